From an optimization exercise on the open Yosys and OpenROAD flow, aimed at small area; shortcuts taken in it are not production practice. Where RTL was checked, it was by simulation tests only, not by an equivalence proof against the original. Order is by start time. A run may have started before the one above it ended, and the first run may already hold edits. Some runs may be left out. An edit can pass the tests and still lose a function that they never use. The RTL of runs 1, 2, 7, 10 to 16, 18 to 20 and 24 to 27 was laid out without a check of its function.

### flow/run.sh
#!/bin/bash
# synth_recipe.tcl (not shown) runs the flow's synth.tcl, then flattens the netlist and writes it again
# the make line also repeats each setting of config.mk as NAME=value (left out here)
make -C /OpenROAD-flow-scripts/flow DESIGN_CONFIG=/design/flow/config.mk WORK_HOME=/design/flow/orfs CLKGATE_MAP_FILE= SYNTH_SCRIPT=/design/flow/synth_recipe.tcl finish
### flow/config.mk
export PLATFORM = sky130hd
export DESIGN_NAME = light_cycle_top
export DESIGN_NICKNAME = light_cycle_top
export VERILOG_FILES = /design/flow/design.v
export SDC_FILE = /design/flow/constraint.sdc
export NUM_CORES = 4
export LEC_CHECK = 0
export CAP_MARGIN = 20
export CORE_MARGIN = 2
export CORE_UTILIZATION = 30
export SLEW_MARGIN = 20
### flow/constraint.sdc
create_clock -name core_clock -period 4.0 [get_ports {Clk}]
set_input_delay 0.8000 -clock core_clock [delete_from_list [all_inputs] [get_ports {Clk}]]
set_output_delay 0.8000 -clock core_clock [all_outputs]
set_load 0.01 [all_outputs]
### flow/design.v
`timescale 1ns/1ns
`default_nettype none
module cycle_motion (
	input  wire       Clk,
	input  wire       rst,
	input  wire       step,
	input  wire [1:0] blue_turn,
	input  wire [1:0] red_turn,
	input  wire       playing,
	input  wire       round_reset,
	output reg        heads_step,
	output reg  [7:0] blue_head,
	output reg  [7:0] red_head
);
	localparam [1:0] DIR_NORTH = 2'd0;
	localparam [1:0] DIR_EAST = 2'd1;
	localparam [1:0] DIR_SOUTH = 2'd2;
	localparam [1:0] DIR_WEST = 2'd3;
	localparam [1:0] TURN_LEFT = 2'd1;
	localparam [1:0] TURN_RIGHT = 2'd2;
	localparam [7:0] BLUE_START = 8'h82;
	localparam [7:0] RED_START = 8'h8D;
	localparam [1:0] BLUE_START_DIR = DIR_EAST;
	localparam [1:0] RED_START_DIR = DIR_WEST;
	reg  [1:0] blue_dir;
	reg  [1:0] red_dir;
	wire [1:0] blue_dir_next;
	wire [1:0] red_dir_next;
	wire [7:0] blue_adv;
	wire [7:0] red_adv;
	assign blue_dir_next = (blue_turn == TURN_LEFT) ? blue_dir - 2'd1 :
	                       (blue_turn == TURN_RIGHT) ? blue_dir + 2'd1 : blue_dir;
	assign red_dir_next = (red_turn == TURN_LEFT) ? red_dir - 2'd1 :
	                      (red_turn == TURN_RIGHT) ? red_dir + 2'd1 : red_dir;
	assign blue_adv = (blue_dir_next == DIR_NORTH) ? {blue_head[7:4] - 4'd1, blue_head[3:0]} :
	                  (blue_dir_next == DIR_SOUTH) ? {blue_head[7:4] + 4'd1, blue_head[3:0]} :
	                  (blue_dir_next == DIR_EAST) ? {blue_head[7:4], blue_head[3:0] + 4'd1} :
	                  {blue_head[7:4], blue_head[3:0] - 4'd1};
	assign red_adv = (red_dir_next == DIR_NORTH) ? {red_head[7:4] - 4'd1, red_head[3:0]} :
	                 (red_dir_next == DIR_SOUTH) ? {red_head[7:4] + 4'd1, red_head[3:0]} :
	                 (red_dir_next == DIR_EAST) ? {red_head[7:4], red_head[3:0] + 4'd1} :
	                 {red_head[7:4], red_head[3:0] - 4'd1};
	always @(posedge Clk)
	begin
		if (rst || round_reset)
		begin
			blue_dir <= BLUE_START_DIR;
			red_dir <= RED_START_DIR;
			blue_head <= BLUE_START;
			red_head <= RED_START;
			heads_step <= 1'b0;
		end
		else
		begin
			heads_step <= 1'b0;
			if (step && playing)
			begin
				blue_dir <= blue_dir_next;
				red_dir <= red_dir_next;
				blue_head <= blue_adv;
				red_head <= red_adv;
				heads_step <= 1'b1;
			end
		end
	end
endmodule
`default_nettype wire
`timescale 1ns/1ns
`default_nettype none
module trail_collision (
	input  wire       Clk,
	input  wire       rst,
	input  wire       heads_step,
	input  wire [7:0] blue_head,
	input  wire [7:0] red_head,
	input  wire       round_reset,
	output reg        outcome,
	output reg        blue_crash,
	output reg        red_crash
);
	localparam integer GRID_DIM = 16;
	localparam integer CELLS = GRID_DIM * GRID_DIM;
	localparam [7:0] BLUE_START = 8'h82;
	localparam [7:0] RED_START = 8'h8D;
	reg [CELLS-1:0] occupied;
	wire blue_border;
	wire red_border;
	wire blue_hit;
	wire red_hit;
	wire heads_meet;
	assign blue_border = (blue_head[7:4] == 4'd0) || (blue_head[7:4] == 4'd15) ||
	                     (blue_head[3:0] == 4'd0) || (blue_head[3:0] == 4'd15);
	assign red_border = (red_head[7:4] == 4'd0) || (red_head[7:4] == 4'd15) ||
	                    (red_head[3:0] == 4'd0) || (red_head[3:0] == 4'd15);
	assign heads_meet = (blue_head == red_head);
	assign blue_hit = blue_border || occupied[blue_head] || heads_meet;
	assign red_hit = red_border || occupied[red_head] || heads_meet;
	always @(posedge Clk)
	begin
		if (rst)
		begin
			occupied <= {CELLS{1'b0}};
			outcome <= 1'b0;
		end
		else if (round_reset)
		begin
			occupied <= {CELLS{1'b0}};
			occupied[BLUE_START] <= 1'b1;
			occupied[RED_START] <= 1'b1;
			outcome <= 1'b0;
		end
		else
		begin
			outcome <= heads_step;
			if (heads_step)
			begin
				occupied[blue_head] <= 1'b1;
				occupied[red_head] <= 1'b1;
			end
		end
	end
	always @(posedge Clk)
	begin
		if (heads_step)
		begin
			blue_crash <= blue_hit;
			red_crash <= red_hit;
		end
	end
endmodule
`default_nettype wire
`timescale 1ns/1ns
`default_nettype none
module match_score (
	input  wire       Clk,
	input  wire       rst,
	input  wire       start,
	input  wire       outcome,
	input  wire       blue_crash,
	input  wire       red_crash,
	output reg  [1:0] score_blue,
	output reg  [1:0] score_red,
	output reg        round_over,
	output reg        round_reset,
	output wire       playing,
	output reg        blue_wins,
	output reg        red_wins
);
	localparam [1:0] MATCH_IDLE = 2'd0;
	localparam [1:0] MATCH_PLAYING = 2'd1;
	localparam [1:0] MATCH_WON = 2'd2;
	localparam [1:0] WIN_POINTS = 2'd3;
	reg  [1:0] state;
	wire       any_crash;
	wire [1:0] blue_next;
	wire [1:0] red_next;
	assign any_crash = blue_crash || red_crash;
	assign blue_next = score_blue + 2'd1;
	assign red_next = score_red + 2'd1;
	assign playing = (state == MATCH_PLAYING);
	always @(posedge Clk)
	begin
		if (rst)
		begin
			state <= MATCH_IDLE;
			score_blue <= 2'd0;
			score_red <= 2'd0;
			round_over <= 1'b0;
			round_reset <= 1'b0;
			blue_wins <= 1'b0;
			red_wins <= 1'b0;
		end
		else
		begin
			round_over <= 1'b0;
			round_reset <= 1'b0;
			case (state)
				MATCH_PLAYING:
				begin
					if (outcome && any_crash)
					begin
						round_over <= 1'b1;
						if (red_crash && !blue_crash)
						begin
							score_blue <= blue_next;
							if (blue_next == WIN_POINTS)
							begin
								state <= MATCH_WON;
								blue_wins <= 1'b1;
							end
							else
								round_reset <= 1'b1;
						end
						else if (blue_crash && !red_crash)
						begin
							score_red <= red_next;
							if (red_next == WIN_POINTS)
							begin
								state <= MATCH_WON;
								red_wins <= 1'b1;
							end
							else
								round_reset <= 1'b1;
						end
						else
							round_reset <= 1'b1;
					end
				end
				default:
				begin
					if (start)
					begin
						state <= MATCH_PLAYING;
						score_blue <= 2'd0;
						score_red <= 2'd0;
						blue_wins <= 1'b0;
						red_wins <= 1'b0;
						round_reset <= 1'b1;
					end
				end
			endcase
		end
	end
endmodule
`default_nettype wire
`timescale 1ns/1ns
`default_nettype none
module light_cycle_top (
	input  wire       Clk,
	input  wire       rst,
	input  wire       step,
	input  wire       start,
	input  wire [1:0] blue_turn,
	input  wire [1:0] red_turn,
	output wire [7:0] blue_head,
	output wire [7:0] red_head,
	output wire [1:0] score_blue,
	output wire [1:0] score_red,
	output wire       round_over,
	output wire       blue_wins,
	output wire       red_wins,
	output wire       playing
);
	wire heads_step;
	wire outcome;
	wire blue_crash;
	wire red_crash;
	wire round_reset;
	cycle_motion u_motion (
		.Clk(Clk),
		.rst(rst),
		.step(step),
		.blue_turn(blue_turn),
		.red_turn(red_turn),
		.playing(playing),
		.round_reset(round_reset),
		.heads_step(heads_step),
		.blue_head(blue_head),
		.red_head(red_head)
	);
	trail_collision u_collision (
		.Clk(Clk),
		.rst(rst),
		.heads_step(heads_step),
		.blue_head(blue_head),
		.red_head(red_head),
		.round_reset(round_reset),
		.outcome(outcome),
		.blue_crash(blue_crash),
		.red_crash(red_crash)
	);
	match_score u_score (
		.Clk(Clk),
		.rst(rst),
		.start(start),
		.outcome(outcome),
		.blue_crash(blue_crash),
		.red_crash(red_crash),
		.score_blue(score_blue),
		.score_red(score_red),
		.round_over(round_over),
		.round_reset(round_reset),
		.playing(playing),
		.blue_wins(blue_wins),
		.red_wins(red_wins)
	);
endmodule
`default_nettype wire
==> results of run 1 <==
==> logic make-up (layout without fill, tap and decap cells) <==
family                     Yosys count  count (layout)  share of synthesized area [%]
AOI/OAI and AO/OA                  746             746                           24.3
DFF                                290             290                           30.8
muxes                              156             156                           16.6
buffers and inverters              418             367                           8.85
xor gates and xnor gates            36              36                           1.67
and+or+nand+nor                    599             599                           16.1
adders and majority gates           24              24                           1.67
==> routing by layer <==
layer / routed length, um / vias to the layer above / GRT usage, %
met1: 33600 / 9543 / 34.6
li1: - / 8347 / -
met2: 35400 / 1359 / 36.9
met3: 9710 / 280 / 5.51
met5: 13 / - / 0
met4: 4420 / 2 / 12.7
==> tightest hold or removal path: stages (launching register included) <==
cell and delay, ns:
dfxtp_1 0.32, nand2_1 0.05, nand2_1 0.04
==> Yosys cell counts (all sizes together) (12+ instances only) <==
| cell | instances | share of area [%] |
|---|---|---|
| clkbuf | 156 | 3.1 |
| a211oi | 54 | 2.1 |
| a22oi | 22 | 0.87 |
| nand3 | 26 | 0.69 |
| buf | 98 | 2.5 |
| dfxtp | 288 | 30 |
| nor2 | 138 | 2.8 |
| o2111ai | 12 | 0.69 |
| nor3 | 193 | 5.1 |
| o211ai | 15 | 0.60 |
| nor4 | 89 | 3.2 |
| a21oi | 273 | 7.2 |
| o21ai | 180 | 4.8 |
| o32ai | 46 | 2.1 |
| mux2i | 22 | 1.2 |
| o22ai | 52 | 1.7 |
| xnor2 | 27 | 1.2 |
| mux4 | 126 | 15 |
| inv | 163 | 3.2 |
| ha | 22 | 1.5 |
| a2111oi | 17 | 0.79 |
| o21bai | 15 | 0.60 |
| nand2 | 81 | 1.6 |
==> sequential cells by signal, indices dropped and copies added, names as in the netlist <==
register                cells
u_motion.blue_dir           2
u_motion.heads_step         1
u_score.red_wins            1
u_score.round_reset         1
u_collision.outcome         1
u_score.score_red           2
u_motion.blue_head          8
u_score.round_over          1
u_collision.blue_crash      1
u_collision.red_crash       1
u_motion.red_dir            2
u_score.score_blue          2
u_motion.red_head           8
u_score.blue_wins           1
u_score.state               2
u_collision.occupied      256
==> through the flow <==
step / utilization [%] / setup WS (ns) / instance area, um2 / hold slack (ns)
final: 34.4 / 0.493 / 21600 / 0.456
after global routing: 34.4 / 0.441 / 21600 / 0.472
after CTS: 34.4 / 0.495 / 21600 / 0.453
after detailed placement: 32.5 / 0.676 / 20400 / 0.444
after global placement: 32.5 / 0.724 / 20400 / 0.439
after floorplan: - / 0.552 / 18900 / 0.425
==> cell type report <==
cell class	count	area, um2	area share (%)
sequential	290	5850	27.1
inverter	164	616	2.85
tap	846	1060	4.91
timing repair buffer	143	1280	5.92
clock buffer	51	1030	4.78
multi-input combinational	1561	11600	53.7
clock inverter	9	158	0.731
==> worst paths after layout <==
check,endpoint,slack [ns],cells after the start
min reg2reg,u_collision.occupied[98]$_SDFFE_PP0P_,0.46,2
max,red_head[2],0.49,3
max reg2reg,u_collision.occupied[55]$_SDFFE_PP0P_,0.60,9
min,u_collision.occupied[98]$_SDFFE_PP0P_,0.46,2
==> key figures, run 1 <==
Run status
  • Status: complete, no violations

Cells and area
  • Commonest non-fill, non-tap cell in the layout: dfxtp_1
  • Post-Layout Cell Count: 3064
  • Ant diodes: 0
  • Layout cell share with drive strength beyond 1: 15.7%
  • Most frequent cells in the layout: dfxtp_1 (281), a21oi_1 (273), nor3_1 (192), inv_1 (162), nor2_1 (137)
  • FILL cells: 6464
  • Layout Area Growth over Synthesis: 13.9%
  • Nets: 2227

Critical path
  • Worst reg2reg path startpoint: u_motion.red_head[1]$_SDFFE_PP0P_
  • Critical path, cell by cell: buf_4, buf_4, clkdlybuf4s50_1
  • Critical path origin: u_motion.red_head[2]$_SDFFE_PP1P_
  • Worst setup SP type: flip-flop
  • CP max stage cell: dfxtp_2
  • CP max FO: 20
  • Critical path buffers and inverters: 3
  • CP most frequent cell: buf_4
  • CP delay by family, top: buffers and inverters
  • Required time worst endpoint: 3.20 ns
  • CP max stage delay: 0.78 ns
  • Critical Path End Type: primary output
  • CP Class: reg2out
  • Crit path DAT: 2.71 ns

Hold path
  • HP Start: u_collision.occupied[98]$_SDFFE_PP0P_
  • HP Class: reg2reg

Synthesis
  • Synth warn: 3
  • Post-Syn Area: 18900 um2
  • EDFF count, synth: 2
  • Syn Area/Cell: 8.34 um2
  • Netlist cell types: 77
  • Share of the yosys chip area belonging to registers: 30.8%
  • Main synth FF type: dfxtp_1
  • Syn Inst Count: 2269
  • Asr flop ratio synth: 0%
  • Post-synthesis register bit count: 290

Placement
  • Placer Congestion: 0.994
  • Placed cell count: 3004
  • Port Buffers: 31
  • Dpl hpwl: 52.2 mm

GRT
  • Largest net degree at the start of global routing: 132
  • Initial antenna violation count: 3
  • First-pass GRT wire length: 122 mm
  • All-Layer GR Usage: 25.1%
  • Total grt overflow: 0
  • Vias in the first global route: 18000

Floorplan
  • DIE HEIGHT: 255 um
  • Starting Density: 30.2%
  • Core area: 62700 um2
  • Die W: 255 um
  • Die footprint: 65100 um2
  • Row count: 92
  • Ports: 32

Route
  • Via density: 6.37
  • DR pass1 iterations: 8
  • Final wirelength: 83.1 mm
  • Antenna Violating Nets Remaining: 0
  • DR vias: 19500
  • WL/cell: 27.1 um
  • Residual DRC: 0
  • Initial drt markers: 2836

CTS
  • CTS Buffer Depth: 3
  • Post-CTS Setup Inserts: 0
  • Clock Pin Slew Worst Setup and Hold Paths: 0.06 ns
  • Clock latency on the worst-skew pair: 0.57 ns
  • CTS tree: done
  • Hold_buf cts: 0
  • Clock Sinks: 290
  • Post_cts resized: 0
  • CTS H-tree lvls: 2
  • CTS Buf Count: 35
  • CTS Root Cell: clkbuf_16

Timing
  • Worst Clk Skew: 0.0169 ns
  • RSZ-0062 raised after global routing: no
  • Slew @ Worst Pin: 1.20 ns
  • Min cycle time layout: 3.51 ns
  • Final setup viols: 0
  • Max Clk Rate: 0.285 GHz
  • Slew Limit Fails: 0
  • Period Utilization, post-route: 87.7%
  • Slew headroom: 19.7%
  • Setup TNS Final: 0 ns
  • Final Hold Viols: 0

Job
  • Max cap viols: 0
Power of run 1 is not shown: the default activity estimate is doubtful for this run.
==> run 2, diff against run 1 <==
--- a/flow/design.v
+++ b/flow/design.v
@@ -69,5 +69,21 @@
 `default_nettype none
+module trail_cell (
+	input  wire Clk,
+	input  wire keep,
+	input  wire row_sel,
+	input  wire col_sel,
+	output reg  taken
+);
+	always @(posedge Clk)
+		taken <= (taken && keep) || (row_sel && col_sel);
+endmodule
+module trail_row_read (
+	input  wire [13:0] taken,
+	input  wire [13:0] col_sel,
+	output wire        hit
+);
+	assign hit = |(taken & col_sel);
+endmodule
 module trail_collision (
 	input  wire       Clk,
-	input  wire       rst,
 	input  wire       heads_step,
@@ -78,53 +94,60 @@
 	output reg        blue_crash,
-	output reg        red_crash
-);
-	localparam integer GRID_DIM = 16;
-	localparam integer CELLS = GRID_DIM * GRID_DIM;
+	output wire       red_crash
+);
 	localparam [7:0] BLUE_START = 8'h82;
 	localparam [7:0] RED_START = 8'h8D;
-	reg [CELLS-1:0] occupied;
-	wire blue_border;
-	wire red_border;
-	wire blue_hit;
-	wire red_hit;
-	wire heads_meet;
-	assign blue_border = (blue_head[7:4] == 4'd0) || (blue_head[7:4] == 4'd15) ||
-	                     (blue_head[3:0] == 4'd0) || (blue_head[3:0] == 4'd15);
-	assign red_border = (red_head[7:4] == 4'd0) || (red_head[7:4] == 4'd15) ||
-	                    (red_head[3:0] == 4'd0) || (red_head[3:0] == 4'd15);
-	assign heads_meet = (blue_head == red_head);
-	assign blue_hit = blue_border || occupied[blue_head] || heads_meet;
-	assign red_hit = red_border || occupied[red_head] || heads_meet;
-	always @(posedge Clk)
-	begin
-		if (rst)
-		begin
-			occupied <= {CELLS{1'b0}};
-			outcome <= 1'b0;
-		end
-		else if (round_reset)
-		begin
-			occupied <= {CELLS{1'b0}};
-			occupied[BLUE_START] <= 1'b1;
-			occupied[RED_START] <= 1'b1;
-			outcome <= 1'b0;
-		end
-		else
-		begin
-			outcome <= heads_step;
-			if (heads_step)
-			begin
-				occupied[blue_head] <= 1'b1;
-				occupied[red_head] <= 1'b1;
-			end
-		end
-	end
-	always @(posedge Clk)
-	begin
-		if (heads_step)
-		begin
-			blue_crash <= blue_hit;
-			red_crash <= red_hit;
-		end
-	end
+	wire [7:0] addr;
+	wire       border;
+	wire       hit;
+	reg  [15:0] row_sel;
+	reg  [15:0] col_sel;
+	wire [13:0] row_hit;
+	assign addr = heads_step ? blue_head : red_head;
+	assign border = (addr[7:4] == 4'd0) || (addr[7:4] == 4'd15) ||
+	                (addr[3:0] == 4'd0) || (addr[3:0] == 4'd15);
+	integer k;
+	always @(*)
+	begin
+		for (k = 0; k < 16; k = k + 1)
+		begin
+			row_sel[k] = (heads_step || outcome) && (addr[7:4] == k);
+			col_sel[k] = (addr[3:0] == k);
+		end
+	end
+	genvar r, c;
+	generate
+		for (r = 1; r < 15; r = r + 1)
+		begin : g_row
+			wire [13:0] taken;
+			for (c = 1; c < 15; c = c + 1)
+			begin : g_col
+				if (r*16+c == BLUE_START || r*16+c == RED_START)
+				begin : g_start
+					assign taken[c-1] = 1'b1;
+				end
+				else
+				begin : g_cell
+					trail_cell u_cell (
+						.Clk(Clk),
+						.keep(!round_reset),
+						.row_sel(row_sel[r]),
+						.col_sel(col_sel[c]),
+						.taken(taken[c-1])
+					);
+				end
+			end
+			trail_row_read u_read (
+				.taken(taken),
+				.col_sel(col_sel[14:1]),
+				.hit(row_hit[r-1])
+			);
+		end
+	endgenerate
+	assign hit = border || (|(row_hit & row_sel[14:1]));
+	always @(posedge Clk)
+	begin
+		outcome <= heads_step;
+		blue_crash <= hit || (blue_head == red_head);
+	end
+	assign red_crash = hit;
 endmodule
@@ -144,18 +167,12 @@
 	output reg        round_reset,
-	output wire       playing,
-	output reg        blue_wins,
-	output reg        red_wins
-);
-	localparam [1:0] MATCH_IDLE = 2'd0;
-	localparam [1:0] MATCH_PLAYING = 2'd1;
-	localparam [1:0] MATCH_WON = 2'd2;
-	localparam [1:0] WIN_POINTS = 2'd3;
-	reg  [1:0] state;
-	wire       any_crash;
+	output reg        playing,
+	output wire       blue_wins,
+	output wire       red_wins
+);
 	wire [1:0] blue_next;
 	wire [1:0] red_next;
-	assign any_crash = blue_crash || red_crash;
 	assign blue_next = score_blue + 2'd1;
 	assign red_next = score_red + 2'd1;
-	assign playing = (state == MATCH_PLAYING);
+	assign blue_wins = &score_blue;
+	assign red_wins = &score_red;
 	always @(posedge Clk)
@@ -164,3 +181,3 @@
 		begin
-			state <= MATCH_IDLE;
+			playing <= 1'b0;
 			score_blue <= 2'd0;
@@ -169,4 +186,2 @@
 			round_reset <= 1'b0;
-			blue_wins <= 1'b0;
-			red_wins <= 1'b0;
 		end
@@ -176,30 +191,12 @@
 			round_reset <= 1'b0;
-			case (state)
-				MATCH_PLAYING:
+			if (playing)
+			begin
+				if (outcome && (blue_crash || red_crash))
 				begin
-					if (outcome && any_crash)
+					round_over <= 1'b1;
+					if (red_crash && !blue_crash)
 					begin
-						round_over <= 1'b1;
-						if (red_crash && !blue_crash)
-						begin
-							score_blue <= blue_next;
-							if (blue_next == WIN_POINTS)
-							begin
-								state <= MATCH_WON;
-								blue_wins <= 1'b1;
-							end
-							else
-								round_reset <= 1'b1;
-						end
-						else if (blue_crash && !red_crash)
-						begin
-							score_red <= red_next;
-							if (red_next == WIN_POINTS)
-							begin
-								state <= MATCH_WON;
-								red_wins <= 1'b1;
-							end
-							else
-								round_reset <= 1'b1;
-						end
+						score_blue <= blue_next;
+						if (&blue_next)
+							playing <= 1'b0;
 						else
@@ -207,16 +204,21 @@
 					end
+					else if (blue_crash && !red_crash)
+					begin
+						score_red <= red_next;
+						if (&red_next)
+							playing <= 1'b0;
+						else
+							round_reset <= 1'b1;
+					end
+					else
+						round_reset <= 1'b1;
 				end
-				default:
-				begin
-					if (start)
-					begin
-						state <= MATCH_PLAYING;
-						score_blue <= 2'd0;
-						score_red <= 2'd0;
-						blue_wins <= 1'b0;
-						red_wins <= 1'b0;
-						round_reset <= 1'b1;
-					end
-				end
-			endcase
+			end
+			else if (start)
+			begin
+				playing <= 1'b1;
+				score_blue <= 2'd0;
+				score_red <= 2'd0;
+				round_reset <= 1'b1;
+			end
 		end
@@ -262,3 +264,2 @@
 		.Clk(Clk),
-		.rst(rst),
 		.heads_step(heads_step),
--- a/flow/config.mk
+++ b/flow/config.mk
@@ -9,3 +9,4 @@
 export CORE_MARGIN = 2
-export CORE_UTILIZATION = 30
+export CORE_UTILIZATION = 60
 export SLEW_MARGIN = 20
+export SYNTH_HIERARCHICAL = 1
==> run 2 against run 1 <==
Effect of this change:
- wire length fell by 71%
- synthesized cell count fell by 63%
- clock skew fell by 0.0059 ns
- worst hold slack improved by 0.027 ns
- via count fell by 61%
- cell count fell by 63%
- die area fell by 75%
- register-to-register slack got worse by 0.38 ns
- sequential share of layout area rose by 15 points
- non-clock buffer count fell by 75
- first-iteration DRC count fell by 79%
- maximum frequency fell by 7.3%
==> key figures, run 2 <==
Run status
  • Status: complete, no violations

CTS
  • Clock Pin Slew Worst Setup and Hold Paths: 0.06 ns (about the same)
  • CTS Root Cell: clkbuf_16
  • Clock Sinks: 224 (-23%)
  • CTS tree: done
  • Hold_buf cts: 0 (unchanged)
  • CTS Buf Count: 23 (-34%)
  • CTS Buffer Depth: 3 (unchanged)
  • CTS H-tree lvls: 1 (-1)
  • Clock latency on the worst-skew pair: 0.51 ns (-0.06 ns)

Route
  • Initial drt markers: 607 (-79%)
  • Top sig layer: met4
  • M1 WL: 10.8 mm (-68%)
  • Final wirelength: 23.9 mm (-71%)
  • WL/cell: 21.1 um (-22%)
  • Residual DRC: 0 (unchanged)
  • Antenna Violating Nets Remaining: 0 (unchanged)
  • Met3 routed WL: 1.03 mm (-89%)
  • DR vias: 7707 (-61%)
  • DR WL met2: 11.7 mm (-67%)
  • Via density: 6.80 (+6.6%)
  • DR pass1 iterations: 5 (-3)

Timing
  • Min cycle time layout: 3.78 ns (+0.275 ns)
  • Slew headroom: 29.7% (+10 points)
  • Worst Clk Skew: 0.0110 ns (-0.00591 ns)
  • Slew Limit Fails: 0 (unchanged)
  • Final Hold Viols: 0 (unchanged)
  • Final setup viols: 0 (unchanged)
  • Period Utilization, post-route: 94.6% (+6.9 points)
  • Slew @ Worst Pin: 1.04 ns (-0.158 ns)
  • Max Clk Rate: 0.264 GHz (-7.3%)
  • RSZ-0062 raised after global routing: no
  • Setup TNS Final: 0 ns (unchanged)

Cells and area
  • Ant diodes: 0 (unchanged)
  • Commonest non-fill, non-tap cell in the layout: dfxtp_1
  • Top flop regs: u_collision.g_row.g_col.g_cell.u_cell.taken x194, u_motion.blue_head x8, u_motion.red_head x8
  • Most frequent cells in the layout: dfxtp_1 (222), a22o_1 (209), a22oi_1 (70), nor2_1 (34), buf_4 (33)
  • FILL cells: 1122 (-83%)
  • Multi-input gate area: 4610 um2 (-60%)
  • Layout cell share with drive strength beyond 1: 12.6% (-3.1 points)
  • Layout Area Growth over Synthesis: 17.0%
  • Most flop-heavy register: u_collision.g_row.g_col.g_cell.u_cell.taken
  • Register area: 4490 um2 (-23%)
  • Largest register FFs: 194 (-24%)
  • Nets: 952 (-57%)

Critical path
  • CP max FO: 13 (-35%)
  • Worst setup SP type: flip-flop
  • Critical Path End Type: flip-flop
  • Crit path DAT: 4.22 ns (+1.51 ns)
  • CP Class: reg2reg
  • Required time worst endpoint: 4.44 ns (+1.24 ns)

Hold path
  • HP Class: reg2reg

Synthesis
  • Post-synthesis register bit count: 224 (-23%)
  • Leading post-synthesis cells by cell area: dfxtp_1 (49%), a22o_1 (20%), a22oi_1 (5.7%)
  • Asr flop ratio synth: 0% (unchanged)
  • Netlist cell types: 69 (-10%)
  • EDFF count, synth: 0 (-2)
  • Synth top area share: 48.8% (+18 points)
  • Share of the yosys chip area belonging to registers: 48.8% (+18 points)
  • Main synth FF type: dfxtp_1
  • Top-count cell post-synth: dfxtp_1
  • Syn Inst Count: 848 (-63%)
  • Top cells by count, synth: dfxtp_1 (224), a22o_1 (209), a22oi_1 (70), nor2_1 (48), nand2_1 (31)
  • Yosys top cell by area: dfxtp_1
  • Syn Area/Cell: 10.8 um2 (+30%)
  • Post-Syn Area: 9200 um2 (-51%)
  • Synth warn: 10 (+7)

Floorplan
  • DIE HEIGHT: 128 um (-50%)
  • Die footprint: 16300 um2 (-75%)
  • Core area: 15100 um2 (-76%)
  • Starting Density: 61.0% (+31 points)
  • Die W: 128 um (-50%)
  • Ports: 32 (unchanged)
  • Row count: 45 (-51%)

GRT
  • Total grt overflow: 0 (unchanged)
  • First-pass GRT wire length: 38.4 mm (-69%)
  • All-Layer GR Usage: 28.9% (+3.8 points)
  • Vias in the first global route: 7255 (-60%)
  • Largest net degree at the start of global routing: 108 (-18%)
  • Initial antenna violation count: 0 (-3)

Placement
  • Placer Congestion: 0.830 (-16%)
  • Dpl hpwl: 15.7 mm (-70%)
  • Port Buffers: 31 (unchanged)

Job
  • Max cap viols: 0 (unchanged)
## run 2: layer usage
layer  global-route usage [%]  vias up
met4                     7.95        0
met3                     3.38       33
met1                     39.7     3871
met5                        0        -
li1                         -     3605
met2                     48.5      198
## run 2: path summary, 6_finish.rpt
path / startpoint / slack [ns] / to / cells past startpoint
setup reg to reg: u_motion.red_head[2]$_SDFFE_PP1P_ / 0.22 / u_score.score_blue[1]$_SDFFE_PP0P_ / 14
setup / recovery: u_motion.red_head[2]$_SDFFE_PP1P_ / 0.22 / u_score.score_blue[1]$_SDFFE_PP0P_ / 14
hold reg to reg: u_collision.g_row[6].g_col[14].g_cell.u_cell.taken$_DFF_P_ / 0.48 / u_collision.g_row[6].g_col[14].g_cell.u_cell.taken$_DFF_P_ / 1
hold / removal: u_collision.g_row[6].g_col[14].g_cell.u_cell.taken$_DFF_P_ / 0.48 / u_collision.g_row[6].g_col[14].g_cell.u_cell.taken$_DFF_P_ / 1
## run 2: stage by stage
step	cell area, um2	utilization [%]	cells	hold slack (ns)	setup WS (ns)
floorplan	9200	-	849	0.359	0.371
global route	10800	71.3	1134	0.497	0.0427
CTS	10700	71.2	1134	0.487	0.224
detailed placement	10000	66.4	1093	0.471	0.253
global placement	10000	66.4	1093	0.466	0.340
finish	10800	71.3	1134	0.483	0.217
## run 2: cell families (layout without fill, tap and decap cells)
kind of cell,after synthesis,count (layout),synth area share [%]
flops,224,224,48.8
compound gates,365,365,33.6
mux,8,8,0.952
fa+ha+maj,14,14,2.07
other cells,1,2,0.0408
xor+xnor,19,19,2.14
simple gates,186,186,10.8
buf+inv,31,128,1.67
## run 2: worst max-delay path: stages, from the launching register on
cell      delay [ns]
dfxtp_1         0.53
inv_1           0.08
o32a_1          0.42
nor2_2          0.63
buf_4           0.30
a22oi_1         0.09
and3_1          0.18
nand4_1         0.10
inv_1           0.06
o31ai_1         0.39
a221oi_1        0.09
nand3_1         0.24
nand4b_1        0.23
or2_0           0.25
a21oi_1         0.11
## run 2: cell type report
| type | count | share of cell area [%] |
|---|---|---|
| multi-input combinational | 594 | 42.8 |
| sequential | 224 | 41.7 |
| clock buffer | 30 | 5.96 |
| timing repair buffer | 68 | 5.85 |
| tap | 188 | 2.19 |
| clock inverter | 11 | 0.814 |
| inverter | 19 | 0.686 |
## run 2: what timing repair did
item,CTS,global route
gates resized for setup,0,5
setup buffers,0,0
endpoints found under the setup margin,0,3
## run 2: Yosys stat by module, one instance, submodules excluded, a selection
module | flops+latches | copies in the design | cell area [um2] | cells inside
trail_collision | 2 | 1 | 830 | 127
trail_row_read | 0 | 14 | 73.8 | 9
cycle_motion | 21 | 1 | 1410 | 169
trail_cell | 1 | 194 | 28.8 | 2
match_score | 7 | 1 | 342 | 38
Power of run 2 is not shown: the default activity estimate is doubtful for this run.
==> run 3, diff against run 2 <==
--- a/flow/design.v
+++ b/flow/design.v
@@ -2,2 +2,53 @@
 `default_nettype none
+module cycle_coord #(
+	parameter [3:0] START = 4'd0
+) (
+	input  wire       Clk,
+	input  wire       clear,
+	input  wire       move,
+	input  wire       down,
+	output reg  [3:0] coord
+);
+	wire [2:0] flip;
+	wire [3:0] toggle;
+	assign flip = coord[2:0] ^ {3{down}};
+	assign toggle[0] = move;
+	assign toggle[1] = toggle[0] & flip[0];
+	assign toggle[2] = toggle[1] & flip[1];
+	assign toggle[3] = toggle[2] & flip[2];
+	always @(posedge Clk)
+		coord <= clear ? START : coord ^ toggle;
+endmodule
+module cycle_head #(
+	parameter [7:0] START = 8'h00,
+	parameter [1:0] START_DIR = 2'd0
+) (
+	input  wire       Clk,
+	input  wire       clear,
+	input  wire       move,
+	input  wire [1:0] turn,
+	output wire [7:0] head
+);
+	reg  [1:0] dir;
+	wire [1:0] dir_next;
+	assign dir_next[0] = dir[0] ^ turn[0] ^ turn[1];
+	assign dir_next[1] = dir[1] ^ ((turn[0] && !turn[1] && !dir[0]) ||
+	                               (turn[1] && !turn[0] && dir[0]));
+	always @(posedge Clk)
+		dir <= clear ? START_DIR : (move ? dir_next : dir);
+	cycle_coord #(.START(START[7:4])) u_row (
+		.Clk(Clk),
+		.clear(clear),
+		.move(move && !dir_next[0]),
+		.down(!dir_next[1]),
+		.coord(head[7:4])
+	);
+	cycle_coord #(.START(START[3:0])) u_col (
+		.Clk(Clk),
+		.clear(clear),
+		.move(move && dir_next[0]),
+		.down(dir_next[1]),
+		.coord(head[3:0])
+	);
+endmodule
 module cycle_motion (
@@ -11,56 +62,25 @@
 	output reg        heads_step,
-	output reg  [7:0] blue_head,
-	output reg  [7:0] red_head
+	output wire [7:0] blue_head,
+	output wire [7:0] red_head
 );
-	localparam [1:0] DIR_NORTH = 2'd0;
-	localparam [1:0] DIR_EAST = 2'd1;
-	localparam [1:0] DIR_SOUTH = 2'd2;
-	localparam [1:0] DIR_WEST = 2'd3;
-	localparam [1:0] TURN_LEFT = 2'd1;
-	localparam [1:0] TURN_RIGHT = 2'd2;
-	localparam [7:0] BLUE_START = 8'h82;
-	localparam [7:0] RED_START = 8'h8D;
-	localparam [1:0] BLUE_START_DIR = DIR_EAST;
-	localparam [1:0] RED_START_DIR = DIR_WEST;
-	reg  [1:0] blue_dir;
-	reg  [1:0] red_dir;
-	wire [1:0] blue_dir_next;
-	wire [1:0] red_dir_next;
-	wire [7:0] blue_adv;
-	wire [7:0] red_adv;
-	assign blue_dir_next = (blue_turn == TURN_LEFT) ? blue_dir - 2'd1 :
-	                       (blue_turn == TURN_RIGHT) ? blue_dir + 2'd1 : blue_dir;
-	assign red_dir_next = (red_turn == TURN_LEFT) ? red_dir - 2'd1 :
-	                      (red_turn == TURN_RIGHT) ? red_dir + 2'd1 : red_dir;
-	assign blue_adv = (blue_dir_next == DIR_NORTH) ? {blue_head[7:4] - 4'd1, blue_head[3:0]} :
-	                  (blue_dir_next == DIR_SOUTH) ? {blue_head[7:4] + 4'd1, blue_head[3:0]} :
-	                  (blue_dir_next == DIR_EAST) ? {blue_head[7:4], blue_head[3:0] + 4'd1} :
-	                  {blue_head[7:4], blue_head[3:0] - 4'd1};
-	assign red_adv = (red_dir_next == DIR_NORTH) ? {red_head[7:4] - 4'd1, red_head[3:0]} :
-	                 (red_dir_next == DIR_SOUTH) ? {red_head[7:4] + 4'd1, red_head[3:0]} :
-	                 (red_dir_next == DIR_EAST) ? {red_head[7:4], red_head[3:0] + 4'd1} :
-	                 {red_head[7:4], red_head[3:0] - 4'd1};
+	wire clear;
+	wire move;
+	assign clear = rst || round_reset;
+	assign move = step && playing;
+	cycle_head #(.START(8'h82), .START_DIR(2'd1)) u_blue (
+		.Clk(Clk),
+		.clear(clear),
+		.move(move),
+		.turn(blue_turn),
+		.head(blue_head)
+	);
+	cycle_head #(.START(8'h8D), .START_DIR(2'd3)) u_red (
+		.Clk(Clk),
+		.clear(clear),
+		.move(move),
+		.turn(red_turn),
+		.head(red_head)
+	);
 	always @(posedge Clk)
-	begin
-		if (rst || round_reset)
-		begin
-			blue_dir <= BLUE_START_DIR;
-			red_dir <= RED_START_DIR;
-			blue_head <= BLUE_START;
-			red_head <= RED_START;
-			heads_step <= 1'b0;
-		end
-		else
-		begin
-			heads_step <= 1'b0;
-			if (step && playing)
-			begin
-				blue_dir <= blue_dir_next;
-				red_dir <= red_dir_next;
-				blue_head <= blue_adv;
-				red_head <= red_adv;
-				heads_step <= 1'b1;
-			end
-		end
-	end
+		heads_step <= move && !clear;
 endmodule
@@ -79,2 +99,9 @@
 endmodule
+module trail_read3 (
+	input  wire [2:0] taken,
+	input  wire [2:0] col_sel,
+	output wire       free_n
+);
+	assign free_n = !(|(taken & col_sel));
+endmodule
 module trail_row_read (
@@ -82,5 +109,12 @@
 	input  wire [13:0] col_sel,
-	output wire        hit
+	input  wire        row_sel,
+	output wire        hit_n
 );
-	assign hit = |(taken & col_sel);
+	wire [4:0] part_n;
+	trail_read3 u_p0 (.taken(taken[2:0]), .col_sel(col_sel[2:0]), .free_n(part_n[0]));
+	trail_read3 u_p1 (.taken(taken[5:3]), .col_sel(col_sel[5:3]), .free_n(part_n[1]));
+	trail_read3 u_p2 (.taken(taken[8:6]), .col_sel(col_sel[8:6]), .free_n(part_n[2]));
+	trail_read3 u_p3 (.taken(taken[11:9]), .col_sel(col_sel[11:9]), .free_n(part_n[3]));
+	assign part_n[4] = !((taken[12] && col_sel[12]) || (taken[13] && col_sel[13]));
+	assign hit_n = !(row_sel && !(&part_n));
 endmodule
@@ -103,3 +137,3 @@
 	reg  [15:0] col_sel;
-	wire [13:0] row_hit;
+	wire [13:0] row_hit_n;
 	assign addr = heads_step ? blue_head : red_head;
@@ -141,3 +175,4 @@
 				.col_sel(col_sel[14:1]),
-				.hit(row_hit[r-1])
+				.row_sel(row_sel[r]),
+				.hit_n(row_hit_n[r-1])
 			);
@@ -145,3 +180,3 @@
 	endgenerate
-	assign hit = border || (|(row_hit & row_sel[14:1]));
+	assign hit = border || !(&row_hit_n);
 	always @(posedge Clk)
==> run 3 against run 2 <==
Effect of this change:
- still clean
- via count is 7.8% lower
- clock-buffer cell count fell by 2
- first-iteration DRC count is 51% higher
- sequential share of layout area is 1.9 points higher
- area after synthesis shrank 6.4%
- flip-flop and latch count did not move
- wire length down 9.4%
- design area shrank 4.4%
==> key figures, run 3 <==
Cells and area
  • Most frequent cells in the layout: dfxtp_1 (224), a22o_1 (208), a222oi_1 (56), nor2_1 (33), clkdlybuf4s50_1 (31)
  • Nets: 857 (-10%)
  • Layout cell share with drive strength beyond 1: 12.0% (-0.59 points)
  • Commonest non-fill, non-tap cell in the layout: dfxtp_1
  • Largest register FFs: 194 (unchanged)
  • Final Cell Area: 10300 um2 (-4.4%)
  • Ant diodes: 0 (unchanged)
  • Most flop-heavy register: u_collision.g_row.g_col.g_cell.u_cell.taken
  • Layout Area Growth over Synthesis: 19.6%

Route
  • DR vias: 7109 (-7.8%)
  • Initial drt markers: 915 (+51%)
  • WL/cell: 20.9 um (-1.1%)
  • Antenna Violating Nets Remaining: 0 (unchanged)
  • DR pass1 iterations: 7 (+2)
  • Via density: 6.84 (+0.67%)
  • Final wirelength: 21.7 mm (-9.4%)
  • Residual DRC: 0 (unchanged)

Synthesis
  • Yosys top cell by area: dfxtp_1
  • Asr flop ratio synth: 0% (unchanged)
  • Mux cell area share after synthesis: 1.47% (+0.52 points)
  • Main synth FF type: dfxtp_1
  • Synth top area share: 52.1% (+3.4 points)
  • Netlist cell types: 52 (-25%)
  • EDFF count, synth: 0 (unchanged)
  • Area share of fa/ha/maj cells after synthesis: 0.582% (-1.5 points)
  • Post-synthesis register bit count: 224 (unchanged)
  • Top-count cell post-synth: dfxtp_1
  • Post-Syn Area: 8600 um2 (-6.4%)
  • Syn Inst Count: 760 (-10%)
  • Compound-gate portion of the synthesized area: 32.3% (-1.3 points)
  • Simple-gate share of the synthesized area: 10.1% (-0.65 points)
  • Leading post-synthesis cells by cell area: dfxtp_1 (52%), a22o_1 (21%), a222oi_1 (6.5%)
  • Synth warn: 15 (+5)
  • XOR/XNOR Fraction of Synth Area: 2.44% (+0.31 points)
  • Largest family of logic cells by synthesized area: compound AO/OA/AOI/OAI gates
  • Top cells by count, synth: dfxtp_1 (224), a22o_1 (208), a222oi_1 (56), nor2_1 (48), o21ai_1 (18)
  • Share of the yosys chip area belonging to registers: 52.1% (+3.4 points)
  • Syn Area/Cell: 11.3 um2 (+4.4%)

Timing
  • Final Hold Viols: 0 (unchanged)
  • Setup TNS Final: 0 ns (unchanged)
  • Slew Limit Fails: 0 (unchanged)
  • Slew headroom: 27.3% (-2.4 points)
  • Worst setup margin: 0.241 ns (+0.0236 ns)
  • RSZ-0062 raised after global routing: no
  • Period Utilization, post-route: 94.0% (-0.59 points)
  • Max Clk Rate: 0.266 GHz (+0.63%)
  • Final setup viols: 0 (unchanged)
  • Worst Clk Skew: 0.0106 ns (-0.000393 ns)
  • Slew @ Worst Pin: 1.09 ns (+0.0431 ns)
  • Min cycle time layout: 3.76 ns (-0.0236 ns)

Floorplan
  • Starting Density: 61.7% (+0.80 points)
  • Core area: 13900 um2 (-7.7%)
  • Row count: 43 (-4.4%)
  • Ports: 32 (unchanged)
  • DIE HEIGHT: 124 um (-3.2%)
  • Die footprint: 15300 um2 (-6.2%)
  • Die W: 124 um (-3.2%)

CTS
  • Clock latency on the worst-skew pair: 0.50 ns (about the same)
  • CTS H-tree lvls: 1 (unchanged)
  • Clock Pin Slew Worst Setup and Hold Paths: 0.07 ns (about the same)
  • CTS Root Cell: clkbuf_16
  • CTS tree: done
  • CTS Buf Count: 23 (unchanged)
  • Clock Sinks: 224 (unchanged)
  • CTS Buffer Depth: 3 (unchanged)

Critical path
  • Crit path DAT: 4.19 ns (-0.03 ns)
  • Critical path, cell by cell: buf_6, and3b_1, a31oi_4, nor2_2, buf_4, a222oi_1, nand4_1, o21ai_1, nand4_1, nor4_2, buf_4, o211ai_1, nand4b_1, or2_0, a21oi_1
  • Required time worst endpoint: 4.43 ns (about the same)
  • CP max stage delay: 0.37 ns (-0.26 ns)
  • CP max FO: 30 (+17)
  • CP max stage cell: a222oi_1
  • Worst setup SP type: flip-flop
  • Critical Path End Type: flip-flop
  • CP Class: reg2reg
  • Internal reg-to-reg setup slack: 0.24 ns (+0.02 ns)

Run status
  • Status: complete, no violations

GRT
  • Total grt overflow: 0 (unchanged)
  • Largest net degree at the start of global routing: 101 (-6.5%)
  • All-Layer GR Usage: 28.2% (-0.68 points)
  • Initial antenna violation count: 0 (unchanged)
  • Vias in the first global route: 6626 (-8.7%)
  • First-pass GRT wire length: 34.5 mm (-10%)

Placement
  • Port Buffers: 31 (unchanged)
  • Dpl ws: 0.103 ns (-0.150 ns)
  • Placer Congestion: 0.781 (-5.9%)
  • Placed cell area: 9410 um2 (-6.1%)
  • Dpl hpwl: 13.0 mm (-17%)

Hold path
  • HP Class: reg2reg

Job
  • Max cap viols: 0 (unchanged)
run 3: cell count changes in the layout (fill, tap and decap cells not counted), sizes merged, moves of 6 or more:
cell and change:
a221oi -15, o21ai +16, nand3 -14, ha -8, and3 -17, buf -6
nand2 -19, a222oi +56, a22oi -70
run 3: logic make-up after synthesis:
kind of cell    after synthesis
buf+inv                      19
other cells                   1
mux                          12
xor+xnor                     24
fa+ha+maj                     4
flops                       224
compound gates              326
simple gates                150
run 3: path summary, 6_finish.rpt:
path | cells after the start | from | to
worst max-delay path | 15 | u_motion.heads_step$_DFF_P_ | u_score.score_red[1]$_SDFFE_PP0P_
worst min-delay path | 1 | u_collision.g_row[4].g_col[8].g_cell.u_cell.taken$_DFF_P_ | u_collision.g_row[4].g_col[8].g_cell.u_cell.taken$_DFF_P_
worst max register to register | 15 | u_motion.heads_step$_DFF_P_ | u_score.score_red[1]$_SDFFE_PP0P_
worst min register to register | 1 | u_collision.g_row[4].g_col[8].g_cell.u_cell.taken$_DFF_P_ | u_collision.g_row[4].g_col[8].g_cell.u_cell.taken$_DFF_P_
run 3: timing repair:
item / in CTS / in global routing
hold endpoints to repair: 0 / 0
resized for setup: 0 / 6
endpoints found under the setup margin: 0 / 7
hold buffers: 0 / 0
setup buffers: 0 / 0
run 3: area by class of cell:
cell class | instances | area [um2]
clock buffer | 28 | 634
clock inverter | 11 | 190
fill | 964 | 3640
inverter | 16 | 62.6
multi-input combinational | 518 | 4140
sequential | 224 | 4480
tap | 180 | 225
timing repair buffer | 62 | 559
run 3: per-stage QoR:
step	hold slack (ns)	cells	util, %
after global routing	0.494	1039	73.9
after floorplan	0.383	761	-
final	0.484	1039	73.9
after CTS	0.487	1039	73.4
after global placement	0.465	1000	67.5
after detailed placement	0.470	1000	67.5
run 3: Yosys stat by module, one instance, submodules excluded, a selection:
module           copies in the design  flops+latches
trail_row_read                     14              0
trail_collision                     1              2
match_score                         1              7
trail_read3                        56              0
trail_cell                        194              1
cycle_motion                        1              1
run 3: worst max-delay path: cells and delay by family (launching register included):
kind / cells / cell delay, ns
DFF: 1 / 0.36
and+or+nand+nor: 7 / 1.50
AOI/OAI and AO/OA: 5 / 1.13
buffers and inverters: 3 / 0.68
run 3: layer usage:
layer	GRT usage, %	wire [um]
met5	0	0
met4	9.16	442
met3	4.26	1070
met2	45.7	10200
met1	38.8	9940
Power of run 3 is not shown: the default activity estimate is doubtful for this run.
==> run 4, diff against run 3 <==
--- a/flow/config.mk
+++ b/flow/config.mk
@@ -9,3 +9,4 @@
 export CORE_MARGIN = 2
-export CORE_UTILIZATION = 60
+export CORE_UTILIZATION = 75
+export CTS_BUF_LIST = sky130_fd_sc_hd__clkbuf_4
 export SLEW_MARGIN = 20
==> run 4 against run 3 <==
Effect of this change:
- clock-buffer cell count rose by 48
- flip-flop and latch count did not move
- via count increased by 7.6%
- core utilization is 15 points higher
- setup slack worse by 0.021 ns
- critical path type unchanged
- critical endpoint unchanged
- largest cell class unchanged
==> key figures, run 4 <==
Floorplan
  • Starting Density: 76.0% (+14 points)
  • Row count: 39 (-9.3%)
  • DIE HEIGHT: 111 um (-10%)
  • Die W: 111 um (-10%)
  • Core area: 11300 um2 (-19%)
  • Die footprint: 12300 um2 (-19%)
  • Ports: 32 (unchanged)

Synthesis
  • Main synth FF type: dfxtp_1
  • EDFF count, synth: 0 (unchanged)
  • Netlist cell types: 52 (unchanged)
  • Post-Syn Area: 8600 um2 (unchanged)
  • Asr flop ratio synth: 0% (unchanged)
  • Syn Inst Count: 760 (unchanged)
  • Top-count cell post-synth: dfxtp_1
  • Leading post-synthesis cells by cell area: dfxtp_1 (52%), a22o_1 (21%), a222oi_1 (6.5%)
  • Post-synthesis register bit count: 224 (unchanged)
  • Syn Area/Cell: 11.3 um2 (unchanged)
  • Yosys top cell by area: dfxtp_1
  • Share of the yosys chip area belonging to registers: 52.1% (unchanged)
  • Top cells by count, synth: dfxtp_1 (224), a22o_1 (208), a222oi_1 (56), nor2_1 (48), o21ai_1 (18)
  • Synth top area share: 52.1% (unchanged)
  • Synth warn: 15 (unchanged)

Timing
  • Hold WS: 0.485 ns (+0.00135 ns)
  • Period Utilization, post-route: 94.5% (+0.53 points)
  • Slew Limit Fails: 0 (unchanged)
  • Setup TNS Final: 0 ns (unchanged)
  • Max Clk Rate: 0.265 GHz (-0.56%)
  • Final setup viols: 0 (unchanged)
  • Slew @ Worst Pin: 1.05 ns (-0.0320 ns)
  • RSZ-0062 raised after global routing: no
  • Slew headroom: 29.4% (+2.1 points)
  • Worst Clk Skew: 0.0447 ns (+0.0341 ns)
  • Final Hold Viols: 0 (unchanged)
  • Min cycle time layout: 3.78 ns (+0.0210 ns)

CTS
  • Clock Pin Slew Worst Setup and Hold Paths: 0.06 ns (about the same)
  • Clock Sinks: 224 (unchanged)
  • CTS Root Cell: clkbuf_4
  • CTS Buffer Depth: 3 (unchanged)
  • Clock latency on the worst-skew pair: 0.67 ns (+0.17 ns)
  • CTS tree: done
  • CTS H-tree lvls: 2 (+1)
  • Hold_buf cts: 0 (unchanged)
  • CTS Buf Count: 53 (+130%)

Route
  • DR vias: 7646 (+7.6%)
  • DR pass1 iterations: 9 (+2)
  • Via density: 7.25 (+6.0%)
  • WL/cell: 22.5 um (+7.7%)
  • Antenna Violating Nets Remaining: 0 (unchanged)
  • Initial drt markers: 1134 (+24%)
  • Final wirelength: 23.7 mm (+9.2%)
  • Residual DRC: 0 (unchanged)

Cells and area
  • Layout cell share with drive strength beyond 1: 16.5% (+4.5 points)
  • Ant diodes: 0 (unchanged)
  • Most flop-heavy register: u_collision.g_row.g_col.g_cell.u_cell.taken
  • Layout Area Growth over Synthesis: 17.0%
  • Commonest non-fill, non-tap cell in the layout: dfxtp_1
  • Post-Layout Cell Count: 1054 (+1.4%)
  • Nets: 890 (+3.9%)
  • Final core utilization: 88.9% (+15 points)
  • Most frequent cells in the layout: dfxtp_1 (222), a22o_1 (208), clkbuf_4 (76), a222oi_1 (56), nor2_1 (34)
  • FILL cells: 523 (-46%)
  • Largest register FFs: 194 (unchanged)

Critical path
  • Crit path DAT: 4.35 ns (+0.16 ns)
  • R2r endpoint: u_score.score_red[1]$_SDFFE_PP0P_
  • Critical path origin: u_motion.heads_step$_DFF_P_
  • R2R depth: 14 (-1)
  • CP max FO: 18 (-40%)
  • Worst setup endpoint: u_score.score_red[1]$_SDFFE_PP0P_
  • Worst reg2reg path startpoint: u_motion.heads_step$_DFF_P_
  • CP Class: reg2reg
  • Worst setup SP type: flip-flop
  • Required time worst endpoint: 4.57 ns (+0.14 ns)
  • Internal reg-to-reg setup slack: 0.22 ns (-0.02 ns)
  • Critical Path End Type: flip-flop

Hold path
  • HP Class: reg2reg

Placement
  • Placed cell count: 964 (-3.6%)
  • Placer Congestion: 0.887 (+13%)
  • Port Buffers: 31 (unchanged)
  • Dpl hpwl: 13.7 mm (+6.0%)

GRT
  • Vias in the first global route: 7653 (+15%)
  • Largest net degree at the start of global routing: 121 (+20%)
  • Initial antenna violation count: 0 (unchanged)
  • All-Layer GR Usage: 37.9% (+9.7 points)
  • First-pass GRT wire length: 38.4 mm (+11%)
  • Total grt overflow: 0 (unchanged)

Run status
  • Status: complete, no violations

Job
  • Max cap viols: 0 (unchanged)
-- run 4: cell counts after synthesis --
Identical to the previous run, type by type.
-- run 4: per-layer routing --
metal  GRT usage (%)  part of all wire (%)  up-vias
met5               0                     0        -
met4            18.7                   3.1        0
met3            7.98                   8.7       88
met2            62.7                    49      443
met1            47.4                    39     3707
li1                -                     -     3408
-- run 4: cell type report --
class | count | area [um2] | share of cell area (%)
sequential | 224 | 4490 | 44.6
multi-input combinational | 518 | 4130 | 41.1
timing repair buffer | 65 | 582 | 5.78
clock buffer | 76 | 571 | 5.67
tap | 143 | 179 | 1.78
inverter | 16 | 65.1 | 0.646
clock inverter | 12 | 50.0 | 0.497
-- run 4: stage by stage --
step	setup WS [ns]	area (um2)
after floorplan	0.527	8610
after global placement	0.203	9370
after detailed placement	-0.0799	9370
after CTS	0.0536	10000
after global routing	0.0419	10100
final	0.220	10100
-- run 4: logic make-up (layout without fill, tap and decap cells) --
logic type,count (synthesis),count (layout),synth area share (%)
AND/OR/NAND/NOR,150,150,10.1
other,1,2,0.0436
AO/OA/AOI/OAI,326,326,32.3
flip-flops,224,224,52.1
adder cells (fa/ha/maj),4,4,0.582
multiplexers,12,12,1.47
buffers and inverters,19,169,0.945
XOR/XNOR,24,24,2.44
-- run 4: worst max-delay path, stage by stage, from the launching register on --
cell and delay [ns]:
dfxtp_2 0.39, buf_4 0.23, a32oi_2 0.28, buf_4 0.21
nor2_2 0.06, buf_4 0.21, a222oi_1 0.45, nand4_1 0.22
o21ai_1 0.24, nand4_1 0.23, nor4_4 0.34, o211ai_1 0.21
nand4b_1 0.28, or2_0 0.24, a21oi_1 0.12
-- run 4: worst min path at each step --
stage	end	slack [ns]	from	cells after the start
3_3_place_gp	u_collision.g_row[13].g_col[7].g_cell.u_cell.taken$_DFF_P_	0.47	u_collision.g_row[13].g_col[7].g_cell.u_cell.taken$_DFF_P_	1
2_1_floorplan	u_collision.outcome$_DFF_P_	0.38	u_motion.heads_step$_DFF_P_	0
5_1_grt	u_collision.g_row[5].g_col[14].g_cell.u_cell.taken$_DFF_P_	0.50	u_collision.g_row[5].g_col[14].g_cell.u_cell.taken$_DFF_P_	1
6_report	u_collision.g_row[14].g_col[10].g_cell.u_cell.taken$_DFF_P_	0.49	u_collision.g_row[14].g_col[10].g_cell.u_cell.taken$_DFF_P_	1
4_1_cts	u_collision.g_row[14].g_col[10].g_cell.u_cell.taken$_DFF_P_	0.49	u_collision.g_row[14].g_col[10].g_cell.u_cell.taken$_DFF_P_	1
3_5_place_dp	u_collision.g_row[6].g_col[10].g_cell.u_cell.taken$_DFF_P_	0.47	u_collision.g_row[6].g_col[10].g_cell.u_cell.taken$_DFF_P_	1
-- run 4: per-module statistics from Yosys (local to each module, per instance), a selection --
module	copies in the design	cells inside	flops+latches
trail_cell	194	2	1
cycle_motion	1	4	1
match_score	1	38	7
trail_read3	56	1	0
trail_collision	1	101	2
trail_row_read	14	3	0
-- run 4: what timing repair did --
item / 4_1_cts / 5_1_grt
resized for setup: 1 / 9
setup buffers: 0 / 1
pin swaps: 0 / 3
endpoints found under the setup margin: 2 / 7
Power of run 4 is not shown: the default activity estimate is doubtful for this run.
==> run 5, diff against run 4 <==
--- a/flow/config.mk
+++ b/flow/config.mk
@@ -9,4 +9,6 @@
 export CORE_MARGIN = 2
-export CORE_UTILIZATION = 75
-export CTS_BUF_LIST = sky130_fd_sc_hd__clkbuf_4
+export CORE_UTILIZATION = 80
+export CTS_BUF_LIST = sky130_fd_sc_hd__clkbuf_16
+export CTS_CLUSTER_DIAMETER = 200
+export CTS_CLUSTER_SIZE = 50
 export SLEW_MARGIN = 20
==> run 5 against run 4 <==
Effect of this change:
- the run now fails in global routing
- synthesized cell count is the same
- area after synthesis is the same
==> key figures, run 5 <==
Run status
  • Status: stopped before the end
  • Halt Stage: global routing
  • Tool error: [ERROR GRT-0232] Routing congestion too high. Check the congestion heatmap in the GUI.

Synthesis
  • Synth top area share: 52.1% (unchanged)
  • Leading post-synthesis cells by cell area: dfxtp_1 (52%), a22o_1 (21%), a222oi_1 (6.5%)
  • Top-count cell post-synth: dfxtp_1
  • XOR/XNOR Fraction of Synth Area: 2.44% (unchanged)
  • Largest family of logic cells by synthesized area: compound AO/OA/AOI/OAI gates
  • EDFF count, synth: 0 (unchanged)
  • Compound-gate portion of the synthesized area: 32.3% (unchanged)
  • Syn Inst Count: 760 (unchanged)
  • Syn Area/Cell: 11.3 um2 (unchanged)
  • Area share of fa/ha/maj cells after synthesis: 0.582% (unchanged)
  • Post-Syn Area: 8600 um2 (unchanged)
  • Netlist cell types: 52 (unchanged)
  • Asr flop ratio synth: 0% (unchanged)
  • Share of the yosys chip area belonging to registers: 52.1% (unchanged)
  • Mux cell area share after synthesis: 1.47% (unchanged)
  • Simple-gate share of the synthesized area: 10.1% (unchanged)
  • Post-synthesis register bit count: 224 (unchanged)
  • Main synth FF type: dfxtp_1
  • Synth warn: 15 (unchanged)
  • Top cells by count, synth: dfxtp_1 (224), a22o_1 (208), a222oi_1 (56), nor2_1 (48), o21ai_1 (18)
  • Yosys top cell by area: dfxtp_1

Floorplan
  • Ports: 32 (unchanged)
  • Row count: 37 (-5.1%)
  • Die W: 108 um (-3.1%)
  • Starting Density: 83.0% (+7.0 points)
  • DIE HEIGHT: 108 um (-3.1%)

CTS
  • CTS Buf Count: 8 (-85%)
  • Clock Sinks: 224 (unchanged)
  • CTS Buffer Depth: 3 (unchanged)
  • Post-CTS Setup Inserts: 0 (unchanged)
  • CTS H-tree lvls: 1 (-1)
  • Hold_buf cts: 0 (unchanged)
  • CTS Root Cell: clkbuf_16

GRT
  • Total grt overflow: 377
  • All-Layer GR Usage: 93.1%
  • Initial antenna violation count: 4
  • Largest net degree at the start of global routing: 116

Timing
  • Worst EP Category: register input
  • Worst Endpoint after GRT Repair: u_score.score_red[1]$_SDFFE_PP0P_/D

Placement
  • Placer Congestion: 0.879 (-0.81%)
  • Port Buffers: 31 (unchanged)
  • Dpl hpwl: 14.9 mm (+8.7%)
run 5: cell counts after synthesis:
No cell type changed its count.
run 5: how the worst max path moves through the flow:
stage	start	to	slack (ns)	depth (start not counted)
global placement	u_motion.heads_step$_DFF_P_	u_score.score_red[1]$_SDFFE_PP0P_	0.03	12
detailed placement	u_motion.heads_step$_DFF_P_	u_score.score_red[0]$_SDFFE_PP0P_	-0.58	13
floorplan	u_score.round_reset$_SDFF_PP0_	u_collision.g_row[10].g_col[10].g_cell.u_cell.taken$_DFF_P_	0.53	2
CTS	u_motion.u_blue.u_col.coord[2]$_SDFF_PP0_	u_score.score_red[1]$_SDFFE_PP0P_	0.0008	13
run 5: kinds of logic after synthesis:
kind of cell               Yosys count
adders and majority gates            4
buffers and inverters               19
AOI/OAI and AO/OA                  326
and+or+nand+nor                    150
other                                1
DFF                                224
muxes                               12
xor gates and xnor gates            24
run 5: per-module statistics from Yosys, one instance, submodules excluded, a selection:
module	cell area (um2)	cells	times used
match_score	342	38	1
trail_cell	28.8	2	194
cycle_motion	45.0	4	1
trail_collision	611	101	1
trail_read3	10.0	1	56
trail_row_read	20.0	3	14
run 5: timing repair:
item                                    in CTS
gates resized for setup                     11
hold endpoints to repair                     0
endpoints found under the setup margin       8
run 5: metal layers:
metal | GRT overflow | track usage [%]
met1 | 12 | 89.3
met2 | 189 | 105
met3 | 16 | 79.6
met4 | 160 | 104
met5 | 0 | 58.6
run 5: per-stage QoR:
stage / area, um2 / instances / setup slack, ns / hold slack (ns) / setup TNS [ns]
floorplan: 8610 / 761 / 0.527 / 0.383 / 0
global placement: 9320 / 949 / 0.0309 / 0.465 / 0
detailed placement: 9330 / 949 / -0.577 / 0.471 / -2.98
CTS: 9640 / 959 / 0.000828 / 0.493 / 0
==> run 6, diff against run 5 <==
--- a/flow/config.mk
+++ b/flow/config.mk
@@ -10,5 +10,5 @@
 export CORE_UTILIZATION = 80
-export CTS_BUF_LIST = sky130_fd_sc_hd__clkbuf_16
-export CTS_CLUSTER_DIAMETER = 200
-export CTS_CLUSTER_SIZE = 50
+export CTS_BUF_LIST = sky130_fd_sc_hd__clkbuf_8
+export CTS_CLUSTER_DIAMETER = 100
+export CTS_CLUSTER_SIZE = 30
 export SLEW_MARGIN = 20
==> run 6 against run 5 <==
Effect of this change:
- area after synthesis did not move
- synthesized cell count did not move
- the flow again stops in global routing
==> key figures, run 6 <==
CTS
  • CTS Buffer Depth: 3 (unchanged)
  • Hold_buf cts: 0 (unchanged)
  • Clock Sinks: 224 (unchanged)
  • CTS Buf Count: 11 (+3)
  • CTS H-tree lvls: 1 (unchanged)
  • CTS Root Cell: clkbuf_8

Floorplan
  • Row count: 37 (unchanged)
  • Die W: 108 um (unchanged)
  • Starting Density: 83.0% (unchanged)
  • DIE HEIGHT: 108 um (unchanged)
  • Ports: 32 (unchanged)

Synthesis
  • Top cells by count, synth: dfxtp_1 (224), a22o_1 (208), a222oi_1 (56), nor2_1 (48), o21ai_1 (18)
  • Yosys top cell by area: dfxtp_1
  • Synth top area share: 52.1% (unchanged)
  • Syn Area/Cell: 11.3 um2 (unchanged)
  • Share of the yosys chip area belonging to registers: 52.1% (unchanged)
  • Top-count cell post-synth: dfxtp_1
  • Post-synthesis register bit count: 224 (unchanged)
  • Leading post-synthesis cells by cell area: dfxtp_1 (52%), a22o_1 (21%), a222oi_1 (6.5%)
  • Area share of fa/ha/maj cells after synthesis: 0.582% (unchanged)
  • Post-Syn Area: 8600 um2 (unchanged)
  • Netlist cell types: 52 (unchanged)
  • Mux cell area share after synthesis: 1.47% (unchanged)
  • XOR/XNOR Fraction of Synth Area: 2.44% (unchanged)
  • Asr flop ratio synth: 0% (unchanged)
  • Largest family of logic cells by synthesized area: compound AO/OA/AOI/OAI gates
  • Synth warn: 15 (unchanged)
  • Syn Inst Count: 760 (unchanged)
  • Simple-gate share of the synthesized area: 10.1% (unchanged)
  • Compound-gate portion of the synthesized area: 32.3% (unchanged)
  • Main synth FF type: dfxtp_1
  • EDFF count, synth: 0 (unchanged)

Run status
  • Halt Stage: global routing
  • Tool error: [ERROR DPL-0033] detailed placement checks failed during check placement.
  • Status: stopped before the end

Placement
  • Placed cell count: 949 (unchanged)
  • Placer Congestion: 0.879 (unchanged)
  • Dpl hpwl: 14.9 mm (unchanged)
  • Port Buffers: 31 (unchanged)

Timing
  • Worst Endpoint after GRT Repair: u_score.playing$_SDFF_PP0_/D
  • Worst EP Category: register input

GRT
  • Initial antenna violation count: 3
  • Largest net degree at the start of global routing: 116
-- run 6: cell counts after synthesis --
No cell type changed its count.
-- run 6: worst min path at each step --
| stage | end | slack, ns | depth (start not counted) |
|---|---|---|---|
| 2_1_floorplan | u_collision.outcome$_DFF_P_ | 0.38 | 0 |
| 3_3_place_gp | u_collision.g_row[11].g_col[4].g_cell.u_cell.taken$_DFF_P_ | 0.47 | 1 |
| 3_5_place_dp | u_collision.g_row[11].g_col[2].g_cell.u_cell.taken$_DFF_P_ | 0.47 | 1 |
| 4_1_cts | u_collision.outcome$_DFF_P_ | 0.49 | 0 |
-- run 6: per-module statistics from Yosys (local to each module, per instance), a selection --
| module | times used | flip-flops and latches | cells |
|---|---|---|---|
| trail_read3 | 56 | 0 | 1 |
| trail_collision | 1 | 2 | 101 |
| trail_cell | 194 | 1 | 2 |
| trail_row_read | 14 | 0 | 3 |
| match_score | 1 | 7 | 38 |
| cycle_motion | 1 | 1 | 4 |
-- run 6: cells by family after synthesis --
logic type,after synthesis
AOI/OAI and AO/OA,326
xor gates and xnor gates,24
adders and majority gates,4
buffers and inverters,19
DFF,224
muxes,12
other,1
and+or+nand+nor,150
-- run 6: per-stage QoR --
stage	util (%)	hold slack [ns]	area [um2]	TNS, ns	worst slack [ns]
floorplan	-	0.383	8610	0	0.527
global placement	89.9	0.465	9320	0	0.0309
detailed placement	90.0	0.471	9330	-2.98	-0.577
CTS	92.0	0.488	9540	0	0.0250
-- run 6: repair_timing --
| item | CTS |
|---|---|
| gates resized for setup | 8 |
| endpoints found under the setup margin | 7 |
| gates cloned | 0 |
| setup buffers | 0 |
==> run 7, diff against run 6 <==
--- a/flow/design.v
+++ b/flow/design.v
@@ -2,2 +2,13 @@
 `default_nettype none
+module cycle_coord_bit #(
+	parameter START = 1'b0
+) (
+	input  wire Clk,
+	input  wire clear,
+	input  wire toggle,
+	output reg  q
+);
+	always @(posedge Clk)
+		q <= clear ? START : q ^ toggle;
+endmodule
 module cycle_coord #(
@@ -9,3 +20,3 @@
 	input  wire       down,
-	output reg  [3:0] coord
+	output wire [3:0] coord
 );
@@ -18,4 +29,14 @@
 	assign toggle[3] = toggle[2] & flip[2];
-	always @(posedge Clk)
-		coord <= clear ? START : coord ^ toggle;
+	genvar i;
+	generate
+		for (i = 0; i < 4; i = i + 1)
+		begin : g_bit
+			cycle_coord_bit #(.START(START[i])) u_bit (
+				.Clk(Clk),
+				.clear(clear),
+				.toggle(toggle[i]),
+				.q(coord[i])
+			);
+		end
+	endgenerate
 endmodule
@@ -23,3 +44,4 @@
 	parameter [7:0] START = 8'h00,
-	parameter [1:0] START_DIR = 2'd0
+	parameter       START_AXIS = 1'b0,
+	parameter       START_DOWN = 1'b0
 ) (
@@ -31,9 +53,25 @@
 );
-	reg  [1:0] dir;
-	wire [1:0] dir_next;
-	assign dir_next[0] = dir[0] ^ turn[0] ^ turn[1];
-	assign dir_next[1] = dir[1] ^ ((turn[0] && !turn[1] && !dir[0]) ||
-	                               (turn[1] && !turn[0] && dir[0]));
+	reg  axis;
+	reg  down;
+	wire turning;
+	wire right;
+	wire axis_next;
+	wire down_next;
+	assign turning = turn[0] ^ turn[1];
+	assign right = turn[1] & !turn[0];
+	assign axis_next = axis ^ turning;
+	assign down_next = down ^ right ^ (turning & axis);
 	always @(posedge Clk)
-		dir <= clear ? START_DIR : (move ? dir_next : dir);
+	begin
+		if (clear)
+		begin
+			axis <= START_AXIS;
+			down <= START_DOWN;
+		end
+		else if (move)
+		begin
+			axis <= axis_next;
+			down <= down_next;
+		end
+	end
 	cycle_coord #(.START(START[7:4])) u_row (
@@ -41,4 +79,4 @@
 		.clear(clear),
-		.move(move && !dir_next[0]),
-		.down(!dir_next[1]),
+		.move(move && !axis_next),
+		.down(down_next),
 		.coord(head[7:4])
@@ -48,4 +86,4 @@
 		.clear(clear),
-		.move(move && dir_next[0]),
-		.down(dir_next[1]),
+		.move(move && axis_next),
+		.down(down_next),
 		.coord(head[3:0])
@@ -69,3 +107,3 @@
 	assign move = step && playing;
-	cycle_head #(.START(8'h82), .START_DIR(2'd1)) u_blue (
+	cycle_head #(.START(8'h82), .START_AXIS(1'b1), .START_DOWN(1'b0)) u_blue (
 		.Clk(Clk),
@@ -76,3 +114,3 @@
 	);
-	cycle_head #(.START(8'h8D), .START_DIR(2'd3)) u_red (
+	cycle_head #(.START(8'h8D), .START_AXIS(1'b1), .START_DOWN(1'b1)) u_red (
 		.Clk(Clk),
==> flow/flow/run.sh (new file) <==
#!/bin/bash
# Own layout flow: the standard flow (standard.sh) with smaller port
# buffers, ABC's buffers removed before placement and power (size)
# recovery after global routing. Each tool's output goes to logs here and
# under orfs/logs.
set -euo pipefail
export BUFFER_PORTS_ARGS="-buffer_cell sky130_fd_sc_hd__buf_1"
export REMOVE_ABC_BUFFERS=1
export RECOVER_POWER=100
bash standard.sh > standard.log 2>&1
==> flow/standard.sh (new file) <==
#!/bin/bash
# synth_recipe.tcl (not shown) runs the flow's synth.tcl, then flattens the netlist and writes it again
# the make line also repeats each setting of config.mk as NAME=value (left out here)
make -C /OpenROAD-flow-scripts/flow DESIGN_CONFIG=/design/flow/config.mk WORK_HOME=/design/flow/orfs CLKGATE_MAP_FILE= SYNTH_SCRIPT=/design/flow/synth_recipe.tcl "${@:-finish}"
--- a/flow/config.mk
+++ b/flow/config.mk
@@ -9,6 +9,6 @@
 export CORE_MARGIN = 2
-export CORE_UTILIZATION = 80
+export CORE_UTILIZATION = 75
 export CTS_BUF_LIST = sky130_fd_sc_hd__clkbuf_8
-export CTS_CLUSTER_DIAMETER = 100
-export CTS_CLUSTER_SIZE = 30
+export CTS_CLUSTER_DIAMETER = 50
+export CTS_CLUSTER_SIZE = 16
 export SLEW_MARGIN = 20
removed: flow/run.sh
==> run 7 against run 6 <==
Effect of this change:
- the run now finishes clean
- synthesized cell count down 2.6%
- area after synthesis is 1.4% lower
==> key figures, run 7 <==
Route
  • Initial drt markers: 1015
  • WL/cell: 21.6 um
  • DR pass1 iterations: 9
  • Residual DRC: 0
  • Antenna Violating Nets Remaining: 0
  • DR vias: 6930
  • Final wirelength: 20.8 mm
  • Via density: 7.20

Floorplan
  • Ports: 32 (unchanged)
  • Die footprint: 12200 um2
  • Row count: 38 (+2.7%)
  • Core area: 10900 um2
  • Die W: 110 um (+2.5%)
  • DIE HEIGHT: 110 um (+2.5%)
  • Starting Density: 77.6% (-5.4 points)

Timing
  • Slew headroom: 27.5%
  • RSZ-0062 raised after global routing: no
  • Period Utilization, post-route: 93.4%
  • Setup TNS Final: 0 ns
  • Min cycle time layout: 3.74 ns
  • Final Hold Viols: 0
  • Slew Limit Fails: 0
  • Slew @ Worst Pin: 1.09 ns
  • Worst Clk Skew: 0.0200 ns
  • Worst setup margin: 0.263 ns
  • Final setup viols: 0
  • Max Clk Rate: 0.268 GHz

Synthesis
  • Netlist cell types: 46 (-12%)
  • Syn Area/Cell: 11.5 um2 (+1.3%)
  • Yosys top cell by area: dfxtp_1
  • Top cells by count, synth: dfxtp_1 (224), a22o_1 (208), a222oi_1 (56), nor2_1 (49), xnor2_1 (20)
  • Synth top area share: 52.8% (+0.73 points)
  • Asr flop ratio synth: 0% (unchanged)
  • Post-synthesis register bit count: 224 (unchanged)
  • Mux cell area share after synthesis: 0.619% (-0.85 points)
  • Share of the yosys chip area belonging to registers: 52.8% (+0.73 points)
  • Area share of fa/ha/maj cells after synthesis: 1.18% (+0.60 points)
  • Synth warn: 14 (-1)
  • Top-count cell post-synth: dfxtp_1
  • EDFF count, synth: 0 (unchanged)
  • Simple-gate share of the synthesized area: 9.02% (-1.1 points)
  • Largest family of logic cells by synthesized area: compound AO/OA/AOI/OAI gates
  • Leading post-synthesis cells by cell area: dfxtp_1 (53%), a22o_1 (21%), a222oi_1 (6.6%)
  • Main synth FF type: dfxtp_1
  • Syn Inst Count: 740 (-2.6%)
  • Post-Syn Area: 8490 um2 (-1.4%)
  • XOR/XNOR Fraction of Synth Area: 3.30% (+0.86 points)
  • Compound-gate portion of the synthesized area: 32.0% (-0.30 points)

Critical path
  • CP max FO: 28
  • CP delay by family, top: simple AND/OR/NAND/NOR gates
  • R2R depth: 15
  • Critical path buffers and inverters: 3
  • Crit path DAT: 4.17 ns
  • CP Class: reg2reg
  • Critical path, cell by cell: buf_4, nor3_1, a21oi_1, buf_4, nor2_2, buf_4, a222oi_1, nand4_1, o21ai_1, nand4_1, nor4_2, o211ai_1, nand4b_1, or2_0, a21oi_1
  • R2r endpoint: u_score.score_red[1]$_SDFFE_PP0P_
  • CP max stage cell: a222oi_1
  • CP most frequent cell: buf_4
  • CP max stage delay: 0.47 ns
  • Internal reg-to-reg setup slack: 0.26 ns
  • WP depth: 15
  • Critical Path End Type: flip-flop
  • Worst setup SP type: flip-flop
  • Required time worst endpoint: 4.43 ns
  • Worst reg2reg path startpoint: u_motion.heads_step$_DFF_P_

GRT
  • Total grt overflow: 0
  • Largest net degree at the start of global routing: 115
  • First-pass GRT wire length: 32.8 mm
  • All-Layer GR Usage: 34.0%
  • Vias in the first global route: 6591
  • Initial antenna violation count: 0

CTS
  • CTS tree: done
  • CTS Buf Count: 18 (+7)
  • Clock Sinks: 224 (unchanged)
  • Clock latency on the worst-skew pair: 0.51 ns
  • CTS H-tree lvls: 1 (unchanged)
  • CTS Root Cell: clkbuf_8
  • Clock Pin Slew Worst Setup and Hold Paths: 0.09 ns
  • CTS Buffer Depth: 3 (unchanged)

Cells and area
  • Most frequent cells in the layout: dfxtp_1 (222), a22o_1 (208), a222oi_1 (56), nor2_1 (35), buf_1 (30)
  • Layout Area Growth over Synthesis: 10.4%
  • Nets: 834
  • Commonest non-fill, non-tap cell in the layout: dfxtp_1
  • Ant diodes: 0
  • Largest register FFs: 194
  • Final Cell Area: 9360 um2
  • Most flop-heavy register: u_collision.g_row.g_col.g_cell.u_cell.taken
  • Layout cell share with drive strength beyond 1: 8.88%

Run status
  • Status: complete, no violations

Placement
  • Placer Congestion: 0.904 (+2.8%)
  • Dpl hpwl: 12.7 mm (-15%)
  • Placed cell area: 9060 um2 (-2.9%)
  • Dpl ws: 0.0390 ns (+0.616 ns)
  • Port Buffers: 31 (unchanged)

Hold path
  • HP Start: u_collision.g_row[12].g_col[1].g_cell.u_cell.taken$_DFF_P_
  • Hold path depth: 1
  • Hold path endpoint: u_collision.g_row[12].g_col[1].g_cell.u_cell.taken$_DFF_P_
  • HP Class: reg2reg

Job
  • Max cap viols: 0
==> run 7: changes by cell type after synthesis, sizes merged, moves of 5 or more <==
cell / previous run / this run
or3b: 0 / 5
a21boi: 0 / 8
nor2b: 7 / 1
a21oi: 17 / 6
xnor2: 11 / 20
o21ai: 25 / 16
==> run 7: layout make-up <==
| cell class | count | area, um2 |
|---|---|---|
| clock buffer | 20 | 275 |
| clock inverter | 4 | 23.8 |
| fill | 613 | 1570 |
| inverter | 17 | 66.3 |
| multi-input combinational | 497 | 3980 |
| sequential | 224 | 4490 |
| tap | 140 | 175 |
| timing repair buffer | 60 | 358 |
==> run 7: cells by family (layout without fill, tap and decap cells) <==
logic type	Yosys count	in the layout
mux	5	5
flops	224	224
fa+ha+maj	8	8
other cells	1	2
compound gates	312	312
buf+inv	20	101
simple gates	138	138
xor+xnor	32	32
==> run 7: modules after synthesis (local to each module, per instance), a selection <==
module / flops+latches / cells inside / cell area (um2) / copies in the design
trail_row_read: 0 / 3 / 20.0 / 14
cycle_motion: 1 / 4 / 45.0 / 1
trail_cell: 1 / 2 / 28.8 / 194
trail_read3: 0 / 1 / 10.0 / 56
match_score: 7 / 38 / 342 / 1
trail_collision: 2 / 101 / 611 / 1
==> run 7: what timing repair did <==
| item | in CTS | in global routing |
|---|---|---|
| gates resized for setup | 1 | 3 |
| setup buffers | 0 | 0 |
| hold buffers | 0 | 0 |
| setup endpoints to repair | 1 | 7 |
==> run 7: worst max-delay path by stage <==
stage / start / endpoint / slack (ns)
final: u_motion.heads_step$_DFF_P_ / u_score.score_red[1]$_SDFFE_PP0P_ / 0.26
after global routing: u_motion.heads_step$_DFF_P_ / u_score.score_red[1]$_SDFFE_PP0P_ / 0.03
after CTS: u_motion.heads_step$_DFF_P_ / u_score.score_red[1]$_SDFFE_PP0P_ / 0.10
after detailed placement: u_motion.u_red.u_col.g_bit[0].u_bit.q$_SDFF_PP1_ / u_score.score_red[1]$_SDFFE_PP0P_ / 0.04
after global placement: u_motion.heads_step$_DFF_P_ / u_score.score_red[1]$_SDFFE_PP0P_ / 0.30
after floorplan: u_score.round_reset$_SDFF_PP0_ / u_collision.g_row[10].g_col[10].g_cell.u_cell.taken$_DFF_P_ / 0.53
==> run 7: per-stage QoR <==
| stage | hold WS, ns | cells | util [%] |
|---|---|---|---|
| after detailed placement | 0.471 | 938 | 82.9 |
| after global placement | 0.454 | 938 | 82.9 |
| final | 0.491 | 962 | 85.6 |
| after CTS | 0.493 | 962 | 85.7 |
| after global routing | 0.504 | 962 | 85.6 |
| after floorplan | 0.446 | 738 | - |
==> run 7: layer usage <==
layer	up-vias	GRT usage [%]	part of all wire [%]
met5	-	0	0
met1	3356	45.8	43
li1	3191	-	-
met4	0	12.9	2.4
met3	56	5.23	7.8
met2	327	55.5	47
Power of run 7 is not shown: the default activity estimate is doubtful for this run.
==> run 8, diff against run 7 <==
--- a/flow/design.v
+++ b/flow/design.v
@@ -129,30 +129,72 @@
 	input  wire Clk,
-	input  wire keep,
-	input  wire row_sel,
-	input  wire col_sel,
-	output reg  taken
+	input  wire row_n,
+	input  wire col_n,
+	output reg  q
 );
 	always @(posedge Clk)
-		taken <= (taken && keep) || (row_sel && col_sel);
+		q <= !(q && (row_n || col_n));
 endmodule
-module trail_read3 (
-	input  wire [2:0] taken,
-	input  wire [2:0] col_sel,
-	output wire       free_n
+module trail_read2 (
+	input  wire [1:0] q,
+	input  wire [1:0] col_n,
+	output wire       zero
 );
-	assign free_n = !(|(taken & col_sel));
+	assign zero = !((q[0] || col_n[0]) && (q[1] || col_n[1]));
 endmodule
 module trail_row_read (
-	input  wire [13:0] taken,
-	input  wire [13:0] col_sel,
+	input  wire [13:0] q,
+	input  wire [13:0] col_n,
 	input  wire        row_sel,
-	output wire        hit_n
+	output wire        zero_n
 );
-	wire [4:0] part_n;
-	trail_read3 u_p0 (.taken(taken[2:0]), .col_sel(col_sel[2:0]), .free_n(part_n[0]));
-	trail_read3 u_p1 (.taken(taken[5:3]), .col_sel(col_sel[5:3]), .free_n(part_n[1]));
-	trail_read3 u_p2 (.taken(taken[8:6]), .col_sel(col_sel[8:6]), .free_n(part_n[2]));
-	trail_read3 u_p3 (.taken(taken[11:9]), .col_sel(col_sel[11:9]), .free_n(part_n[3]));
-	assign part_n[4] = !((taken[12] && col_sel[12]) || (taken[13] && col_sel[13]));
-	assign hit_n = !(row_sel && !(&part_n));
+	wire [6:0] part;
+	genvar i;
+	generate
+		for (i = 0; i < 7; i = i + 1)
+		begin : g_part
+			trail_read2 u_part (
+				.q(q[2*i+1:2*i]),
+				.col_n(col_n[2*i+1:2*i]),
+				.zero(part[i])
+			);
+		end
+	endgenerate
+	assign zero_n = !(row_sel && (|part));
+endmodule
+module trail_addr (
+	input  wire       port_blue,
+	input  wire [7:0] blue_head,
+	input  wire [7:0] red_head,
+	output wire [7:0] addr
+);
+	assign addr = port_blue ? blue_head : red_head;
+endmodule
+module trail_row_dec (
+	input  wire [3:0]  row,
+	input  wire        write,
+	input  wire        clear,
+	output wire [13:0] row_n,
+	output wire [13:0] row_sel
+);
+	genvar i;
+	generate
+		for (i = 0; i < 14; i = i + 1)
+		begin : g_row
+			assign row_sel[i] = (row == i + 1);
+			assign row_n[i] = !((write && row_sel[i]) || clear);
+		end
+	endgenerate
+endmodule
+module trail_col_dec (
+	input  wire [3:0]  col,
+	input  wire        clear,
+	output wire [13:0] col_n
+);
+	genvar i;
+	generate
+		for (i = 0; i < 14; i = i + 1)
+		begin : g_col
+			assign col_n[i] = !((col == i + 1) || clear);
+		end
+	endgenerate
 endmodule
@@ -160,2 +202,3 @@
 	input  wire       Clk,
+	input  wire       rst,
 	input  wire       heads_step,
@@ -170,20 +213,42 @@
 	localparam [7:0] RED_START = 8'h8D;
+	reg        phase;
+	reg        clear_late;
+	reg        blue_pending;
+	reg        red_pending;
+	wire       clear;
+	wire       port_blue;
+	wire       write;
 	wire [7:0] addr;
 	wire       border;
+	wire       meet;
+	wire       zero;
 	wire       hit;
-	reg  [15:0] row_sel;
-	reg  [15:0] col_sel;
-	wire [13:0] row_hit_n;
-	assign addr = heads_step ? blue_head : red_head;
+	wire [13:0] row_sel;
+	wire [13:0] row_n;
+	wire [13:0] col_n;
+	wire [13:0] row_zero_n;
+	assign clear = !phase && (round_reset || clear_late);
+	assign port_blue = heads_step || (!outcome && blue_pending);
+	assign write = phase && (port_blue ? (heads_step || blue_pending) : (outcome || red_pending));
 	assign border = (addr[7:4] == 4'd0) || (addr[7:4] == 4'd15) ||
 	                (addr[3:0] == 4'd0) || (addr[3:0] == 4'd15);
-	integer k;
-	always @(*)
-	begin
-		for (k = 0; k < 16; k = k + 1)
-		begin
-			row_sel[k] = (heads_step || outcome) && (addr[7:4] == k);
-			col_sel[k] = (addr[3:0] == k);
-		end
-	end
+	assign meet = (blue_head == red_head);
+	trail_addr u_addr (
+		.port_blue(port_blue),
+		.blue_head(blue_head),
+		.red_head(red_head),
+		.addr(addr)
+	);
+	trail_row_dec u_row_dec (
+		.row(addr[7:4]),
+		.write(write),
+		.clear(clear),
+		.row_n(row_n),
+		.row_sel(row_sel)
+	);
+	trail_col_dec u_col_dec (
+		.col(addr[3:0]),
+		.clear(clear),
+		.col_n(col_n)
+	);
 	genvar r, c;
@@ -192,3 +257,3 @@
 		begin : g_row
-			wire [13:0] taken;
+			wire [13:0] q;
 			for (c = 1; c < 15; c = c + 1)
@@ -197,3 +262,3 @@
 				begin : g_start
-					assign taken[c-1] = 1'b1;
+					assign q[c-1] = !phase;
 				end
@@ -203,6 +268,5 @@
 						.Clk(Clk),
-						.keep(!round_reset),
-						.row_sel(row_sel[r]),
-						.col_sel(col_sel[c]),
-						.taken(taken[c-1])
+						.row_n(row_n[r-1]),
+						.col_n(col_n[c-1]),
+						.q(q[c-1])
 					);
@@ -211,6 +275,6 @@
 			trail_row_read u_read (
-				.taken(taken),
-				.col_sel(col_sel[14:1]),
-				.row_sel(row_sel[r]),
-				.hit_n(row_hit_n[r-1])
+				.q(q),
+				.col_n(col_n),
+				.row_sel(row_sel[r-1]),
+				.zero_n(row_zero_n[r-1])
 			);
@@ -218,7 +282,12 @@
 	endgenerate
-	assign hit = border || !(&row_hit_n);
+	assign zero = !(&row_zero_n);
+	assign hit = border || meet || (zero == phase);
 	always @(posedge Clk)
 	begin
+		phase <= !phase && !rst;
+		clear_late <= round_reset && phase;
+		blue_pending <= !clear && ((heads_step && !phase) || (blue_pending && !(write && port_blue)));
+		red_pending <= !clear && ((outcome && !phase) || (red_pending && !(write && !port_blue)));
 		outcome <= heads_step;
-		blue_crash <= hit || (blue_head == red_head);
+		blue_crash <= hit;
 	end
@@ -337,2 +406,3 @@
 		.Clk(Clk),
+		.rst(rst),
 		.heads_step(heads_step),
==> run 8 against run 7 <==
Effect of this change:
- the run now fails in global routing
- synthesized cell count rose by 6.1%
- area after synthesis fell by 4.3%
==> key figures, run 8 <==
Run status
  • Status: stopped before the end
  • Halt Stage: global routing
  • Tool error: [ERROR GRT-0232] Routing congestion too high. Check the congestion heatmap in the GUI.

Synthesis
  • Leading post-synthesis cells by cell area: dfxtp_1 (56%), o21ai_1 (12%), o22ai_1 (7.6%)
  • Post-Syn Area: 8120 um2 (-4.3%)
  • Asr flop ratio synth: 0% (unchanged)
  • EDFF count, synth: 0 (unchanged)
  • Syn Inst Count: 785 (+6.1%)
  • Top cells by count, synth: dfxtp_1 (228), o21ai_1 (194), o22ai_1 (99), nor2_1 (32), xnor2_1 (29)
  • Post-synthesis register bit count: 228 (+1.8%)
  • Share of the yosys chip area belonging to registers: 56.2% (+3.4 points)
  • Main synth FF type: dfxtp_1
  • Top-count cell post-synth: dfxtp_1
  • Yosys top cell by area: dfxtp_1
  • Syn Area/Cell: 10.3 um2 (-9.8%)
  • Synth top area share: 56.2% (+3.4 points)
  • Netlist cell types: 49 (+6.5%)
  • Synth warn: 14 (unchanged)

Floorplan
  • Ports: 32 (unchanged)
  • DIE HEIGHT: 108 um (-2.1%)
  • Row count: 37 (-2.6%)
  • Starting Density: 78.0% (+0.37 points)
  • Die W: 108 um (-2.1%)

Placement
  • Dpl hpwl: 14.3 mm (+13%)
  • Port Buffers: 31 (unchanged)
  • Placed cell area: 9040 um2 (-0.29%)
  • Placer Congestion: 0.912 (+0.92%)
  • Placed cell count: 1004 (+7.0%)
  • Dpl ws: -0.345 ns (-0.384 ns)

CTS
  • CTS Buf Count: 18 (unchanged)
  • CTS Root Cell: clkbuf_8
  • Clock Sinks: 228 (+1.8%)
  • Hold_buf cts: 0 (unchanged)
  • CTS H-tree lvls: 1 (unchanged)
  • CTS Buffer Depth: 3 (unchanged)

GRT
  • All-Layer GR Usage: 75.6%
  • Largest net degree at the start of global routing: 29
  • Total grt overflow: 7
-- run 8: routing by layer --
metal	global-route usage, %	GRT overflow
met1	74.3	0
met2	92.8	5
met3	60.7	0
met4	74.2	2
met5	35.3	0
-- run 8: per-stage QoR --
stage / setup TNS, ns / utilization [%]
3_3_place_gp: -0.953 / 86.8
3_5_place_dp: -1.98 / 86.8
2_1_floorplan: -4.55 / -
4_1_cts: -0.406 / 96.6
-- run 8: kinds of logic after synthesis --
| logic type | after synthesis | share of synthesized area [%] |
|---|---|---|
| DFF | 228 | 56.2 |
| muxes | 9 | 1.62 |
| and+or+nand+nor | 127 | 9.80 |
| adders and majority gates | 8 | 1.23 |
| buffers and inverters | 19 | 1.11 |
| AOI/OAI and AO/OA | 361 | 26.5 |
| xor gates and xnor gates | 33 | 3.56 |
-- run 8: worst max-delay path by stage --
stage | startpoint | to | slack, ns | depth (start not counted)
2_1_floorplan | u_collision.outcome$_DFF_P_ | u_score.score_red[1]$_SDFFE_PP0P_ | -0.72 | 15
3_3_place_gp | u_collision.outcome$_DFF_P_ | u_score.score_red[1]$_SDFFE_PP0P_ | -0.20 | 16
3_5_place_dp | u_collision.blue_pending$_DFF_P_ | u_score.score_red[1]$_SDFFE_PP0P_ | -0.35 | 15
4_1_cts | u_collision.outcome$_DFF_P_ | u_score.score_red[1]$_SDFFE_PP0P_ | -0.11 | 19
-- run 8: modules after synthesis, one instance, submodules excluded, excerpt --
| module | area [um2] | copies in the design | cells | flip-flops and latches |
|---|---|---|---|---|
| trail_cell | 25.0 | 194 | 2 | 1 |
| trail_addr | 131 | 1 | 9 | 0 |
| match_score | 342 | 1 | 38 | 7 |
| trail_collision | 355 | 1 | 42 | 6 |
| cycle_motion | 45.0 | 1 | 4 | 1 |
| trail_col_dec | 136 | 1 | 21 | 0 |
| trail_row_read | 23.8 | 14 | 2 | 0 |
| trail_row_dec | 246 | 1 | 46 | 0 |
| trail_read2 | 6.26 | 98 | 1 | 0 |
-- run 8: repair_timing --
item | CTS
pin swaps | 15
gates cloned | 5
setup buffers | 31
endpoints found under the setup margin | 7
hold endpoints to repair | 0
resized for setup | 56
==> run 9, diff against run 8 <==
--- a/flow/config.mk
+++ b/flow/config.mk
@@ -9,3 +9,3 @@
 export CORE_MARGIN = 2
-export CORE_UTILIZATION = 75
+export CORE_UTILIZATION = 65
 export CTS_BUF_LIST = sky130_fd_sc_hd__clkbuf_8
==> run 9 against run 8 <==
Effect of this change:
- now fails the layout checks on setup timing
- area after synthesis is the same
- synthesized cell count is the same
==> key figures, run 9 <==
Run status
  • Status: complete, but fails checks
  • Violated checks: setup timing

Route
  • DR vias: 7161
  • DR pass1 iterations: 7
  • Initial drt markers: 714
  • Residual DRC: 0
  • Final wirelength: 22.5 mm
  • Antenna Violating Nets Remaining: 0
  • Via density: 6.45
  • WL/cell: 20.2 um

CTS
  • Clock Sinks: 228 (unchanged)
  • Clock Pin Slew Worst Setup and Hold Paths: 0.09 ns
  • CTS Root Cell: clkbuf_8
  • CTS Buffer Depth: 3 (unchanged)
  • CTS Buf Count: 19 (+1)
  • CTS tree: done
  • CTS H-tree lvls: 1 (unchanged)
  • Clock latency on the worst-skew pair: 0.52 ns

Synthesis
  • Netlist cell types: 49 (unchanged)
  • Synth warn: 14 (unchanged)
  • Top-count cell post-synth: dfxtp_1
  • Syn Inst Count: 785 (unchanged)
  • Top cells by count, synth: dfxtp_1 (228), o21ai_1 (194), o22ai_1 (99), nor2_1 (32), xnor2_1 (29)
  • EDFF count, synth: 0 (unchanged)
  • Synth top area share: 56.2% (unchanged)
  • Post-Syn Area: 8120 um2 (unchanged)
  • Post-synthesis register bit count: 228 (unchanged)
  • Main synth FF type: dfxtp_1
  • Leading post-synthesis cells by cell area: dfxtp_1 (56%), o21ai_1 (12%), o22ai_1 (7.6%)
  • Asr flop ratio synth: 0% (unchanged)
  • Share of the yosys chip area belonging to registers: 56.2% (unchanged)
  • Yosys top cell by area: dfxtp_1
  • Syn Area/Cell: 10.3 um2 (unchanged)

Floorplan
  • Starting Density: 67.1% (-11 points)
  • Ports: 32 (unchanged)
  • DIE HEIGHT: 116 um (+7.1%)
  • Die W: 116 um (+7.1%)
  • Row count: 40 (+8.1%)
  • Core area: 12100 um2
  • Die footprint: 13400 um2

GRT
  • Total grt overflow: 0
  • All-Layer GR Usage: 33.6%
  • Initial antenna violation count: 0
  • GR Util met2: 58.9%
  • GRT busiest layer: met2
  • Largest net degree at the start of global routing: 29
  • Met1 GRT Util: 41.1%
  • M3 GR Usage: 5.13%
  • Vias in the first global route: 7140
  • First-pass GRT wire length: 35.6 mm

Critical path
  • CP max FO: 6
  • Crit path DAT: 4.69 ns
  • CP most frequent cell: buf_6
  • CP max stage delay: 0.44 ns
  • CP max stage cell: or4_1
  • CP Class: reg2reg
  • Critical Path End Type: flip-flop
  • Worst setup SP type: flip-flop
  • Critical path origin: u_collision.outcome$_DFF_P_
  • Worst reg2reg path startpoint: u_collision.outcome$_DFF_P_
  • Required time worst endpoint: 4.45 ns
  • Critical path, cell by cell: inv_2, a21o_4, mux2_4, and2b_4, buf_6, a21oi_4, buf_6, buf_6, o22ai_1, or4_1, o41ai_2, nand2_1, nor4_2, buf_4, xnor2_4, o2111ai_4, nand4b_1, or2_0, a21oi_1

Timing
  • Final setup viols: 7
  • RSZ-0062 raised after global routing: yes
  • Period Utilization, post-route: 106%
  • Final Hold Viols: 0
  • Slew @ Worst Pin: 1.15 ns
  • Worst Clk Skew: 0.00985 ns
  • Slew Limit Fails: 0
  • Min cycle time layout: 4.23 ns
  • Worst setup margin: -0.235 ns
  • Max Clk Rate: 0.236 GHz
  • Slew headroom: 23.1%

Cells and area
  • Largest register FFs: 194
  • Register area: 4570 um2
  • Most flop-heavy register: u_collision.g_row.g_col.g_cell.u_cell.q
  • FILL cells: 717
  • Multi-input gate area: 3760 um2
  • Ant diodes: 0
  • Layout cell share with drive strength beyond 1: 21.1%
  • Commonest non-fill, non-tap cell in the layout: dfxtp_1
  • Most frequent cells in the layout: dfxtp_1 (227), o21ai_1 (194), o22ai_1 (97), buf_4 (76), buf_1 (31)
  • Layout Area Growth over Synthesis: 24.8%
  • Post-Layout Cell Count: 1111
  • Nets: 954

Placement
  • Placer Congestion: 0.871 (-4.6%)
  • Dpl hpwl: 14.1 mm (-1.5%)
  • Port Buffers: 31 (unchanged)
  • Placed cell count: 1057 (+5.3%)

Hold path
  • HP Start: u_collision.g_row[10].g_col[12].g_cell.u_cell.q$_DFF_P_
  • HP Class: reg2reg

Job
  • Max cap viols: 0
## run 9: logic make-up after synthesis
group | count (synthesis) | share of synthesized area, %
AOI/OAI and AO/OA | 361 | 26.5
xor gates and xnor gates | 33 | 3.56
adders and majority gates | 8 | 1.23
buffers and inverters | 19 | 1.11
DFF | 228 | 56.2
muxes | 9 | 1.62
and+or+nand+nor | 127 | 9.80
## run 9: layout make-up
type,count,share of cell area (%)
sequential,228,45.0
multi-input combinational,538,37.1
timing repair buffer,139,12.0
clock buffer,19,2.58
tap,168,2.07
clock inverter,7,0.728
inverter,12,0.444
## run 9: through the flow
stage | hold WS, ns | utilization [%] | area, um2 | TNS (ns) | setup WS, ns
after floorplan | 0.369 | - | 8080 | -4.55 | -0.725
after global placement | 0.380 | 76.6 | 9270 | -1.53 | -0.285
after detailed placement | 0.387 | 76.6 | 9270 | -2.28 | -0.381
after CTS | 0.408 | 82.3 | 9970 | -1.23 | -0.241
after global routing | 0.417 | 83.7 | 10100 | -2.55 | -0.409
final | 0.407 | 83.7 | 10100 | -1.36 | -0.235
## run 9: routing by layer
metal | vias up | routed length (um)
li1 | 3311 | -
met1 | 3431 | 9060
met2 | 323 | 11000
met3 | 96 | 1430
met4 | 0 | 988
met5 | - | 0
## run 9: modules after synthesis, one instance, submodules excluded, a selection
module	flip-flops and latches	copies in the design	cell area (um2)	cells inside
trail_collision	6	1	355	42
trail_row_dec	0	1	246	46
trail_cell	1	194	25.0	2
trail_read2	0	98	6.26	1
cycle_motion	1	1	45.0	4
trail_addr	0	1	131	9
trail_row_read	0	14	23.8	2
match_score	7	1	342	38
## run 9: path summary, 6_finish.rpt
| kind | slack, ns | endpoint | cells past startpoint |
|---|---|---|---|
| worst max-delay path | -0.23 | u_score.score_red[1]$_SDFFE_PP0P_ | 19 |
| worst min-delay path | 0.41 | u_collision.g_row[10].g_col[12].g_cell.u_cell.q$_DFF_P_ | 1 |
| worst max register to register | -0.23 | u_score.score_red[1]$_SDFFE_PP0P_ | 19 |
| worst min register to register | 0.41 | u_collision.g_row[10].g_col[12].g_cell.u_cell.q$_DFF_P_ | 1 |
## run 9: what timing repair did
action	in CTS	in global routing
resized for setup	27	16
hold buffers	0	0
setup buffers	24	5
setup endpoints to repair	8	7
pin swaps	18	11
## run 9: worst max-delay path, delay by kind of cell, from the launching register on
kind            cells  cell delay [ns]
simple gates        6             1.64
compound gates      6             1.05
xor+xnor            1             0.13
flops               1             0.35
mux                 1             0.33
buf+inv             5             0.66
Power of run 9 is not shown: the default activity estimate is doubtful for this run.
==> run 10, diff against run 9 <==
--- a/flow/design.v
+++ b/flow/design.v
@@ -163,38 +163,34 @@
 endmodule
-module trail_addr (
-	input  wire       port_blue,
-	input  wire [7:0] blue_head,
-	input  wire [7:0] red_head,
-	output wire [7:0] addr
+module trail_addr_bit (
+	input  wire port_blue,
+	input  wire blue,
+	input  wire red,
+	output wire addr
 );
-	assign addr = port_blue ? blue_head : red_head;
+	assign addr = port_blue ? blue : red;
 endmodule
-module trail_row_dec (
-	input  wire [3:0]  row,
-	input  wire        write,
-	input  wire        clear,
-	output wire [13:0] row_n,
-	output wire [13:0] row_sel
+module trail_predec (
+	input  wire [1:0] bits,
+	input  wire       enable,
+	output wire [3:0] line
 );
-	genvar i;
-	generate
-		for (i = 0; i < 14; i = i + 1)
-		begin : g_row
-			assign row_sel[i] = (row == i + 1);
-			assign row_n[i] = !((write && row_sel[i]) || clear);
-		end
-	endgenerate
+	assign line[0] = enable && bits == 2'd0;
+	assign line[1] = enable && bits == 2'd1;
+	assign line[2] = enable && bits == 2'd2;
+	assign line[3] = enable && bits == 2'd3;
 endmodule
-module trail_col_dec (
-	input  wire [3:0]  col,
-	input  wire        clear,
-	output wire [13:0] col_n
+module trail_line_n (
+	input  wire high,
+	input  wire low,
+	input  wire clear,
+	output wire line_n
 );
-	genvar i;
-	generate
-		for (i = 0; i < 14; i = i + 1)
-		begin : g_col
-			assign col_n[i] = !((col == i + 1) || clear);
-		end
-	endgenerate
+	assign line_n = !((high && low) || clear);
+endmodule
+module trail_line (
+	input  wire high,
+	input  wire low,
+	output wire line
+);
+	assign line = high && low;
 endmodule
@@ -218,3 +214,4 @@
 	wire       clear;
-	wire       port_blue;
+	reg        port_blue;
+	wire       red_pending_next;
 	wire       write;
@@ -230,3 +227,2 @@
 	assign clear = !phase && (round_reset || clear_late);
-	assign port_blue = heads_step || (!outcome && blue_pending);
 	assign write = phase && (port_blue ? (heads_step || blue_pending) : (outcome || red_pending));
@@ -235,20 +231,46 @@
 	assign meet = (blue_head == red_head);
-	trail_addr u_addr (
-		.port_blue(port_blue),
-		.blue_head(blue_head),
-		.red_head(red_head),
-		.addr(addr)
-	);
-	trail_row_dec u_row_dec (
-		.row(addr[7:4]),
-		.write(write),
-		.clear(clear),
-		.row_n(row_n),
-		.row_sel(row_sel)
-	);
-	trail_col_dec u_col_dec (
-		.col(addr[3:0]),
-		.clear(clear),
-		.col_n(col_n)
-	);
+	wire [3:0] row_hi;
+	wire [3:0] row_hi_write;
+	wire [3:0] row_lo;
+	wire [3:0] col_hi;
+	wire [3:0] col_lo;
+	genvar i;
+	generate
+		for (i = 0; i < 8; i = i + 1)
+		begin : g_addr
+			trail_addr_bit u_addr (
+				.port_blue(port_blue),
+				.blue(blue_head[i]),
+				.red(red_head[i]),
+				.addr(addr[i])
+			);
+		end
+	endgenerate
+	trail_predec u_row_hi (.bits(addr[7:6]), .enable(1'b1), .line(row_hi));
+	trail_predec u_row_hi_write (.bits(addr[7:6]), .enable(write), .line(row_hi_write));
+	trail_predec u_row_lo (.bits(addr[5:4]), .enable(1'b1), .line(row_lo));
+	trail_predec u_col_hi (.bits(addr[3:2]), .enable(1'b1), .line(col_hi));
+	trail_predec u_col_lo (.bits(addr[1:0]), .enable(1'b1), .line(col_lo));
+	generate
+		for (i = 1; i < 15; i = i + 1)
+		begin : g_line
+			trail_line u_row_sel (
+				.high(row_hi[i/4]),
+				.low(row_lo[i%4]),
+				.line(row_sel[i-1])
+			);
+			trail_line_n u_row_n (
+				.high(row_hi_write[i/4]),
+				.low(row_lo[i%4]),
+				.clear(clear),
+				.line_n(row_n[i-1])
+			);
+			trail_line_n u_col_n (
+				.high(col_hi[i/4]),
+				.low(col_lo[i%4]),
+				.clear(clear),
+				.line_n(col_n[i-1])
+			);
+		end
+	endgenerate
 	genvar r, c;
@@ -284,2 +306,3 @@
 	assign hit = border || meet || (zero == phase);
+	assign red_pending_next = !clear && ((outcome && !phase) || (red_pending && !(write && !port_blue)));
 	always @(posedge Clk)
@@ -289,3 +312,4 @@
 		blue_pending <= !clear && ((heads_step && !phase) || (blue_pending && !(write && port_blue)));
-		red_pending <= !clear && ((outcome && !phase) || (red_pending && !(write && !port_blue)));
+		red_pending <= red_pending_next;
+		port_blue <= !(heads_step || red_pending_next);
 		outcome <= heads_step;
==> flow/flow/run.sh (replaced) <==
#!/bin/bash
# Own layout flow: the standard flow (standard.sh, which runs the
# standard synthesis script) with smaller port buffers and ABC's
# buffers removed before placement. standard.sh's output goes to
# standard.log here; each ORFS step logs under orfs/logs.
set -euo pipefail
export BUFFER_PORTS_ARGS="-buffer_cell sky130_fd_sc_hd__buf_1"
export REMOVE_ABC_BUFFERS=1
bash standard.sh > standard.log 2>&1
==> run 10 against run 9 <==
Effect of this change:
- still fails the layout checks on setup timing
- die area grew 1.8%
- via count shrank 4.7%
- maximum frequency grew 3.2%
- non-clock buffer count shrank 33
- highest routed layer unchanged
- flip-flop and latch count grew 1
- clock skew grew 0.0089 ns
- core utilization shrank 4.4 points
- cell count shrank 0.90%
- first-iteration DRC count shrank 27%
- synthesized cell count shrank 0.38%
- design area shrank 2.1%
- clock-buffer cell count is the same
==> key figures, run 10 <==
Synthesis
  • Netlist cell types: 42 (-14%)
  • Yosys top cell by area: dfxtp_1
  • Asr flop ratio synth: 0% (unchanged)
  • Top-count cell post-synth: dfxtp_1
  • EDFF count, synth: 0 (unchanged)
  • Top cells by count, synth: dfxtp_1 (229), o21ai_1 (194), o22ai_1 (99), xnor2_1 (29), a21oi_2 (28)
  • Leading post-synthesis cells by cell area: dfxtp_1 (55%), o21ai_1 (12%), o22ai_1 (7.5%)
  • Syn Inst Count: 782 (-0.38%)
  • Main synth FF type: dfxtp_1
  • Share of the yosys chip area belonging to registers: 55.4% (-0.79 points)
  • Synth warn: 14 (unchanged)
  • Synth top area share: 55.4% (-0.79 points)
  • Syn Area/Cell: 10.6 um2 (+2.3%)
  • Post-synthesis register bit count: 229 (+0.44%)
  • Post-Syn Area: 8270 um2 (+1.9%)

Hold path
  • HP Class: reg2reg

CTS
  • CTS Buf Count: 19 (unchanged)
  • CTS Root Cell: clkbuf_8
  • Clock latency on the worst-skew pair: 0.51 ns (about the same)
  • CTS tree: done
  • CTS H-tree lvls: 1 (unchanged)
  • Clock Sinks: 229 (+0.44%)
  • CTS Buffer Depth: 3 (unchanged)
  • Hold_buf cts: 0 (unchanged)
  • Clock Pin Slew Worst Setup and Hold Paths: 0.10 ns (about the same)

Cells and area
  • Nets: 940 (-1.5%)
  • FILL cells: 857 (+20%)
  • Ant diodes: 0 (unchanged)
  • Layout Area Growth over Synthesis: 19.9%
  • Most frequent cells in the layout: dfxtp_1 (228), o21ai_1 (194), o22ai_1 (94), buf_4 (52), buf_1 (31)
  • Commonest non-fill, non-tap cell in the layout: dfxtp_1
  • Largest register FFs: 194 (unchanged)
  • Register area: 4590 um2 (+0.49%)
  • Multi-input gate area: 3870 um2 (+2.8%)
  • Layout cell share with drive strength beyond 1: 19.8% (-1.3 points)
  • Most flop-heavy register: u_collision.g_row.g_col.g_cell.u_cell.q

Timing
  • Period Utilization, post-route: 103% (-3.2 points)
  • Slew Limit Fails: 0 (unchanged)
  • Worst setup margin: -0.105 ns (+0.130 ns)
  • Max Clk Rate: 0.244 GHz (+3.2%)
  • Final Hold Viols: 0 (unchanged)
  • Min cycle time layout: 4.10 ns (-0.130 ns)
  • Hold WS: 0.381 ns (-0.0265 ns)
  • Slew @ Worst Pin: 0.778 ns (-0.375 ns)
  • Slew headroom: 48.2% (+25 points)
  • RSZ-0062 raised after global routing: yes
  • Worst Clk Skew: 0.0188 ns (+0.00894 ns)
  • Final setup viols: 7 (unchanged)

Job
  • Max cap viols: 0 (unchanged)

Floorplan
  • Ports: 32 (unchanged)
  • DIE HEIGHT: 117 um (+0.89%)
  • Core area: 12500 um2 (+3.3%)
  • Die W: 117 um (+0.89%)
  • Starting Density: 66.1% (-0.96 points)
  • Die footprint: 13600 um2 (+1.8%)
  • Row count: 41 (+2.5%)

Critical path
  • CP max stage cell: or4_4
  • CP max stage delay: 0.53 ns (+0.09 ns)
  • Critical path, cell by cell: mux2_4, and3b_2, a21oi_4, buf_6, bufbuf_16, o22ai_1, or4_4, o41ai_2, nand2_1, nor4_4, xnor2_1, o2111ai_2, buf_4, o211ai_1, or2_1, o22ai_2
  • Critical Path End Type: flip-flop
  • CP Class: reg2reg
  • Worst setup SP type: flip-flop
  • CP max FO: 10 (+4)
  • Crit path DAT: 4.49 ns (-0.20 ns)
  • CP delay by family, top: simple AND/OR/NAND/NOR gates
  • Required time worst endpoint: 4.39 ns (-0.06 ns)
  • Critical path buffers and inverters: 3 (-2)

Route
  • DR WL met2: 10.3 mm (-6.4%)
  • Initial drt markers: 521 (-27%)
  • Via density: 6.20 (-3.8%)
  • WL/cell: 18.9 um (-6.4%)
  • Met3 routed WL: 1.08 mm (-24%)
  • DR pass1 iterations: 5 (-2)
  • Residual DRC: 0 (unchanged)
  • DR vias: 6828 (-4.7%)
  • M1 WL: 8.71 mm (-3.9%)
  • Top sig layer: met4
  • Final wirelength: 20.8 mm (-7.3%)
  • Antenna Violating Nets Remaining: 0 (unchanged)

GRT
  • Largest net degree at the start of global routing: 29 (unchanged)
  • Initial antenna violation count: 0 (unchanged)
  • First-pass GRT wire length: 33.4 mm (-6.4%)
  • All-Layer GR Usage: 31.2% (-2.4 points)
  • Total grt overflow: 0 (unchanged)
  • Vias in the first global route: 6585 (-7.8%)

Run status
  • Violated checks: setup timing
  • Status: complete, but fails checks

Placement
  • Dpl hpwl: 14.2 mm (+0.63%)
  • Placer Congestion: 0.884 (+1.6%)
  • Dpl ws: -0.413 ns (-0.0311 ns)
  • Port Buffers: 31 (unchanged)
## run 10: stage by stage
stage	cells	utilization [%]	area, um2	setup TNS (ns)
finish	1101	79.2	9920	-0.380
detailed placement	1062	74.2	9280	-2.22
CTS	1101	78.9	9870	-0.0580
global placement	1062	74.2	9280	-1.67
global route	1101	79.2	9920	-1.82
floorplan	797	-	8330	-0.679
## run 10: logic make-up (layout without fill, tap and decap cells)
| family | after synthesis | in the layout | synth area share (%) |
|---|---|---|---|
| muxes | 9 | 9 | 1.59 |
| and+or+nand+nor | 130 | 130 | 10.7 |
| other | 1 | 16 | 0.0453 |
| adders and majority gates | 8 | 8 | 1.21 |
| AOI/OAI and AO/OA | 360 | 360 | 27.0 |
| buffers and inverters | 12 | 144 | 0.544 |
| xor gates and xnor gates | 33 | 33 | 3.49 |
| DFF | 229 | 229 | 55.4 |
## run 10: cell type report
type                       instances  area share, %
timing repair buffer             106           9.03
inverter                          12          0.454
sequential                       229           46.3
tap                              172           2.17
clock inverter                     7          0.467
multi-input combinational        556           39.0
clock buffer                      19           2.64
## run 10: Yosys stat by module (local to each module, per instance), a selection
module | cells inside | flops+latches
trail_cell | 2 | 1
trail_collision | 45 | 7
trail_line | 1 | 0
trail_read2 | 1 | 0
trail_line_n | 1 | 0
trail_predec | 4 | 0
cycle_motion | 4 | 1
trail_row_read | 2 | 0
match_score | 38 | 7
## run 10: repair_timing
item | CTS | global route
pin swaps | 13 | 3
endpoints found under the setup margin | 7 | 7
gates cloned | 1 | 0
resized for setup | 31 | 8
setup buffers | 12 | 0
## run 10: routing by layer
metal  track usage, %  vias to the layer above
li1                 -                     3267
met3             5.05                       58
met2             54.8                      227
met5                0                        -
met4             12.1                        0
met1             38.5                     3276
## run 10: path summary, 6_finish.rpt
check / end / depth (start not counted) / slack (ns) / startpoint
setup / recovery: u_score.round_reset$_SDFF_PP0_ / 16 / -0.10 / u_collision.port_blue$_DFF_P_
hold / removal: u_collision.outcome$_DFF_P_ / 0 / 0.38 / u_motion.heads_step$_DFF_P_
setup reg to reg: u_score.round_reset$_SDFF_PP0_ / 16 / -0.10 / u_collision.port_blue$_DFF_P_
hold reg to reg: u_collision.outcome$_DFF_P_ / 0 / 0.38 / u_motion.heads_step$_DFF_P_
## run 10: worst reg2reg max path: cells and delay by family, from the launching register on
kind            cells  cell delay [ns]
mux                 1             0.32
xor+xnor            1             0.18
simple gates        5             1.45
flops               1             0.40
buf+inv             3             0.59
compound gates      6             1.04
Power of run 10 is not shown: the default activity estimate is doubtful for this run.
==> run 11, diff against run 10 <==
==> flow/flow/run.sh (replaced) <==
#!/bin/bash
# Own layout flow: the standard flow (standard.sh, which runs the
# standard synthesis script) with ABC mapping for a light load (small cells; placement repair sizes them), smaller port buffers and ABC's
# buffers removed before placement. standard.sh's output goes to
# standard.log here; each ORFS step logs under orfs/logs.
set -euo pipefail
export BUFFER_PORTS_ARGS="-buffer_cell sky130_fd_sc_hd__buf_1"
export REMOVE_ABC_BUFFERS=1
bash standard.sh ABC_LOAD_IN_FF=1 finish > standard.log 2>&1
==> run 11 against run 10 <==
Effect of this change:
- clock-buffer cell count is the same
- critical path depth is the same
- largest cell class unchanged
- sequential share of layout area shrank 1.6 points
- first-iteration DRC count grew 74%
- the layout still fails its checks (setup timing)
==> key figures, run 11 <==
Critical path
  • WP depth: 16 (unchanged)
  • Worst setup endpoint: u_score.score_red[1]$_SDFFE_PP0P_
  • Critical path buffers and inverters: 3 (unchanged)
  • CP max stage cell: or4_4
  • Critical path, cell by cell: mux2_4, and3b_2, a21oi_2, buf_4, buf_4, o22ai_1, or4_4, o41ai_2, buf_4, nand4_1, nor4_4, xnor2_1, o2111ai_2, nand4b_1, or2_0, a21oi_1
  • CP most frequent cell: buf_4
  • Critical Path End Type: flip-flop
  • CP Class: reg2reg
  • R2r endpoint: u_score.score_red[1]$_SDFFE_PP0P_
  • Critical path origin: u_collision.port_blue$_DFF_P_
  • R2R depth: 16 (unchanged)
  • CP delay by family, top: simple AND/OR/NAND/NOR gates
  • CP max stage delay: 0.54 ns (about the same)
  • Crit path DAT: 4.76 ns (+0.27 ns)
  • CP max FO: 7 (-3)
  • Worst reg2reg path startpoint: u_collision.port_blue$_DFF_P_
  • Worst setup SP type: flip-flop
  • Internal reg-to-reg setup slack: -0.31 ns (-0.20 ns)
  • Required time worst endpoint: 4.45 ns (+0.06 ns)

GRT
  • Total grt overflow: 0 (unchanged)
  • Largest net degree at the start of global routing: 29 (unchanged)
  • All-Layer GR Usage: 34.3% (+3.1 points)
  • Initial antenna violation count: 0 (unchanged)
  • Vias in the first global route: 7103 (+7.9%)
  • First-pass GRT wire length: 35.9 mm (+7.7%)

Cells and area
  • Nets: 991 (+5.4%)
  • Ant diodes: 0 (unchanged)
  • Commonest non-fill, non-tap cell in the layout: dfxtp_1
  • Final core utilization: 85.5% (+6.3 points)
  • FILL cells: 685 (-20%)
  • Most frequent cells in the layout: dfxtp_1 (228), o21ai_1 (194), buf_4 (96), o22ai_1 (95), buf_1 (31)
  • Most flop-heavy register: u_collision.g_row.g_col.g_cell.u_cell.q
  • Largest register FFs: 194 (unchanged)
  • Layout cell share with drive strength beyond 1: 22.4% (+2.6 points)
  • Layout Area Growth over Synthesis: 28.3%

Synthesis
  • Post-Syn Area: 8010 um2 (-3.2%)
  • Top-count cell post-synth: dfxtp_1
  • Netlist cell types: 43 (+2.4%)
  • Synth top area share: 57.3% (+1.8 points)
  • Share of the yosys chip area belonging to registers: 57.3% (+1.8 points)
  • EDFF count, synth: 0 (unchanged)
  • Syn Area/Cell: 10.2 um2 (-3.2%)
  • Yosys top cell by area: dfxtp_1
  • Main synth FF type: dfxtp_1
  • Asr flop ratio synth: 0% (unchanged)
  • Syn Inst Count: 782 (unchanged)
  • Leading post-synthesis cells by cell area: dfxtp_1 (57%), o21ai_1 (12%), o22ai_1 (7.7%)
  • Top cells by count, synth: dfxtp_1 (229), o21ai_1 (194), o22ai_1 (99), a21oi_1 (34), xnor2_1 (29)
  • Post-synthesis register bit count: 229 (unchanged)
  • Synth warn: 14 (unchanged)

Timing
  • Worst Clk Skew: 0.0276 ns (+0.00879 ns)
  • Slew Limit Fails: 0 (unchanged)
  • Slew headroom: 25.3% (-23 points)
  • Min cycle time layout: 4.31 ns (+0.202 ns)
  • Worst setup margin: -0.307 ns (-0.202 ns)
  • RSZ-0062 raised after global routing: yes
  • Final setup viols: 7 (unchanged)
  • Max Clk Rate: 0.232 GHz (-4.7%)
  • Slew @ Worst Pin: 1.12 ns (+0.342 ns)
  • Final Hold Viols: 0 (unchanged)
  • Period Utilization, post-route: 108% (+5.0 points)

Run status
  • Violated checks: setup timing
  • Status: complete, but fails checks

Route
  • Final wirelength: 24.7 mm (+18%)
  • Antenna Violating Nets Remaining: 0 (unchanged)
  • DR pass1 iterations: 13 (+8)
  • Residual DRC: 0 (unchanged)
  • WL/cell: 21.9 um (+16%)
  • DR vias: 7560 (+11%)
  • Via density: 6.71 (+8.3%)
  • Initial drt markers: 905 (+74%)

Floorplan
  • Die footprint: 13200 um2 (-3.1%)
  • Core area: 12000 um2 (-4.0%)
  • Die W: 115 um (-1.6%)
  • Ports: 32 (unchanged)
  • Row count: 40 (-2.4%)
  • Starting Density: 66.7% (+0.56 points)
  • DIE HEIGHT: 115 um (-1.6%)

Placement
  • Placer Congestion: 0.913 (+3.2%)
  • Dpl hpwl: 14.5 mm (+2.3%)
  • Port Buffers: 31 (unchanged)

Hold path
  • HP Class: reg2reg

CTS
  • Clock Sinks: 229 (unchanged)
  • Hold_buf cts: 0 (unchanged)
  • CTS Root Cell: clkbuf_8
  • Clock latency on the worst-skew pair: 0.52 ns (about the same)
  • CTS tree: done
  • CTS Buffer Depth: 3 (unchanged)
  • Clock Pin Slew Worst Setup and Hold Paths: 0.10 ns (about the same)
  • CTS H-tree lvls: 1 (unchanged)
  • CTS Buf Count: 19 (unchanged)

Job
  • Max cap viols: 0 (unchanged)
run 11: cell count changes in the layout (fill, tap and decap cells not counted), moves of 6 or more:
cell     change
buf_4       +44
and2_1      -20
and2_0      +19
a21oi_2     -11
a21oi_1      +6
run 11: worst min-delay path by stage:
stage | startpoint | end | slack [ns] | depth (start not counted)
6_report | u_motion.heads_step$_DFF_P_ | u_collision.outcome$_DFF_P_ | 0.38 | 0
3_3_place_gp | u_motion.heads_step$_DFF_P_ | u_collision.outcome$_DFF_P_ | 0.36 | 0
2_1_floorplan | u_motion.heads_step$_DFF_P_ | u_collision.outcome$_DFF_P_ | 0.35 | 0
4_1_cts | u_motion.heads_step$_DFF_P_ | u_collision.outcome$_DFF_P_ | 0.38 | 0
5_1_grt | u_motion.heads_step$_DFF_P_ | u_collision.outcome$_DFF_P_ | 0.39 | 0
3_5_place_dp | u_motion.heads_step$_DFF_P_ | u_collision.outcome$_DFF_P_ | 0.37 | 0
run 11: what timing repair did:
action / 4_1_cts / 5_1_grt
gates resized for setup: 51 / 21
setup buffers: 20 / 18
cloned: 1 / 1
setup endpoints to repair: 7 / 7
pin swaps: 18 / 25
run 11: worst register-to-register path, delay by kind of cell, from the launching register on:
family                 cells  cell delay [ns]
AO/OA/AOI/OAI              5             0.91
XOR/XNOR                   1             0.18
buffers and inverters      3             0.49
flip-flops                 1             0.40
multiplexers               1             0.34
AND/OR/NAND/NOR            6             1.93
run 11: modules after synthesis, one instance, submodules excluded, a selection:
module	cells	area, um2	flops+latches
match_score	38	342	7
cycle_motion	4	43.8	1
trail_predec	4	32.5	0
trail_cell	2	25.0	1
trail_addr_bit	1	11.3	0
trail_line	1	6.26	0
trail_line_n	1	5.00	0
run 11: layer usage:
layer | routed length (um) | vias up | track usage (%)
li1 | - | 3364 | -
met1 | 9440 | 3635 | 41.9
met2 | 12000 | 441 | 59.3
met3 | 1900 | 120 | 5.32
met4 | 1330 | 0 | 16.9
met5 | 0 | - | 0
run 11: cell families (layout without fill, tap and decap cells):
family                     count (synthesis)  count (layout)  share of synthesized area (%)
adders and majority gates                  8               8                           1.25
and+or+nand+nor                          130             130                           10.7
muxes                                      9               9                           1.27
AOI/OAI and AO/OA                        360             360                           25.3
DFF                                      229             229                           57.3
buffers and inverters                     12             194                          0.563
other                                      1              16                         0.0468
xor gates and xnor gates                  33              33                           3.61
run 11: final cells by class:
class	instances	area, um2	area share (%)
inverter	12	45.0	0.439
multi-input combinational	556	3800	37.0
clock inverter	6	70.1	0.682
sequential	229	4590	44.7
clock buffer	19	262	2.55
timing repair buffer	157	1320	12.8
tap	147	184	1.79
run 11: per-stage QoR:
stage          area [um2]  std cells  TNS, ns  hold WS [ns]  worst slack (ns)
2_1_floorplan        8060        797    -3.25         0.351            -0.563
3_3_place_gp         9180       1062    -1.44         0.364            -0.254
3_5_place_dp         9180       1062    -2.21         0.369            -0.374
4_1_cts              9940       1108  -0.0268         0.382           -0.0268
5_1_grt             10300       1126    -2.62         0.390            -0.409
6_report            10300       1126    -1.68         0.381            -0.307
Power of run 11 is not shown: the default activity estimate is doubtful for this run.
==> run 12, diff against run 11 <==
--- a/flow/config.mk
+++ b/flow/config.mk
@@ -13,2 +13,3 @@
 export CTS_CLUSTER_SIZE = 16
+export GPL_TIMING_DRIVEN = 0
 export SLEW_MARGIN = 20
==> run 12 against run 11 <==
Effect of this change:
- the layout still fails its checks (setup timing)
- flip-flop and latch count unchanged
- first-iteration DRC count up 18%
- via count up 2.4%
- area after synthesis unchanged
- setup slack worse by 0.10 ns
- critical endpoint unchanged
==> key figures, run 12 <==
Timing
  • Max Clk Rate: 0.227 GHz (-2.3%)
  • Worst Clk Skew: 0.0312 ns (+0.00362 ns)
  • Slew headroom: 13.7% (-12 points)
  • Final Hold Viols: 0 (unchanged)
  • Slew Limit Fails: 0 (unchanged)
  • Final setup viols: 7 (unchanged)
  • Worst setup margin: -0.409 ns (-0.102 ns)
  • Period Utilization, post-route: 110% (+2.6 points)
  • Min cycle time layout: 4.41 ns (+0.102 ns)
  • Slew @ Worst Pin: 1.29 ns (+0.174 ns)
  • RSZ-0062 raised after global routing: yes

Synthesis
  • Share of the yosys chip area belonging to registers: 57.3% (unchanged)
  • EDFF count, synth: 0 (unchanged)
  • Post-Syn Area: 8010 um2 (unchanged)
  • Main synth FF type: dfxtp_1
  • Synth warn: 14 (unchanged)
  • Yosys top cell by area: dfxtp_1
  • Asr flop ratio synth: 0% (unchanged)
  • Syn Inst Count: 782 (unchanged)
  • Leading post-synthesis cells by cell area: dfxtp_1 (57%), o21ai_1 (12%), o22ai_1 (7.7%)
  • Syn Area/Cell: 10.2 um2 (unchanged)
  • Synth top area share: 57.3% (unchanged)
  • Post-synthesis register bit count: 229 (unchanged)
  • Top cells by count, synth: dfxtp_1 (229), o21ai_1 (194), o22ai_1 (99), a21oi_1 (34), xnor2_1 (29)
  • Top-count cell post-synth: dfxtp_1
  • Netlist cell types: 43 (unchanged)

Placement
  • Port Buffers: 31 (unchanged)
  • Placed cell area: 8690 um2 (-5.3%)
  • Dpl hpwl: 12.6 mm (-14%)
  • Placer Congestion: 0.794 (-13%)

CTS
  • CTS tree: done
  • CTS Buf Count: 19 (unchanged)
  • CTS Buffer Depth: 3 (unchanged)
  • Clock latency on the worst-skew pair: 0.53 ns (about the same)
  • CTS Root Cell: clkbuf_8
  • CTS H-tree lvls: 1 (unchanged)
  • Clock Pin Slew Worst Setup and Hold Paths: 0.09 ns (about the same)
  • Hold_buf cts: 0 (unchanged)
  • Clock Sinks: 229 (unchanged)

Critical path
  • CP Class: reg2reg
  • Internal reg-to-reg setup slack: -0.41 ns (-0.10 ns)
  • R2r endpoint: u_score.score_red[1]$_SDFFE_PP0P_
  • CP max stage delay: 0.55 ns (about the same)
  • Crit path DAT: 4.85 ns (+0.09 ns)
  • Worst reg2reg path startpoint: u_collision.port_blue$_DFF_P_
  • Critical Path End Type: flip-flop
  • Worst setup SP type: flip-flop
  • CP max stage cell: or4_1
  • WP depth: 15 (-1)
  • R2R depth: 15 (-1)
  • Critical path, cell by cell: mux2_4, and3b_2, a21oi_4, buf_12, buf_4, o22ai_1, or4_1, o41ai_1, nand4_1, nor4_4, xnor2_1, o2111ai_2, nand4b_1, or2_1, a21oi_1
  • Critical path buffers and inverters: 2 (-1)
  • CP delay by family, top: simple AND/OR/NAND/NOR gates
  • CP max FO: 7 (unchanged)
  • Required time worst endpoint: 4.45 ns (about the same)

Route
  • Via density: 7.09 (+5.5%)
  • Antenna Violating Nets Remaining: 0 (unchanged)
  • Final wirelength: 26.5 mm (+7.4%)
  • Initial drt markers: 1067 (+18%)
  • WL/cell: 24.3 um (+11%)
  • DR vias: 7738 (+2.4%)
  • DR pass1 iterations: 8 (-5)
  • Residual DRC: 0 (unchanged)

Floorplan
  • Row count: 40 (unchanged)
  • DIE HEIGHT: 115 um (unchanged)
  • Die W: 115 um (unchanged)
  • Die footprint: 13200 um2 (unchanged)
  • Core area: 12000 um2 (unchanged)
  • Starting Density: 66.7% (unchanged)
  • Ports: 32 (unchanged)

Cells and area
  • Commonest non-fill, non-tap cell in the layout: dfxtp_1
  • Ant diodes: 0 (unchanged)
  • Final core utilization: 84.8% (-0.68 points)
  • Most frequent cells in the layout: dfxtp_1 (224), o21ai_1 (194), o22ai_1 (94), buf_4 (58), buf_1 (31)
  • Nets: 959 (-3.2%)
  • Layout cell share with drive strength beyond 1: 20.5% (-1.8 points)
  • Most flop-heavy register: u_collision.g_row.g_col.g_cell.u_cell.q
  • Final Cell Area: 10200 um2 (-0.79%)
  • Largest register FFs: 194 (unchanged)
  • Layout Area Growth over Synthesis: 27.3%

Run status
  • Status: complete, but fails checks
  • Violated checks: setup timing

GRT
  • Vias in the first global route: 7057 (-0.65%)
  • Largest net degree at the start of global routing: 29 (unchanged)
  • All-Layer GR Usage: 35.7% (+1.4 points)
  • Initial antenna violation count: 0 (unchanged)
  • Total grt overflow: 0 (unchanged)
  • First-pass GRT wire length: 37.1 mm (+3.4%)

Hold path
  • HP Start: u_motion.heads_step$_DFF_P_
  • HP Class: reg2reg
  • Hold path endpoint: u_collision.outcome$_DFF_P_
  • Hold path depth: 0 (unchanged)

Job
  • Max cap viols: 0 (unchanged)
==> run 12: cell types whose count changed in the layout (fill, tap and decap cells not counted), moves of 4 or more <==
| cell | before | now |
|---|---|---|
| buf_6 | 14 | 10 |
| buf_4 | 96 | 58 |
| o41ai_4 | 4 | 8 |
| a21oi_4 | 7 | 14 |
| a21oi_2 | 15 | 9 |
| dfxtp_1 | 228 | 224 |
| dfxtp_2 | 0 | 4 |
| a21oi_1 | 12 | 16 |
==> run 12: Yosys stat by module (local to each module, per instance), excerpt <==
module / cells inside / times used / cell area, um2
trail_line: 1 / 14 / 6.26
trail_cell: 2 / 194 / 25.0
match_score: 38 / 1 / 342
trail_read2: 1 / 98 / 6.26
trail_predec: 4 / 5 / 32.5
trail_row_read: 2 / 14 / 16.3
==> run 12: worst max-delay path by stage <==
| stage | from | end | slack, ns |
|---|---|---|---|
| 6_report | u_collision.port_blue$_DFF_P_ | u_score.score_red[1]$_SDFFE_PP0P_ | -0.41 |
| 5_1_grt | u_collision.port_blue$_DFF_P_ | u_score.score_red[1]$_SDFFE_PP0P_ | -0.55 |
| 4_1_cts | u_collision.port_blue$_DFF_P_ | u_score.score_red[1]$_SDFFE_PP0P_ | -0.11 |
| 3_5_place_dp | u_collision.port_blue$_DFF_P_ | u_score.score_red[1]$_SDFFE_PP0P_ | -1.02 |
| 3_3_place_gp | u_collision.port_blue$_DFF_P_ | u_score.score_red[1]$_SDFFE_PP0P_ | -2.25 |
| 2_1_floorplan | u_collision.port_blue$_DFF_P_ | u_score.score_red[1]$_SDFFE_PP0P_ | -0.56 |
==> run 12: cell type report <==
type	count	area, um2
Timing Repair Buffer	120	1080
Clock buffer	19	262
Inverter	12	45.0
Multi-Input combinational cell	561	3990
Clock inverter	4	35.0
Tap cell	147	184
Fill cell	629	1820
Sequential cell	229	4590
==> run 12: metal layers <==
metal / global-route usage (%) / routed length, um / vias up / part of all wire (%)
met4: 18.6 / 1820 / 0 / 6.9
met1: 46.8 / 9780 / 3618 / 37
li1: - / - / 3309 / -
met2: 58.0 / 12200 / 626 / 46
met5: 0 / 0 / - / 0
met3: 4.96 / 2750 / 185 / 10
==> run 12: logic make-up after synthesis <==
logic type	count (synthesis)	synth area share, %
and+or+nand+nor	130	10.7
xor gates and xnor gates	33	3.61
AOI/OAI and AO/OA	360	25.3
adders and majority gates	8	1.25
other	1	0.0468
muxes	9	1.27
buffers and inverters	12	0.563
DFF	229	57.3
==> run 12: stage by stage <==
stage / worst slack (ns) / cells / hold WS [ns] / setup TNS [ns]
floorplan: -0.563 / 797 / 0.351 / -3.25
global placement: -2.25 / 975 / 0.366 / -16.69
detailed placement: -1.02 / 984 / 0.367 / -6.86
CTS: -0.113 / 1072 / 0.381 / -0.383
global route: -0.552 / 1092 / 0.392 / -3.26
finish: -0.409 / 1092 / 0.387 / -2.46
==> run 12: timing repair <==
item                                    in CTS  in global routing
endpoints found under the setup margin       8                  7
gates cloned                                 3                  3
endpoints found under the hold margin        0                  0
resized for setup                           55                 30
pin swaps                                   27                 14
setup buffers                               62                 18
Power of run 12 is not shown: the default activity estimate is doubtful for this run.
==> run 13, diff against run 12 <==
--- a/flow/design.v
+++ b/flow/design.v
@@ -322,2 +322,10 @@
 `default_nettype none
+module match_pick (
+	input  wire sel,
+	input  wire if_one,
+	input  wire if_zero,
+	output wire y
+);
+	assign y = sel ? if_one : if_zero;
+endmodule
 module match_score (
@@ -337,56 +345,54 @@
 );
-	wire [1:0] blue_next;
-	wire [1:0] red_next;
-	assign blue_next = score_blue + 2'd1;
-	assign red_next = score_red + 2'd1;
-	assign blue_wins = &score_blue;
-	assign red_wins = &score_red;
-	always @(posedge Clk)
-	begin
-		if (rst)
+	function [6:0] next_state;
+		input       rst_in;
+		input       start_in;
+		input       outcome_in;
+		input       blue_in;
+		input       red_in;
+		input       playing_in;
+		input [1:0] blue_score;
+		input [1:0] red_score;
+		reg         crash;
+		reg         blue_point;
+		reg         red_point;
+		reg         won;
 		begin
-			playing <= 1'b0;
-			score_blue <= 2'd0;
-			score_red <= 2'd0;
-			round_over <= 1'b0;
-			round_reset <= 1'b0;
+			crash = outcome_in && (blue_in || red_in);
+			blue_point = outcome_in && red_in && !blue_in;
+			red_point = outcome_in && blue_in && !red_in;
+			won = (blue_point && blue_score == 2'd2) || (red_point && red_score == 2'd2);
+			if (rst_in)
+				next_state = 7'b0;
+			else if (playing_in)
+				next_state = {!won,
+				              blue_point ? blue_score + 2'd1 : blue_score,
+				              red_point ? red_score + 2'd1 : red_score,
+				              crash, crash && !won};
+			else if (start_in)
+				next_state = {1'b1, 2'd0, 2'd0, 1'b0, 1'b1};
+			else
+				next_state = {1'b0, blue_score, red_score, 1'b0, 1'b0};
 		end
-		else
-		begin
-			round_over <= 1'b0;
-			round_reset <= 1'b0;
-			if (playing)
-			begin
-				if (outcome && (blue_crash || red_crash))
-				begin
-					round_over <= 1'b1;
-					if (red_crash && !blue_crash)
-					begin
-						score_blue <= blue_next;
-						if (&blue_next)
-							playing <= 1'b0;
-						else
-							round_reset <= 1'b1;
-					end
-					else if (blue_crash && !red_crash)
-					begin
-						score_red <= red_next;
-						if (&red_next)
-							playing <= 1'b0;
-						else
-							round_reset <= 1'b1;
-					end
-					else
-						round_reset <= 1'b1;
-				end
-			end
-			else if (start)
-			begin
-				playing <= 1'b1;
-				score_blue <= 2'd0;
-				score_red <= 2'd0;
-				round_reset <= 1'b1;
-			end
+	endfunction
+	wire [6:0] next_red;
+	wire [6:0] next_no_red;
+	wire [6:0] next;
+	assign next_red = next_state(rst, start, outcome, blue_crash, 1'b1, playing, score_blue, score_red);
+	assign next_no_red = next_state(rst, start, outcome, blue_crash, 1'b0, playing, score_blue, score_red);
+	genvar i;
+	generate
+		for (i = 0; i < 7; i = i + 1)
+		begin : g_pick
+			match_pick u_pick (
+				.sel(red_crash),
+				.if_one(next_red[i]),
+				.if_zero(next_no_red[i]),
+				.y(next[i])
+			);
 		end
-	end
+	endgenerate
+	assign blue_wins = &score_blue;
+	assign red_wins = &score_red;
+	always @(posedge Clk)
+		{playing, score_blue, score_red, round_over, round_reset} <= next;
 endmodule
==> run 13 against run 12 <==
Effect of this change:
- setup slack improved by 0.20 ns
- cell count is 2.3% higher
- flip-flop and latch count stayed put
- clock skew is essentially flat
- the layout still fails its checks (setup timing)
- critical endpoint is now u_score.round_reset$_DFF_P_
- wire length is 0.18% lower
- non-clock buffer count shrank 18
- core utilization decreased by 1.6 points
- sequential share of layout area is 0.31 points higher
- via count increased by 0.62%
==> key figures, run 13 <==
Critical path
  • Required time worst endpoint: 4.41 ns (-0.04 ns)
  • Worst setup SP type: flip-flop
  • CP delay by family, top: simple AND/OR/NAND/NOR gates
  • CP max FO: 8 (+1)
  • Critical Path End Type: flip-flop
  • Crit path DAT: 4.61 ns (-0.24 ns)
  • Internal reg-to-reg setup slack: -0.21 ns (+0.20 ns)
  • CP max stage cell: or4_1
  • Critical path, cell by cell: mux2_4, and3b_2, buf_6, a21oi_4, buf_6, buf_4, o22ai_1, or4_1, o41ai_2, nand4_1, nor4_4, xnor2_2, o2111ai_4, mux2_4
  • Critical path buffers and inverters: 3 (+1)
  • CP Class: reg2reg
  • CP max stage delay: 0.60 ns (+0.05 ns)

Hold path
  • HP Class: reg2reg

CTS
  • CTS tree: done
  • CTS Buffer Depth: 3 (unchanged)
  • Clock latency on the worst-skew pair: 0.52 ns (about the same)
  • CTS Root Cell: clkbuf_8
  • Clock Sinks: 229 (unchanged)
  • Hold_buf cts: 0 (unchanged)
  • Clock Pin Slew Worst Setup and Hold Paths: 0.09 ns (about the same)
  • CTS H-tree lvls: 1 (unchanged)
  • CTS Buf Count: 18 (-1)

Placement
  • Placed cell area: 8850 um2 (+1.8%)
  • Dpl hpwl: 13.3 mm (+6.3%)
  • Port Buffers: 31 (unchanged)
  • Placer Congestion: 0.763 (-4.0%)

Timing
  • Worst Clk Skew: 0.0308 ns (-0.000363 ns)
  • Max Clk Rate: 0.238 GHz (+4.8%)
  • Final Hold Viols: 0 (unchanged)
  • Min cycle time layout: 4.21 ns (-0.203 ns)
  • Slew @ Worst Pin: 1.14 ns (-0.158 ns)
  • Final setup viols: 7 (unchanged)
  • RSZ-0062 raised after global routing: yes
  • Period Utilization, post-route: 105% (-5.1 points)
  • Worst setup margin: -0.206 ns (+0.203 ns)
  • Slew Limit Fails: 0 (unchanged)
  • Slew headroom: 24.2% (+11 points)

Route
  • Residual DRC: 0 (unchanged)
  • Via density: 6.97 (-1.6%)
  • WL/cell: 23.7 um (-2.4%)
  • Antenna Violating Nets Remaining: 0 (unchanged)
  • Final wirelength: 26.5 mm (-0.18%)
  • DR vias: 7786 (+0.62%)
  • DR pass1 iterations: 6 (-2)
  • Initial drt markers: 978 (-8.3%)

GRT
  • First-pass GRT wire length: 37.7 mm (+1.5%)
  • Vias in the first global route: 7278 (+3.1%)
  • Total grt overflow: 0 (unchanged)
  • All-Layer GR Usage: 35.7% (about the same)
  • Initial antenna violation count: 1 (+1)
  • Largest net degree at the start of global routing: 29 (unchanged)

Synthesis
  • Asr flop ratio synth: 0% (unchanged)
  • Share of the yosys chip area belonging to registers: 56.1% (-1.2 points)
  • Main synth FF type: dfxtp_1
  • Top-count cell post-synth: dfxtp_1
  • Synth warn: 14 (unchanged)
  • Leading post-synthesis cells by cell area: dfxtp_1 (56%), o21ai_1 (12%), o22ai_1 (7.5%)
  • Netlist cell types: 48 (+12%)
  • Post-Syn Area: 8170 um2 (+2.1%)
  • Syn Area/Cell: 10.2 um2 (-0.71%)
  • Top cells by count, synth: dfxtp_1 (229), o21ai_1 (194), o22ai_1 (98), a21oi_1 (32), xnor2_1 (29)
  • Post-synthesis register bit count: 229 (unchanged)
  • Synth top area share: 56.1% (-1.2 points)
  • Syn Inst Count: 804 (+2.8%)
  • Yosys top cell by area: dfxtp_1
  • EDFF count, synth: 0 (unchanged)

Cells and area
  • Most flop-heavy register: u_collision.g_row.g_col.g_cell.u_cell.q
  • Most frequent cells in the layout: dfxtp_1 (224), o21ai_1 (194), o22ai_1 (96), buf_4 (44), buf_1 (31)
  • Largest register FFs: 194 (unchanged)
  • Commonest non-fill, non-tap cell in the layout: dfxtp_1
  • FILL cells: 693 (+10%)
  • Nets: 960 (+0.10%)
  • Layout cell share with drive strength beyond 1: 18.4% (-2.2 points)
  • Final Cell Area: 10100 um2 (-0.68%)
  • Layout Area Growth over Synthesis: 23.8%

Floorplan
  • Starting Density: 67.2% (+0.55 points)
  • Row count: 40 (unchanged)
  • DIE HEIGHT: 116 um (+1.0%)
  • Die footprint: 13500 um2 (+2.0%)
  • Core area: 12200 um2 (+1.3%)
  • Die W: 116 um (+1.0%)
  • Ports: 32 (unchanged)

Run status
  • Status: complete, but fails checks
  • Violated checks: setup timing

Job
  • Max cap viols: 0 (unchanged)
## run 13: cell types whose count changed after synthesis, moves of 2 or more
| cell | change |
|---|---|
| or2_0 | -2 |
| a21oi_1 | -2 |
| mux2_1 | +7 |
| and2_0 | +2 |
| a31oi_1 | +4 |
| nand2_1 | +5 |
| nor3_1 | +4 |
| nor2_1 | +2 |
## run 13: path summary, 6_finish.rpt
check                                start                          end  cells past startpoint
max          u_collision.port_blue$_DFF_P_  u_score.round_reset$_DFF_P_                     14
min            u_motion.heads_step$_DFF_P_  u_collision.outcome$_DFF_P_                      0
max reg2reg  u_collision.port_blue$_DFF_P_  u_score.round_reset$_DFF_P_                     14
min reg2reg    u_motion.heads_step$_DFF_P_  u_collision.outcome$_DFF_P_                      0
## run 13: layer usage
metal,vias to the layer above,GRT usage (%),share of wire (%)
met1,3671,44.2,37
met4,0,17.1,6.7
met2,591,60.8,46
met3,158,6.18,9.9
li1,3366,-,-
met5,-,0,0
## run 13: what timing repair did
action	in CTS	in global routing
endpoints found under the setup margin	8	7
gates resized for setup	53	14
cloned	3	2
setup buffers	49	13
pin swaps	22	16
## run 13: per-stage QoR
step | util [%] | hold slack (ns) | setup WS, ns | cells | TNS, ns
6_report | 83.2 | 0.379 | -0.206 | 1117 | -1.41
5_1_grt | 83.2 | 0.391 | -0.236 | 1117 | -1.63
4_1_cts | 81.0 | 0.378 | 0.00683 | 1098 | 0
3_5_place_dp | 72.8 | 0.363 | -1.15 | 1025 | -8.85
3_3_place_gp | 70.3 | 0.365 | -2.45 | 1016 | -19.33
2_1_floorplan | - | 0.351 | -0.557 | 817 | -4.18
## run 13: cells by family (layout without fill, tap and decap cells)
kind of cell               after synthesis  after routing  share of synthesized area (%)
AOI/OAI and AO/OA                      360            365                           24.8
xor gates and xnor gates                33             33                           3.54
adders and majority gates                8              8                           1.22
buffers and inverters                   13            137                          0.643
DFF                                    229            229                           56.1
muxes                                   16             16                           2.20
other                                    1             17                         0.0459
and+or+nand+nor                        144            144                           11.4
## run 13: area by class of cell
class,count,area [um2],share of cell area [%]
sequential,229,4590,45.4
multi-input combinational,582,4100,40.5
timing repair buffer,102,876,8.65
clock buffer,20,275,2.72
tap,168,210,2.08
inverter,11,41.3,0.408
clock inverter,4,23.8,0.235
antenna,1,2.50,0.0247
## run 13: Yosys stat by module, one instance, submodules excluded, excerpt
module | flip-flops and latches | copies in the design
cycle_motion | 1 | 1
trail_line | 0 | 14
trail_predec | 0 | 5
trail_collision | 7 | 1
trail_row_read | 0 | 14
trail_cell | 1 | 194
trail_read2 | 0 | 98
Power of run 13 is not shown: the default activity estimate is doubtful for this run.
==> run 14, diff against run 13 <==
--- a/flow/design.v
+++ b/flow/design.v
@@ -173,2 +173,11 @@
 	input  wire [1:0] bits,
+	output wire [3:0] line
+);
+	assign line[0] = bits == 2'd0;
+	assign line[1] = bits == 2'd1;
+	assign line[2] = bits == 2'd2;
+	assign line[3] = bits == 2'd3;
+endmodule
+module trail_predec_en (
+	input  wire [1:0] bits,
 	input  wire       enable,
@@ -205,3 +214,3 @@
 	output reg        blue_crash,
-	output wire       red_crash
+	output reg        red_crash
 );
@@ -215,2 +224,3 @@
 	reg        port_blue;
+	reg        read_red;
 	wire       red_pending_next;
@@ -227,3 +237,3 @@
 	assign clear = !phase && (round_reset || clear_late);
-	assign write = phase && (port_blue ? (heads_step || blue_pending) : (outcome || red_pending));
+	assign write = phase && (port_blue ? (heads_step || blue_pending) : (read_red || red_pending));
 	assign border = (addr[7:4] == 4'd0) || (addr[7:4] == 4'd15) ||
@@ -248,7 +258,7 @@
 	endgenerate
-	trail_predec u_row_hi (.bits(addr[7:6]), .enable(1'b1), .line(row_hi));
-	trail_predec u_row_hi_write (.bits(addr[7:6]), .enable(write), .line(row_hi_write));
-	trail_predec u_row_lo (.bits(addr[5:4]), .enable(1'b1), .line(row_lo));
-	trail_predec u_col_hi (.bits(addr[3:2]), .enable(1'b1), .line(col_hi));
-	trail_predec u_col_lo (.bits(addr[1:0]), .enable(1'b1), .line(col_lo));
+	trail_predec u_row_hi (.bits(addr[7:6]), .line(row_hi));
+	trail_predec_en u_row_hi_write (.bits(addr[7:6]), .enable(write), .line(row_hi_write));
+	trail_predec u_row_lo (.bits(addr[5:4]), .line(row_lo));
+	trail_predec u_col_hi (.bits(addr[3:2]), .line(col_hi));
+	trail_predec u_col_lo (.bits(addr[1:0]), .line(col_lo));
 	generate
@@ -306,3 +316,3 @@
 	assign hit = border || meet || (zero == phase);
-	assign red_pending_next = !clear && ((outcome && !phase) || (red_pending && !(write && !port_blue)));
+	assign red_pending_next = !clear && ((read_red && !phase) || (red_pending && !(write && !port_blue)));
 	always @(posedge Clk)
@@ -314,6 +324,7 @@
 		port_blue <= !(heads_step || red_pending_next);
-		outcome <= heads_step;
-		blue_crash <= hit;
+		read_red <= heads_step && !rst;
+		outcome <= read_red && !rst;
+		red_crash <= hit;
+		blue_crash <= red_crash;
 	end
-	assign red_crash = hit;
 endmodule
@@ -322,10 +333,2 @@
 `default_nettype none
-module match_pick (
-	input  wire sel,
-	input  wire if_one,
-	input  wire if_zero,
-	output wire y
-);
-	assign y = sel ? if_one : if_zero;
-endmodule
 module match_score (
@@ -337,7 +340,7 @@
 	input  wire       red_crash,
-	output reg  [1:0] score_blue,
-	output reg  [1:0] score_red,
-	output reg        round_over,
-	output reg        round_reset,
-	output reg        playing,
+	output wire [1:0] score_blue,
+	output wire [1:0] score_red,
+	output wire       round_over,
+	output wire       round_reset,
+	output wire       playing,
 	output wire       blue_wins,
@@ -345,50 +348,17 @@
 );
-	function [6:0] next_state;
-		input       rst_in;
-		input       start_in;
-		input       outcome_in;
-		input       blue_in;
-		input       red_in;
-		input       playing_in;
-		input [1:0] blue_score;
-		input [1:0] red_score;
-		reg         crash;
-		reg         blue_point;
-		reg         red_point;
-		reg         won;
-		begin
-			crash = outcome_in && (blue_in || red_in);
-			blue_point = outcome_in && red_in && !blue_in;
-			red_point = outcome_in && blue_in && !red_in;
-			won = (blue_point && blue_score == 2'd2) || (red_point && red_score == 2'd2);
-			if (rst_in)
-				next_state = 7'b0;
-			else if (playing_in)
-				next_state = {!won,
-				              blue_point ? blue_score + 2'd1 : blue_score,
-				              red_point ? red_score + 2'd1 : red_score,
-				              crash, crash && !won};
-			else if (start_in)
-				next_state = {1'b1, 2'd0, 2'd0, 1'b0, 1'b1};
-			else
-				next_state = {1'b0, blue_score, red_score, 1'b0, 1'b0};
-		end
-	endfunction
-	wire [6:0] next_red;
-	wire [6:0] next_no_red;
-	wire [6:0] next;
-	assign next_red = next_state(rst, start, outcome, blue_crash, 1'b1, playing, score_blue, score_red);
-	assign next_no_red = next_state(rst, start, outcome, blue_crash, 1'b0, playing, score_blue, score_red);
-	genvar i;
-	generate
-		for (i = 0; i < 7; i = i + 1)
-		begin : g_pick
-			match_pick u_pick (
-				.sel(red_crash),
-				.if_one(next_red[i]),
-				.if_zero(next_no_red[i]),
-				.y(next[i])
-			);
-		end
-	endgenerate
+	reg  [1:0] blue_points;
+	reg  [1:0] red_points;
+	reg        in_match;
+	reg        started;
+	wire       blue_point;
+	wire       red_point;
+	wire       won;
+	assign round_over = outcome && (blue_crash || red_crash);
+	assign blue_point = outcome && red_crash && !blue_crash;
+	assign red_point = outcome && blue_crash && !red_crash;
+	assign won = (blue_point && blue_points == 2'd2) || (red_point && red_points == 2'd2);
+	assign score_blue = blue_points + {1'b0, blue_point};
+	assign score_red = red_points + {1'b0, red_point};
+	assign playing = in_match && !won;
+	assign round_reset = started || (round_over && !won);
 	assign blue_wins = &score_blue;
@@ -396,3 +366,16 @@
 	always @(posedge Clk)
-		{playing, score_blue, score_red, round_over, round_reset} <= next;
+	begin
+		in_match <= !rst && (playing || start);
+		started <= !rst && !playing && start;
+		if (rst || (!playing && start))
+		begin
+			blue_points <= 2'd0;
+			red_points <= 2'd0;
+		end
+		else
+		begin
+			blue_points <= score_blue;
+			red_points <= score_red;
+		end
+	end
 endmodule
==> flow/flow/run.sh (replaced) <==
#!/bin/bash
# Own layout flow: the standard flow (standard.sh, which runs the
# standard synthesis script) with smaller port buffers and ABC's
# buffers removed before placement. standard.sh's output goes to
# standard.log here; each ORFS step logs under orfs/logs.
set -euo pipefail
export BUFFER_PORTS_ARGS="-buffer_cell sky130_fd_sc_hd__buf_1"
export REMOVE_ABC_BUFFERS=1
bash standard.sh > standard.log 2>&1
==> run 14 against run 13 <==
Effect of this change:
- now clean on timing, DRC and antenna
- setup slack better by 0.37 ns
- global-route usage down 3.2 points
- critical path depth fell by 1
- sequential share of layout area up 3.0 points
==> key figures, run 14 <==
Run status
  • Status: complete, no violations

CTS
  • CTS H-tree lvls: 1 (unchanged)
  • CTS Buf Count: 19 (+1)
  • CTS Buffer Depth: 3 (unchanged)
  • CTS tree: done
  • Clock latency on the worst-skew pair: 0.51 ns (about the same)
  • Clock Pin Slew Worst Setup and Hold Paths: 0.10 ns (about the same)
  • CTS Root Cell: clkbuf_8
  • Clock Sinks: 230 (+0.44%)

Cells and area
  • Multi-input gate area: 3880 um2 (-5.4%)
  • FILL cells: 930 (+34%)
  • Ant diodes: 0 (-1)
  • Final core utilization: 76.0% (-7.2 points)
  • Commonest non-fill, non-tap cell in the layout: dfxtp_1
  • Nets: 887 (-7.6%)
  • Post-Layout Cell Count: 1049 (-6.1%)
  • Layout cell share with drive strength beyond 1: 15.7% (-2.6 points)
  • Largest register FFs: 194 (unchanged)
  • Most frequent cells in the layout: dfxtp_1 (229), o21ai_1 (194), o22ai_1 (98), buf_1 (31), xnor2_1 (29)
  • Register area: 4610 um2 (+0.27%)
  • Layout Area Growth over Synthesis: 14.9%
  • Most flop-heavy register: u_collision.g_row.g_col.g_cell.u_cell.q

Placement
  • Placed cell count: 986 (-3.8%)
  • Placer Congestion: 0.852 (+12%)
  • Dpl ws: -0.273 ns (+0.882 ns)
  • Dpl hpwl: 11.8 mm (-11%)
  • Port Buffers: 31 (unchanged)

Hold path
  • Hold path depth: 0 (unchanged)
  • HP Class: reg2reg

Critical path
  • Required time worst endpoint: 4.37 ns (-0.04 ns)
  • Crit path DAT: 4.20 ns (-0.41 ns)
  • CP Class: reg2reg
  • R2R depth: 13 (-1)
  • Internal reg-to-reg setup slack: 0.17 ns (+0.37 ns)
  • Critical Path End Type: flip-flop
  • CP max FO: 22 (+14)
  • Worst setup SP type: flip-flop

Route
  • DR pass1 iterations: 5 (-1)
  • Antenna Violating Nets Remaining: 0 (unchanged)
  • DR vias: 7089 (-9.0%)
  • Residual DRC: 0 (unchanged)
  • Via density: 6.76 (-3.0%)
  • Initial drt markers: 884 (-9.6%)
  • WL/cell: 21.6 um (-9.0%)
  • Final wirelength: 22.6 mm (-14%)

Timing
  • Worst setup margin: 0.167 ns (+0.373 ns)
  • Min cycle time layout: 3.83 ns (-0.373 ns)
  • Final Hold Viols: 0 (unchanged)
  • Slew @ Worst Pin: 1.23 ns (+0.0933 ns)
  • Slew Limit Fails: 0 (unchanged)
  • Max Clk Rate: 0.261 GHz (+9.7%)
  • RSZ-0062 raised after global routing: no
  • Worst Clk Skew: 0.0345 ns (+0.00365 ns)
  • Period Utilization, post-route: 95.8% (-9.3 points)
  • Slew headroom: 17.8% (-6.4 points)
  • Final setup viols: 0 (-7)
  • Hold WS: 0.393 ns (+0.0141 ns)

Synthesis
  • Asr flop ratio synth: 0% (unchanged)
  • Synth top area share: 55.6% (-0.48 points)
  • Syn Area/Cell: 10.6 um2 (+4.3%)
  • Post-Syn Area: 8280 um2 (+1.3%)
  • Simple-gate share of the synthesized area: 10.3% (-1.1 points)
  • Main synth FF type: dfxtp_1
  • XOR/XNOR Fraction of Synth Area: 3.70% (+0.17 points)
  • Post-synthesis register bit count: 230 (+0.44%)
  • Mux cell area share after synthesis: 1.59% (-0.62 points)
  • EDFF count, synth: 0 (unchanged)
  • Leading post-synthesis cells by cell area: dfxtp_1 (56%), o21ai_1 (12%), o22ai_1 (7.4%)
  • Top-count cell post-synth: dfxtp_1
  • Area share of fa/ha/maj cells after synthesis: 0.907% (-0.32 points)
  • Top cells by count, synth: dfxtp_1 (230), o21ai_1 (194), o22ai_1 (98), xnor2_1 (29), a21oi_2 (28)
  • Share of the yosys chip area belonging to registers: 55.6% (-0.48 points)
  • Yosys top cell by area: dfxtp_1
  • Compound-gate portion of the synthesized area: 27.4% (+2.5 points)
  • Largest family of logic cells by synthesized area: compound AO/OA/AOI/OAI gates
  • Synth warn: 14 (unchanged)
  • Syn Inst Count: 781 (-2.9%)
  • Netlist cell types: 45 (-6.3%)

Floorplan
  • Die footprint: 13700 um2 (+1.3%)
  • Row count: 41 (+2.5%)
  • DIE HEIGHT: 117 um (+0.63%)
  • Ports: 32 (unchanged)
  • Core area: 12500 um2 (+2.9%)
  • Starting Density: 66.1% (-1.1 points)
  • Die W: 117 um (+0.63%)

GRT
  • Vias in the first global route: 6456 (-11%)
  • First-pass GRT wire length: 34.2 mm (-9.2%)
  • Initial antenna violation count: 0 (-1)
  • Largest net degree at the start of global routing: 29 (unchanged)
  • Total grt overflow: 0 (unchanged)
  • All-Layer GR Usage: 32.5% (-3.2 points)

Job
  • Max cap viols: 0 (unchanged)
run 14: cell families after synthesis:
family	after synthesis
AOI/OAI and AO/OA	361
DFF	230
and+or+nand+nor	128
xor gates and xnor gates	35
buffers and inverters	12
muxes	9
adders and majority gates	6
run 14: worst max-delay path, stage by stage, from the launching register on:
cell	delay [ns]
dfxtp_1	0.41
nand3b_4	0.12
o22a_2	0.24
a21o_1	0.23
nor2_4	0.16
nor2_4	0.12
buf_12	0.22
a21oi_4	0.47
o22ai_1	0.21
o41ai_2	0.49
nand4_1	0.28
nor4_4	0.38
xnor2_1	0.17
o2111ai_1	0.16
run 14: cell type report:
class                           count  share of cell area [%]
Timing Repair Buffer               57                    4.54
Clock buffer                       20                    2.89
Multi-Input combinational cell    553                    40.8
Tap cell                          172                    2.26
Inverter                           12                   0.474
Clock inverter                      5                   0.618
Sequential cell                   230                    48.4
run 14: worst paths after layout:
check                                   endpoint                     startpoint
setup / recovery   u_collision.red_crash$_DFF_P_    u_collision.outcome$_DFF_P_
setup reg to reg   u_collision.red_crash$_DFF_P_    u_collision.outcome$_DFF_P_
hold reg to reg   u_collision.blue_crash$_DFF_P_  u_collision.red_crash$_DFF_P_
hold / removal    u_collision.blue_crash$_DFF_P_  u_collision.red_crash$_DFF_P_
run 14: timing repair:
| action | 4_1_cts | 5_1_grt |
|---|---|---|
| gates resized for setup | 1 | 3 |
| hold buffers | 0 | 0 |
| cloned | 10 | 4 |
| setup endpoints to repair | 1 | 1 |
| setup buffers | 16 | 8 |
| pin swaps | 5 | 5 |
run 14: per-layer routing:
metal	vias to the layer above	global-route usage [%]	share of wire, %
li1	3192	-	-
met1	3404	43.3	40
met2	398	53.4	46
met3	95	4.99	9.4
met4	0	13.1	4.6
met5	-	0	0
run 14: through the flow:
step / TNS (ns) / instance area [um2]
after floorplan: -0.0917 / 8280
after global placement: -48.87 / 8610
after detailed placement: -0.273 / 8760
after CTS: 0 / 9400
after global routing: 0 / 9510
final: 0 / 9510
run 14: modules after synthesis (local to each module, per instance), a selection:
module / cells / times used / cell area, um2 / flops+latches
trail_collision: 48 / 1 / 429 / 9
trail_cell: 2 / 194 / 25.0 / 1
match_score: 34 / 1 / 344 / 6
trail_predec_en: 4 / 1 / 37.5 / 0
trail_read2: 1 / 98 / 6.26 / 0
trail_line: 1 / 14 / 6.26 / 0
trail_row_read: 2 / 14 / 23.8 / 0
trail_predec: 4 / 4 / 26.3 / 0
cycle_motion: 4 / 1 / 45.0 / 1
trail_line_n: 1 / 28 / 8.76 / 0
trail_addr_bit: 1 / 8 / 15.0 / 0
Power of run 14 is not shown: the default activity estimate is doubtful for this run.
==> run 15, diff against run 14 <==
==> flow/flow/run.sh (replaced) <==
#!/bin/bash
# Own layout flow: the standard flow (standard.sh, which runs the
# standard synthesis script) with ABC mapping for a light load (small cells; placement repair sizes them), smaller port buffers and ABC's
# buffers removed before placement. standard.sh's output goes to
# standard.log here; each ORFS step logs under orfs/logs.
set -euo pipefail
export BUFFER_PORTS_ARGS="-buffer_cell sky130_fd_sc_hd__buf_1"
export REMOVE_ABC_BUFFERS=1
bash standard.sh ABC_LOAD_IN_FF=1 finish > standard.log 2>&1
==> run 15 against run 14 <==
Effect of this change:
- setup slack lost 0.087 ns
- maximum frequency shrank 2.2%
- non-clock buffer count grew 11
- synthesized cell count is the same
- critical path depth shrank 1
- worst hold slack lost 0.022 ns
- clock-buffer cell count shrank 1
- via count shrank 2.7%
- first-iteration DRC count shrank 12%
- design area shrank 0.79%
- flip-flop and latch count is the same
- sequential share of layout area grew 0.40 points
- critical path type unchanged
- highest routed layer unchanged
==> key figures, run 15 <==
Route
  • WL/cell: 20.7 um (-4.0%)
  • Antenna Violating Nets Remaining: 0 (unchanged)
  • DR pass1 iterations: 5 (unchanged)
  • Top sig layer: met4
  • Initial drt markers: 776 (-12%)
  • M1 WL: 8.93 mm (-1.6%)
  • DR WL met2: 10.3 mm (-1.1%)
  • Final wirelength: 21.2 mm (-6.4%)
  • Met3 routed WL: 1.26 mm (-41%)
  • Residual DRC: 0 (unchanged)
  • DR vias: 6898 (-2.7%)
  • Via density: 6.74 (-0.22%)

Synthesis
  • Share of the yosys chip area belonging to registers: 57.6% (+1.9 points)
  • Post-Syn Area: 8000 um2 (-3.4%)
  • Synth top area share: 57.6% (+1.9 points)
  • Top-count cell post-synth: dfxtp_1
  • Main synth FF type: dfxtp_1
  • Syn Inst Count: 781 (unchanged)
  • Yosys top cell by area: dfxtp_1
  • Top cells by count, synth: dfxtp_1 (230), o21ai_1 (194), o22ai_1 (98), a21oi_1 (35), xnor2_1 (29)
  • Leading post-synthesis cells by cell area: dfxtp_1 (58%), o21ai_1 (12%), o22ai_1 (7.7%)
  • Post-synthesis register bit count: 230 (unchanged)
  • Asr flop ratio synth: 0% (unchanged)
  • EDFF count, synth: 0 (unchanged)
  • Syn Area/Cell: 10.2 um2 (-3.4%)
  • Netlist cell types: 44 (-2.2%)
  • Synth warn: 14 (unchanged)

Floorplan
  • Starting Density: 66.6% (+0.46 points)
  • Die footprint: 13200 um2 (-3.3%)
  • Core area: 12000 um2 (-4.0%)
  • Ports: 32 (unchanged)
  • DIE HEIGHT: 115 um (-1.6%)
  • Die W: 115 um (-1.6%)
  • Row count: 40 (-2.4%)

CTS
  • Clock Pin Slew Worst Setup and Hold Paths: 0.10 ns (about the same)
  • CTS Buffer Depth: 3 (unchanged)
  • Clock latency on the worst-skew pair: 0.53 ns (+0.02 ns)
  • CTS Buf Count: 19 (unchanged)
  • Hold_buf cts: 0 (unchanged)
  • CTS H-tree lvls: 1 (unchanged)
  • CTS Root Cell: clkbuf_8
  • CTS tree: done
  • Clock Sinks: 230 (unchanged)

Timing
  • Period Utilization, post-route: 98.0% (+2.2 points)
  • Slew Limit Fails: 0 (unchanged)
  • Max Clk Rate: 0.255 GHz (-2.2%)
  • Min cycle time layout: 3.92 ns (+0.0867 ns)
  • Slew headroom: 19.9% (+2.1 points)
  • Final setup viols: 0 (unchanged)
  • Worst setup margin: 0.0806 ns (-0.0867 ns)
  • Hold WS: 0.370 ns (-0.0225 ns)
  • Worst Clk Skew: 0.0392 ns (+0.00472 ns)
  • RSZ-0062 raised after global routing: no
  • Final Hold Viols: 0 (unchanged)
  • Slew @ Worst Pin: 1.20 ns (-0.0288 ns)

Placement
  • Dpl ws: -0.405 ns (-0.132 ns)
  • Dpl hpwl: 12.7 mm (+7.8%)
  • Port Buffers: 31 (unchanged)
  • Placer Congestion: 0.816 (-4.2%)

Critical path
  • Worst setup SP type: flip-flop
  • R2r endpoint: u_collision.red_crash$_DFF_P_
  • Critical Path End Type: flip-flop
  • CP max FO: 12 (-45%)
  • Internal reg-to-reg setup slack: 0.08 ns (-0.09 ns)
  • CP Class: reg2reg
  • R2R depth: 12 (-1)
  • Worst reg2reg path startpoint: u_collision.port_blue$_DFF_P_
  • Required time worst endpoint: 4.35 ns (-0.02 ns)
  • Critical path origin: u_collision.port_blue$_DFF_P_
  • Crit path DAT: 4.27 ns (+0.07 ns)

Cells and area
  • Most flop-heavy register: u_collision.g_row.g_col.g_cell.u_cell.q
  • Register area: 4610 um2 (about the same)
  • Largest register FFs: 194 (unchanged)
  • Ant diodes: 0 (unchanged)
  • FILL cells: 797 (-14%)
  • Layout cell share with drive strength beyond 1: 12.0% (-3.7 points)
  • Layout Area Growth over Synthesis: 17.9%
  • Multi-input gate area: 3660 um2 (-5.5%)
  • Commonest non-fill, non-tap cell in the layout: dfxtp_1
  • Most frequent cells in the layout: dfxtp_1 (228), o21ai_1 (194), o22ai_1 (98), buf_1 (31), xnor2_1 (28)
  • Nets: 887 (unchanged)

GRT
  • Largest net degree at the start of global routing: 29 (unchanged)
  • Initial antenna violation count: 0 (unchanged)
  • All-Layer GR Usage: 31.1% (-1.4 points)
  • Total grt overflow: 0 (unchanged)
  • Vias in the first global route: 6489 (+0.51%)
  • First-pass GRT wire length: 32.6 mm (-4.8%)

Hold path
  • Hold path endpoint: u_collision.blue_crash$_DFF_P_
  • HP Start: u_collision.red_crash$_DFF_P_
  • HP Class: reg2reg
  • Hold path depth: 0 (unchanged)

Job
  • Max cap viols: 0 (unchanged)

Run status
  • Status: complete, no violations
[run 15: cell type report]
type | count | area share, %
flip-flops and latches | 230 | 48.8
inverters | 12 | 0.477
repair buffers | 68 | 6.72
multi-input cells | 542 | 38.8
well taps | 147 | 1.95
clock inverters | 5 | 0.411
clock buffers | 19 | 2.77
[run 15: layer usage]
metal	vias to the layer above	GRT usage (%)
met4	0	12.1
met5	-	0
li1	3161	-
met2	303	53.3
met3	67	3.85
met1	3367	40.5
[run 15: how the worst max path moves through the flow]
stage          slack, ns                             to
2_1_floorplan      -0.10  u_collision.red_crash$_DFF_P_
3_3_place_gp       -1.88  u_collision.red_crash$_DFF_P_
3_5_place_dp       -0.40  u_collision.red_crash$_DFF_P_
4_1_cts             0.01  u_collision.red_crash$_DFF_P_
5_1_grt            0.005  u_collision.red_crash$_DFF_P_
6_report            0.08  u_collision.red_crash$_DFF_P_
[run 15: stage by stage]
stage	area, um2	setup TNS (ns)	util [%]	std cells
3_3_place_gp	8300	-1.88	69.1	959
5_1_grt	9440	0	78.6	1023
6_report	9440	0	78.6	1023
4_1_cts	9270	0	77.1	1015
2_1_floorplan	8000	-0.104	-	781
3_5_place_dp	8680	-0.405	72.3	968
[run 15: modules after synthesis (local to each module, per instance), excerpt]
module | flip-flops and latches | times used
trail_line_n | 0 | 28
trail_read2 | 0 | 98
match_score | 6 | 1
trail_line | 0 | 14
trail_addr_bit | 0 | 8
trail_predec | 0 | 4
trail_cell | 1 | 194
trail_collision | 9 | 1
trail_row_read | 0 | 14
cycle_motion | 1 | 1
trail_predec_en | 0 | 1
[run 15: kinds of logic (layout without fill, tap and decap cells)]
group | after synthesis | in the layout | synth area share [%]
xor gates and xnor gates | 35 | 35 | 3.83
adders and majority gates | 6 | 6 | 0.938
AOI/OAI and AO/OA | 361 | 364 | 25.5
buffers and inverters | 12 | 104 | 0.563
and+or+nand+nor | 128 | 128 | 10.3
muxes | 9 | 9 | 1.27
DFF | 230 | 230 | 57.6
[run 15: critical path, stage by stage, from the launching register on]
cell,delay [ns]
dfxtp_2,0.51
mux2_1,0.45
and2_1,0.39
a21oi_4,0.29
buf_12,0.15
buf_12,0.09
o22ai_1,0.08
or4_4,0.51
o41ai_4,0.34
nand4_1,0.25
nor4_4,0.36
xnor2_2,0.16
o2111ai_2,0.16
[run 15: what timing repair did]
action | 4_1_cts | 5_1_grt
gates resized for setup | 7 | 12
setup buffers | 21 | 6
gates cloned | 2 | 2
setup endpoints to repair | 1 | 1
pin swaps | 3 | 7
Power of run 15 is not shown: the default activity estimate is doubtful for this run.
==> run 16, diff against run 15 <==
--- a/flow/design.v
+++ b/flow/design.v
@@ -8,6 +8,8 @@
 	input  wire toggle,
+	output wire q_next,
 	output reg  q
 );
+	assign q_next = clear ? START : q ^ toggle;
 	always @(posedge Clk)
-		q <= clear ? START : q ^ toggle;
+		q <= q_next;
 endmodule
@@ -20,2 +22,3 @@
 	input  wire       down,
+	output wire [3:0] coord_next,
 	output wire [3:0] coord
@@ -37,2 +40,3 @@
 				.toggle(toggle[i]),
+				.q_next(coord_next[i]),
 				.q(coord[i])
@@ -51,2 +55,3 @@
 	input  wire [1:0] turn,
+	output wire [7:0] head_next,
 	output wire [7:0] head
@@ -81,2 +86,3 @@
 		.down(down_next),
+		.coord_next(head_next[7:4]),
 		.coord(head[7:4])
@@ -88,2 +94,3 @@
 		.down(down_next),
+		.coord_next(head_next[3:0]),
 		.coord(head[3:0])
@@ -100,2 +107,4 @@
 	output reg        heads_step,
+	output wire [7:0] blue_next,
+	output wire [7:0] red_next,
 	output wire [7:0] blue_head,
@@ -112,2 +121,3 @@
 		.turn(blue_turn),
+		.head_next(blue_next),
 		.head(blue_head)
@@ -119,2 +129,3 @@
 		.turn(red_turn),
+		.head_next(red_next),
 		.head(red_head)
@@ -209,2 +220,4 @@
 	input  wire       heads_step,
+	input  wire [7:0] blue_next,
+	input  wire [7:0] red_next,
 	input  wire [7:0] blue_head,
@@ -227,3 +240,5 @@
 	wire       write;
-	wire [7:0] addr;
+	reg  [7:0] addr;
+	wire [7:0] addr_next;
+	wire       port_blue_next;
 	wire       border;
@@ -251,6 +266,6 @@
 			trail_addr_bit u_addr (
-				.port_blue(port_blue),
-				.blue(blue_head[i]),
-				.red(red_head[i]),
-				.addr(addr[i])
+				.port_blue(port_blue_next),
+				.blue(blue_next[i]),
+				.red(red_next[i]),
+				.addr(addr_next[i])
 			);
@@ -316,2 +331,3 @@
 	assign hit = border || meet || (zero == phase);
+	assign port_blue_next = !(heads_step || red_pending_next);
 	assign red_pending_next = !clear && ((read_red && !phase) || (red_pending && !(write && !port_blue)));
@@ -323,3 +339,4 @@
 		red_pending <= red_pending_next;
-		port_blue <= !(heads_step || red_pending_next);
+		port_blue <= port_blue_next;
+		addr <= addr_next;
 		read_red <= heads_step && !rst;
@@ -401,2 +418,4 @@
 	wire heads_step;
+	wire [7:0] blue_next;
+	wire [7:0] red_next;
 	wire outcome;
@@ -414,2 +433,4 @@
 		.heads_step(heads_step),
+		.blue_next(blue_next),
+		.red_next(red_next),
 		.blue_head(blue_head),
@@ -421,2 +442,4 @@
 		.heads_step(heads_step),
+		.blue_next(blue_next),
+		.red_next(red_next),
 		.blue_head(blue_head),
==> run 16 against run 15 <==
Effect of this change:
- maximum frequency rose by 1.4%
- core utilization increased by 0.99 points
- clock-buffer cell count unchanged
- non-clock buffer count is 3 higher
- critical path type unchanged
==> key figures, run 16 <==
Cells and area
  • Top flop regs: u_collision.g_row.g_col.g_cell.u_cell.q x194, u_collision.addr x8
  • Post-Layout Cell Count: 1056 (+3.2%)
  • Largest register FFs: 194 (unchanged)
  • Commonest non-fill, non-tap cell in the layout: dfxtp_1
  • Nets: 898 (+1.2%)
  • Layout cell share with drive strength beyond 1: 12.6% (+0.63 points)
  • Ant diodes: 0 (unchanged)
  • Layout Area Growth over Synthesis: 18.1%
  • Most frequent cells in the layout: dfxtp_1 (235), o21ai_1 (194), o22ai_1 (98), buf_1 (31), xnor2_1 (28)
  • Most flop-heavy register: u_collision.g_row.g_col.g_cell.u_cell.q

Synthesis
  • Syn Inst Count: 789 (+1.0%)
  • EDFF count, synth: 0 (unchanged)
  • Synth top area share: 58.4% (+0.83 points)
  • Top-count cell post-synth: dfxtp_1
  • Top cells by count, synth: dfxtp_1 (238), o21ai_1 (194), o22ai_1 (98), a21oi_1 (35), xnor2_1 (29)
  • Yosys top cell by area: dfxtp_1
  • Main synth FF type: dfxtp_1
  • Synth warn: 14 (unchanged)
  • Asr flop ratio synth: 0% (unchanged)
  • Leading post-synthesis cells by cell area: dfxtp_1 (58%), o21ai_1 (12%), o22ai_1 (7.5%)
  • Post-Syn Area: 8160 um2 (+2.0%)
  • Post-synthesis register bit count: 238 (+3.5%)
  • Share of the yosys chip area belonging to registers: 58.4% (+0.83 points)
  • Syn Area/Cell: 10.3 um2 (+0.97%)
  • Netlist cell types: 44 (unchanged)

Timing
  • Slew @ Worst Pin: 1.10 ns (-0.0997 ns)
  • Period Utilization, post-route: 96.6% (-1.3 points)
  • Slew Limit Fails: 0 (unchanged)
  • Slew headroom: 26.6% (+6.6 points)
  • Final Hold Viols: 0 (unchanged)
  • Worst Clk Skew: 0.0191 ns (-0.0201 ns)
  • Max Clk Rate: 0.259 GHz (+1.4%)
  • Final setup viols: 0 (unchanged)
  • Min cycle time layout: 3.87 ns (-0.0535 ns)

GRT
  • Largest net degree at the start of global routing: 29 (unchanged)
  • First-pass GRT wire length: 32.7 mm (+0.42%)
  • Vias in the first global route: 6560 (+1.1%)
  • All-Layer GR Usage: 30.6% (-0.51 points)
  • Total grt overflow: 0 (unchanged)
  • Initial antenna violation count: 0 (unchanged)

Floorplan
  • Die footprint: 13500 um2 (+1.9%)
  • DIE HEIGHT: 116 um (+0.96%)
  • Row count: 40 (unchanged)
  • Die W: 116 um (+0.96%)
  • Core area: 12100 um2 (+0.83%)
  • Ports: 32 (unchanged)
  • Starting Density: 67.4% (+0.77 points)

Placement
  • Port Buffers: 31 (unchanged)
  • Placer Congestion: 0.822 (+0.67%)
  • Dpl hpwl: 13.4 mm (+4.7%)
  • Placed cell count: 998 (+3.1%)

Critical path
  • Critical Path End Type: flip-flop
  • CP max stage delay: 0.55 ns (+0.04 ns)
  • Critical path, cell by cell: nand3b_4, o22a_1, a21o_1, nor2_2, nor2_4, buf_12, a21oi_4, clkbuf_16, o22ai_1, or4_4, o41ai_4, nand4_1, nor4_4, xnor2_2, o2111ai_2
  • CP max stage cell: or4_4
  • CP max FO: 16 (+4)
  • Required time worst endpoint: 4.37 ns (+0.02 ns)
  • CP delay by family, top: simple AND/OR/NAND/NOR gates
  • CP Class: reg2reg
  • Crit path DAT: 4.23 ns (-0.04 ns)
  • Critical path buffers and inverters: 2 (unchanged)
  • Worst setup SP type: flip-flop

CTS
  • CTS Root Cell: clkbuf_8
  • CTS Buffer Depth: 3 (unchanged)
  • Clock latency on the worst-skew pair: 0.51 ns (-0.02 ns)
  • Clock Pin Slew Worst Setup and Hold Paths: 0.10 ns (about the same)
  • CTS tree: done
  • CTS Buf Count: 19 (unchanged)
  • Clock Sinks: 238 (+3.5%)
  • CTS H-tree lvls: 1 (unchanged)

Route
  • WL/cell: 21.0 um (+1.2%)
  • Residual DRC: 0 (unchanged)
  • Via density: 6.67 (-1.1%)
  • DR vias: 7039 (+2.0%)
  • Initial drt markers: 848 (+9.3%)
  • Antenna Violating Nets Remaining: 0 (unchanged)
  • Final wirelength: 22.1 mm (+4.5%)
  • DR pass1 iterations: 5 (unchanged)

Job
  • Max cap viols: 0 (unchanged)

Run status
  • Status: complete, no violations

Hold path
  • HP Class: reg2reg
-- run 16: cell count changes in the layout (fill, tap and decap cells not counted), sizes merged --
cell,previous run,this run
clkinv,1,2
clkbuf,20,26
buf,67,64
clkinvlp,2,0
dfxtp,230,238
inv,14,16
-- run 16: stage by stage --
| step | cell area [um2] | hold slack [ns] | utilization [%] | setup TNS, ns | worst slack (ns) |
|---|---|---|---|---|---|
| 2_1_floorplan | 8160 | 0.364 | - | -0.104 | -0.104 |
| 3_3_place_gp | 8490 | 0.370 | 70.1 | -1.89 | -1.89 |
| 3_5_place_dp | 8910 | 0.387 | 73.5 | -0.375 | -0.375 |
| 4_1_cts | 9350 | 0.408 | 77.2 | 0 | 0.0121 |
| 5_1_grt | 9630 | 0.398 | 79.5 | -0.0288 | -0.0288 |
| 6_report | 9630 | 0.384 | 79.5 | 0 | 0.134 |
-- run 16: path summary, 6_finish.rpt --
kind	from	end	slack, ns	cells past startpoint
max	u_collision.red_crash$_DFF_P_	u_collision.red_crash$_DFF_P_	0.13	15
min	u_collision.red_crash$_DFF_P_	u_collision.blue_crash$_DFF_P_	0.38	0
max reg2reg	u_collision.red_crash$_DFF_P_	u_collision.red_crash$_DFF_P_	0.13	15
min reg2reg	u_collision.red_crash$_DFF_P_	u_collision.blue_crash$_DFF_P_	0.38	0
-- run 16: layout make-up --
cell class                      count  area [um2]
Clock buffer                       19         262
Clock inverter                      6        32.5
Fill cell                         799        2480
Inverter                           12        45.0
Multi-Input combinational cell    542        3700
Sequential cell                   238        4770
Tap cell                          168         210
Timing Repair Buffer               71         618
-- run 16: worst reg2reg max path: cells and delay by family (launching register included) --
family	cells	cell delay, ns
AOI/OAI and AO/OA	6	1.16
xor gates and xnor gates	1	0.18
buffers and inverters	2	0.40
DFF	1	0.35
and+or+nand+nor	6	1.63
-- run 16: modules after synthesis (local to each module, per instance), a selection --
| module | flip-flops and latches | cells | copies in the design |
|---|---|---|---|
| trail_read2 | 0 | 1 | 98 |
| trail_predec_en | 0 | 4 | 1 |
| trail_addr_bit | 0 | 1 | 8 |
| cycle_motion | 1 | 4 | 1 |
| trail_line_n | 0 | 1 | 28 |
| trail_cell | 1 | 2 | 194 |
| trail_collision | 17 | 56 | 1 |
| trail_predec | 0 | 4 | 4 |
| trail_line | 0 | 1 | 14 |
| match_score | 6 | 34 | 1 |
| trail_row_read | 0 | 2 | 14 |
-- run 16: kinds of logic after synthesis --
kind of cell    Yosys count  share of synthesized area (%)
compound gates          361                           25.0
xor+xnor                 35                           3.76
fa+ha+maj                 6                          0.920
buf+inv                  12                          0.552
flops                   238                           58.4
mux                       9                           1.24
simple gates            128                           10.1
-- run 16: per-layer routing --
| layer | GRT usage (%) | wire length, um |
|---|---|---|
| met5 | 0 | 0 |
| met4 | 10.0 | 577 |
| met3 | 4.60 | 1650 |
| met2 | 53.5 | 10900 |
| met1 | 39.2 | 9010 |
-- run 16: repair_timing --
item                       in CTS  in global routing
gates cloned                    0                  4
setup endpoints to repair       1                  1
pin swaps                       3                  9
hold buffers                    0                  0
resized for setup               9                 19
setup buffers                  10                 18
Power of run 16 is not shown: the default activity estimate is doubtful for this run.
==> run 17, diff against run 16 <==
--- a/flow/design.v
+++ b/flow/design.v
@@ -154,2 +154,10 @@
 endmodule
+module trail_row_pick (
+	input  wire low_n,
+	input  wire high_n,
+	input  wire row_sel,
+	output wire zero_n
+);
+	assign zero_n = !(row_sel && !(low_n && high_n));
+endmodule
 module trail_row_read (
@@ -172,3 +180,7 @@
 	endgenerate
-	assign zero_n = !(row_sel && (|part));
+	wire low_n;
+	wire high_n;
+	assign low_n = !(|part[3:0]);
+	assign high_n = !(|part[6:4]);
+	trail_row_pick u_pick (.low_n(low_n), .high_n(high_n), .row_sel(row_sel), .zero_n(zero_n));
 endmodule
@@ -209,2 +221,9 @@
 endmodule
+module trail_line_rd_n (
+	input  wire high,
+	input  wire low,
+	output wire line_n
+);
+	assign line_n = !(high && low);
+endmodule
 module trail_line (
@@ -250,2 +269,3 @@
 	wire [13:0] col_n;
+	wire [13:0] col_rd_n;
 	wire [13:0] row_zero_n;
@@ -298,2 +318,7 @@
 			);
+			trail_line_rd_n u_col_rd_n (
+				.high(col_hi[i/4]),
+				.low(col_lo[i%4]),
+				.line_n(col_rd_n[i-1])
+			);
 		end
@@ -323,3 +348,3 @@
 				.q(q),
-				.col_n(col_n),
+				.col_n(col_rd_n),
 				.row_sel(row_sel[r-1]),
==> run 17 against run 16 <==
Effect of this change:
- non-clock buffer count is 37 lower
- clock skew increased by 0.018 ns
- wire length fell by 7.1%
- setup slack better by 0.67 ns
- clock-buffer cell count is 1 higher
- critical path depth down 6
- first-iteration DRC count down 22%
- design area is 5.0% lower
- worst hold slack improved by 0.0082 ns
- core utilization is 6.4 points lower
- global-route usage fell by 0.44 points
- critical path type unchanged
- largest cell class unchanged
==> key figures, run 17 <==
Synthesis
  • Netlist cell types: 43 (-2.3%)
  • Syn Inst Count: 817 (+3.5%)
  • EDFF count, synth: 0 (unchanged)
  • Post-synthesis register bit count: 238 (unchanged)
  • Synth top area share: 57.5% (-0.86 points)
  • Post-Syn Area: 8280 um2 (+1.5%)
  • Yosys top cell by area: dfxtp_1
  • Top-count cell post-synth: dfxtp_1
  • Leading post-synthesis cells by cell area: dfxtp_1 (58%), o21ai_1 (12%), o22ai_1 (7.4%)
  • Asr flop ratio synth: 0% (unchanged)
  • Syn Area/Cell: 10.1 um2 (-2.0%)
  • Share of the yosys chip area belonging to registers: 57.5% (-0.86 points)
  • Main synth FF type: dfxtp_1
  • Top cells by count, synth: dfxtp_1 (238), o21ai_1 (194), o22ai_1 (98), a21oi_1 (35), xnor2_1 (29)
  • Synth warn: 14 (unchanged)

Critical path
  • Internal reg-to-reg setup slack: 0.80 ns (+0.67 ns)
  • Critical Path End Type: flip-flop
  • Crit path DAT: 3.56 ns (-0.67 ns)
  • Required time worst endpoint: 4.36 ns (about the same)
  • Worst setup SP type: flip-flop
  • CP Class: reg2reg
  • CP max FO: 14 (-2)
  • Worst reg2reg path startpoint: u_collision.addr[1]$_DFF_P_
  • Critical path origin: u_collision.addr[1]$_DFF_P_
  • R2r endpoint: u_collision.red_crash$_DFF_P_
  • R2R depth: 9 (-6)

CTS
  • Post-CTS Setup Inserts: 0 (-10)
  • Clock Sinks: 238 (unchanged)
  • CTS Buf Count: 20 (+1)
  • Post_cts resized: 0 (-9)
  • Clock latency on the worst-skew pair: 0.53 ns (+0.02 ns)
  • CTS tree: done
  • CTS Buffer Depth: 3 (unchanged)
  • Clock Pin Slew Worst Setup and Hold Paths: 0.09 ns (about the same)
  • CTS H-tree lvls: 1 (unchanged)
  • CTS Root Cell: clkbuf_8
  • Hold_buf cts: 0 (unchanged)

Route
  • Initial drt markers: 659 (-22%)
  • Via density: 6.38 (-4.3%)
  • Residual DRC: 0 (unchanged)
  • WL/cell: 19.6 um (-6.6%)
  • DR pass1 iterations: 6 (+1)
  • Antenna Violating Nets Remaining: 0 (unchanged)
  • DR vias: 6706 (-4.7%)
  • Final wirelength: 20.6 mm (-7.1%)

Cells and area
  • Largest register FFs: 194 (unchanged)
  • Layout cell share with drive strength beyond 1: 7.39% (-5.2 points)
  • Top flop regs: u_collision.g_row.g_col.g_cell.u_cell.q x194, u_collision.addr x8
  • Layout Area Growth over Synthesis: 10.5%
  • Most flop-heavy register: u_collision.g_row.g_col.g_cell.u_cell.q
  • Commonest non-fill, non-tap cell in the layout: dfxtp_1
  • Ant diodes: 0 (unchanged)
  • Most frequent cells in the layout: dfxtp_1 (238), o21ai_1 (194), o22ai_1 (98), buf_1 (31), xnor2_1 (29)
  • FILL cells: 959 (+20%)
  • Nets: 887 (-1.2%)

Floorplan
  • Die W: 117 um (+0.72%)
  • DIE HEIGHT: 117 um (+0.72%)
  • Die footprint: 13700 um2 (+1.5%)
  • Ports: 32 (unchanged)
  • Row count: 41 (+2.5%)
  • Starting Density: 66.2% (-1.2 points)
  • Core area: 12500 um2 (+3.3%)

Timing
  • Slew headroom: 33.8% (+7.2 points)
  • Min cycle time layout: 3.20 ns (-0.665 ns)
  • RSZ-0062 raised after global routing: no
  • Worst Clk Skew: 0.0373 ns (+0.0182 ns)
  • Max Clk Rate: 0.312 GHz (+21%)
  • Final Hold Viols: 0 (unchanged)
  • Slew Limit Fails: 0 (unchanged)
  • Setup TNS Final: 0 ns (unchanged)
  • Final setup viols: 0 (unchanged)
  • Period Utilization, post-route: 80.0% (-17 points)
  • Slew @ Worst Pin: 0.993 ns (-0.108 ns)
  • Hold WS: 0.392 ns (+0.00823 ns)

GRT
  • All-Layer GR Usage: 30.2% (-0.44 points)
  • Initial antenna violation count: 0 (unchanged)
  • Total grt overflow: 0 (unchanged)
  • First-pass GRT wire length: 32.3 mm (-1.3%)
  • Largest net degree at the start of global routing: 30 (+3.4%)
  • Vias in the first global route: 6400 (-2.4%)

Job
  • Max cap viols: 0 (unchanged)

Hold path
  • HP Class: reg2reg
  • Hold path endpoint: u_collision.blue_crash$_DFF_P_
  • Hold path depth: 0 (unchanged)
  • HP Start: u_collision.red_crash$_DFF_P_

Placement
  • Port Buffers: 31 (unchanged)
  • Placer Congestion: 0.835 (+1.6%)
  • Dpl hpwl: 13.5 mm (+1.3%)

Run status
  • Status: complete, no violations
run 17: worst max path at each step:
stage                                     to
2_1_floorplan    u_collision.addr[6]$_DFF_P_
3_3_place_gp     u_collision.addr[2]$_DFF_P_
3_5_place_dp     u_collision.addr[6]$_DFF_P_
4_1_cts        u_collision.red_crash$_DFF_P_
5_1_grt        u_collision.red_crash$_DFF_P_
6_report       u_collision.red_crash$_DFF_P_
run 17: layout make-up:
cell class / count / area (um2) / area share [%]
Timing Repair Buffer: 34 / 149 / 1.63
Sequential cell: 238 / 4760 / 52.0
Tap cell: 172 / 215 / 2.35
Clock inverter: 8 / 133 / 1.45
Clock buffer: 20 / 275 / 3.01
Multi-Input combinational cell: 567 / 3570 / 39.0
Inverter: 12 / 45.0 / 0.492
run 17: critical path: stages (launching register included):
cell       delay [ns]
dfxtp_1          0.37
and2_0           0.32
nand2_1          0.59
o22ai_1          0.23
nor4_1           0.58
a21bo_1          0.20
nand4_1          0.10
nor4_2           0.33
xnor2_1          0.17
o2111ai_1        0.15
run 17: through the flow:
stage          instance area (um2)  util (%)  std cells  setup WS [ns]
3_5_place_dp                  8710      69.6       1022          0.440
5_1_grt                       9160      73.2       1051          0.668
3_3_place_gp                  8610      68.8       1020          0.532
2_1_floorplan                 8280         -        817          0.866
6_report                      9160      73.2       1051          0.799
4_1_cts                       9120      72.9       1050          0.841
run 17: layer usage:
layer / vias to the layer above / GRT usage, % / share of wire, %
met5: - / 0 / 0
met4: 0 / 12.0 / 3.7
met3: 68 / 4.43 / 6.4
met2: 258 / 51.7 / 48
met1: 3206 / 38.6 / 42
li1: 3174 / - / -
run 17: Yosys stat by module, one instance, submodules excluded, a selection:
module | cells inside | cell area [um2] | copies in the design
trail_addr_bit | 1 | 11.3 | 8
trail_row_read | 2 | 11.3 | 14
trail_predec_en | 4 | 32.5 | 1
trail_read2 | 1 | 6.26 | 98
trail_line_rd_n | 1 | 3.75 | 14
trail_collision | 56 | 589 | 1
trail_cell | 2 | 25.0 | 194
trail_line | 1 | 6.26 | 14
trail_line_n | 1 | 5.00 | 28
match_score | 34 | 327 | 1
trail_row_pick | 1 | 10.0 | 14
run 17: logic make-up after synthesis:
family | after synthesis | share of synthesized area (%)
compound gates | 361 | 24.9
xor+xnor | 35 | 3.70
fa+ha+maj | 6 | 0.906
buf+inv | 12 | 0.544
flops | 238 | 57.5
mux | 9 | 1.22
simple gates | 156 | 11.2
Power of run 17 is not shown: the default activity estimate is doubtful for this run.
==> run 18, diff against run 17 <==
--- a/flow/design.v
+++ b/flow/design.v
@@ -157,6 +157,6 @@
 	input  wire high_n,
-	input  wire row_sel,
-	output wire zero_n
+	input  wire row_sel_n,
+	output wire found
 );
-	assign zero_n = !(row_sel && !(low_n && high_n));
+	assign found = !(row_sel_n || (low_n && high_n));
 endmodule
@@ -165,6 +165,8 @@
 	input  wire [13:0] col_n,
-	input  wire        row_sel,
-	output wire        zero_n
+	input  wire        row_sel_n,
+	output wire        found
 );
 	wire [6:0] part;
+	wire       low_n;
+	wire       high_n;
 	genvar i;
@@ -180,7 +182,5 @@
 	endgenerate
-	wire low_n;
-	wire high_n;
 	assign low_n = !(|part[3:0]);
 	assign high_n = !(|part[6:4]);
-	trail_row_pick u_pick (.low_n(low_n), .high_n(high_n), .row_sel(row_sel), .zero_n(zero_n));
+	trail_row_pick u_pick (.low_n(low_n), .high_n(high_n), .row_sel_n(row_sel_n), .found(found));
 endmodule
@@ -228,9 +228,2 @@
 endmodule
-module trail_line (
-	input  wire high,
-	input  wire low,
-	output wire line
-);
-	assign line = high && low;
-endmodule
 module trail_collision (
@@ -266,3 +259,3 @@
 	wire       hit;
-	wire [13:0] row_sel;
+	wire [13:0] row_sel_n;
 	wire [13:0] row_n;
@@ -270,3 +263,3 @@
 	wire [13:0] col_rd_n;
-	wire [13:0] row_zero_n;
+	wire [13:0] row_found;
 	assign clear = !phase && (round_reset || clear_late);
@@ -301,6 +294,6 @@
 		begin : g_line
-			trail_line u_row_sel (
+			trail_line_rd_n u_row_sel_n (
 				.high(row_hi[i/4]),
 				.low(row_lo[i%4]),
-				.line(row_sel[i-1])
+				.line_n(row_sel_n[i-1])
 			);
@@ -349,4 +342,4 @@
 				.col_n(col_rd_n),
-				.row_sel(row_sel[r-1]),
-				.zero_n(row_zero_n[r-1])
+				.row_sel_n(row_sel_n[r-1]),
+				.found(row_found[r-1])
 			);
@@ -354,3 +347,3 @@
 	endgenerate
-	assign zero = !(&row_zero_n);
+	assign zero = |row_found;
 	assign hit = border || meet || (zero == phase);
==> flow/flow/run.sh (replaced) <==
#!/bin/bash
# Own layout flow: the standard flow (standard.sh, which runs the
# standard synthesis script) with
# - ABC mapping for a light load, so it picks small cells (placement
#   repair sizes up the ones that need it),
# - the smallest buffer on the ports,
# - ABC's buffers removed before placement,
# - clock tree synthesis without dummy loads.
# standard.sh's output goes to standard.log here; each ORFS step logs
# under orfs/logs.
set -euo pipefail
export BUFFER_PORTS_ARGS="-buffer_cell sky130_fd_sc_hd__buf_1"
export REMOVE_ABC_BUFFERS=1
export CTS_ARGS="-sink_clustering_enable -repair_clock_nets -dont_use_dummy_load -buf_list sky130_fd_sc_hd__clkbuf_8 -sink_clustering_size 16 -sink_clustering_max_diameter 50"
bash standard.sh ABC_LOAD_IN_FF=1 finish > standard.log 2>&1
--- a/flow/config.mk
+++ b/flow/config.mk
@@ -7,3 +7,3 @@
 export LEC_CHECK = 0
-export CAP_MARGIN = 20
+export CAP_MARGIN = 0
 export CORE_MARGIN = 2
@@ -14,3 +14,3 @@
 export GPL_TIMING_DRIVEN = 0
-export SLEW_MARGIN = 20
+export SLEW_MARGIN = 0
 export SYNTH_HIERARCHICAL = 1
==> run 18 against run 17 <==
Effect of this change:
- flip-flop and latch count unchanged
- core utilization shrank 1.8 points
- synthesized cell count unchanged
- cell count is 0.48% lower
- first-iteration DRC count down 0.91%
- via count up 0.16%
- critical path depth did not move
- wire length grew 0.76%
- area after synthesis fell by 1.1%
- clock-buffer cell count did not move
- critical path type unchanged
==> key figures, run 18 <==
Run status
  • Status: complete, no violations

Synthesis
  • Syn Area/Cell: 10.0 um2 (-1.1%)
  • XOR/XNOR Fraction of Synth Area: 3.74% (+0.041 points)
  • Top-count cell post-synth: dfxtp_1
  • Netlist cell types: 43 (unchanged)
  • Area share of fa/ha/maj cells after synthesis: 0.916% (+0.010 points)
  • Main synth FF type: dfxtp_1
  • EDFF count, synth: 0 (unchanged)
  • Compound-gate portion of the synthesized area: 24.3% (-0.58 points)
  • Mux cell area share after synthesis: 1.24% (+0.014 points)
  • Simple-gate share of the synthesized area: 11.1% (-0.15 points)
  • Yosys top cell by area: dfxtp_1
  • Post-Syn Area: 8190 um2 (-1.1%)
  • Synth top area share: 58.2% (+0.64 points)
  • Post-synthesis register bit count: 238 (unchanged)
  • Top cells by count, synth: dfxtp_1 (238), o21ai_1 (194), o22ai_1 (98), a21oi_1 (49)
  • Largest family of logic cells by synthesized area: compound AO/OA/AOI/OAI gates
  • Share of the yosys chip area belonging to registers: 58.2% (+0.64 points)
  • Syn Inst Count: 817 (unchanged)
  • Leading post-synthesis cells by cell area: dfxtp_1 (58%), o21ai_1 (12%), o22ai_1 (7.5%)
  • Asr flop ratio synth: 0% (unchanged)
  • Synth warn: 14 (unchanged)

Cells and area
  • Final Cell Area: 8890 um2 (-2.9%)
  • Layout Area Growth over Synthesis: 8.54%
  • Nets: 890 (+0.34%)
  • Top flop regs: u_collision.g_row.g_col.g_cell.u_cell.q x194, u_collision.addr x8
  • Largest register FFs: 194 (unchanged)
  • Most frequent cells in the layout: dfxtp_1 (238), o21ai_1 (194), o22ai_1 (98), a21oi_1 (42), buf_1 (31)
  • Ant diodes: 0 (unchanged)
  • Commonest non-fill, non-tap cell in the layout: dfxtp_1
  • Most flop-heavy register: u_collision.g_row.g_col.g_cell.u_cell.q
  • Layout cell share with drive strength beyond 1: 5.26% (-2.1 points)

GRT
  • Met1 GRT Util: 42.1% (+3.4 points)
  • Total grt overflow: 0 (unchanged)
  • Vias in the first global route: 6331 (-1.1%)
  • GRT busiest layer: met2
  • M3 GR Usage: 4.20% (-0.22 points)
  • Initial antenna violation count: 0 (unchanged)
  • First-pass GRT wire length: 32.5 mm (+0.68%)
  • GR Util met2: 50.3% (-1.4 points)
  • Largest net degree at the start of global routing: 30 (unchanged)
  • All-Layer GR Usage: 30.9% (+0.74 points)

CTS
  • CTS H-tree lvls: 1 (unchanged)
  • Clock Pin Slew Worst Setup and Hold Paths: 0.10 ns (about the same)
  • CTS Buffer Depth: 3 (unchanged)
  • Post_cts resized: 0 (unchanged)
  • CTS tree: done
  • CTS Buf Count: 20 (unchanged)
  • Clock latency on the worst-skew pair: 0.53 ns (about the same)
  • CTS Root Cell: clkbuf_8
  • Post-CTS Setup Inserts: 0 (unchanged)
  • Hold_buf cts: 0 (unchanged)
  • Clock Sinks: 238 (unchanged)

Placement
  • Placer Congestion: 0.947 (+13%)
  • Port Buffers: 31 (unchanged)
  • Placed cell area: 8570 um2 (-1.7%)
  • Dpl hpwl: 13.3 mm (-1.8%)

Route
  • DR pass1 iterations: 5 (-1)
  • Residual DRC: 0 (unchanged)
  • Final wirelength: 20.7 mm (+0.76%)
  • Initial drt markers: 653 (-0.91%)
  • Antenna Violating Nets Remaining: 0 (unchanged)
  • Via density: 6.42 (+0.64%)
  • WL/cell: 19.8 um (+1.2%)
  • DR vias: 6717 (+0.16%)

Critical path
  • CP Class: reg2reg
  • Required time worst endpoint: 4.39 ns (+0.03 ns)
  • Worst setup SP type: flip-flop
  • Critical Path End Type: flip-flop
  • Crit path DAT: 3.56 ns (about the same)
  • CP max FO: 14 (unchanged)

Timing
  • Min cycle time layout: 3.17 ns (-0.0266 ns)
  • Final setup viols: 0 (unchanged)
  • Worst Clk Skew: 0.0436 ns (+0.00628 ns)
  • Max Clk Rate: 0.315 GHz (+0.84%)
  • Slew Limit Fails: 0 (unchanged)
  • Setup TNS Final: 0 ns (unchanged)
  • RSZ-0062 raised after global routing: no
  • Slew headroom: 14.9% (-19 points)
  • Slew @ Worst Pin: 1.28 ns (+0.284 ns)
  • Final Hold Viols: 0 (unchanged)
  • Period Utilization, post-route: 79.4% (-0.67 points)

Floorplan
  • DIE HEIGHT: 116 um (-0.53%)
  • Starting Density: 65.7% (-0.46 points)
  • Row count: 41 (unchanged)
  • Core area: 12500 um2 (-0.41%)
  • Ports: 32 (unchanged)
  • Die W: 116 um (-0.53%)
  • Die footprint: 13500 um2 (-1.1%)

Hold path
  • HP Class: reg2reg

Job
  • Max cap viols: 0 (unchanged)
-- run 18: final timing paths --
check                           slack (ns)  cells past startpoint                     startpoint                              to
worst max-delay path                  0.83                      9    u_collision.addr[1]$_DFF_P_   u_collision.red_crash$_DFF_P_
worst min-delay path                  0.39                      0  u_collision.red_crash$_DFF_P_  u_collision.blue_crash$_DFF_P_
worst max register to register        0.83                      9    u_collision.addr[1]$_DFF_P_   u_collision.red_crash$_DFF_P_
worst min register to register        0.39                      0  u_collision.red_crash$_DFF_P_  u_collision.blue_crash$_DFF_P_
-- run 18: logic make-up after synthesis --
logic type / after synthesis
adder cells (fa/ha/maj): 6
buffers and inverters: 12
multiplexers: 9
AND/OR/NAND/NOR: 156
AO/OA/AOI/OAI: 361
XOR/XNOR: 35
flip-flops: 238
-- run 18: area by class of cell --
| cell class | instances | area, um2 |
|---|---|---|
| Sequential cell | 238 | 4760 |
| Multi-Input combinational cell | 567 | 3410 |
| Inverter | 12 | 46.3 |
| Timing Repair Buffer | 37 | 180 |
| Tap cell | 172 | 215 |
| Fill cell | 995 | 3570 |
| Clock buffer | 20 | 275 |
-- run 18: Yosys stat by module (local to each module, per instance), excerpt --
module           cells  cell area (um2)
match_score         34              327
trail_addr_bit       1             11.3
trail_row_read       2             11.3
trail_predec         4             22.5
trail_read2          1             6.26
cycle_motion         4             43.8
trail_line_rd_n      1             3.75
trail_collision     56              603
trail_row_pick       1             5.00
trail_cell           2             25.0
trail_line_n         1             5.00
trail_predec_en      4             32.5
-- run 18: critical path, stage by stage, from the launching register on --
cell       delay, ns
dfxtp_1         0.43
nor2b_1         0.19
nand2_1         0.63
o22ai_1         0.22
nor4_1          0.49
a21oi_1         0.16
nor4_2          0.35
nand4_1         0.24
xnor2_1         0.19
o2111ai_1       0.13
-- run 18: through the flow --
step	cells	hold WS (ns)	util [%]	setup slack, ns
2_1_floorplan	817	0.364	-	0.866
3_3_place_gp	1020	0.376	68.4	0.523
3_5_place_dp	1023	0.385	68.7	0.433
4_1_cts	1043	0.394	70.9	0.933
5_1_grt	1046	0.411	71.3	0.701
6_report	1046	0.394	71.3	0.826
-- run 18: routing by layer --
| metal | wire length, um | vias to the layer above |
|---|---|---|
| met3 | 1400 | 61 |
| li1 | - | 3172 |
| met2 | 9710 | 283 |
| met4 | 786 | 0 |
| met5 | 0 | - |
| met1 | 8830 | 3201 |
Power of run 18 is not shown: the default activity estimate is doubtful for this run.
==> run 19, diff against run 18 <==
--- a/flow/flow/run.sh
+++ b/flow/flow/run.sh
@@ -13,3 +13,3 @@
 export REMOVE_ABC_BUFFERS=1
-export CTS_ARGS="-sink_clustering_enable -repair_clock_nets -dont_use_dummy_load -buf_list sky130_fd_sc_hd__clkbuf_8 -sink_clustering_size 16 -sink_clustering_max_diameter 50"
+export CTS_ARGS="-sink_clustering_enable -repair_clock_nets -dont_use_dummy_load -buf_list sky130_fd_sc_hd__clkbuf_4 -sink_clustering_size 10 -sink_clustering_max_diameter 40"
 bash standard.sh ABC_LOAD_IN_FF=1 finish > standard.log 2>&1
--- a/flow/config.mk
+++ b/flow/config.mk
@@ -10,5 +10,5 @@
 export CORE_UTILIZATION = 65
-export CTS_BUF_LIST = sky130_fd_sc_hd__clkbuf_8
-export CTS_CLUSTER_DIAMETER = 50
-export CTS_CLUSTER_SIZE = 16
+export CTS_BUF_LIST = sky130_fd_sc_hd__clkbuf_4
+export CTS_CLUSTER_DIAMETER = 40
+export CTS_CLUSTER_SIZE = 10
 export GPL_TIMING_DRIVEN = 0
==> run 19 against run 18 <==
Effect of this change:
- worst hold slack improved by 0.0014 ns
- maximum frequency fell by 1.7%
- non-clock buffer count is the same
- setup slack lost 0.055 ns
- core utilization down 0.16 points
- first-iteration DRC count rose by 1.1%
- wire length grew 0.30%
- via count grew 2.0%
- critical path depth unchanged
- area after synthesis stayed put
==> key figures, run 19 <==
Route
  • Antenna Violating Nets Remaining: 0 (unchanged)
  • Final wirelength: 20.8 mm (+0.30%)
  • WL/cell: 19.6 um (-1.0%)
  • DR pass1 iterations: 5 (unchanged)
  • DR vias: 6853 (+2.0%)
  • Via density: 6.47 (+0.68%)
  • Residual DRC: 0 (unchanged)
  • Initial drt markers: 660 (+1.1%)

Critical path
  • Critical Path End Type: flip-flop
  • CP max FO: 14 (unchanged)
  • Worst reg2reg path startpoint: u_collision.addr[1]$_DFF_P_
  • Internal reg-to-reg setup slack: 0.77 ns (-0.05 ns)
  • R2R depth: 9 (unchanged)
  • Required time worst endpoint: 4.44 ns (+0.05 ns)
  • R2r endpoint: u_collision.red_crash$_DFF_P_
  • CP Class: reg2reg
  • Worst setup SP type: flip-flop
  • Crit path DAT: 3.67 ns (+0.11 ns)

CTS
  • Clock latency on the worst-skew pair: 0.61 ns (+0.08 ns)
  • Post_cts resized: 0 (unchanged)
  • CTS H-tree lvls: 2 (+1)
  • CTS Buf Count: 34 (+70%)
  • CTS Root Cell: clkbuf_4
  • Hold_buf cts: 0 (unchanged)
  • CTS Buffer Depth: 3 (unchanged)
  • Clock Pin Slew Worst Setup and Hold Paths: 0.10 ns (about the same)
  • Post-CTS Setup Inserts: 0 (unchanged)
  • Clock Sinks: 238 (unchanged)
  • CTS tree: done

Timing
  • Min cycle time layout: 3.23 ns (+0.0549 ns)
  • Slew Limit Fails: 0 (unchanged)
  • Slew headroom: 15.9% (+0.99 points)
  • RSZ-0062 raised after global routing: no
  • Final Hold Viols: 0 (unchanged)
  • Worst Clk Skew: 0.0703 ns (+0.0267 ns)
  • Slew @ Worst Pin: 1.26 ns (-0.0149 ns)
  • Setup TNS Final: 0 ns (unchanged)
  • Period Utilization, post-route: 80.7% (+1.4 points)
  • Worst setup margin: 0.771 ns (-0.0549 ns)
  • Max Clk Rate: 0.310 GHz (-1.7%)
  • Final setup viols: 0 (unchanged)

Synthesis
  • Syn Inst Count: 817 (unchanged)
  • Leading post-synthesis cells by cell area: dfxtp_1 (58%), o21ai_1 (12%), o22ai_1 (7.5%)
  • Post-Syn Area: 8190 um2 (unchanged)
  • Syn Area/Cell: 10.0 um2 (unchanged)
  • Yosys top cell by area: dfxtp_1
  • Main synth FF type: dfxtp_1
  • EDFF count, synth: 0 (unchanged)
  • Post-synthesis register bit count: 238 (unchanged)
  • Synth top area share: 58.2% (unchanged)
  • Asr flop ratio synth: 0% (unchanged)
  • Share of the yosys chip area belonging to registers: 58.2% (unchanged)
  • Top-count cell post-synth: dfxtp_1
  • Netlist cell types: 43 (unchanged)
  • Synth warn: 14 (unchanged)
  • Top cells by count, synth: dfxtp_1 (238), o21ai_1 (194), o22ai_1 (98), a21oi_1 (49)

Cells and area
  • Most flop-heavy register: u_collision.g_row.g_col.g_cell.u_cell.q
  • Most frequent cells in the layout: dfxtp_1 (238), o21ai_1 (194), o22ai_1 (98), a21oi_1 (42), clkbuf_4 (34)
  • Ant diodes: 0 (unchanged)
  • Layout Area Growth over Synthesis: 8.29%
  • Top flop regs: u_collision.g_row.g_col.g_cell.u_cell.q x194, u_collision.addr x8
  • Commonest non-fill, non-tap cell in the layout: dfxtp_1
  • Nets: 904 (+1.6%)
  • Layout cell share with drive strength beyond 1: 6.76% (+1.5 points)
  • Largest register FFs: 194 (unchanged)

GRT
  • Initial antenna violation count: 0 (unchanged)
  • Vias in the first global route: 6388 (+0.90%)
  • All-Layer GR Usage: 31.2% (+0.26 points)
  • Largest net degree at the start of global routing: 30 (unchanged)
  • Total grt overflow: 0 (unchanged)
  • First-pass GRT wire length: 32.7 mm (+0.47%)

Floorplan
  • DIE HEIGHT: 116 um (unchanged)
  • Starting Density: 65.7% (unchanged)
  • Die W: 116 um (unchanged)
  • Die footprint: 13500 um2 (unchanged)
  • Row count: 41 (unchanged)
  • Ports: 32 (unchanged)
  • Core area: 12500 um2 (unchanged)

Job
  • Max cap viols: 0 (unchanged)

Placement
  • Dpl ws: 0.433 ns (unchanged)
  • Placer Congestion: 0.947 (unchanged)
  • Dpl hpwl: 13.3 mm (unchanged)
  • Port Buffers: 31 (unchanged)

Run status
  • Status: complete, no violations

Hold path
  • Hold path depth: 0 (unchanged)
  • HP Start: u_collision.red_crash$_DFF_P_
  • Hold path endpoint: u_collision.blue_crash$_DFF_P_
  • HP Class: reg2reg
==> run 19: cell counts after synthesis <==
No cell type changed its count.
==> run 19: worst max path at each step <==
stage                           startpoint                       endpoint  cells past startpoint
2_1_floorplan                  red_turn[0]    u_collision.addr[6]$_DFF_P_                     11
3_3_place_gp                  blue_turn[0]    u_collision.addr[2]$_DFF_P_                     12
3_5_place_dp                  blue_turn[0]    u_collision.addr[2]$_DFF_P_                     12
4_1_cts        u_collision.addr[1]$_DFF_P_  u_collision.red_crash$_DFF_P_                      9
5_1_grt        u_collision.addr[1]$_DFF_P_  u_collision.red_crash$_DFF_P_                      9
6_report       u_collision.addr[1]$_DFF_P_  u_collision.red_crash$_DFF_P_                      9
==> run 19: layout make-up <==
cell class | instances | area (um2)
sequential | 238 | 4760
tap | 172 | 215
fill | 1015 | 3590
multi-input combinational | 567 | 3410
inverter | 12 | 46.3
timing repair buffer | 37 | 180
clock buffer | 34 | 255
==> run 19: stage by stage <==
| stage | util (%) | cell area (um2) | std cells | hold slack [ns] |
|---|---|---|---|---|
| 2_1_floorplan | - | 8190 | 817 | 0.364 |
| 3_3_place_gp | 68.4 | 8520 | 1020 | 0.376 |
| 3_5_place_dp | 68.7 | 8570 | 1023 | 0.385 |
| 4_1_cts | 70.8 | 8820 | 1057 | 0.396 |
| 5_1_grt | 71.2 | 8870 | 1060 | 0.408 |
| 6_report | 71.2 | 8870 | 1060 | 0.395 |
==> run 19: critical path, cell delays in order (launching register included) <==
cell,delay [ns]
dfxtp_1,0.43
nor2b_1,0.19
nand2_1,0.62
o22ai_1,0.21
nor4_1,0.62
a21oi_1,0.21
nor4_2,0.29
nand4_1,0.21
xnor2_1,0.19
o2111ai_1,0.13
==> run 19: modules after synthesis, one instance, submodules excluded, a selection <==
| module | cells inside | flip-flops and latches |
|---|---|---|
| trail_predec | 4 | 0 |
| trail_row_pick | 1 | 0 |
| trail_collision | 56 | 17 |
| match_score | 34 | 6 |
| trail_addr_bit | 1 | 0 |
| trail_read2 | 1 | 0 |
==> run 19: kinds of logic (layout without fill, tap and decap cells) <==
kind of cell / after synthesis / count (layout) / share of synthesized area [%]
AOI/OAI and AO/OA: 361 / 361 / 24.3
DFF: 238 / 238 / 58.2
and+or+nand+nor: 156 / 156 / 11.1
xor gates and xnor gates: 35 / 35 / 3.74
buffers and inverters: 12 / 83 / 0.565
muxes: 9 / 9 / 1.24
adders and majority gates: 6 / 6 / 0.916
==> run 19: layer usage <==
metal  vias up  GRT usage [%]  part of all wire (%)
li1       3226              -                     -
met1      3239           41.5                    42
met2       321           51.0                    48
met3        67           5.29                   7.2
met4         0           12.6                   3.3
met5         -              0                     0
Power of run 19 is not shown: the default activity estimate is doubtful for this run.
==> run 20, diff against run 19 <==
--- a/flow/design.v
+++ b/flow/design.v
@@ -7,9 +7,21 @@
 	input  wire clear,
+	input  wire down,
 	input  wire toggle,
-	output wire q_next,
+	output wire carry,
 	output reg  q
 );
-	assign q_next = clear ? START : q ^ toggle;
+	assign carry = toggle && (q ^ down);
 	always @(posedge Clk)
-		q <= q_next;
+		q <= clear ? START : q ^ toggle;
+endmodule
+module cycle_coord_msb #(
+	parameter START = 1'b0
+) (
+	input  wire Clk,
+	input  wire clear,
+	input  wire toggle,
+	output reg  q
+);
+	always @(posedge Clk)
+		q <= clear ? START : q ^ toggle;
 endmodule
@@ -22,15 +34,9 @@
 	input  wire       down,
-	output wire [3:0] coord_next,
 	output wire [3:0] coord
 );
-	wire [2:0] flip;
 	wire [3:0] toggle;
-	assign flip = coord[2:0] ^ {3{down}};
 	assign toggle[0] = move;
-	assign toggle[1] = toggle[0] & flip[0];
-	assign toggle[2] = toggle[1] & flip[1];
-	assign toggle[3] = toggle[2] & flip[2];
 	genvar i;
 	generate
-		for (i = 0; i < 4; i = i + 1)
+		for (i = 0; i < 3; i = i + 1)
 		begin : g_bit
@@ -39,4 +45,5 @@
 				.clear(clear),
+				.down(down),
 				.toggle(toggle[i]),
-				.q_next(coord_next[i]),
+				.carry(toggle[i+1]),
 				.q(coord[i])
@@ -45,2 +52,8 @@
 	endgenerate
+	cycle_coord_msb #(.START(START[3])) u_msb (
+		.Clk(Clk),
+		.clear(clear),
+		.toggle(toggle[3]),
+		.q(coord[3])
+	);
 endmodule
@@ -55,3 +68,2 @@
 	input  wire [1:0] turn,
-	output wire [7:0] head_next,
 	output wire [7:0] head
@@ -86,3 +98,2 @@
 		.down(down_next),
-		.coord_next(head_next[7:4]),
 		.coord(head[7:4])
@@ -94,3 +105,2 @@
 		.down(down_next),
-		.coord_next(head_next[3:0]),
 		.coord(head[3:0])
@@ -107,4 +117,2 @@
 	output reg        heads_step,
-	output wire [7:0] blue_next,
-	output wire [7:0] red_next,
 	output wire [7:0] blue_head,
@@ -121,3 +129,2 @@
 		.turn(blue_turn),
-		.head_next(blue_next),
 		.head(blue_head)
@@ -129,3 +136,2 @@
 		.turn(red_turn),
-		.head_next(red_next),
 		.head(red_head)
@@ -232,4 +238,2 @@
 	input  wire       heads_step,
-	input  wire [7:0] blue_next,
-	input  wire [7:0] red_next,
 	input  wire [7:0] blue_head,
@@ -252,4 +256,3 @@
 	wire       write;
-	reg  [7:0] addr;
-	wire [7:0] addr_next;
+	wire [7:0] addr;
 	wire       port_blue_next;
@@ -279,6 +282,6 @@
 			trail_addr_bit u_addr (
-				.port_blue(port_blue_next),
-				.blue(blue_next[i]),
-				.red(red_next[i]),
-				.addr(addr_next[i])
+				.port_blue(port_blue),
+				.blue(blue_head[i]),
+				.red(red_head[i]),
+				.addr(addr[i])
 			);
@@ -358,3 +361,2 @@
 		port_blue <= port_blue_next;
-		addr <= addr_next;
 		read_red <= heads_step && !rst;
@@ -436,4 +438,2 @@
 	wire heads_step;
-	wire [7:0] blue_next;
-	wire [7:0] red_next;
 	wire outcome;
@@ -451,4 +451,2 @@
 		.heads_step(heads_step),
-		.blue_next(blue_next),
-		.red_next(red_next),
 		.blue_head(blue_head),
@@ -460,4 +458,2 @@
 		.heads_step(heads_step),
-		.blue_next(blue_next),
-		.red_next(red_next),
 		.blue_head(blue_head),
--- a/flow/flow/run.sh
+++ b/flow/flow/run.sh
@@ -13,3 +13,3 @@
 export REMOVE_ABC_BUFFERS=1
-export CTS_ARGS="-sink_clustering_enable -repair_clock_nets -dont_use_dummy_load -buf_list sky130_fd_sc_hd__clkbuf_4 -sink_clustering_size 10 -sink_clustering_max_diameter 40"
+export CTS_ARGS="-sink_clustering_enable -repair_clock_nets -dont_use_dummy_load -buf_list sky130_fd_sc_hd__clkbuf_8 -sink_clustering_size 16 -sink_clustering_max_diameter 50"
 bash standard.sh ABC_LOAD_IN_FF=1 finish > standard.log 2>&1
==> flow/config.mk (replaced) <==
export PLATFORM = sky130hd
export DESIGN_NAME = light_cycle_top
export DESIGN_NICKNAME = light_cycle_top
export VERILOG_FILES = /design/flow/design.v
export SDC_FILE = /design/flow/constraint.sdc
export NUM_CORES = 4
export LEC_CHECK = 0
export CAP_MARGIN = 10
export CORE_MARGIN = 2
export CORE_UTILIZATION = 65
export CTS_BUF_LIST = sky130_fd_sc_hd__clkbuf_8
export CTS_CLUSTER_DIAMETER = 50
export CTS_CLUSTER_SIZE = 16
export GPL_TIMING_DRIVEN = 0
export SLEW_MARGIN = 10
export SYNTH_HIERARCHICAL = 1
==> run 20 against run 19 <==
Effect of this change:
- maximum frequency down 15%
- via count down 3.3%
- worst hold slack better by 0.0040 ns
- cell count down 5.8%
- design area down 2.9%
- flip-flop and latch count down 8
- wire length down 2.9%
- sequential share of layout area down 0.24 points
- synthesized cell count down 2.0%
- still clean on timing, DRC and antenna
- non-clock buffer count down 5
==> key figures, run 20 <==
Run status
  • Status: complete, no violations

Route
  • Antenna Violating Nets Remaining: 0 (unchanged)
  • DR vias: 6624 (-3.3%)
  • Final wirelength: 20.2 mm (-2.9%)
  • DR pass1 iterations: 5 (unchanged)
  • Residual DRC: 0 (unchanged)
  • Via density: 6.63 (+2.6%)
  • Initial drt markers: 819 (+24%)
  • WL/cell: 20.2 um (+3.0%)

CTS
  • Post-CTS Setup Inserts: 0 (unchanged)
  • CTS Buf Count: 19 (-44%)
  • CTS tree: done
  • Clock Pin Slew Worst Setup and Hold Paths: 0.10 ns (about the same)
  • CTS Buffer Depth: 3 (unchanged)
  • CTS Root Cell: clkbuf_8
  • Clock latency on the worst-skew pair: 0.52 ns (-0.09 ns)
  • Clock Sinks: 230 (-3.4%)
  • Post_cts resized: 0 (unchanged)
  • Hold_buf cts: 0 (unchanged)
  • CTS H-tree lvls: 1 (-1)

Cells and area
  • Post-Layout Cell Count: 999 (-5.8%)
  • Ant diodes: 0 (unchanged)
  • Most frequent cells in the layout: dfxtp_1 (230), o21ai_1 (194), o22ai_1 (98), a21oi_1 (31), buf_1 (31)
  • Nets: 868 (-4.0%)
  • Commonest non-fill, non-tap cell in the layout: dfxtp_1
  • Layout cell share with drive strength beyond 1: 6.10% (-0.65 points)
  • Most flop-heavy register: u_collision.g_row.g_col.g_cell.u_cell.q
  • Final core utilization: 72.0% (+0.82 points)
  • Layout Area Growth over Synthesis: 8.29% (about the same)
  • Largest register FFs: 194 (unchanged)

Synthesis
  • Top-count cell post-synth: dfxtp_1
  • Yosys top cell by area: dfxtp_1
  • Asr flop ratio synth: 0% (unchanged)
  • Synth top area share: 57.9% (-0.26 points)
  • Main synth FF type: dfxtp_1
  • Post-synthesis register bit count: 230 (-3.4%)
  • Post-Syn Area: 7950 um2 (-2.9%)
  • EDFF count, synth: 0 (unchanged)
  • Synth warn: 16 (+2)
  • Share of the yosys chip area belonging to registers: 57.9% (-0.26 points)
  • Syn Inst Count: 801 (-2.0%)
  • Leading post-synthesis cells by cell area: dfxtp_1 (58%), o21ai_1 (12%), o22ai_1 (7.7%)
  • Netlist cell types: 38 (-12%)
  • Syn Area/Cell: 9.93 um2 (-0.99%)
  • Top cells by count, synth: dfxtp_1 (230), o21ai_1 (194), o22ai_1 (98), a21oi_1 (49)

Critical path
  • Critical Path End Type: flip-flop
  • Required time worst endpoint: 4.33 ns (-0.11 ns)
  • CP Class: reg2reg
  • Critical path buffers and inverters: 0 (unchanged)
  • CP max stage delay: 0.63 ns (about the same)
  • Crit path DAT: 4.14 ns (+0.47 ns)
  • Internal reg-to-reg setup slack: 0.19 ns (-0.58 ns)
  • Critical path origin: u_collision.port_blue$_DFF_P_
  • Worst setup SP type: flip-flop
  • CP delay by family, top: simple AND/OR/NAND/NOR gates
  • Worst reg2reg path startpoint: u_collision.port_blue$_DFF_P_
  • R2r endpoint: u_collision.red_crash$_DFF_P_
  • Critical path, cell by cell: mux2_1, nor2b_1, nand2_1, o22ai_1, nor4_1, a21oi_1, nor4_2, nand4_1, xnor2_1, o2111ai_1
  • R2R depth: 10 (+1)
  • CP max stage cell: dfxtp_1
  • CP max FO: 14 (unchanged)

Timing
  • Max Clk Rate: 0.263 GHz (-15%)
  • Slew headroom: 10.2% (-5.6 points)
  • Slew Limit Fails: 0 (unchanged)
  • Period Utilization, post-route: 95.2% (+14 points)
  • Slew @ Worst Pin: 1.35 ns (+0.0844 ns)
  • Worst setup margin: 0.193 ns (-0.578 ns)
  • RSZ-0062 raised after global routing: no
  • Worst Clk Skew: 0.0887 ns (+0.0184 ns)
  • Min cycle time layout: 3.81 ns (+0.578 ns)
  • Final Hold Viols: 0 (unchanged)
  • Final setup viols: 0 (unchanged)
  • Setup TNS Final: 0 ns (unchanged)

Floorplan
  • Ports: 32 (unchanged)
  • Die W: 115 um (-1.4%)
  • Die footprint: 13100 um2 (-2.8%)
  • Starting Density: 66.5% (+0.76 points)
  • Core area: 12000 um2 (-4.0%)
  • Row count: 40 (-2.4%)
  • DIE HEIGHT: 115 um (-1.4%)

Hold path
  • HP Class: reg2reg
  • Hold path depth: 0 (unchanged)
  • HP Start: u_collision.red_crash$_DFF_P_
  • Hold path endpoint: u_collision.blue_crash$_DFF_P_

Placement
  • Port Buffers: 31 (unchanged)
  • Dpl ws: 0.196 ns (-0.237 ns)
  • Placed cell count: 980 (-4.2%)
  • Placer Congestion: 0.879 (-7.2%)
  • Dpl hpwl: 13.2 mm (-0.31%)

GRT
  • Initial antenna violation count: 0 (unchanged)
  • All-Layer GR Usage: 31.1% (-0.053 points)
  • Total grt overflow: 0 (unchanged)
  • Vias in the first global route: 6382 (-0.094%)
  • First-pass GRT wire length: 32.2 mm (-1.5%)
  • Largest net degree at the start of global routing: 23 (-23%)

Job
  • Max cap viols: 0 (unchanged)
## run 20: changes by cell type in the layout (fill, tap and decap cells not counted), sizes merged
cell | before | now
clkbuf | 34 | 19
a21boi | 8 | 0
and2 | 14 | 22
dfxtp | 238 | 230
xor2 | 6 | 14
buf | 37 | 32
nand3b | 6 | 2
nand4b | 4 | 0
or3b | 5 | 1
or4b | 4 | 0
## run 20: how the worst max path moves through the flow
stage                                                     to  slack (ns)  cells past startpoint
finish                         u_collision.red_crash$_DFF_P_        0.19                     10
global route                   u_collision.red_crash$_DFF_P_       0.002                     10
CTS                            u_collision.red_crash$_DFF_P_        0.18                     10
detailed placement             u_collision.red_crash$_DFF_P_        0.20                     10
global placement               u_collision.red_crash$_DFF_P_        0.29                     10
floorplan           u_motion.u_blue.u_col.u_msb.q$_SDFF_PP0_        1.11                     12
## run 20: stage by stage
stage / hold slack, ns / cell area (um2)
after CTS: 0.398 / 8580
after detailed placement: 0.387 / 8320
final: 0.399 / 8610
after global routing: 0.414 / 8610
after floorplan: 0.364 / 7950
after global placement: 0.374 / 8250
## run 20: cells by family after synthesis
group	after synthesis	synth area share (%)
AOI/OAI and AO/OA	353	24.3
xor gates and xnor gates	43	4.74
adders and majority gates	6	0.944
buffers and inverters	12	0.582
DFF	230	57.9
muxes	9	1.27
and+or+nand+nor	148	10.3
## run 20: Yosys stat by module (local to each module, per instance), a selection
module,cell area (um2),cells
trail_predec_en,32.5,4
cycle_motion,43.8,4
trail_predec,22.5,4
match_score,327,34
trail_row_pick,5.00,1
trail_collision,443,48
trail_addr_bit,11.3,1
trail_line_n,5.00,1
trail_row_read,11.3,2
trail_read2,6.26,1
trail_line_rd_n,3.75,1
trail_cell,25.0,2
## run 20: cell type report
cell class / count / area [um2]
multi-input cells: 559 / 3380
fillers: 912 / 3350
inverters: 12 / 46.3
repair buffers: 32 / 131
flip-flops and latches: 230 / 4600
well taps: 147 / 184
clock buffers: 19 / 262
## run 20: layer usage
metal | up-vias | part of all wire, % | track usage (%)
met3 | 65 | 7.6 | 4.66
met5 | - | 0 | 0
li1 | 3083 | - | -
met1 | 3148 | 43 | 41.4
met2 | 328 | 47 | 51.7
met4 | 0 | 2.9 | 11.5
## run 20: worst register-to-register path: cells and delay by family (launching register included)
| family | cells | cell delay [ns] |
|---|---|---|
| muxes | 1 | 0.45 |
| DFF | 1 | 0.63 |
| xor gates and xnor gates | 1 | 0.18 |
| AOI/OAI and AO/OA | 3 | 0.58 |
| and+or+nand+nor | 5 | 1.82 |
Power of run 20 is not shown: the default activity estimate is doubtful for this run.
==> run 21, diff against run 20 <==
--- a/flow/design.v
+++ b/flow/design.v
@@ -249,4 +249,3 @@
 	reg        clear_late;
-	reg        blue_pending;
-	reg        red_pending;
+	reg        last_turn;
 	wire       clear;
@@ -254,6 +253,4 @@
 	reg        read_red;
-	wire       red_pending_next;
 	wire       write;
 	wire [7:0] addr;
-	wire       port_blue_next;
 	wire       border;
@@ -268,3 +265,3 @@
 	assign clear = !phase && (round_reset || clear_late);
-	assign write = phase && (port_blue ? (heads_step || blue_pending) : (read_red || red_pending));
+	assign write = phase && (heads_step || read_red || outcome || last_turn);
 	assign border = (addr[7:4] == 4'd0) || (addr[7:4] == 4'd15) ||
@@ -352,4 +349,2 @@
 	assign hit = border || meet || (zero == phase);
-	assign port_blue_next = !(heads_step || red_pending_next);
-	assign red_pending_next = !clear && ((read_red && !phase) || (red_pending && !(write && !port_blue)));
 	always @(posedge Clk)
@@ -358,5 +353,4 @@
 		clear_late <= round_reset && phase;
-		blue_pending <= !clear && ((heads_step && !phase) || (blue_pending && !(write && port_blue)));
-		red_pending <= red_pending_next;
-		port_blue <= port_blue_next;
+		last_turn <= outcome && !clear;
+		port_blue <= !(heads_step || read_red);
 		read_red <= heads_step && !rst;
--- a/flow/flow/run.sh
+++ b/flow/flow/run.sh
@@ -13,3 +13,3 @@
 export REMOVE_ABC_BUFFERS=1
-export CTS_ARGS="-sink_clustering_enable -repair_clock_nets -dont_use_dummy_load -buf_list sky130_fd_sc_hd__clkbuf_8 -sink_clustering_size 16 -sink_clustering_max_diameter 50"
+export CTS_ARGS="-sink_clustering_enable -repair_clock_nets -dont_use_dummy_load -buf_list sky130_fd_sc_hd__clkbuf_4 -sink_clustering_size 10 -sink_clustering_max_diameter 40"
 bash standard.sh ABC_LOAD_IN_FF=1 finish > standard.log 2>&1
--- a/flow/config.mk
+++ b/flow/config.mk
@@ -9,6 +9,6 @@
 export CORE_MARGIN = 2
-export CORE_UTILIZATION = 65
-export CTS_BUF_LIST = sky130_fd_sc_hd__clkbuf_8
-export CTS_CLUSTER_DIAMETER = 50
-export CTS_CLUSTER_SIZE = 16
+export CORE_UTILIZATION = 72
+export CTS_BUF_LIST = sky130_fd_sc_hd__clkbuf_4
+export CTS_CLUSTER_DIAMETER = 40
+export CTS_CLUSTER_SIZE = 10
 export GPL_TIMING_DRIVEN = 0
==> run 21 against run 20 <==
Effect of this change:
- core utilization grew 6.9 points
- design area shrank 1.6%
- worst hold slack lost 0.00059 ns
- wire length shrank 1.8%
- critical path depth is the same
- synthesized cell count shrank 1.0%
- still clean on timing, DRC and antenna
- maximum frequency shrank 1.3%
==> key figures, run 21 <==
Cells and area
  • Layout Area Growth over Synthesis: 7.54%
  • Most flop-heavy register: u_collision.g_row.g_col.g_cell.u_cell.q
  • Multi-input gate area: 3310 um2 (-2.2%)
  • Most frequent cells in the layout: dfxtp_1 (229), o21ai_1 (194), o22ai_1 (98), a21oi_1 (36), buf_1 (31)
  • FILL cells: 746 (-18%)
  • Register area: 4580 um2 (-0.43%)
  • Nets: 872 (+0.46%)
  • Commonest non-fill, non-tap cell in the layout: dfxtp_1
  • Largest register FFs: 194 (unchanged)
  • Ant diodes: 0 (unchanged)
  • Layout cell share with drive strength beyond 1: 6.07% (-0.029 points)

Synthesis
  • Post-Syn Area: 7880 um2 (-0.90%)
  • Share of the yosys chip area belonging to registers: 58.2% (+0.27 points)
  • Asr flop ratio synth: 0% (unchanged)
  • Top cells by count, synth: dfxtp_1 (229), o21ai_1 (194), o22ai_1 (98), a21oi_1 (48), xnor2_1 (29)
  • Top-count cell post-synth: dfxtp_1
  • Post-synthesis register bit count: 229 (-0.43%)
  • Synth top area share: 58.2% (+0.27 points)
  • Syn Area/Cell: 9.94 um2 (+0.10%)
  • Main synth FF type: dfxtp_1
  • Yosys top cell by area: dfxtp_1
  • Synth warn: 16 (unchanged)
  • Netlist cell types: 35 (-7.9%)
  • EDFF count, synth: 0 (unchanged)
  • Leading post-synthesis cells by cell area: dfxtp_1 (58%), o21ai_1 (12%), o22ai_1 (7.8%)
  • Syn Inst Count: 793 (-1.0%)

Job
  • Max cap viols: 0 (unchanged)

CTS
  • CTS H-tree lvls: 1 (unchanged)
  • Clock latency on the worst-skew pair: 0.64 ns (+0.12 ns)
  • CTS Buf Count: 28 (+9)
  • Post-CTS Setup Inserts: 0 (unchanged)
  • CTS tree: done
  • Post_cts resized: 0 (unchanged)
  • CTS Buffer Depth: 3 (unchanged)
  • Hold_buf cts: 0 (unchanged)
  • CTS Root Cell: clkbuf_4
  • Clock Pin Slew Worst Setup and Hold Paths: 0.10 ns (about the same)
  • Clock Sinks: 229 (-0.43%)

Critical path
  • Critical Path End Type: flip-flop
  • Critical path, cell by cell: mux2_1, nor2b_1, nand2_1, o22ai_1, nor4_1, a21oi_1, nor4_1, nand4_1, xnor2_1, o2111ai_1
  • CP max stage delay: 0.58 ns (-0.05 ns)
  • Worst setup SP type: flip-flop
  • Crit path DAT: 4.32 ns (+0.18 ns)
  • CP most frequent cell: nor4_1
  • Internal reg-to-reg setup slack: 0.14 ns (-0.05 ns)
  • CP Class: reg2reg
  • CP max FO: 14 (unchanged)
  • Required time worst endpoint: 4.47 ns (+0.14 ns)
  • CP max stage cell: nand2_1

Floorplan
  • Core area: 10700 um2 (-10%)
  • Die footprint: 11800 um2 (-10%)
  • Starting Density: 73.3% (+6.9 points)
  • Die W: 109 um (-5.2%)
  • Ports: 32 (unchanged)
  • DIE HEIGHT: 109 um (-5.2%)
  • Row count: 38 (-5.0%)

Route
  • DR vias: 6692 (+1.0%)
  • Residual DRC: 0 (unchanged)
  • Antenna Violating Nets Remaining: 0 (unchanged)
  • DR pass1 iterations: 6 (+1)
  • WL/cell: 19.9 um (-1.5%)
  • Via density: 6.72 (+1.3%)
  • Final wirelength: 19.8 mm (-1.8%)
  • Initial drt markers: 857 (+4.6%)

Run status
  • Status: complete, no violations

Timing
  • Min cycle time layout: 3.86 ns (+0.0497 ns)
  • Slew Limit Fails: 0 (unchanged)
  • Slew headroom: 13.8% (+3.6 points)
  • Worst Clk Skew: 0.0561 ns (-0.0326 ns)
  • Period Utilization, post-route: 96.4% (+1.2 points)
  • Final Hold Viols: 0 (unchanged)
  • Final setup viols: 0 (unchanged)
  • Setup TNS Final: 0 ns (unchanged)
  • Max Clk Rate: 0.259 GHz (-1.3%)
  • Slew @ Worst Pin: 1.29 ns (-0.0535 ns)
  • RSZ-0062 raised after global routing: no

GRT
  • All-Layer GR Usage: 33.8% (+2.6 points)
  • Initial antenna violation count: 0 (unchanged)
  • First-pass GRT wire length: 31.1 mm (-3.3%)
  • Total grt overflow: 0 (unchanged)
  • Vias in the first global route: 6436 (+0.85%)
  • Largest net degree at the start of global routing: 25 (+8.7%)

Placement
  • Dpl hpwl: 12.9 mm (-2.6%)
  • Placer Congestion: 0.887 (+0.89%)
  • Port Buffers: 31 (unchanged)

Hold path
  • HP Class: reg2reg
[run 21: layout make-up]
class	instances	area share, %
clock buffers	28	2.48
inverters	11	0.487
multi-input cells	553	39.1
flip-flops and latches	229	54.1
well taps	140	2.07
repair buffers	35	1.82
[run 21: cell families (layout without fill, tap and decap cells)]
family / count (synthesis) / in the layout / synth area share, %
xor+xnor: 43 / 43 / 4.78
buf+inv: 11 / 74 / 0.524
mux: 9 / 9 / 1.29
flops: 229 / 229 / 58.2
fa+ha+maj: 6 / 6 / 0.953
simple gates: 145 / 145 / 10.0
compound gates: 350 / 350 / 24.3
[run 21: per-layer routing]
metal | vias to the layer above | wire length, um | GRT usage, %
li1 | 3087 | - | -
met1 | 3188 | 8000 | 43.6
met2 | 349 | 9180 | 55.3
met3 | 68 | 1970 | 7.17
met4 | 0 | 668 | 14.4
met5 | - | 0 | 0
[run 21: Yosys stat by module (local to each module, per instance), a selection]
module	copies in the design	cells
cycle_motion	1	4
match_score	1	34
trail_cell	194	2
trail_collision	1	40
trail_line_n	28	1
trail_line_rd_n	28	1
trail_predec_en	1	4
trail_read2	98	1
trail_row_pick	14	1
trail_row_read	14	2
[run 21: worst paths after layout]
kind | from | end | cells past startpoint
setup / recovery | u_collision.port_blue$_DFF_P_ | u_collision.red_crash$_DFF_P_ | 10
hold / removal | u_collision.red_crash$_DFF_P_ | u_collision.blue_crash$_DFF_P_ | 0
setup reg to reg | u_collision.port_blue$_DFF_P_ | u_collision.red_crash$_DFF_P_ | 10
hold reg to reg | u_collision.red_crash$_DFF_P_ | u_collision.blue_crash$_DFF_P_ | 0
[run 21: per-stage QoR]
step | instance area [um2] | setup slack, ns | cells | hold slack (ns) | utilization, %
after CTS | 8420 | 0.279 | 993 | 0.395 | 78.4
after detailed placement | 8210 | 0.311 | 965 | 0.381 | 76.4
after global routing | 8470 | 0.00740 | 996 | 0.394 | 78.9
after global placement | 8170 | 0.445 | 964 | 0.373 | 76.0
after floorplan | 7880 | 1.11 | 793 | 0.364 | -
final | 8470 | 0.143 | 996 | 0.398 | 78.9
[run 21: worst max-delay path: cells and delay by family (launching register included)]
kind	cells	cell delay, ns
and+or+nand+nor	5	1.95
DFF	1	0.57
AOI/OAI and AO/OA	3	0.52
xor gates and xnor gates	1	0.20
muxes	1	0.45
Power of run 21 is not shown: the default activity estimate is doubtful for this run.
==> run 22, diff against run 21 <==
--- a/flow/config.mk
+++ b/flow/config.mk
@@ -9,3 +9,3 @@
 export CORE_MARGIN = 2
-export CORE_UTILIZATION = 72
+export CORE_UTILIZATION = 65
 export CTS_BUF_LIST = sky130_fd_sc_hd__clkbuf_4
==> run 22 against run 21 <==
Effect of this change:
- synthesized cell count stayed put
- core utilization shrank 7.6 points
- clock-buffer cell count up 1
- cell count is 0.60% higher
- global-route usage down 2.7 points
- critical path depth did not move
- non-clock buffer count shrank 2
- maximum frequency is 1.7% higher
==> key figures, run 22 <==
CTS
  • Clock latency on the worst-skew pair: 0.65 ns (about the same)
  • Hold_buf cts: 0 (unchanged)
  • Clock Sinks: 229 (unchanged)
  • Clock Pin Slew Worst Setup and Hold Paths: 0.10 ns (about the same)
  • CTS H-tree lvls: 1 (unchanged)
  • CTS Buffer Depth: 3 (unchanged)
  • CTS Root Cell: clkbuf_4
  • CTS Buf Count: 29 (+3.6%)
  • CTS tree: done

Job
  • Max cap viols: 0 (unchanged)

Cells and area
  • Layout cell share with drive strength beyond 1: 6.32% (+0.24 points)
  • Most frequent cells in the layout: dfxtp_1 (229), o21ai_1 (194), o22ai_1 (98), a21oi_1 (32), buf_1 (31)
  • Largest register FFs: 194 (unchanged)
  • Ant diodes: 0 (unchanged)
  • Most flop-heavy register: u_collision.g_row.g_col.g_cell.u_cell.q
  • Nets: 871 (-0.11%)
  • Layout Area Growth over Synthesis: 7.72%
  • FILL cells: 932 (+25%)
  • Commonest non-fill, non-tap cell in the layout: dfxtp_1

Hold path
  • Hold path depth: 2 (+2)
  • HP Class: in2reg

Timing
  • Final setup viols: 0 (unchanged)
  • Max Clk Rate: 0.264 GHz (+1.7%)
  • Min cycle time layout: 3.79 ns (-0.0642 ns)
  • RSZ-0062 raised after global routing: no
  • Setup TNS Final: 0 ns (unchanged)
  • Slew Limit Fails: 0 (unchanged)
  • Final Hold Viols: 0 (unchanged)
  • Slew headroom: 12.0% (-1.8 points)
  • Worst Clk Skew: 0.0872 ns (+0.0311 ns)
  • Slew @ Worst Pin: 1.32 ns (+0.0274 ns)
  • Period Utilization, post-route: 94.8% (-1.6 points)

Critical path
  • CP max stage cell: nand2_1
  • Critical path buffers and inverters: 0 (unchanged)
  • Critical Path End Type: flip-flop
  • Critical path, cell by cell: mux2_1, nor2b_1, nand2_1, o22ai_1, nor4_1, a21oi_1, nor4_1, nand4_1, xnor2_1, o2111ai_1
  • R2R depth: 10 (unchanged)
  • Worst setup SP type: flip-flop
  • CP most frequent cell: nor4_1
  • CP max stage delay: 0.56 ns (-0.02 ns)
  • CP max FO: 14 (unchanged)
  • Crit path DAT: 4.30 ns (-0.02 ns)
  • CP Class: reg2reg
  • Required time worst endpoint: 4.51 ns (+0.04 ns)
  • WP depth: 10 (unchanged)
  • CP delay by family, top: simple AND/OR/NAND/NOR gates

Floorplan
  • Core area: 11900 um2 (+11%)
  • Die footprint: 13000 um2 (+10%)
  • Die W: 114 um (+5.1%)
  • Ports: 32 (unchanged)
  • Starting Density: 66.2% (-7.2 points)
  • Row count: 40 (+5.3%)
  • DIE HEIGHT: 114 um (+5.1%)

Route
  • Antenna Violating Nets Remaining: 0 (unchanged)
  • Met3 routed WL: 1.63 mm (-18%)
  • Via density: 6.57 (-2.1%)
  • DR vias: 6588 (-1.6%)
  • Final wirelength: 20.1 mm (+1.6%)
  • M1 WL: 8.38 mm (+4.8%)
  • Residual DRC: 0 (unchanged)
  • WL/cell: 20.1 um (+0.96%)
  • Initial drt markers: 679 (-21%)
  • DR WL met2: 9.52 mm (+3.7%)
  • DR pass1 iterations: 6 (unchanged)
  • Top sig layer: met4

Synthesis
  • Netlist cell types: 35 (unchanged)
  • Share of the yosys chip area belonging to registers: 58.2% (unchanged)
  • Post-synthesis register bit count: 229 (unchanged)
  • Synth warn: 16 (unchanged)
  • Yosys top cell by area: dfxtp_1
  • Asr flop ratio synth: 0% (unchanged)
  • Synth top area share: 58.2% (unchanged)
  • Main synth FF type: dfxtp_1
  • Syn Area/Cell: 9.94 um2 (unchanged)
  • Top-count cell post-synth: dfxtp_1
  • EDFF count, synth: 0 (unchanged)
  • Post-Syn Area: 7880 um2 (unchanged)
  • Syn Inst Count: 793 (unchanged)
  • Top cells by count, synth: dfxtp_1 (229), o21ai_1 (194), o22ai_1 (98), a21oi_1 (48), xnor2_1 (29)
  • Leading post-synthesis cells by cell area: dfxtp_1 (58%), o21ai_1 (12%), o22ai_1 (7.8%)

GRT
  • All-Layer GR Usage: 31.1% (-2.7 points)
  • Vias in the first global route: 6444 (+0.12%)
  • Total grt overflow: 0 (unchanged)
  • Initial antenna violation count: 0 (unchanged)
  • First-pass GRT wire length: 32.3 mm (+3.7%)
  • Largest net degree at the start of global routing: 24 (-4.0%)

Run status
  • Status: complete, no violations

Placement
  • Dpl hpwl: 13.1 mm (+1.3%)
  • Port Buffers: 31 (unchanged)
  • Placer Congestion: 0.957 (+7.9%)
==> run 22: cell counts after synthesis <==
No cell type changed its count.
==> run 22: per-module statistics from Yosys (local to each module, per instance), excerpt <==
module           flip-flops and latches  copies in the design  cell area (um2)
trail_read2                           0                    98             6.26
trail_line_n                          0                    28             5.00
trail_addr_bit                        0                     8             11.3
match_score                           6                     1              327
trail_predec                          0                     4             22.5
trail_collision                       8                     1              372
trail_predec_en                       0                     1             32.5
trail_row_read                        0                    14             11.3
trail_cell                            1                   194             25.0
trail_row_pick                        0                    14             5.00
cycle_motion                          1                     1             43.8
trail_line_rd_n                       0                    28             3.75
==> run 22: path summary, 6_finish.rpt <==
kind,from,to,slack (ns)
max,u_collision.port_blue$_DFF_P_,u_collision.red_crash$_DFF_P_,0.21
min,step,u_motion.heads_step$_DFF_P_,0.38
max reg2reg,u_collision.port_blue$_DFF_P_,u_collision.red_crash$_DFF_P_,0.21
min reg2reg,u_collision.g_row[13].g_col[4].g_cell.u_cell.q$_DFF_P_,u_collision.g_row[13].g_col[4].g_cell.u_cell.q$_DFF_P_,0.40
==> run 22: layout make-up <==
type	count	area [um2]	share of cell area (%)
flip-flops and latches	229	4580	54.0
multi-input cells	553	3320	39.1
clock buffers	29	218	2.56
well taps	147	184	2.17
repair buffers	33	139	1.64
inverters	11	41.3	0.486
==> run 22: per-stage QoR <==
stage	std cells	utilization (%)	hold slack (ns)	area (um2)	setup slack (ns)
global route	1002	71.3	0.387	8490	0.0145
detailed placement	972	69.1	0.384	8240	0.266
global placement	971	68.7	0.374	8180	0.323
finish	1002	71.3	0.382	8490	0.208
floorplan	793	-	0.364	7880	1.11
CTS	1001	71.0	0.367	8450	0.242
==> run 22: worst reg2reg max path, cell delays in order (launching register included) <==
cell	delay, ns
dfxtp_1	0.55
mux2_1	0.46
nor2b_1	0.29
nand2_1	0.56
o22ai_1	0.20
nor4_1	0.49
a21oi_1	0.19
nor4_1	0.36
nand4_1	0.21
xnor2_1	0.19
o2111ai_1	0.15
==> run 22: logic make-up after synthesis <==
| kind of cell | Yosys count | share of synthesized area (%) |
|---|---|---|
| multiplexers | 9 | 1.29 |
| buffers and inverters | 11 | 0.524 |
| AND/OR/NAND/NOR | 145 | 10.0 |
| AO/OA/AOI/OAI | 350 | 24.3 |
| XOR/XNOR | 43 | 4.78 |
| flip-flops | 229 | 58.2 |
| adder cells (fa/ha/maj) | 6 | 0.953 |
==> run 22: per-layer routing <==
layer | track usage (%) | vias up
li1 | - | 3086
met3 | 5.35 | 59
met5 | 0 | -
met4 | 12.1 | 0
met1 | 41.7 | 3138
met2 | 50.6 | 305
==> run 22: what timing repair did <==
action,in CTS,in global routing
endpoints found under the setup margin,0,1
gates resized for setup,0,2
setup buffers,0,0
Power of run 22 is not shown: the default activity estimate is doubtful for this run.
==> run 23, diff against run 22 <==
--- a/flow/flow/run.sh
+++ b/flow/flow/run.sh
@@ -13,3 +13,3 @@
 export REMOVE_ABC_BUFFERS=1
-export CTS_ARGS="-sink_clustering_enable -repair_clock_nets -dont_use_dummy_load -buf_list sky130_fd_sc_hd__clkbuf_4 -sink_clustering_size 10 -sink_clustering_max_diameter 40"
+export CTS_ARGS="-sink_clustering_enable -repair_clock_nets -dont_use_dummy_load -buf_list sky130_fd_sc_hd__clkbuf_8 -sink_clustering_size 22 -sink_clustering_max_diameter 60"
 bash standard.sh ABC_LOAD_IN_FF=1 finish > standard.log 2>&1
--- a/flow/config.mk
+++ b/flow/config.mk
@@ -10,5 +10,5 @@
 export CORE_UTILIZATION = 65
-export CTS_BUF_LIST = sky130_fd_sc_hd__clkbuf_4
-export CTS_CLUSTER_DIAMETER = 40
-export CTS_CLUSTER_SIZE = 10
+export CTS_BUF_LIST = sky130_fd_sc_hd__clkbuf_8
+export CTS_CLUSTER_DIAMETER = 60
+export CTS_CLUSTER_SIZE = 22
 export GPL_TIMING_DRIVEN = 0
==> run 23 against run 22 <==
Effect of this change:
- critical endpoint unchanged
- non-clock buffer count is 1 higher
- wire length down 1.4%
- via count down 2.1%
- critical path type unchanged
- largest cell class unchanged
- core utilization fell by 0.15 points
- critical path depth is the same
- worst hold slack better by 0.020 ns
==> key figures, run 23 <==
CTS
  • Clock latency on the worst-skew pair: 0.49 ns (-0.16 ns)
  • Clock Pin Slew Worst Setup and Hold Paths: 0.11 ns (about the same)
  • CTS Buf Count: 14 (-52%)
  • CTS H-tree lvls: 1 (unchanged)
  • CTS Buffer Depth: 3 (unchanged)
  • Post-CTS Setup Inserts: 0 (unchanged)
  • Hold_buf cts: 0 (unchanged)
  • CTS tree: done
  • Clock Sinks: 229 (unchanged)
  • CTS Root Cell: clkbuf_8

Critical path
  • Critical Path End Type: flip-flop
  • Critical path origin: u_collision.port_blue$_DFF_P_
  • Worst reg2reg path startpoint: u_collision.port_blue$_DFF_P_
  • Worst setup SP type: flip-flop
  • R2r endpoint: u_collision.red_crash$_DFF_P_
  • Crit path DAT: 4.17 ns (-0.13 ns)
  • Internal reg-to-reg setup slack: 0.17 ns (-0.04 ns)
  • CP max FO: 14 (unchanged)
  • CP Class: reg2reg
  • R2R depth: 10 (unchanged)
  • Required time worst endpoint: 4.34 ns (-0.17 ns)

Cells and area
  • Commonest non-fill, non-tap cell in the layout: dfxtp_1
  • Largest register FFs: 194 (unchanged)
  • Ant diodes: 0 (unchanged)
  • Layout Area Growth over Synthesis: 7.49%
  • Nets: 857 (-1.6%)
  • Layout cell share with drive strength beyond 1: 4.76% (-1.6 points)
  • Post-Layout Cell Count: 988 (-1.4%)
  • FILL cells: 935 (+0.32%)
  • Most frequent cells in the layout: dfxtp_1 (229), o21ai_1 (194), o22ai_1 (98), a21oi_1 (32), buf_1 (31)
  • Most flop-heavy register: u_collision.g_row.g_col.g_cell.u_cell.q

Synthesis
  • Leading post-synthesis cells by cell area: dfxtp_1 (58%), o21ai_1 (12%), o22ai_1 (7.8%)
  • Share of the yosys chip area belonging to registers: 58.2% (unchanged)
  • Syn Inst Count: 793 (unchanged)
  • Top-count cell post-synth: dfxtp_1
  • Main synth FF type: dfxtp_1
  • EDFF count, synth: 0 (unchanged)
  • Synth warn: 16 (unchanged)
  • Post-Syn Area: 7880 um2 (unchanged)
  • Top cells by count, synth: dfxtp_1 (229), o21ai_1 (194), o22ai_1 (98), a21oi_1 (48), xnor2_1 (29)
  • Yosys top cell by area: dfxtp_1
  • Post-synthesis register bit count: 229 (unchanged)
  • Synth top area share: 58.2% (unchanged)
  • Syn Area/Cell: 9.94 um2 (unchanged)
  • Asr flop ratio synth: 0% (unchanged)
  • Netlist cell types: 35 (unchanged)

Timing
  • RSZ-0062 raised after global routing: no
  • Setup TNS Final: 0 ns (unchanged)
  • Period Utilization, post-route: 95.7% (+0.93 points)
  • Slew @ Worst Pin: 1.31 ns (-0.0122 ns)
  • Slew Limit Fails: 0 (unchanged)
  • Min cycle time layout: 3.83 ns (+0.0370 ns)
  • Slew headroom: 12.8% (+0.82 points)
  • Worst Clk Skew: 0.0255 ns (-0.0617 ns)
  • Final Hold Viols: 0 (unchanged)
  • Final setup viols: 0 (unchanged)
  • Max Clk Rate: 0.261 GHz (-0.97%)

Floorplan
  • Ports: 32 (unchanged)
  • Core area: 11900 um2 (unchanged)
  • Die W: 114 um (unchanged)
  • Row count: 40 (unchanged)
  • Starting Density: 66.2% (unchanged)
  • DIE HEIGHT: 114 um (unchanged)
  • Die footprint: 13000 um2 (unchanged)

Route
  • WL/cell: 20.1 um (about the same)
  • Antenna Violating Nets Remaining: 0 (unchanged)
  • Met3 routed WL: 1.42 mm (-12%)
  • DR WL met2: 9.25 mm (-2.8%)
  • Residual DRC: 0 (unchanged)
  • Initial drt markers: 708 (+4.3%)
  • M1 WL: 8.62 mm (+2.8%)
  • Top sig layer: met4
  • Final wirelength: 19.8 mm (-1.4%)
  • DR vias: 6450 (-2.1%)
  • DR pass1 iterations: 6 (unchanged)
  • Via density: 6.53 (-0.71%)

Run status
  • Status: complete, no violations

Placement
  • Placer Congestion: 0.957 (unchanged)
  • Dpl hpwl: 13.1 mm (unchanged)
  • Placed cell count: 972 (unchanged)
  • Port Buffers: 31 (unchanged)

GRT
  • Vias in the first global route: 6280 (-2.5%)
  • Largest net degree at the start of global routing: 24 (unchanged)
  • Initial antenna violation count: 0 (unchanged)
  • Total grt overflow: 0 (unchanged)
  • First-pass GRT wire length: 31.8 mm (-1.3%)
  • All-Layer GR Usage: 30.6% (-0.45 points)

Hold path
  • Hold path endpoint: u_collision.blue_crash$_DFF_P_
  • HP Start: u_collision.red_crash$_DFF_P_
  • HP Class: reg2reg
  • Hold path depth: 0 (-2)

Job
  • Max cap viols: 0 (unchanged)
run 23: cell types whose count changed in the layout (fill, tap and decap cells not counted):
| cell | previous run | this run |
|---|---|---|
| clkbuf_8 | 0 | 14 |
| clkbuf_4 | 29 | 0 |
| buf_4 | 1 | 2 |
run 23: timing repair:
item,4_1_cts,5_1_grt
hold endpoints to repair,0,0
endpoints found under the setup margin,0,1
gates resized for setup,0,2
run 23: cell type report:
type | instances | area [um2] | share of cell area (%)
clock buffer | 14 | 193 | 2.27
inverter | 11 | 41.3 | 0.487
multi-input combinational | 553 | 3320 | 39.2
sequential | 229 | 4580 | 54.1
tap | 147 | 184 | 2.17
timing repair buffer | 34 | 146 | 1.73
run 23: per-layer routing:
metal,up-vias,track usage (%)
met5,-,0
met1,3084,42.1
met4,0,10.7
met2,256,49.8
li1,3052,-
met3,58,4.50
run 23: worst max-delay path: stages, from the launching register on:
cell       delay, ns
dfxtp_1         0.55
mux2_1          0.46
nor2b_1         0.29
nand2_1         0.58
o22ai_1         0.20
nor4_1          0.56
a21oi_1         0.15
nor4_1          0.33
nand4_1         0.21
xnor2_1         0.19
o2111ai_1       0.16
run 23: how the worst max path moves through the flow:
stage	cells after the start	end
after global routing	10	u_collision.red_crash$_DFF_P_
after floorplan	12	u_motion.u_blue.u_col.u_msb.q$_SDFF_PP0_
after CTS	10	u_collision.red_crash$_DFF_P_
after global placement	10	u_collision.red_crash$_DFF_P_
final	10	u_collision.red_crash$_DFF_P_
after detailed placement	10	u_collision.red_crash$_DFF_P_
run 23: cell families (layout without fill, tap and decap cells):
kind of cell,count (synthesis),count (layout),share of synthesized area (%)
AOI/OAI and AO/OA,350,350,24.3
DFF,229,229,58.2
and+or+nand+nor,145,145,10.0
xor gates and xnor gates,43,43,4.78
buffers and inverters,11,59,0.524
muxes,9,9,1.29
adders and majority gates,6,6,0.953
run 23: through the flow:
step	util [%]	hold slack (ns)	setup slack [ns]	area, um2
after detailed placement	69.1	0.384	0.266	8240
final	71.1	0.402	0.171	8470
after global routing	71.1	0.414	0.0220	8470
after CTS	70.8	0.402	0.238	8430
after floorplan	-	0.364	1.11	7880
after global placement	68.7	0.374	0.323	8180
run 23: Yosys stat by module, one instance, submodules excluded, a selection:
module	flip-flops and latches	copies in the design
match_score	6	1
trail_collision	8	1
cycle_motion	1	1
trail_addr_bit	0	8
trail_predec	0	4
trail_line_rd_n	0	28
trail_line_n	0	28
trail_row_pick	0	14
trail_cell	1	194
trail_predec_en	0	1
trail_row_read	0	14
trail_read2	0	98
Power of run 23 is not shown: the default activity estimate is doubtful for this run.
==> run 24, diff against run 23 <==
--- a/flow/design.v
+++ b/flow/design.v
@@ -385,3 +385,2 @@
 	wire       red_point;
-	wire       won;
 	assign round_over = outcome && (blue_crash || red_crash);
@@ -389,7 +388,6 @@
 	assign red_point = outcome && blue_crash && !red_crash;
-	assign won = (blue_point && blue_points == 2'd2) || (red_point && red_points == 2'd2);
 	assign score_blue = blue_points + {1'b0, blue_point};
 	assign score_red = red_points + {1'b0, red_point};
-	assign playing = in_match && !won;
-	assign round_reset = started || (round_over && !won);
+	assign playing = in_match && !blue_wins && !red_wins;
+	assign round_reset = started || (round_over && !blue_wins && !red_wins);
 	assign blue_wins = &score_blue;
--- a/flow/flow/run.sh
+++ b/flow/flow/run.sh
@@ -13,3 +13,3 @@
 export REMOVE_ABC_BUFFERS=1
-export CTS_ARGS="-sink_clustering_enable -repair_clock_nets -dont_use_dummy_load -buf_list sky130_fd_sc_hd__clkbuf_8 -sink_clustering_size 22 -sink_clustering_max_diameter 60"
+export CTS_ARGS="-sink_clustering_enable -repair_clock_nets -dont_use_dummy_load -buf_list sky130_fd_sc_hd__clkbuf_4 -sink_clustering_size 12 -sink_clustering_max_diameter 45"
 bash standard.sh ABC_LOAD_IN_FF=1 finish > standard.log 2>&1
--- a/flow/config.mk
+++ b/flow/config.mk
@@ -10,5 +10,5 @@
 export CORE_UTILIZATION = 65
-export CTS_BUF_LIST = sky130_fd_sc_hd__clkbuf_8
-export CTS_CLUSTER_DIAMETER = 60
-export CTS_CLUSTER_SIZE = 22
+export CTS_BUF_LIST = sky130_fd_sc_hd__clkbuf_4
+export CTS_CLUSTER_DIAMETER = 45
+export CTS_CLUSTER_SIZE = 12
 export GPL_TIMING_DRIVEN = 0
==> run 24 against run 23 <==
Effect of this change:
- still clean on timing, DRC and antenna
- first-iteration DRC count down 11%
- flip-flop and latch count unchanged
- clock-buffer cell count up 11
- register-to-register slack worse by 0.11 ns
- worst hold slack worse by 0.0086 ns
- area after synthesis down 0.33%
- critical path type unchanged
==> key figures, run 24 <==
GRT
  • Vias in the first global route: 6378 (+1.6%)
  • M3 GR Usage: 6.27% (+1.8 points)
  • Initial antenna violation count: 0 (unchanged)
  • First-pass GRT wire length: 31.8 mm (about the same)
  • GR Util met2: 50.8% (+1.0 points)
  • Largest net degree at the start of global routing: 25 (+4.2%)
  • All-Layer GR Usage: 30.8% (+0.15 points)
  • GRT busiest layer: met2
  • Total grt overflow: 0 (unchanged)
  • Met1 GRT Util: 40.9% (-1.3 points)

Route
  • DR pass1 iterations: 5 (-1)
  • Residual DRC: 0 (unchanged)
  • Final wirelength: 20.1 mm (+1.1%)
  • Initial drt markers: 630 (-11%)
  • Antenna Violating Nets Remaining: 0 (unchanged)
  • DR vias: 6615 (+2.6%)
  • Via density: 6.62 (+1.3%)
  • WL/cell: 20.1 um (about the same)

Cells and area
  • Layout cell share with drive strength beyond 1: 6.33% (+1.6 points)
  • Commonest non-fill, non-tap cell in the layout: dfxtp_1
  • Most frequent cells in the layout: dfxtp_1 (229), o21ai_1 (194), o22ai_1 (98), buf_1 (31)
  • Ant diodes: 0 (unchanged)
  • Register area: 4580 um2 (unchanged)
  • Multi-input gate area: 3280 um2 (-1.2%)
  • Nets: 869 (+1.4%)
  • Layout Area Growth over Synthesis: 7.66%
  • FILL cells: 923 (-1.3%)
  • Largest register FFs: 194 (unchanged)
  • Most flop-heavy register: u_collision.g_row.g_col.g_cell.u_cell.q

Run status
  • Status: complete, no violations

Critical path
  • CP delay by family, top: simple AND/OR/NAND/NOR gates
  • Critical path, cell by cell: mux2_1, nor2b_1, nand2_1, o22ai_1, nor4_1, a21oi_1, nor4_1, nand4_1, xnor2_1, o2111ai_1
  • Required time worst endpoint: 4.46 ns (+0.12 ns)
  • Worst setup SP type: flip-flop
  • CP max FO: 14 (unchanged)
  • Critical Path End Type: flip-flop
  • CP Class: reg2reg
  • CP most frequent cell: nor4_1
  • CP max stage delay: 0.57 ns (about the same)
  • Critical path buffers and inverters: 0 (unchanged)
  • CP max stage cell: nor4_1
  • Crit path DAT: 4.40 ns (+0.23 ns)

Hold path
  • HP Class: reg2reg

Timing
  • Setup TNS Final: 0 ns (unchanged)
  • RSZ-0062 raised after global routing: no
  • Slew Limit Fails: 0 (unchanged)
  • Final Hold Viols: 0 (unchanged)
  • Min cycle time layout: 3.94 ns (+0.107 ns)
  • Slew @ Worst Pin: 1.27 ns (-0.0424 ns)
  • Period Utilization, post-route: 98.4% (+2.7 points)
  • Final setup viols: 0 (unchanged)
  • Max Clk Rate: 0.254 GHz (-2.7%)
  • Slew headroom: 15.6% (+2.8 points)
  • Worst Clk Skew: 0.0448 ns (+0.0194 ns)

Floorplan
  • Row count: 40 (unchanged)
  • Die footprint: 13000 um2 (-0.32%)
  • Die W: 114 um (-0.16%)
  • DIE HEIGHT: 114 um (-0.16%)
  • Starting Density: 65.9% (-0.22 points)
  • Ports: 32 (unchanged)
  • Core area: 11900 um2 (unchanged)

Synthesis
  • Synth warn: 16 (unchanged)
  • Syn Area/Cell: 9.93 um2 (about the same)
  • Share of the yosys chip area belonging to registers: 58.4% (+0.19 points)
  • Simple-gate share of the synthesized area: 9.40% (-0.62 points)
  • EDFF count, synth: 0 (unchanged)
  • Mux cell area share after synthesis: 1.29% (+0.0043 points)
  • Compound-gate portion of the synthesized area: 24.4% (+0.11 points)
  • Post-synthesis register bit count: 229 (unchanged)
  • Netlist cell types: 35 (unchanged)
  • Main synth FF type: dfxtp_1
  • Post-Syn Area: 7850 um2 (-0.33%)
  • Leading post-synthesis cells by cell area: dfxtp_1 (58%), o21ai_1 (12%), o22ai_1 (7.8%)
  • XOR/XNOR Fraction of Synth Area: 4.99% (+0.21 points)
  • Area share of fa/ha/maj cells after synthesis: 0.956% (+0.0032 points)
  • Asr flop ratio synth: 0% (unchanged)
  • Syn Inst Count: 791 (-0.25%)
  • Top cells by count, synth: dfxtp_1 (229), o21ai_1 (194), o22ai_1 (98), a21oi_1 (44), nand2_1 (30)
  • Yosys top cell by area: dfxtp_1
  • Synth top area share: 58.4% (+0.19 points)
  • Top-count cell post-synth: dfxtp_1
  • Largest family of logic cells by synthesized area: compound AO/OA/AOI/OAI gates

CTS
  • CTS H-tree lvls: 1 (unchanged)
  • CTS Buf Count: 25 (+11)
  • CTS Root Cell: clkbuf_4
  • CTS Buffer Depth: 3 (unchanged)
  • Clock Sinks: 229 (unchanged)
  • Post-CTS Setup Inserts: 0 (unchanged)
  • Clock latency on the worst-skew pair: 0.63 ns (+0.14 ns)
  • Clock Pin Slew Worst Setup and Hold Paths: 0.12 ns (about the same)
  • CTS tree: done

Placement
  • Dpl hpwl: 13.2 mm (+1.4%)
  • Placer Congestion: 0.966 (+0.97%)
  • Port Buffers: 31 (unchanged)

Job
  • Max cap viols: 0 (unchanged)
## run 24: logic make-up after synthesis
family | Yosys count
compound gates | 349
buf+inv | 13
fa+ha+maj | 6
simple gates | 142
flops | 229
xor+xnor | 43
mux | 9
## run 24: final cells by class
| type | count | area share, % |
|---|---|---|
| clock buffers | 25 | 2.22 |
| inverters | 13 | 0.577 |
| multi-input cells | 549 | 38.8 |
| flip-flops and latches | 229 | 54.2 |
| well taps | 147 | 2.18 |
| repair buffers | 37 | 2.00 |
## run 24: stage by stage
step	cells	instance area [um2]	hold WS, ns	utilization (%)	setup slack [ns]
2_1_floorplan	791	7850	0.364	-	1.11
3_3_place_gp	969	8150	0.376	68.5	0.284
3_5_place_dp	971	8200	0.379	68.8	0.250
4_1_cts	996	8390	0.396	70.4	0.219
5_1_grt	1000	8460	0.405	71.0	0.0108
6_report	1000	8460	0.393	71.0	0.0636
## run 24: metal layers
metal  share of wire (%)  routed length (um)  vias up
li1                    -                   -     3080
met1                  43                8580     3193
met2                  47                9370      285
met3                 7.9                1580       57
met4                 2.6                 531        0
met5                   0                   0        -
## run 24: per-module statistics from Yosys (local to each module, per instance), a selection
| module | area, um2 | times used | cells | flip-flops and latches |
|---|---|---|---|---|
| match_score | 300 | 1 | 32 | 6 |
| trail_predec | 22.5 | 4 | 4 | 0 |
| trail_addr_bit | 11.3 | 8 | 1 | 0 |
| trail_row_read | 11.3 | 14 | 2 | 0 |
| trail_line_n | 5.00 | 28 | 1 | 0 |
| trail_row_pick | 5.00 | 14 | 1 | 0 |
## run 24: final timing paths
kind,start,endpoint,slack [ns],depth (start not counted)
worst min register to register,u_collision.red_crash$_DFF_P_,u_collision.blue_crash$_DFF_P_,0.39,0
worst max register to register,u_collision.port_blue$_DFF_P_,u_collision.red_crash$_DFF_P_,0.06,10
worst max-delay path,u_collision.port_blue$_DFF_P_,u_collision.red_crash$_DFF_P_,0.06,10
worst min-delay path,u_collision.red_crash$_DFF_P_,u_collision.blue_crash$_DFF_P_,0.39,0
## run 24: timing repair
item | 4_1_cts | 5_1_grt
hold buffers | 0 | 0
endpoints found under the setup margin | 0 | 1
gates resized for setup | 0 | 1
hold endpoints to repair | 0 | 0
Power of run 24 is not shown: the default activity estimate is doubtful for this run.
==> run 25, diff against run 24 <==
--- a/flow/flow/run.sh
+++ b/flow/flow/run.sh
@@ -13,3 +13,3 @@
 export REMOVE_ABC_BUFFERS=1
-export CTS_ARGS="-sink_clustering_enable -repair_clock_nets -dont_use_dummy_load -buf_list sky130_fd_sc_hd__clkbuf_4 -sink_clustering_size 12 -sink_clustering_max_diameter 45"
+export CTS_ARGS="-sink_clustering_enable -repair_clock_nets -dont_use_dummy_load -buf_list sky130_fd_sc_hd__clkbuf_4 -sink_clustering_size 10 -sink_clustering_max_diameter 40"
 bash standard.sh ABC_LOAD_IN_FF=1 finish > standard.log 2>&1
--- a/flow/config.mk
+++ b/flow/config.mk
@@ -11,4 +11,4 @@
 export CTS_BUF_LIST = sky130_fd_sc_hd__clkbuf_4
-export CTS_CLUSTER_DIAMETER = 45
-export CTS_CLUSTER_SIZE = 12
+export CTS_CLUSTER_DIAMETER = 40
+export CTS_CLUSTER_SIZE = 10
 export GPL_TIMING_DRIVEN = 0
==> run 25 against run 24 <==
Effect of this change:
- non-clock buffer count increased by 1
- clock skew increased by 0.0032 ns
- design area increased by 0.62%
- synthesized cell count unchanged
- register-to-register slack improved by 0.09 ns
- core utilization increased by 0.44 points
- highest routed layer unchanged
- largest cell class unchanged
- global-route usage increased by 0.47 points
- still clean on timing, DRC and antenna
- area after synthesis unchanged
==> key figures, run 25 <==
CTS
  • CTS tree: done
  • Clock Sinks: 229 (unchanged)
  • CTS Root Cell: clkbuf_4
  • Post_cts resized: 0 (unchanged)
  • CTS Buf Count: 31 (+24%)
  • Post-CTS Setup Inserts: 0 (unchanged)
  • Hold_buf cts: 0 (unchanged)
  • Clock latency on the worst-skew pair: 0.67 ns (+0.04 ns)
  • Clock Pin Slew Worst Setup and Hold Paths: 0.10 ns (-0.02 ns)
  • CTS Buffer Depth: 3 (unchanged)
  • CTS H-tree lvls: 1 (unchanged)

Route
  • DR pass1 iterations: 5 (unchanged)
  • Final wirelength: 20.1 mm (about the same)
  • WL/cell: 19.9 um (-0.75%)
  • Via density: 6.61 (about the same)
  • Antenna Violating Nets Remaining: 0 (unchanged)
  • Residual DRC: 0 (unchanged)
  • Initial drt markers: 610 (-3.2%)
  • DR vias: 6658 (+0.65%)

Critical path
  • Critical path, cell by cell: mux2_1, and2_0, nand2_1, o22ai_1, nor4_1, a21oi_1, nor4_1, nand4_1, xnor2_1, o2111ai_1
  • CP max FO: 14 (unchanged)
  • Internal reg-to-reg setup slack: 0.15 ns (+0.09 ns)
  • Worst setup endpoint: u_collision.red_crash$_DFF_P_
  • CP most frequent cell: nor4_1
  • R2R depth: 10 (unchanged)
  • Worst reg2reg path startpoint: u_collision.port_blue$_DFF_P_
  • R2r endpoint: u_collision.red_crash$_DFF_P_
  • Worst setup SP type: flip-flop
  • CP max stage cell: dfxtp_1
  • CP max stage delay: 0.55 ns (-0.02 ns)
  • CP Class: reg2reg
  • Critical path origin: u_collision.port_blue$_DFF_P_
  • Required time worst endpoint: 4.52 ns (+0.06 ns)
  • Crit path DAT: 4.37 ns (-0.03 ns)
  • Critical Path End Type: flip-flop

Floorplan
  • Core area: 11900 um2 (unchanged)
  • DIE HEIGHT: 114 um (unchanged)
  • Die W: 114 um (unchanged)
  • Die footprint: 13000 um2 (unchanged)
  • Ports: 32 (unchanged)
  • Starting Density: 65.9% (unchanged)
  • Row count: 40 (unchanged)

Cells and area
  • Nets: 876 (+0.81%)
  • Commonest non-fill, non-tap cell in the layout: dfxtp_1
  • Final Cell Area: 8510 um2 (+0.62%)
  • Layout Area Growth over Synthesis: 8.33%
  • Final core utilization: 71.4% (+0.44 points)
  • Ant diodes: 0 (unchanged)
  • Largest register FFs: 194 (unchanged)
  • Most flop-heavy register: u_collision.g_row.g_col.g_cell.u_cell.q
  • Layout cell share with drive strength beyond 1: 7.09% (+0.76 points)
  • Most frequent cells in the layout: dfxtp_1 (229), o21ai_1 (194), o22ai_1 (98), clkbuf_4 (31), buf_1 (31)

Timing
  • RSZ-0062 raised after global routing: no
  • Hold WS: 0.361 ns (-0.0318 ns)
  • Final setup viols: 0 (unchanged)
  • Worst Clk Skew: 0.0480 ns (+0.00320 ns)
  • Final Hold Viols: 0 (unchanged)
  • Slew headroom: 13.8% (-1.8 points)
  • Period Utilization, post-route: 96.1% (-2.3 points)
  • Max Clk Rate: 0.260 GHz (+2.4%)
  • Slew Limit Fails: 0 (unchanged)
  • Setup TNS Final: 0 ns (unchanged)
  • Slew @ Worst Pin: 1.29 ns (+0.0266 ns)
  • Min cycle time layout: 3.85 ns (-0.0911 ns)

Synthesis
  • Simple-gate share of the synthesized area: 9.40% (unchanged)
  • Synth top area share: 58.4% (unchanged)
  • Area share of fa/ha/maj cells after synthesis: 0.956% (unchanged)
  • Compound-gate portion of the synthesized area: 24.4% (unchanged)
  • Post-synthesis register bit count: 229 (unchanged)
  • Yosys top cell by area: dfxtp_1
  • Largest family of logic cells by synthesized area: compound AO/OA/AOI/OAI gates
  • Main synth FF type: dfxtp_1
  • EDFF count, synth: 0 (unchanged)
  • Mux cell area share after synthesis: 1.29% (unchanged)
  • Syn Inst Count: 791 (unchanged)
  • Post-Syn Area: 7850 um2 (unchanged)
  • Leading post-synthesis cells by cell area: dfxtp_1 (58%), o21ai_1 (12%), o22ai_1 (7.8%)
  • Top cells by count, synth: dfxtp_1 (229), o21ai_1 (194), o22ai_1 (98), a21oi_1 (44), nand2_1 (30)
  • Top-count cell post-synth: dfxtp_1
  • Share of the yosys chip area belonging to registers: 58.4% (unchanged)
  • Synth warn: 16 (unchanged)
  • Asr flop ratio synth: 0% (unchanged)
  • Netlist cell types: 35 (unchanged)
  • Syn Area/Cell: 9.93 um2 (unchanged)
  • XOR/XNOR Fraction of Synth Area: 4.99% (unchanged)

Run status
  • Status: complete, no violations

GRT
  • All-Layer GR Usage: 31.2% (+0.47 points)
  • Vias in the first global route: 6434 (+0.88%)
  • First-pass GRT wire length: 32.2 mm (+1.1%)
  • Initial antenna violation count: 0 (unchanged)
  • Total grt overflow: 0 (unchanged)
  • Largest net degree at the start of global routing: 25 (unchanged)

Placement
  • Placer Congestion: 0.966 (unchanged)
  • Port Buffers: 31 (unchanged)
  • Dpl hpwl: 13.2 mm (unchanged)
  • Placed cell area: 8200 um2 (unchanged)

Job
  • Max cap viols: 0 (unchanged)

Hold path
  • HP Class: in2reg
  • Hold path depth: 2 (+2)
run 25: through the flow:
stage | cells | setup slack (ns)
2_1_floorplan | 791 | 1.11
3_3_place_gp | 969 | 0.284
3_5_place_dp | 971 | 0.250
4_1_cts | 1002 | 0.234
5_1_grt | 1007 | 0.00534
6_report | 1007 | 0.155
run 25: cell type report:
class / count / area (um2)
clock buffer: 31 / 233
fill: 939 / 3400
inverter: 13 / 48.8
multi-input combinational: 549 / 3280
sequential: 229 / 4580
tap: 147 / 184
timing repair buffer: 38 / 176
run 25: how the worst min path moves through the flow:
| stage | startpoint | end |
|---|---|---|
| 4_1_cts | step | u_motion.heads_step$_DFF_P_ |
| 3_5_place_dp | u_collision.red_crash$_DFF_P_ | u_collision.blue_crash$_DFF_P_ |
| 6_report | step | u_motion.heads_step$_DFF_P_ |
| 3_3_place_gp | u_collision.red_crash$_DFF_P_ | u_collision.blue_crash$_DFF_P_ |
| 5_1_grt | step | u_motion.heads_step$_DFF_P_ |
| 2_1_floorplan | u_collision.red_crash$_DFF_P_ | u_collision.blue_crash$_DFF_P_ |
run 25: modules after synthesis, one instance, submodules excluded, excerpt:
| module | flip-flops and latches | cells inside | times used |
|---|---|---|---|
| cycle_motion | 1 | 4 | 1 |
| match_score | 6 | 32 | 1 |
| trail_addr_bit | 0 | 1 | 8 |
| trail_cell | 1 | 2 | 194 |
| trail_collision | 8 | 40 | 1 |
| trail_line_n | 0 | 1 | 28 |
| trail_line_rd_n | 0 | 1 | 28 |
| trail_predec_en | 0 | 4 | 1 |
| trail_row_read | 0 | 2 | 14 |
run 25: critical path, delay by kind of cell (launching register included):
kind,cells,cell delay (ns)
flops,1,0.55
xor+xnor,1,0.18
mux,1,0.45
compound gates,3,0.53
simple gates,5,1.99
run 25: per-layer routing:
metal / vias to the layer above / share of wire [%] / global-route usage (%)
met5: - / 0 / 0
met4: 0 / 2.3 / 10.4
met3: 46 / 8.7 / 6.27
met2: 305 / 47 / 51.9
met1: 3206 / 42 / 41.2
li1: 3101 / - / -
run 25: logic make-up after synthesis:
| family | after synthesis |
|---|---|
| AOI/OAI and AO/OA | 349 |
| DFF | 229 |
| and+or+nand+nor | 142 |
| xor gates and xnor gates | 43 |
| buffers and inverters | 13 |
| muxes | 9 |
| adders and majority gates | 6 |
Power of run 25 is not shown: the default activity estimate is doubtful for this run.
==> run 26, diff against run 25 <==
--- a/flow/design.v
+++ b/flow/design.v
@@ -234,2 +234,10 @@
 endmodule
+module trail_hit_pick (
+	input  wire zero,
+	input  wire if_zero,
+	input  wire if_one,
+	output wire hit
+);
+	assign hit = zero ? if_zero : if_one;
+endmodule
 module trail_collision (
@@ -248,3 +256,2 @@
 	reg        phase;
-	reg        clear_late;
 	reg        last_turn;
@@ -264,3 +271,3 @@
 	wire [13:0] row_found;
-	assign clear = !phase && (round_reset || clear_late);
+	assign clear = round_reset;
 	assign write = phase && (heads_step || read_red || outcome || last_turn);
@@ -348,7 +355,11 @@
 	assign zero = |row_found;
-	assign hit = border || meet || (zero == phase);
+	trail_hit_pick u_hit (
+		.zero(zero),
+		.if_zero(border || meet || phase),
+		.if_one(border || meet || !phase),
+		.hit(hit)
+	);
 	always @(posedge Clk)
 	begin
-		phase <= !phase && !rst;
-		clear_late <= round_reset && phase;
+		phase <= !rst && (clear || !phase);
 		last_turn <= outcome && !clear;
==> run 26 against run 25 <==
Effect of this change:
- maximum frequency down 1.8%
- via count down 1.5%
- critical path type unchanged
- wire length up 0.44%
- synthesized cell count down 0.13%
- clock-buffer cell count down 1
- critical path depth down 1
- area after synthesis down 0.14%
- design area down 0.22%
- setup slack worse by 0.071 ns
- cell count down 0.40%
==> key figures, run 26 <==
Critical path
  • CP max stage cell: nor4_1
  • Critical path origin: u_collision.port_blue$_DFF_P_
  • Worst setup SP type: flip-flop
  • Crit path DAT: 4.40 ns (+0.03 ns)
  • CP max stage delay: 0.57 ns (+0.02 ns)
  • Worst setup endpoint: u_collision.red_crash$_DFF_P_
  • Required time worst endpoint: 4.48 ns (-0.04 ns)
  • R2r endpoint: u_collision.red_crash$_DFF_P_
  • R2R depth: 9 (-1)
  • CP max FO: 14 (unchanged)
  • Critical Path End Type: flip-flop
  • Critical path, cell by cell: mux2_1, nor2b_1, nand2_1, o22ai_1, nor4_1, a21oi_1, nor4_1, nand4_1, mux2_1
  • CP Class: reg2reg
  • Internal reg-to-reg setup slack: 0.08 ns (-0.07 ns)
  • Worst reg2reg path startpoint: u_collision.port_blue$_DFF_P_

Job
  • Max cap viols: 0 (unchanged)

Synthesis
  • Post-Syn Area: 7840 um2 (-0.14%)
  • EDFF count, synth: 0 (unchanged)
  • Top cells by count, synth: dfxtp_1 (228), o21ai_1 (194), o22ai_1 (98), a21oi_1 (45), nand2_1 (30)
  • Asr flop ratio synth: 0% (unchanged)
  • Top-count cell post-synth: dfxtp_1
  • Syn Area/Cell: 9.93 um2 (about the same)
  • Leading post-synthesis cells by cell area: dfxtp_1 (58%), o21ai_1 (12%), o22ai_1 (7.8%)
  • Post-synthesis register bit count: 228 (-0.44%)
  • Synth top area share: 58.2% (-0.17 points)
  • Yosys top cell by area: dfxtp_1
  • Main synth FF type: dfxtp_1
  • Syn Inst Count: 790 (-0.13%)
  • Synth warn: 16 (unchanged)
  • Share of the yosys chip area belonging to registers: 58.2% (-0.17 points)
  • Netlist cell types: 36 (+2.9%)

Cells and area
  • Most flop-heavy register: u_collision.g_row.g_col.g_cell.u_cell.q
  • Most frequent cells in the layout: dfxtp_1 (228), o21ai_1 (194), o22ai_1 (98), buf_1 (31)
  • FILL cells: 964 (+2.7%)
  • Post-Layout Cell Count: 1003 (-0.40%)
  • Nets: 872 (-0.46%)
  • Layout Area Growth over Synthesis: 8.25% (about the same)
  • Commonest non-fill, non-tap cell in the layout: dfxtp_1
  • Layout cell share with drive strength beyond 1: 7.24% (+0.15 points)
  • Largest register FFs: 194 (unchanged)
  • Ant diodes: 0 (unchanged)

CTS
  • Hold_buf cts: 0 (unchanged)
  • Clock Sinks: 228 (-0.44%)
  • CTS H-tree lvls: 1 (unchanged)
  • Clock latency on the worst-skew pair: 0.67 ns (about the same)
  • CTS Buf Count: 30 (-3.2%)
  • CTS tree: done
  • CTS Buffer Depth: 3 (unchanged)
  • Clock Pin Slew Worst Setup and Hold Paths: 0.10 ns (about the same)
  • CTS Root Cell: clkbuf_4

Timing
  • Worst setup margin: 0.0839 ns (-0.0708 ns)
  • Setup TNS Final: 0 ns (unchanged)
  • Final Hold Viols: 0 (unchanged)
  • Max Clk Rate: 0.255 GHz (-1.8%)
  • Period Utilization, post-route: 97.9% (+1.8 points)
  • Slew @ Worst Pin: 1.26 ns (-0.0355 ns)
  • Min cycle time layout: 3.92 ns (+0.0708 ns)
  • Slew headroom: 16.2% (+2.4 points)
  • Worst Clk Skew: 0.0722 ns (+0.0242 ns)
  • Final setup viols: 0 (unchanged)
  • Slew Limit Fails: 0 (unchanged)

GRT
  • First-pass GRT wire length: 31.8 mm (-1.3%)
  • Largest net degree at the start of global routing: 33 (+32%)
  • Vias in the first global route: 6356 (-1.2%)
  • Total grt overflow: 0 (unchanged)
  • Initial antenna violation count: 0 (unchanged)
  • All-Layer GR Usage: 31.2% (about the same)

Placement
  • Dpl hpwl: 12.9 mm (-2.2%)
  • Port Buffers: 31 (unchanged)
  • Placer Congestion: 0.885 (-8.4%)
  • Dpl ws: 0.210 ns (-0.0402 ns)
  • Placed cell count: 973 (+0.21%)

Floorplan
  • Die W: 114 um (about the same)
  • DIE HEIGHT: 114 um (about the same)
  • Die footprint: 13000 um2 (-0.14%)
  • Ports: 32 (unchanged)
  • Core area: 11900 um2 (unchanged)
  • Starting Density: 65.8% (-0.095 points)
  • Row count: 40 (unchanged)

Route
  • Residual DRC: 0 (unchanged)
  • WL/cell: 20.1 um (+0.84%)
  • Initial drt markers: 657 (+7.7%)
  • DR pass1 iterations: 5 (unchanged)
  • Via density: 6.54 (-1.1%)
  • Antenna Violating Nets Remaining: 0 (unchanged)
  • DR vias: 6559 (-1.5%)
  • Final wirelength: 20.1 mm (+0.44%)

Hold path
  • HP Class: reg2reg
  • Hold path depth: 0 (-2)

Run status
  • Status: complete, no violations
==> run 26: worst max-delay path, delay by kind of cell (launching register included) <==
family / cells / cell delay (ns)
compound gates: 2 / 0.32
flops: 1 / 0.54
mux: 2 / 0.82
simple gates: 5 / 2.07
==> run 26: timing repair <==
action	in CTS	in global routing
endpoints found under the setup margin	0	1
resized for setup	0	4
setup buffers	0	0
==> run 26: worst min-delay path by stage <==
stage / from / to / slack, ns
after floorplan: u_collision.red_crash$_DFF_P_ / u_collision.blue_crash$_DFF_P_ / 0.36
after global placement: u_collision.red_crash$_DFF_P_ / u_collision.blue_crash$_DFF_P_ / 0.38
after detailed placement: u_collision.red_crash$_DFF_P_ / u_collision.blue_crash$_DFF_P_ / 0.38
after CTS: u_collision.red_crash$_DFF_P_ / u_collision.blue_crash$_DFF_P_ / 0.36
after global routing: step / u_motion.heads_step$_DFF_P_ / 0.36
final: u_collision.red_crash$_DFF_P_ / u_collision.blue_crash$_DFF_P_ / 0.36
==> run 26: layer usage <==
metal | track usage (%) | share of wire, %
met4 | 11.5 | 3.0
met5 | 0 | 0
met2 | 51.7 | 47
met1 | 40.7 | 41
met3 | 6.64 | 9.3
==> run 26: cell families after synthesis <==
| kind of cell | count (synthesis) | share of synthesized area (%) |
|---|---|---|
| AO/OA/AOI/OAI | 349 | 24.3 |
| XOR/XNOR | 42 | 4.88 |
| flip-flops | 228 | 58.2 |
| AND/OR/NAND/NOR | 141 | 9.52 |
| buffers and inverters | 14 | 0.670 |
| multiplexers | 10 | 1.44 |
| adder cells (fa/ha/maj) | 6 | 0.957 |
==> run 26: modules after synthesis (local to each module, per instance), a selection <==
module | flops+latches | area (um2) | times used | cells
trail_row_read | 0 | 11.3 | 14 | 2
trail_collision | 7 | 349 | 1 | 38
trail_addr_bit | 0 | 11.3 | 8 | 1
trail_hit_pick | 0 | 11.3 | 1 | 1
trail_read2 | 0 | 6.26 | 98 | 1
trail_line_rd_n | 0 | 3.75 | 28 | 1
trail_row_pick | 0 | 5.00 | 14 | 1
trail_line_n | 0 | 5.00 | 28 | 1
trail_predec | 0 | 22.5 | 4 | 4
trail_cell | 1 | 25.0 | 194 | 2
trail_predec_en | 0 | 32.5 | 1 | 4
cycle_motion | 1 | 43.8 | 1 | 4
match_score | 6 | 300 | 1 | 32
==> run 26: cell type report <==
class / instances / area [um2] / area share [%]
sequential: 228 / 4560 / 53.8
multi-input combinational: 548 / 3290 / 38.8
clock buffer: 30 / 225 / 2.65
tap: 147 / 184 / 2.17
timing repair buffer: 36 / 169 / 1.99
inverter: 14 / 52.6 / 0.619
==> run 26: stage by stage <==
step | util (%) | area (um2) | hold slack [ns]
2_1_floorplan | - | 7840 | 0.364
3_3_place_gp | 68.4 | 8140 | 0.377
3_5_place_dp | 69.1 | 8240 | 0.383
4_1_cts | 71.0 | 8460 | 0.361
5_1_grt | 71.3 | 8490 | 0.363
6_report | 71.3 | 8490 | 0.361
Power of run 26 is not shown: the default activity estimate is doubtful for this run.
==> run 27, diff against run 26 <==
--- a/flow/design.v
+++ b/flow/design.v
@@ -202,8 +202,9 @@
 	input  wire [1:0] bits,
+	input  wire       clear,
 	output wire [3:0] line
 );
-	assign line[0] = bits == 2'd0;
-	assign line[1] = bits == 2'd1;
-	assign line[2] = bits == 2'd2;
-	assign line[3] = bits == 2'd3;
+	assign line[0] = clear || bits == 2'd0;
+	assign line[1] = clear || bits == 2'd1;
+	assign line[2] = clear || bits == 2'd2;
+	assign line[3] = clear || bits == 2'd3;
 endmodule
@@ -212,8 +213,9 @@
 	input  wire       enable,
+	input  wire       clear,
 	output wire [3:0] line
 );
-	assign line[0] = enable && bits == 2'd0;
-	assign line[1] = enable && bits == 2'd1;
-	assign line[2] = enable && bits == 2'd2;
-	assign line[3] = enable && bits == 2'd3;
+	assign line[0] = clear || (enable && bits == 2'd0);
+	assign line[1] = clear || (enable && bits == 2'd1);
+	assign line[2] = clear || (enable && bits == 2'd2);
+	assign line[3] = clear || (enable && bits == 2'd3);
 endmodule
@@ -222,10 +224,2 @@
 	input  wire low,
-	input  wire clear,
-	output wire line_n
-);
-	assign line_n = !((high && low) || clear);
-endmodule
-module trail_line_rd_n (
-	input  wire high,
-	input  wire low,
 	output wire line_n
@@ -269,3 +263,2 @@
 	wire [13:0] col_n;
-	wire [13:0] col_rd_n;
 	wire [13:0] row_found;
@@ -293,7 +286,7 @@
 	endgenerate
-	trail_predec u_row_hi (.bits(addr[7:6]), .line(row_hi));
-	trail_predec_en u_row_hi_write (.bits(addr[7:6]), .enable(write), .line(row_hi_write));
-	trail_predec u_row_lo (.bits(addr[5:4]), .line(row_lo));
-	trail_predec u_col_hi (.bits(addr[3:2]), .line(col_hi));
-	trail_predec u_col_lo (.bits(addr[1:0]), .line(col_lo));
+	trail_predec u_row_hi (.bits(addr[7:6]), .clear(clear), .line(row_hi));
+	trail_predec_en u_row_hi_write (.bits(addr[7:6]), .enable(write), .clear(clear), .line(row_hi_write));
+	trail_predec u_row_lo (.bits(addr[5:4]), .clear(clear), .line(row_lo));
+	trail_predec u_col_hi (.bits(addr[3:2]), .clear(clear), .line(col_hi));
+	trail_predec u_col_lo (.bits(addr[1:0]), .clear(clear), .line(col_lo));
 	generate
@@ -301,3 +294,3 @@
 		begin : g_line
-			trail_line_rd_n u_row_sel_n (
+			trail_line_n u_row_sel_n (
 				.high(row_hi[i/4]),
@@ -309,3 +302,2 @@
 				.low(row_lo[i%4]),
-				.clear(clear),
 				.line_n(row_n[i-1])
@@ -315,10 +307,4 @@
 				.low(col_lo[i%4]),
-				.clear(clear),
 				.line_n(col_n[i-1])
 			);
-			trail_line_rd_n u_col_rd_n (
-				.high(col_hi[i/4]),
-				.low(col_lo[i%4]),
-				.line_n(col_rd_n[i-1])
-			);
 		end
@@ -348,3 +334,3 @@
 				.q(q),
-				.col_n(col_rd_n),
+				.col_n(col_n),
 				.row_sel_n(row_sel_n[r-1]),
==> run 27 against run 26 <==
Effect of this change:
- core utilization increased by 1.3 points
- setup slack improved by 0.037 ns
- register-to-register slack improved by 0.04 ns
- flip-flop and latch count unchanged
- clock-buffer cell count decreased by 1
- cell count decreased by 0.90%
- die area decreased by 0.33%
- synthesized cell count decreased by 1.0%
- wire length decreased by 0.42%
- first-iteration DRC count increased by 7.3%
- clock skew about the same
- critical endpoint unchanged
- highest routed layer unchanged
==> key figures, run 27 <==
Run status
  • Status: complete, no violations

Critical path
  • CP delay by family, top: simple AND/OR/NAND/NOR gates
  • Critical Path End Type: flip-flop
  • Internal reg-to-reg setup slack: 0.12 ns (+0.04 ns)
  • CP max stage cell: nor4_2
  • CP max FO: 24 (+10)
  • Critical path origin: u_collision.outcome$_DFF_P_
  • Critical path buffers and inverters: 0 (unchanged)
  • CP most frequent cell: nor4_2
  • Worst reg2reg path startpoint: u_collision.outcome$_DFF_P_
  • CP Class: reg2reg
  • R2r endpoint: u_collision.red_crash$_DFF_P_
  • Crit path DAT: 4.40 ns (about the same)
  • CP max stage delay: 0.43 ns (-0.14 ns)
  • Worst setup SP type: flip-flop
  • Critical path, cell by cell: nand2_1, nor2_1, ha_1, xnor2_2, o221ai_1, nand2b_4, o21bai_4, nand2_4, o22ai_1, nor4_2, a21oi_1, nor4_2, nand4_1, mux2_1
  • R2R depth: 14 (+5)
  • Required time worst endpoint: 4.52 ns (+0.04 ns)

CTS
  • Clock latency on the worst-skew pair: 0.68 ns (about the same)
  • CTS tree: done
  • Post-CTS Setup Inserts: 0 (unchanged)
  • Hold_buf cts: 0 (unchanged)
  • Clock Sinks: 228 (unchanged)
  • CTS H-tree lvls: 1 (unchanged)
  • Clock Pin Slew Worst Setup and Hold Paths: 0.11 ns (about the same)
  • CTS Buf Count: 29 (-3.3%)
  • CTS Root Cell: clkbuf_4
  • CTS Buffer Depth: 3 (unchanged)

Route
  • Antenna Violating Nets Remaining: 0 (unchanged)
  • DR vias: 6525 (-0.52%)
  • Initial drt markers: 705 (+7.3%)
  • DR pass1 iterations: 5 (unchanged)
  • Final wirelength: 20.1 mm (-0.42%)
  • Residual DRC: 0 (unchanged)
  • WL/cell: 20.2 um (+0.48%)
  • Via density: 6.56 (+0.38%)

GRT
  • Vias in the first global route: 6063 (-4.6%)
  • First-pass GRT wire length: 31.5 mm (-0.93%)
  • All-Layer GR Usage: 30.9% (-0.35 points)
  • Initial antenna violation count: 0 (unchanged)
  • Largest net degree at the start of global routing: 29 (-12%)
  • Total grt overflow: 0 (unchanged)

Placement
  • Dpl hpwl: 11.1 mm (-14%)
  • Placed cell area: 8120 um2 (-1.5%)
  • Port Buffers: 31 (unchanged)
  • Placer Congestion: 0.820 (-7.3%)

Synthesis
  • Post-synthesis register bit count: 228 (unchanged)
  • Share of the yosys chip area belonging to registers: 58.4% (+0.20 points)
  • Top-count cell post-synth: dfxtp_1
  • Synth top area share: 58.4% (+0.20 points)
  • Synth warn: 16 (unchanged)
  • Asr flop ratio synth: 0% (unchanged)
  • Top cells by count, synth: dfxtp_1 (228), o21ai_1 (194), o22ai_1 (98), nand2_1 (44), xnor2_1 (28)
  • Post-Syn Area: 7810 um2 (-0.35%)
  • Leading post-synthesis cells by cell area: dfxtp_1 (58%), o21ai_1 (12%), o22ai_1 (7.8%)
  • Syn Inst Count: 782 (-1.0%)
  • Yosys top cell by area: dfxtp_1
  • EDFF count, synth: 0 (unchanged)
  • Syn Area/Cell: 9.99 um2 (+0.67%)
  • Main synth FF type: dfxtp_1
  • Netlist cell types: 38 (+5.6%)

Cells and area
  • Most flop-heavy register: u_collision.g_row.g_col.g_cell.u_cell.q
  • Layout Area Growth over Synthesis: 10.2%
  • Layout cell share with drive strength beyond 1: 8.15% (+0.90 points)
  • Nets: 863 (-1.0%)
  • Final Cell Area: 8610 um2 (+1.4%)
  • Largest register FFs: 194 (unchanged)
  • Ant diodes: 0 (unchanged)
  • Most frequent cells in the layout: dfxtp_1 (228), o21ai_1 (194), o22ai_1 (98), buf_1 (31), nand2_1 (30)
  • Commonest non-fill, non-tap cell in the layout: dfxtp_1

Timing
  • Final Hold Viols: 0 (unchanged)
  • Period Utilization, post-route: 97.0% (-0.92 points)
  • Final setup viols: 0 (unchanged)
  • Min cycle time layout: 3.88 ns (-0.0368 ns)
  • Hold WS: 0.388 ns (+0.0268 ns)
  • Slew Limit Fails: 0 (unchanged)
  • Worst Clk Skew: 0.0721 ns (-0.000163 ns)
  • Slew headroom: 29.0% (+13 points)
  • Max Clk Rate: 0.258 GHz (+0.95%)
  • Slew @ Worst Pin: 1.06 ns (-0.193 ns)

Floorplan
  • Starting Density: 65.9% (about the same)
  • Row count: 40 (unchanged)
  • DIE HEIGHT: 114 um (-0.17%)
  • Ports: 32 (unchanged)
  • Die W: 114 um (-0.17%)
  • Die footprint: 12900 um2 (-0.33%)
  • Core area: 11900 um2 (-0.42%)

Hold path
  • HP Start: step
  • Hold path endpoint: u_motion.heads_step$_DFF_P_
  • Hold path depth: 2 (+2)
  • HP Class: in2reg

Job
  • Max cap viols: 0 (unchanged)
==> run 27: cell types whose count changed in the layout (fill, tap and decap cells not counted), sizes merged, moves of 8 or more <==
| cell | previous run | this run |
|---|---|---|
| a21o | 0 | 8 |
| a21oi | 45 | 17 |
| nand2 | 30 | 49 |
| nor2b | 12 | 4 |
| o21bai | 0 | 10 |
==> run 27: per-module statistics from Yosys, one instance, submodules excluded, excerpt <==
module / area (um2) / copies in the design / cells
trail_row_pick: 5.00 / 14 / 1
trail_line_n: 3.75 / 42 / 1
trail_addr_bit: 11.3 / 8 / 1
trail_row_read: 11.3 / 14 / 2
trail_predec: 35.0 / 4 / 5
trail_hit_pick: 11.3 / 1 / 1
trail_cell: 25.0 / 194 / 2
match_score: 300 / 1 / 32
trail_predec_en: 42.5 / 1 / 6
==> run 27: per-stage QoR <==
step / worst slack [ns] / util [%] / instances / setup TNS [ns]
global placement: -0.728 / 68.4 / 960 / -0.728
global route: -0.00577 / 72.6 / 994 / -0.00577
floorplan: 0.561 / - / 782 / 0
CTS: 0.0157 / 72.0 / 994 / 0
finish: 0.121 / 72.6 / 994 / 0
detailed placement: -0.822 / 68.4 / 960 / -0.822
==> run 27: timing repair <==
action,in CTS,in global routing
gates resized for setup,41,10
cloned,5,0
pin swaps,5,0
endpoints found under the setup margin,1,1
endpoints found under the hold margin,0,0
==> run 27: worst max-delay path by stage <==
stage,endpoint,cells after the start
after floorplan,u_collision.red_crash$_DFF_P_,14
after global placement,u_collision.red_crash$_DFF_P_,14
after detailed placement,u_collision.red_crash$_DFF_P_,14
after CTS,u_collision.red_crash$_DFF_P_,14
after global routing,u_collision.red_crash$_DFF_P_,14
final,u_collision.red_crash$_DFF_P_,14
==> run 27: cells by family after synthesis <==
kind of cell	Yosys count	share of synthesized area, %
compound gates	341	24.6
xor+xnor	42	4.90
fa+ha+maj	6	0.961
buf+inv	19	0.912
flops	228	58.4
mux	10	1.44
simple gates	136	8.74
==> run 27: area by class of cell <==
type / count / area, um2
clock buffer: 29 / 218
fill: 906 / 3250
inverter: 19 / 71.3
multi-input combinational: 540 / 3460
sequential: 228 / 4560
tap: 147 / 184
timing repair buffer: 31 / 116
==> run 27: routing by layer <==
| metal | vias up | track usage [%] | part of all wire (%) |
|---|---|---|---|
| li1 | 3059 | - | - |
| met1 | 3136 | 41.9 | 44 |
| met2 | 264 | 49.1 | 46 |
| met3 | 66 | 5.37 | 7.0 |
| met4 | 0 | 13.3 | 3.2 |
| met5 | - | 0 | 0 |
==> run 27: worst register-to-register path, cell delays in order, from the launching register on <==
cell and delay, ns:
dfxtp_1 0.42, nand2_1 0.08, nor2_1 0.11, ha_1 0.20, xnor2_2 0.12, o221ai_1 0.28
nand2b_4 0.22, o21bai_4 0.35, nand2_4 0.29, o22ai_1 0.16, nor4_2 0.33, a21oi_1 0.22
nor4_2 0.43, nand4_1 0.21, mux2_1 0.35
Power of run 27 is not shown: the default activity estimate is doubtful for this run.
==> run 28, diff against run 27 <==
--- a/flow/design.v
+++ b/flow/design.v
@@ -251,3 +251,3 @@
 	reg        last_turn;
-	wire       clear;
+	reg        clear;
 	reg        port_blue;
@@ -264,3 +264,2 @@
 	wire [13:0] row_found;
-	assign clear = round_reset;
 	assign write = phase && (heads_step || read_red || outcome || last_turn);
@@ -350,3 +349,4 @@
 		phase <= !rst && (clear || !phase);
-		last_turn <= outcome && !clear;
+		last_turn <= outcome;
+		clear <= round_reset;
 		port_blue <= !(heads_step || read_red);
==> run 28 against run 27 <==
Effect of this change:
- wire length fell by 14%
- maximum frequency grew 2.4%
- global-route usage fell by 3.8 points
- highest routed layer unchanged
- cell count fell by 0.40%
- clock-buffer cell count increased by 1
- sequential share of layout area increased by 1.7 points
- clock skew decreased by 0.023 ns
- design area is 2.6% lower
- critical path depth is 4 lower
- flip-flop and latch count grew 1
==> key figures, run 28 <==
Cells and area
  • Commonest non-fill, non-tap cell in the layout: dfxtp_1
  • Most frequent cells in the layout: dfxtp_1 (229), o21ai_1 (194), o22ai_1 (98), nand2_1 (31), buf_1 (31)
  • Final core utilization: 70.7% (-1.9 points)
  • Ant diodes: 0 (unchanged)
  • Layout cell share with drive strength beyond 1: 6.41% (-1.7 points)
  • Most flop-heavy register: u_collision.g_row.g_col.g_cell.u_cell.q
  • Largest register FFs: 194 (unchanged)
  • FILL cells: 933 (+3.0%)
  • Nets: 859 (-0.46%)
  • Multi-input gate area: 3210 um2 (-7.3%)
  • Register area: 4580 um2 (+0.44%)
  • Post-Layout Cell Count: 990 (-0.40%)
  • Layout Area Growth over Synthesis: 7.13%

CTS
  • Hold_buf cts: 0 (unchanged)
  • CTS tree: done
  • Post_cts resized: 7 (-83%)
  • CTS Buffer Depth: 3 (unchanged)
  • Clock latency on the worst-skew pair: 0.64 ns (-0.04 ns)
  • Clock Sinks: 229 (+0.44%)
  • CTS H-tree lvls: 1 (unchanged)
  • Post-CTS Setup Inserts: 0 (unchanged)
  • CTS Buf Count: 30 (+3.4%)
  • Clock Pin Slew Worst Setup and Hold Paths: 0.11 ns (about the same)
  • CTS Root Cell: clkbuf_4

Placement
  • Dpl ws: -0.0329 ns (+0.789 ns)
  • Placer Congestion: 0.785 (-4.3%)
  • Dpl hpwl: 11.1 mm (-0.50%)
  • Port Buffers: 31 (unchanged)
  • Placed cell count: 960 (unchanged)

Synthesis
  • Synth warn: 16 (unchanged)
  • Main synth FF type: dfxtp_1
  • Netlist cell types: 38 (unchanged)
  • Share of the yosys chip area belonging to registers: 58.6% (+0.15 points)
  • Post-synthesis register bit count: 229 (+0.44%)
  • Synth top area share: 58.6% (+0.15 points)
  • Top-count cell post-synth: dfxtp_1
  • Post-Syn Area: 7830 um2 (+0.18%)
  • Yosys top cell by area: dfxtp_1
  • Syn Inst Count: 782 (unchanged)
  • Syn Area/Cell: 10.0 um2 (+0.18%)
  • Top cells by count, synth: dfxtp_1 (229), o21ai_1 (194), o22ai_1 (98), nand2_1 (44), xnor2_1 (28)
  • Asr flop ratio synth: 0% (unchanged)
  • EDFF count, synth: 0 (unchanged)
  • Leading post-synthesis cells by cell area: dfxtp_1 (59%), o21ai_1 (12%), o22ai_1 (7.8%)

Critical path
  • Worst setup SP type: flip-flop
  • Required time worst endpoint: 4.49 ns (-0.03 ns)
  • CP max FO: 28 (+17%)
  • CP Class: reg2reg
  • Crit path DAT: 4.28 ns (-0.12 ns)
  • Critical Path End Type: flip-flop

Route
  • DR pass1 iterations: 5 (unchanged)
  • M1 WL: 8.09 mm (-7.9%)
  • WL/cell: 17.5 um (-13%)
  • DR WL met2: 8.02 mm (-13%)
  • Antenna Violating Nets Remaining: 0 (unchanged)
  • Via density: 6.23 (-5.1%)
  • Final wirelength: 17.3 mm (-14%)
  • Initial drt markers: 443 (-37%)
  • DR vias: 6165 (-5.5%)
  • Residual DRC: 0 (unchanged)
  • Met3 routed WL: 864 um (-39%)
  • Top sig layer: met4

Floorplan
  • DIE HEIGHT: 114 um (about the same)
  • Ports: 32 (unchanged)
  • Core area: 11900 um2 (unchanged)
  • Starting Density: 66.0% (+0.12 points)
  • Die footprint: 12900 um2 (+0.17%)
  • Row count: 40 (unchanged)
  • Die W: 114 um (about the same)

GRT
  • Largest net degree at the start of global routing: 29 (unchanged)
  • Total grt overflow: 0 (unchanged)
  • All-Layer GR Usage: 27.1% (-3.8 points)
  • Initial antenna violation count: 0 (unchanged)
  • First-pass GRT wire length: 28.5 mm (-9.4%)
  • Vias in the first global route: 5906 (-2.6%)

Timing
  • Slew headroom: 27.8% (-1.2 points)
  • Final setup viols: 0 (unchanged)
  • Max Clk Rate: 0.264 GHz (+2.4%)
  • Worst Clk Skew: 0.0495 ns (-0.0226 ns)
  • Min cycle time layout: 3.79 ns (-0.0914 ns)
  • Final Hold Viols: 0 (unchanged)
  • Period Utilization, post-route: 94.7% (-2.3 points)
  • RSZ-0062 raised after global routing: no
  • Slew Limit Fails: 0 (unchanged)
  • Slew @ Worst Pin: 1.08 ns (+0.0187 ns)
  • Hold WS: 0.371 ns (-0.0172 ns)
  • Worst setup margin: 0.212 ns (+0.0914 ns)

Job
  • Max cap viols: 0 (unchanged)

Run status
  • Status: complete, no violations

Hold path
  • HP Class: reg2reg
run 28: cell types whose count changed after synthesis, sizes merged:
cell   before  now
nor2b       4    3
dfxtp     228  229
run 28: kinds of logic (layout without fill, tap and decap cells):
family	Yosys count	after routing	synth area share, %
DFF	229	229	58.6
buffers and inverters	19	80	0.911
xor gates and xnor gates	42	42	4.89
adders and majority gates	6	6	0.959
AOI/OAI and AO/OA	341	341	24.6
muxes	10	10	1.44
and+or+nand+nor	135	135	8.65
run 28: routing by layer:
layer	GRT usage [%]	up-vias
met5	0	-
met4	9.02	0
met3	4.09	29
met2	43.9	144
met1	37.7	2943
li1	-	3049
run 28: stage by stage:
stage	setup TNS, ns	area (um2)
final	0	8390
after global routing	0	8390
after CTS	0	8370
after detailed placement	-0.0329	8130
after global placement	0	8130
after floorplan	0	7830
run 28: per-module statistics from Yosys (local to each module, per instance), excerpt:
| module | flops+latches | cell area (um2) |
|---|---|---|
| trail_addr_bit | 0 | 11.3 |
| trail_row_read | 0 | 11.3 |
| match_score | 6 | 300 |
| trail_predec | 0 | 35.0 |
| cycle_motion | 1 | 43.8 |
| trail_predec_en | 0 | 42.5 |
run 28: worst paths after layout:
kind	from	end	slack (ns)	cells past startpoint
worst min-delay path	u_collision.red_crash$_DFF_P_	u_collision.blue_crash$_DFF_P_	0.37	0
worst min register to register	u_collision.red_crash$_DFF_P_	u_collision.blue_crash$_DFF_P_	0.37	0
worst max register to register	u_collision.port_blue$_DFF_P_	u_collision.red_crash$_DFF_P_	0.21	10
worst max-delay path	u_collision.port_blue$_DFF_P_	u_collision.red_crash$_DFF_P_	0.21	10
run 28: cell type report:
cell class | count | area share, %
sequential | 229 | 54.7
multi-input combinational | 534 | 38.2
clock buffer | 30 | 2.69
tap | 147 | 2.19
timing repair buffer | 31 | 1.39
inverter | 19 | 0.850
run 28: worst max-delay path, cell delays in order, from the launching register on:
cell,delay [ns]
dfxtp_1,0.55
mux2_1,0.44
inv_1,0.10
o21bai_1,0.16
nand2_2,0.57
o22ai_1,0.19
nor4_1,0.45
a21oi_1,0.13
nor4_1,0.44
nand4_1,0.23
mux2_1,0.38
Power of run 28 is not shown: the default activity estimate is doubtful for this run.
==> run 29, diff against run 28 <==
--- a/flow/config.mk
+++ b/flow/config.mk
@@ -13,2 +13,3 @@
 export CTS_CLUSTER_SIZE = 10
+export GPL_ROUTABILITY_DRIVEN = 0
 export GPL_TIMING_DRIVEN = 0
==> run 29 against run 28 <==
Effect of this change:
- still clean
- flip-flop and latch count did not move
- setup slack unchanged
- via count unchanged
- worst hold slack stayed put
- critical endpoint unchanged
==> key figures, run 29 <==
Timing
  • Min cycle time layout: 3.79 ns (unchanged)
  • Slew Limit Fails: 0 (unchanged)
  • Max Clk Rate: 0.264 GHz (unchanged)
  • RSZ-0062 raised after global routing: no
  • Worst Clk Skew: 0.0495 ns (unchanged)
  • Period Utilization, post-route: 94.7% (unchanged)
  • Setup TNS Final: 0 ns (unchanged)
  • Slew headroom: 27.8% (unchanged)
  • Final setup viols: 0 (unchanged)
  • Slew @ Worst Pin: 1.08 ns (unchanged)
  • Final Hold Viols: 0 (unchanged)

Critical path
  • CP max stage cell: nand2_2
  • Critical path buffers and inverters: 1 (unchanged)
  • R2R depth: 10 (unchanged)
  • CP delay by family, top: simple AND/OR/NAND/NOR gates
  • Worst setup SP type: flip-flop
  • Critical path, cell by cell: mux2_1, inv_1, o21bai_1, nand2_2, o22ai_1, nor4_1, a21oi_1, nor4_1, nand4_1, mux2_1
  • CP Class: reg2reg
  • Internal reg-to-reg setup slack: 0.21 ns (about the same)
  • CP max FO: 28 (unchanged)
  • Worst reg2reg path startpoint: u_collision.port_blue$_DFF_P_
  • CP max stage delay: 0.57 ns (about the same)
  • R2r endpoint: u_collision.red_crash$_DFF_P_
  • Critical Path End Type: flip-flop
  • Crit path DAT: 4.28 ns (about the same)
  • Required time worst endpoint: 4.49 ns (about the same)

GRT
  • Vias in the first global route: 5906 (unchanged)
  • Initial antenna violation count: 0 (unchanged)
  • Total grt overflow: 0 (unchanged)
  • First-pass GRT wire length: 28.5 mm (unchanged)
  • All-Layer GR Usage: 27.1% (unchanged)
  • Largest net degree at the start of global routing: 29 (unchanged)

Floorplan
  • Starting Density: 66.0% (unchanged)
  • DIE HEIGHT: 114 um (unchanged)
  • Die footprint: 12900 um2 (unchanged)
  • Ports: 32 (unchanged)
  • Row count: 40 (unchanged)
  • Core area: 11900 um2 (unchanged)
  • Die W: 114 um (unchanged)

CTS
  • Clock latency on the worst-skew pair: 0.64 ns (about the same)
  • CTS Root Cell: clkbuf_4
  • CTS Buffer Depth: 3 (unchanged)
  • CTS Buf Count: 30 (unchanged)
  • CTS H-tree lvls: 1 (unchanged)
  • Clock Sinks: 229 (unchanged)
  • Clock Pin Slew Worst Setup and Hold Paths: 0.11 ns (about the same)
  • Hold_buf cts: 0 (unchanged)
  • CTS tree: done

Hold path
  • Hold path depth: 0 (unchanged)
  • HP Start: u_collision.red_crash$_DFF_P_
  • HP Class: reg2reg
  • Hold path endpoint: u_collision.blue_crash$_DFF_P_

Job
  • Max cap viols: 0 (unchanged)

Route
  • Residual DRC: 0 (unchanged)
  • WL/cell: 17.5 um (unchanged)
  • DR vias: 6165 (unchanged)
  • DR pass1 iterations: 5 (unchanged)
  • Via density: 6.23 (unchanged)
  • Antenna Violating Nets Remaining: 0 (unchanged)
  • Initial drt markers: 443 (unchanged)
  • Final wirelength: 17.3 mm (unchanged)

Cells and area
  • Most frequent cells in the layout: dfxtp_1 (229), o21ai_1 (194), o22ai_1 (98), nand2_1 (31), buf_1 (31)
  • Layout cell share with drive strength beyond 1: 6.41% (unchanged)
  • Commonest non-fill, non-tap cell in the layout: dfxtp_1
  • Ant diodes: 0 (unchanged)
  • Largest register FFs: 194 (unchanged)
  • FILL cells: 933 (unchanged)
  • Layout Area Growth over Synthesis: 7.13% (unchanged)
  • Most flop-heavy register: u_collision.g_row.g_col.g_cell.u_cell.q
  • Nets: 859 (unchanged)

Synthesis
  • Leading post-synthesis cells by cell area: dfxtp_1 (59%), o21ai_1 (12%), o22ai_1 (7.8%)
  • Asr flop ratio synth: 0% (unchanged)
  • Top-count cell post-synth: dfxtp_1
  • Synth top area share: 58.6% (unchanged)
  • Share of the yosys chip area belonging to registers: 58.6% (unchanged)
  • EDFF count, synth: 0 (unchanged)
  • Yosys top cell by area: dfxtp_1
  • Syn Inst Count: 782 (unchanged)
  • Post-Syn Area: 7830 um2 (unchanged)
  • Main synth FF type: dfxtp_1
  • Netlist cell types: 38 (unchanged)
  • Syn Area/Cell: 10.0 um2 (unchanged)
  • Post-synthesis register bit count: 229 (unchanged)
  • Synth warn: 16 (unchanged)
  • Top cells by count, synth: dfxtp_1 (229), o21ai_1 (194), o22ai_1 (98), nand2_1 (44), xnor2_1 (28)

Placement
  • Port Buffers: 31 (unchanged)
  • Dpl hpwl: 11.1 mm (unchanged)

Run status
  • Status: complete, no violations
-- run 29: cell counts after synthesis --
Identical to the previous run, type by type.
-- run 29: kinds of logic (layout without fill, tap and decap cells) --
| group | after synthesis | in the layout | share of synthesized area (%) |
|---|---|---|---|
| simple gates | 135 | 135 | 8.65 |
| flops | 229 | 229 | 58.6 |
| mux | 10 | 10 | 1.44 |
| fa+ha+maj | 6 | 6 | 0.959 |
| compound gates | 341 | 341 | 24.6 |
| buf+inv | 19 | 80 | 0.911 |
| xor+xnor | 42 | 42 | 4.89 |
-- run 29: area by class of cell --
cell class	instances	area, um2	share of cell area (%)
multi-input combinational	534	3210	38.2
clock buffer	30	225	2.69
timing repair buffer	31	116	1.39
inverter	19	71.3	0.850
sequential	229	4580	54.7
tap	147	184	2.19
-- run 29: per-layer routing --
layer	part of all wire, %	GRT usage [%]	wire, um
met5	0	0	0
met4	1.9	9.02	321
met3	5.0	4.09	864
met2	46	43.9	8020
met1	47	37.7	8090
-- run 29: metrics by stage --
stage | hold slack [ns] | cell area [um2] | util (%) | cells | worst slack, ns
after detailed placement | 0.378 | 8130 | 68.5 | 960 | -0.0329
after CTS | 0.369 | 8370 | 70.6 | 990 | 0.0225
after global placement | 0.374 | 8130 | 68.5 | 960 | 0.0105
after global routing | 0.381 | 8390 | 70.7 | 990 | 0.0455
final | 0.371 | 8390 | 70.7 | 990 | 0.212
after floorplan | 0.364 | 7830 | - | 782 | 1.10
-- run 29: worst max path at each step --
| stage | start | cells past startpoint | slack, ns | to |
|---|---|---|---|---|
| after floorplan | u_collision.port_blue$_DFF_P_ | 9 | 1.10 | u_collision.red_crash$_DFF_P_ |
| after global placement | u_collision.port_blue$_DFF_P_ | 9 | 0.01 | u_collision.red_crash$_DFF_P_ |
| after detailed placement | u_collision.port_blue$_DFF_P_ | 9 | -0.03 | u_collision.red_crash$_DFF_P_ |
| after CTS | u_collision.port_blue$_DFF_P_ | 9 | 0.02 | u_collision.red_crash$_DFF_P_ |
| after global routing | u_collision.port_blue$_DFF_P_ | 10 | 0.05 | u_collision.red_crash$_DFF_P_ |
| final | u_collision.port_blue$_DFF_P_ | 10 | 0.21 | u_collision.red_crash$_DFF_P_ |
-- run 29: per-module statistics from Yosys (local to each module, per instance), excerpt --
module           cells inside  area [um2]
trail_row_read              2        11.3
match_score                32         300
trail_collision            38         363
cycle_motion                4        43.8
trail_row_pick              1        5.00
trail_predec_en             6        42.5
trail_addr_bit              1        11.3
trail_read2                 1        6.26
trail_line_n                1        3.75
-- run 29: worst register-to-register path, cell delays in order (launching register included) --
cell	delay [ns]
dfxtp_1	0.55
mux2_1	0.44
inv_1	0.10
o21bai_1	0.16
nand2_2	0.57
o22ai_1	0.20
nor4_1	0.45
a21oi_1	0.13
nor4_1	0.44
nand4_1	0.23
mux2_1	0.38
-- run 29: repair_timing --
item / CTS / global route
setup endpoints to repair: 1 / 1
hold endpoints to repair: 0 / 0
setup buffers: 0 / 0
resized for setup: 7 / 6
Power of run 29 is not shown: the default activity estimate is doubtful for this run.
==> run 30, diff against run 29 <==
--- a/flow/config.mk
+++ b/flow/config.mk
@@ -9,3 +9,3 @@
 export CORE_MARGIN = 2
-export CORE_UTILIZATION = 65
+export CORE_UTILIZATION = 60
 export CTS_BUF_LIST = sky130_fd_sc_hd__clkbuf_4
@@ -13,3 +13,2 @@
 export CTS_CLUSTER_SIZE = 10
-export GPL_ROUTABILITY_DRIVEN = 0
 export GPL_TIMING_DRIVEN = 0
==> run 30 against run 29 <==
Effect of this change:
- design area rose by 0.13%
- global-route usage fell by 0.84 points
- die area rose by 8.0%
- critical path type unchanged
- highest routed layer unchanged
- still clean
- critical endpoint unchanged
- setup slack got worse by 0.10 ns
- core utilization fell by 4.4 points
- non-clock buffer count did not move
==> key figures, run 30 <==
Route
  • Initial drt markers: 523 (+18%)
  • DR WL met2: 8.15 mm (+1.6%)
  • DR pass1 iterations: 5 (unchanged)
  • Residual DRC: 0 (unchanged)
  • Antenna Violating Nets Remaining: 0 (unchanged)
  • Top sig layer: met4
  • Final wirelength: 18.1 mm (+4.4%)
  • Met3 routed WL: 907 um (+5.0%)
  • Via density: 6.09 (-2.1%)
  • DR vias: 6173 (+0.13%)
  • M1 WL: 8.75 mm (+8.1%)
  • WL/cell: 17.8 um (+2.0%)

Cells and area
  • Layout cell share with drive strength beyond 1: 5.95% (-0.46 points)
  • Ant diodes: 0 (unchanged)
  • Most frequent cells in the layout: dfxtp_1 (229), o21ai_1 (194), o22ai_1 (98), nand2_1 (33), buf_1 (31)
  • Nets: 857 (-0.23%)
  • Commonest non-fill, non-tap cell in the layout: dfxtp_1
  • Layout Area Growth over Synthesis: 7.27%
  • Largest register FFs: 194 (unchanged)
  • Most flop-heavy register: u_collision.g_row.g_col.g_cell.u_cell.q

Critical path
  • Worst setup SP type: flip-flop
  • CP Class: reg2reg
  • CP most frequent cell: mux2_1
  • Critical path, cell by cell: mux2_1, a21o_2, nand2_1, o22ai_1, nor3_1, a21oi_1, nor4_1, nand4_1, mux2_1
  • CP max stage cell: nand2_1
  • Crit path DAT: 4.39 ns (+0.11 ns)
  • CP max stage delay: 0.82 ns (+0.25 ns)
  • Critical Path End Type: flip-flop
  • Required time worst endpoint: 4.50 ns (about the same)
  • CP max FO: 28 (unchanged)

Placement
  • Placer Congestion: 0.801
  • Dpl hpwl: 11.2 mm (+1.3%)
  • Port Buffers: 31 (unchanged)

CTS
  • CTS Buffer Depth: 3 (unchanged)
  • Clock Sinks: 229 (unchanged)
  • Post-CTS Setup Inserts: 0 (unchanged)
  • Clock latency on the worst-skew pair: 0.63 ns (about the same)
  • CTS H-tree lvls: 1 (unchanged)
  • CTS tree: done
  • CTS Buf Count: 28 (-6.7%)
  • CTS Root Cell: clkbuf_4
  • Clock Pin Slew Worst Setup and Hold Paths: 0.10 ns (about the same)

Timing
  • RSZ-0062 raised after global routing: no
  • Slew headroom: 24.7% (-3.1 points)
  • Min cycle time layout: 3.89 ns (+0.102 ns)
  • Worst Clk Skew: 0.0250 ns (-0.0246 ns)
  • Slew @ Worst Pin: 1.13 ns (+0.0465 ns)
  • Slew Limit Fails: 0 (unchanged)
  • Max Clk Rate: 0.257 GHz (-2.6%)
  • Setup TNS Final: 0 ns (unchanged)
  • Final setup viols: 0 (unchanged)
  • Final Hold Viols: 0 (unchanged)
  • Period Utilization, post-route: 97.3% (+2.6 points)

Job
  • Max cap viols: 0 (unchanged)

Synthesis
  • Synth warn: 16 (unchanged)
  • Post-synthesis register bit count: 229 (unchanged)
  • Synth top area share: 58.6% (unchanged)
  • Syn Area/Cell: 10.0 um2 (unchanged)
  • EDFF count, synth: 0 (unchanged)
  • Main synth FF type: dfxtp_1
  • Leading post-synthesis cells by cell area: dfxtp_1 (59%), o21ai_1 (12%), o22ai_1 (7.8%)
  • Share of the yosys chip area belonging to registers: 58.6% (unchanged)
  • Netlist cell types: 38 (unchanged)
  • Yosys top cell by area: dfxtp_1
  • Top-count cell post-synth: dfxtp_1
  • Asr flop ratio synth: 0% (unchanged)
  • Top cells by count, synth: dfxtp_1 (229), o21ai_1 (194), o22ai_1 (98), nand2_1 (44), xnor2_1 (28)
  • Post-Syn Area: 7830 um2 (unchanged)
  • Syn Inst Count: 782 (unchanged)

Floorplan
  • Die footprint: 14000 um2 (+8.0%)
  • Row count: 41 (+2.5%)
  • Die W: 118 um (+3.9%)
  • Core area: 12700 um2 (+6.8%)
  • Starting Density: 61.8% (-4.2 points)
  • DIE HEIGHT: 118 um (+3.9%)
  • Ports: 32 (unchanged)

GRT
  • Vias in the first global route: 5835 (-1.2%)
  • Total grt overflow: 0 (unchanged)
  • First-pass GRT wire length: 29.8 mm (+4.7%)
  • All-Layer GR Usage: 26.3% (-0.84 points)
  • Initial antenna violation count: 0 (unchanged)
  • Largest net degree at the start of global routing: 29 (unchanged)

Hold path
  • HP Class: reg2reg

Run status
  • Status: complete, no violations
[run 30: worst paths after layout]
check                                 from                             end  slack (ns)  depth (start not counted)
max reg2reg  u_collision.port_blue$_DFF_P_   u_collision.red_crash$_DFF_P_        0.11                          9
min reg2reg  u_collision.red_crash$_DFF_P_  u_collision.blue_crash$_DFF_P_        0.39                          0
min          u_collision.red_crash$_DFF_P_  u_collision.blue_crash$_DFF_P_        0.39                          0
max          u_collision.port_blue$_DFF_P_   u_collision.red_crash$_DFF_P_        0.11                          9
[run 30: stage by stage]
stage | hold WS, ns | utilization (%) | instance area (um2) | std cells | setup WS, ns
after global routing | 0.386 | 66.3 | 8400 | 1013 | 0.0247
final | 0.392 | 66.3 | 8400 | 1013 | 0.110
after global placement | 0.375 | 64.4 | 8160 | 985 | 0.0604
after detailed placement | 0.377 | 64.4 | 8160 | 985 | 0.0246
after floorplan | 0.364 | - | 7830 | 782 | 1.10
after CTS | 0.389 | 66.1 | 8380 | 1013 | 0.0189
[run 30: cells by family (layout without fill, tap and decap cells)]
logic type | after synthesis | count (layout) | synth area share [%]
buffers and inverters | 19 | 78 | 0.911
muxes | 10 | 10 | 1.44
and+or+nand+nor | 135 | 135 | 8.65
adders and majority gates | 6 | 6 | 0.959
AOI/OAI and AO/OA | 341 | 341 | 24.6
DFF | 229 | 229 | 58.6
xor gates and xnor gates | 42 | 42 | 4.89
[run 30: modules after synthesis (local to each module, per instance), a selection]
| module | area [um2] | cells inside | times used | flops+latches |
|---|---|---|---|---|
| trail_collision | 363 | 38 | 1 | 8 |
| trail_hit_pick | 11.3 | 1 | 1 | 0 |
| trail_read2 | 6.26 | 1 | 98 | 0 |
| cycle_motion | 43.8 | 4 | 1 | 1 |
| trail_predec | 35.0 | 5 | 4 | 0 |
| match_score | 300 | 32 | 1 | 6 |
| trail_addr_bit | 11.3 | 1 | 8 | 0 |
[run 30: metal layers]
layer / GRT usage [%] / vias to the layer above
met4: 7.45 / 0
met5: 0 / -
met3: 3.72 / 29
li1: - / 3031
met1: 38.5 / 2965
met2: 40.7 / 148
[run 30: final cells by class]
type / count / area [um2]
Sequential cell: 229 / 4580
Fill cell: 1065 / 4270
Multi-Input combinational cell: 534 / 3200
Tap cell: 172 / 215
Clock buffer: 28 / 210
Timing Repair Buffer: 31 / 116
Inverter: 19 / 71.3
[run 30: what timing repair did]
item / 4_1_cts / 5_1_grt
pin swaps: 0 / 0
gates resized for setup: 2 / 9
setup endpoints to repair: 1 / 1
hold buffers: 0 / 0
[run 30: critical path: cells and delay by family (launching register included)]
kind            cells  cell delay, ns
flops               1            0.55
simple gates        4            1.80
compound gates      3            0.55
mux                 2            0.86
Power of run 30 is not shown: the default activity estimate is doubtful for this run.
==> run 31, diff against run 30 <==
--- a/flow/flow/run.sh
+++ b/flow/flow/run.sh
@@ -13,3 +13,3 @@
 export REMOVE_ABC_BUFFERS=1
-export CTS_ARGS="-sink_clustering_enable -repair_clock_nets -dont_use_dummy_load -buf_list sky130_fd_sc_hd__clkbuf_4 -sink_clustering_size 10 -sink_clustering_max_diameter 40"
+export CTS_ARGS="-sink_clustering_enable -repair_clock_nets -dont_use_dummy_load -buf_list sky130_fd_sc_hd__clkbuf_4 -sink_clustering_size 12 -sink_clustering_max_diameter 35"
 bash standard.sh ABC_LOAD_IN_FF=1 finish > standard.log 2>&1
--- a/flow/config.mk
+++ b/flow/config.mk
@@ -9,6 +9,6 @@
 export CORE_MARGIN = 2
-export CORE_UTILIZATION = 60
+export CORE_UTILIZATION = 65
 export CTS_BUF_LIST = sky130_fd_sc_hd__clkbuf_4
-export CTS_CLUSTER_DIAMETER = 40
-export CTS_CLUSTER_SIZE = 10
+export CTS_CLUSTER_DIAMETER = 35
+export CTS_CLUSTER_SIZE = 12
 export GPL_TIMING_DRIVEN = 0
==> run 31 against run 30 <==
Effect of this change:
- still clean on timing, DRC and antenna
- first-iteration DRC count down 1.3%
- global-route usage up 1.3 points
- critical path type unchanged
- core utilization up 4.7 points
- worst hold slack worse by 0.056 ns
- register-to-register slack better by 0.16 ns
- design area up 0.19%
==> key figures, run 31 <==
Run status
  • Status: complete, no violations

Timing
  • Max Clk Rate: 0.268 GHz (+4.4%)
  • Min cycle time layout: 3.73 ns (-0.164 ns)
  • Slew Limit Fails: 0 (unchanged)
  • Period Utilization, post-route: 93.2% (-4.1 points)
  • Hold WS: 0.336 ns (-0.0559 ns)
  • Slew headroom: 29.5% (+4.8 points)
  • Final setup viols: 0 (unchanged)
  • RSZ-0062 raised after global routing: no
  • Worst Clk Skew: 0.0776 ns (+0.0526 ns)
  • Final Hold Viols: 0 (unchanged)
  • Slew @ Worst Pin: 1.06 ns (-0.0722 ns)

Synthesis
  • Synth top area share: 58.6% (unchanged)
  • Top-count cell post-synth: dfxtp_1
  • Synth warn: 16 (unchanged)
  • Post-Syn Area: 7830 um2 (unchanged)
  • Main synth FF type: dfxtp_1
  • Top cells by count, synth: dfxtp_1 (229), o21ai_1 (194), o22ai_1 (98), nand2_1 (44), xnor2_1 (28)
  • Netlist cell types: 38 (unchanged)
  • Syn Area/Cell: 10.0 um2 (unchanged)
  • Leading post-synthesis cells by cell area: dfxtp_1 (59%), o21ai_1 (12%), o22ai_1 (7.8%)
  • EDFF count, synth: 0 (unchanged)
  • Share of the yosys chip area belonging to registers: 58.6% (unchanged)
  • Asr flop ratio synth: 0% (unchanged)
  • Yosys top cell by area: dfxtp_1
  • Syn Inst Count: 782 (unchanged)
  • Post-synthesis register bit count: 229 (unchanged)

Job
  • Max cap viols: 0 (unchanged)

Cells and area
  • Post-Layout Cell Count: 995 (-1.8%)
  • FILL cells: 942 (-12%)
  • Nets: 863 (+0.70%)
  • Commonest non-fill, non-tap cell in the layout: dfxtp_1
  • Final core utilization: 70.9% (+4.7 points)
  • Most flop-heavy register: u_collision.g_row.g_col.g_cell.u_cell.q
  • Largest register FFs: 194 (unchanged)
  • Most frequent cells in the layout: dfxtp_1 (229), o21ai_1 (194), o22ai_1 (98), clkbuf_4 (34), nand2_1 (33)
  • Layout Area Growth over Synthesis: 7.48%
  • Layout cell share with drive strength beyond 1: 6.61% (+0.67 points)

Placement
  • Dpl hpwl: 11.1 mm (-1.3%)
  • Port Buffers: 31 (unchanged)
  • Placed cell count: 960 (-2.5%)
  • Placer Congestion: 0.785 (-2.0%)

Floorplan
  • DIE HEIGHT: 114 um (-3.8%)
  • Die W: 114 um (-3.8%)
  • Starting Density: 66.0% (+4.2 points)
  • Die footprint: 12900 um2 (-7.4%)
  • Ports: 32 (unchanged)
  • Core area: 11900 um2 (-6.4%)
  • Row count: 40 (-2.4%)

Route
  • Initial drt markers: 516 (-1.3%)
  • Antenna Violating Nets Remaining: 0 (unchanged)
  • DR vias: 6265 (+1.5%)
  • Residual DRC: 0 (unchanged)
  • Final wirelength: 17.4 mm (-3.9%)
  • Via density: 6.30 (+3.3%)
  • WL/cell: 17.5 um (-2.1%)
  • DR pass1 iterations: 5 (unchanged)

Critical path
  • Critical path origin: u_collision.port_blue$_DFF_P_
  • Worst reg2reg path startpoint: u_collision.port_blue$_DFF_P_
  • Required time worst endpoint: 4.46 ns (-0.04 ns)
  • Worst setup SP type: flip-flop
  • CP max FO: 28 (unchanged)
  • Crit path DAT: 4.19 ns (-0.20 ns)
  • Critical Path End Type: flip-flop
  • CP Class: reg2reg

CTS
  • Post_cts resized: 5 (+3)
  • Clock Sinks: 229 (unchanged)
  • CTS Buf Count: 34 (+21%)
  • Clock latency on the worst-skew pair: 0.63 ns (about the same)
  • CTS Root Cell: clkbuf_4
  • CTS tree: done
  • Hold_buf cts: 0 (unchanged)
  • CTS Buffer Depth: 3 (unchanged)
  • Clock Pin Slew Worst Setup and Hold Paths: 0.11 ns (about the same)
  • Post-CTS Setup Inserts: 0 (unchanged)
  • CTS H-tree lvls: 2 (+1)

GRT
  • Vias in the first global route: 5882 (+0.81%)
  • Total grt overflow: 0 (unchanged)
  • First-pass GRT wire length: 28.5 mm (-4.4%)
  • Largest net degree at the start of global routing: 29 (unchanged)
  • Initial antenna violation count: 1 (+1)
  • All-Layer GR Usage: 27.6% (+1.3 points)

Hold path
  • HP Class: reg2reg
  • HP Start: u_collision.red_crash$_DFF_P_
-- run 31: cell counts after synthesis --
No cell type changed its count.
-- run 31: layout make-up --
cell class | count | area [um2] | area share [%]
sequential | 229 | 4580 | 54.5
multi-input combinational | 534 | 3200 | 38.0
clock buffer | 34 | 255 | 3.03
tap | 147 | 184 | 2.19
timing repair buffer | 31 | 116 | 1.38
inverter | 19 | 71.3 | 0.848
antenna | 1 | 2.50 | 0.0297
-- run 31: per-module statistics from Yosys, one instance, submodules excluded, a selection --
module           times used  flops+latches  cells inside
trail_cell              194              1             2
trail_row_read           14              0             2
trail_read2              98              0             1
trail_hit_pick            1              0             1
trail_row_pick           14              0             1
trail_addr_bit            8              0             1
cycle_motion              1              1             4
trail_predec_en           1              0             6
trail_line_n             42              0             1
trail_collision           1              8            38
-- run 31: worst paths after layout --
path / cells past startpoint / slack (ns) / endpoint
max: 10 / 0.27 / u_collision.red_crash$_DFF_P_
min: 0 / 0.34 / u_collision.blue_crash$_DFF_P_
max reg2reg: 10 / 0.27 / u_collision.red_crash$_DFF_P_
min reg2reg: 0 / 0.34 / u_collision.blue_crash$_DFF_P_
-- run 31: routing by layer --
| metal | track usage [%] | routed length [um] | vias up |
|---|---|---|---|
| li1 | - | - | 3060 |
| met1 | 38.0 | 7990 | 3002 |
| met2 | 43.6 | 8060 | 174 |
| met3 | 5.95 | 1000 | 29 |
| met4 | 9.43 | 310 | 0 |
| met5 | 0 | 0 | - |
-- run 31: logic make-up (layout without fill, tap and decap cells) --
logic type,Yosys count,in the layout,synth area share [%]
other,0,1,0
adder cells (fa/ha/maj),6,6,0.959
multiplexers,10,10,1.44
flip-flops,229,229,58.6
buffers and inverters,19,84,0.911
XOR/XNOR,42,42,4.89
AO/OA/AOI/OAI,341,341,24.6
AND/OR/NAND/NOR,135,135,8.65
-- run 31: metrics by stage --
stage	cell area, um2	TNS, ns	setup slack [ns]
3_3_place_gp	8130	0	0.0105
2_1_floorplan	7830	0	1.10
4_1_cts	8400	0	0.0104
3_5_place_dp	8130	-0.0329	-0.0329
6_report	8410	0	0.274
5_1_grt	8410	0	0.0245
-- run 31: critical path, stage by stage, from the launching register on --
cell      delay [ns]
dfxtp_1         0.54
mux2_1          0.44
inv_1           0.10
o21bai_1        0.16
nand2_2         0.58
o22ai_1         0.19
nor4_1          0.40
a21oi_1         0.13
nor4_1          0.43
nand4_1         0.22
mux2_1          0.38
Power of run 31 is not shown: the default activity estimate is doubtful for this run.
==> run 32, diff against run 31 <==
--- a/flow/design.v
+++ b/flow/design.v
@@ -265,4 +265,2 @@
 	assign write = phase && (heads_step || read_red || outcome || last_turn);
-	assign border = (addr[7:4] == 4'd0) || (addr[7:4] == 4'd15) ||
-	                (addr[3:0] == 4'd0) || (addr[3:0] == 4'd15);
 	assign meet = (blue_head == red_head);
@@ -339,2 +337,4 @@
 	endgenerate
+	assign border = (row_hi[0] && row_lo[0]) || (row_hi[3] && row_lo[3]) ||
+	                (col_hi[0] && col_lo[0]) || (col_hi[3] && col_lo[3]);
 	assign zero = |row_found;
--- a/flow/flow/run.sh
+++ b/flow/flow/run.sh
@@ -13,3 +13,3 @@
 export REMOVE_ABC_BUFFERS=1
-export CTS_ARGS="-sink_clustering_enable -repair_clock_nets -dont_use_dummy_load -buf_list sky130_fd_sc_hd__clkbuf_4 -sink_clustering_size 12 -sink_clustering_max_diameter 35"
+export CTS_ARGS="-sink_clustering_enable -repair_clock_nets -dont_use_dummy_load -buf_list sky130_fd_sc_hd__clkbuf_4 -sink_clustering_size 10 -sink_clustering_max_diameter 40"
 bash standard.sh ABC_LOAD_IN_FF=1 finish > standard.log 2>&1
--- a/flow/config.mk
+++ b/flow/config.mk
@@ -11,4 +11,4 @@
 export CTS_BUF_LIST = sky130_fd_sc_hd__clkbuf_4
-export CTS_CLUSTER_DIAMETER = 35
-export CTS_CLUSTER_SIZE = 12
+export CTS_CLUSTER_DIAMETER = 40
+export CTS_CLUSTER_SIZE = 10
 export GPL_TIMING_DRIVEN = 0
==> run 32 against run 31 <==
Effect of this change:
- critical path depth fell by 1
- area after synthesis fell by 0.21%
- register-to-register slack got worse by 0.04 ns
- highest routed layer unchanged
- cell count fell by 0.80%
- still clean on timing, DRC and antenna
- clock skew fell by 0.040 ns
- critical endpoint unchanged
- via count fell by 0.65%
- flip-flop and latch count did not move
- die area fell by 0.20%
==> key figures, run 32 <==
Floorplan
  • Die footprint: 12900 um2 (-0.20%)
  • Core area: 11900 um2 (unchanged)
  • DIE HEIGHT: 114 um (-0.10%)
  • Ports: 32 (unchanged)
  • Die W: 114 um (-0.10%)
  • Row count: 40 (unchanged)
  • Starting Density: 65.9% (-0.14 points)

Route
  • Initial drt markers: 542 (+5.0%)
  • Residual DRC: 0 (unchanged)
  • Final wirelength: 18.2 mm (+4.5%)
  • Antenna Violating Nets Remaining: 0 (unchanged)
  • Via density: 6.31 (+0.15%)
  • WL/cell: 18.4 um (+5.4%)
  • DR pass1 iterations: 5 (unchanged)
  • DR vias: 6224 (-0.65%)

Synthesis
  • Synth top area share: 58.7% (+0.12 points)
  • Top cells by count, synth: dfxtp_1 (229), o21ai_1 (194), o22ai_1 (98), nand2_1 (44), xnor2_1 (28)
  • Syn Area/Cell: 10.0 um2 (about the same)
  • Top-count cell post-synth: dfxtp_1
  • Syn Inst Count: 781 (-0.13%)
  • Asr flop ratio synth: 0% (unchanged)
  • Post-Syn Area: 7810 um2 (-0.21%)
  • Leading post-synthesis cells by cell area: dfxtp_1 (59%), o21ai_1 (12%), o22ai_1 (7.8%)
  • Yosys top cell by area: dfxtp_1
  • Post-synthesis register bit count: 229 (unchanged)
  • EDFF count, synth: 0 (unchanged)
  • Synth warn: 16 (unchanged)
  • Netlist cell types: 36 (-5.3%)
  • Share of the yosys chip area belonging to registers: 58.7% (+0.12 points)
  • Main synth FF type: dfxtp_1

Cells and area
  • Largest register FFs: 194 (unchanged)
  • Most frequent cells in the layout: dfxtp_1 (229), o21ai_1 (194), o22ai_1 (98), nand2_1 (36), buf_1 (31)
  • Post-Layout Cell Count: 987 (-0.80%)
  • Layout cell share with drive strength beyond 1: 5.48% (-1.1 points)
  • Nets: 856 (-0.81%)
  • Ant diodes: 0 (-1)
  • Layout Area Growth over Synthesis: 6.79%
  • Commonest non-fill, non-tap cell in the layout: dfxtp_1
  • Most flop-heavy register: u_collision.g_row.g_col.g_cell.u_cell.q
  • FILL cells: 944 (+0.21%)

Hold path
  • HP Start: step
  • Hold path endpoint: u_motion.heads_step$_DFF_P_
  • HP Class: in2reg
  • Hold path depth: 2 (+2)

CTS
  • Clock Pin Slew Worst Setup and Hold Paths: 0.10 ns (about the same)
  • CTS Buf Count: 28 (-18%)
  • CTS Root Cell: clkbuf_4
  • Hold_buf cts: 0 (unchanged)
  • Clock latency on the worst-skew pair: 0.65 ns (+0.02 ns)
  • Clock Sinks: 229 (unchanged)
  • CTS H-tree lvls: 1 (-1)
  • CTS Buffer Depth: 3 (unchanged)
  • Post_cts resized: 2 (-3)
  • CTS tree: done
  • Post-CTS Setup Inserts: 0 (unchanged)

Timing
  • Max Clk Rate: 0.265 GHz (-1.1%)
  • Hold WS: 0.379 ns (+0.0431 ns)
  • Min cycle time layout: 3.77 ns (+0.0427 ns)
  • Slew @ Worst Pin: 1.10 ns (+0.0411 ns)
  • Slew headroom: 26.8% (-2.7 points)
  • Slew Limit Fails: 0 (unchanged)
  • Worst setup margin: 0.231 ns (-0.0427 ns)
  • Worst Clk Skew: 0.0378 ns (-0.0397 ns)
  • Final Hold Viols: 0 (unchanged)
  • RSZ-0062 raised after global routing: no
  • Final setup viols: 0 (unchanged)
  • Period Utilization, post-route: 94.2% (+1.1 points)

Placement
  • Port Buffers: 31 (unchanged)
  • Placed cell count: 959 (-0.10%)
  • Dpl ws: -0.0994 ns (-0.0665 ns)
  • Placer Congestion: 0.827 (+5.3%)
  • Dpl hpwl: 11.7 mm (+5.8%)

GRT
  • Total grt overflow: 0 (unchanged)
  • First-pass GRT wire length: 29.2 mm (+2.4%)
  • Largest net degree at the start of global routing: 29 (unchanged)
  • Initial antenna violation count: 0 (-1)
  • Vias in the first global route: 5947 (+1.1%)
  • All-Layer GR Usage: 28.2% (+0.59 points)

Critical path
  • R2r endpoint: u_collision.red_crash$_DFF_P_
  • Critical path buffers and inverters: 0 (-1)
  • Critical Path End Type: flip-flop
  • Worst reg2reg path startpoint: u_collision.port_blue$_DFF_P_
  • Critical path, cell by cell: mux2_1, a21o_1, nand2_2, o22ai_1, nor4_1, a21oi_1, nor4_1, nand4_1, mux2_1
  • Required time worst endpoint: 4.53 ns (+0.07 ns)
  • Critical path origin: u_collision.port_blue$_DFF_P_
  • CP Class: reg2reg
  • Worst setup SP type: flip-flop
  • CP max FO: 28 (unchanged)
  • Crit path DAT: 4.30 ns (+0.11 ns)
  • Internal reg-to-reg setup slack: 0.23 ns (-0.04 ns)
  • CP max stage cell: dfxtp_1
  • CP max stage delay: 0.56 ns (-0.02 ns)
  • CP delay by family, top: simple AND/OR/NAND/NOR gates
  • R2R depth: 9 (-1)

Run status
  • Status: complete, no violations

Job
  • Max cap viols: 0 (unchanged)
## run 32: cell count changes after synthesis, sizes merged
cell	delta
a22o	+2
nor3	+2
and4	-2
o211ai	-2
nor4	-3
o21ai	+2
## run 32: how the worst max path moves through the flow
| stage | slack, ns | cells past startpoint | endpoint |
|---|---|---|---|
| 2_1_floorplan | 1.11 | 12 | u_motion.u_blue.u_col.u_msb.q$_SDFF_PP0_ |
| 3_3_place_gp | -0.03 | 9 | u_collision.red_crash$_DFF_P_ |
| 3_5_place_dp | -0.1 | 9 | u_collision.red_crash$_DFF_P_ |
| 4_1_cts | 0.004 | 9 | u_collision.red_crash$_DFF_P_ |
| 5_1_grt | 0.10 | 10 | u_collision.red_crash$_DFF_P_ |
| 6_report | 0.23 | 9 | u_collision.red_crash$_DFF_P_ |
## run 32: cells by family after synthesis
group	after synthesis	synth area share [%]
compound gates	343	24.8
flops	229	58.7
simple gates	132	8.30
xor+xnor	42	4.90
buf+inv	19	0.913
mux	10	1.44
fa+ha+maj	6	0.961
## run 32: per-stage QoR
stage	TNS [ns]	util, %	cell area (um2)
floorplan	0	-	7810
detailed placement	-0.0994	68.4	8110
CTS	0	70.2	8330
global route	0	70.3	8340
global placement	-0.0262	68.4	8110
finish	0	70.3	8340
## run 32: routing by layer
| layer | GRT usage [%] | part of all wire, % | vias up |
|---|---|---|---|
| met5 | 0.392 | 0 | - |
| met4 | 9.84 | 3.0 | 0 |
| met3 | 5.26 | 5.7 | 40 |
| met2 | 46.0 | 47 | 178 |
| met1 | 37.9 | 44 | 2980 |
| li1 | - | - | 3026 |
## run 32: layout make-up
type                       instances  area (um2)  area share (%)
clock buffer                      28         210            2.52
inverter                          19        71.3           0.855
multi-input combinational        533        3180            38.1
sequential                       229        4580            54.9
tap                              147         184            2.20
timing repair buffer              31         116            1.39
## run 32: Yosys stat by module (local to each module, per instance), a selection
module / area [um2] / copies in the design / cells inside
trail_hit_pick: 11.3 / 1 / 1
trail_predec: 35.0 / 4 / 5
trail_predec_en: 42.5 / 1 / 6
trail_line_n: 3.75 / 42 / 1
trail_read2: 6.26 / 98 / 1
trail_cell: 25.0 / 194 / 2
trail_row_read: 11.3 / 14 / 2
cycle_motion: 43.8 / 1 / 4
trail_collision: 347 / 1 / 37
trail_addr_bit: 11.3 / 8 / 1
trail_row_pick: 5.00 / 14 / 1
match_score: 300 / 1 / 32
Power of run 32 is not shown: the default activity estimate is doubtful for this run.
==> run 33, diff against run 32 <==
--- a/flow/flow/run.sh
+++ b/flow/flow/run.sh
@@ -13,3 +13,3 @@
 export REMOVE_ABC_BUFFERS=1
-export CTS_ARGS="-sink_clustering_enable -repair_clock_nets -dont_use_dummy_load -buf_list sky130_fd_sc_hd__clkbuf_4 -sink_clustering_size 10 -sink_clustering_max_diameter 40"
+export CTS_ARGS="-sink_clustering_enable -repair_clock_nets -dont_use_dummy_load -buf_list {sky130_fd_sc_hd__clkbuf_2 sky130_fd_sc_hd__clkbuf_4} -sink_clustering_size 10 -sink_clustering_max_diameter 40"
 bash standard.sh ABC_LOAD_IN_FF=1 finish > standard.log 2>&1
--- a/flow/config.mk
+++ b/flow/config.mk
@@ -10,3 +10,3 @@
 export CORE_UTILIZATION = 65
-export CTS_BUF_LIST = sky130_fd_sc_hd__clkbuf_4
+export CTS_BUF_LIST = sky130_fd_sc_hd__clkbuf_2 sky130_fd_sc_hd__clkbuf_4
 export CTS_CLUSTER_DIAMETER = 40
==> run 33 against run 32 <==
Effect of this change:
- synthesized cell count is the same
- wire length unchanged
- first-iteration DRC count stayed put
- flip-flop and latch count stayed put
- via count is the same
==> key figures, run 33 <==
Run status
  • Status: complete, no violations

Synthesis
  • Synth top area share: 58.7% (unchanged)
  • Largest family of logic cells by synthesized area: compound AO/OA/AOI/OAI gates
  • XOR/XNOR Fraction of Synth Area: 4.90% (unchanged)
  • Area share of fa/ha/maj cells after synthesis: 0.961% (unchanged)
  • Compound-gate portion of the synthesized area: 24.8% (unchanged)
  • Yosys top cell by area: dfxtp_1
  • Share of the yosys chip area belonging to registers: 58.7% (unchanged)
  • Mux cell area share after synthesis: 1.44% (unchanged)
  • Asr flop ratio synth: 0% (unchanged)
  • Top cells by count, synth: dfxtp_1 (229), o21ai_1 (194), o22ai_1 (98), nand2_1 (44), xnor2_1 (28)
  • Post-synthesis register bit count: 229 (unchanged)
  • EDFF count, synth: 0 (unchanged)
  • Syn Area/Cell: 10.0 um2 (unchanged)
  • Simple-gate share of the synthesized area: 8.30% (unchanged)
  • Leading post-synthesis cells by cell area: dfxtp_1 (59%), o21ai_1 (12%), o22ai_1 (7.8%)
  • Post-Syn Area: 7810 um2 (unchanged)
  • Top-count cell post-synth: dfxtp_1
  • Main synth FF type: dfxtp_1
  • Syn Inst Count: 781 (unchanged)
  • Synth warn: 16 (unchanged)
  • Netlist cell types: 36 (unchanged)

Critical path
  • CP Class: reg2reg
  • R2r endpoint: u_collision.red_crash$_DFF_P_
  • Worst setup SP type: flip-flop
  • Critical Path End Type: flip-flop
  • R2R depth: 9 (unchanged)
  • CP max FO: 28 (unchanged)
  • Crit path DAT: 4.30 ns (about the same)
  • Worst reg2reg path startpoint: u_collision.port_blue$_DFF_P_
  • Required time worst endpoint: 4.53 ns (about the same)
  • Internal reg-to-reg setup slack: 0.23 ns (about the same)

CTS
  • Post-CTS Setup Inserts: 0 (unchanged)
  • CTS Buf Count: 28 (unchanged)
  • Clock Pin Slew Worst Setup and Hold Paths: 0.10 ns (about the same)
  • CTS Root Cell: clkbuf_4
  • CTS tree: done
  • CTS Buffer Depth: 3 (unchanged)
  • Clock latency on the worst-skew pair: 0.65 ns (about the same)
  • Clock Sinks: 229 (unchanged)
  • CTS H-tree lvls: 1 (unchanged)

Timing
  • Final Hold Viols: 0 (unchanged)
  • Max Clk Rate: 0.265 GHz (unchanged)
  • Slew headroom: 26.8% (unchanged)
  • Worst Clk Skew: 0.0378 ns (unchanged)
  • Min cycle time layout: 3.77 ns (unchanged)
  • Final setup viols: 0 (unchanged)
  • RSZ-0062 raised after global routing: no
  • Setup TNS Final: 0 ns (unchanged)
  • Period Utilization, post-route: 94.2% (unchanged)
  • Slew @ Worst Pin: 1.10 ns (unchanged)
  • Slew Limit Fails: 0 (unchanged)

Floorplan
  • Core area: 11900 um2 (unchanged)
  • Row count: 40 (unchanged)
  • Die W: 114 um (unchanged)
  • Starting Density: 65.9% (unchanged)
  • Die footprint: 12900 um2 (unchanged)
  • Ports: 32 (unchanged)
  • DIE HEIGHT: 114 um (unchanged)

Cells and area
  • Layout Area Growth over Synthesis: 6.79% (unchanged)
  • Most frequent cells in the layout: dfxtp_1 (229), o21ai_1 (194), o22ai_1 (98), nand2_1 (36), buf_1 (31)
  • Nets: 856 (unchanged)
  • Ant diodes: 0 (unchanged)
  • Most flop-heavy register: u_collision.g_row.g_col.g_cell.u_cell.q
  • Largest register FFs: 194 (unchanged)
  • Commonest non-fill, non-tap cell in the layout: dfxtp_1
  • Final Cell Area: 8340 um2 (unchanged)
  • Layout cell share with drive strength beyond 1: 5.48% (unchanged)

Placement
  • Port Buffers: 31 (unchanged)
  • Dpl hpwl: 11.7 mm (unchanged)
  • Placer Congestion: 0.827 (unchanged)
  • Placed cell area: 8110 um2 (unchanged)

Route
  • Residual DRC: 0 (unchanged)
  • Initial drt markers: 542 (unchanged)
  • DR pass1 iterations: 5 (unchanged)
  • Via density: 6.31 (unchanged)
  • WL/cell: 18.4 um (unchanged)
  • Final wirelength: 18.2 mm (unchanged)
  • DR vias: 6224 (unchanged)
  • Antenna Violating Nets Remaining: 0 (unchanged)

GRT
  • Largest net degree at the start of global routing: 29 (unchanged)
  • Total grt overflow: 0 (unchanged)
  • Vias in the first global route: 5947 (unchanged)
  • Initial antenna violation count: 0 (unchanged)
  • All-Layer GR Usage: 28.2% (unchanged)
  • First-pass GRT wire length: 29.2 mm (unchanged)

Hold path
  • Hold path depth: 2 (unchanged)
  • HP Start: step
  • HP Class: in2reg
  • Hold path endpoint: u_motion.heads_step$_DFF_P_

Job
  • Max cap viols: 0 (unchanged)
-- run 33: cell counts after synthesis --
No cell type changed its count.
-- run 33: worst max-delay path by stage --
stage | from | to | slack, ns
2_1_floorplan | blue_turn[0] | u_motion.u_blue.u_col.u_msb.q$_SDFF_PP0_ | 1.11
3_3_place_gp | u_collision.port_blue$_DFF_P_ | u_collision.red_crash$_DFF_P_ | -0.03
3_5_place_dp | u_collision.port_blue$_DFF_P_ | u_collision.red_crash$_DFF_P_ | -0.1
4_1_cts | u_collision.port_blue$_DFF_P_ | u_collision.red_crash$_DFF_P_ | 0.004
5_1_grt | u_collision.port_blue$_DFF_P_ | u_collision.red_crash$_DFF_P_ | 0.10
6_report | u_collision.port_blue$_DFF_P_ | u_collision.red_crash$_DFF_P_ | 0.23
-- run 33: per-module statistics from Yosys, one instance, submodules excluded, a selection --
module / area [um2] / copies in the design / flip-flops and latches
trail_line_n: 3.75 / 42 / 0
trail_addr_bit: 11.3 / 8 / 0
cycle_motion: 43.8 / 1 / 1
trail_row_pick: 5.00 / 14 / 0
match_score: 300 / 1 / 6
trail_predec: 35.0 / 4 / 0
trail_hit_pick: 11.3 / 1 / 0
trail_row_read: 11.3 / 14 / 0
trail_collision: 347 / 1 / 8
trail_cell: 25.0 / 194 / 1
trail_read2: 6.26 / 98 / 0
trail_predec_en: 42.5 / 1 / 0
-- run 33: critical path, cell delays in order, from the launching register on --
cell and delay [ns]:
dfxtp_1 0.56, mux2_1 0.42, a21o_1 0.25, nand2_2 0.53, o22ai_1 0.20, nor4_1 0.47
a21oi_1 0.13, nor4_1 0.47, nand4_1 0.24, mux2_1 0.40
-- run 33: cell families (layout without fill, tap and decap cells) --
kind of cell	after synthesis	count (layout)
muxes	10	10
DFF	229	229
xor gates and xnor gates	42	42
and+or+nand+nor	132	132
buffers and inverters	19	78
adders and majority gates	6	6
AOI/OAI and AO/OA	343	343
-- run 33: through the flow --
stage          hold WS, ns  instances  util, %  setup slack (ns)
6_report             0.379        987     70.3             0.231
5_1_grt              0.320        987     70.3             0.102
4_1_cts              0.317        987     70.2           0.00403
3_5_place_dp         0.385        959     68.4           -0.0994
3_3_place_gp         0.375        959     68.4           -0.0262
2_1_floorplan        0.364        781        -              1.11
-- run 33: layout make-up --
| type | count | area, um2 |
|---|---|---|
| sequential | 229 | 4580 |
| inverter | 19 | 71.3 |
| timing repair buffer | 31 | 116 |
| multi-input combinational | 533 | 3180 |
| tap | 147 | 184 |
| clock buffer | 28 | 210 |
| fill | 944 | 3520 |
-- run 33: metal layers --
metal / routed length (um) / share of wire [%] / track usage [%]
met5: 0 / 0 / 0.392
met4: 545 / 3.0 / 9.84
met3: 1040 / 5.7 / 5.26
met1: 8060 / 44 / 37.9
met2: 8510 / 47 / 46.0
-- run 33: repair_timing --
action | 4_1_cts | 5_1_grt
hold buffers | 0 | 0
setup endpoints to repair | 1 | 1
gates resized for setup | 2 | 6
Power of run 33 is not shown: the default activity estimate is doubtful for this run.

[what the ideal ports hide]
How much do the figures lean on ideal ports? The routed layouts below were timed once more, with nothing changed but the port constraints.
Step 1: set_driving_cell puts a clkbuf_16 on Clk and a buf_2 on each other input, an assumption about the parent block.
Step 2 adds t to the input delays and takes it off the output delays; t is the mean of the earliest and latest rising clock arrival at the registers after step 1. Input paths then give back, and output paths get back, about the clock's delay inside the block.
a / b / c = ideal ports / drivers / drivers and shift; a / b = the first two.
| run | t (ns) | setup slack, ns | clock arrival spread, ns |
|---|---|---|---|
| run 1 | 0.619 | 0.493 / 0.432 / 0.599 | 0.018 / 0.019 |
| run 2 | 0.552 | 0.217 / 0.218 / 0.218 | 0.011 / 0.011 |
| run 3 | 0.540 | 0.241 / 0.241 / 0.241 | 0.011 / 0.011 |
| run 4 | 0.690 | 0.220 / 0.220 / 0.220 | 0.045 / 0.045 |
| run 7 | 0.542 | 0.263 / 0.263 / 0.263 | 0.020 / 0.020 |
| run 9 | 0.550 | -0.235 / -0.235 / -0.235 | 0.012 / 0.013 |
| run 10 | 0.540 | -0.105 / -0.105 / -0.105 | 0.019 / 0.020 |
| run 11 | 0.549 | -0.307 / -0.307 / -0.307 | 0.028 / 0.027 |
| run 12 | 0.548 | -0.409 / -0.409 / -0.409 | 0.032 / 0.031 |
| run 13 | 0.547 | -0.206 / -0.206 / -0.206 | 0.031 / 0.031 |
| run 14 | 0.535 | 0.167 / 0.167 / 0.167 | 0.034 / 0.034 |
| run 15 | 0.551 | 0.081 / 0.081 / 0.081 | 0.040 / 0.039 |
| run 16 | 0.546 | 0.134 / 0.134 / 0.134 | 0.019 / 0.019 |
| run 17 | 0.553 | 0.799 / 0.799 / 0.440 | 0.037 / 0.038 |
| run 18 | 0.544 | 0.826 / 0.826 / 0.420 | 0.043 / 0.043 |
| run 19 | 0.607 | 0.771 / 0.771 / 0.376 | 0.070 / 0.071 |
| run 20 | 0.514 | 0.193 / 0.193 / 0.193 | 0.089 / 0.089 |
| run 21 | 0.650 | 0.143 / 0.143 / 0.143 | 0.056 / 0.056 |
| run 22 | 0.639 | 0.208 / 0.208 / 0.208 | 0.087 / 0.087 |
| run 23 | 0.514 | 0.171 / 0.171 / 0.171 | 0.026 / 0.025 |
| run 24 | 0.640 | 0.064 / 0.064 / 0.064 | 0.052 / 0.052 |
| run 25 | 0.682 | 0.155 / 0.155 / 0.155 | 0.049 / 0.049 |
| run 26 | 0.663 | 0.084 / 0.084 / 0.084 | 0.079 / 0.079 |
| run 27 | 0.676 | 0.121 / 0.121 / 0.121 | 0.075 / 0.075 |
| run 28 | 0.653 | 0.212 / 0.212 / 0.212 | 0.055 / 0.055 |
| run 29 | 0.653 | 0.212 / 0.212 / 0.212 | 0.055 / 0.055 |
| run 30 | 0.655 | 0.110 / 0.110 / 0.110 | 0.025 / 0.025 |
| run 31 | 0.620 | 0.274 / 0.274 / 0.274 | 0.078 / 0.078 |
| run 32 | 0.667 | 0.231 / 0.231 / 0.231 | 0.038 / 0.038 |
| run 33 | 0.667 | 0.231 / 0.231 / 0.231 | 0.038 / 0.038 |
For run 18, which loses most, drivers alone change the setup slack by 0.000 ns; drivers and shift together by -0.406 ns.
